From an optimization exercise on the open Yosys and OpenROAD flow, aimed at small area; shortcuts taken in it are not production practice. At most, simulation tests tie the RTL to the original design; equivalence was not proved. Runs are listed by start time; runs that overlapped did not see each other's results, and the first one shown may already differ from the original design. Some runs may be left out. An edit can pass the tests and still lose a function that they never use. No functional check of the RTL was part of runs 2 to 4, 19, 20, 25 and 26. Power and IR drop assume default switching activity.

--- design/flow/design.v ---
`default_nettype none
package cpi_pix_pkg;
    typedef logic [7:0] cam_byte_t;
    typedef logic [7:0] chan_t;
    typedef logic [15:0] coord_t;
    typedef logic [16:0] filt_sum_t;
    typedef logic [31:0] pix_word_t;
    typedef struct packed {
        chan_t r;
        chan_t g;
        chan_t b;
    } rgb_t;
    typedef struct packed {
        cam_byte_t first;
        cam_byte_t second;
    } cpi_pair_t;
endpackage
`default_nettype wire
`default_nettype none
package cpi_cfg_pkg;
    typedef enum logic [2:0] {
        FMT_RGB565     = 3'b000,
        FMT_RGB555     = 3'b001,
        FMT_RGB444     = 3'b010,
        FMT_BYP_LITEND = 3'b100,
        FMT_BYP_BIGEND = 3'b101
    } cpi_format_e;
    typedef logic [7:0] coeff_t;
    typedef logic [3:0] shift_t;
    typedef logic [5:0] drop_cnt_t;
    typedef struct packed {
        logic        enable;
        logic        vsync_pol;   
        logic        drop_en;
        drop_cnt_t   drop_val;    
        logic        slice_en;
        cpi_format_e format;
        shift_t      shift;
        logic [15:0]         row_len;     
        logic [15:0]         llx;
        logic [15:0]         lly;
        logic [15:0]         urx;
        logic [15:0]         ury;
        coeff_t      coeff_r;
        coeff_t      coeff_g;
        coeff_t      coeff_b;
    } cpi_cfg_t;
endpackage
`default_nettype wire
`timescale 1ns/1ps
`default_nettype none
module cpi_frame_ctrl (
    input  logic                  s_cam_clk_dft,
    input  logic                  rstn_i,
    input  cpi_cfg_pkg::cpi_cfg_t cfg_i,
    input  logic                  cam_vsync_i,
    output logic                  active_o,
    output logic                  frame_ok_o,
    output logic                  sof_o
);
    logic [1:0] en_sync_q;
    logic       en_s;
    logic       vsync_adj;
    logic       vsync_q;
    logic       active_q;
    cpi_cfg_pkg::drop_cnt_t  frame_cnt_q;
    assign en_s      = en_sync_q[1];
    assign vsync_adj = cam_vsync_i ^ cfg_i.vsync_pol;
    assign sof_o     = vsync_adj & ~vsync_q & en_s;   
    assign active_o   = active_q;
    assign frame_ok_o = active_q & (frame_cnt_q == '0);
    always_ff @(posedge s_cam_clk_dft or negedge rstn_i) begin
        if (!rstn_i) begin
            en_sync_q <= 2'b00;
        end else begin
            en_sync_q <= {en_sync_q[0], cfg_i.enable};
        end
    end
    always_ff @(posedge s_cam_clk_dft or negedge rstn_i) begin
        if (!rstn_i) begin
            vsync_q <= 1'b0;
        end else if (en_s) begin
            vsync_q <= vsync_adj;
        end
    end
    always_ff @(posedge s_cam_clk_dft or negedge rstn_i) begin
        if (!rstn_i) begin
            active_q <= 1'b0;
        end else if (!en_s) begin
            active_q <= 1'b0;
        end else if (sof_o) begin
            active_q <= 1'b1;
        end
    end
    always_ff @(posedge s_cam_clk_dft or negedge rstn_i) begin
        if (!rstn_i) begin
            frame_cnt_q <= '0;
        end else if (!en_s) begin
            frame_cnt_q <= '0;   
        end else if (sof_o && active_q) begin
            if (cfg_i.drop_en && (frame_cnt_q != cfg_i.drop_val)) begin
                frame_cnt_q <= frame_cnt_q + 6'd1;
            end else begin
                frame_cnt_q <= '0;
            end
        end
    end
endmodule
`default_nettype wire
`timescale 1ns/1ps
`default_nettype none
module cpi_sampler (
    input  logic                   s_cam_clk_dft,
    input  logic                   rstn_i,
    input  cpi_cfg_pkg::cpi_cfg_t  cfg_i,
    input  cpi_pix_pkg::cam_byte_t cam_data_i,
    input  logic                   cam_hsync_i,
    input  logic                   active_i,
    input  logic                   frame_ok_i,
    input  logic                   sof_i,
    output cpi_pix_pkg::cpi_pair_t pair_o,
    output logic                   pair_valid_o
);
    logic      phase_first_q;
    cpi_pix_pkg::cam_byte_t first_q;
    cpi_pix_pkg::coord_t    col_q;
    cpi_pix_pkg::coord_t    row_q;
    logic      line_on;
    logic      second_byte;
    logic      in_window;
    assign line_on     = cam_hsync_i & active_i;
    assign second_byte = line_on & ~phase_first_q;
    assign in_window = ~cfg_i.slice_en |
                       ((col_q >= cfg_i.llx) && (col_q <= cfg_i.urx) &&
                        (row_q >= cfg_i.lly) && (row_q <= cfg_i.ury));
    assign pair_o       = {first_q, cam_data_i};   
    assign pair_valid_o = second_byte & frame_ok_i & in_window;
    always_ff @(posedge s_cam_clk_dft or negedge rstn_i) begin
        if (!rstn_i) begin
            phase_first_q <= 1'b1;
        end else if (!line_on) begin
            phase_first_q <= 1'b1;   
        end else begin
            phase_first_q <= ~phase_first_q;
        end
    end
    always_ff @(posedge s_cam_clk_dft) begin
        if (line_on && phase_first_q) begin
            first_q <= cam_data_i;
        end
    end
    always_ff @(posedge s_cam_clk_dft or negedge rstn_i) begin
        if (!rstn_i) begin
            col_q <= '0;
            row_q <= '0;
        end else if (sof_i || !active_i) begin
            col_q <= '0;
            row_q <= '0;
        end else if (second_byte && cfg_i.slice_en) begin
            if (col_q == cfg_i.row_len) begin
                col_q <= '0;
                row_q <= row_q + 16'd1;
            end else begin
                col_q <= col_q + 16'd1;
            end
        end
    end
endmodule
`default_nettype wire
`timescale 1ns/1ps
`default_nettype none
module cpi_pixel_format (
    input  logic                   s_cam_clk_dft,
    input  logic                   rstn_i,
    input  cpi_cfg_pkg::cpi_cfg_t  cfg_i,
    input  cpi_pix_pkg::cpi_pair_t pair_i,
    input  logic                   pair_valid_i,
    output cpi_pix_pkg::rgb_t      rgb_o,
    output logic                   rgb_valid_o,
    output cpi_pix_pkg::pix_word_t byp_o,
    output logic                   byp_valid_o
);
    cpi_pix_pkg::rgb_t        rgb_d;
    logic [15:0] byp_d;
    logic        is_rgb;
    always_comb begin
        rgb_d  = '0;
        byp_d  = {pair_i.first, pair_i.second};   
        is_rgb = 1'b1;
        case (cfg_i.format)
            cpi_cfg_pkg::FMT_RGB565: begin
                rgb_d.r = {pair_i.first[7:3], 3'b000};
                rgb_d.g = {pair_i.first[2:0], pair_i.second[7:5], 2'b00};
                rgb_d.b = {pair_i.second[4:0], 3'b000};
            end
            cpi_cfg_pkg::FMT_RGB555: begin
                rgb_d.r = {pair_i.first[6:2], 3'b000};
                rgb_d.g = {pair_i.first[1:0], pair_i.second[7:5], 3'b000};
                rgb_d.b = {pair_i.second[4:0], 3'b000};
            end
            cpi_cfg_pkg::FMT_RGB444: begin
                rgb_d.r = {pair_i.first[3:0], 4'b0000};
                rgb_d.g = {pair_i.second[7:4], 4'b0000};
                rgb_d.b = {pair_i.second[3:0], 4'b0000};
            end
            cpi_cfg_pkg::FMT_BYP_BIGEND: begin
                is_rgb = 1'b0;
                byp_d  = {pair_i.second, pair_i.first};
            end
            default: is_rgb = 1'b0;
        endcase
    end
    always_ff @(posedge s_cam_clk_dft or negedge rstn_i) begin
        if (!rstn_i) begin
            rgb_valid_o <= 1'b0;
            byp_valid_o <= 1'b0;
        end else begin
            rgb_valid_o <= pair_valid_i & is_rgb;
            byp_valid_o <= pair_valid_i & ~is_rgb;
        end
    end
    always_ff @(posedge s_cam_clk_dft) begin
        if (pair_valid_i && is_rgb) begin
            rgb_o <= rgb_d;
        end
        if (pair_valid_i && !is_rgb) begin
            byp_o <= cpi_pix_pkg::pix_word_t'(byp_d);
        end
    end
endmodule
`default_nettype wire
`timescale 1ns/1ps
`default_nettype none
module cpi_luma_filter (
    input  logic                   s_cam_clk_dft,
    input  logic                   rstn_i,
    input  cpi_cfg_pkg::cpi_cfg_t  cfg_i,
    input  cpi_pix_pkg::rgb_t      rgb_i,
    input  logic                   rgb_valid_i,
    input  cpi_pix_pkg::pix_word_t byp_i,
    input  logic                   byp_valid_i,
    output cpi_pix_pkg::pix_word_t word_o,
    output logic                   word_valid_o
);
    logic [15:0] prod_r;
    logic [15:0] prod_g;
    logic [15:0] prod_b;
    cpi_pix_pkg::filt_sum_t   sum_d;
    cpi_pix_pkg::filt_sum_t   sum_q;
    logic        sum_valid_q;
    cpi_pix_pkg::filt_sum_t   sum_shr;
    assign prod_r = rgb_i.r * cfg_i.coeff_r;
    assign prod_g = rgb_i.g * cfg_i.coeff_g;
    assign prod_b = rgb_i.b * cfg_i.coeff_b;
    assign sum_d  = cpi_pix_pkg::filt_sum_t'(prod_r) + cpi_pix_pkg::filt_sum_t'(prod_g) + cpi_pix_pkg::filt_sum_t'(prod_b);
    assign sum_shr = (cfg_i.shift > 4'd9) ? sum_q : (sum_q >> cfg_i.shift);
    always_ff @(posedge s_cam_clk_dft or negedge rstn_i) begin
        if (!rstn_i) begin
            sum_valid_q  <= 1'b0;
            word_valid_o <= 1'b0;
        end else begin
            sum_valid_q  <= rgb_valid_i;
            word_valid_o <= sum_valid_q | byp_valid_i;
        end
    end
    always_ff @(posedge s_cam_clk_dft) begin
        if (rgb_valid_i) begin
            sum_q <= sum_d;
        end
        if (sum_valid_q) begin
            word_o <= cpi_pix_pkg::pix_word_t'(sum_shr[15:0]);
        end else if (byp_valid_i) begin
            word_o <= byp_i;
        end
    end
endmodule
`default_nettype wire
`timescale 1ns/1ps
`default_nettype none
module cpi_out_fifo #(
    parameter int unsigned FIFO_DEPTH = 8
) (
    input  logic                   s_cam_clk_dft,
    input  logic                   rstn_i,
    input  logic                   flush_i,
    input  cpi_pix_pkg::pix_word_t wr_data_i,
    input  logic                   wr_valid_i,
    output cpi_pix_pkg::pix_word_t rd_data_o,
    output logic                   rd_valid_o,
    input  logic                   rd_ready_i,
    output logic                   overflow_o
);
    localparam int unsigned PTR_W = (FIFO_DEPTH > 1) ? $clog2(FIFO_DEPTH) : 1;
    localparam int unsigned CNT_W = $clog2(FIFO_DEPTH + 1);
    cpi_pix_pkg::pix_word_t        mem [FIFO_DEPTH];
    logic [PTR_W-1:0] wr_ptr_q;
    logic [PTR_W-1:0] rd_ptr_q;
    logic [CNT_W-1:0] count_q;
    logic             full;
    logic             wr_en;
    logic             rd_en;
    assign full       = (count_q == CNT_W'(FIFO_DEPTH));
    assign wr_en      = wr_valid_i & ~full & ~flush_i;
    assign rd_en      = rd_valid_o & rd_ready_i;
    assign rd_valid_o = (count_q != '0);
    assign rd_data_o  = mem[rd_ptr_q];
    always_ff @(posedge s_cam_clk_dft or negedge rstn_i) begin
        if (!rstn_i) begin
            wr_ptr_q   <= '0;
            rd_ptr_q   <= '0;
            count_q    <= '0;
            overflow_o <= 1'b0;
        end else if (flush_i) begin
            wr_ptr_q   <= '0;
            rd_ptr_q   <= '0;
            count_q    <= '0;
            overflow_o <= 1'b0;
        end else begin
            if (wr_en) begin
                wr_ptr_q <= (wr_ptr_q == PTR_W'(FIFO_DEPTH - 1)) ? '0 : wr_ptr_q + 1'b1;
            end
            if (rd_en) begin
                rd_ptr_q <= (rd_ptr_q == PTR_W'(FIFO_DEPTH - 1)) ? '0 : rd_ptr_q + 1'b1;
            end
            count_q <= count_q + CNT_W'(wr_en) - CNT_W'(rd_en);
            if (wr_valid_i && full) begin
                overflow_o <= 1'b1;   
            end
        end
    end
    always_ff @(posedge s_cam_clk_dft) begin
        if (wr_en) begin
            mem[wr_ptr_q] <= wr_data_i;
        end
    end
endmodule
`default_nettype wire
`timescale 1ns/1ps
`default_nettype none
module cpi_top #(
    parameter int unsigned FIFO_DEPTH = 8
) (
    input  logic                   s_cam_clk_dft,
    input  logic                   rstn_i,
    input  logic                   cfg_enable_i,
    input  logic                   cfg_vsync_pol_i,
    input  logic                   cfg_drop_en_i,
    input  logic [5:0]             cfg_drop_val_i,
    input  logic                   cfg_slice_en_i,
    input  logic [2:0]             cfg_format_i,
    input  logic [3:0]             cfg_shift_i,
    input  logic [15:0]            cfg_row_len_i,
    input  logic [15:0]            cfg_llx_i,
    input  logic [15:0]            cfg_lly_i,
    input  logic [15:0]            cfg_urx_i,
    input  logic [15:0]            cfg_ury_i,
    input  logic [7:0]             cfg_coeff_r_i,
    input  logic [7:0]             cfg_coeff_g_i,
    input  logic [7:0]             cfg_coeff_b_i,
    input  logic [7:0]             cam_data_i,
    input  logic                   cam_hsync_i,
    input  logic                   cam_vsync_i,
    output logic [31:0]            out_data_o,
    output logic                   out_valid_o,
    input  logic                   out_ready_i,
    output logic                   overflow_o,
    output logic                   frame_evt_o
);
    cpi_cfg_pkg::cpi_cfg_t cfg_i;
    assign cfg_i.enable    = cfg_enable_i;
    assign cfg_i.vsync_pol = cfg_vsync_pol_i;
    assign cfg_i.drop_en   = cfg_drop_en_i;
    assign cfg_i.drop_val  = cfg_drop_val_i;
    assign cfg_i.slice_en  = cfg_slice_en_i;
    assign cfg_i.format    = cpi_cfg_pkg::cpi_format_e'(cfg_format_i);
    assign cfg_i.shift     = cfg_shift_i;
    assign cfg_i.row_len   = cfg_row_len_i;
    assign cfg_i.llx       = cfg_llx_i;
    assign cfg_i.lly       = cfg_lly_i;
    assign cfg_i.urx       = cfg_urx_i;
    assign cfg_i.ury       = cfg_ury_i;
    assign cfg_i.coeff_r   = cfg_coeff_r_i;
    assign cfg_i.coeff_g   = cfg_coeff_g_i;
    assign cfg_i.coeff_b   = cfg_coeff_b_i;
    logic      active;
    logic      frame_ok;
    logic      sof;
    cpi_pix_pkg::cpi_pair_t pair;
    logic      pair_valid;
    cpi_pix_pkg::rgb_t      rgb;
    logic      rgb_valid;
    cpi_pix_pkg::pix_word_t byp;
    logic      byp_valid;
    cpi_pix_pkg::pix_word_t word;
    logic      word_valid;
    assign frame_evt_o = sof;
    cpi_frame_ctrl u_frame_ctrl (
        .s_cam_clk_dft ( s_cam_clk_dft ),
        .rstn_i        ( rstn_i        ),
        .cfg_i         ( cfg_i         ),
        .cam_vsync_i   ( cam_vsync_i   ),
        .active_o      ( active        ),
        .frame_ok_o    ( frame_ok      ),
        .sof_o         ( sof           )
    );
    cpi_sampler u_sampler (
        .s_cam_clk_dft ( s_cam_clk_dft ),
        .rstn_i        ( rstn_i        ),
        .cfg_i         ( cfg_i         ),
        .cam_data_i    ( cam_data_i    ),
        .cam_hsync_i   ( cam_hsync_i   ),
        .active_i      ( active        ),
        .frame_ok_i    ( frame_ok      ),
        .sof_i         ( sof           ),
        .pair_o        ( pair          ),
        .pair_valid_o  ( pair_valid    )
    );
    cpi_pixel_format u_pixel_format (
        .s_cam_clk_dft ( s_cam_clk_dft ),
        .rstn_i        ( rstn_i        ),
        .cfg_i         ( cfg_i         ),
        .pair_i        ( pair          ),
        .pair_valid_i  ( pair_valid    ),
        .rgb_o         ( rgb           ),
        .rgb_valid_o   ( rgb_valid     ),
        .byp_o         ( byp           ),
        .byp_valid_o   ( byp_valid     )
    );
    cpi_luma_filter u_luma_filter (
        .s_cam_clk_dft ( s_cam_clk_dft ),
        .rstn_i        ( rstn_i        ),
        .cfg_i         ( cfg_i         ),
        .rgb_i         ( rgb           ),
        .rgb_valid_i   ( rgb_valid     ),
        .byp_i         ( byp           ),
        .byp_valid_i   ( byp_valid     ),
        .word_o        ( word          ),
        .word_valid_o  ( word_valid    )
    );
    cpi_out_fifo #(
        .FIFO_DEPTH ( FIFO_DEPTH )
    ) u_out_fifo (
        .s_cam_clk_dft ( s_cam_clk_dft ),
        .rstn_i        ( rstn_i        ),
        .flush_i       ( ~cfg_i.enable ),   
        .wr_data_i     ( word          ),
        .wr_valid_i    ( word_valid    ),
        .rd_data_o     ( out_data_o    ),
        .rd_valid_o    ( out_valid_o   ),
        .rd_ready_i    ( out_ready_i   ),
        .overflow_o    ( overflow_o    )
    );
endmodule
`default_nettype wire
--- design/flow/run.sh ---
#!/bin/bash
# synth_recipe.tcl (not shown) runs the flow's synth.tcl, then flattens the netlist and writes it again
# the make line also repeats each setting of config.mk as NAME=value (left out here)
make -C /OpenROAD-flow-scripts/flow DESIGN_CONFIG=/design/flow/config.mk WORK_HOME=/design/flow/orfs CLKGATE_MAP_FILE= SYNTH_SCRIPT=/design/flow/synth_recipe.tcl finish
--- design/flow/config.mk ---
export PLATFORM = sky130hd
export DESIGN_NAME = cpi_top
export DESIGN_NICKNAME = cpi_top
export VERILOG_FILES = /design/flow/design.v
export SDC_FILE = /design/flow/constraint.sdc
export NUM_CORES = 4
export LEC_CHECK = 0
export CAP_MARGIN = 20
export CORE_MARGIN = 2
export CORE_UTILIZATION = 40
export SLEW_MARGIN = 20
--- design/flow/constraint.sdc ---
create_clock -name core_clock -period 10.0 [get_ports {s_cam_clk_dft}]
set_input_delay 2.0000 -clock core_clock [delete_from_list [all_inputs] [get_ports {s_cam_clk_dft}]]
set_output_delay 2.0000 -clock core_clock [all_outputs]
set_load 0.01 [all_outputs]
==> results of run 1 <==
-- report_power, final --
part	leakage, uW	internal (uW)	switching (uW)
Clock	0.000443	595	415
Combinational	0.00595	602	627
Sequential	0.00258	1210	24.4
Total	0.00897	2410	1070
-- registers in the layout, indices dropped and copies added, names as in the netlist, 2 cells and up --
register and cells:
u_out_fifo.mem 128, u_frame_ctrl.en_sync_q 2, u_luma_filter.sum_q 15, u_sampler.row_q 16, u_luma_filter.word_o 16, u_out_fifo.rd_ptr_q 3, u_frame_ctrl.frame_cnt_q 6, u_out_fifo.count_q 4
u_sampler.first_q 8, u_pixel_format.rgb_o 16, u_sampler.col_q 16, u_out_fifo.wr_ptr_q 3, u_pixel_format.byp_o 16
-- metrics by stage --
step | setup slack, ns | cell area, um^2 | util | hold WS [ns]
global route | 2.01 | 21100 | 0.476 | 0.366
detailed placement | 1.73 | 20100 | 0.454 | 0.335
finish | 2.28 | 21100 | 0.476 | 0.351
CTS | 2.31 | 21100 | 0.475 | 0.349
global placement | 1.76 | 20100 | 0.454 | 0.334
floorplan | 2.57 | 18100 | - | 0.331
-- final cells by class --
type / count / area (um^2) / area share
clock inverter: 17 / 185 / 0.00878
inverter: 255 / 957 / 0.0454
sequential: 257 / 7430 / 0.352
antenna: 1 / 2.50 / 0.000119
clock buffer: 35 / 727 / 0.0345
timing repair buffer: 160 / 1590 / 0.0753
tap: 592 / 741 / 0.0351
multi-input combinational: 1027 / 9450 / 0.448
-- per-layer routing --
metal  part of all wire  GRT usage  vias up
met1               0.45      0.235     5791
met2               0.50      0.313      215
met4              0.018     0.0406        2
li1                   -          -     5660
met3              0.035     0.0220       55
met5            0.00022          0        -
-- synthesized netlist by cell type (all sizes together), types with 3 or more instances --
cell,number,share of area
a211oi,20,0.0083
a21boi,3,0.0012
a21o,6,0.0025
a21oi,64,0.018
a31oi,6,0.0024
and2,96,0.033
and3,15,0.0052
and3b,3,0.0015
buf,29,0.010
clkbuf,29,0.0060
dfrtp,57,0.079
edfxtp,199,0.33
fa,102,0.11
ha,168,0.12
inv,255,0.053
mux2,40,0.025
mux2i,25,0.014
mux4,33,0.041
nand2,108,0.022
nand2b,15,0.0052
nand3,26,0.0072
nand3b,3,0.0012
nand4,18,0.0066
nor2,79,0.017
nor2b,18,0.0062
nor3,14,0.0039
nor3b,6,0.0025
nor4,7,0.0038
o211ai,7,0.0029
o21ai,29,0.0083
or2,3,0.0010
xnor2,20,0.010
xor2,46,0.022
-- worst paths after layout --
path / from / to / cells past startpoint
setup reg to reg: u_pixel_format.rgb_o[19] / u_luma_filter.sum_q[16] / 19
hold reg to reg: u_frame_ctrl.en_sync_q[0] / u_frame_ctrl.en_sync_q[1] / 0
setup / recovery: cfg_coeff_r_i[5] / u_luma_filter.sum_q[16] / 20
hold / removal: u_frame_ctrl.en_sync_q[0] / u_frame_ctrl.en_sync_q[1] / 0
min in group asynchronous: rstn_i / u_sampler.row_q[5] / 2
max in group asynchronous: rstn_i / u_out_fifo.rd_ptr_q[1] / 2
-- cells by family (layout without fill, tap and decap cells) --
family / Yosys count / after routing / share of synthesized area
xor gates and xnor gates: 66 / 66 / 0.0325
and+or+nand+nor: 416 / 416 / 0.119
buffers and inverters: 313 / 467 / 0.0695
muxes: 98 / 98 / 0.0801
DFF: 257 / 257 / 0.412
other: 1 / 17 / 0.000208
AOI/OAI and AO/OA: 161 / 161 / 0.0561
adders and majority gates: 270 / 270 / 0.230
==> impl_metrics.env, run 1 <==
export IMPL_fin_cells=2344
export IMPL_gp_congestion=0.866
export IMPL_fill_cells=4004
export IMPL_layout_common_cells="254 x inv_1, 199 x edfxtp_1, 168 x ha_1"
export IMPL_hold_violations=0
export IMPL_numCtsBuffers=28
export IMPL_synth_cells=1582
export IMPL_drive_gt1_frac=0.0845
export IMPL_overflow=0
export IMPL_ios=169
export IMPL_synth_cell_types=72
export IMPL_hold_buffers=0
export IMPL_fin_nets=2133
export IMPL_cts_sinks=257
export IMPL_firstDrtPassIters=5
export IMPL_place_hpwl_mm=30.8
export IMPL_rows=77
export IMPL_crit_path_end_kind="flop"
export IMPL_cp_cell_sequence="clkdlybuf4s50_1, nand2_1, fa_1, fa_1, fa_1, fa_1, inv_1, fa_1, fa_1, inv_1, fa_1, inv_1, ha_1, nor2b_1, o21a_1, nor3_1, nor2_1, o41ai_1, o21ai_1, xnor2_1"
export IMPL_clk_path_buf_depth=3
export IMPL_grt_pass1_vias=12304
export IMPL_critPathKind="input port to flop"
export IMPL_cts_resized=0
export IMPL_core_um2=44300
export IMPL_grt_use_total=0.178
export IMPL_ys_ff_latch=257
export IMPL_num_vias=11723
export IMPL_synthArstFlopShare=0.226
export IMPL_drc=0
export IMPL_crit_top_cell="fa_1"
export IMPL_grt_pass1_wl_mm=66.3
export IMPL_wl_mm=40.6
export IMPL_critPathSlowestCell="fa_1"
export IMPL_die_area_um2=46800
export IMPL_ys_flop_type="edfxtp_1"
export IMPL_maxCapViolations=0
export IMPL_period_needed_ns=7.72
export IMPL_fmax_mhz=130
export IMPL_cts_tree="built"
export IMPL_grt_max_degree=59
export IMPL_clkTransAtPathRegs_ns=0.06
export IMPL_drtIter0Drc=570
export IMPL_synth_edff_count=199
export IMPL_post_cts_buffers=0
export IMPL_root_buffer="clkbuf_16"
export IMPL_power_total_uw=3470
export IMPL_clock_latency_ns=0.55
export IMPL_cp_slowest_stage_delay_ns=0.59
export IMPL_cp_max_fo=5
export IMPL_drv_slew=0
export IMPL_viasPerCell=5.00
export IMPL_syn_cell_area_um2=18000
export IMPL_ant_nets=0
export IMPL_power_density_nw_per_um2=165
export IMPL_final_common_cell="inv_1"
export IMPL_yosys_warnings=5
export IMPL_hp_class="flop to flop"
export IMPL_cp_buffers_inverters=4
export IMPL_area_growth_pct=17.0
export IMPL_critPathTopFamily="adder cells"
export IMPL_tightest_slew_ns=1.11
export IMPL_arrival_ns=8.01
export IMPL_slew_headroom=0.261
export IMPL_dp_cells=2289
export IMPL_crit_path_start_kind="input port"
export IMPL_rrSetupSlack_ns=3.63
export IMPL_vdd_drop_max_v=0.000165
export IMPL_p_leak_uw=0.00897
export IMPL_fp_dieW_um=216
export IMPL_syn_avg_cell_area_um2=11.4
export IMPL_ys_seq_area_frac=0.412
export IMPL_tns_ns=0
export IMPL_setup_viol=0
export IMPL_io_buffers=152
export IMPL_rsz0062_at_grt="no"
export IMPL_htree_levels=1
export IMPL_clock_skew_final_ns=0.0248
export IMPL_start_util=0.407
export IMPL_antenna_found_initial=2
export IMPL_die_y_um=216
export IMPL_period_share=0.772
export IMPL_crit_required_ns=10.29
export IMPL_wl_per_cell_um=17.3
export IMPL_status="finished clean"
==> run 2, diff against run 1 <==
==> design/flow/design.v (replaced) <==
`default_nettype none
package cpi_pix_pkg;
    typedef logic [7:0] cam_byte_t;
    typedef logic [7:0] chan_t;
    typedef logic [15:0] coord_t;
    typedef logic [16:0] filt_sum_t;
    typedef logic [31:0] pix_word_t;
    typedef struct packed {
        chan_t r;
        chan_t g;
        chan_t b;
    } rgb_t;
    typedef struct packed {
        cam_byte_t first;
        cam_byte_t second;
    } cpi_pair_t;
endpackage
`default_nettype wire
`default_nettype none
package cpi_cfg_pkg;
    typedef enum logic [2:0] {
        FMT_RGB565     = 3'b000,
        FMT_RGB555     = 3'b001,
        FMT_RGB444     = 3'b010,
        FMT_BYP_LITEND = 3'b100,
        FMT_BYP_BIGEND = 3'b101
    } cpi_format_e;
    typedef logic [7:0] coeff_t;
    typedef logic [3:0] shift_t;
    typedef logic [5:0] drop_cnt_t;
    typedef struct packed {
        logic        enable;
        logic        vsync_pol;   
        logic        drop_en;
        drop_cnt_t   drop_val;    
        logic        slice_en;
        cpi_format_e format;
        shift_t      shift;
        logic [15:0]         row_len;     
        logic [15:0]         llx;
        logic [15:0]         lly;
        logic [15:0]         urx;
        logic [15:0]         ury;
        coeff_t      coeff_r;
        coeff_t      coeff_g;
        coeff_t      coeff_b;
    } cpi_cfg_t;
endpackage
`default_nettype wire
`timescale 1ns/1ps
`default_nettype none
module cpi_frame_ctrl (
    input  logic                  s_cam_clk_dft,
    input  logic                  rstn_i,
    input  cpi_cfg_pkg::cpi_cfg_t cfg_i,
    input  logic                  cam_vsync_i,
    output logic                  active_o,
    output logic                  frame_ok_o,
    output logic                  sof_o
);
    logic [1:0] en_sync_q;
    logic       en_s;
    logic       vsync_adj;
    logic       vsync_q;
    logic       active_q;
    logic [5:0] skip_q;      
    logic       skip_zero;
    assign en_s      = en_sync_q[1];
    assign vsync_adj = cam_vsync_i ^ cfg_i.vsync_pol;
    assign sof_o     = vsync_adj & ~vsync_q & en_s;
    assign skip_zero = (skip_q == 6'd0);
    assign active_o   = active_q;
    assign frame_ok_o = active_q & skip_zero;
    always_ff @(posedge s_cam_clk_dft or negedge rstn_i) begin
        if (!rstn_i) begin
            en_sync_q <= 2'b00;
        end else begin
            en_sync_q <= {en_sync_q[0], cfg_i.enable};
        end
    end
    always_ff @(posedge s_cam_clk_dft or negedge rstn_i) begin
        if (!rstn_i) begin
            vsync_q <= 1'b0;
        end else if (en_s) begin
            vsync_q <= vsync_adj;
        end
    end
    always_ff @(posedge s_cam_clk_dft or negedge rstn_i) begin
        if (!rstn_i) begin
            active_q <= 1'b0;
        end else if (!en_s) begin
            active_q <= 1'b0;
        end else if (sof_o) begin
            active_q <= 1'b1;
        end
    end
    logic [5:0] skip_dec;
    logic [6:0] skip_bw;
    assign skip_bw[0] = 1'b1;
    for (genvar i = 0; i < 6; i++) begin : g_dec
        assign skip_dec[i]  = skip_q[i] ^ skip_bw[i];
        assign skip_bw[i+1] = ~skip_q[i] & skip_bw[i];
    end
    always_ff @(posedge s_cam_clk_dft) begin
        if (!en_s) begin
            skip_q <= '0;
        end else if (sof_o && active_q) begin
            if (skip_zero) begin
                skip_q <= cfg_i.drop_en ? cfg_i.drop_val : 6'd0;
            end else begin
                skip_q <= skip_dec;
            end
        end
    end
endmodule
`default_nettype wire
`timescale 1ns/1ps
`default_nettype none
module cpi_sampler (
    input  logic                   s_cam_clk_dft,
    input  logic                   rstn_i,
    input  cpi_cfg_pkg::cpi_cfg_t  cfg_i,
    input  cpi_pix_pkg::cam_byte_t cam_data_i,
    input  logic                   cam_hsync_i,
    input  logic                   active_i,
    input  logic                   frame_ok_i,
    input  logic                   sof_i,
    output cpi_pix_pkg::cam_byte_t first_o,
    output logic                   pair_valid_o
);
    logic        phase_first_q;
    logic [7:0]  first_q;
    logic [15:0] col_q;
    logic [15:0] row_q;
    logic        x_lo_seen_q;    
    logic        x_hi_past_q;    
    logic        y_lo_seen_q;
    logic        y_hi_past_q;
    logic        line_on;
    logic        second_byte;
    logic        in_window;
    logic        col_at_llx;
    logic        col_at_urx;
    logic        row_at_lly;
    logic        row_at_ury;
    logic        col_last;
    logic        row_last;
    assign line_on     = cam_hsync_i & active_i;
    assign second_byte = line_on & ~phase_first_q;
    assign col_at_llx = (col_q == cfg_i.llx);
    assign col_at_urx = (col_q == cfg_i.urx);
    assign row_at_lly = (row_q == cfg_i.lly);
    assign row_at_ury = (row_q == cfg_i.ury);
    assign col_last   = (col_q == cfg_i.row_len);
    assign row_last   = row_cy[16];
    assign in_window = ~cfg_i.slice_en |
                       ((x_lo_seen_q | col_at_llx) & ~x_hi_past_q &
                        (y_lo_seen_q | row_at_lly) & ~y_hi_past_q);
    assign first_o      = first_q;
    assign pair_valid_o = second_byte & frame_ok_i & in_window;
    always_ff @(posedge s_cam_clk_dft or negedge rstn_i) begin
        if (!rstn_i) begin
            phase_first_q <= 1'b1;
        end else if (!line_on) begin
            phase_first_q <= 1'b1;
        end else begin
            phase_first_q <= ~phase_first_q;
        end
    end
    always_ff @(posedge s_cam_clk_dft) begin
        if (line_on && phase_first_q) begin
            first_q <= cam_data_i;
        end
    end
    logic [15:0] col_inc;
    logic [15:0] row_inc;
    logic [16:0] col_cy;
    logic [16:0] row_cy;
    assign col_cy[0] = 1'b1;
    assign row_cy[0] = 1'b1;
    for (genvar i = 0; i < 16; i++) begin : g_inc
        assign col_inc[i]  = col_q[i] ^ col_cy[i];
        assign col_cy[i+1] = col_q[i] & col_cy[i];
        assign row_inc[i]  = row_q[i] ^ row_cy[i];
        assign row_cy[i+1] = row_q[i] & row_cy[i];
    end
    always_ff @(posedge s_cam_clk_dft) begin
        if (sof_i || !active_i) begin
            col_q       <= '0;
            row_q       <= '0;
            x_lo_seen_q <= 1'b0;
            x_hi_past_q <= 1'b0;
            y_lo_seen_q <= 1'b0;
            y_hi_past_q <= 1'b0;
        end else if (second_byte && cfg_i.slice_en) begin
            if (col_last) begin
                col_q       <= '0;
                x_lo_seen_q <= 1'b0;
                x_hi_past_q <= 1'b0;
                row_q       <= row_inc;
                y_lo_seen_q <= ~row_last & (y_lo_seen_q | row_at_lly);
                y_hi_past_q <= ~row_last & (y_hi_past_q | row_at_ury);
            end else begin
                col_q       <= col_inc;
                x_lo_seen_q <= x_lo_seen_q | col_at_llx;
                x_hi_past_q <= x_hi_past_q | col_at_urx;
            end
        end
    end
endmodule
`default_nettype wire
`timescale 1ns/1ps
`default_nettype none
module cpi_pixel_format (
    input  cpi_cfg_pkg::cpi_cfg_t  cfg_i,
    input  cpi_pix_pkg::cpi_pair_t pair_i,
    output cpi_pix_pkg::rgb_t      rgb_o,
    output logic [15:0]            byp_o,
    output logic                   is_rgb_o
);
    always_comb begin
        rgb_o    = '0;
        byp_o    = {pair_i.first, pair_i.second};
        is_rgb_o = 1'b1;
        case (cfg_i.format)
            cpi_cfg_pkg::FMT_RGB565: begin
                rgb_o.r = {pair_i.first[7:3], 3'b000};
                rgb_o.g = {pair_i.first[2:0], pair_i.second[7:5], 2'b00};
                rgb_o.b = {pair_i.second[4:0], 3'b000};
            end
            cpi_cfg_pkg::FMT_RGB555: begin
                rgb_o.r = {pair_i.first[6:2], 3'b000};
                rgb_o.g = {pair_i.first[1:0], pair_i.second[7:5], 3'b000};
                rgb_o.b = {pair_i.second[4:0], 3'b000};
            end
            cpi_cfg_pkg::FMT_RGB444: begin
                rgb_o.r = {pair_i.first[3:0], 4'b0000};
                rgb_o.g = {pair_i.second[7:4], 4'b0000};
                rgb_o.b = {pair_i.second[3:0], 4'b0000};
            end
            cpi_cfg_pkg::FMT_BYP_BIGEND: begin
                is_rgb_o = 1'b0;
                byp_o    = {pair_i.second, pair_i.first};
            end
            default: is_rgb_o = 1'b0;
        endcase
    end
endmodule
`default_nettype wire
`timescale 1ns/1ps
`default_nettype none
module cpi_luma_filter (
    input  logic                   s_cam_clk_dft,
    input  logic                   rstn_i,
    input  cpi_cfg_pkg::cpi_cfg_t  cfg_i,
    input  cpi_pix_pkg::rgb_t      rgb_i,
    input  logic [15:0]            byp_i,
    input  logic                   is_rgb_i,
    input  logic                   pair_valid_i,
    output logic [15:0]            word_o,
    output logic                   wr_pend_o,
    output logic                   word_valid_o
);
    logic [16:0] sum_d;
    logic [16:0] hold_q;
    logic        rgb_v1_q;
    logic        rgb_v2_q;
    logic        byp_v1_q;
    cpi_luma_mac u_mac (
        .r   ( rgb_i.r       ),
        .g   ( rgb_i.g       ),
        .b   ( rgb_i.b       ),
        .cr  ( cfg_i.coeff_r ),
        .cg  ( cfg_i.coeff_g ),
        .cb  ( cfg_i.coeff_b ),
        .sum ( sum_d         )
    );
    always_ff @(posedge s_cam_clk_dft or negedge rstn_i) begin
        if (!rstn_i) begin
            rgb_v1_q     <= 1'b0;
            rgb_v2_q     <= 1'b0;
            byp_v1_q     <= 1'b0;
            word_valid_o <= 1'b0;
        end else begin
            rgb_v1_q     <= pair_valid_i & is_rgb_i;
            rgb_v2_q     <= rgb_v1_q;
            byp_v1_q     <= pair_valid_i & ~is_rgb_i;
            word_valid_o <= rgb_v2_q | byp_v1_q;
        end
    end
    always_ff @(posedge s_cam_clk_dft) begin
        if (pair_valid_i) begin
            hold_q <= is_rgb_i ? sum_d : {1'b0, byp_i};
        end
    end
    assign wr_pend_o = rgb_v2_q | byp_v1_q;
    always_comb begin
        if (!rgb_v2_q || cfg_i.shift > 4'd9) begin
            word_o = hold_q[15:0];
        end else begin
            word_o = 16'(hold_q >> cfg_i.shift);
        end
    end
endmodule
module cpi_luma_mac (
    input  logic [7:0]  r,
    input  logic [7:0]  g,
    input  logic [7:0]  b,
    input  logic [7:0]  cr,
    input  logic [7:0]  cg,
    input  logic [7:0]  cb,
    output logic [16:0] sum
);
    logic n1, n2, n3, n4, n5, n6, n7, n8, n9, n10, n11, n12, n13, n14, n15, n16, n17, n18, n19, n20, n21, n22, n23, n24, n25, n26, n27, n28, n29, n30, n31, n32, n33, n34, n35, n36, n37, n38, n39, n40, n41, n42, n43, n44, n45, n46, n47, n48, n49, n50, n51, n52, n53, n54, n55, n56, n57, n58, n59, n60, n61, n62, n63, n64, n65, n66, n67, n68, n69, n70, n71, n72, n73, n74, n75, n76, n77, n78, n79, n80, n81, n82, n83, n84, n85, n86, n87, n88, n89, n90, n91, n92, n93, n94, n95, n96, n97, n98, n99, n100, n101, n102, n103, n104, n105, n106, n107, n108, n109, n110, n111, n112, n113, n114, n115, n116, n117, n118, n119, n120, n121, n122, n123, n124, n125, n126, n127, n128, n129, n130, n131, n132, n133, n134, n135, n136, n137, n138, n139, n140, n141, n142, n143, n144, n145, n146, n147, n148, n149, n150, n151, n152, n153, n154, n155, n156, n157, n158, n159, n160, n161, n162, n163, n164, n165, n166, n167, n168, n169, n170, n171, n172, n173, n174, n175, n176, n177, n178, n179, n180, n181, n182, n183, n184, n185, n186, n187, n188, n189, n190, n191, n192, n193, n194, n195, n196, n197, n198, n199, n200, n201, n202, n203, n204, n205, n206, n207, n208, n209, n210, n211, n212, n213, n214, n215, n216, n217, n218, n219, n220, n221, n222, n223, n224, n225, n226, n227, n228, n229, n230, n231, n232, n233, n234, n235, n236, n237, n238, n239;
    assign n1 = (b[3] & cb[0]) ^ (g[2] & cg[1]) ^ (g[3] & cg[0]);
    assign n2 = ((b[3] & cb[0]) & (g[2] & cg[1])) | ((g[3] & cg[0]) & ((b[3] & cb[0]) ^ (g[2] & cg[1])));
    assign n3 = (r[3] & cr[0]) ^ n1;
    assign n4 = (r[3] & cr[0]) & n1;
    assign n5 = (b[3] & cb[1]) ^ (b[4] & cb[0]) ^ (g[2] & cg[2]);
    assign n6 = ((b[3] & cb[1]) & (b[4] & cb[0])) | ((g[2] & cg[2]) & ((b[3] & cb[1]) ^ (b[4] & cb[0])));
    assign n7 = (g[3] & cg[1]) ^ (g[4] & cg[0]) ^ (r[3] & cr[1]);
    assign n8 = ((g[3] & cg[1]) & (g[4] & cg[0])) | ((r[3] & cr[1]) & ((g[3] & cg[1]) ^ (g[4] & cg[0])));
    assign n9 = (r[4] & cr[0]) ^ n2 ^ n5;
    assign n10 = ((r[4] & cr[0]) & n2) | (n5 & ((r[4] & cr[0]) ^ n2));
    assign n11 = n7 ^ n4 ^ n9;
    assign n12 = (n7 & n4) | (n9 & (n7 ^ n4));
    assign n13 = (b[3] & cb[2]) ^ (b[4] & cb[1]) ^ (b[5] & cb[0]);
    assign n14 = ((b[3] & cb[2]) & (b[4] & cb[1])) | ((b[5] & cb[0]) & ((b[3] & cb[2]) ^ (b[4] & cb[1])));
    assign n15 = (g[2] & cg[3]) ^ (g[3] & cg[2]) ^ (g[4] & cg[1]);
    assign n16 = ((g[2] & cg[3]) & (g[3] & cg[2])) | ((g[4] & cg[1]) & ((g[2] & cg[3]) ^ (g[3] & cg[2])));
    assign n17 = (g[5] & cg[0]) ^ (r[3] & cr[2]) ^ (r[4] & cr[1]);
    assign n18 = ((g[5] & cg[0]) & (r[3] & cr[2])) | ((r[4] & cr[1]) & ((g[5] & cg[0]) ^ (r[3] & cr[2])));
    assign n19 = (r[5] & cr[0]) ^ n6 ^ n8;
    assign n20 = ((r[5] & cr[0]) & n6) | (n8 & ((r[5] & cr[0]) ^ n6));
    assign n21 = n13 ^ n15 ^ n17;
    assign n22 = (n13 & n15) | (n17 & (n13 ^ n15));
    assign n23 = n10 ^ n19 ^ n21;
    assign n24 = (n10 & n19) | (n21 & (n10 ^ n19));
    assign n25 = n12 ^ n23;
    assign n26 = n12 & n23;
    assign n27 = (b[3] & cb[3]) ^ (b[4] & cb[2]) ^ (b[5] & cb[1]);
    assign n28 = ((b[3] & cb[3]) & (b[4] & cb[2])) | ((b[5] & cb[1]) & ((b[3] & cb[3]) ^ (b[4] & cb[2])));
    assign n29 = (b[6] & cb[0]) ^ (g[2] & cg[4]) ^ (g[3] & cg[3]);
    assign n30 = ((b[6] & cb[0]) & (g[2] & cg[4])) | ((g[3] & cg[3]) & ((b[6] & cb[0]) ^ (g[2] & cg[4])));
    assign n31 = (g[4] & cg[2]) ^ (g[5] & cg[1]) ^ (g[6] & cg[0]);
    assign n32 = ((g[4] & cg[2]) & (g[5] & cg[1])) | ((g[6] & cg[0]) & ((g[4] & cg[2]) ^ (g[5] & cg[1])));
    assign n33 = (r[3] & cr[3]) ^ (r[4] & cr[2]) ^ (r[5] & cr[1]);
    assign n34 = ((r[3] & cr[3]) & (r[4] & cr[2])) | ((r[5] & cr[1]) & ((r[3] & cr[3]) ^ (r[4] & cr[2])));
    assign n35 = (r[6] & cr[0]) ^ n14 ^ n16;
    assign n36 = ((r[6] & cr[0]) & n14) | (n16 & ((r[6] & cr[0]) ^ n14));
    assign n37 = n18 ^ n27 ^ n29;
    assign n38 = (n18 & n27) | (n29 & (n18 ^ n27));
    assign n39 = n31 ^ n33 ^ n20;
    assign n40 = (n31 & n33) | (n20 & (n31 ^ n33));
    assign n41 = n22 ^ n35 ^ n37;
    assign n42 = (n22 & n35) | (n37 & (n22 ^ n35));
    assign n43 = n39 ^ n24 ^ n41;
    assign n44 = (n39 & n24) | (n41 & (n39 ^ n24));
    assign n45 = n26 ^ n43;
    assign n46 = n26 & n43;
    assign n47 = (b[3] & cb[4]) ^ (b[4] & cb[3]) ^ (b[5] & cb[2]);
    assign n48 = ((b[3] & cb[4]) & (b[4] & cb[3])) | ((b[5] & cb[2]) & ((b[3] & cb[4]) ^ (b[4] & cb[3])));
    assign n49 = (b[6] & cb[1]) ^ (b[7] & cb[0]) ^ (g[2] & cg[5]);
    assign n50 = ((b[6] & cb[1]) & (b[7] & cb[0])) | ((g[2] & cg[5]) & ((b[6] & cb[1]) ^ (b[7] & cb[0])));
    assign n51 = (g[3] & cg[4]) ^ (g[4] & cg[3]) ^ (g[5] & cg[2]);
    assign n52 = ((g[3] & cg[4]) & (g[4] & cg[3])) | ((g[5] & cg[2]) & ((g[3] & cg[4]) ^ (g[4] & cg[3])));
    assign n53 = (g[6] & cg[1]) ^ (g[7] & cg[0]) ^ (r[3] & cr[4]);
    assign n54 = ((g[6] & cg[1]) & (g[7] & cg[0])) | ((r[3] & cr[4]) & ((g[6] & cg[1]) ^ (g[7] & cg[0])));
    assign n55 = (r[4] & cr[3]) ^ (r[5] & cr[2]) ^ (r[6] & cr[1]);
    assign n56 = ((r[4] & cr[3]) & (r[5] & cr[2])) | ((r[6] & cr[1]) & ((r[4] & cr[3]) ^ (r[5] & cr[2])));
    assign n57 = (r[7] & cr[0]) ^ n28 ^ n30;
    assign n58 = ((r[7] & cr[0]) & n28) | (n30 & ((r[7] & cr[0]) ^ n28));
    assign n59 = n32 ^ n34 ^ n47;
    assign n60 = (n32 & n34) | (n47 & (n32 ^ n34));
    assign n61 = n49 ^ n51 ^ n53;
    assign n62 = (n49 & n51) | (n53 & (n49 ^ n51));
    assign n63 = n55 ^ n36 ^ n38;
    assign n64 = (n55 & n36) | (n38 & (n55 ^ n36));
    assign n65 = n57 ^ n59 ^ n61;
    assign n66 = (n57 & n59) | (n61 & (n57 ^ n59));
    assign n67 = n40 ^ n42 ^ n63;
    assign n68 = (n40 & n42) | (n63 & (n40 ^ n42));
    assign n69 = n65 ^ n44 ^ n67;
    assign n70 = (n65 & n44) | (n67 & (n65 ^ n44));
    assign n71 = n46 ^ n69;
    assign n72 = n46 & n69;
    assign n73 = (b[3] & cb[5]) ^ (b[4] & cb[4]) ^ (b[5] & cb[3]);
    assign n74 = ((b[3] & cb[5]) & (b[4] & cb[4])) | ((b[5] & cb[3]) & ((b[3] & cb[5]) ^ (b[4] & cb[4])));
    assign n75 = (b[6] & cb[2]) ^ (b[7] & cb[1]) ^ (g[2] & cg[6]);
    assign n76 = ((b[6] & cb[2]) & (b[7] & cb[1])) | ((g[2] & cg[6]) & ((b[6] & cb[2]) ^ (b[7] & cb[1])));
    assign n77 = (g[3] & cg[5]) ^ (g[4] & cg[4]) ^ (g[5] & cg[3]);
    assign n78 = ((g[3] & cg[5]) & (g[4] & cg[4])) | ((g[5] & cg[3]) & ((g[3] & cg[5]) ^ (g[4] & cg[4])));
    assign n79 = (g[6] & cg[2]) ^ (g[7] & cg[1]) ^ (r[3] & cr[5]);
    assign n80 = ((g[6] & cg[2]) & (g[7] & cg[1])) | ((r[3] & cr[5]) & ((g[6] & cg[2]) ^ (g[7] & cg[1])));
    assign n81 = (r[4] & cr[4]) ^ (r[5] & cr[3]) ^ (r[6] & cr[2]);
    assign n82 = ((r[4] & cr[4]) & (r[5] & cr[3])) | ((r[6] & cr[2]) & ((r[4] & cr[4]) ^ (r[5] & cr[3])));
    assign n83 = (r[7] & cr[1]) ^ n48 ^ n50;
    assign n84 = ((r[7] & cr[1]) & n48) | (n50 & ((r[7] & cr[1]) ^ n48));
    assign n85 = n52 ^ n54 ^ n56;
    assign n86 = (n52 & n54) | (n56 & (n52 ^ n54));
    assign n87 = n73 ^ n75 ^ n77;
    assign n88 = (n73 & n75) | (n77 & (n73 ^ n75));
    assign n89 = n79 ^ n81 ^ n58;
    assign n90 = (n79 & n81) | (n58 & (n79 ^ n81));
    assign n91 = n60 ^ n62 ^ n83;
    assign n92 = (n60 & n62) | (n83 & (n60 ^ n62));
    assign n93 = n85 ^ n87 ^ n64;
    assign n94 = (n85 & n87) | (n64 & (n85 ^ n87));
    assign n95 = n89 ^ n66 ^ n91;
    assign n96 = (n89 & n66) | (n91 & (n89 ^ n66));
    assign n97 = n68 ^ n93 ^ n95;
    assign n98 = (n68 & n93) | (n95 & (n68 ^ n93));
    assign n99 = n70 ^ n97 ^ n72;
    assign n100 = (n70 & n97) | (n72 & (n70 ^ n97));
    assign n101 = (b[3] & cb[6]) ^ (b[4] & cb[5]) ^ (b[5] & cb[4]);
    assign n102 = ((b[3] & cb[6]) & (b[4] & cb[5])) | ((b[5] & cb[4]) & ((b[3] & cb[6]) ^ (b[4] & cb[5])));
    assign n103 = (b[6] & cb[3]) ^ (b[7] & cb[2]) ^ (g[2] & cg[7]);
    assign n104 = ((b[6] & cb[3]) & (b[7] & cb[2])) | ((g[2] & cg[7]) & ((b[6] & cb[3]) ^ (b[7] & cb[2])));
    assign n105 = (g[3] & cg[6]) ^ (g[4] & cg[5]) ^ (g[5] & cg[4]);
    assign n106 = ((g[3] & cg[6]) & (g[4] & cg[5])) | ((g[5] & cg[4]) & ((g[3] & cg[6]) ^ (g[4] & cg[5])));
    assign n107 = (g[6] & cg[3]) ^ (g[7] & cg[2]) ^ (r[3] & cr[6]);
    assign n108 = ((g[6] & cg[3]) & (g[7] & cg[2])) | ((r[3] & cr[6]) & ((g[6] & cg[3]) ^ (g[7] & cg[2])));
    assign n109 = (r[4] & cr[5]) ^ (r[5] & cr[4]) ^ (r[6] & cr[3]);
    assign n110 = ((r[4] & cr[5]) & (r[5] & cr[4])) | ((r[6] & cr[3]) & ((r[4] & cr[5]) ^ (r[5] & cr[4])));
    assign n111 = (r[7] & cr[2]) ^ n74 ^ n76;
    assign n112 = ((r[7] & cr[2]) & n74) | (n76 & ((r[7] & cr[2]) ^ n74));
    assign n113 = n78 ^ n80 ^ n82;
    assign n114 = (n78 & n80) | (n82 & (n78 ^ n80));
    assign n115 = n101 ^ n103 ^ n105;
    assign n116 = (n101 & n103) | (n105 & (n101 ^ n103));
    assign n117 = n107 ^ n109 ^ n84;
    assign n118 = (n107 & n109) | (n84 & (n107 ^ n109));
    assign n119 = n86 ^ n111 ^ n113;
    assign n120 = (n86 & n111) | (n113 & (n86 ^ n111));
    assign n121 = n88 ^ n115 ^ n90;
    assign n122 = (n88 & n115) | (n90 & (n88 ^ n115));
    assign n123 = n117 ^ n92 ^ n119;
    assign n124 = (n117 & n92) | (n119 & (n117 ^ n92));
    assign n125 = n121 ^ n94 ^ n96;
    assign n126 = (n121 & n94) | (n96 & (n121 ^ n94));
    assign n127 = n123 ^ n125 ^ n98;
    assign n128 = (n123 & n125) | (n98 & (n123 ^ n125));
    assign n129 = n127 ^ n100;
    assign n130 = n127 & n100;
    assign n131 = (b[3] & cb[7]) ^ (b[4] & cb[6]) ^ (b[5] & cb[5]);
    assign n132 = ((b[3] & cb[7]) & (b[4] & cb[6])) | ((b[5] & cb[5]) & ((b[3] & cb[7]) ^ (b[4] & cb[6])));
    assign n133 = (b[6] & cb[4]) ^ (b[7] & cb[3]) ^ (g[3] & cg[7]);
    assign n134 = ((b[6] & cb[4]) & (b[7] & cb[3])) | ((g[3] & cg[7]) & ((b[6] & cb[4]) ^ (b[7] & cb[3])));
    assign n135 = (g[4] & cg[6]) ^ (g[5] & cg[5]) ^ (g[6] & cg[4]);
    assign n136 = ((g[4] & cg[6]) & (g[5] & cg[5])) | ((g[6] & cg[4]) & ((g[4] & cg[6]) ^ (g[5] & cg[5])));
    assign n137 = (g[7] & cg[3]) ^ (r[3] & cr[7]) ^ (r[4] & cr[6]);
    assign n138 = ((g[7] & cg[3]) & (r[3] & cr[7])) | ((r[4] & cr[6]) & ((g[7] & cg[3]) ^ (r[3] & cr[7])));
    assign n139 = (r[5] & cr[5]) ^ (r[6] & cr[4]) ^ (r[7] & cr[3]);
    assign n140 = ((r[5] & cr[5]) & (r[6] & cr[4])) | ((r[7] & cr[3]) & ((r[5] & cr[5]) ^ (r[6] & cr[4])));
    assign n141 = n102 ^ n104 ^ n106;
    assign n142 = (n102 & n104) | (n106 & (n102 ^ n104));
    assign n143 = n108 ^ n110 ^ n131;
    assign n144 = (n108 & n110) | (n131 & (n108 ^ n110));
    assign n145 = n133 ^ n135 ^ n137;
    assign n146 = (n133 & n135) | (n137 & (n133 ^ n135));
    assign n147 = n139 ^ n112 ^ n114;
    assign n148 = (n139 & n112) | (n114 & (n139 ^ n112));
    assign n149 = n116 ^ n141 ^ n143;
    assign n150 = (n116 & n141) | (n143 & (n116 ^ n141));
    assign n151 = n145 ^ n118 ^ n120;
    assign n152 = (n145 & n118) | (n120 & (n145 ^ n118));
    assign n153 = n147 ^ n149 ^ n122;
    assign n154 = (n147 & n149) | (n122 & (n147 ^ n149));
    assign n155 = n124 ^ n151 ^ n153;
    assign n156 = (n124 & n151) | (n153 & (n124 ^ n151));
    assign n157 = n126 ^ n155 ^ n128;
    assign n158 = (n126 & n155) | (n128 & (n126 ^ n155));
    assign n159 = n157 ^ n130;
    assign n160 = n157 & n130;
    assign n161 = (b[4] & cb[7]) ^ (b[5] & cb[6]) ^ (b[6] & cb[5]);
    assign n162 = ((b[4] & cb[7]) & (b[5] & cb[6])) | ((b[6] & cb[5]) & ((b[4] & cb[7]) ^ (b[5] & cb[6])));
    assign n163 = (b[7] & cb[4]) ^ (g[4] & cg[7]) ^ (g[5] & cg[6]);
    assign n164 = ((b[7] & cb[4]) & (g[4] & cg[7])) | ((g[5] & cg[6]) & ((b[7] & cb[4]) ^ (g[4] & cg[7])));
    assign n165 = (g[6] & cg[5]) ^ (g[7] & cg[4]) ^ (r[4] & cr[7]);
    assign n166 = ((g[6] & cg[5]) & (g[7] & cg[4])) | ((r[4] & cr[7]) & ((g[6] & cg[5]) ^ (g[7] & cg[4])));
    assign n167 = (r[5] & cr[6]) ^ (r[6] & cr[5]) ^ (r[7] & cr[4]);
    assign n168 = ((r[5] & cr[6]) & (r[6] & cr[5])) | ((r[7] & cr[4]) & ((r[5] & cr[6]) ^ (r[6] & cr[5])));
    assign n169 = n132 ^ n134 ^ n136;
    assign n170 = (n132 & n134) | (n136 & (n132 ^ n134));
    assign n171 = n138 ^ n140 ^ n161;
    assign n172 = (n138 & n140) | (n161 & (n138 ^ n140));
    assign n173 = n163 ^ n165 ^ n167;
    assign n174 = (n163 & n165) | (n167 & (n163 ^ n165));
    assign n175 = n142 ^ n144 ^ n146;
    assign n176 = (n142 & n144) | (n146 & (n142 ^ n144));
    assign n177 = n169 ^ n171 ^ n173;
    assign n178 = (n169 & n171) | (n173 & (n169 ^ n171));
    assign n179 = n148 ^ n150 ^ n175;
    assign n180 = (n148 & n150) | (n175 & (n148 ^ n150));
    assign n181 = n177 ^ n152 ^ n179;
    assign n182 = (n177 & n152) | (n179 & (n177 ^ n152));
    assign n183 = n154 ^ n181 ^ n156;
    assign n184 = (n154 & n181) | (n156 & (n154 ^ n181));
    assign n185 = n183 ^ n158 ^ n160;
    assign n186 = (n183 & n158) | (n160 & (n183 ^ n158));
    assign n187 = (b[5] & cb[7]) ^ (b[6] & cb[6]) ^ (b[7] & cb[5]);
    assign n188 = ((b[5] & cb[7]) & (b[6] & cb[6])) | ((b[7] & cb[5]) & ((b[5] & cb[7]) ^ (b[6] & cb[6])));
    assign n189 = (g[5] & cg[7]) ^ (g[6] & cg[6]) ^ (g[7] & cg[5]);
    assign n190 = ((g[5] & cg[7]) & (g[6] & cg[6])) | ((g[7] & cg[5]) & ((g[5] & cg[7]) ^ (g[6] & cg[6])));
    assign n191 = (r[5] & cr[7]) ^ (r[6] & cr[6]) ^ (r[7] & cr[5]);
    assign n192 = ((r[5] & cr[7]) & (r[6] & cr[6])) | ((r[7] & cr[5]) & ((r[5] & cr[7]) ^ (r[6] & cr[6])));
    assign n193 = n162 ^ n164 ^ n166;
    assign n194 = (n162 & n164) | (n166 & (n162 ^ n164));
    assign n195 = n168 ^ n187 ^ n189;
    assign n196 = (n168 & n187) | (n189 & (n168 ^ n187));
    assign n197 = n191 ^ n170 ^ n172;
    assign n198 = (n191 & n170) | (n172 & (n191 ^ n170));
    assign n199 = n174 ^ n193 ^ n195;
    assign n200 = (n174 & n193) | (n195 & (n174 ^ n193));
    assign n201 = n176 ^ n178 ^ n197;
    assign n202 = (n176 & n178) | (n197 & (n176 ^ n178));
    assign n203 = n199 ^ n180 ^ n201;
    assign n204 = (n199 & n180) | (n201 & (n199 ^ n180));
    assign n205 = n182 ^ n203 ^ n184;
    assign n206 = (n182 & n203) | (n184 & (n182 ^ n203));
    assign n207 = n205 ^ n186;
    assign n208 = n205 & n186;
    assign n209 = (b[6] & cb[7]) ^ (b[7] & cb[6]) ^ (g[6] & cg[7]);
    assign n210 = ((b[6] & cb[7]) & (b[7] & cb[6])) | ((g[6] & cg[7]) & ((b[6] & cb[7]) ^ (b[7] & cb[6])));
    assign n211 = (g[7] & cg[6]) ^ (r[6] & cr[7]) ^ (r[7] & cr[6]);
    assign n212 = ((g[7] & cg[6]) & (r[6] & cr[7])) | ((r[7] & cr[6]) & ((g[7] & cg[6]) ^ (r[6] & cr[7])));
    assign n213 = n188 ^ n190 ^ n192;
    assign n214 = (n188 & n190) | (n192 & (n188 ^ n190));
    assign n215 = n209 ^ n211 ^ n194;
    assign n216 = (n209 & n211) | (n194 & (n209 ^ n211));
    assign n217 = n196 ^ n213 ^ n198;
    assign n218 = (n196 & n213) | (n198 & (n196 ^ n213));
    assign n219 = n215 ^ n200 ^ n202;
    assign n220 = (n215 & n200) | (n202 & (n215 ^ n200));
    assign n221 = n217 ^ n204 ^ n219;
    assign n222 = (n217 & n204) | (n219 & (n217 ^ n204));
    assign n223 = n221 ^ n206 ^ n208;
    assign n224 = (n221 & n206) | (n208 & (n221 ^ n206));
    assign n225 = (b[7] & cb[7]) ^ (g[7] & cg[7]) ^ (r[7] & cr[7]);
    assign n226 = ((b[7] & cb[7]) & (g[7] & cg[7])) | ((r[7] & cr[7]) & ((b[7] & cb[7]) ^ (g[7] & cg[7])));
    assign n227 = n210 ^ n212 ^ n225;
    assign n228 = (n210 & n212) | (n225 & (n210 ^ n212));
    assign n229 = n214 ^ n227 ^ n216;
    assign n230 = (n214 & n227) | (n216 & (n214 ^ n227));
    assign n231 = n218 ^ n229 ^ n220;
    assign n232 = (n218 & n229) | (n220 & (n218 ^ n229));
    assign n233 = n222 ^ n231 ^ n224;
    assign n234 = (n222 & n231) | (n224 & (n222 ^ n231));
    assign n235 = n226 ^ n228 ^ n230;
    assign n236 = (n226 & n228) | (n230 & (n226 ^ n228));
    assign n237 = n235 ^ n232 ^ n234;
    assign n238 = (n235 & n232) | (n234 & (n235 ^ n232));
    assign n239 = n236 ^ n238;
    assign sum[0] = 1'b0;
    assign sum[1] = 1'b0;
    assign sum[2] = (g[2] & cg[0]);
    assign sum[3] = n3;
    assign sum[4] = n11;
    assign sum[5] = n25;
    assign sum[6] = n45;
    assign sum[7] = n71;
    assign sum[8] = n99;
    assign sum[9] = n129;
    assign sum[10] = n159;
    assign sum[11] = n185;
    assign sum[12] = n207;
    assign sum[13] = n223;
    assign sum[14] = n233;
    assign sum[15] = n237;
    assign sum[16] = n239;
endmodule
`default_nettype wire
`timescale 1ns/1ps
`default_nettype none
module cpi_out_fifo (
    input  logic        s_cam_clk_dft,
    input  logic        rstn_i,
    input  logic        flush_i,
    input  logic [15:0] wr_data_i,
    input  logic        wr_pend_i,
    input  logic        wr_valid_i,
    output logic [31:0] rd_data_o,
    output logic        rd_valid_o,
    input  logic        rd_ready_i,
    output logic        overflow_o
);
    logic [15:0] mem [8];
    logic [3:0]  count_q;
    logic [3:0]  count_d;
    logic        full;
    logic        wr_en;
    logic        rd_en;
    logic        pend;
    logic        shift_in;
    logic [2:0]  rd_idx;
    assign full       = count_q[3];
    assign wr_en      = wr_valid_i & ~full & ~flush_i;
    assign rd_valid_o = (count_q != 4'd0);
    assign rd_en      = rd_valid_o & rd_ready_i;
    assign pend       = wr_valid_i & ~full;
    logic [2:0] cnt_m1;
    assign cnt_m1 = {count_q[2] ^ ~(count_q[1] | count_q[0]), ~(count_q[1] ^ count_q[0]), ~count_q[0]};
    assign rd_idx = pend ? count_q[2:0] : cnt_m1;
    assign rd_data_o  = {16'd0, mem[rd_idx]};
    always_comb begin
        count_d = count_q;
        if (flush_i) begin
            count_d = 4'd0;
        end else if (wr_en && !rd_en) begin
            count_d = {count_q[3] | (&count_q[2:0]), count_q[2] ^ (&count_q[1:0]), count_q[1] ^ count_q[0], ~count_q[0]};
        end else if (rd_en && !wr_en) begin
            count_d = {1'b0, count_q[2] ^ ~(|count_q[1:0]), ~(count_q[1] ^ count_q[0]), ~count_q[0]};
        end
    end
    assign shift_in = wr_pend_i & ~count_d[3];
    always_ff @(posedge s_cam_clk_dft or negedge rstn_i) begin
        if (!rstn_i) begin
            count_q    <= '0;
            overflow_o <= 1'b0;
        end else begin
            count_q <= count_d;
            if (flush_i) begin
                overflow_o <= 1'b0;
            end else if (wr_valid_i && full) begin
                overflow_o <= 1'b1;
            end
        end
    end
    always_ff @(posedge s_cam_clk_dft) begin
        if (shift_in) begin
            mem[0] <= wr_data_i;
            for (int i = 1; i < 8; i++) begin
                mem[i] <= mem[i-1];
            end
        end
    end
endmodule
`default_nettype wire
`timescale 1ns/1ps
`default_nettype none
module cpi_top #(
    parameter int unsigned FIFO_DEPTH = 8
) (
    input  logic                   s_cam_clk_dft,
    input  logic                   rstn_i,
    input  logic                   cfg_enable_i,
    input  logic                   cfg_vsync_pol_i,
    input  logic                   cfg_drop_en_i,
    input  logic [5:0]             cfg_drop_val_i,
    input  logic                   cfg_slice_en_i,
    input  logic [2:0]             cfg_format_i,
    input  logic [3:0]             cfg_shift_i,
    input  logic [15:0]            cfg_row_len_i,
    input  logic [15:0]            cfg_llx_i,
    input  logic [15:0]            cfg_lly_i,
    input  logic [15:0]            cfg_urx_i,
    input  logic [15:0]            cfg_ury_i,
    input  logic [7:0]             cfg_coeff_r_i,
    input  logic [7:0]             cfg_coeff_g_i,
    input  logic [7:0]             cfg_coeff_b_i,
    input  logic [7:0]             cam_data_i,
    input  logic                   cam_hsync_i,
    input  logic                   cam_vsync_i,
    output logic [31:0]            out_data_o,
    output logic                   out_valid_o,
    input  logic                   out_ready_i,
    output logic                   overflow_o,
    output logic                   frame_evt_o
);
    cpi_cfg_pkg::cpi_cfg_t cfg_i;
    assign cfg_i.enable    = cfg_enable_i;
    assign cfg_i.vsync_pol = cfg_vsync_pol_i;
    assign cfg_i.drop_en   = cfg_drop_en_i;
    assign cfg_i.drop_val  = cfg_drop_val_i;
    assign cfg_i.slice_en  = cfg_slice_en_i;
    assign cfg_i.format    = cpi_cfg_pkg::cpi_format_e'(cfg_format_i);
    assign cfg_i.shift     = cfg_shift_i;
    assign cfg_i.row_len   = cfg_row_len_i;
    assign cfg_i.llx       = cfg_llx_i;
    assign cfg_i.lly       = cfg_lly_i;
    assign cfg_i.urx       = cfg_urx_i;
    assign cfg_i.ury       = cfg_ury_i;
    assign cfg_i.coeff_r   = cfg_coeff_r_i;
    assign cfg_i.coeff_g   = cfg_coeff_g_i;
    assign cfg_i.coeff_b   = cfg_coeff_b_i;
    logic        active;
    logic        frame_ok;
    logic        sof;
    cpi_pix_pkg::cam_byte_t first;
    cpi_pix_pkg::cpi_pair_t pair;
    logic        pair_valid;
    cpi_pix_pkg::rgb_t rgb;
    logic [15:0] byp;
    logic        is_rgb;
    logic [15:0] word;
    logic        wr_pend;
    logic        word_valid;
    assign frame_evt_o = sof;
    cpi_frame_ctrl u_frame_ctrl (
        .s_cam_clk_dft ( s_cam_clk_dft ),
        .rstn_i        ( rstn_i        ),
        .cfg_i         ( cfg_i         ),
        .cam_vsync_i   ( cam_vsync_i   ),
        .active_o      ( active        ),
        .frame_ok_o    ( frame_ok      ),
        .sof_o         ( sof           )
    );
    cpi_sampler u_sampler (
        .s_cam_clk_dft ( s_cam_clk_dft ),
        .rstn_i        ( rstn_i        ),
        .cfg_i         ( cfg_i         ),
        .cam_data_i    ( cam_data_i    ),
        .cam_hsync_i   ( cam_hsync_i   ),
        .active_i      ( active        ),
        .frame_ok_i    ( frame_ok      ),
        .sof_i         ( sof           ),
        .first_o       ( first         ),
        .pair_valid_o  ( pair_valid    )
    );
    assign pair = {first, cam_data_i};
    cpi_pixel_format u_pixel_format (
        .cfg_i         ( cfg_i         ),
        .pair_i        ( pair          ),
        .rgb_o         ( rgb           ),
        .byp_o         ( byp           ),
        .is_rgb_o      ( is_rgb        )
    );
    cpi_luma_filter u_luma_filter (
        .s_cam_clk_dft ( s_cam_clk_dft ),
        .rstn_i        ( rstn_i        ),
        .cfg_i         ( cfg_i         ),
        .rgb_i         ( rgb           ),
        .byp_i         ( byp           ),
        .is_rgb_i      ( is_rgb        ),
        .pair_valid_i  ( pair_valid    ),
        .word_o        ( word          ),
        .wr_pend_o     ( wr_pend       ),
        .word_valid_o  ( word_valid    )
    );
    cpi_out_fifo u_out_fifo (
        .s_cam_clk_dft ( s_cam_clk_dft ),
        .rstn_i        ( rstn_i        ),
        .flush_i       ( ~cfg_i.enable ),   
        .wr_data_i     ( word          ),
        .wr_pend_i     ( wr_pend       ),
        .wr_valid_i    ( word_valid    ),
        .rd_data_o     ( out_data_o    ),
        .rd_valid_o    ( out_valid_o   ),
        .rd_ready_i    ( out_ready_i   ),
        .overflow_o    ( overflow_o    )
    );
endmodule
`default_nettype wire
==> run 2 against run 1 <==
Effect of this change: worst hold slack about the same; via count decreased by 11%; register-to-register slack got worse by 0.82 ns; area after synthesis decreased by 19%; sequential share of layout area decreased by 1.9 points; die area decreased by 19%; utilization increased by 1.1 points; flip-flop and latch count decreased by 48; maximum frequency decreased by 15%; largest cell class unchanged.
==> impl_metrics.env, run 2 <==
export IMPL_status="finished clean"
export IMPL_cp_buffers_inverters=3
export IMPL_synthTopCellsByCount="165 x nand2_1, 153 x edfxtp_1, 114 x inv_1, 112 x fa_1, 69 x and2_1"
export IMPL_cp_max_fo=11
export IMPL_grt_pass1_wl_mm=57.0
export IMPL_ys_flop_type="edfxtp_1"
export IMPL_grt_max_degree=79
export IMPL_syn_avg_cell_area_um2=10.9
export IMPL_numCtsBuffers=24
export IMPL_antenna_found_initial=1
export IMPL_period_needed_ns=9.08
export IMPL_p_leak_uw=0.00670
export IMPL_io_buffers=152
export IMPL_drtIter0Drc=856
export IMPL_netlist_area_leader_share=0.317
export IMPL_stdcell_area_um2=17300
export IMPL_cp_cell_sequence="clkdlybuf4s50_1, buf_4, mux2i_1, nor3_1, nand2_1, fa_1, inv_1, fa_1, fa_1, fa_1, fa_1, fa_1, fa_1, ha_1, fa_1, ha_1, fa_1, fa_1, fa_1, xnor2_1, and2_1"
export IMPL_ios=169
export IMPL_drv_slew=0
export IMPL_die_y_um=194
export IMPL_period_share=0.908
export IMPL_final_common_cell="nand2_1"
export IMPL_internal_power_uw=2120
export IMPL_regMostFlops="u_out_fifo.mem"
export IMPL_place_hpwl_mm=27.4
export IMPL_hold_buffers=0
export IMPL_maxCapViolations=0
export IMPL_rows=69
export IMPL_htree_levels=1
export IMPL_grtUsageMet2=0.330
export IMPL_cts_resized=0
export IMPL_synth_area_leaders="edfxtp_1 32%, fa_1 15%, dfxtp_1 5.8%"
export IMPL_yosys_cell_count_top_type="nand2_1"
export IMPL_synth_edff_count=153
export IMPL_fin_nets=1766
export IMPL_p_clk_frac=0.293
export IMPL_clock_skew_final_ns=0.00652
export IMPL_arrival_ns=9.34
export IMPL_cts_sinks=209
export IMPL_fin_hold_ws_ns=0.351
export IMPL_vdd_drop_max_v=0.000115
export IMPL_crit_top_cell="fa_1"
export IMPL_setup_ws_ns=0.919
export IMPL_clock_latency_ns=0.51
export IMPL_synth_cells=1332
export IMPL_switching_share=0.332
export IMPL_crit_path_start_kind="input port"
export IMPL_critPathKind="input port to flop"
export IMPL_clkTransAtPathRegs_ns=0.06
export IMPL_setup_viol=0
export IMPL_syn_cell_area_um2=14500
export IMPL_ys_ff_latch=209
export IMPL_tightest_slew_ns=1.01
export IMPL_critPathSlowestCell="nor3_1"
export IMPL_critPathTopFamily="adder cells"
export IMPL_die_area_um2=37800
export IMPL_wl_mm=35.5
export IMPL_hp_class="flop to flop"
export IMPL_p_seq_frac=0.304
export IMPL_drive_gt1_frac=0.0676
export IMPL_p_comb_frac=0.403
export IMPL_crit_path_end_kind="flop"
export IMPL_ys_seq_area_frac=0.399
export IMPL_crit_required_ns=10.26
export IMPL_fmax_mhz=110
export IMPL_num_vias=10386
export IMPL_firstDrtPassIters=25
export IMPL_post_cts_buffers=0
export IMPL_area_growth_pct=19.5
export IMPL_clk_path_buf_depth=3
export IMPL_ant_nets=0
export IMPL_root_buffer="clkbuf_16"
export IMPL_use_met3=0.0212
export IMPL_synthArstFlopShare=0.0670
export IMPL_hold_violations=0
export IMPL_gp_congestion=0.909
export IMPL_grt_busiest_layer="met2"
export IMPL_power_density_nw_per_um2=183
export IMPL_placed_area_um2=16500
export IMPL_viasPerCell=5.31
export IMPL_yosys_warnings=6
export IMPL_cp_slowest_stage_delay_ns=0.74
export IMPL_cts_tree="built"
export IMPL_grt_use_total=0.187
export IMPL_synth_cell_types=77
export IMPL_layout_common_cells="165 x nand2_1, 153 x edfxtp_1, 152 x clkdlybuf4s50_1"
export IMPL_yosysTopAreaCell="edfxtp_1"
export IMPL_core_um2=35700
export IMPL_start_util=0.407
export IMPL_rsz0062_at_grt="no"
export IMPL_tns_ns=0
export IMPL_reg_largest_list="u_out_fifo.mem: 128 flops, u_luma_filter.hold_q: 17 flops"
export IMPL_fp_dieW_um=194
export IMPL_pre_cts_slack_ns=0.458
export IMPL_drc=0
export IMPL_largest_reg_flops=128
export IMPL_overflow=0
export IMPL_wl_per_cell_um=18.2
export IMPL_slew_headroom=0.324
export IMPL_grt_use_met1=0.248
export IMPL_p_sw_uw=1050
export IMPL_grt_pass1_vias=10399
[run 2: changes by cell type after synthesis, sizes merged, moves of 42 or more]
cell / change
dfrtp: -44
dfxtp: +42
edfxtp: -46
ha: -125
inv: -139
nand2: +57
[run 2: path summary, 6_finish.rpt]
kind | start | to | slack (ns) | cells past startpoint
worst min register to register | u_luma_filter.rgb_v1_q | u_luma_filter.rgb_v2_q | 0.35 | 0
worst max register to register | u_sampler.first_q[2] | u_luma_filter.hold_q[16] | 2.81 | 19
min in group asynchronous | rstn_i | u_frame_ctrl.active_q | 1.89 | 1
max in group asynchronous | rstn_i | u_out_fifo.count_q[3] | 7.70 | 1
worst min-delay path | u_luma_filter.rgb_v1_q | u_luma_filter.rgb_v2_q | 0.35 | 0
worst max-delay path | cfg_format_i[0] | u_luma_filter.hold_q[16] | 0.92 | 21
[run 2: per-layer routing]
| metal | vias up | part of all wire | wire length, um |
|---|---|---|---|
| met2 | 272 | 0.50 | 17900 |
| met5 | - | 0 | 0 |
| met4 | 0 | 0.015 | 548 |
| met3 | 39 | 0.040 | 1420 |
| met1 | 5151 | 0.44 | 15700 |
| li1 | 4924 | - | - |
[run 2: power groups by stage]
stage	Sequential, uW	Combinational, uW	Clock, uW
4_1_cts	963	1290	952
5_1_grt	965	1410	983
3_3_place_gp	980	1280	0
2_1_floorplan	964	820	0
6_report	963	1280	930
3_5_place_dp	981	1290	0
[run 2: cells by family (layout without fill, tap and decap cells)]
family / Yosys count / after routing / synth area share
DFF: 209 / 209 / 0.399
and+or+nand+nor: 412 / 412 / 0.141
buffers and inverters: 185 / 333 / 0.0555
AOI/OAI and AO/OA: 214 / 214 / 0.102
adders and majority gates: 155 / 155 / 0.192
other: 1 / 17 / 0.000258
muxes: 69 / 69 / 0.0573
xor gates and xnor gates: 87 / 87 / 0.0538
[run 2: cell type report]
type | instances | area, um^2
inverters | 116 | 435
flip-flops and latches | 209 | 5790
well taps | 461 | 577
clock inverters | 13 | 164
diodes | 1 | 2.50
repair buffers | 173 | 1680
clock buffers | 31 | 689
fillers | 3208 | 18300
multi-input cells | 953 | 8010
[run 2: per-stage QoR]
stage | instances | total power [uW] | util
6_report | 1957 | 3170 | 0.486
5_1_grt | 1957 | 3360 | 0.486
4_1_cts | 1956 | 3200 | 0.486
3_5_place_dp | 1912 | 2270 | 0.462
3_3_place_gp | 1911 | 2260 | 0.462
2_1_floorplan | 1347 | 1780 | -
==> run 3, diff against run 2 <==
==> design/flow/design.v (replaced) <==
`default_nettype none
package cpi_pix_pkg;
    typedef logic [7:0] cam_byte_t;
    typedef logic [7:0] chan_t;
    typedef logic [15:0] coord_t;
    typedef logic [16:0] filt_sum_t;
    typedef logic [31:0] pix_word_t;
    typedef struct packed {
        chan_t r;
        chan_t g;
        chan_t b;
    } rgb_t;
    typedef struct packed {
        cam_byte_t first;
        cam_byte_t second;
    } cpi_pair_t;
endpackage
`default_nettype wire
`default_nettype none
package cpi_cfg_pkg;
    typedef enum logic [2:0] {
        FMT_RGB565     = 3'b000,
        FMT_RGB555     = 3'b001,
        FMT_RGB444     = 3'b010,
        FMT_BYP_LITEND = 3'b100,
        FMT_BYP_BIGEND = 3'b101
    } cpi_format_e;
    typedef logic [7:0] coeff_t;
    typedef logic [3:0] shift_t;
    typedef logic [5:0] drop_cnt_t;
    typedef struct packed {
        logic        enable;
        logic        vsync_pol;   
        logic        drop_en;
        drop_cnt_t   drop_val;    
        logic        slice_en;
        cpi_format_e format;
        shift_t      shift;
        logic [15:0]         row_len;     
        logic [15:0]         llx;
        logic [15:0]         lly;
        logic [15:0]         urx;
        logic [15:0]         ury;
        coeff_t      coeff_r;
        coeff_t      coeff_g;
        coeff_t      coeff_b;
    } cpi_cfg_t;
endpackage
`default_nettype wire
`timescale 1ns/1ps
`default_nettype none
module cpi_frame_ctrl (
    input  logic                  s_cam_clk_dft,
    input  logic                  rstn_i,
    input  cpi_cfg_pkg::cpi_cfg_t cfg_i,
    input  logic                  cam_vsync_i,
    output logic                  active_o,
    output logic                  frame_ok_o,
    output logic                  sof_o
);
    logic [1:0] en_sync_q;
    logic       en_s;
    logic       vsync_adj;
    logic       vsync_q;
    logic       active_q;
    logic [5:0] skip_q;      
    logic       skip_zero;
    assign en_s      = en_sync_q[1];
    assign vsync_adj = cam_vsync_i ^ cfg_i.vsync_pol;
    assign sof_o     = vsync_adj & ~vsync_q & en_s;
    assign skip_zero = (skip_q == 6'd0);
    assign active_o   = active_q;
    assign frame_ok_o = active_q & skip_zero;
    always_ff @(posedge s_cam_clk_dft or negedge rstn_i) begin
        if (!rstn_i) begin
            en_sync_q <= 2'b00;
        end else begin
            en_sync_q <= {en_sync_q[0], cfg_i.enable};
        end
    end
    always_ff @(posedge s_cam_clk_dft or negedge rstn_i) begin
        if (!rstn_i) begin
            vsync_q <= 1'b0;
        end else if (en_s) begin
            vsync_q <= vsync_adj;
        end
    end
    always_ff @(posedge s_cam_clk_dft or negedge rstn_i) begin
        if (!rstn_i) begin
            active_q <= 1'b0;
        end else if (!en_s) begin
            active_q <= 1'b0;
        end else if (sof_o) begin
            active_q <= 1'b1;
        end
    end
    logic [5:0] skip_dec;
    logic [6:0] skip_bw;
    assign skip_bw[0] = 1'b1;
    for (genvar i = 0; i < 6; i++) begin : g_dec
        assign skip_dec[i]  = skip_q[i] ^ skip_bw[i];
        assign skip_bw[i+1] = ~skip_q[i] & skip_bw[i];
    end
    always_ff @(posedge s_cam_clk_dft) begin
        if (!en_s) begin
            skip_q <= '0;
        end else if (sof_o && active_q) begin
            if (skip_zero) begin
                skip_q <= cfg_i.drop_en ? cfg_i.drop_val : 6'd0;
            end else begin
                skip_q <= skip_dec;
            end
        end
    end
endmodule
`default_nettype wire
`timescale 1ns/1ps
`default_nettype none
module cpi_sampler (
    input  logic                   s_cam_clk_dft,
    input  logic                   rstn_i,
    input  cpi_cfg_pkg::cpi_cfg_t  cfg_i,
    input  cpi_pix_pkg::cam_byte_t cam_data_i,
    input  logic                   cam_hsync_i,
    input  logic                   active_i,
    input  logic                   frame_ok_i,
    input  logic                   sof_i,
    output cpi_pix_pkg::cam_byte_t first_o,
    output logic                   pair_valid_o
);
    logic        phase_first_q;
    logic [7:0]  first_q;
    logic [15:0] col_q;
    logic [15:0] row_q;
    logic        x_lo_seen_q;    
    logic        x_hi_past_q;    
    logic        y_lo_seen_q;
    logic        y_hi_past_q;
    logic        line_on;
    logic        second_byte;
    logic        in_window;
    logic        col_at_llx;
    logic        col_at_urx;
    logic        row_at_lly;
    logic        row_at_ury;
    logic        col_last;
    logic        row_last;
    assign line_on     = cam_hsync_i & active_i;
    assign second_byte = line_on & ~phase_first_q;
    assign col_at_llx = (col_q == cfg_i.llx);
    assign col_at_urx = (col_q == cfg_i.urx);
    assign row_at_lly = (row_q == cfg_i.lly);
    assign row_at_ury = (row_q == cfg_i.ury);
    assign col_last   = (col_q == cfg_i.row_len);
    assign row_last   = row_cy[16];
    assign in_window = ~cfg_i.slice_en |
                       ((x_lo_seen_q | col_at_llx) & ~x_hi_past_q &
                        (y_lo_seen_q | row_at_lly) & ~y_hi_past_q);
    assign first_o      = first_q;
    assign pair_valid_o = second_byte & frame_ok_i & in_window;
    always_ff @(posedge s_cam_clk_dft or negedge rstn_i) begin
        if (!rstn_i) begin
            phase_first_q <= 1'b1;
        end else if (!line_on) begin
            phase_first_q <= 1'b1;
        end else begin
            phase_first_q <= ~phase_first_q;
        end
    end
    always_ff @(posedge s_cam_clk_dft) begin
        if (line_on && phase_first_q) begin
            first_q <= cam_data_i;
        end
    end
    logic [15:0] col_inc;
    logic [15:0] row_inc;
    logic [16:0] col_cy;
    logic [16:0] row_cy;
    assign col_cy[0] = 1'b1;
    assign row_cy[0] = 1'b1;
    for (genvar i = 0; i < 16; i++) begin : g_inc
        assign col_inc[i]  = col_q[i] ^ col_cy[i];
        assign col_cy[i+1] = col_q[i] & col_cy[i];
        assign row_inc[i]  = row_q[i] ^ row_cy[i];
        assign row_cy[i+1] = row_q[i] & row_cy[i];
    end
    always_ff @(posedge s_cam_clk_dft) begin
        if (sof_i || !active_i) begin
            col_q       <= '0;
            row_q       <= '0;
            x_lo_seen_q <= 1'b0;
            x_hi_past_q <= 1'b0;
            y_lo_seen_q <= 1'b0;
            y_hi_past_q <= 1'b0;
        end else if (second_byte && cfg_i.slice_en) begin
            if (col_last) begin
                col_q       <= '0;
                x_lo_seen_q <= 1'b0;
                x_hi_past_q <= 1'b0;
                row_q       <= row_inc;
                y_lo_seen_q <= ~row_last & (y_lo_seen_q | row_at_lly);
                y_hi_past_q <= ~row_last & (y_hi_past_q | row_at_ury);
            end else begin
                col_q       <= col_inc;
                x_lo_seen_q <= x_lo_seen_q | col_at_llx;
                x_hi_past_q <= x_hi_past_q | col_at_urx;
            end
        end
    end
endmodule
`default_nettype wire
`timescale 1ns/1ps
`default_nettype none
module cpi_pixel_format (
    input  cpi_cfg_pkg::cpi_cfg_t  cfg_i,
    input  cpi_pix_pkg::cpi_pair_t pair_i,
    output cpi_pix_pkg::rgb_t      rgb_o,
    output logic [15:0]            byp_o,
    output logic                   is_rgb_o
);
    always_comb begin
        rgb_o    = '0;
        byp_o    = {pair_i.first, pair_i.second};
        is_rgb_o = 1'b1;
        case (cfg_i.format)
            cpi_cfg_pkg::FMT_RGB565: begin
                rgb_o.r = {pair_i.first[7:3], 3'b000};
                rgb_o.g = {pair_i.first[2:0], pair_i.second[7:5], 2'b00};
                rgb_o.b = {pair_i.second[4:0], 3'b000};
            end
            cpi_cfg_pkg::FMT_RGB555: begin
                rgb_o.r = {pair_i.first[6:2], 3'b000};
                rgb_o.g = {pair_i.first[1:0], pair_i.second[7:5], 3'b000};
                rgb_o.b = {pair_i.second[4:0], 3'b000};
            end
            cpi_cfg_pkg::FMT_RGB444: begin
                rgb_o.r = {pair_i.first[3:0], 4'b0000};
                rgb_o.g = {pair_i.second[7:4], 4'b0000};
                rgb_o.b = {pair_i.second[3:0], 4'b0000};
            end
            cpi_cfg_pkg::FMT_BYP_BIGEND: begin
                is_rgb_o = 1'b0;
                byp_o    = {pair_i.second, pair_i.first};
            end
            default: is_rgb_o = 1'b0;
        endcase
    end
endmodule
`default_nettype wire
`timescale 1ns/1ps
`default_nettype none
module cpi_luma_filter (
    input  logic                   s_cam_clk_dft,
    input  logic                   rstn_i,
    input  cpi_cfg_pkg::cpi_cfg_t  cfg_i,
    input  cpi_pix_pkg::rgb_t      rgb_i,
    input  logic [15:0]            byp_i,
    input  logic                   is_rgb_i,
    input  logic                   pair_valid_i,
    output logic [15:0]            word_o,
    output logic                   wr_pend_o,
    output logic                   word_valid_o
);
    logic [16:0] sum_d;
    logic [16:0] hold_q;
    logic        rgb_v1_q;
    logic        rgb_v2_q;
    logic        byp_v1_q;
    logic [7:0]  sb;
    logic [7:0]  sc;
    logic [7:0]  ga;
    logic [16:0] acc;
    assign sb  = rgb_v1_q ? rgb_i.r : rgb_i.b;
    assign sc  = rgb_v1_q ? cfg_i.coeff_r : cfg_i.coeff_b;
    assign ga  = rgb_v1_q ? 8'd0 : rgb_i.g;
    assign acc = rgb_v1_q ? hold_q : 17'd0;
    cpi_luma_mac u_mac (
        .sb  ( sb           ),
        .sc  ( sc           ),
        .ga  ( ga           ),
        .cg  ( cfg_i.coeff_g ),
        .acc ( acc          ),
        .sum ( sum_d        )
    );
    always_ff @(posedge s_cam_clk_dft or negedge rstn_i) begin
        if (!rstn_i) begin
            rgb_v1_q     <= 1'b0;
            rgb_v2_q     <= 1'b0;
            byp_v1_q     <= 1'b0;
            word_valid_o <= 1'b0;
        end else begin
            rgb_v1_q     <= pair_valid_i & is_rgb_i;
            rgb_v2_q     <= rgb_v1_q;
            byp_v1_q     <= pair_valid_i & ~is_rgb_i;
            word_valid_o <= rgb_v2_q | byp_v1_q;
        end
    end
    always_ff @(posedge s_cam_clk_dft) begin
        if (rgb_v1_q || (pair_valid_i && is_rgb_i)) begin
            hold_q <= sum_d;
        end else if (pair_valid_i) begin
            hold_q <= {1'b0, byp_i};
        end
    end
    assign wr_pend_o = rgb_v2_q | byp_v1_q;
    always_comb begin
        if (!rgb_v2_q || cfg_i.shift > 4'd9) begin
            word_o = hold_q[15:0];
        end else begin
            word_o = 16'(hold_q >> cfg_i.shift);
        end
    end
endmodule
module cpi_luma_mac (
    input  logic [7:0]  sb,
    input  logic [7:0]  sc,
    input  logic [7:0]  ga,
    input  logic [7:0]  cg,
    input  logic [16:0] acc,
    output logic [16:0] sum
);
    logic n1, n2, n3, n4, n5, n6, n7, n8, n9, n10, n11, n12, n13, n14, n15, n16, n17, n18, n19, n20, n21, n22, n23, n24, n25, n26, n27, n28, n29, n30, n31, n32, n33, n34, n35, n36, n37, n38, n39, n40, n41, n42, n43, n44, n45, n46, n47, n48, n49, n50, n51, n52, n53, n54, n55, n56, n57, n58, n59, n60, n61, n62, n63, n64, n65, n66, n67, n68, n69, n70, n71, n72, n73, n74, n75, n76, n77, n78, n79, n80, n81, n82, n83, n84, n85, n86, n87, n88, n89, n90, n91, n92, n93, n94, n95, n96, n97, n98, n99, n100, n101, n102, n103, n104, n105, n106, n107, n108, n109, n110, n111, n112, n113, n114, n115, n116, n117, n118, n119, n120, n121, n122, n123, n124, n125, n126, n127, n128, n129, n130, n131, n132, n133, n134, n135, n136, n137, n138, n139, n140, n141, n142, n143, n144, n145, n146, n147, n148, n149, n150, n151, n152, n153, n154, n155, n156, n157, n158, n159, n160, n161, n162, n163;
    assign n1 = ((ga[2] & cg[1]) | acc[3]) ^ (ga[3] & cg[0]) ^ (sb[3] & sc[0]);
    assign n2 = (((ga[2] & cg[1]) | acc[3]) & (ga[3] & cg[0])) | ((sb[3] & sc[0]) & (((ga[2] & cg[1]) | acc[3]) ^ (ga[3] & cg[0])));
    assign n3 = ((ga[2] & cg[2]) | acc[4]) ^ (ga[3] & cg[1]) ^ (ga[4] & cg[0]);
    assign n4 = (((ga[2] & cg[2]) | acc[4]) & (ga[3] & cg[1])) | ((ga[4] & cg[0]) & (((ga[2] & cg[2]) | acc[4]) ^ (ga[3] & cg[1])));
    assign n5 = (sb[3] & sc[1]) ^ (sb[4] & sc[0]) ^ n2;
    assign n6 = ((sb[3] & sc[1]) & (sb[4] & sc[0])) | (n2 & ((sb[3] & sc[1]) ^ (sb[4] & sc[0])));
    assign n7 = n3 ^ n5;
    assign n8 = n3 & n5;
    assign n9 = ((ga[2] & cg[3]) | acc[5]) ^ (ga[3] & cg[2]) ^ (ga[4] & cg[1]);
    assign n10 = (((ga[2] & cg[3]) | acc[5]) & (ga[3] & cg[2])) | ((ga[4] & cg[1]) & (((ga[2] & cg[3]) | acc[5]) ^ (ga[3] & cg[2])));
    assign n11 = (ga[5] & cg[0]) ^ (sb[3] & sc[2]) ^ (sb[4] & sc[1]);
    assign n12 = ((ga[5] & cg[0]) & (sb[3] & sc[2])) | ((sb[4] & sc[1]) & ((ga[5] & cg[0]) ^ (sb[3] & sc[2])));
    assign n13 = (sb[5] & sc[0]) ^ n4 ^ n11;
    assign n14 = ((sb[5] & sc[0]) & n4) | (n11 & ((sb[5] & sc[0]) ^ n4));
    assign n15 = n9 ^ n6 ^ n13;
    assign n16 = (n9 & n6) | (n13 & (n9 ^ n6));
    assign n17 = n8 ^ n15;
    assign n18 = n8 & n15;
    assign n19 = ((ga[2] & cg[4]) | acc[6]) ^ (ga[3] & cg[3]) ^ (ga[4] & cg[2]);
    assign n20 = (((ga[2] & cg[4]) | acc[6]) & (ga[3] & cg[3])) | ((ga[4] & cg[2]) & (((ga[2] & cg[4]) | acc[6]) ^ (ga[3] & cg[3])));
    assign n21 = (ga[5] & cg[1]) ^ (ga[6] & cg[0]) ^ (sb[3] & sc[3]);
    assign n22 = ((ga[5] & cg[1]) & (ga[6] & cg[0])) | ((sb[3] & sc[3]) & ((ga[5] & cg[1]) ^ (ga[6] & cg[0])));
    assign n23 = (sb[4] & sc[2]) ^ (sb[5] & sc[1]) ^ (sb[6] & sc[0]);
    assign n24 = ((sb[4] & sc[2]) & (sb[5] & sc[1])) | ((sb[6] & sc[0]) & ((sb[4] & sc[2]) ^ (sb[5] & sc[1])));
    assign n25 = n10 ^ n12 ^ n19;
    assign n26 = (n10 & n12) | (n19 & (n10 ^ n12));
    assign n27 = n21 ^ n23 ^ n14;
    assign n28 = (n21 & n23) | (n14 & (n21 ^ n23));
    assign n29 = n25 ^ n16 ^ n27;
    assign n30 = (n25 & n16) | (n27 & (n25 ^ n16));
    assign n31 = n18 ^ n29;
    assign n32 = n18 & n29;
    assign n33 = ((ga[2] & cg[5]) | acc[7]) ^ (ga[3] & cg[4]) ^ (ga[4] & cg[3]);
    assign n34 = (((ga[2] & cg[5]) | acc[7]) & (ga[3] & cg[4])) | ((ga[4] & cg[3]) & (((ga[2] & cg[5]) | acc[7]) ^ (ga[3] & cg[4])));
    assign n35 = (ga[5] & cg[2]) ^ (ga[6] & cg[1]) ^ (ga[7] & cg[0]);
    assign n36 = ((ga[5] & cg[2]) & (ga[6] & cg[1])) | ((ga[7] & cg[0]) & ((ga[5] & cg[2]) ^ (ga[6] & cg[1])));
    assign n37 = (sb[3] & sc[4]) ^ (sb[4] & sc[3]) ^ (sb[5] & sc[2]);
    assign n38 = ((sb[3] & sc[4]) & (sb[4] & sc[3])) | ((sb[5] & sc[2]) & ((sb[3] & sc[4]) ^ (sb[4] & sc[3])));
    assign n39 = (sb[6] & sc[1]) ^ (sb[7] & sc[0]) ^ n20;
    assign n40 = ((sb[6] & sc[1]) & (sb[7] & sc[0])) | (n20 & ((sb[6] & sc[1]) ^ (sb[7] & sc[0])));
    assign n41 = n22 ^ n24 ^ n33;
    assign n42 = (n22 & n24) | (n33 & (n22 ^ n24));
    assign n43 = n35 ^ n37 ^ n26;
    assign n44 = (n35 & n37) | (n26 & (n35 ^ n37));
    assign n45 = n39 ^ n41 ^ n28;
    assign n46 = (n39 & n41) | (n28 & (n39 ^ n41));
    assign n47 = n43 ^ n30 ^ n45;
    assign n48 = (n43 & n30) | (n45 & (n43 ^ n30));
    assign n49 = n32 ^ n47;
    assign n50 = n32 & n47;
    assign n51 = ((ga[2] & cg[6]) | acc[8]) ^ (ga[3] & cg[5]) ^ (ga[4] & cg[4]);
    assign n52 = (((ga[2] & cg[6]) | acc[8]) & (ga[3] & cg[5])) | ((ga[4] & cg[4]) & (((ga[2] & cg[6]) | acc[8]) ^ (ga[3] & cg[5])));
    assign n53 = (ga[5] & cg[3]) ^ (ga[6] & cg[2]) ^ (ga[7] & cg[1]);
    assign n54 = ((ga[5] & cg[3]) & (ga[6] & cg[2])) | ((ga[7] & cg[1]) & ((ga[5] & cg[3]) ^ (ga[6] & cg[2])));
    assign n55 = (sb[3] & sc[5]) ^ (sb[4] & sc[4]) ^ (sb[5] & sc[3]);
    assign n56 = ((sb[3] & sc[5]) & (sb[4] & sc[4])) | ((sb[5] & sc[3]) & ((sb[3] & sc[5]) ^ (sb[4] & sc[4])));
    assign n57 = (sb[6] & sc[2]) ^ (sb[7] & sc[1]) ^ n34;
    assign n58 = ((sb[6] & sc[2]) & (sb[7] & sc[1])) | (n34 & ((sb[6] & sc[2]) ^ (sb[7] & sc[1])));
    assign n59 = n36 ^ n38 ^ n51;
    assign n60 = (n36 & n38) | (n51 & (n36 ^ n38));
    assign n61 = n53 ^ n55 ^ n40;
    assign n62 = (n53 & n55) | (n40 & (n53 ^ n55));
    assign n63 = n42 ^ n57 ^ n59;
    assign n64 = (n42 & n57) | (n59 & (n42 ^ n57));
    assign n65 = n44 ^ n61 ^ n63;
    assign n66 = (n44 & n61) | (n63 & (n44 ^ n61));
    assign n67 = n46 ^ n65 ^ n48;
    assign n68 = (n46 & n65) | (n48 & (n46 ^ n65));
    assign n69 = n50 ^ n67;
    assign n70 = n50 & n67;
    assign n71 = ((ga[2] & cg[7]) | acc[9]) ^ (ga[3] & cg[6]) ^ (ga[4] & cg[5]);
    assign n72 = (((ga[2] & cg[7]) | acc[9]) & (ga[3] & cg[6])) | ((ga[4] & cg[5]) & (((ga[2] & cg[7]) | acc[9]) ^ (ga[3] & cg[6])));
    assign n73 = (ga[5] & cg[4]) ^ (ga[6] & cg[3]) ^ (ga[7] & cg[2]);
    assign n74 = ((ga[5] & cg[4]) & (ga[6] & cg[3])) | ((ga[7] & cg[2]) & ((ga[5] & cg[4]) ^ (ga[6] & cg[3])));
    assign n75 = (sb[3] & sc[6]) ^ (sb[4] & sc[5]) ^ (sb[5] & sc[4]);
    assign n76 = ((sb[3] & sc[6]) & (sb[4] & sc[5])) | ((sb[5] & sc[4]) & ((sb[3] & sc[6]) ^ (sb[4] & sc[5])));
    assign n77 = (sb[6] & sc[3]) ^ (sb[7] & sc[2]) ^ n52;
    assign n78 = ((sb[6] & sc[3]) & (sb[7] & sc[2])) | (n52 & ((sb[6] & sc[3]) ^ (sb[7] & sc[2])));
    assign n79 = n54 ^ n56 ^ n71;
    assign n80 = (n54 & n56) | (n71 & (n54 ^ n56));
    assign n81 = n73 ^ n75 ^ n58;
    assign n82 = (n73 & n75) | (n58 & (n73 ^ n75));
    assign n83 = n60 ^ n77 ^ n79;
    assign n84 = (n60 & n77) | (n79 & (n60 ^ n77));
    assign n85 = n62 ^ n81 ^ n64;
    assign n86 = (n62 & n81) | (n64 & (n62 ^ n81));
    assign n87 = n83 ^ n66 ^ n85;
    assign n88 = (n83 & n66) | (n85 & (n83 ^ n66));
    assign n89 = n87 ^ n68 ^ n70;
    assign n90 = (n87 & n68) | (n70 & (n87 ^ n68));
    assign n91 = ((ga[3] & cg[7]) | acc[10]) ^ (ga[4] & cg[6]) ^ (ga[5] & cg[5]);
    assign n92 = (((ga[3] & cg[7]) | acc[10]) & (ga[4] & cg[6])) | ((ga[5] & cg[5]) & (((ga[3] & cg[7]) | acc[10]) ^ (ga[4] & cg[6])));
    assign n93 = (ga[6] & cg[4]) ^ (ga[7] & cg[3]) ^ (sb[3] & sc[7]);
    assign n94 = ((ga[6] & cg[4]) & (ga[7] & cg[3])) | ((sb[3] & sc[7]) & ((ga[6] & cg[4]) ^ (ga[7] & cg[3])));
    assign n95 = (sb[4] & sc[6]) ^ (sb[5] & sc[5]) ^ (sb[6] & sc[4]);
    assign n96 = ((sb[4] & sc[6]) & (sb[5] & sc[5])) | ((sb[6] & sc[4]) & ((sb[4] & sc[6]) ^ (sb[5] & sc[5])));
    assign n97 = (sb[7] & sc[3]) ^ n72 ^ n74;
    assign n98 = ((sb[7] & sc[3]) & n72) | (n74 & ((sb[7] & sc[3]) ^ n72));
    assign n99 = n76 ^ n91 ^ n93;
    assign n100 = (n76 & n91) | (n93 & (n76 ^ n91));
    assign n101 = n95 ^ n78 ^ n80;
    assign n102 = (n95 & n78) | (n80 & (n95 ^ n78));
    assign n103 = n97 ^ n99 ^ n82;
    assign n104 = (n97 & n99) | (n82 & (n97 ^ n99));
    assign n105 = n101 ^ n84 ^ n103;
    assign n106 = (n101 & n84) | (n103 & (n101 ^ n84));
    assign n107 = n86 ^ n105 ^ n88;
    assign n108 = (n86 & n105) | (n88 & (n86 ^ n105));
    assign n109 = n107 ^ n90;
    assign n110 = n107 & n90;
    assign n111 = ((ga[4] & cg[7]) | acc[11]) ^ (ga[5] & cg[6]) ^ (ga[6] & cg[5]);
    assign n112 = (((ga[4] & cg[7]) | acc[11]) & (ga[5] & cg[6])) | ((ga[6] & cg[5]) & (((ga[4] & cg[7]) | acc[11]) ^ (ga[5] & cg[6])));
    assign n113 = (ga[7] & cg[4]) ^ (sb[4] & sc[7]) ^ (sb[5] & sc[6]);
    assign n114 = ((ga[7] & cg[4]) & (sb[4] & sc[7])) | ((sb[5] & sc[6]) & ((ga[7] & cg[4]) ^ (sb[4] & sc[7])));
    assign n115 = (sb[6] & sc[5]) ^ (sb[7] & sc[4]) ^ n92;
    assign n116 = ((sb[6] & sc[5]) & (sb[7] & sc[4])) | (n92 & ((sb[6] & sc[5]) ^ (sb[7] & sc[4])));
    assign n117 = n94 ^ n96 ^ n111;
    assign n118 = (n94 & n96) | (n111 & (n94 ^ n96));
    assign n119 = n113 ^ n98 ^ n100;
    assign n120 = (n113 & n98) | (n100 & (n113 ^ n98));
    assign n121 = n115 ^ n117 ^ n102;
    assign n122 = (n115 & n117) | (n102 & (n115 ^ n117));
    assign n123 = n119 ^ n104 ^ n121;
    assign n124 = (n119 & n104) | (n121 & (n119 ^ n104));
    assign n125 = n106 ^ n123 ^ n108;
    assign n126 = (n106 & n123) | (n108 & (n106 ^ n123));
    assign n127 = n125 ^ n110;
    assign n128 = n125 & n110;
    assign n129 = ((ga[5] & cg[7]) | acc[12]) ^ (ga[6] & cg[6]) ^ (ga[7] & cg[5]);
    assign n130 = (((ga[5] & cg[7]) | acc[12]) & (ga[6] & cg[6])) | ((ga[7] & cg[5]) & (((ga[5] & cg[7]) | acc[12]) ^ (ga[6] & cg[6])));
    assign n131 = (sb[5] & sc[7]) ^ (sb[6] & sc[6]) ^ (sb[7] & sc[5]);
    assign n132 = ((sb[5] & sc[7]) & (sb[6] & sc[6])) | ((sb[7] & sc[5]) & ((sb[5] & sc[7]) ^ (sb[6] & sc[6])));
    assign n133 = n112 ^ n114 ^ n129;
    assign n134 = (n112 & n114) | (n129 & (n112 ^ n114));
    assign n135 = n131 ^ n116 ^ n118;
    assign n136 = (n131 & n116) | (n118 & (n131 ^ n116));
    assign n137 = n133 ^ n120 ^ n135;
    assign n138 = (n133 & n120) | (n135 & (n133 ^ n120));
    assign n139 = n122 ^ n137 ^ n124;
    assign n140 = (n122 & n137) | (n124 & (n122 ^ n137));
    assign n141 = n139 ^ n126 ^ n128;
    assign n142 = (n139 & n126) | (n128 & (n139 ^ n126));
    assign n143 = ((ga[6] & cg[7]) | acc[13]) ^ (ga[7] & cg[6]) ^ (sb[6] & sc[7]);
    assign n144 = (((ga[6] & cg[7]) | acc[13]) & (ga[7] & cg[6])) | ((sb[6] & sc[7]) & (((ga[6] & cg[7]) | acc[13]) ^ (ga[7] & cg[6])));
    assign n145 = (sb[7] & sc[6]) ^ n130 ^ n132;
    assign n146 = ((sb[7] & sc[6]) & n130) | (n132 & ((sb[7] & sc[6]) ^ n130));
    assign n147 = n143 ^ n134 ^ n145;
    assign n148 = (n143 & n134) | (n145 & (n143 ^ n134));
    assign n149 = n136 ^ n147 ^ n138;
    assign n150 = (n136 & n147) | (n138 & (n136 ^ n147));
    assign n151 = n149 ^ n140 ^ n142;
    assign n152 = (n149 & n140) | (n142 & (n149 ^ n140));
    assign n153 = ((ga[7] & cg[7]) | acc[14]) ^ (sb[7] & sc[7]) ^ n144;
    assign n154 = (((ga[7] & cg[7]) | acc[14]) & (sb[7] & sc[7])) | (n144 & (((ga[7] & cg[7]) | acc[14]) ^ (sb[7] & sc[7])));
    assign n155 = n146 ^ n153 ^ n148;
    assign n156 = (n146 & n153) | (n148 & (n146 ^ n153));
    assign n157 = n155 ^ n150 ^ n152;
    assign n158 = (n155 & n150) | (n152 & (n155 ^ n150));
    assign n159 = acc[15] ^ n154 ^ n156;
    assign n160 = (acc[15] & n154) | (n156 & (acc[15] ^ n154));
    assign n161 = n159 ^ n158;
    assign n162 = n159 & n158;
    assign n163 = acc[16] ^ n160 ^ n162;
    assign sum[0] = acc[0];
    assign sum[1] = acc[1];
    assign sum[2] = ((ga[2] & cg[0]) | acc[2]);
    assign sum[3] = n1;
    assign sum[4] = n7;
    assign sum[5] = n17;
    assign sum[6] = n31;
    assign sum[7] = n49;
    assign sum[8] = n69;
    assign sum[9] = n89;
    assign sum[10] = n109;
    assign sum[11] = n127;
    assign sum[12] = n141;
    assign sum[13] = n151;
    assign sum[14] = n157;
    assign sum[15] = n161;
    assign sum[16] = n163;
endmodule
`default_nettype wire
`timescale 1ns/1ps
`default_nettype none
module cpi_out_fifo (
    input  logic        s_cam_clk_dft,
    input  logic        rstn_i,
    input  logic        flush_i,
    input  logic [15:0] wr_data_i,
    input  logic        wr_pend_i,
    input  logic        wr_valid_i,
    output logic [31:0] rd_data_o,
    output logic        rd_valid_o,
    input  logic        rd_ready_i,
    output logic        overflow_o
);
    logic [15:0] mem [8];
    logic [3:0]  count_q;
    logic [3:0]  count_d;
    logic        full;
    logic        wr_en;
    logic        rd_en;
    logic        pend;
    logic        shift_in;
    logic [2:0]  rd_idx;
    assign full       = count_q[3];
    assign wr_en      = wr_valid_i & ~full & ~flush_i;
    assign rd_valid_o = (count_q != 4'd0);
    assign rd_en      = rd_valid_o & rd_ready_i;
    assign pend       = wr_valid_i & ~full;
    logic [2:0] cnt_m1;
    assign cnt_m1 = {count_q[2] ^ ~(count_q[1] | count_q[0]), ~(count_q[1] ^ count_q[0]), ~count_q[0]};
    assign rd_idx = pend ? count_q[2:0] : cnt_m1;
    assign rd_data_o  = {16'd0, mem[rd_idx]};
    always_comb begin
        count_d = count_q;
        if (flush_i) begin
            count_d = 4'd0;
        end else if (wr_en && !rd_en) begin
            count_d = {count_q[3] | (&count_q[2:0]), count_q[2] ^ (&count_q[1:0]), count_q[1] ^ count_q[0], ~count_q[0]};
        end else if (rd_en && !wr_en) begin
            count_d = {1'b0, count_q[2] ^ ~(|count_q[1:0]), ~(count_q[1] ^ count_q[0]), ~count_q[0]};
        end
    end
    assign shift_in = wr_pend_i & ~count_d[3];
    always_ff @(posedge s_cam_clk_dft or negedge rstn_i) begin
        if (!rstn_i) begin
            count_q    <= '0;
            overflow_o <= 1'b0;
        end else begin
            count_q <= count_d;
            if (flush_i) begin
                overflow_o <= 1'b0;
            end else if (wr_valid_i && full) begin
                overflow_o <= 1'b1;
            end
        end
    end
    always_ff @(posedge s_cam_clk_dft) begin
        if (shift_in) begin
            mem[0] <= wr_data_i;
            for (int i = 1; i < 8; i++) begin
                mem[i] <= mem[i-1];
            end
        end
    end
endmodule
`default_nettype wire
`timescale 1ns/1ps
`default_nettype none
module cpi_top #(
    parameter int unsigned FIFO_DEPTH = 8
) (
    input  logic                   s_cam_clk_dft,
    input  logic                   rstn_i,
    input  logic                   cfg_enable_i,
    input  logic                   cfg_vsync_pol_i,
    input  logic                   cfg_drop_en_i,
    input  logic [5:0]             cfg_drop_val_i,
    input  logic                   cfg_slice_en_i,
    input  logic [2:0]             cfg_format_i,
    input  logic [3:0]             cfg_shift_i,
    input  logic [15:0]            cfg_row_len_i,
    input  logic [15:0]            cfg_llx_i,
    input  logic [15:0]            cfg_lly_i,
    input  logic [15:0]            cfg_urx_i,
    input  logic [15:0]            cfg_ury_i,
    input  logic [7:0]             cfg_coeff_r_i,
    input  logic [7:0]             cfg_coeff_g_i,
    input  logic [7:0]             cfg_coeff_b_i,
    input  logic [7:0]             cam_data_i,
    input  logic                   cam_hsync_i,
    input  logic                   cam_vsync_i,
    output logic [31:0]            out_data_o,
    output logic                   out_valid_o,
    input  logic                   out_ready_i,
    output logic                   overflow_o,
    output logic                   frame_evt_o
);
    cpi_cfg_pkg::cpi_cfg_t cfg_i;
    assign cfg_i.enable    = cfg_enable_i;
    assign cfg_i.vsync_pol = cfg_vsync_pol_i;
    assign cfg_i.drop_en   = cfg_drop_en_i;
    assign cfg_i.drop_val  = cfg_drop_val_i;
    assign cfg_i.slice_en  = cfg_slice_en_i;
    assign cfg_i.format    = cpi_cfg_pkg::cpi_format_e'(cfg_format_i);
    assign cfg_i.shift     = cfg_shift_i;
    assign cfg_i.row_len   = cfg_row_len_i;
    assign cfg_i.llx       = cfg_llx_i;
    assign cfg_i.lly       = cfg_lly_i;
    assign cfg_i.urx       = cfg_urx_i;
    assign cfg_i.ury       = cfg_ury_i;
    assign cfg_i.coeff_r   = cfg_coeff_r_i;
    assign cfg_i.coeff_g   = cfg_coeff_g_i;
    assign cfg_i.coeff_b   = cfg_coeff_b_i;
    logic        active;
    logic        frame_ok;
    logic        sof;
    cpi_pix_pkg::cam_byte_t first;
    cpi_pix_pkg::cpi_pair_t pair;
    logic        pair_valid;
    cpi_pix_pkg::rgb_t rgb;
    logic [15:0] byp;
    logic        is_rgb;
    logic [15:0] word;
    logic        wr_pend;
    logic        word_valid;
    assign frame_evt_o = sof;
    cpi_frame_ctrl u_frame_ctrl (
        .s_cam_clk_dft ( s_cam_clk_dft ),
        .rstn_i        ( rstn_i        ),
        .cfg_i         ( cfg_i         ),
        .cam_vsync_i   ( cam_vsync_i   ),
        .active_o      ( active        ),
        .frame_ok_o    ( frame_ok      ),
        .sof_o         ( sof           )
    );
    cpi_sampler u_sampler (
        .s_cam_clk_dft ( s_cam_clk_dft ),
        .rstn_i        ( rstn_i        ),
        .cfg_i         ( cfg_i         ),
        .cam_data_i    ( cam_data_i    ),
        .cam_hsync_i   ( cam_hsync_i   ),
        .active_i      ( active        ),
        .frame_ok_i    ( frame_ok      ),
        .sof_i         ( sof           ),
        .first_o       ( first         ),
        .pair_valid_o  ( pair_valid    )
    );
    assign pair = {first, cam_data_i};
    cpi_pixel_format u_pixel_format (
        .cfg_i         ( cfg_i         ),
        .pair_i        ( pair          ),
        .rgb_o         ( rgb           ),
        .byp_o         ( byp           ),
        .is_rgb_o      ( is_rgb        )
    );
    cpi_luma_filter u_luma_filter (
        .s_cam_clk_dft ( s_cam_clk_dft ),
        .rstn_i        ( rstn_i        ),
        .cfg_i         ( cfg_i         ),
        .rgb_i         ( rgb           ),
        .byp_i         ( byp           ),
        .is_rgb_i      ( is_rgb        ),
        .pair_valid_i  ( pair_valid    ),
        .word_o        ( word          ),
        .wr_pend_o     ( wr_pend       ),
        .word_valid_o  ( word_valid    )
    );
    cpi_out_fifo u_out_fifo (
        .s_cam_clk_dft ( s_cam_clk_dft ),
        .rstn_i        ( rstn_i        ),
        .flush_i       ( ~cfg_i.enable ),   
        .wr_data_i     ( word          ),
        .wr_pend_i     ( wr_pend       ),
        .wr_valid_i    ( word_valid    ),
        .rd_data_o     ( out_data_o    ),
        .rd_valid_o    ( out_valid_o   ),
        .rd_ready_i    ( out_ready_i   ),
        .overflow_o    ( overflow_o    )
    );
endmodule
`default_nettype wire
==> run 3 against run 2 <==
Effect of this change: first-iteration DRC count shrank 22%; utilization fell by 0.14 points; worst hold slack better by 0.0034 ns; critical path depth rose by 5; area after synthesis decreased by 7.3%; sequential power fell by 2.7%; register-to-register slack better by 0.03 ns; non-clock buffer count is 3 higher; maximum frequency grew 2.0%; cell count decreased by 7.4%; die area down 7.2%; setup slack improved by 0.18 ns.
==> impl_metrics.env, run 3 <==
export IMPL_yosysTopAreaCell="edfxtp_1"
export IMPL_cts_tree="built"
export IMPL_start_util=0.404
export IMPL_final_util=0.485
export IMPL_timing_rr_end="u_luma_filter.hold_q[16]"
export IMPL_ant_nets=0
export IMPL_fp_dieW_um=187
export IMPL_hold_violations=0
export IMPL_grt_pass1_wl_mm=54.2
export IMPL_clk_path_buf_depth=3
export IMPL_grt_max_degree=66
export IMPL_clkTransAtPathRegs_ns=0.06
export IMPL_ys_flop_type="edfxtp_1"
export IMPL_wl_mm=33.5
export IMPL_antenna_found_initial=1
export IMPL_cp_max_fo=18
export IMPL_overflow=0
export IMPL_ys_ff_latch=209
export IMPL_slew_headroom=0.256
export IMPL_wl_per_cell_um=18.5
export IMPL_yosys_cell_count_top_type="edfxtp_1"
export IMPL_rr_worst_depth=24
export IMPL_final_common_cell="edfxtp_1"
export IMPL_clock_skew_final_ns=0.0190
export IMPL_core_um2=33300
export IMPL_setup_viol=0
export IMPL_reg_largest_list="u_out_fifo.mem: 128 flops, u_luma_filter.hold_q: 17 flops"
export IMPL_min_to="u_frame_ctrl.en_sync_q[1]"
export IMPL_yosys_warnings=6
export IMPL_gp_congestion=0.871
export IMPL_die_y_um=187
export IMPL_syn_avg_cell_area_um2=11.2
export IMPL_critPathKind="input port to flop"
export IMPL_power_density_nw_per_um2=150
export IMPL_place_hpwl_mm=24.5
export IMPL_largest_reg_flops=128
export IMPL_grt_pass1_vias=9769
export IMPL_crit_top_cell="fa_1"
export IMPL_htree_levels=1
export IMPL_ios=169
export IMPL_synthArstFlopShare=0.0670
export IMPL_fmax_mhz=112
export IMPL_drtIter0Drc=667
export IMPL_synthTopCellsByCount="153 x edfxtp_1, 145 x nand2_1, 79 x inv_1, 73 x fa_1, 68 x xnor2_1"
export IMPL_cp_slowest_stage_delay_ns=0.77
export IMPL_synth_area_leaders="edfxtp_1 34%, fa_1 11%, dfxtp_1 6.3%"
export IMPL_area_growth_pct=20.1
export IMPL_crit_required_ns=10.22
export IMPL_rrSetupSlack_ns=2.84
export IMPL_numCtsBuffers=24
export IMPL_r2r_start="u_luma_filter.rgb_v1_q"
export IMPL_crit_path_end_kind="flop"
export IMPL_netlist_area_leader_share=0.342
export IMPL_firstDrtPassIters=6
export IMPL_grt_use_total=0.194
export IMPL_period_share=0.890
export IMPL_period_needed_ns=8.90
export IMPL_ys_seq_area_frac=0.430
export IMPL_tns_ns=0
export IMPL_dp_cells=1767
export IMPL_fin_cells=1812
export IMPL_root_buffer="clkbuf_16"
export IMPL_num_vias=9438
export IMPL_regMostFlops="u_out_fifo.mem"
export IMPL_drc=0
export IMPL_cts_sinks=209
export IMPL_maxCapViolations=0
export IMPL_tightest_slew_ns=1.11
export IMPL_p_leak_uw=0.00603
export IMPL_crit_path_start_kind="input port"
export IMPL_layout_common_cells="153 x edfxtp_1, 152 x clkdlybuf4s50_1, 145 x nand2_1"
export IMPL_critPathTopFamily="adder cells"
export IMPL_drive_gt1_frac=0.0961
export IMPL_rsz0062_at_grt="no"
export IMPL_die_area_um2=35100
export IMPL_hp_class="flop to flop"
export IMPL_drv_slew=0
export IMPL_viasPerCell=5.21
export IMPL_clock_latency_ns=0.52
export IMPL_synth_cells=1197
export IMPL_synth_edff_count=153
export IMPL_min_from="u_frame_ctrl.en_sync_q[0]"
export IMPL_arrival_ns=9.12
export IMPL_io_buffers=152
export IMPL_whs_path_depth=0
export IMPL_status="finished clean"
export IMPL_synth_cell_types=68
export IMPL_critPathSlowestCell="clkdlybuf4s50_1"
export IMPL_syn_cell_area_um2=13400
export IMPL_post_cts_buffers=0
export IMPL_vdd_drop_max_v=0.000166
export IMPL_rows=67
export IMPL_cts_resized=0
export IMPL_hold_buffers=0
export IMPL_cp_buffers_inverters=6
export IMPL_fin_nets=1596
## run 3: report_power, final
group	total, uW	switching (uW)	internal (uW)
Sequential	937	7.09	930
Combinational	635	339	295
Clock	844	345	499
Total	2420	691	1720
## run 3: routing by layer
layer  track usage  vias up  part of all wire
met3        0.0229       36             0.042
met4        0.0424        0             0.016
met5             0        -                 0
met2         0.332      241              0.49
met1         0.265     4667              0.45
li1              -     4494                 -
## run 3: through the flow
step | hold slack (ns) | setup slack [ns] | total power, uW | cell area, um^2
after floorplan | 0.331 | 1.67 | 1340 | 13500
after global placement | 0.342 | 0.708 | 1590 | 15400
after detailed placement | 0.338 | 0.594 | 1590 | 15400
after CTS | 0.363 | 1.15 | 2450 | 16100
after global routing | 0.381 | 0.719 | 2530 | 16100
final | 0.354 | 1.10 | 2420 | 16100
## run 3: layout make-up
type,count,area (um^2)
Multi-Input combinational cell,855,7030
Inverter,79,297
Clock inverter,8,82.6
Antenna cell,1,2.50
Fill cell,3079,17100
Tap cell,448,561
Clock buffer,36,681
Timing Repair Buffer,176,1700
Sequential cell,209,5790
## run 3: how the worst max path moves through the flow
stage / start / end / slack (ns) / cells past startpoint
finish: cfg_format_i[0] / u_luma_filter.hold_q[16] / 1.10 / 26
global route: cfg_format_i[0] / u_luma_filter.hold_q[16] / 0.72 / 26
CTS: cfg_format_i[0] / u_luma_filter.hold_q[16] / 1.15 / 26
detailed placement: cfg_format_i[0] / u_luma_filter.hold_q[16] / 0.59 / 26
global placement: cfg_format_i[0] / u_luma_filter.hold_q[16] / 0.71 / 26
floorplan: out_ready_i / u_out_fifo.mem[0][0] / 1.67 / 4
## run 3: cells by family after synthesis
group / Yosys count / synth area share
fa+ha+maj: 117 / 0.150
other cells: 1 / 0.000279
compound gates: 212 / 0.106
flops: 209 / 0.430
simple gates: 328 / 0.116
xor+xnor: 89 / 0.0599
buf+inv: 148 / 0.0521
mux: 93 / 0.0856
==> run 4, diff against run 3 <==
--- a/design/flow/config.mk
+++ b/design/flow/config.mk
@@ -10,2 +10,3 @@
 export CORE_UTILIZATION = 40
+export CTS_BUF_LIST = sky130_fd_sc_hd__clkbuf_4
 export SLEW_MARGIN = 20
==> run 4 against run 3 <==
Effect of this change: non-clock buffer count unchanged; count of clock-buffer cells in the layout increased by 54; worst hold slack improved by 0.00057 ns; highest routed layer unchanged; area after synthesis unchanged; critical path type unchanged; total power decreased by 2.1%; clock skew increased by 0.026 ns; clock power decreased by 5.7%; still clean on timing, DRC and antenna; combinational power about the same; register-to-register slack about the same; cell count increased by 3.5%.
==> impl_metrics.env, run 4 <==
export IMPL_tns_ns=0
export IMPL_synth_area_leaders="edfxtp_1 34%, fa_1 11%, dfxtp_1 6.3%"
export IMPL_slew_headroom=0.274
export IMPL_fin_nets=1630
export IMPL_post_cts_buffers=0
export IMPL_p_seq_frac=0.396
export IMPL_fp_dieW_um=187
export IMPL_cts_sinks=209
export IMPL_p_comb_frac=0.268
export IMPL_layout_common_cells="153 x edfxtp_1, 152 x clkdlybuf4s50_1, 145 x nand2_1"
export IMPL_status="finished clean"
export IMPL_synthAdderAreaFrac=0.150
export IMPL_reg_largest_list="u_out_fifo.mem: 128 flops, u_luma_filter.hold_q: 17 flops"
export IMPL_critPathKind="input port to flop"
export IMPL_gp_congestion=0.871
export IMPL_hold_violations=0
export IMPL_drv_slew=0
export IMPL_drtIter0Drc=715
export IMPL_syn_cell_area_um2=13400
export IMPL_synth_cell_types=68
export IMPL_clock_skew_final_ns=0.0454
export IMPL_viasPerCell=5.16
export IMPL_wl_met3_mm=1.65
export IMPL_largest_reg_flops=128
export IMPL_drive_gt1_frac=0.135
export IMPL_yosys_cell_count_top_type="edfxtp_1"
export IMPL_rr_worst_depth=24
export IMPL_crit_path_end_kind="flop"
export IMPL_cp_max_fo=18
export IMPL_min_to="u_frame_ctrl.en_sync_q[1]"
export IMPL_wl_met1_mm=14.9
export IMPL_rrSetupSlack_ns=2.85
export IMPL_synth_cells=1197
export IMPL_drc=0
export IMPL_synth_edff_count=153
export IMPL_period_needed_ns=8.73
export IMPL_ys_flop_type="edfxtp_1"
export IMPL_cts_resized=0
export IMPL_root_buffer="clkbuf_4"
export IMPL_power_total_uw=2370
export IMPL_ios=169
export IMPL_die_y_um=187
export IMPL_maxCapViolations=0
export IMPL_grt_max_degree=66
export IMPL_timing_rr_end="u_luma_filter.hold_q[16]"
export IMPL_synthArstFlopShare=0.0670
export IMPL_rows=67
export IMPL_synth_simple_gate_area_frac=0.116
export IMPL_arrival_ns=9.11
export IMPL_ys_ff_latch=209
export IMPL_grt_use_total=0.197
export IMPL_internal_power_uw=1660
export IMPL_clock_latency_ns=0.70
export IMPL_grt_pass1_vias=10091
export IMPL_period_share=0.873
export IMPL_synth_xor_area_frac=0.0599
export IMPL_yosys_warnings=6
export IMPL_die_area_um2=35100
export IMPL_ys_seq_area_frac=0.430
export IMPL_crit_required_ns=10.38
export IMPL_setup_viol=0
export IMPL_place_hpwl_mm=24.5
export IMPL_whs_path_depth=0
export IMPL_rsz0062_at_grt="no"
export IMPL_p_clk_frac=0.336
export IMPL_yosysTopAreaCell="edfxtp_1"
export IMPL_crit_path_start_kind="input port"
export IMPL_final_common_cell="edfxtp_1"
export IMPL_ant_nets=0
export IMPL_synth_comb_area_leader="adder cells"
export IMPL_p_leak_uw=0.00613
export IMPL_overflow=0
export IMPL_netlist_area_leader_share=0.342
export IMPL_regMostFlops="u_out_fifo.mem"
export IMPL_syn_avg_cell_area_um2=11.2
export IMPL_fmax_mhz=115
export IMPL_start_util=0.404
export IMPL_firstDrtPassIters=5
export IMPL_grt_pass1_wl_mm=54.9
export IMPL_hold_buffers=0
export IMPL_htree_levels=2
export IMPL_power_density_nw_per_um2=146
export IMPL_io_buffers=152
export IMPL_clk_path_buf_depth=3
export IMPL_min_from="u_frame_ctrl.en_sync_q[0]"
export IMPL_switching_share=0.298
export IMPL_synth_compound_area_frac=0.106
export IMPL_final_util=0.485
export IMPL_p_sw_uw=705
export IMPL_topRoutingLayerUsed="met4"
export IMPL_wl_mm=33.7
export IMPL_synthTopCellsByCount="153 x edfxtp_1, 145 x nand2_1, 79 x inv_1, 73 x fa_1, 68 x xnor2_1"
export IMPL_hp_class="flop to flop"
export IMPL_area_growth_pct=20.2
export IMPL_tightest_slew_ns=1.08
export IMPL_num_vias=9669
export IMPL_cts_tree="built"
export IMPL_wl_per_cell_um=18.0
export IMPL_numCtsBuffers=58
export IMPL_antenna_found_initial=2
export IMPL_core_um2=33300
export IMPL_yosys_mux_area_fraction=0.0856
export IMPL_r2r_start="u_luma_filter.rgb_v1_q"
export IMPL_wl_met2_mm=16.5
export IMPL_clkTransAtPathRegs_ns=0.07
export IMPL_vdd_drop_max_v=0.0000854
run 4: cell counts after synthesis:
No cell type changed its count.
run 4: critical path, stage by stage:
cell and delay [ns]:
clkdlybuf4s50_1 0.77, nor2b_1 0.43, a21oi_1 0.12, nor2_1 0.55
nand2_1 0.15, fa_1 0.50, inv_1 0.05, fa_1 0.40
fa_1 0.55, inv_1 0.05, fa_1 0.46, fa_1 0.51
inv_1 0.04, ha_1 0.19, fa_1 0.38, ha_1 0.20
ha_1 0.20, inv_1 0.07, fa_1 0.15, inv_1 0.05
fa_1 0.37, fa_1 0.37, ha_1 0.20, xnor2_1 0.16
xnor2_1 0.13, nor2_1 0.06
run 4: how the worst max path moves through the flow:
stage                          from                       end
floorplan               out_ready_i      u_out_fifo.mem[0][0]
global placement    cfg_format_i[0]  u_luma_filter.hold_q[16]
detailed placement  cfg_format_i[0]  u_luma_filter.hold_q[16]
CTS                 cfg_format_i[0]  u_luma_filter.hold_q[16]
global route        cfg_format_i[0]  u_luma_filter.hold_q[16]
finish              cfg_format_i[0]  u_luma_filter.hold_q[16]
run 4: final cells by class:
cell class | count | area (um^2)
diodes | 2 | 5.00
clock buffers | 90 | 676
clock inverters | 16 | 98.8
fillers | 3119 | 17100
inverters | 79 | 297
multi-input cells | 855 | 7030
flip-flops and latches | 209 | 5790
well taps | 448 | 561
repair buffers | 176 | 1700
run 4: metrics by stage:
stage / area, um^2 / setup WS, ns / instances / hold slack (ns)
floorplan: 13500 / 1.67 / 1212 / 0.331
global placement: 15400 / 0.708 / 1767 / 0.342
detailed placement: 15400 / 0.594 / 1767 / 0.338
CTS: 16200 / 1.36 / 1873 / 0.361
global route: 16200 / 0.937 / 1874 / 0.376
finish: 16200 / 1.27 / 1875 / 0.354
run 4: layer usage:
layer	vias to the layer above	global-route usage
met5	-	0
met4	0	0.0565
met3	55	0.0343
met2	253	0.333
met1	4747	0.260
li1	4614	-
run 4: power groups by stage:
stage          clock network, uW  registers (uW)  logic (uW)
2_1_floorplan                  0             953         385
3_3_place_gp                   0             955         635
3_5_place_dp                   0             955         639
4_1_cts                      827             937         642
5_1_grt                      871             937         694
6_report                     796             937         633
run 4: kinds of logic (layout without fill, tap and decap cells):
group | after synthesis | after routing
multiplexers | 93 | 93
adder cells (fa/ha/maj) | 117 | 117
flip-flops | 209 | 209
AO/OA/AOI/OAI | 212 | 212
buffers and inverters | 148 | 361
AND/OR/NAND/NOR | 328 | 328
other | 1 | 18
XOR/XNOR | 89 | 89
==> run 5, diff against run 4 <==
--- a/design/flow/design.v
+++ b/design/flow/design.v
@@ -535,3 +535,12 @@
     assign rd_idx = pend ? count_q[2:0] : cnt_m1;
-    assign rd_data_o  = {16'd0, mem[rd_idx]};
+    logic [7:0]  rd_sel;
+    logic [15:0] rd_word;
+    always_comb begin
+        rd_word = '0;
+        for (int i = 0; i < 8; i++) begin
+            rd_sel[i] = (rd_idx == 3'(i));
+            rd_word   = rd_word | (mem[i] & {16{rd_sel[i]}});
+        end
+    end
+    assign rd_data_o  = {16'd0, rd_word};
     always_comb begin
--- a/design/flow/config.mk
+++ b/design/flow/config.mk
@@ -10,3 +10,2 @@
 export CORE_UTILIZATION = 40
-export CTS_BUF_LIST = sky130_fd_sc_hd__clkbuf_4
 export SLEW_MARGIN = 20
==> run 5 against run 4 <==
Effect of this change: still clean on timing, DRC and antenna; utilization up 0.26 points; die area fell by 2.0%; synthesized cell count down 3.4%; cell area is 2.0% lower; maximum frequency shrank 1.6%; worst hold slack gained 0.014 ns; sequential power about the same; flip-flop and latch count stayed put; routed wire length decreased by 4.4%; largest cell class unchanged; highest routed layer unchanged.
==> impl_metrics.env, run 5 <==
export IMPL_status="finished clean"
export IMPL_ys_ff_latch=209
export IMPL_yosys_cell_count_top_type="edfxtp_1"
export IMPL_ant_nets=0
export IMPL_synth_cells=1156
export IMPL_wl_mm=32.2
export IMPL_synthArstFlopShare=0.0670
export IMPL_period_share=0.887
export IMPL_setup_ws_ns=1.13
export IMPL_maxCapViolations=0
export IMPL_numCtsBuffers=24
export IMPL_synth_cell_types=64
export IMPL_gp_congestion=0.891
export IMPL_fp_dieW_um=185
export IMPL_largest_reg_flops=128
export IMPL_critPathKind="input port to flop"
export IMPL_rr_worst_depth=28
export IMPL_r2r_start="u_luma_filter.rgb_v1_q"
export IMPL_synthTopCellsByCount="153 x edfxtp_1, 151 x nand2_1, 80 x inv_1, 73 x fa_1, 70 x xnor2_1"
export IMPL_core_um2=32500
export IMPL_synthAdderAreaFrac=0.153
export IMPL_syn_avg_cell_area_um2=11.4
export IMPL_grt_max_degree=77
export IMPL_synth_comb_area_leader="adder cells"
export IMPL_drv_slew=0
export IMPL_arrival_ns=9.10
export IMPL_cts_tree="built"
export IMPL_clock_skew_final_ns=0.0142
export IMPL_rows=66
export IMPL_layout_common_cells="153 x edfxtp_1, 152 x clkdlybuf4s50_1, 151 x nand2_1"
export IMPL_grt_use_total=0.190
export IMPL_clkTransAtPathRegs_ns=0.06
export IMPL_netlist_area_leader_share=0.349
export IMPL_antenna_found_initial=2
export IMPL_min_to="u_frame_ctrl.en_sync_q[1]"
export IMPL_firstDrtPassIters=5
export IMPL_ys_seq_area_frac=0.440
export IMPL_die_y_um=185
export IMPL_area_growth_pct=20.3
export IMPL_rsz0062_at_grt="no"
export IMPL_start_util=0.406
export IMPL_synth_compound_area_frac=0.0985
export IMPL_slew_headroom=0.256
export IMPL_cp_max_fo=18
export IMPL_num_vias=9279
export IMPL_grt_pass1_wl_mm=51.0
export IMPL_hold_violations=0
export IMPL_crit_path_end_kind="flop"
export IMPL_power_density_nw_per_um2=148
export IMPL_die_area_um2=34400
export IMPL_yosys_mux_area_fraction=0.0912
export IMPL_cts_sinks=209
export IMPL_cts_resized=0
export IMPL_setup_viol=0
export IMPL_htree_levels=1
export IMPL_final_common_cell="edfxtp_1"
export IMPL_synth_xor_area_frac=0.0592
export IMPL_fin_nets=1559
export IMPL_viasPerCell=5.25
export IMPL_clk_path_buf_depth=3
export IMPL_yosysTopAreaCell="edfxtp_1"
export IMPL_drtIter0Drc=561
export IMPL_drc=0
export IMPL_tns_ns=0
export IMPL_clock_latency_ns=0.52
export IMPL_pre_cts_slack_ns=0.662
export IMPL_crit_path_start_kind="input port"
export IMPL_rrSetupSlack_ns=3.05
export IMPL_tightest_slew_ns=1.11
export IMPL_regMostFlops="u_out_fifo.mem"
export IMPL_overflow=0
export IMPL_synth_simple_gate_area_frac=0.108
export IMPL_yosys_warnings=6
export IMPL_fin_hold_ws_ns=0.369
export IMPL_grt_pass1_vias=9396
export IMPL_final_util=0.488
export IMPL_hold_buffers=0
export IMPL_place_hpwl_mm=23.9
export IMPL_wl_per_cell_um=18.2
export IMPL_synth_edff_count=153
export IMPL_ys_flop_type="edfxtp_1"
export IMPL_io_buffers=152
export IMPL_ios=169
export IMPL_drive_gt1_frac=0.0853
export IMPL_fmax_mhz=113
export IMPL_min_from="u_frame_ctrl.en_sync_q[0]"
export IMPL_crit_required_ns=10.23
export IMPL_period_needed_ns=8.87
export IMPL_timing_rr_end="u_luma_filter.hold_q[16]"
export IMPL_hp_class="flop to flop"
export IMPL_post_cts_buffers=0
export IMPL_root_buffer="clkbuf_16"
export IMPL_reg_largest_list="u_out_fifo.mem: 128 flops, u_luma_filter.hold_q: 17 flops"
export IMPL_vdd_drop_max_v=0.000125
export IMPL_synth_area_leaders="edfxtp_1 35%, fa_1 11%, dfxtp_1 6.4%"
export IMPL_syn_cell_area_um2=13200
export IMPL_whs_path_depth=0
export IMPL_p_leak_uw=0.00595
run 5: changes by cell type in the layout (fill, tap and decap cells not counted), sizes merged, moves of 10 or more:
cell,change
clkbuf,-61
a221oi,+22
o21ai,-20
nand3,-19
a21oi,-15
mux2i,+15
a21o,-11
a211oi,+10
run 5: worst max-delay path: stages:
cell and delay [ns]:
clkdlybuf4s50_1 0.78, nor2b_1 0.44, a21oi_1 0.12, nor2_1 0.54, nand2_1 0.15, fa_1 0.50, inv_1 0.05, fa_1 0.38
fa_1 0.55, inv_1 0.05, fa_1 0.47, fa_1 0.52, inv_1 0.05, ha_1 0.18, fa_1 0.36, ha_1 0.19
ha_1 0.17, inv_1 0.06, fa_1 0.16, inv_1 0.05, fa_1 0.38, fa_1 0.38, ha_1 0.20, xnor2_1 0.18
xnor2_1 0.13, nor2_1 0.05
run 5: worst max path at each step:
| stage | from | to | slack [ns] |
|---|---|---|---|
| detailed placement | cfg_format_i[0] | u_luma_filter.hold_q[16] | 0.66 |
| floorplan | out_ready_i | u_out_fifo.mem[0][0] | 1.66 |
| global route | cfg_format_i[0] | u_luma_filter.hold_q[16] | 0.73 |
| CTS | cfg_format_i[0] | u_luma_filter.hold_q[16] | 1.17 |
| finish | cfg_format_i[0] | u_luma_filter.hold_q[16] | 1.13 |
| global placement | cfg_format_i[0] | u_luma_filter.hold_q[16] | 0.76 |
run 5: routing by layer:
layer / GRT usage / share of wire / up-vias
met5: 0 / 0 / -
met4: 0.0581 / 0.029 / 0
met3: 0.0224 / 0.041 / 54
met2: 0.321 / 0.49 / 235
met1: 0.255 / 0.44 / 4610
li1: - / - / 4380
run 5: kinds of logic (layout without fill, tap and decap cells):
logic type	after synthesis	count (layout)
and+or+nand+nor	306	306
DFF	209	209
AOI/OAI and AO/OA	187	187
buffers and inverters	144	298
adders and majority gates	117	117
muxes	103	103
xor gates and xnor gates	89	89
other	1	18
run 5: cell type report:
cell class / count / area [um^2]
fill: 3024 / 16600
multi-input combinational: 818 / 6800
sequential: 209 / 5790
timing repair buffer: 175 / 1690
clock buffer: 29 / 619
tap: 442 / 553
inverter: 80 / 300
clock inverter: 14 / 80.1
antenna: 2 / 5.00
run 5: through the flow:
step                cells  total power (uW)  instance area (um^2)
global placement     1724              1570                 15100
finish               1769              2350                 15800
detailed placement   1724              1580                 15100
CTS                  1767              2370                 15800
floorplan            1171              1320                 13200
global route         1768              2460                 15800
run 5: report_power, final:
group / internal [uW] / leakage [uW] / switching (uW)
registers: 930 / 0.00190 / 7.41
logic: 293 / 0.00371 / 326
clock network: 441 / 0.000340 / 350
total: 1660 / 0.00595 / 683
==> run 6, diff against run 5 <==
==> design/flow/flow/run.sh (new file) <==
#!/bin/bash
# The standard layout (standard.sh, standard synthesis included) with
# three placement/CTS choices changed through ORFS variables:
#  - port buffers use the smallest buffer cell instead of clkdlybuf4s50_1,
#  - CTS builds larger sink clusters with clkbuf_16 and inserts no dummy loads,
#  - the single tie cell from synthesis is kept instead of one per tied port.
set -euo pipefail
export BUFFER_PORTS_ARGS="-buffer_cell sky130_fd_sc_hd__buf_1"
export CTS_ARGS="-sink_clustering_enable -repair_clock_nets -dont_use_dummy_load -sink_clustering_size 30 -sink_clustering_max_diameter 150 -buf_list sky130_fd_sc_hd__clkbuf_16"
export SKIP_REPAIR_TIE_FANOUT=1
bash standard.sh > standard.log 2>&1
==> design/flow/standard.sh (new file) <==
#!/bin/bash
# synth_recipe.tcl (not shown) runs the flow's synth.tcl, then flattens the netlist and writes it again
# the make line also repeats each setting of config.mk as NAME=value (left out here)
make -C /OpenROAD-flow-scripts/flow DESIGN_CONFIG=/design/flow/config.mk WORK_HOME=/design/flow/orfs CLKGATE_MAP_FILE= SYNTH_SCRIPT=/design/flow/synth_recipe.tcl "${@:-finish}"
--- a/design/flow/config.mk
+++ b/design/flow/config.mk
@@ -10,2 +10,3 @@
 export CORE_UTILIZATION = 40
+export GPL_TIMING_DRIVEN = 0
 export SLEW_MARGIN = 20
removed: design/flow/run.sh
==> run 6 against run 5 <==
Effect of this change: still clean; register-to-register slack worse by 1.2 ns; combinational power down 12%; clock power is 45% lower; first-iteration DRC count is 15% higher; total power is 19% lower; utilization is 3.5 points lower; maximum frequency is 1.5% lower; via count is essentially flat; die area unchanged; routed wire length fell by 1.7%; highest routed layer unchanged.
==> impl_metrics.env, run 6 <==
export IMPL_rsz0062_at_grt="no"
export IMPL_drc=0
export IMPL_crit_path_start_kind="input port"
export IMPL_synth_cell_types=64
export IMPL_yosys_warnings=6
export IMPL_synthArstFlopShare=0.0670
export IMPL_pre_cts_slack_ns=0.579
export IMPL_grt_use_total=0.188
export IMPL_stdcell_area_um2=14700
export IMPL_post_cts_buffers=0
export IMPL_drive_gt1_frac=0.0855
export IMPL_cp_max_fo=10
export IMPL_final_common_cell="edfxtp_1"
export IMPL_min_from="u_frame_ctrl.en_sync_q[0]"
export IMPL_rr_worst_depth=25
export IMPL_numCtsBuffers=10
export IMPL_io_buffers=150
export IMPL_viasPerCell=5.25
export IMPL_largest_reg_flops=128
export IMPL_synth_cells=1156
export IMPL_htree_levels=1
export IMPL_grtUsageMet2=0.323
export IMPL_min_to="u_frame_ctrl.en_sync_q[1]"
export IMPL_drv_slew=0
export IMPL_ant_nets=0
export IMPL_layout_common_cells="153 x edfxtp_1, 152 x buf_1, 151 x nand2_1"
export IMPL_ios=169
export IMPL_synth_area_leaders="edfxtp_1 35%, fa_1 11%, dfxtp_1 6.4%"
export IMPL_setup_ws_ns=0.991
export IMPL_syn_avg_cell_area_um2=11.4
export IMPL_period_share=0.901
export IMPL_whs_path_depth=0
export IMPL_firstDrtPassIters=5
export IMPL_fill_cells=3036
export IMPL_synthTopCellsByCount="153 x edfxtp_1, 151 x nand2_1, 80 x inv_1, 73 x fa_1, 70 x xnor2_1"
export IMPL_clock_skew_final_ns=0.0341
export IMPL_hp_class="flop to flop"
export IMPL_root_buffer="clkbuf_16"
export IMPL_tns_ns=0
export IMPL_maxCapViolations=0
export IMPL_use_met3=0.0224
export IMPL_drtIter0Drc=644
export IMPL_arrival_ns=9.25
export IMPL_hold_violations=0
export IMPL_grt_max_degree=31
export IMPL_yosysTopAreaCell="edfxtp_1"
export IMPL_p_leak_uw=0.00543
export IMPL_r2r_start="u_luma_filter.rgb_v1_q"
export IMPL_setup_viol=0
export IMPL_period_needed_ns=9.01
export IMPL_grt_pass1_vias=9467
export IMPL_cts_sinks=209
export IMPL_fmax_mhz=111
export IMPL_syn_cell_area_um2=13200
export IMPL_critPathKind="input port to flop"
export IMPL_ys_ff_latch=209
export IMPL_antenna_found_initial=1
export IMPL_ys_seq_area_frac=0.440
export IMPL_core_um2=32500
export IMPL_slew_headroom=0.250
export IMPL_die_area_um2=34400
export IMPL_fin_nets=1574
export IMPL_fp_dieW_um=185
export IMPL_vdd_drop_max_v=0.0000981
export IMPL_overflow=0
export IMPL_grt_use_met1=0.250
export IMPL_hold_buffers=0
export IMPL_start_util=0.406
export IMPL_tightest_slew_ns=1.12
export IMPL_synth_edff_count=153
export IMPL_power_density_nw_per_um2=130
export IMPL_rrSetupSlack_ns=1.90
export IMPL_ys_flop_type="edfxtp_1"
export IMPL_final_util=0.453
export IMPL_clk_path_buf_depth=3
export IMPL_yosys_cell_count_top_type="edfxtp_1"
export IMPL_crit_path_end_kind="flop"
export IMPL_multi_input_comb_area_um2=6750
export IMPL_placed_area_um2=14400
export IMPL_fin_hold_ws_ns=0.365
export IMPL_area_growth_pct=11.7
export IMPL_clkTransAtPathRegs_ns=0.11
export IMPL_die_y_um=185
export IMPL_timing_rr_end="u_luma_filter.hold_q[16]"
export IMPL_rows=66
export IMPL_num_vias=9273
export IMPL_crit_required_ns=10.25
export IMPL_place_hpwl_mm=24.8
export IMPL_gp_congestion=0.910
export IMPL_cts_resized=0
export IMPL_regArea_um2=5790
export IMPL_netlist_area_leader_share=0.349
export IMPL_wl_mm=31.7
export IMPL_reg_largest_list="u_out_fifo.mem: 128 flops, u_luma_filter.hold_q: 17 flops"
export IMPL_status="finished clean"
export IMPL_wl_per_cell_um=18.0
export IMPL_clock_latency_ns=0.47
export IMPL_regMostFlops="u_out_fifo.mem"
export IMPL_grt_busiest_layer="met2"
export IMPL_grt_pass1_wl_mm=50.6
export IMPL_cts_tree="built"
run 6: cell counts after synthesis:
Identical to the previous run, type by type.
run 6: how the worst max path moves through the flow:
stage | slack, ns | from | cells past startpoint | endpoint
floorplan | 1.66 | out_ready_i | 4 | u_out_fifo.mem[0][0]
global placement | -0.61 | out_ready_i | 5 | u_out_fifo.mem[3][11]
detailed placement | 0.58 | cfg_format_i[1] | 27 | u_luma_filter.hold_q[16]
CTS | 1.09 | cfg_format_i[1] | 27 | u_luma_filter.hold_q[16]
global route | 0.78 | cfg_format_i[1] | 27 | u_luma_filter.hold_q[16]
finish | 0.99 | cfg_format_i[1] | 27 | u_luma_filter.hold_q[16]
run 6: final cells by class:
class                      instances  share of cell area
multi-input combinational        803               0.459
sequential                       209               0.394
timing repair buffer             155              0.0471
tap                              442              0.0376
buffer                            64              0.0250
inverter                          80              0.0204
clock buffer                      10              0.0170
antenna                            2            0.000340
run 6: logic make-up after synthesis:
group,count (synthesis),share of synthesized area
AOI/OAI and AO/OA,187,0.0985
xor gates and xnor gates,89,0.0592
adders and majority gates,117,0.153
buffers and inverters,144,0.0508
DFF,209,0.440
muxes,103,0.0912
other,1,0.000285
and+or+nand+nor,306,0.108
run 6: stage by stage:
step / std cells / total power, uW
CTS: 1763 / 1930
detailed placement: 1753 / 1500
global placement: 1748 / 1490
floorplan: 1156 / 1320
global route: 1763 / 2020
finish: 1765 / 1910
run 6: per-layer routing:
metal	vias to the layer above	part of all wire
li1	4407	-
met4	0	0.024
met5	-	0
met1	4607	0.44
met3	49	0.043
met2	210	0.49
run 6: where the power goes:
part	leakage, uW	internal, uW	switching, uW	total (uW)
clock	0.000123	182	253	435
sequential	0.00190	929	6.43	935
combinational	0.00340	215	327	542
run 6: worst max-delay path: stages:
cell and delay, ns:
buf_1 0.15, buf_1 0.43, clkbuf_1 0.44, a21oi_1 0.16, o22ai_1 0.74, nand2_1 0.14
fa_1 0.42, inv_1 0.08, fa_1 0.45, fa_1 0.50, inv_1 0.05, fa_1 0.48
fa_1 0.53, inv_1 0.04, ha_1 0.18, fa_1 0.36, ha_1 0.20, ha_1 0.17
inv_1 0.06, fa_1 0.15, inv_1 0.05, fa_1 0.38, fa_1 0.38, ha_1 0.20
xnor2_1 0.29, xnor2_1 0.16, nor2_1 0.05
==> run 7, diff against run 6 <==
--- a/design/flow/config.mk
+++ b/design/flow/config.mk
@@ -7,6 +7,5 @@
 export LEC_CHECK = 0
-export CAP_MARGIN = 20
+export CAP_MARGIN = 0
 export CORE_MARGIN = 2
-export CORE_UTILIZATION = 40
-export GPL_TIMING_DRIVEN = 0
-export SLEW_MARGIN = 20
+export CORE_UTILIZATION = 65
+export SLEW_MARGIN = 0
==> run 7 against run 6 <==
Effect of this change: combinational power about the same; still clean on timing, DRC and antenna; register-to-register slack improved by 0.51 ns; worst hold slack worse by 0.0014 ns; sequential share of layout area is 1.5 points higher; clock skew is 0.022 ns lower; routed wire length shrank 7.0%; first-iteration DRC count grew 19%; largest power group unchanged; critical endpoint unchanged.
==> impl_metrics.env, run 7 <==
export IMPL_final_common_cell="edfxtp_1"
export IMPL_tightest_slew_ns=1.06
export IMPL_fill_cells=1556
export IMPL_overflow=0
export IMPL_tns_ns=0
export IMPL_drc=0
export IMPL_firstDrtPassIters=5
export IMPL_topRoutingLayerUsed="met5"
export IMPL_cts_sinks=209
export IMPL_cp_buffers_inverters=6
export IMPL_crit_top_cell="fa_1"
export IMPL_crit_required_ns=10.19
export IMPL_regMostFlops="u_out_fifo.mem"
export IMPL_clkTransAtPathRegs_ns=0.11
export IMPL_r2r_start="u_luma_filter.rgb_v1_q"
export IMPL_wl_mm=29.5
export IMPL_p_leak_uw=0.00526
export IMPL_fin_nets=1528
export IMPL_post_cts_buffers=0
export IMPL_clock_latency_ns=0.46
export IMPL_status="finished clean"
export IMPL_rows=52
export IMPL_power_density_nw_per_um2=135
export IMPL_gp_congestion=0.909
export IMPL_fp_dieW_um=146
export IMPL_ys_ff_latch=209
export IMPL_cp_depth=26
export IMPL_hold_buffers=0
export IMPL_timing_rr_end="u_luma_filter.hold_q[16]"
export IMPL_pre_cts_slack_ns=0.845
export IMPL_synthArstFlopShare=0.0670
export IMPL_yosysTopAreaCell="edfxtp_1"
export IMPL_synth_edff_count=153
export IMPL_ios=169
export IMPL_numCtsBuffers=10
export IMPL_cp_max_fo=18
export IMPL_critPathTopFamily="adder cells"
export IMPL_maxCapViolations=0
export IMPL_place_hpwl_mm=21.8
export IMPL_wl_met3_mm=1.78
export IMPL_clock_skew_final_ns=0.0118
export IMPL_num_vias=9233
export IMPL_antenna_found_initial=1
export IMPL_start_util=0.657
export IMPL_drtIter0Drc=768
export IMPL_grt_pass1_wl_mm=46.7
export IMPL_drive_gt1_frac=0.0690
export IMPL_core_um2=20000
export IMPL_rsz0062_at_grt="no"
export IMPL_syn_avg_cell_area_um2=11.4
export IMPL_grt_use_total=0.274
export IMPL_layout_common_cells="153 x edfxtp_1, 152 x buf_1, 151 x nand2_1"
export IMPL_whs_path_depth=0
export IMPL_crit_path_end_kind="flop"
export IMPL_grt_pass1_vias=8960
export IMPL_cts_resized=0
export IMPL_yosys_cell_count_top_type="edfxtp_1"
export IMPL_die_y_um=146
export IMPL_rrSetupSlack_ns=2.41
export IMPL_area_growth_pct=7.47
export IMPL_io_buffers=152
export IMPL_ys_flop_type="edfxtp_1"
export IMPL_setup_ws_ns=1.33
export IMPL_period_needed_ns=8.67
export IMPL_fmax_mhz=115
export IMPL_netlist_area_leader_share=0.349
export IMPL_arrival_ns=8.87
export IMPL_htree_levels=1
export IMPL_final_util=0.706
export IMPL_largest_reg_flops=128
export IMPL_synth_cell_types=64
export IMPL_grt_max_degree=79
export IMPL_hold_violations=0
export IMPL_hp_class="flop to flop"
export IMPL_synth_cells=1156
export IMPL_synth_area_leaders="edfxtp_1 35%, fa_1 11%, dfxtp_1 6.4%"
export IMPL_critPathSlowestCell="a211oi_1"
export IMPL_die_area_um2=21400
export IMPL_startpoint="cfg_format_i[0]"
export IMPL_wl_met1_mm=12.4
export IMPL_period_share=0.867
export IMPL_clk_path_buf_depth=3
export IMPL_wl_per_cell_um=19.1
export IMPL_ant_nets=0
export IMPL_wl_met2_mm=14.5
export IMPL_cts_tree="built"
export IMPL_vdd_drop_max_v=0.0000901
export IMPL_critPathKind="input port to flop"
export IMPL_synthTopCellsByCount="153 x edfxtp_1, 151 x nand2_1, 80 x inv_1, 73 x fa_1, 70 x xnor2_1"
export IMPL_endpoint="u_luma_filter.hold_q[16]"
export IMPL_viasPerCell=5.98
export IMPL_yosys_warnings=6
export IMPL_slew_headroom=0.286
export IMPL_drv_slew=0
export IMPL_ys_seq_area_frac=0.440
export IMPL_cp_slowest_stage_delay_ns=0.74
export IMPL_rr_worst_depth=25
export IMPL_crit_path_start_kind="input port"
export IMPL_setup_viol=0
export IMPL_syn_cell_area_um2=13200
export IMPL_root_buffer="clkbuf_16"
export IMPL_antenna_cells=0
export IMPL_reg_largest_list="u_out_fifo.mem: 128 flops, u_luma_filter.hold_q: 17 flops"
[run 7: area by class of cell]
class,instances,area [um^2],area share
Tap cell,270,338,0.0239
Timing Repair Buffer,173,728,0.0515
Clock buffer,10,250,0.0177
Multi-Input combinational cell,803,6750,0.477
Sequential cell,209,5790,0.409
Inverter,80,300,0.0212
[run 7: worst min path at each step]
stage                                   start                        end
global route        u_frame_ctrl.en_sync_q[0]  u_frame_ctrl.en_sync_q[1]
detailed placement  u_frame_ctrl.en_sync_q[0]  u_frame_ctrl.en_sync_q[1]
global placement    u_frame_ctrl.en_sync_q[0]  u_frame_ctrl.en_sync_q[1]
finish              u_frame_ctrl.en_sync_q[0]  u_frame_ctrl.en_sync_q[1]
CTS                 u_frame_ctrl.en_sync_q[0]  u_frame_ctrl.en_sync_q[1]
floorplan           u_frame_ctrl.en_sync_q[0]  u_frame_ctrl.en_sync_q[1]
[run 7: cells by family (layout without fill, tap and decap cells)]
kind of cell / after synthesis / count (layout) / share of synthesized area
and+or+nand+nor: 306 / 306 / 0.108
DFF: 209 / 209 / 0.440
AOI/OAI and AO/OA: 187 / 187 / 0.0985
buffers and inverters: 144 / 263 / 0.0508
adders and majority gates: 117 / 117 / 0.153
muxes: 103 / 103 / 0.0912
xor gates and xnor gates: 89 / 89 / 0.0592
other: 1 / 1 / 0.000285
[run 7: routing by layer]
metal,up-vias,GRT usage
met5,-,0
met4,2,0.0718
met2,337,0.464
li1,4313,-
met3,54,0.0353
met1,4527,0.381
[run 7: stage by stage]
step	instance area [um^2]	instances	power, uW	hold WS (ns)
floorplan	13200	1156	1320	0.331
global placement	13900	1535	1490	0.334
detailed placement	13900	1535	1500	0.344
CTS	14100	1545	1920	0.364
global route	14100	1545	2000	0.368
finish	14100	1545	1910	0.363
[run 7: report_power, final]
| group | switching (uW) | internal [uW] |
|---|---|---|
| clock network | 250 | 182 |
| logic | 328 | 213 |
| registers | 7.36 | 929 |
[run 7: worst reg2reg max path, stage by stage, from the launching register on]
cell	delay [ns]
dfrtp_1	0.38
buf_4	0.26
or2_2	0.45
nor3_1	0.88
a22oi_1	0.22
fa_1	0.58
inv_1	0.05
fa_1	0.39
fa_1	0.55
inv_1	0.05
fa_1	0.46
fa_1	0.52
inv_1	0.04
ha_1	0.18
fa_1	0.39
ha_1	0.20
ha_1	0.17
inv_1	0.06
fa_1	0.15
inv_1	0.04
fa_1	0.37
fa_1	0.39
ha_1	0.20
xnor2_1	0.16
xnor2_1	0.13
nor2_1	0.05
==> run 8, diff against run 7 <==
--- a/design/flow/config.mk
+++ b/design/flow/config.mk
@@ -9,3 +9,3 @@
 export CORE_MARGIN = 2
-export CORE_UTILIZATION = 65
+export CORE_UTILIZATION = 40
 export SLEW_MARGIN = 0
==> run 8 against run 7 <==
Effect of this change: still clean; die area up 61%; clock power about the same; cell count up 11%; sequential power about the same; count of clock-buffer cells in the layout unchanged; first-iteration DRC count down 19%; sequential share of layout area down 0.68 points; synthesized cell count unchanged; total power down 0.23%; worst hold slack better by 0.0048 ns; utilization down 26 points; critical endpoint unchanged.
==> impl_metrics.env, run 8 <==
export IMPL_overflow=0
export IMPL_clk_path_buf_depth=3
export IMPL_regMostFlops="u_out_fifo.mem"
export IMPL_crit_path_start_kind="input port"
export IMPL_yosys_warnings=6
export IMPL_antenna_cells=0
export IMPL_status="finished clean"
export IMPL_period_share=0.842
export IMPL_cts_sinks=209
export IMPL_antenna_found_initial=0
export IMPL_setup_ws_ns=1.58
export IMPL_fin_nets=1531
export IMPL_yosys_cell_count_top_type="edfxtp_1"
export IMPL_fmax_mhz=119
export IMPL_final_common_cell="edfxtp_1"
export IMPL_viasPerCell=5.26
export IMPL_io_buffers=152
export IMPL_wl_mm=30.6
export IMPL_drc=0
export IMPL_largest_reg_flops=128
export IMPL_clkTransAtPathRegs_ns=0.11
export IMPL_hold_buffers=0
export IMPL_tightest_slew_ns=1.13
export IMPL_core_um2=32500
export IMPL_min_from="u_frame_ctrl.en_sync_q[0]"
export IMPL_cp_buffers_inverters=6
export IMPL_crit_path_end_kind="flop"
export IMPL_die_area_um2=34400
export IMPL_vdd_drop_max_v=0.000121
export IMPL_post_cts_buffers=0
export IMPL_crit_required_ns=10.18
export IMPL_netlist_area_leader_share=0.349
export IMPL_arrival_ns=8.60
export IMPL_r2r_start="u_luma_filter.rgb_v1_q"
export IMPL_start_util=0.406
export IMPL_rsz0062_at_grt="no"
export IMPL_ys_ff_latch=209
export IMPL_critPathSlowestCell="buf_1"
export IMPL_grt_pass1_wl_mm=49.1
export IMPL_synth_area_leaders="edfxtp_1 35%, fa_1 11%, dfxtp_1 6.4%"
export IMPL_fp_dieW_um=185
export IMPL_cp_slowest_stage_delay_ns=0.60
export IMPL_grt_use_total=0.182
export IMPL_ant_nets=0
export IMPL_pre_cts_slack_ns=1.11
export IMPL_synth_cells=1156
export IMPL_timing_rr_end="u_luma_filter.hold_q[16]"
export IMPL_clock_skew_final_ns=0.0271
export IMPL_p_leak_uw=0.00528
export IMPL_synth_cell_types=64
export IMPL_numCtsBuffers=10
export IMPL_syn_cell_area_um2=13200
export IMPL_root_buffer="clkbuf_16"
export IMPL_ios=169
export IMPL_cp_max_fo=18
export IMPL_cts_tree="built"
export IMPL_clock_latency_ns=0.47
export IMPL_ys_seq_area_frac=0.440
export IMPL_rrSetupSlack_ns=3.08
export IMPL_htree_levels=1
export IMPL_rr_worst_depth=24
export IMPL_grt_max_degree=85
export IMPL_syn_avg_cell_area_um2=11.4
export IMPL_wl_per_cell_um=17.8
export IMPL_min_to="u_frame_ctrl.en_sync_q[1]"
export IMPL_drive_gt1_frac=0.0712
export IMPL_rows=66
export IMPL_hold_violations=0
export IMPL_area_growth_pct=9.28
export IMPL_period_needed_ns=8.42
export IMPL_hp_class="flop to flop"
export IMPL_grt_pass1_vias=9100
export IMPL_crit_top_cell="fa_1"
export IMPL_cts_resized=0
export IMPL_tns_ns=0
export IMPL_critPathTopFamily="adder cells"
export IMPL_drtIter0Drc=624
export IMPL_place_hpwl_mm=23.2
export IMPL_slew_headroom=0.245
export IMPL_die_y_um=185
export IMPL_synthTopCellsByCount="153 x edfxtp_1, 151 x nand2_1, 80 x inv_1, 73 x fa_1, 70 x xnor2_1"
export IMPL_power_density_nw_per_um2=132
export IMPL_maxCapViolations=0
export IMPL_critPathKind="input port to flop"
export IMPL_reg_largest_list="u_out_fifo.mem: 128 flops, u_luma_filter.hold_q: 17 flops"
export IMPL_layout_common_cells="153 x edfxtp_1, 152 x buf_1, 151 x nand2_1"
export IMPL_num_vias=9039
export IMPL_yosysTopAreaCell="edfxtp_1"
export IMPL_drv_slew=0
export IMPL_gp_congestion=0.867
export IMPL_ys_flop_type="edfxtp_1"
export IMPL_setup_viol=0
export IMPL_fill_cells=3070
export IMPL_synthArstFlopShare=0.0670
export IMPL_whs_path_depth=0
export IMPL_synth_edff_count=153
export IMPL_firstDrtPassIters=5
==> run 8: cell count changes in the layout (fill, tap and decap cells not counted) <==
cell / previous run / this run
buf_4: 21 / 24
==> run 8: power breakdown <==
| part | switching (uW) | internal (uW) |
|---|---|---|
| Clock | 248 | 182 |
| Combinational | 328 | 211 |
| Sequential | 7.35 | 929 |
==> run 8: final cells by class <==
cell class	count	area, um^2	share of cell area
multi-input combinational	803	6750	0.469
inverter	80	300	0.0209
timing repair buffer	176	751	0.0522
sequential	209	5790	0.402
clock buffer	10	250	0.0174
tap	442	553	0.0384
==> run 8: per-stage QoR <==
step	power, uW	cells	hold WS, ns	util	instance area (um^2)
global placement	1500	1710	0.341	0.436	14100
finish	1900	1720	0.368	0.443	14400
detailed placement	1500	1710	0.346	0.436	14100
floorplan	1320	1156	0.331	-	13200
global route	2010	1720	0.376	0.443	14400
CTS	1930	1720	0.370	0.443	14400
==> run 8: cell families (layout without fill, tap and decap cells) <==
group / Yosys count / after routing / synth area share
multiplexers: 103 / 103 / 0.0912
other: 1 / 1 / 0.000285
AO/OA/AOI/OAI: 187 / 187 / 0.0985
adder cells (fa/ha/maj): 117 / 117 / 0.153
XOR/XNOR: 89 / 89 / 0.0592
buffers and inverters: 144 / 266 / 0.0508
AND/OR/NAND/NOR: 306 / 306 / 0.108
flip-flops: 209 / 209 / 0.440
==> run 8: how the worst max path moves through the flow <==
stage	start	to	slack, ns	cells after the start
after floorplan	out_ready_i	u_out_fifo.mem[0][0]	1.66	4
after global placement	cfg_format_i[0]	u_luma_filter.hold_q[16]	1.18	27
after detailed placement	cfg_format_i[0]	u_luma_filter.hold_q[16]	1.11	27
after CTS	cfg_format_i[0]	u_luma_filter.hold_q[16]	1.59	27
after global routing	cfg_format_i[0]	u_luma_filter.hold_q[16]	1.17	27
final	cfg_format_i[0]	u_luma_filter.hold_q[16]	1.58	27
==> run 8: routing by layer <==
| layer | track usage | up-vias | wire, um |
|---|---|---|---|
| met3 | 0.0175 | 27 | 1310 |
| met1 | 0.252 | 4477 | 13900 |
| met5 | 0 | - | 0 |
| met2 | 0.310 | 226 | 15000 |
| met4 | 0.0371 | 0 | 420 |
| li1 | - | 4309 | - |
==> run 9, diff against run 8 <==
--- a/design/flow/flow/run.sh
+++ b/design/flow/flow/run.sh
@@ -5,3 +5,4 @@
 #  - CTS builds larger sink clusters with clkbuf_16 and inserts no dummy loads,
-#  - the single tie cell from synthesis is kept instead of one per tied port.
+#  - the single tie cell from synthesis is kept instead of one per tied port,
+#  - synthesis buffers are removed at floorplan (with no timing-driven placement).
 set -euo pipefail
@@ -10,2 +11,3 @@
 export SKIP_REPAIR_TIE_FANOUT=1
+export REMOVE_ABC_BUFFERS=1
 bash standard.sh > standard.log 2>&1
--- a/design/flow/config.mk
+++ b/design/flow/config.mk
@@ -10,2 +10,3 @@
 export CORE_UTILIZATION = 40
+export GPL_TIMING_DRIVEN = 0
 export SLEW_MARGIN = 0
==> run 9 against run 8 <==
Effect of this change: utilization shrank 0.13 points; clock skew decreased by 0.0043 ns; clock power increased by 2%; non-clock buffer count is 17 lower; flip-flop and latch count unchanged; total power shrank 0.17%; still clean; first-iteration DRC count increased by 23%; area after synthesis stayed put; global-route usage decreased by 0.62 points; via count decreased by 0.76%.
==> impl_metrics.env, run 9 <==
export IMPL_synth_cells=1156
export IMPL_largest_reg_flops=128
export IMPL_hp_class="flop to flop"
export IMPL_fill_cells=3047
export IMPL_cp_max_fo=18
export IMPL_synthTopCellsByCount="153 x edfxtp_1, 151 x nand2_1, 80 x inv_1, 73 x fa_1, 70 x xnor2_1"
export IMPL_synth_area_leaders="edfxtp_1 35%, fa_1 11%, dfxtp_1 6.4%"
export IMPL_ys_flop_type="edfxtp_1"
export IMPL_cp_slowest_stage_delay_ns=1.20
export IMPL_htree_levels=1
export IMPL_layout_common_cells="153 x edfxtp_1, 152 x buf_1, 151 x nand2_1"
export IMPL_use_met3=0.0173
export IMPL_grt_use_total=0.176
export IMPL_cts_resized=0
export IMPL_crit_path_start_kind="input port"
export IMPL_drv_slew=0
export IMPL_crit_required_ns=10.20
export IMPL_post_cts_buffers=0
export IMPL_drtIter0Drc=767
export IMPL_status="finished clean"
export IMPL_reg_largest_list="u_out_fifo.mem: 128 flops, u_luma_filter.hold_q: 17 flops"
export IMPL_arrival_ns=9.41
export IMPL_ant_nets=0
export IMPL_grt_use_met1=0.249
export IMPL_regMostFlops="u_out_fifo.mem"
export IMPL_cp_buffers_inverters=6
export IMPL_viasPerCell=5.27
export IMPL_clock_skew_final_ns=0.0228
export IMPL_syn_cell_area_um2=13200
export IMPL_grt_busiest_layer="met2"
export IMPL_ios=169
export IMPL_fin_hold_ws_ns=0.361
export IMPL_netlist_area_leader_share=0.349
export IMPL_final_common_cell="edfxtp_1"
export IMPL_period_needed_ns=9.21
export IMPL_fp_dieW_um=185
export IMPL_crit_top_cell="fa_1"
export IMPL_hold_violations=0
export IMPL_rr_worst_depth=25
export IMPL_wl_mm=30.1
export IMPL_power_density_nw_per_um2=133
export IMPL_wl_per_cell_um=17.7
export IMPL_cts_tree="built"
export IMPL_die_area_um2=34400
export IMPL_period_share=0.921
export IMPL_cts_sinks=209
export IMPL_synth_edff_count=153
export IMPL_rsz0062_at_grt="no"
export IMPL_yosys_cell_count_top_type="edfxtp_1"
export IMPL_yosysTopAreaCell="edfxtp_1"
export IMPL_placed_area_um2=14100
export IMPL_grt_pass1_wl_mm=47.5
export IMPL_antenna_found_initial=0
export IMPL_tightest_slew_ns=1.32
export IMPL_slew_headroom=0.120
export IMPL_hold_buffers=0
export IMPL_die_y_um=185
export IMPL_stdcell_area_um2=14300
export IMPL_setup_viol=0
export IMPL_grtUsageMet2=0.287
export IMPL_grt_max_degree=37
export IMPL_io_buffers=152
export IMPL_whs_path_depth=0
export IMPL_critPathTopFamily="adder cells"
export IMPL_p_leak_uw=0.00522
export IMPL_drive_gt1_frac=0.0603
export IMPL_clock_latency_ns=0.47
export IMPL_fin_nets=1514
export IMPL_place_hpwl_mm=22.7
export IMPL_maxCapViolations=0
export IMPL_core_um2=32500
export IMPL_rows=66
export IMPL_clkTransAtPathRegs_ns=0.12
export IMPL_ys_ff_latch=209
export IMPL_crit_path_end_kind="flop"
export IMPL_synth_cell_types=64
export IMPL_numCtsBuffers=10
export IMPL_gp_congestion=0.858
export IMPL_start_util=0.406
export IMPL_overflow=0
export IMPL_fin_cells=1703
export IMPL_num_vias=8970
export IMPL_firstDrtPassIters=5
export IMPL_area_growth_pct=8.95
export IMPL_syn_avg_cell_area_um2=11.4
export IMPL_ys_seq_area_frac=0.440
export IMPL_synthArstFlopShare=0.0670
export IMPL_grt_pass1_vias=8788
export IMPL_dp_cells=1693
export IMPL_root_buffer="clkbuf_16"
export IMPL_critPathSlowestCell="a2111oi_2"
export IMPL_clk_path_buf_depth=3
export IMPL_critPathKind="input port to flop"
export IMPL_drc=0
export IMPL_yosys_warnings=6
export IMPL_cp_depth=26
export IMPL_antenna_cells=0
export IMPL_fmax_mhz=109
export IMPL_vdd_drop_max_v=0.0000987
-- run 9: cell counts after synthesis --
No cell type changed its count.
-- run 9: worst register-to-register path, delay by kind of cell (launching register included) --
kind                     cells  cell delay (ns)
buffers and inverters        5             0.28
AO/OA/AOI/OAI                1             1.16
adder cells (fa/ha/maj)     14             4.57
AND/OR/NAND/NOR              3             0.40
XOR/XNOR                     2             0.30
flip-flops                   1             0.85
-- run 9: area by class of cell --
class	count	area, um^2	area share
multi-input cells	803	6750	0.471
well taps	442	553	0.0386
clock buffers	10	250	0.0174
flip-flops and latches	209	5790	0.404
inverters	80	300	0.0209
repair buffers	159	703	0.0490
-- run 9: metal layers --
layer	wire length, um	share of wire
met5	0	0
met4	646	0.021
met3	1350	0.045
met2	14100	0.47
met1	14000	0.47
-- run 9: cells by family (layout without fill, tap and decap cells) --
| group | after synthesis | in the layout | share of synthesized area |
|---|---|---|---|
| xor gates and xnor gates | 89 | 89 | 0.0592 |
| buffers and inverters | 144 | 249 | 0.0508 |
| AOI/OAI and AO/OA | 187 | 187 | 0.0985 |
| DFF | 209 | 209 | 0.440 |
| and+or+nand+nor | 306 | 306 | 0.108 |
| muxes | 103 | 103 | 0.0912 |
| adders and majority gates | 117 | 117 | 0.153 |
| other | 1 | 1 | 0.000285 |
-- run 9: path summary, 6_finish.rpt --
| check | from | endpoint | slack, ns |
|---|---|---|---|
| hold / removal | u_frame_ctrl.en_sync_q[0] | u_frame_ctrl.en_sync_q[1] | 0.36 |
| min in group asynchronous | rstn_i | u_frame_ctrl.active_q | 1.55 |
| max in group asynchronous | rstn_i | u_luma_filter.rgb_v1_q | 7.93 |
| setup / recovery | cfg_format_i[0] | u_luma_filter.hold_q[16] | 0.79 |
| setup reg to reg | u_luma_filter.rgb_v1_q | u_luma_filter.hold_q[16] | 2.19 |
| hold reg to reg | u_frame_ctrl.en_sync_q[0] | u_frame_ctrl.en_sync_q[1] | 0.36 |
-- run 9: power breakdown --
part           internal (uW)  switching (uW)  total [uW]
Clock                    182             255         437
Combinational            206             322         528
Sequential               929            7.57         936
Total                   1320             585        1900
-- run 9: stage by stage --
stage               utilization  TNS (ns)  total power (uW)  setup slack (ns)
finish                    0.442         0              1900             0.789
global route              0.442         0              2010             0.343
CTS                       0.442         0              1930             0.761
detailed placement        0.434         0              1490             0.272
global placement          0.429    -67.96              1470            -0.539
floorplan                     -         0              1290              1.71
==> run 10, diff against run 9 <==
--- a/design/flow/config.mk
+++ b/design/flow/config.mk
@@ -7,3 +7,3 @@
 export LEC_CHECK = 0
-export CAP_MARGIN = 0
+export CAP_MARGIN = 20
 export CORE_MARGIN = 2
@@ -11,2 +11,2 @@
 export GPL_TIMING_DRIVEN = 0
-export SLEW_MARGIN = 0
+export SLEW_MARGIN = 20
==> run 10 against run 9 <==
Effect of this change: sequential share of layout area shrank 0.28 points; critical path depth is the same; utilization grew 0.30 points; non-clock buffer count grew 3; setup slack gained 0.14 ns; clock power is essentially flat; combinational power is essentially flat.
==> impl_metrics.env, run 10 <==
export IMPL_synth_area_leaders="edfxtp_1 35%, fa_1 11%, dfxtp_1 6.4%"
export IMPL_clock_skew_final_ns=0.0294
export IMPL_ys_seq_area_frac=0.440
export IMPL_rsz0062_at_grt="no"
export IMPL_cp_slowest_stage_delay_ns=0.78
export IMPL_critPathTopFamily="adder cells"
export IMPL_area_growth_pct=9.70
export IMPL_hold_buffers=0
export IMPL_drtIter0Drc=753
export IMPL_fmax_mhz=110
export IMPL_synth_comb_area_leader="adder cells"
export IMPL_drc=0
export IMPL_grt_use_total=0.177
export IMPL_die_area_um2=34400
export IMPL_timing_rr_end="u_luma_filter.hold_q[16]"
export IMPL_critPathSlowestCell="o22ai_1"
export IMPL_whs_path_depth=0
export IMPL_crit_path_end_kind="flop"
export IMPL_grt_pass1_wl_mm=47.8
export IMPL_status="finished clean"
export IMPL_synth_cell_types=64
export IMPL_cts_resized=0
export IMPL_p_leak_uw=0.00525
export IMPL_ios=169
export IMPL_drive_gt1_frac=0.0665
export IMPL_synthArstFlopShare=0.0670
export IMPL_internal_power_uw=1320
export IMPL_ys_ff_latch=209
export IMPL_overflow=0
export IMPL_clkTransAtPathRegs_ns=0.12
export IMPL_yosys_cell_count_top_type="edfxtp_1"
export IMPL_numCtsBuffers=10
export IMPL_synth_compound_area_frac=0.0985
export IMPL_clk_path_buf_depth=3
export IMPL_rrSetupSlack_ns=2.21
export IMPL_antenna_cells=0
export IMPL_clock_latency_ns=0.48
export IMPL_layout_common_cells="153 x edfxtp_1, 151 x nand2_1, 151 x buf_1"
export IMPL_core_um2=32500
export IMPL_synthAdderAreaFrac=0.153
export IMPL_p_comb_frac=0.278
export IMPL_place_hpwl_mm=22.8
export IMPL_viasPerCell=5.29
export IMPL_period_share=0.907
export IMPL_cp_buffers_inverters=6
export IMPL_cts_sinks=209
export IMPL_p_sw_uw=586
export IMPL_crit_required_ns=10.21
export IMPL_synth_edff_count=153
export IMPL_rows=66
export IMPL_p_clk_frac=0.230
export IMPL_setup_viol=0
export IMPL_hold_violations=0
export IMPL_maxCapViolations=0
export IMPL_die_y_um=185
export IMPL_tightest_slew_ns=1.14
export IMPL_period_needed_ns=9.07
export IMPL_reg_largest_list="u_out_fifo.mem: 128 flops, u_luma_filter.hold_q: 17 flops"
export IMPL_power_density_nw_per_um2=132
export IMPL_rr_worst_depth=24
export IMPL_antenna_found_initial=0
export IMPL_start_util=0.406
export IMPL_placed_area_um2=14200
export IMPL_cts_tree="built"
export IMPL_critPathKind="input port to flop"
export IMPL_final_common_cell="edfxtp_1"
export IMPL_firstDrtPassIters=5
export IMPL_slew_headroom=0.234
export IMPL_yosysTopAreaCell="edfxtp_1"
export IMPL_min_from="u_frame_ctrl.en_sync_q[0]"
export IMPL_largest_reg_flops=128
export IMPL_arrival_ns=9.28
export IMPL_crit_top_cell="fa_1"
export IMPL_synthTopCellsByCount="153 x edfxtp_1, 151 x nand2_1, 80 x inv_1, 73 x fa_1, 70 x xnor2_1"
export IMPL_wl_per_cell_um=17.7
export IMPL_power_total_uw=1900
export IMPL_crit_path_start_kind="input port"
export IMPL_syn_cell_area_um2=13200
export IMPL_yosys_mux_area_fraction=0.0912
export IMPL_post_cts_buffers=0
export IMPL_num_vias=9029
export IMPL_yosys_warnings=6
export IMPL_wl_mm=30.1
export IMPL_grt_max_degree=35
export IMPL_htree_levels=1
export IMPL_switching_share=0.308
export IMPL_ant_nets=0
export IMPL_synth_cells=1156
export IMPL_stdcell_area_um2=14400
export IMPL_syn_avg_cell_area_um2=11.4
export IMPL_synth_xor_area_frac=0.0592
export IMPL_min_to="u_frame_ctrl.en_sync_q[1]"
export IMPL_ys_flop_type="edfxtp_1"
export IMPL_vdd_drop_max_v=0.0000986
export IMPL_cp_max_fo=23
export IMPL_fin_nets=1517
export IMPL_r2r_start="u_luma_filter.rgb_v1_q"
export IMPL_fp_dieW_um=185
export IMPL_hp_class="flop to flop"
export IMPL_netlist_area_leader_share=0.349
export IMPL_gp_congestion=0.858
export IMPL_drv_slew=0
export IMPL_p_seq_frac=0.492
export IMPL_synth_simple_gate_area_frac=0.108
export IMPL_grt_pass1_vias=8843
export IMPL_regMostFlops="u_out_fifo.mem"
export IMPL_io_buffers=152
export IMPL_root_buffer="clkbuf_16"
==> run 10: worst reg2reg max path: cells and delay by family, from the launching register on <==
| kind | cells | cell delay (ns) |
|---|---|---|
| adder cells (fa/ha/maj) | 13 | 4.63 |
| AND/OR/NAND/NOR | 3 | 1.43 |
| flip-flops | 1 | 0.69 |
| XOR/XNOR | 2 | 0.30 |
| buffers and inverters | 5 | 0.25 |
| AO/OA/AOI/OAI | 1 | 0.23 |
==> run 10: stage by stage <==
stage | worst slack (ns) | std cells | utilization | setup TNS, ns | hold slack (ns)
2_1_floorplan | 1.71 | 1092 | - | 0 | 0.331
3_3_place_gp | -0.539 | 1686 | 0.429 | -67.96 | 0.337
3_5_place_dp | 0.569 | 1695 | 0.436 | 0 | 0.346
4_1_cts | 1.05 | 1705 | 0.444 | 0 | 0.358
5_1_grt | 0.614 | 1706 | 0.445 | 0 | 0.368
6_report | 0.930 | 1706 | 0.445 | 0 | 0.348
==> run 10: cell type report <==
| class | count | area, um^2 |
|---|---|---|
| Sequential cell | 209 | 5790 |
| Timing Repair Buffer | 162 | 764 |
| Fill cell | 3007 | 18000 |
| Multi-Input combinational cell | 803 | 6790 |
| Clock buffer | 10 | 250 |
| Tap cell | 442 | 553 |
| Inverter | 80 | 300 |
==> run 10: cell families after synthesis <==
logic type / Yosys count
other: 1
XOR/XNOR: 89
flip-flops: 209
AND/OR/NAND/NOR: 306
buffers and inverters: 144
AO/OA/AOI/OAI: 187
multiplexers: 103
adder cells (fa/ha/maj): 117
==> run 10: how the worst max path moves through the flow <==
stage | start | end | slack [ns] | cells after the start
floorplan | out_ready_i | u_out_fifo.mem[0][0] | 1.71 | 3
global placement | out_ready_i | u_out_fifo.mem[4][2] | -0.54 | 4
detailed placement | cfg_format_i[1] | u_luma_filter.hold_q[16] | 0.57 | 26
CTS | cfg_format_i[1] | u_luma_filter.hold_q[16] | 1.05 | 26
global route | cfg_format_i[1] | u_luma_filter.hold_q[16] | 0.61 | 26
finish | cfg_format_i[1] | u_luma_filter.hold_q[16] | 0.93 | 26
==> run 10: routing by layer <==
layer	global-route usage	vias up	share of wire
li1	-	4299	-
met1	0.248	4449	0.46
met2	0.290	239	0.47
met3	0.0208	42	0.049
met4	0.0451	0	0.020
met5	0	-	0
==> run 10: power by group through the flow <==
stage               registers (uW)  logic (uW)  clock network, uW
CTS                            936         530                457
global route                   938         590                481
finish                         936         528                438
floorplan                      953         341                  0
global placement               956         512                  0
detailed placement             956         528                  0
==> run 11, diff against run 10 <==
--- a/design/flow/design.v
+++ b/design/flow/design.v
@@ -96,5 +96,7 @@
     end
+    logic       skip_ev;
     logic [5:0] skip_dec;
     logic [6:0] skip_bw;
-    assign skip_bw[0] = 1'b1;
+    assign skip_ev    = sof_o & active_q;
+    assign skip_bw[0] = skip_ev & ~skip_zero;
     for (genvar i = 0; i < 6; i++) begin : g_dec
@@ -104,11 +106,3 @@
     always_ff @(posedge s_cam_clk_dft) begin
-        if (!en_s) begin
-            skip_q <= '0;
-        end else if (sof_o && active_q) begin
-            if (skip_zero) begin
-                skip_q <= cfg_i.drop_en ? cfg_i.drop_val : 6'd0;
-            end else begin
-                skip_q <= skip_dec;
-            end
-        end
+        skip_q <= {6{en_s}} & (skip_dec | ({6{skip_ev & skip_zero & cfg_i.drop_en}} & cfg_i.drop_val));
     end
@@ -154,3 +148,2 @@
     assign col_last   = (col_q == cfg_i.row_len);
-    assign row_last   = row_cy[16];
     assign in_window = ~cfg_i.slice_en |
@@ -170,6 +163,7 @@
     always_ff @(posedge s_cam_clk_dft) begin
-        if (line_on && phase_first_q) begin
-            first_q <= cam_data_i;
-        end
+        first_q <= cam_data_i;
     end
+    logic        clear;
+    logic        col_step;
+    logic        row_step;
     logic [15:0] col_inc;
@@ -178,4 +172,7 @@
     logic [16:0] row_cy;
-    assign col_cy[0] = 1'b1;
-    assign row_cy[0] = 1'b1;
+    assign clear    = sof_i | ~active_i;
+    assign col_step = second_byte & cfg_i.slice_en;
+    assign row_step = col_step & col_last;
+    assign col_cy[0] = col_step;
+    assign row_cy[0] = row_step;
     for (genvar i = 0; i < 16; i++) begin : g_inc
@@ -186,24 +183,10 @@
     end
+    assign row_last = row_cy[16];
     always_ff @(posedge s_cam_clk_dft) begin
-        if (sof_i || !active_i) begin
-            col_q       <= '0;
-            row_q       <= '0;
-            x_lo_seen_q <= 1'b0;
-            x_hi_past_q <= 1'b0;
-            y_lo_seen_q <= 1'b0;
-            y_hi_past_q <= 1'b0;
-        end else if (second_byte && cfg_i.slice_en) begin
-            if (col_last) begin
-                col_q       <= '0;
-                x_lo_seen_q <= 1'b0;
-                x_hi_past_q <= 1'b0;
-                row_q       <= row_inc;
-                y_lo_seen_q <= ~row_last & (y_lo_seen_q | row_at_lly);
-                y_hi_past_q <= ~row_last & (y_hi_past_q | row_at_ury);
-            end else begin
-                col_q       <= col_inc;
-                x_lo_seen_q <= x_lo_seen_q | col_at_llx;
-                x_hi_past_q <= x_hi_past_q | col_at_urx;
-            end
-        end
+        col_q       <= {16{~clear & ~row_step}} & col_inc;
+        row_q       <= {16{~clear}} & row_inc;
+        x_lo_seen_q <= ~clear & ~row_step & (x_lo_seen_q | (col_step & col_at_llx));
+        x_hi_past_q <= ~clear & ~row_step & (x_hi_past_q | (col_step & col_at_urx));
+        y_lo_seen_q <= ~clear & ~row_last & (y_lo_seen_q | (row_step & row_at_lly));
+        y_hi_past_q <= ~clear & ~row_last & (y_hi_past_q | (row_step & row_at_ury));
     end
@@ -215,4 +198,7 @@
     input  cpi_cfg_pkg::cpi_cfg_t  cfg_i,
-    input  cpi_pix_pkg::cpi_pair_t pair_i,
-    output cpi_pix_pkg::rgb_t      rgb_o,
+    input  cpi_pix_pkg::cam_byte_t prev_i,
+    input  cpi_pix_pkg::cam_byte_t cam_i,
+    input  logic                   cycle_b_i,
+    output logic [7:0]             sb_o,
+    output logic [7:0]             ga_o,
     output logic [15:0]            byp_o,
@@ -221,4 +207,5 @@
     always_comb begin
-        rgb_o    = '0;
-        byp_o    = {pair_i.first, pair_i.second};
+        sb_o     = '0;
+        ga_o     = '0;
+        byp_o    = {prev_i, cam_i};   
         is_rgb_o = 1'b1;
@@ -226,15 +213,22 @@
             cpi_cfg_pkg::FMT_RGB565: begin
-                rgb_o.r = {pair_i.first[7:3], 3'b000};
-                rgb_o.g = {pair_i.first[2:0], pair_i.second[7:5], 2'b00};
-                rgb_o.b = {pair_i.second[4:0], 3'b000};
+                if (cycle_b_i) begin
+                    sb_o = {prev_i[4:0], 3'b000};
+                end else begin
+                    sb_o = {prev_i[7:3], 3'b000};
+                    ga_o = {prev_i[2:0], cam_i[7:5], 2'b00};
+                end
             end
             cpi_cfg_pkg::FMT_RGB555: begin
-                rgb_o.r = {pair_i.first[6:2], 3'b000};
-                rgb_o.g = {pair_i.first[1:0], pair_i.second[7:5], 3'b000};
-                rgb_o.b = {pair_i.second[4:0], 3'b000};
+                if (cycle_b_i) begin
+                    sb_o = {prev_i[4:0], 3'b000};
+                end else begin
+                    sb_o = {prev_i[6:2], 3'b000};
+                    ga_o = {prev_i[1:0], cam_i[7:5], 3'b000};
+                end
             end
             cpi_cfg_pkg::FMT_RGB444: begin
-                rgb_o.r = {pair_i.first[3:0], 4'b0000};
-                rgb_o.g = {pair_i.second[7:4], 4'b0000};
-                rgb_o.b = {pair_i.second[3:0], 4'b0000};
+                sb_o = {prev_i[3:0], 4'b0000};
+                if (!cycle_b_i) begin
+                    ga_o = {cam_i[7:4], 4'b0000};
+                end
             end
@@ -242,3 +236,3 @@
                 is_rgb_o = 1'b0;
-                byp_o    = {pair_i.second, pair_i.first};
+                byp_o    = {cam_i, prev_i};
             end
@@ -255,3 +249,4 @@
     input  cpi_cfg_pkg::cpi_cfg_t  cfg_i,
-    input  cpi_pix_pkg::rgb_t      rgb_i,
+    input  logic [7:0]             sb_i,
+    input  logic [7:0]             ga_i,
     input  logic [15:0]            byp_i,
@@ -259,2 +254,3 @@
     input  logic                   pair_valid_i,
+    output logic                   cycle_b_o,
     output logic [15:0]            word_o,
@@ -268,17 +264,14 @@
     logic        byp_v1_q;
-    logic [7:0]  sb;
     logic [7:0]  sc;
-    logic [7:0]  ga;
     logic [16:0] acc;
-    assign sb  = rgb_v1_q ? rgb_i.r : rgb_i.b;
-    assign sc  = rgb_v1_q ? cfg_i.coeff_r : cfg_i.coeff_b;
-    assign ga  = rgb_v1_q ? 8'd0 : rgb_i.g;
+    assign cycle_b_o = rgb_v1_q;
+    assign sc  = rgb_v1_q ? cfg_i.coeff_b : cfg_i.coeff_r;
     assign acc = rgb_v1_q ? hold_q : 17'd0;
     cpi_luma_mac u_mac (
-        .sb  ( sb           ),
-        .sc  ( sc           ),
-        .ga  ( ga           ),
+        .sb  ( sb_i          ),
+        .sc  ( sc            ),
+        .ga  ( ga_i          ),
         .cg  ( cfg_i.coeff_g ),
-        .acc ( acc          ),
-        .sum ( sum_d        )
+        .acc ( acc           ),
+        .sum ( sum_d         )
     );
@@ -298,7 +291,3 @@
     always_ff @(posedge s_cam_clk_dft) begin
-        if (rgb_v1_q || (pair_valid_i && is_rgb_i)) begin
-            hold_q <= sum_d;
-        end else if (pair_valid_i) begin
-            hold_q <= {1'b0, byp_i};
-        end
+        hold_q <= is_rgb_i ? sum_d : {1'b0, byp_i};
     end
@@ -629,8 +618,9 @@
     logic        sof;
-    cpi_pix_pkg::cam_byte_t first;
-    cpi_pix_pkg::cpi_pair_t pair;
+    cpi_pix_pkg::cam_byte_t prev;
     logic        pair_valid;
-    cpi_pix_pkg::rgb_t rgb;
+    logic [7:0]  sb;
+    logic [7:0]  ga;
     logic [15:0] byp;
     logic        is_rgb;
+    logic        cycle_b;
     logic [15:0] word;
@@ -657,10 +647,12 @@
         .sof_i         ( sof           ),
-        .first_o       ( first         ),
+        .first_o       ( prev          ),
         .pair_valid_o  ( pair_valid    )
     );
-    assign pair = {first, cam_data_i};
     cpi_pixel_format u_pixel_format (
         .cfg_i         ( cfg_i         ),
-        .pair_i        ( pair          ),
-        .rgb_o         ( rgb           ),
+        .prev_i        ( prev          ),
+        .cam_i         ( cam_data_i    ),
+        .cycle_b_i     ( cycle_b       ),
+        .sb_o          ( sb            ),
+        .ga_o          ( ga            ),
         .byp_o         ( byp           ),
@@ -672,3 +664,4 @@
         .cfg_i         ( cfg_i         ),
-        .rgb_i         ( rgb           ),
+        .sb_i          ( sb            ),
+        .ga_i          ( ga            ),
         .byp_i         ( byp           ),
@@ -676,2 +669,3 @@
         .pair_valid_i  ( pair_valid    ),
+        .cycle_b_o     ( cycle_b       ),
         .word_o        ( word          ),
--- a/design/flow/flow/run.sh
+++ b/design/flow/flow/run.sh
@@ -5,4 +5,3 @@
 #  - CTS builds larger sink clusters with clkbuf_16 and inserts no dummy loads,
-#  - the single tie cell from synthesis is kept instead of one per tied port,
-#  - synthesis buffers are removed at floorplan (with no timing-driven placement).
+#  - the single tie cell from synthesis is kept instead of one per tied port.
 set -euo pipefail
@@ -11,3 +10,2 @@
 export SKIP_REPAIR_TIE_FANOUT=1
-export REMOVE_ABC_BUFFERS=1
 bash standard.sh > standard.log 2>&1
--- a/design/flow/config.mk
+++ b/design/flow/config.mk
@@ -7,6 +7,5 @@
 export LEC_CHECK = 0
-export CAP_MARGIN = 20
+export CAP_MARGIN = 0
 export CORE_MARGIN = 2
 export CORE_UTILIZATION = 40
-export GPL_TIMING_DRIVEN = 0
-export SLEW_MARGIN = 20
+export SLEW_MARGIN = 0
==> run 11 against run 10 <==
Effect of this change: largest power group unchanged; still clean on timing, DRC and antenna; utilization down 0.55 points; critical path type unchanged; highest routed layer is now met5; critical path depth unchanged; cell area down 4.2%; sequential power up 3.5%; flip-flop and latch count unchanged; maximum frequency up 5.3%.
==> impl_metrics.env, run 11 <==
export IMPL_clkTransAtPathRegs_ns=0.12
export IMPL_wl_mm=30.3
export IMPL_ant_nets=0
export IMPL_reg_largest_list="u_out_fifo.mem: 128 flops, u_luma_filter.hold_q: 17 flops"
export IMPL_regMostFlops="u_out_fifo.mem"
export IMPL_crit_path_start_kind="input port"
export IMPL_timing_rr_end="u_luma_filter.hold_q[16]"
export IMPL_num_vias=8660
export IMPL_p_clk_frac=0.219
export IMPL_synth_edff_count=130
export IMPL_grt_max_degree=71
export IMPL_cts_tree="built"
export IMPL_ys_flop_type="edfxtp_1"
export IMPL_clock_latency_ns=0.46
export IMPL_final_common_cell="buf_1"
export IMPL_netlist_area_leader_share=0.306
export IMPL_cts_resized=0
export IMPL_grt_pass1_wl_mm=47.9
export IMPL_drtIter0Drc=807
export IMPL_crit_required_ns=10.36
export IMPL_fp_dieW_um=183
export IMPL_layout_common_cells="152 x buf_1, 130 x edfxtp_1, 110 x nand2_1"
export IMPL_area_growth_pct=8.38
export IMPL_crit_path_end_kind="flop"
export IMPL_switching_share=0.318
export IMPL_crit_top_cell="fa_1"
export IMPL_r2r_start="u_luma_filter.rgb_v1_q"
export IMPL_fill_cells=2971
export IMPL_period_needed_ns=8.61
export IMPL_p_seq_frac=0.490
export IMPL_hold_violations=0
export IMPL_gp_congestion=0.892
export IMPL_root_buffer="clkbuf_16"
export IMPL_yosysTopAreaCell="edfxtp_1"
export IMPL_multi_input_comb_area_um2=6510
export IMPL_ios=169
export IMPL_critPathSlowestCell="a2111oi_2"
export IMPL_drc=0
export IMPL_synthArstFlopShare=0.0670
export IMPL_regArea_um2=5560
export IMPL_whs_path_depth=0
export IMPL_fin_nets=1474
export IMPL_overflow=0
export IMPL_p_sw_uw=629
export IMPL_rrSetupSlack_ns=2.93
export IMPL_clk_path_buf_depth=3
export IMPL_hold_buffers=0
export IMPL_cp_buffers_inverters=6
export IMPL_power_total_uw=1980
export IMPL_p_leak_uw=0.00546
export IMPL_cp_slowest_stage_delay_ns=0.83
export IMPL_vdd_drop_max_v=0.0000821
export IMPL_cp_max_fo=18
export IMPL_numCtsBuffers=10
export IMPL_hp_class="flop to flop"
export IMPL_synth_area_leaders="edfxtp_1 31%, fa_1 11%, dfxtp_1 10%"
export IMPL_ys_ff_latch=209
export IMPL_p_comb_frac=0.291
export IMPL_yosys_warnings=6
export IMPL_firstDrtPassIters=8
export IMPL_arrival_ns=8.97
export IMPL_slew_headroom=0.220
export IMPL_critPathKind="input port to flop"
export IMPL_yosys_cell_count_top_type="edfxtp_1"
export IMPL_antenna_found_initial=1
export IMPL_synth_cell_types=72
export IMPL_tns_ns=0
export IMPL_htree_levels=1
export IMPL_rr_worst_depth=26
export IMPL_place_hpwl_mm=22.9
export IMPL_power_density_nw_per_um2=143
export IMPL_syn_cell_area_um2=12800
export IMPL_drv_slew=0
export IMPL_placed_area_um2=13600
export IMPL_die_area_um2=33400
export IMPL_grt_pass1_vias=8792
export IMPL_tightest_slew_ns=1.16
export IMPL_min_from="u_frame_ctrl.en_sync_q[0]"
export IMPL_period_share=0.861
export IMPL_synthTopCellsByCount="130 x edfxtp_1, 110 x nand2_1, 92 x inv_1, 73 x fa_1, 65 x dfxtp_1"
export IMPL_fmax_mhz=116
export IMPL_status="finished clean"
export IMPL_io_buffers=152
export IMPL_wl_per_cell_um=18.7
export IMPL_start_util=0.406
export IMPL_die_y_um=183
export IMPL_cts_sinks=209
export IMPL_ys_seq_area_frac=0.435
export IMPL_grt_use_total=0.182
export IMPL_syn_avg_cell_area_um2=11.6
export IMPL_post_cts_buffers=0
export IMPL_drive_gt1_frac=0.0616
export IMPL_rows=65
export IMPL_maxCapViolations=0
export IMPL_min_to="u_frame_ctrl.en_sync_q[1]"
export IMPL_synth_cells=1104
export IMPL_critPathTopFamily="adder cells"
export IMPL_core_um2=31500
export IMPL_antenna_cells=0
export IMPL_largest_reg_flops=128
export IMPL_clock_skew_final_ns=0.0155
export IMPL_stdcell_area_um2=13800
export IMPL_setup_viol=0
export IMPL_viasPerCell=5.35
export IMPL_rsz0062_at_grt="no"
export IMPL_internal_power_uw=1350
## run 11: cell types whose count changed in the layout (fill, tap and decap cells not counted), sizes merged, moves of 15 or more
cell	previous run	this run
and2	29	44
a21oi	53	21
edfxtp	153	130
nand2	151	111
o21ai	17	43
and3	2	18
a221oi	25	2
dfxtp	42	65
xnor2	70	30
a222oi	0	24
nor2	50	25
xor2	19	58
## run 11: worst max path at each step
| stage | start | end | slack (ns) | depth (start not counted) |
|---|---|---|---|---|
| 2_1_floorplan | cfg_format_i[0] | u_luma_filter.hold_q[16] | 1.79 | 26 |
| 3_3_place_gp | cfg_format_i[0] | u_luma_filter.hold_q[16] | 1.00 | 26 |
| 3_5_place_dp | cfg_format_i[0] | u_luma_filter.hold_q[16] | 0.88 | 26 |
| 4_1_cts | cfg_format_i[0] | u_luma_filter.hold_q[16] | 1.35 | 26 |
| 5_1_grt | cfg_format_i[0] | u_luma_filter.hold_q[16] | 1.02 | 27 |
| 6_report | cfg_format_i[0] | u_luma_filter.hold_q[16] | 1.39 | 26 |
## run 11: kinds of logic (layout without fill, tap and decap cells)
family	Yosys count	in the layout	synth area share
buffers and inverters	154	268	0.0569
multiplexers	81	81	0.0713
XOR/XNOR	88	88	0.0619
AO/OA/AOI/OAI	180	180	0.105
AND/OR/NAND/NOR	271	271	0.109
flip-flops	209	209	0.435
adder cells (fa/ha/maj)	120	120	0.161
other	1	1	0.000294
## run 11: final cells by class
class / count / area share
clock buffer: 10 / 0.0181
tap: 402 / 0.0364
multi-input combinational: 741 / 0.470
sequential: 209 / 0.402
inverter: 93 / 0.0252
timing repair buffer: 165 / 0.0483
## run 11: metal layers
layer  vias to the layer above  part of all wire  wire length (um)  GRT usage
met5                         -           0.00040                12          0
met4                         2             0.029               880     0.0539
met3                        47             0.043              1310     0.0202
met2                       225              0.49             14700      0.305
met1                      4250              0.44             13300      0.249
li1                       4136                 -                 -          -
## run 11: power groups by stage
stage                     Clock (uW)  Combinational (uW)  Sequential (uW)
after detailed placement           0                 582              987
final                            433                 575              969
after CTS                        450                 584              967
after floorplan                    0                 402              966
after global placement             0                 573              987
after global routing             478                 640              971
## run 11: through the flow
step,cells,setup slack [ns],util,hold slack [ns]
3_5_place_dp,1610,0.876,0.432,0.339
2_1_floorplan,1104,1.79,-,0.331
3_3_place_gp,1610,1.00,0.432,0.337
4_1_cts,1620,1.35,0.440,0.375
5_1_grt,1620,1.02,0.440,0.382
6_report,1620,1.39,0.440,0.373
==> run 12, diff against run 11 <==
==> design/flow/run.sh (new file) <==
#!/bin/bash
# synth_recipe.tcl (not shown) runs the flow's synth.tcl, then flattens the netlist and writes it again
# the make line also repeats each setting of config.mk as NAME=value (left out here)
make -C /OpenROAD-flow-scripts/flow DESIGN_CONFIG=/design/flow/config.mk WORK_HOME=/design/flow/orfs CLKGATE_MAP_FILE= SYNTH_SCRIPT=/design/flow/synth_recipe.tcl finish
--- a/design/flow/config.mk
+++ b/design/flow/config.mk
@@ -10,2 +10,5 @@
 export CORE_UTILIZATION = 40
+export CTS_BUF_LIST = sky130_fd_sc_hd__clkbuf_16
+export CTS_CLUSTER_DIAMETER = 150
+export CTS_CLUSTER_SIZE = 30
 export SLEW_MARGIN = 0
removed: design/flow/flow/run.sh
removed: design/flow/standard.sh
==> run 12 against run 11 <==
Effect of this change: count of clock-buffer cells in the layout rose by 1; total power rose by 5.3%; setup slack got worse by 0.26 ns; maximum frequency fell by 2.9%; register-to-register slack got worse by 0.53 ns; clock skew barely moved; highest routed layer is now met4; worst hold slack got worse by 0.0050 ns; combinational power rose by 14%; area after synthesis did not move; largest cell class unchanged; sequential power barely moved; flip-flop and latch count did not move.
==> impl_metrics.env, run 12 <==
export IMPL_status="finished clean"
export IMPL_clock_skew_final_ns=0.0152
export IMPL_final_util=0.473
export IMPL_overflow=0
export IMPL_stdcell_area_um2=14900
export IMPL_ys_flop_type="edfxtp_1"
export IMPL_layout_common_cells="152 x clkdlybuf4s50_1, 130 x edfxtp_1, 110 x nand2_1"
export IMPL_fin_cells=1643
export IMPL_root_buffer="clkbuf_16"
export IMPL_period_needed_ns=8.87
export IMPL_slew_headroom=0.189
export IMPL_synth_cell_types=72
export IMPL_synthArstFlopShare=0.0670
export IMPL_cts_sinks=209
export IMPL_drc=0
export IMPL_yosys_cell_count_top_type="edfxtp_1"
export IMPL_maxCapViolations=0
export IMPL_numCtsBuffers=10
export IMPL_area_growth_pct=16.7
export IMPL_io_buffers=152
export IMPL_fin_hold_ws_ns=0.368
export IMPL_ios=169
export IMPL_fin_nets=1491
export IMPL_cts_resized=0
export IMPL_rsz0062_at_grt="no"
export IMPL_p_leak_uw=0.00597
export IMPL_die_y_um=183
export IMPL_fp_dieW_um=183
export IMPL_crit_required_ns=10.37
export IMPL_gp_congestion=0.899
export IMPL_fmax_mhz=113
export IMPL_synthTopCellsByCount="130 x edfxtp_1, 110 x nand2_1, 92 x inv_1, 73 x fa_1, 65 x dfxtp_1"
export IMPL_yosysTopAreaCell="edfxtp_1"
export IMPL_core_um2=31500
export IMPL_start_util=0.406
export IMPL_drv_slew=0
export IMPL_grt_pass1_wl_mm=48.9
export IMPL_drive_gt1_frac=0.0629
export IMPL_setup_viol=0
export IMPL_crit_path_end_kind="flop"
export IMPL_power_density_nw_per_um2=140
export IMPL_cp_max_fo=18
export IMPL_hold_violations=0
export IMPL_wl_mm=31.2
export IMPL_clk_path_buf_depth=3
export IMPL_vdd_drop_max_v=0.0000932
export IMPL_period_share=0.887
export IMPL_ys_seq_area_frac=0.435
export IMPL_rows=65
export IMPL_num_vias=8749
export IMPL_grt_max_degree=90
export IMPL_htree_levels=1
export IMPL_final_common_cell="clkdlybuf4s50_1"
export IMPL_tns_ns=0
export IMPL_post_cts_buffers=0
export IMPL_drtIter0Drc=770
export IMPL_arrival_ns=9.24
export IMPL_reg_largest_list="u_out_fifo.mem: 128 flops, u_luma_filter.hold_q: 17 flops"
export IMPL_synth_edff_count=130
export IMPL_synth_cells=1104
export IMPL_tightest_slew_ns=1.21
export IMPL_antenna_found_initial=0
export IMPL_critPathKind="input port to flop"
export IMPL_clkTransAtPathRegs_ns=0.12
export IMPL_regMostFlops="u_out_fifo.mem"
export IMPL_yosys_warnings=6
export IMPL_antenna_cells=0
export IMPL_hp_class="flop to flop"
export IMPL_viasPerCell=5.33
export IMPL_placed_area_um2=14600
export IMPL_ys_ff_latch=209
export IMPL_hold_buffers=0
export IMPL_die_area_um2=33400
export IMPL_cts_tree="built"
export IMPL_place_hpwl_mm=24.0
export IMPL_clock_latency_ns=0.47
export IMPL_dp_cells=1627
export IMPL_syn_avg_cell_area_um2=11.6
export IMPL_fill_cells=2873
export IMPL_wl_per_cell_um=19.0
export IMPL_netlist_area_leader_share=0.306
export IMPL_ant_nets=0
export IMPL_crit_path_start_kind="input port"
export IMPL_syn_cell_area_um2=12800
export IMPL_firstDrtPassIters=5
export IMPL_synth_area_leaders="edfxtp_1 31%, fa_1 11%, dfxtp_1 10%"
export IMPL_grt_pass1_vias=8860
export IMPL_largest_reg_flops=128
export IMPL_grt_use_total=0.185
run 12: cell counts after synthesis:
Identical to the previous run, type by type.
run 12: layout make-up:
type	count	area (um^2)	share of cell area
clock buffer	11	275	0.0185
clock inverter	5	18.8	0.00126
inverter	93	349	0.0234
multi-input combinational	756	6560	0.440
sequential	209	5560	0.373
tap	402	503	0.0338
timing repair buffer	167	1630	0.110
run 12: final timing paths:
kind                            cells past startpoint                      start  slack (ns)                   endpoint
worst max-delay path                               28            cfg_format_i[0]        1.13   u_luma_filter.hold_q[16]
worst min-delay path                                0  u_frame_ctrl.en_sync_q[0]        0.37  u_frame_ctrl.en_sync_q[1]
worst max register to register                     27     u_luma_filter.rgb_v1_q        2.40   u_luma_filter.hold_q[16]
worst min register to register                      0  u_frame_ctrl.en_sync_q[0]        0.37  u_frame_ctrl.en_sync_q[1]
max in group asynchronous                           1                     rstn_i        7.65      u_out_fifo.count_q[0]
min in group asynchronous                           1                     rstn_i        1.92  u_frame_ctrl.en_sync_q[0]
run 12: critical path: stages:
cell and delay (ns):
clkdlybuf4s50_1 0.79, nor2b_1 0.32, a211oi_1 0.08, a211oi_1 0.50
and2_1 0.28, nand2_1 0.11, fa_1 0.58, fa_1 0.43
fa_1 0.40, fa_1 0.39, inv_1 0.09, fa_1 0.17
inv_1 0.05, fa_1 0.47, inv_1 0.04, ha_1 0.18
fa_1 0.37, ha_1 0.20, ha_1 0.19, inv_1 0.06
fa_1 0.16, inv_1 0.05, fa_1 0.38, fa_1 0.38
ha_1 0.20, xnor2_1 0.16, xnor2_1 0.13, nor2_1 0.05
run 12: cell families after synthesis:
kind of cell,count (synthesis),share of synthesized area
xor gates and xnor gates,88,0.0619
DFF,209,0.435
AOI/OAI and AO/OA,180,0.105
buffers and inverters,154,0.0569
other,1,0.000294
and+or+nand+nor,271,0.109
muxes,81,0.0713
adders and majority gates,120,0.161
run 12: through the flow:
| step | worst slack [ns] | power [uW] |
|---|---|---|
| after floorplan | 1.79 | 1370 |
| after global placement | 0.817 | 1640 |
| after detailed placement | 0.657 | 1650 |
| after CTS | 1.16 | 2120 |
| after global routing | 0.742 | 2200 |
| final | 1.13 | 2080 |
run 12: per-layer routing:
layer | vias to the layer above | routed length [um] | global-route usage
li1 | 4152 | - | -
met1 | 4344 | 13800 | 0.252
met2 | 224 | 15700 | 0.325
met3 | 29 | 1120 | 0.0176
met4 | 0 | 523 | 0.0361
met5 | - | 0 | 0
run 12: where the power goes:
group | internal, uW | switching (uW)
registers | 931 | 40.5
logic | 314 | 339
clock network | 201 | 257
total | 1450 | 637
==> run 13, diff against run 12 <==
--- a/design/flow/design.v
+++ b/design/flow/design.v
@@ -294,9 +294,10 @@
     assign wr_pend_o = rgb_v2_q | byp_v1_q;
-    always_comb begin
-        if (!rgb_v2_q || cfg_i.shift > 4'd9) begin
-            word_o = hold_q[15:0];
-        end else begin
-            word_o = 16'(hold_q >> cfg_i.shift);
-        end
-    end
+    logic [3:0]  sh;
+    logic [16:0] t8, t4, t2, t1;
+    assign sh = (rgb_v2_q && cfg_i.shift <= 4'd9) ? cfg_i.shift : 4'd0;
+    assign t1 = sh[0] ? (hold_q >> 1) : hold_q;
+    assign t2 = sh[1] ? (t1 >> 2) : t1;
+    assign t4 = sh[2] ? (t2 >> 4) : t2;
+    assign t8 = sh[3] ? (t4 >> 8) : t4;
+    assign word_o = t8[15:0];
 endmodule
@@ -521,5 +522,22 @@
     assign pend       = wr_valid_i & ~full;
-    logic [2:0] cnt_m1;
-    assign cnt_m1 = {count_q[2] ^ ~(count_q[1] | count_q[0]), ~(count_q[1] ^ count_q[0]), ~count_q[0]};
-    assign rd_idx = pend ? count_q[2:0] : cnt_m1;
+    logic [2:0] idx_q;
+    logic [2:0] idx_d;
+    assign rd_idx = idx_q;
+    always_comb begin
+        idx_d = idx_q;
+        if (flush_i) begin
+            idx_d = shift_in ? 3'd0 : 3'd7;
+        end else if (shift_in && !rd_en) begin
+            idx_d = idx_q + 3'd1;
+        end else if (rd_en && !shift_in) begin
+            idx_d = idx_q - 3'd1;
+        end
+    end
+    always_ff @(posedge s_cam_clk_dft or negedge rstn_i) begin
+        if (!rstn_i) begin
+            idx_q <= 3'd7;
+        end else begin
+            idx_q <= idx_d;
+        end
+    end
     logic [7:0]  rd_sel;
==> design/flow/flow/run.sh (new file) <==
#!/bin/bash
# The standard layout (standard.sh, standard synthesis included) with
# three placement/CTS choices changed through ORFS variables:
#  - port buffers use the smallest buffer cell instead of clkdlybuf4s50_1,
#  - CTS builds larger sink clusters with clkbuf_16 and inserts no dummy loads,
#  - the single tie cell from synthesis is kept instead of one per tied port.
set -euo pipefail
export BUFFER_PORTS_ARGS="-buffer_cell sky130_fd_sc_hd__buf_1"
export CTS_ARGS="-sink_clustering_enable -repair_clock_nets -dont_use_dummy_load -sink_clustering_size 30 -sink_clustering_max_diameter 150 -buf_list sky130_fd_sc_hd__clkbuf_16"
export SKIP_REPAIR_TIE_FANOUT=1
bash standard.sh > standard.log 2>&1
==> design/flow/standard.sh (new file) <==
#!/bin/bash
# synth_recipe.tcl (not shown) runs the flow's synth.tcl, then flattens the netlist and writes it again
# the make line also repeats each setting of config.mk as NAME=value (left out here)
make -C /OpenROAD-flow-scripts/flow DESIGN_CONFIG=/design/flow/config.mk WORK_HOME=/design/flow/orfs CLKGATE_MAP_FILE= SYNTH_SCRIPT=/design/flow/synth_recipe.tcl "${@:-finish}"
--- a/design/flow/config.mk
+++ b/design/flow/config.mk
@@ -10,5 +10,2 @@
 export CORE_UTILIZATION = 40
-export CTS_BUF_LIST = sky130_fd_sc_hd__clkbuf_16
-export CTS_CLUSTER_DIAMETER = 150
-export CTS_CLUSTER_SIZE = 30
 export SLEW_MARGIN = 0
removed: design/flow/run.sh
==> run 13 against run 12 <==
Effect of this change: count of clock-buffer cells in the layout unchanged; clock power hardly changed; first-iteration DRC count is 13% lower; utilization down 2.9 points; via count fell by 6.0%; flip-flop and latch count is 3 higher; sequential share of layout area increased by 4.0 points; routed wire length is 11% lower; synthesized cell count shrank 5.6%; critical path depth fell by 1; global-route usage decreased by 1.7 points.
==> impl_metrics.env, run 13 <==
export IMPL_status="finished clean"
export IMPL_netlist_area_leader_share=0.313
export IMPL_timing_rr_end="u_luma_filter.hold_q[16]"
export IMPL_clkTransAtPathRegs_ns=0.12
export IMPL_start_util=0.407
export IMPL_power_density_nw_per_um2=137
export IMPL_layout_common_cells="152 x buf_1, 130 x edfxtp_1, 109 x nand2_1"
export IMPL_num_vias=8222
export IMPL_tightest_slew_ns=1.02
export IMPL_drtIter0Drc=667
export IMPL_wl_per_cell_um=17.7
export IMPL_period_share=0.864
export IMPL_grt_use_total=0.169
export IMPL_p_sw_uw=540
export IMPL_rr_worst_depth=24
export IMPL_synth_area_leaders="edfxtp_1 31%, fa_1 12%, dfxtp_1 10%"
export IMPL_firstDrtPassIters=6
export IMPL_place_hpwl_mm=20.6
export IMPL_maxCapViolations=0
export IMPL_fin_nets=1424
export IMPL_area_growth_pct=9.21
export IMPL_switching_share=0.288
export IMPL_synthTopCellsByCount="130 x edfxtp_1, 109 x nand2_1, 88 x inv_1, 73 x fa_1, 65 x dfxtp_1"
export IMPL_placed_area_um2=13400
export IMPL_io_buffers=152
export IMPL_synth_cell_types=62
export IMPL_r2r_start="u_luma_filter.rgb_v1_q"
export IMPL_p_leak_uw=0.00541
export IMPL_die_area_um2=32700
export IMPL_ios=169
export IMPL_hold_violations=0
export IMPL_fp_dieW_um=181
export IMPL_ys_flop_type="edfxtp_1"
export IMPL_grt_max_degree=80
export IMPL_synth_cells=1042
export IMPL_multi_input_comb_area_um2=6230
export IMPL_cts_tree="built"
export IMPL_yosys_warnings=6
export IMPL_cts_resized=0
export IMPL_vdd_drop_max_v=0.0000901
export IMPL_ant_nets=0
export IMPL_grt_pass1_vias=8496
export IMPL_regArea_um2=5640
export IMPL_fill_cells=2913
export IMPL_min_to="u_frame_ctrl.en_sync_q[1]"
export IMPL_post_cts_buffers=0
export IMPL_power_total_uw=1870
export IMPL_critPathKind="input port to flop"
export IMPL_yosysTopAreaCell="edfxtp_1"
export IMPL_clock_latency_ns=0.48
export IMPL_hold_buffers=0
export IMPL_hp_class="flop to flop"
export IMPL_wl_mm=27.6
export IMPL_overflow=0
export IMPL_crit_required_ns=10.39
export IMPL_largest_reg_flops=128
export IMPL_regMostFlops="u_out_fifo.mem"
export IMPL_gp_congestion=0.827
export IMPL_p_seq_frac=0.524
export IMPL_internal_power_uw=1330
export IMPL_reg_largest_list="u_out_fifo.mem: 128 flops, u_luma_filter.hold_q: 17 flops"
export IMPL_htree_levels=1
export IMPL_cts_sinks=212
export IMPL_p_clk_frac=0.244
export IMPL_fin_hold_ws_ns=0.359
export IMPL_syn_avg_cell_area_um2=12.0
export IMPL_ys_seq_area_frac=0.451
export IMPL_startpoint="cfg_format_i[0]"
export IMPL_final_common_cell="buf_1"
export IMPL_stdcell_area_um2=13600
export IMPL_crit_path_start_kind="input port"
export IMPL_setup_viol=0
export IMPL_syn_cell_area_um2=12500
export IMPL_viasPerCell=5.28
export IMPL_rows=64
export IMPL_p_comb_frac=0.231
export IMPL_slew_headroom=0.322
export IMPL_die_y_um=181
export IMPL_tns_ns=0
export IMPL_rsz0062_at_grt="no"
export IMPL_grt_pass1_wl_mm=44.5
export IMPL_period_needed_ns=8.64
export IMPL_drive_gt1_frac=0.0491
export IMPL_yosys_cell_count_top_type="edfxtp_1"
export IMPL_drv_slew=0
export IMPL_fmax_mhz=116
export IMPL_min_from="u_frame_ctrl.en_sync_q[0]"
export IMPL_cp_max_fo=18
export IMPL_whs_path_depth=0
export IMPL_arrival_ns=9.03
export IMPL_rrSetupSlack_ns=3.01
export IMPL_antenna_found_initial=1
export IMPL_clk_path_buf_depth=3
export IMPL_ys_ff_latch=212
export IMPL_numCtsBuffers=11
export IMPL_core_um2=30700
export IMPL_clock_skew_final_ns=0.0760
export IMPL_crit_path_end_kind="flop"
export IMPL_root_buffer="clkbuf_16"
export IMPL_synthArstFlopShare=0.0802
export IMPL_drc=0
export IMPL_synth_edff_count=130
## run 13: cell count changes after synthesis, sizes merged, moves of 8 or more
cell / previous run / this run
and2: 44 / 56
and3: 18 / 3
mux2i: 50 / 39
o21ai: 43 / 23
mux2: 26 / 10
a22oi: 26 / 18
a221o: 5 / 16
clkbuf: 17 / 27
buf: 44 / 30
mux4: 5 / 14
## run 13: layout make-up
| type | count | share of cell area |
|---|---|---|
| multi-input combinational | 684 | 0.457 |
| sequential | 212 | 0.413 |
| timing repair buffer | 165 | 0.0490 |
| tap | 396 | 0.0363 |
| inverter | 89 | 0.0245 |
| clock buffer | 11 | 0.0202 |
| antenna | 1 | 0.000183 |
## run 13: cell families (layout without fill, tap and decap cells)
family,after synthesis,after routing,share of synthesized area
muxes,63,63,0.0667
xor gates and xnor gates,89,89,0.0624
AOI/OAI and AO/OA,146,146,0.0922
DFF,212,212,0.451
and+or+nand+nor,258,258,0.105
buffers and inverters,146,265,0.0510
adders and majority gates,127,127,0.171
other,1,2,0.000300
## run 13: worst max path at each step
stage                                    end  slack (ns)
floorplan               u_out_fifo.mem[0][0]        1.71
global placement    u_luma_filter.hold_q[16]        0.98
detailed placement  u_luma_filter.hold_q[16]        0.85
CTS                 u_luma_filter.hold_q[16]        1.36
global route        u_luma_filter.hold_q[16]        0.98
finish              u_luma_filter.hold_q[16]        1.36
## run 13: metrics by stage
step | worst slack (ns) | instances | utilization
floorplan | 1.71 | 1042 | -
global placement | 0.980 | 1546 | 0.436
detailed placement | 0.851 | 1546 | 0.436
CTS | 1.36 | 1557 | 0.445
global route | 0.977 | 1558 | 0.445
finish | 1.36 | 1558 | 0.445
## run 13: power by group through the flow
stage	logic, uW	clock network (uW)	registers [uW]
final	433	458	981
after global routing	486	505	984
after CTS	442	474	980
after detailed placement	441	0	1000
after global placement	429	0	999
after floorplan	295	0	980
## run 13: per-layer routing
layer | share of wire | up-vias | track usage | routed length, um
met2 | 0.47 | 213 | 0.279 | 13000
li1 | - | 3930 | - | -
met5 | 0 | - | 0 | 0
met1 | 0.45 | 4037 | 0.230 | 12500
met3 | 0.048 | 42 | 0.0238 | 1330
met4 | 0.027 | 0 | 0.0535 | 753
## run 13: worst max-delay path: stages
cell	delay (ns)
buf_1	0.61
nand2_1	0.10
a21oi_1	0.18
a31oi_1	0.08
nor3_1	0.69
nand2_1	0.15
fa_1	0.52
inv_1	0.05
fa_1	0.40
fa_1	0.56
inv_1	0.06
fa_1	0.46
fa_1	0.52
inv_1	0.04
ha_1	0.18
fa_1	0.36
ha_1	0.19
ha_1	0.18
inv_1	0.07
fa_1	0.16
inv_1	0.05
fa_1	0.37
fa_1	0.40
ha_1	0.20
xor2_1	0.15
a21oi_1	0.11
and3b_1	0.18
==> run 14, diff against run 13 <==
--- a/design/flow/design.v
+++ b/design/flow/design.v
@@ -291,3 +291,3 @@
     always_ff @(posedge s_cam_clk_dft) begin
-        hold_q <= is_rgb_i ? sum_d : {1'b0, byp_i};
+        hold_q <= is_rgb_i ? sum_d : {1'b0, byp_i};   
     end
@@ -475,4 +475,4 @@
     assign n163 = acc[16] ^ n160 ^ n162;
-    assign sum[0] = acc[0];
-    assign sum[1] = acc[1];
+    assign sum[0] = 1'b0;
+    assign sum[1] = 1'b0;
     assign sum[2] = ((ga[2] & cg[0]) | acc[2]);
==> run 14 against run 13 <==
Effect of this change: die area decreased by 0.27%; cell area decreased by 0.36%; worst hold slack improved by 0.0011 ns; global-route usage decreased by 0.052 points; critical path depth unchanged; register-to-register slack got worse by 0.02 ns; first-iteration DRC count increased by 0.90%; count of clock-buffer cells in the layout unchanged; sequential share of layout area about the same; maximum frequency increased by 1.2%.
==> impl_metrics.env, run 14 <==
export IMPL_wl_per_cell_um=17.8
export IMPL_slew_headroom=0.267
export IMPL_root_buffer="clkbuf_16"
export IMPL_clk_path_buf_depth=3
export IMPL_tns_ns=0
export IMPL_period_needed_ns=8.54
export IMPL_drv_slew=0
export IMPL_critPathKind="input port to flop"
export IMPL_vdd_drop_max_v=0.0000894
export IMPL_yosys_cell_count_top_type="edfxtp_1"
export IMPL_crit_top_cell="fa_1"
export IMPL_stdcell_area_um2=13600
export IMPL_fp_dieW_um=180
export IMPL_area_growth_pct=9.11
export IMPL_fin_nets=1420
export IMPL_place_hpwl_mm=20.7
export IMPL_rsz0062_at_grt="no"
export IMPL_rows=64
export IMPL_maxCapViolations=0
export IMPL_netlist_area_leader_share=0.309
export IMPL_placed_area_um2=13300
export IMPL_critPathTopFamily="adder cells"
export IMPL_p_leak_uw=0.00539
export IMPL_die_y_um=180
export IMPL_synth_cells=1040
export IMPL_die_area_um2=32600
export IMPL_io_buffers=152
export IMPL_reg_largest_list="u_out_fifo.mem: 128 flops, u_luma_filter.hold_q: 17 flops"
export IMPL_drc=0
export IMPL_syn_avg_cell_area_um2=12.0
export IMPL_cp_buffers_inverters=6
export IMPL_layout_common_cells="152 x buf_1, 128 x edfxtp_1, 112 x nand2_1"
export IMPL_fmax_mhz=117
export IMPL_post_cts_buffers=0
export IMPL_wl_mm=27.7
export IMPL_grt_max_degree=92
export IMPL_hp_class="flop to flop"
export IMPL_drtIter0Drc=673
export IMPL_arrival_ns=8.93
export IMPL_multi_input_comb_area_um2=6210
export IMPL_synth_cell_types=59
export IMPL_drive_gt1_frac=0.0467
export IMPL_gp_congestion=0.849
export IMPL_grt_pass1_vias=8186
export IMPL_overflow=0
export IMPL_numCtsBuffers=11
export IMPL_power_density_nw_per_um2=151
export IMPL_fill_cells=2923
export IMPL_final_common_cell="buf_1"
export IMPL_crit_required_ns=10.38
export IMPL_firstDrtPassIters=9
export IMPL_status="finished clean"
export IMPL_ys_seq_area_frac=0.451
export IMPL_synthTopCellsByCount="128 x edfxtp_1, 112 x nand2_1, 88 x inv_1, 73 x fa_1, 67 x dfxtp_1"
export IMPL_cts_sinks=212
export IMPL_fin_cells=1555
export IMPL_hold_buffers=0
export IMPL_regArea_um2=5620
export IMPL_grt_pass1_wl_mm=44.4
export IMPL_clock_skew_final_ns=0.0839
export IMPL_ios=169
export IMPL_yosysTopAreaCell="edfxtp_1"
export IMPL_dp_cells=1542
export IMPL_synthArstFlopShare=0.0802
export IMPL_cts_tree="built"
export IMPL_regMostFlops="u_out_fifo.mem"
export IMPL_ys_flop_type="edfxtp_1"
export IMPL_cp_max_fo=19
export IMPL_hold_violations=0
export IMPL_period_share=0.854
export IMPL_htree_levels=1
export IMPL_viasPerCell=5.24
export IMPL_synth_edff_count=128
export IMPL_setup_viol=0
export IMPL_ant_nets=0
export IMPL_ys_ff_latch=212
export IMPL_final_util=0.444
export IMPL_tightest_slew_ns=1.10
export IMPL_yosys_warnings=6
export IMPL_syn_cell_area_um2=12500
export IMPL_num_vias=8149
export IMPL_largest_reg_flops=128
export IMPL_clock_latency_ns=0.48
export IMPL_clkTransAtPathRegs_ns=0.12
export IMPL_critPathSlowestCell="nor3_1"
export IMPL_grt_use_total=0.168
export IMPL_synth_area_leaders="edfxtp_1 31%, fa_1 12%, dfxtp_1 11%"
export IMPL_cp_slowest_stage_delay_ns=0.71
export IMPL_core_um2=30600
export IMPL_crit_path_start_kind="input port"
export IMPL_cts_resized=0
export IMPL_start_util=0.407
export IMPL_antenna_found_initial=2
export IMPL_crit_path_end_kind="flop"
-- run 14: logic make-up after synthesis --
logic type | Yosys count | synth area share
buf+inv | 146 | 0.0513
other cells | 1 | 0.000301
fa+ha+maj | 127 | 0.172
xor+xnor | 91 | 0.0640
flops | 212 | 0.451
compound gates | 140 | 0.0902
mux | 64 | 0.0677
simple gates | 259 | 0.104
-- run 14: final cells by class --
class                   instances  area share
repair buffers                163      0.0481
clock buffers                  11      0.0203
multi-input cells             682       0.457
well taps                     396      0.0365
diodes                          2    0.000368
inverters                      89      0.0246
flip-flops and latches        212       0.413
-- run 14: power by group --
| part | switching [uW] | internal [uW] |
|---|---|---|
| Clock | 258 | 199 |
| Combinational | 340 | 259 |
| Sequential | 42.2 | 951 |
| Total | 640 | 1410 |
-- run 14: final timing paths --
kind / startpoint / end / slack [ns] / depth (start not counted)
worst max register to register: u_luma_filter.rgb_v1_q / u_luma_filter.hold_q[16] / 2.99 / 24
worst min register to register: u_frame_ctrl.en_sync_q[0] / u_frame_ctrl.en_sync_q[1] / 0.36 / 0
min in group asynchronous: rstn_i / u_luma_filter.rgb_v1_q / 1.65 / 1
worst min-delay path: u_frame_ctrl.en_sync_q[0] / u_frame_ctrl.en_sync_q[1] / 0.36 / 0
max in group asynchronous: rstn_i / u_out_fifo.count_q[0] / 7.75 / 1
worst max-delay path: cfg_format_i[0] / u_luma_filter.hold_q[16] / 1.46 / 27
-- run 14: worst register-to-register path: stages (launching register included) --
cell,delay (ns)
dfrtp_1,0.59
buf_4,0.35
nor3_1,0.75
nand2_1,0.16
fa_1,0.51
inv_1,0.05
fa_1,0.39
fa_1,0.54
inv_1,0.05
fa_1,0.47
fa_1,0.52
inv_1,0.04
ha_1,0.18
fa_1,0.36
ha_1,0.20
ha_1,0.18
inv_1,0.07
fa_1,0.16
inv_1,0.05
fa_1,0.38
fa_1,0.37
ha_1,0.19
xnor2_1,0.16
xnor2_1,0.13
nor2_1,0.05
-- run 14: stage by stage --
step	power (uW)	hold slack, ns	setup WS (ns)
2_1_floorplan	1410	0.331	1.70
3_3_place_gp	1610	0.334	1.06
3_5_place_dp	1620	0.335	0.910
4_1_cts	2080	0.362	1.42
5_1_grt	2170	0.372	0.918
6_report	2050	0.360	1.46
-- run 14: routing by layer --
layer  vias to the layer above  share of wire  track usage
li1                       3908              -            -
met1                      4052           0.47        0.245
met2                       162           0.48        0.276
met3                        27          0.036       0.0146
met4                         0          0.017       0.0361
met5                         -              0            0
==> run 15, diff against run 14 <==
==> design/flow/run.sh (new file) <==
#!/bin/bash
# synth_recipe.tcl (not shown) runs the flow's synth.tcl, then flattens the netlist and writes it again
# the make line also repeats each setting of config.mk as NAME=value (left out here)
make -C /OpenROAD-flow-scripts/flow DESIGN_CONFIG=/design/flow/config.mk WORK_HOME=/design/flow/orfs CLKGATE_MAP_FILE= SYNTH_SCRIPT=/design/flow/synth_recipe.tcl finish
--- a/design/flow/config.mk
+++ b/design/flow/config.mk
@@ -10,2 +10,5 @@
 export CORE_UTILIZATION = 40
+export CTS_BUF_LIST = sky130_fd_sc_hd__clkbuf_16
+export CTS_CLUSTER_DIAMETER = 150
+export CTS_CLUSTER_SIZE = 30
 export SLEW_MARGIN = 0
removed: design/flow/flow/run.sh
removed: design/flow/standard.sh
==> run 15 against run 14 <==
Effect of this change: still clean on timing, DRC and antenna; sequential share of layout area decreased by 3.0 points; utilization increased by 3.5 points; critical path depth unchanged; non-clock buffer count increased by 3; synthesized cell count unchanged; largest power group unchanged.
==> impl_metrics.env, run 15 <==
export IMPL_die_y_um=180
export IMPL_placed_area_um2=14300
export IMPL_ios=169
export IMPL_ys_seq_area_frac=0.451
export IMPL_wl_per_cell_um=18.1
export IMPL_synth_comb_area_leader="adder cells"
export IMPL_stdcell_area_um2=14700
export IMPL_final_common_cell="clkdlybuf4s50_1"
export IMPL_synth_area_leaders="edfxtp_1 31%, fa_1 12%, dfxtp_1 11%"
export IMPL_ys_flop_type="edfxtp_1"
export IMPL_cp_max_fo=19
export IMPL_synthAdderAreaFrac=0.172
export IMPL_clkTransAtPathRegs_ns=0.13
export IMPL_synth_cells=1040
export IMPL_post_cts_buffers=0
export IMPL_num_vias=8316
export IMPL_numCtsBuffers=11
export IMPL_rows=64
export IMPL_drv_slew=0
export IMPL_crit_top_cell="fa_1"
export IMPL_yosys_mux_area_fraction=0.0677
export IMPL_cp_buffers_inverters=6
export IMPL_clk_path_buf_depth=3
export IMPL_vdd_drop_max_v=0.0000851
export IMPL_ant_nets=0
export IMPL_crit_path_end_kind="flop"
export IMPL_fin_nets=1438
export IMPL_pre_cts_slack_ns=0.542
export IMPL_largest_reg_flops=128
export IMPL_fp_dieW_um=180
export IMPL_critPathSlowestCell="clkdlybuf4s50_1"
export IMPL_start_util=0.407
export IMPL_synth_simple_gate_area_frac=0.104
export IMPL_cp_slowest_stage_delay_ns=0.80
export IMPL_hold_buffers=0
export IMPL_slew_headroom=0.191
export IMPL_die_area_um2=32600
export IMPL_cts_sinks=212
export IMPL_viasPerCell=5.27
export IMPL_critPathKind="input port to flop"
export IMPL_gp_congestion=0.854
export IMPL_status="finished clean"
export IMPL_regMostFlops="u_out_fifo.mem"
export IMPL_place_hpwl_mm=21.5
export IMPL_reg_largest_list="u_out_fifo.mem: 128 flops, u_luma_filter.hold_q: 17 flops"
export IMPL_antenna_found_initial=2
export IMPL_drtIter0Drc=724
export IMPL_grt_use_total=0.178
export IMPL_p_leak_uw=0.00590
export IMPL_core_um2=30600
export IMPL_synth_cell_types=59
export IMPL_grt_pass1_wl_mm=46.7
export IMPL_grt_max_degree=90
export IMPL_power_total_uw=2160
export IMPL_hp_class="flop to flop"
export IMPL_critPathTopFamily="adder cells"
export IMPL_io_buffers=152
export IMPL_synth_compound_area_frac=0.0902
export IMPL_synth_edff_count=128
export IMPL_arrival_ns=9.36
export IMPL_root_buffer="clkbuf_16"
export IMPL_layout_common_cells="152 x clkdlybuf4s50_1, 128 x edfxtp_1, 112 x nand2_1"
export IMPL_clock_skew_final_ns=0.0511
export IMPL_synth_xor_area_frac=0.0640
export IMPL_period_share=0.897
export IMPL_firstDrtPassIters=6
export IMPL_maxCapViolations=0
export IMPL_overflow=0
export IMPL_drive_gt1_frac=0.0491
export IMPL_final_util=0.480
export IMPL_ys_ff_latch=212
export IMPL_setup_viol=0
export IMPL_synthTopCellsByCount="128 x edfxtp_1, 112 x nand2_1, 88 x inv_1, 73 x fa_1, 67 x dfxtp_1"
export IMPL_crit_path_start_kind="input port"
export IMPL_tightest_slew_ns=1.21
export IMPL_synthArstFlopShare=0.0802
export IMPL_yosysTopAreaCell="edfxtp_1"
export IMPL_syn_avg_cell_area_um2=12.0
export IMPL_period_needed_ns=8.97
export IMPL_netlist_area_leader_share=0.309
export IMPL_yosys_warnings=6
export IMPL_rsz0062_at_grt="no"
export IMPL_crit_required_ns=10.39
export IMPL_power_density_nw_per_um2=148
export IMPL_grt_pass1_vias=8647
export IMPL_fmax_mhz=111
export IMPL_fill_cells=2806
export IMPL_cts_resized=0
export IMPL_hold_violations=0
export IMPL_tns_ns=0
export IMPL_syn_cell_area_um2=12500
export IMPL_setup_ws_ns=1.03
export IMPL_clock_latency_ns=0.49
export IMPL_htree_levels=1
export IMPL_drc=0
export IMPL_cts_tree="built"
export IMPL_yosys_cell_count_top_type="edfxtp_1"
export IMPL_wl_mm=28.6
export IMPL_area_growth_pct=17.8
-- run 15: cell counts after synthesis --
No cell type changed its count.
-- run 15: area by class of cell --
cell class,instances,area [um^2],area share
inverters,89,334,0.0228
diodes,2,5.00,0.000341
well taps,396,495,0.0338
clock buffers,11,275,0.0188
flip-flops and latches,212,5620,0.383
clock inverters,6,48.8,0.00333
multi-input cells,697,6270,0.427
repair buffers,166,1630,0.111
-- run 15: cell families (layout without fill, tap and decap cells) --
family	after synthesis	after routing
AND/OR/NAND/NOR	259	259
multiplexers	64	64
adder cells (fa/ha/maj)	127	127
flip-flops	212	212
AO/OA/AOI/OAI	140	140
XOR/XNOR	91	91
other	1	18
buffers and inverters	146	272
-- run 15: worst reg2reg max path, delay by kind of cell (launching register included) --
kind            cells  cell delay (ns)
mux                 1             0.10
compound gates      1             0.10
fa+ha+maj          14             4.49
simple gates        4             0.83
buf+inv             6             0.68
flops               1             0.35
xor+xnor            2             0.30
-- run 15: per-stage QoR --
step                hold slack (ns)  cells
floorplan                     0.331   1055
global placement              0.335   1560
detailed placement            0.342   1560
CTS                           0.370   1577
global route                  0.375   1579
finish                        0.364   1579
-- run 15: final timing paths --
path,cells after the start,slack [ns],end,startpoint
min in group asynchronous,1,2.01,u_luma_filter.rgb_v1_q,rstn_i
setup reg to reg,28,3.08,u_luma_filter.hold_q[16],u_luma_filter.rgb_v1_q
hold reg to reg,0,0.36,u_frame_ctrl.en_sync_q[1],u_frame_ctrl.en_sync_q[0]
setup / recovery,27,1.03,u_luma_filter.hold_q[16],cfg_format_i[0]
max in group asynchronous,1,7.44,u_luma_filter.word_valid_o,rstn_i
hold / removal,0,0.36,u_frame_ctrl.en_sync_q[1],u_frame_ctrl.en_sync_q[0]
-- run 15: per-layer routing --
metal / wire [um] / vias up / global-route usage
met2: 14000 / 204 / 0.304
met4: 626 / 0 / 0.0429
met3: 1120 / 32 / 0.0198
li1: - / 3935 / -
met5: 0 / - / 0
met1: 12900 / 4145 / 0.243
-- run 15: power by group --
group | internal, uW | switching, uW
Sequential | 951 | 41.2
Combinational | 342 | 341
Clock | 209 | 281
==> run 16, diff against run 15 <==
==> design/flow/flow/run.sh (new file) <==
#!/bin/bash
# The standard layout (standard.sh, standard synthesis included) with
# three placement/CTS choices changed through ORFS variables:
#  - port buffers use the smallest buffer cell instead of clkdlybuf4s50_1,
#  - CTS builds larger sink clusters with clkbuf_8 and inserts no dummy loads,
#  - the single tie cell from synthesis is kept instead of one per tied port.
set -euo pipefail
export BUFFER_PORTS_ARGS="-buffer_cell sky130_fd_sc_hd__buf_1"
export CTS_ARGS="-sink_clustering_enable -repair_clock_nets -dont_use_dummy_load -sink_clustering_size 16 -sink_clustering_max_diameter 80 -buf_list sky130_fd_sc_hd__clkbuf_8"
export SKIP_REPAIR_TIE_FANOUT=1
bash standard.sh > standard.log 2>&1
==> design/flow/standard.sh (new file) <==
#!/bin/bash
# synth_recipe.tcl (not shown) runs the flow's synth.tcl, then flattens the netlist and writes it again
# the make line also repeats each setting of config.mk as NAME=value (left out here)
make -C /OpenROAD-flow-scripts/flow DESIGN_CONFIG=/design/flow/config.mk WORK_HOME=/design/flow/orfs CLKGATE_MAP_FILE= SYNTH_SCRIPT=/design/flow/synth_recipe.tcl "${@:-finish}"
--- a/design/flow/config.mk
+++ b/design/flow/config.mk
@@ -9,6 +9,3 @@
 export CORE_MARGIN = 2
-export CORE_UTILIZATION = 40
-export CTS_BUF_LIST = sky130_fd_sc_hd__clkbuf_16
-export CTS_CLUSTER_DIAMETER = 150
-export CTS_CLUSTER_SIZE = 30
+export CORE_UTILIZATION = 60
 export SLEW_MARGIN = 0
removed: design/flow/run.sh
==> run 16 against run 15 <==
Effect of this change: utilization is 18 points higher; cell area is 8.7% lower; highest routed layer unchanged; setup slack improved by 0.39 ns; still clean on timing, DRC and antenna; register-to-register slack gained 0.02 ns; total power down 7.7%; combinational power decreased by 13%; critical path type unchanged; non-clock buffer count fell by 3; first-iteration DRC count shrank 5.1%; flip-flop and latch count stayed put.
==> impl_metrics.env, run 16 <==
export IMPL_critPathKind="input port to flop"
export IMPL_synth_area_leaders="edfxtp_1 31%, fa_1 12%, dfxtp_1 11%"
export IMPL_hold_buffers=0
export IMPL_cp_buffers_inverters=6
export IMPL_start_util=0.614
export IMPL_critPathSlowestCell="nor3_1"
export IMPL_fmax_mhz=117
export IMPL_switching_share=0.318
export IMPL_num_vias=8289
export IMPL_drc=0
export IMPL_clock_latency_ns=0.51
export IMPL_crit_path_start_kind="input port"
export IMPL_antenna_found_initial=0
export IMPL_grt_pass1_wl_mm=43.8
export IMPL_critPathTopFamily="adder cells"
export IMPL_p_seq_frac=0.497
export IMPL_synthArstFlopShare=0.0802
export IMPL_syn_cell_area_um2=12500
export IMPL_period_needed_ns=8.58
export IMPL_p_clk_frac=0.206
export IMPL_ys_flop_type="edfxtp_1"
export IMPL_ios=169
export IMPL_yosys_cell_count_top_type="edfxtp_1"
export IMPL_core_um2=20300
export IMPL_wl_mm=26.4
export IMPL_ys_seq_area_frac=0.451
export IMPL_period_share=0.858
export IMPL_tightest_slew_ns=1.14
export IMPL_final_common_cell="buf_1"
export IMPL_slew_headroom=0.242
export IMPL_firstDrtPassIters=9
export IMPL_overflow=0
export IMPL_rows=52
export IMPL_p_sw_uw=636
export IMPL_crit_top_cell="fa_1"
export IMPL_wl_per_cell_um=18.4
export IMPL_ys_ff_latch=212
export IMPL_clk_path_buf_depth=3
export IMPL_gp_congestion=0.878
export IMPL_die_y_um=148
export IMPL_area_growth_pct=7.47
export IMPL_clock_skew_final_ns=0.0216
export IMPL_regMostFlops="u_out_fifo.mem"
export IMPL_cts_resized=0
export IMPL_io_buffers=152
export IMPL_maxCapViolations=0
export IMPL_p_leak_uw=0.00537
export IMPL_hp_class="flop to flop"
export IMPL_status="finished clean"
export IMPL_netlist_area_leader_share=0.309
export IMPL_cp_slowest_stage_delay_ns=0.69
export IMPL_fin_nets=1426
export IMPL_die_area_um2=21900
export IMPL_fp_dieW_um=148
export IMPL_hold_violations=0
export IMPL_htree_levels=1
export IMPL_cts_sinks=212
export IMPL_drtIter0Drc=687
export IMPL_root_buffer="clkbuf_8"
export IMPL_numCtsBuffers=17
export IMPL_final_util=0.659
export IMPL_post_cts_buffers=0
export IMPL_power_density_nw_per_um2=149
export IMPL_dp_cells=1416
export IMPL_grt_pass1_vias=8498
export IMPL_drive_gt1_frac=0.0516
export IMPL_grt_use_total=0.250
export IMPL_internal_power_uw=1360
export IMPL_ant_nets=0
export IMPL_yosysTopAreaCell="edfxtp_1"
export IMPL_cts_tree="built"
export IMPL_synth_edff_count=128
export IMPL_arrival_ns=8.97
export IMPL_grt_max_degree=80
export IMPL_setup_viol=0
export IMPL_crit_path_end_kind="flop"
export IMPL_crit_required_ns=10.39
export IMPL_antenna_cells=0
export IMPL_cp_max_fo=19
export IMPL_synth_cell_types=59
export IMPL_clkTransAtPathRegs_ns=0.09
export IMPL_drv_slew=0
export IMPL_yosys_warnings=6
export IMPL_synth_cells=1040
export IMPL_vdd_drop_max_v=0.0000961
export IMPL_place_hpwl_mm=19.3
export IMPL_fin_cells=1433
export IMPL_viasPerCell=5.78
export IMPL_synthTopCellsByCount="128 x edfxtp_1, 112 x nand2_1, 88 x inv_1, 73 x fa_1, 67 x dfxtp_1"
export IMPL_tns_ns=0
export IMPL_layout_common_cells="152 x buf_1, 128 x edfxtp_1, 112 x nand2_1"
export IMPL_p_comb_frac=0.297
export IMPL_rsz0062_at_grt="no"
export IMPL_reg_largest_list="u_out_fifo.mem: 128 flops, u_luma_filter.hold_q: 17 flops"
export IMPL_syn_avg_cell_area_um2=12.0
export IMPL_largest_reg_flops=128
-- run 16: cell types whose count changed in the layout (fill, tap and decap cells not counted), moves of 3 or more --
cell / delta
clkbuf_16: -11
buf_1: +152
buf_4: -3
clkbuf_8: +17
conb_1: -15
inv_1: -5
clkdlybuf4s50_1: -152
-- run 16: cell families (layout without fill, tap and decap cells) --
| logic type | after synthesis | in the layout | share of synthesized area |
|---|---|---|---|
| and+or+nand+nor | 259 | 259 | 0.104 |
| DFF | 212 | 212 | 0.451 |
| buffers and inverters | 146 | 269 | 0.0513 |
| AOI/OAI and AO/OA | 140 | 140 | 0.0902 |
| adders and majority gates | 127 | 127 | 0.172 |
| xor gates and xnor gates | 91 | 91 | 0.0640 |
| muxes | 64 | 64 | 0.0677 |
| other | 1 | 1 | 0.000301 |
-- run 16: power by group through the flow --
stage                     Sequential [uW]  Clock (uW)  Combinational [uW]
after floorplan                       992           0                 423
after global placement               1010           0                 592
after detailed placement             1010           0                 600
after CTS                             992         431                 603
after global routing                  997         457                 666
final                                 993         412                 593
-- run 16: metal layers --
layer / vias to the layer above / track usage / share of wire
met5: - / 0 / 0
met4: 0 / 0.0657 / 0.024
met3: 51 / 0.0301 / 0.057
met2: 270 / 0.417 / 0.49
met1: 4044 / 0.352 / 0.43
li1: 3924 / - / -
-- run 16: path summary, 6_finish.rpt --
check / from / to / slack [ns] / depth (start not counted)
hold reg to reg: u_frame_ctrl.en_sync_q[0] / u_frame_ctrl.en_sync_q[1] / 0.36 / 0
min in group asynchronous: rstn_i / u_luma_filter.rgb_v1_q / 1.64 / 1
hold / removal: u_frame_ctrl.en_sync_q[0] / u_frame_ctrl.en_sync_q[1] / 0.36 / 0
setup / recovery: cfg_format_i[0] / u_luma_filter.hold_q[16] / 1.42 / 27
setup reg to reg: u_luma_filter.rgb_v1_q / u_luma_filter.hold_q[16] / 3.10 / 28
max in group asynchronous: rstn_i / u_out_fifo.count_q[2] / 7.73 / 1
-- run 16: final cells by class --
type / count / area [um^2]
inverters: 89 / 334
well taps: 270 / 338
repair buffers: 163 / 653
flip-flops and latches: 212 / 5620
clock buffers: 17 / 234
fillers: 1651 / 6910
multi-input cells: 682 / 6210
-- run 16: metrics by stage --
stage          hold slack [ns]  cell area (um^2)  total power, uW  setup WS [ns]
2_1_floorplan            0.331             12500             1410           1.70
3_3_place_gp             0.335             13200             1600           1.09
3_5_place_dp             0.343             13200             1610          0.970
4_1_cts                  0.365             13400             2030           1.50
5_1_grt                  0.371             13400             2120          0.973
6_report                 0.363             13400             2000           1.42
==> run 17, diff against run 16 <==
==> design/flow/flow/run.sh (replaced) <==
#!/bin/bash
# The standard layout (standard.sh, standard synthesis included) with
# three placement/CTS choices changed through ORFS variables:
#  - port buffers use the smallest buffer cell instead of clkdlybuf4s50_1,
#  - CTS builds larger sink clusters with clkbuf_16 and inserts no dummy loads,
#  - the single tie cell from synthesis is kept instead of one per tied port.
set -euo pipefail
export BUFFER_PORTS_ARGS="-buffer_cell sky130_fd_sc_hd__buf_1"
export CTS_ARGS="-sink_clustering_enable -repair_clock_nets -dont_use_dummy_load -sink_clustering_size 25 -sink_clustering_max_diameter 100 -buf_list sky130_fd_sc_hd__clkbuf_16"
export SKIP_REPAIR_TIE_FANOUT=1
bash standard.sh > standard.log 2>&1
--- a/design/flow/config.mk
+++ b/design/flow/config.mk
@@ -9,3 +9,3 @@
 export CORE_MARGIN = 2
-export CORE_UTILIZATION = 60
+export CORE_UTILIZATION = 40
 export SLEW_MARGIN = 0
==> run 17 against run 16 <==
Effect of this change: clock power is 17% higher; sequential share of layout area is 0.71 points lower; setup slack better by 0.024 ns; die area is 49% higher; routed wire length is 4.7% higher; combinational power is 0.8% higher; flip-flop and latch count stayed put; non-clock buffer count stayed put; synthesized cell count stayed put; utilization is 21 points lower; sequential power hardly changed; via count is 1.3% lower.
==> impl_metrics.env, run 17 <==
export IMPL_grt_pass1_vias=8212
export IMPL_root_buffer="clkbuf_16"
export IMPL_power_density_nw_per_um2=152
export IMPL_cp_buffers_inverters=6
export IMPL_clkTransAtPathRegs_ns=0.10
export IMPL_yosys_cell_count_top_type="edfxtp_1"
export IMPL_ant_nets=0
export IMPL_cts_sinks=212
export IMPL_hp_class="flop to flop"
export IMPL_grt_max_degree=92
export IMPL_grt_pass1_wl_mm=44.6
export IMPL_htree_levels=1
export IMPL_vdd_drop_max_v=0.0000873
export IMPL_crit_path_end_kind="flop"
export IMPL_cp_slowest_stage_delay_ns=0.70
export IMPL_clock_skew_final_ns=0.0223
export IMPL_cts_resized=0
export IMPL_drtIter0Drc=674
export IMPL_p_sw_uw=644
export IMPL_crit_path_start_kind="input port"
export IMPL_firstDrtPassIters=6
export IMPL_dp_cells=1542
export IMPL_cp_max_fo=19
export IMPL_synthArstFlopShare=0.0802
export IMPL_crit_required_ns=10.37
export IMPL_period_needed_ns=8.56
export IMPL_p_leak_uw=0.00540
export IMPL_antenna_found_initial=2
export IMPL_whs_path_depth=0
export IMPL_drc=0
export IMPL_final_common_cell="buf_1"
export IMPL_period_share=0.856
export IMPL_p_comb_frac=0.289
export IMPL_yosysTopAreaCell="edfxtp_1"
export IMPL_fill_cells=2917
export IMPL_viasPerCell=5.26
export IMPL_rr_worst_depth=24
export IMPL_numCtsBuffers=12
export IMPL_wl_met1_mm=12.9
export IMPL_rsz0062_at_grt="no"
export IMPL_critPathKind="input port to flop"
export IMPL_hold_buffers=0
export IMPL_maxCapViolations=0
export IMPL_crit_top_cell="fa_1"
export IMPL_wl_mm=27.7
export IMPL_cts_tree="built"
export IMPL_internal_power_uw=1430
export IMPL_ys_ff_latch=212
export IMPL_ios=169
export IMPL_arrival_ns=8.92
export IMPL_ys_flop_type="edfxtp_1"
export IMPL_overflow=0
export IMPL_synth_edff_count=128
export IMPL_reg_largest_list="u_out_fifo.mem: 128 flops, u_luma_filter.hold_q: 17 flops"
export IMPL_clk_path_buf_depth=3
export IMPL_setup_viol=0
export IMPL_tns_ns=0
export IMPL_syn_avg_cell_area_um2=12.0
export IMPL_critPathSlowestCell="nor3_1"
export IMPL_ys_seq_area_frac=0.451
export IMPL_drv_slew=0
export IMPL_drive_gt1_frac=0.0475
export IMPL_fp_dieW_um=180
export IMPL_synthTopCellsByCount="128 x edfxtp_1, 112 x nand2_1, 88 x inv_1, 73 x fa_1, 67 x dfxtp_1"
export IMPL_die_y_um=180
export IMPL_post_cts_buffers=0
export IMPL_slew_headroom=0.261
export IMPL_clock_latency_ns=0.47
export IMPL_status="finished clean"
export IMPL_core_um2=30600
export IMPL_fin_nets=1421
export IMPL_rrSetupSlack_ns=3.01
export IMPL_synth_cell_types=59
export IMPL_min_from="u_frame_ctrl.en_sync_q[0]"
export IMPL_regMostFlops="u_out_fifo.mem"
export IMPL_synth_area_leaders="edfxtp_1 31%, fa_1 12%, dfxtp_1 11%"
export IMPL_switching_share=0.311
export IMPL_tightest_slew_ns=1.11
export IMPL_min_to="u_frame_ctrl.en_sync_q[1]"
export IMPL_num_vias=8179
export IMPL_yosys_warnings=6
export IMPL_start_util=0.407
export IMPL_r2r_start="u_luma_filter.rgb_v1_q"
export IMPL_critPathTopFamily="adder cells"
export IMPL_wl_met3_mm=1.01
export IMPL_place_hpwl_mm=20.7
export IMPL_largest_reg_flops=128
export IMPL_netlist_area_leader_share=0.309
export IMPL_fin_cells=1556
export IMPL_wl_met2_mm=13.2
export IMPL_area_growth_pct=9.31
export IMPL_gp_congestion=0.849
export IMPL_timing_rr_end="u_luma_filter.hold_q[16]"
export IMPL_wl_per_cell_um=17.8
export IMPL_rows=64
export IMPL_syn_cell_area_um2=12500
export IMPL_grt_use_total=0.169
export IMPL_synth_cells=1040
export IMPL_p_clk_frac=0.232
export IMPL_die_area_um2=32600
export IMPL_topRoutingLayerUsed="met4"
export IMPL_layout_common_cells="152 x buf_1, 128 x edfxtp_1, 112 x nand2_1"
export IMPL_io_buffers=152
export IMPL_hold_violations=0
export IMPL_fmax_mhz=117
export IMPL_p_seq_frac=0.479
-- run 17: cell counts after synthesis --
No cell type changed its count.
-- run 17: per-stage QoR --
stage	cell area (um^2)	util	hold slack, ns	total power, uW	setup WS, ns
after floorplan	12500	-	0.331	1410	1.70
after global placement	13300	0.435	0.334	1610	1.06
after detailed placement	13300	0.435	0.335	1620	0.910
after CTS	13600	0.445	0.362	2110	1.40
after global routing	13600	0.445	0.363	2190	0.900
final	13600	0.445	0.358	2070	1.44
-- run 17: per-layer routing --
layer  GRT usage  vias up
met4      0.0400        0
met3      0.0148       29
met2       0.280      181
met5           0        -
li1            -     3917
met1       0.241     4052
-- run 17: worst max path at each step --
stage,from,endpoint,slack [ns],depth (start not counted)
finish,cfg_format_i[0],u_luma_filter.hold_q[16],1.44,27
detailed placement,cfg_format_i[0],u_luma_filter.hold_q[16],0.91,27
CTS,cfg_format_i[0],u_luma_filter.hold_q[16],1.40,27
global route,cfg_format_i[0],u_luma_filter.hold_q[16],0.90,27
floorplan,cfg_enable_i,u_out_fifo.mem[0][0],1.70,3
global placement,cfg_format_i[0],u_luma_filter.hold_q[16],1.06,27
-- run 17: cell type report --
| class | count | area [um^2] | area share |
|---|---|---|---|
| inverter | 89 | 334 | 0.0245 |
| multi-input combinational | 682 | 6210 | 0.456 |
| timing repair buffer | 163 | 653 | 0.0480 |
| clock buffer | 12 | 300 | 0.0221 |
| tap | 396 | 495 | 0.0364 |
| sequential | 212 | 5620 | 0.412 |
| antenna | 2 | 5.00 | 0.000368 |
-- run 17: power by group through the flow --
stage          logic, uW  clock network [uW]  registers, uW
3_5_place_dp         611                   0           1010
2_1_floorplan        423                   0            992
6_report             598                 480            993
3_3_place_gp         600                   0           1010
5_1_grt              670                 526            997
4_1_cts              613                 504            992
-- run 17: cells by family (layout without fill, tap and decap cells) --
logic type	after synthesis	in the layout	share of synthesized area
and+or+nand+nor	259	259	0.104
DFF	212	212	0.451
buffers and inverters	146	264	0.0513
AOI/OAI and AO/OA	140	140	0.0902
adders and majority gates	127	127	0.172
xor gates and xnor gates	91	91	0.0640
muxes	64	64	0.0677
other	1	3	0.000301
-- run 17: worst register-to-register path: stages (launching register included) --
cell,delay (ns)
dfrtp_1,0.58
buf_4,0.35
nor3_1,0.74
nand2_1,0.16
fa_1,0.51
inv_1,0.05
fa_1,0.39
fa_1,0.54
inv_1,0.05
fa_1,0.47
fa_1,0.52
inv_1,0.04
ha_1,0.18
fa_1,0.36
ha_1,0.20
ha_1,0.18
inv_1,0.07
fa_1,0.16
inv_1,0.05
fa_1,0.38
fa_1,0.37
ha_1,0.19
xnor2_1,0.16
xnor2_1,0.13
nor2_1,0.05
==> run 18, diff against run 17 <==
==> design/flow/flow/run.sh (replaced) <==
#!/bin/bash
# The standard layout (standard.sh, standard synthesis included) with
# three placement/CTS choices changed through ORFS variables:
#  - port buffers use the smallest buffer cell instead of clkdlybuf4s50_1,
#  - CTS builds larger sink clusters with clkbuf_4 and inserts no dummy loads,
#  - the single tie cell from synthesis is kept instead of one per tied port.
set -euo pipefail
export BUFFER_PORTS_ARGS="-buffer_cell sky130_fd_sc_hd__buf_1"
export CTS_ARGS="-sink_clustering_enable -repair_clock_nets -dont_use_dummy_load -sink_clustering_size 10 -sink_clustering_max_diameter 60 -buf_list sky130_fd_sc_hd__clkbuf_4"
export SKIP_REPAIR_TIE_FANOUT=1
bash standard.sh > standard.log 2>&1
--- a/design/flow/config.mk
+++ b/design/flow/config.mk
@@ -9,3 +9,3 @@
 export CORE_MARGIN = 2
-export CORE_UTILIZATION = 40
+export CORE_UTILIZATION = 60
 export SLEW_MARGIN = 0
==> run 18 against run 17 <==
Effect of this change: still clean; die area down 33%; setup slack gained 0.090 ns; routed wire length down 3.7%; clock power shrank about 20%; largest cell class unchanged; count of clock-buffer cells in the layout increased by 14; area after synthesis unchanged; via count is 2.3% higher; combinational power shrank 0.8%; utilization grew 21 points.
==> impl_metrics.env, run 18 <==
export IMPL_status="finished clean"
export IMPL_htree_levels=1
export IMPL_grt_pass1_wl_mm=43.9
export IMPL_start_util=0.614
export IMPL_hold_violations=0
export IMPL_slew_headroom=0.245
export IMPL_yosys_warnings=6
export IMPL_die_y_um=148
export IMPL_viasPerCell=5.80
export IMPL_synth_cell_types=59
export IMPL_die_area_um2=21900
export IMPL_setup_ws_ns=1.53
export IMPL_drc=0
export IMPL_arrival_ns=8.95
export IMPL_firstDrtPassIters=8
export IMPL_clk_path_buf_depth=3
export IMPL_synth_edff_count=128
export IMPL_largest_reg_flops=128
export IMPL_overflow=0
export IMPL_antenna_found_initial=1
export IMPL_hold_buffers=0
export IMPL_syn_cell_area_um2=12500
export IMPL_p_leak_uw=0.00537
export IMPL_final_common_cell="buf_1"
export IMPL_drv_slew=0
export IMPL_pre_cts_slack_ns=0.970
export IMPL_power_density_nw_per_um2=148
export IMPL_numCtsBuffers=26
export IMPL_fp_dieW_um=148
export IMPL_cts_tree="built"
export IMPL_period_share=0.847
export IMPL_cts_sinks=212
export IMPL_rows=52
export IMPL_gp_congestion=0.878
export IMPL_layout_common_cells="152 x buf_1, 128 x edfxtp_1, 112 x nand2_1"
export IMPL_rsz0062_at_grt="no"
export IMPL_regArea_um2=5620
export IMPL_grt_max_degree=80
export IMPL_grt_use_total=0.251
export IMPL_synthArstFlopShare=0.0802
export IMPL_reg_largest_list="u_out_fifo.mem: 128 flops, u_luma_filter.hold_q: 17 flops"
export IMPL_wl_per_cell_um=18.4
export IMPL_tightest_slew_ns=1.13
export IMPL_multi_input_comb_area_um2=6210
export IMPL_yosys_cell_count_top_type="edfxtp_1"
export IMPL_fill_cells=1656
export IMPL_setup_viol=0
export IMPL_critPathKind="input port to flop"
export IMPL_clock_latency_ns=0.67
export IMPL_grt_pass1_vias=8516
export IMPL_fin_cells=1443
export IMPL_maxCapViolations=0
export IMPL_num_vias=8370
export IMPL_hp_class="flop to flop"
export IMPL_rr_worst_depth=28
export IMPL_drtIter0Drc=749
export IMPL_root_buffer="clkbuf_4"
export IMPL_netlist_area_leader_share=0.309
export IMPL_synthTopCellsByCount="128 x edfxtp_1, 112 x nand2_1, 88 x inv_1, 73 x fa_1, 67 x dfxtp_1"
export IMPL_fmax_mhz=118
export IMPL_ys_flop_type="edfxtp_1"
export IMPL_area_growth_pct=7.18
export IMPL_clock_skew_final_ns=0.0736
export IMPL_ys_ff_latch=212
export IMPL_clkTransAtPathRegs_ns=0.10
export IMPL_drive_gt1_frac=0.0589
export IMPL_ant_nets=0
export IMPL_period_needed_ns=8.47
export IMPL_ys_seq_area_frac=0.451
export IMPL_io_buffers=152
export IMPL_crit_path_end_kind="flop"
export IMPL_core_um2=20300
export IMPL_crit_path_start_kind="input port"
export IMPL_post_cts_buffers=0
export IMPL_place_hpwl_mm=19.3
export IMPL_crit_required_ns=10.48
export IMPL_ios=169
export IMPL_yosysTopAreaCell="edfxtp_1"
export IMPL_tns_ns=0
export IMPL_regMostFlops="u_out_fifo.mem"
export IMPL_fin_nets=1435
export IMPL_wl_mm=26.6
export IMPL_cts_resized=0
export IMPL_vdd_drop_max_v=0.000100
export IMPL_whs_path_depth=0
export IMPL_synth_area_leaders="edfxtp_1 31%, fa_1 12%, dfxtp_1 11%"
export IMPL_syn_avg_cell_area_um2=12.0
export IMPL_cp_max_fo=19
export IMPL_synth_cells=1040
export IMPL_dp_cells=1416
run 18: cells by family after synthesis:
kind of cell | after synthesis | synth area share
simple gates | 259 | 0.104
other cells | 1 | 0.000301
flops | 212 | 0.451
xor+xnor | 91 | 0.0640
mux | 64 | 0.0677
buf+inv | 146 | 0.0513
compound gates | 140 | 0.0902
fa+ha+maj | 127 | 0.172
run 18: where the power goes:
group | leakage, uW | switching [uW] | total (uW) | internal [uW]
Clock | 0.000120 | 266 | 385 | 119
Sequential | 0.00191 | 42.7 | 994 | 951
Combinational | 0.00334 | 336 | 593 | 258
run 18: stage by stage:
| stage | util | hold slack [ns] | instance area, um^2 | total power (uW) |
|---|---|---|---|---|
| 4_1_cts | 0.657 | 0.367 | 13300 | 2000 |
| 6_report | 0.658 | 0.365 | 13300 | 1970 |
| 2_1_floorplan | - | 0.331 | 12500 | 1410 |
| 5_1_grt | 0.658 | 0.374 | 13300 | 2100 |
| 3_3_place_gp | 0.648 | 0.335 | 13200 | 1600 |
| 3_5_place_dp | 0.648 | 0.343 | 13200 | 1610 |
run 18: worst max-delay path, cell delays in order:
cell,delay [ns]
buf_1,0.64
nand2_1,0.10
a21oi_1,0.18
a31oi_1,0.08
nor3_1,0.69
nand2_1,0.17
fa_1,0.52
inv_1,0.05
fa_1,0.38
fa_1,0.54
inv_1,0.05
fa_1,0.46
fa_1,0.52
inv_1,0.04
ha_1,0.19
fa_1,0.36
ha_1,0.19
ha_1,0.20
inv_1,0.07
fa_1,0.16
inv_1,0.05
fa_1,0.37
fa_1,0.37
ha_1,0.20
xnor2_1,0.16
xnor2_1,0.13
nor2_1,0.05
run 18: final cells by class:
type / count / share of cell area
multi-input combinational: 682 / 0.465
antenna: 1 / 0.000187
timing repair buffer: 163 / 0.0489
sequential: 212 / 0.421
inverter: 89 / 0.0250
clock buffer: 26 / 0.0146
tap: 270 / 0.0253
run 18: final timing paths:
check	startpoint	end	slack, ns
max	cfg_format_i[0]	u_luma_filter.hold_q[16]	1.53
min	u_frame_ctrl.en_sync_q[0]	u_frame_ctrl.en_sync_q[1]	0.36
max reg2reg	u_luma_filter.rgb_v1_q	u_luma_filter.hold_q[16]	3.06
min reg2reg	u_frame_ctrl.en_sync_q[0]	u_frame_ctrl.en_sync_q[1]	0.36
max in group asynchronous	rstn_i	u_luma_filter.rgb_v2_q	7.89
min in group asynchronous	rstn_i	u_out_fifo.overflow_o	1.47
run 18: metal layers:
metal,wire [um],global-route usage,part of all wire
met5,0,0,0
met4,732,0.0714,0.027
met3,1540,0.0328,0.058
met2,12800,0.416,0.48
met1,11600,0.352,0.43
==> run 19, diff against run 18 <==
--- a/design/flow/design.v
+++ b/design/flow/design.v
@@ -262,4 +262,3 @@
     logic        rgb_v1_q;
-    logic        rgb_v2_q;
-    logic        byp_v1_q;
+    logic        pend_q;      
     logic [7:0]  sc;
@@ -280,4 +279,3 @@
             rgb_v1_q     <= 1'b0;
-            rgb_v2_q     <= 1'b0;
-            byp_v1_q     <= 1'b0;
+            pend_q       <= 1'b0;
             word_valid_o <= 1'b0;
@@ -285,5 +283,4 @@
             rgb_v1_q     <= pair_valid_i & is_rgb_i;
-            rgb_v2_q     <= rgb_v1_q;
-            byp_v1_q     <= pair_valid_i & ~is_rgb_i;
-            word_valid_o <= rgb_v2_q | byp_v1_q;
+            pend_q       <= rgb_v1_q | (pair_valid_i & ~is_rgb_i);
+            word_valid_o <= pend_q;
         end
@@ -293,6 +290,6 @@
     end
-    assign wr_pend_o = rgb_v2_q | byp_v1_q;
+    assign wr_pend_o = pend_q;
     logic [3:0]  sh;
     logic [16:0] t8, t4, t2, t1;
-    assign sh = (rgb_v2_q && cfg_i.shift <= 4'd9) ? cfg_i.shift : 4'd0;
+    assign sh = (is_rgb_i && cfg_i.shift <= 4'd9) ? cfg_i.shift : 4'd0;
     assign t1 = sh[0] ? (hold_q >> 1) : hold_q;
@@ -509,62 +506,42 @@
     logic [15:0] mem [8];
-    logic [3:0]  count_q;
-    logic [3:0]  count_d;
+    logic [2:0]  rd_idx_q;
+    logic [2:0]  rd_idx_d;
+    logic        empty_q;
+    logic        empty_d;
+    logic        pend_q;
+    logic        idx7;
     logic        full;
+    logic        full_d;
     logic        wr_en;
     logic        rd_en;
-    logic        pend;
     logic        shift_in;
-    logic [2:0]  rd_idx;
-    assign full       = count_q[3];
-    assign wr_en      = wr_valid_i & ~full & ~flush_i;
-    assign rd_valid_o = (count_q != 4'd0);
-    assign rd_en      = rd_valid_o & rd_ready_i;
-    assign pend       = wr_valid_i & ~full;
-    logic [2:0] idx_q;
-    logic [2:0] idx_d;
-    assign rd_idx = idx_q;
+    assign idx7       = (rd_idx_q == 3'd7);
+    assign full       = ~empty_q & ~pend_q & idx7;
+    assign wr_en      = pend_q & ~flush_i;
+    assign rd_valid_o = ~empty_q;
+    assign rd_en      = ~empty_q & rd_ready_i;
+    assign full_d     = ~flush_i & ~rd_en & ~empty_q & idx7;
+    assign shift_in   = wr_pend_i & ~full_d;
     always_comb begin
-        idx_d = idx_q;
+        rd_idx_d = rd_idx_q;
         if (flush_i) begin
-            idx_d = shift_in ? 3'd0 : 3'd7;
+            rd_idx_d = shift_in ? 3'd0 : 3'd7;
         end else if (shift_in && !rd_en) begin
-            idx_d = idx_q + 3'd1;
+            rd_idx_d = rd_idx_q + 3'd1;
         end else if (rd_en && !shift_in) begin
-            idx_d = idx_q - 3'd1;
+            rd_idx_d = rd_idx_q - 3'd1;
         end
     end
+    assign empty_d = flush_i | (empty_q & ~wr_en) |
+                     (~empty_q & (rd_idx_q == {2'b00, pend_q}) & rd_en & ~wr_en);
     always_ff @(posedge s_cam_clk_dft or negedge rstn_i) begin
         if (!rstn_i) begin
-            idx_q <= 3'd7;
-        end else begin
-            idx_q <= idx_d;
-        end
-    end
-    logic [7:0]  rd_sel;
-    logic [15:0] rd_word;
-    always_comb begin
-        rd_word = '0;
-        for (int i = 0; i < 8; i++) begin
-            rd_sel[i] = (rd_idx == 3'(i));
-            rd_word   = rd_word | (mem[i] & {16{rd_sel[i]}});
-        end
-    end
-    assign rd_data_o  = {16'd0, rd_word};
-    always_comb begin
-        count_d = count_q;
-        if (flush_i) begin
-            count_d = 4'd0;
-        end else if (wr_en && !rd_en) begin
-            count_d = {count_q[3] | (&count_q[2:0]), count_q[2] ^ (&count_q[1:0]), count_q[1] ^ count_q[0], ~count_q[0]};
-        end else if (rd_en && !wr_en) begin
-            count_d = {1'b0, count_q[2] ^ ~(|count_q[1:0]), ~(count_q[1] ^ count_q[0]), ~count_q[0]};
-        end
-    end
-    assign shift_in = wr_pend_i & ~count_d[3];
-    always_ff @(posedge s_cam_clk_dft or negedge rstn_i) begin
-        if (!rstn_i) begin
-            count_q    <= '0;
+            rd_idx_q   <= 3'd7;
+            empty_q    <= 1'b1;
+            pend_q     <= 1'b0;
             overflow_o <= 1'b0;
         end else begin
-            count_q <= count_d;
+            rd_idx_q <= rd_idx_d;
+            empty_q  <= empty_d;
+            pend_q   <= shift_in;
             if (flush_i) begin
@@ -576,2 +553,10 @@
     end
+    logic [15:0] rd_word;
+    always_comb begin
+        rd_word = '0;
+        for (int i = 0; i < 8; i++) begin
+            rd_word = rd_word | (mem[i] & {16{rd_idx_q == 3'(i)}});
+        end
+    end
+    assign rd_data_o = {16'd0, rd_word};
     always_ff @(posedge s_cam_clk_dft) begin
==> design/flow/flow/run.sh (replaced) <==
#!/bin/bash
# The standard layout (standard.sh, standard synthesis included) with
# three placement/CTS choices changed through ORFS variables:
#  - port buffers use the smallest buffer cell instead of clkdlybuf4s50_1,
#  - CTS builds larger sink clusters with clkbuf_8 and inserts no dummy loads,
#  - the single tie cell from synthesis is kept instead of one per tied port.
set -euo pipefail
export BUFFER_PORTS_ARGS="-buffer_cell sky130_fd_sc_hd__buf_1"
export CTS_ARGS="-sink_clustering_enable -repair_clock_nets -dont_use_dummy_load -sink_clustering_size 16 -sink_clustering_max_diameter 80 -buf_list sky130_fd_sc_hd__clkbuf_8"
export SKIP_REPAIR_TIE_FANOUT=1
bash standard.sh > standard.log 2>&1
==> run 19 against run 18 <==
Effect of this change: still clean; routed wire length is 2.1% lower; synthesized cell count is 1.3% higher; sequential power is 4.0% lower; area after synthesis is 0.13% higher; critical path type unchanged; highest routed layer unchanged.
==> impl_metrics.env, run 19 <==
export IMPL_wl_met2_mm=12.4
export IMPL_ys_ff_latch=209
export IMPL_fin_nets=1433
export IMPL_fill_cells=1644
export IMPL_cts_resized=0
export IMPL_regMostFlops="u_out_fifo.mem"
export IMPL_synth_cell_types=75
export IMPL_clk_path_buf_depth=3
export IMPL_cts_tree="built"
export IMPL_power_total_uw=1770
export IMPL_fin_cells=1443
export IMPL_ys_seq_area_frac=0.444
export IMPL_rows=52
export IMPL_yosysTopAreaCell="edfxtp_1"
export IMPL_clkTransAtPathRegs_ns=0.10
export IMPL_antenna_cells=0
export IMPL_largest_reg_flops=128
export IMPL_setup_viol=0
export IMPL_wl_met1_mm=12.1
export IMPL_synth_cells=1053
export IMPL_synthArstFlopShare=0.0670
export IMPL_start_util=0.614
export IMPL_crit_path_end_kind="flop"
export IMPL_ios=169
export IMPL_antenna_found_initial=0
export IMPL_regArea_um2=5540
export IMPL_syn_avg_cell_area_um2=11.8
export IMPL_slew_headroom=0.365
export IMPL_yosys_warnings=6
export IMPL_drc=0
export IMPL_hp_class="flop to flop"
export IMPL_grt_pass1_vias=8308
export IMPL_cp_max_fo=19
export IMPL_hold_buffers=0
export IMPL_wl_met3_mm=1.26
export IMPL_firstDrtPassIters=5
export IMPL_die_area_um2=22000
export IMPL_clock_latency_ns=0.51
export IMPL_maxCapViolations=0
export IMPL_num_vias=8250
export IMPL_synth_area_leaders="edfxtp_1 31%, fa_1 12%, dfxtp_1 11%"
export IMPL_wl_per_cell_um=18.1
export IMPL_syn_cell_area_um2=12500
export IMPL_period_share=0.847
export IMPL_placed_area_um2=13100
export IMPL_tightest_slew_ns=0.952
export IMPL_yosys_cell_count_top_type="edfxtp_1"
export IMPL_multi_input_comb_area_um2=6270
export IMPL_grt_pass1_wl_mm=42.5
export IMPL_core_um2=20300
export IMPL_p_leak_uw=0.00521
export IMPL_die_y_um=148
export IMPL_hold_violations=0
export IMPL_gp_congestion=0.905
export IMPL_cts_sinks=209
export IMPL_final_common_cell="buf_1"
export IMPL_power_density_nw_per_um2=132
export IMPL_fmax_mhz=118
export IMPL_grt_max_degree=68
export IMPL_tns_ns=0
export IMPL_viasPerCell=5.72
export IMPL_final_util=0.657
export IMPL_overflow=0
export IMPL_period_needed_ns=8.47
export IMPL_crit_required_ns=10.37
export IMPL_area_growth_pct=6.97
export IMPL_synthTopCellsByCount="128 x edfxtp_1, 92 x nand2_1, 85 x inv_1, 73 x fa_1, 67 x dfxtp_1"
export IMPL_io_buffers=152
export IMPL_wl_mm=26.1
export IMPL_htree_levels=1
export IMPL_root_buffer="clkbuf_8"
export IMPL_ant_nets=0
export IMPL_topRoutingLayerUsed="met4"
export IMPL_clock_skew_final_ns=0.0412
export IMPL_post_cts_buffers=0
export IMPL_synth_edff_count=128
export IMPL_crit_path_start_kind="input port"
export IMPL_critPathKind="input port to flop"
export IMPL_place_hpwl_mm=19.5
export IMPL_fp_dieW_um=148
export IMPL_reg_largest_list="u_out_fifo.mem: 128 flops, u_luma_filter.hold_q: 17 flops"
export IMPL_drv_slew=0
export IMPL_drtIter0Drc=651
export IMPL_rsz0062_at_grt="no"
export IMPL_status="finished clean"
export IMPL_arrival_ns=8.84
export IMPL_netlist_area_leader_share=0.308
export IMPL_ys_flop_type="edfxtp_1"
export IMPL_vdd_drop_max_v=0.0000611
export IMPL_numCtsBuffers=17
export IMPL_dp_cells=1426
export IMPL_drive_gt1_frac=0.0563
export IMPL_grt_use_total=0.241
export IMPL_stdcell_area_um2=13300
export IMPL_layout_common_cells="152 x buf_1, 128 x edfxtp_1, 92 x nand2_1"
==> run 19: cell count changes after synthesis, moves of 5 or more <==
cell      change
nand2_1      -20
xor2_1       -18
o21ai_0      +13
mux4_2        -9
buf_2         +6
nand3_1      +11
clkbuf_1     -11
xnor2_1      +14
a211oi_1      +6
mux2i_1       +6
a22oi_1       -7
and3_1        +5
==> run 19: per-stage QoR <==
stage | hold WS [ns] | setup slack, ns
6_report | 0.357 | 1.53
5_1_grt | 0.379 | 1.16
4_1_cts | 0.359 | 1.59
3_5_place_dp | 0.336 | 1.05
3_3_place_gp | 0.332 | 1.10
2_1_floorplan | 0.331 | 1.48
==> run 19: power by group <==
| part | leakage (uW) | switching, uW | internal, uW |
|---|---|---|---|
| Combinational | 0.00322 | 237 | 165 |
| Clock | 0.000122 | 257 | 154 |
| Sequential | 0.00187 | 23.1 | 931 |
| Total | 0.00521 | 517 | 1250 |
==> run 19: final timing paths <==
check | slack [ns] | endpoint | startpoint | cells past startpoint
setup / recovery | 1.53 | u_luma_filter.hold_q[16] | cfg_format_i[0] | 27
max in group asynchronous | 8.01 | u_luma_filter.word_valid_o | rstn_i | 1
hold / removal | 0.36 | u_frame_ctrl.en_sync_q[1] | u_frame_ctrl.en_sync_q[0] | 0
hold reg to reg | 0.36 | u_frame_ctrl.en_sync_q[1] | u_frame_ctrl.en_sync_q[0] | 0
min in group asynchronous | 1.52 | u_out_fifo.overflow_o | rstn_i | 1
setup reg to reg | 2.72 | u_luma_filter.hold_q[16] | u_luma_filter.rgb_v1_q | 28
==> run 19: cell families (layout without fill, tap and decap cells) <==
logic type	after synthesis	after routing	share of synthesized area
AND/OR/NAND/NOR	265	265	0.114
buffers and inverters	144	264	0.0538
other	1	1	0.000301
AO/OA/AOI/OAI	166	166	0.111
flip-flops	209	209	0.444
multiplexers	57	57	0.0478
adder cells (fa/ha/maj)	124	124	0.168
XOR/XNOR	87	87	0.0611
==> run 19: area by class of cell <==
type	instances	area share
clock buffer	17	0.0175
inverter	86	0.0242
multi-input combinational	700	0.470
sequential	209	0.415
tap	270	0.0253
timing repair buffer	161	0.0478
==> run 19: critical path: stages <==
cell	delay [ns]
buf_1	0.69
a211oi_1	0.16
a211oi_1	0.35
nor2b_1	0.42
nand2_1	0.14
fa_1	0.58
fa_1	0.43
fa_1	0.40
fa_1	0.39
inv_1	0.08
fa_1	0.16
inv_1	0.05
fa_1	0.47
inv_1	0.04
ha_1	0.18
fa_1	0.37
ha_1	0.20
ha_1	0.17
inv_1	0.06
fa_1	0.15
inv_1	0.05
fa_1	0.37
fa_1	0.37
ha_1	0.20
xnor2_1	0.16
xnor2_1	0.13
nor2_1	0.05
==> run 19: per-layer routing <==
layer,GRT usage,up-vias
met5,0,-
met4,0.0410,0
met3,0.0322,23
met1,0.347,4020
met2,0.403,216
li1,-,3991
==> run 20, diff against run 19 <==
--- a/design/flow/design.v
+++ b/design/flow/design.v
@@ -262,3 +262,4 @@
     logic        rgb_v1_q;
-    logic        pend_q;      
+    logic        rgb_v2_q;
+    logic        byp_v1_q;
     logic [7:0]  sc;
@@ -267,3 +268,3 @@
     assign sc  = rgb_v1_q ? cfg_i.coeff_b : cfg_i.coeff_r;
-    assign acc = rgb_v1_q ? hold_q : 17'd0;
+    assign acc = rgb_v1_q ? hold_q : (is_rgb_i ? 17'd0 : {1'b0, byp_i});
     cpi_luma_mac u_mac (
@@ -279,3 +280,4 @@
             rgb_v1_q     <= 1'b0;
-            pend_q       <= 1'b0;
+            rgb_v2_q     <= 1'b0;
+            byp_v1_q     <= 1'b0;
             word_valid_o <= 1'b0;
@@ -283,4 +285,5 @@
             rgb_v1_q     <= pair_valid_i & is_rgb_i;
-            pend_q       <= rgb_v1_q | (pair_valid_i & ~is_rgb_i);
-            word_valid_o <= pend_q;
+            rgb_v2_q     <= rgb_v1_q;
+            byp_v1_q     <= pair_valid_i & ~is_rgb_i;
+            word_valid_o <= rgb_v2_q | byp_v1_q;
         end
@@ -288,8 +291,8 @@
     always_ff @(posedge s_cam_clk_dft) begin
-        hold_q <= is_rgb_i ? sum_d : {1'b0, byp_i};   
+        hold_q <= sum_d;
     end
-    assign wr_pend_o = pend_q;
+    assign wr_pend_o = rgb_v2_q | byp_v1_q;
     logic [3:0]  sh;
     logic [16:0] t8, t4, t2, t1;
-    assign sh = (is_rgb_i && cfg_i.shift <= 4'd9) ? cfg_i.shift : 4'd0;
+    assign sh = (rgb_v2_q && cfg_i.shift <= 4'd9) ? cfg_i.shift : 4'd0;
     assign t1 = sh[0] ? (hold_q >> 1) : hold_q;
@@ -472,4 +475,4 @@
     assign n163 = acc[16] ^ n160 ^ n162;
-    assign sum[0] = 1'b0;
-    assign sum[1] = 1'b0;
+    assign sum[0] = acc[0];
+    assign sum[1] = acc[1];
     assign sum[2] = ((ga[2] & cg[0]) | acc[2]);
@@ -506,49 +509,36 @@
     logic [15:0] mem [8];
-    logic [2:0]  rd_idx_q;
-    logic [2:0]  rd_idx_d;
-    logic        empty_q;
-    logic        empty_d;
-    logic        pend_q;
-    logic        idx7;
+    logic [3:0]  count_q;
+    logic [3:0]  count_d;
     logic        full;
-    logic        full_d;
     logic        wr_en;
     logic        rd_en;
+    logic        pend;
     logic        shift_in;
-    assign idx7       = (rd_idx_q == 3'd7);
-    assign full       = ~empty_q & ~pend_q & idx7;
-    assign wr_en      = pend_q & ~flush_i;
-    assign rd_valid_o = ~empty_q;
-    assign rd_en      = ~empty_q & rd_ready_i;
-    assign full_d     = ~flush_i & ~rd_en & ~empty_q & idx7;
-    assign shift_in   = wr_pend_i & ~full_d;
+    logic [2:0]  rd_idx;
+    assign full       = count_q[3];
+    assign wr_en      = wr_valid_i & ~full & ~flush_i;
+    assign rd_valid_o = (count_q != 4'd0);
+    assign rd_en      = rd_valid_o & rd_ready_i;
+    assign pend       = wr_valid_i & ~full;
+    logic [2:0] idx_q;
+    logic [2:0] idx_d;
+    assign rd_idx = idx_q;
     always_comb begin
-        rd_idx_d = rd_idx_q;
+        idx_d = idx_q;
         if (flush_i) begin
-            rd_idx_d = shift_in ? 3'd0 : 3'd7;
+            idx_d = shift_in ? 3'd0 : 3'd7;
         end else if (shift_in && !rd_en) begin
-            rd_idx_d = rd_idx_q + 3'd1;
+            idx_d = idx_q + 3'd1;
         end else if (rd_en && !shift_in) begin
-            rd_idx_d = rd_idx_q - 3'd1;
+            idx_d = idx_q - 3'd1;
         end
     end
-    assign empty_d = flush_i | (empty_q & ~wr_en) |
-                     (~empty_q & (rd_idx_q == {2'b00, pend_q}) & rd_en & ~wr_en);
     always_ff @(posedge s_cam_clk_dft or negedge rstn_i) begin
         if (!rstn_i) begin
-            rd_idx_q   <= 3'd7;
-            empty_q    <= 1'b1;
-            pend_q     <= 1'b0;
-            overflow_o <= 1'b0;
+            idx_q <= 3'd7;
         end else begin
-            rd_idx_q <= rd_idx_d;
-            empty_q  <= empty_d;
-            pend_q   <= shift_in;
-            if (flush_i) begin
-                overflow_o <= 1'b0;
-            end else if (wr_valid_i && full) begin
-                overflow_o <= 1'b1;
-            end
+            idx_q <= idx_d;
         end
     end
+    logic [7:0]  rd_sel;
     logic [15:0] rd_word;
@@ -557,6 +547,31 @@
         for (int i = 0; i < 8; i++) begin
-            rd_word = rd_word | (mem[i] & {16{rd_idx_q == 3'(i)}});
+            rd_sel[i] = (rd_idx == 3'(i));
+            rd_word   = rd_word | (mem[i] & {16{rd_sel[i]}});
+        end
+    end
+    assign rd_data_o  = {16'd0, rd_word};
+    always_comb begin
+        count_d = count_q;
+        if (flush_i) begin
+            count_d = 4'd0;
+        end else if (wr_en && !rd_en) begin
+            count_d = {count_q[3] | (&count_q[2:0]), count_q[2] ^ (&count_q[1:0]), count_q[1] ^ count_q[0], ~count_q[0]};
+        end else if (rd_en && !wr_en) begin
+            count_d = {1'b0, count_q[2] ^ ~(|count_q[1:0]), ~(count_q[1] ^ count_q[0]), ~count_q[0]};
+        end
+    end
+    assign shift_in = wr_pend_i & ~count_d[3];
+    always_ff @(posedge s_cam_clk_dft or negedge rstn_i) begin
+        if (!rstn_i) begin
+            count_q    <= '0;
+            overflow_o <= 1'b0;
+        end else begin
+            count_q <= count_d;
+            if (flush_i) begin
+                overflow_o <= 1'b0;
+            end else if (wr_valid_i && full) begin
+                overflow_o <= 1'b1;
+            end
         end
     end
-    assign rd_data_o = {16'd0, rd_word};
     always_ff @(posedge s_cam_clk_dft) begin
==> design/flow/flow/run.sh (replaced) <==
#!/bin/bash
# The standard layout (standard.sh, standard synthesis included) with
# three placement/CTS choices changed through ORFS variables:
#  - port buffers use the smallest buffer cell instead of clkdlybuf4s50_1,
#  - CTS builds larger sink clusters with clkbuf_4 and inserts no dummy loads,
#  - the single tie cell from synthesis is kept instead of one per tied port.
set -euo pipefail
export BUFFER_PORTS_ARGS="-buffer_cell sky130_fd_sc_hd__buf_1"
export CTS_ARGS="-sink_clustering_enable -repair_clock_nets -dont_use_dummy_load -sink_clustering_size 10 -sink_clustering_max_diameter 60 -buf_list sky130_fd_sc_hd__clkbuf_4"
export SKIP_REPAIR_TIE_FANOUT=1
bash standard.sh > standard.log 2>&1
==> run 20 against run 19 <==
Effect of this change: cell count fell by 4.2%; synthesized cell count shrank 8.0%; highest routed layer unchanged; die area fell by 2.2%; routed wire length fell by 3.0%; via count decreased by 2.2%; sequential power grew 7%; clock skew rose by 0.041 ns; utilization down 0.34 points; first-iteration DRC count increased by 12%; worst hold slack got worse by 0.0075 ns; critical path type unchanged; setup slack better by 0.029 ns.
==> impl_metrics.env, run 20 <==
export IMPL_status="finished clean"
export IMPL_p_leak_uw=0.00493
export IMPL_largest_reg_flops=128
export IMPL_period_share=0.844
export IMPL_setup_viol=0
export IMPL_rr_worst_depth=23
export IMPL_grt_max_degree=85
export IMPL_critPathKind="input port to flop"
export IMPL_synthArstFlopShare=0.0802
export IMPL_clock_skew_final_ns=0.0819
export IMPL_yosys_warnings=6
export IMPL_ios=169
export IMPL_cp_max_fo=19
export IMPL_numCtsBuffers=25
export IMPL_yosysTopAreaCell="edfxtp_1"
export IMPL_fmax_mhz=119
export IMPL_crit_top_cell="fa_1"
export IMPL_crit_path_end_kind="flop"
export IMPL_wl_mm=25.3
export IMPL_synth_edff_count=130
export IMPL_netlist_area_leader_share=0.320
export IMPL_period_needed_ns=8.44
export IMPL_grt_pass1_vias=8074
export IMPL_min_from="u_frame_ctrl.en_sync_q[0]"
export IMPL_fp_dieW_um=147
export IMPL_synth_cells=969
export IMPL_critPathSlowestCell="nor3_1"
export IMPL_cts_resized=0
export IMPL_syn_avg_cell_area_um2=12.6
export IMPL_fin_hold_ws_ns=0.349
export IMPL_synth_area_leaders="edfxtp_1 32%, fa_1 12%, dfxtp_1 11%"
export IMPL_ys_ff_latch=212
export IMPL_rsz0062_at_grt="no"
export IMPL_firstDrtPassIters=8
export IMPL_overflow=0
export IMPL_ys_flop_type="edfxtp_1"
export IMPL_hp_class="flop to flop"
export IMPL_io_buffers=152
export IMPL_layout_common_cells="152 x buf_1, 130 x edfxtp_1, 106 x nand2_1"
export IMPL_clock_latency_ns=0.65
export IMPL_reg_largest_list="u_out_fifo.mem: 128 flops, u_luma_filter.hold_q: 17 flops"
export IMPL_die_area_um2=21500
export IMPL_htree_levels=1
export IMPL_crit_required_ns=10.48
export IMPL_start_util=0.606
export IMPL_dp_cells=1356
export IMPL_tns_ns=0
export IMPL_fin_cells=1382
export IMPL_cts_tree="built"
export IMPL_final_common_cell="buf_1"
export IMPL_rows=52
export IMPL_rrSetupSlack_ns=2.66
export IMPL_area_growth_pct=7.87
export IMPL_multi_input_comb_area_um2=6120
export IMPL_drc=0
export IMPL_core_um2=20100
export IMPL_crit_path_start_kind="input port"
export IMPL_synthTopCellsByCount="130 x edfxtp_1, 106 x nand2_1, 73 x fa_1, 65 x dfxtp_1, 59 x xor2_1"
export IMPL_tightest_slew_ns=1.04
export IMPL_die_y_um=147
export IMPL_final_util=0.654
export IMPL_maxCapViolations=0
export IMPL_cp_slowest_stage_delay_ns=0.72
export IMPL_fin_nets=1374
export IMPL_drv_slew=0
export IMPL_place_hpwl_mm=18.6
export IMPL_synth_cell_types=60
export IMPL_syn_cell_area_um2=12200
export IMPL_min_to="u_frame_ctrl.en_sync_q[1]"
export IMPL_ant_nets=0
export IMPL_root_buffer="clkbuf_4"
export IMPL_clk_path_buf_depth=3
export IMPL_wl_per_cell_um=18.3
export IMPL_timing_rr_end="u_luma_filter.hold_q[16]"
export IMPL_cts_sinks=212
export IMPL_yosys_cell_count_top_type="edfxtp_1"
export IMPL_grt_pass1_wl_mm=41.7
export IMPL_whs_path_depth=0
export IMPL_viasPerCell=5.84
export IMPL_slew_headroom=0.304
export IMPL_ys_seq_area_frac=0.462
export IMPL_power_density_nw_per_um2=152
export IMPL_regMostFlops="u_out_fifo.mem"
export IMPL_drive_gt1_frac=0.0765
export IMPL_grt_use_total=0.242
export IMPL_gp_congestion=0.919
export IMPL_hold_violations=0
export IMPL_post_cts_buffers=0
export IMPL_arrival_ns=8.92
export IMPL_clkTransAtPathRegs_ns=0.11
export IMPL_regArea_um2=5640
export IMPL_r2r_start="u_luma_filter.rgb_v1_q"
export IMPL_num_vias=8065
export IMPL_vdd_drop_max_v=0.0000808
export IMPL_drtIter0Drc=726
export IMPL_cp_cell_sequence="buf_1, inv_1, nand2_1, nor3_1, a22oi_1, o21ai_0, fa_1, inv_1, fa_1, fa_1, fa_1, fa_1, fa_1, inv_1, ha_1, fa_1, ha_1, ha_1, fa_1, fa_1, fa_1, ha_1, xor2_1, xnor2_1"
export IMPL_antenna_found_initial=1
export IMPL_fill_cells=1622
export IMPL_hold_buffers=0
run 20: changes by cell type after synthesis, moves of 10 or more:
cell / previous run / this run
inv_1: 85 / 41
xor2_1: 40 / 59
o21ai_0: 31 / 13
xnor2_1: 47 / 31
nand2_1: 92 / 106
mux2i_1: 46 / 33
mux4_2: 1 / 14
nor2_1: 26 / 15
a222oi_1: 30 / 40
nand3_1: 16 / 6
run 20: area by class of cell:
class	count	area share
multi-input cells	662	0.465
flip-flops and latches	212	0.429
repair buffers	170	0.0537
well taps	270	0.0257
clock buffers	25	0.0143
inverters	42	0.0120
diodes	1	0.000190
run 20: how the worst max path moves through the flow:
stage | slack [ns] | start | cells after the start | endpoint
6_report | 1.56 | cfg_format_i[0] | 24 | u_luma_filter.hold_q[16]
5_1_grt | 1.19 | cfg_format_i[0] | 24 | u_luma_filter.hold_q[16]
4_1_cts | 1.62 | cfg_format_i[0] | 24 | u_luma_filter.hold_q[16]
3_5_place_dp | 0.98 | cfg_format_i[0] | 24 | u_luma_filter.hold_q[16]
3_3_place_gp | 1.02 | cfg_format_i[0] | 21 | u_luma_filter.hold_q[16]
2_1_floorplan | 1.55 | cfg_format_i[0] | 23 | u_luma_filter.hold_q[16]
run 20: per-stage QoR:
step	cell area [um^2]	setup WS, ns	power [uW]
4_1_cts	13100	1.62	2020
3_5_place_dp	13000	0.975	1640
5_1_grt	13100	1.19	2130
6_report	13100	1.56	1990
2_1_floorplan	12200	1.55	1440
3_3_place_gp	13000	1.02	1640
run 20: cell families after synthesis:
| family | synth area share |
|---|---|
| simple gates | 0.101 |
| flops | 0.462 |
| compound gates | 0.0919 |
| fa+ha+maj | 0.175 |
| buf+inv | 0.0361 |
| xor+xnor | 0.0647 |
| mux | 0.0678 |
| other cells | 0.000308 |
run 20: worst max-delay path, delay by kind of cell:
family	cells	cell delay, ns
adder cells (fa/ha/maj)	14	4.77
buffers and inverters	4	0.74
XOR/XNOR	2	0.27
AND/OR/NAND/NOR	2	0.82
AO/OA/AOI/OAI	2	0.31
run 20: report_power, final:
group / switching, uW / internal [uW]
Clock: 258 / 115
Combinational: 325 / 272
Sequential: 55.9 / 967
Total: 639 / 1350
run 20: metal layers:
layer	up-vias	wire length, um	GRT usage
met5	-	0	0
met4	0	408	0.0471
met3	37	1640	0.0334
met2	282	12200	0.400
met1	3927	11100	0.348
li1	3819	-	-
==> run 21, diff against run 20 <==
--- a/design/flow/design.v
+++ b/design/flow/design.v
@@ -262,4 +262,3 @@
     logic        rgb_v1_q;
-    logic        rgb_v2_q;
-    logic        byp_v1_q;
+    logic        pend_q;      
     logic [7:0]  sc;
@@ -280,4 +279,3 @@
             rgb_v1_q     <= 1'b0;
-            rgb_v2_q     <= 1'b0;
-            byp_v1_q     <= 1'b0;
+            pend_q       <= 1'b0;
             word_valid_o <= 1'b0;
@@ -285,5 +283,4 @@
             rgb_v1_q     <= pair_valid_i & is_rgb_i;
-            rgb_v2_q     <= rgb_v1_q;
-            byp_v1_q     <= pair_valid_i & ~is_rgb_i;
-            word_valid_o <= rgb_v2_q | byp_v1_q;
+            pend_q       <= rgb_v1_q | (pair_valid_i & ~is_rgb_i);
+            word_valid_o <= pend_q;
         end
@@ -293,6 +290,6 @@
     end
-    assign wr_pend_o = rgb_v2_q | byp_v1_q;
+    assign wr_pend_o = pend_q;
     logic [3:0]  sh;
     logic [16:0] t8, t4, t2, t1;
-    assign sh = (rgb_v2_q && cfg_i.shift <= 4'd9) ? cfg_i.shift : 4'd0;
+    assign sh = (is_rgb_i && cfg_i.shift <= 4'd9) ? cfg_i.shift : 4'd0;
     assign t1 = sh[0] ? (hold_q >> 1) : hold_q;
@@ -509,62 +506,42 @@
     logic [15:0] mem [8];
-    logic [3:0]  count_q;
-    logic [3:0]  count_d;
+    logic [2:0]  rd_idx_q;
+    logic [2:0]  rd_idx_d;
+    logic        empty_q;
+    logic        empty_d;
+    logic        pend_q;
+    logic        idx7;
     logic        full;
+    logic        full_d;
     logic        wr_en;
     logic        rd_en;
-    logic        pend;
     logic        shift_in;
-    logic [2:0]  rd_idx;
-    assign full       = count_q[3];
-    assign wr_en      = wr_valid_i & ~full & ~flush_i;
-    assign rd_valid_o = (count_q != 4'd0);
-    assign rd_en      = rd_valid_o & rd_ready_i;
-    assign pend       = wr_valid_i & ~full;
-    logic [2:0] idx_q;
-    logic [2:0] idx_d;
-    assign rd_idx = idx_q;
+    assign idx7       = (rd_idx_q == 3'd7);
+    assign full       = ~empty_q & ~pend_q & idx7;
+    assign wr_en      = pend_q & ~flush_i;
+    assign rd_valid_o = ~empty_q;
+    assign rd_en      = ~empty_q & rd_ready_i;
+    assign full_d     = ~flush_i & ~rd_en & ~empty_q & idx7;
+    assign shift_in   = wr_pend_i & ~full_d;
     always_comb begin
-        idx_d = idx_q;
+        rd_idx_d = rd_idx_q;
         if (flush_i) begin
-            idx_d = shift_in ? 3'd0 : 3'd7;
+            rd_idx_d = shift_in ? 3'd0 : 3'd7;
         end else if (shift_in && !rd_en) begin
-            idx_d = idx_q + 3'd1;
+            rd_idx_d = rd_idx_q + 3'd1;
         end else if (rd_en && !shift_in) begin
-            idx_d = idx_q - 3'd1;
+            rd_idx_d = rd_idx_q - 3'd1;
         end
     end
+    assign empty_d = flush_i | (empty_q & ~wr_en) |
+                     (~empty_q & (rd_idx_q == {2'b00, pend_q}) & rd_en & ~wr_en);
     always_ff @(posedge s_cam_clk_dft or negedge rstn_i) begin
         if (!rstn_i) begin
-            idx_q <= 3'd7;
-        end else begin
-            idx_q <= idx_d;
-        end
-    end
-    logic [7:0]  rd_sel;
-    logic [15:0] rd_word;
-    always_comb begin
-        rd_word = '0;
-        for (int i = 0; i < 8; i++) begin
-            rd_sel[i] = (rd_idx == 3'(i));
-            rd_word   = rd_word | (mem[i] & {16{rd_sel[i]}});
-        end
-    end
-    assign rd_data_o  = {16'd0, rd_word};
-    always_comb begin
-        count_d = count_q;
-        if (flush_i) begin
-            count_d = 4'd0;
-        end else if (wr_en && !rd_en) begin
-            count_d = {count_q[3] | (&count_q[2:0]), count_q[2] ^ (&count_q[1:0]), count_q[1] ^ count_q[0], ~count_q[0]};
-        end else if (rd_en && !wr_en) begin
-            count_d = {1'b0, count_q[2] ^ ~(|count_q[1:0]), ~(count_q[1] ^ count_q[0]), ~count_q[0]};
-        end
-    end
-    assign shift_in = wr_pend_i & ~count_d[3];
-    always_ff @(posedge s_cam_clk_dft or negedge rstn_i) begin
-        if (!rstn_i) begin
-            count_q    <= '0;
+            rd_idx_q   <= 3'd7;
+            empty_q    <= 1'b1;
+            pend_q     <= 1'b0;
             overflow_o <= 1'b0;
         end else begin
-            count_q <= count_d;
+            rd_idx_q <= rd_idx_d;
+            empty_q  <= empty_d;
+            pend_q   <= shift_in;
             if (flush_i) begin
@@ -576,2 +553,10 @@
     end
+    logic [15:0] rd_word;
+    always_comb begin
+        rd_word = '0;
+        for (int i = 0; i < 8; i++) begin
+            rd_word = rd_word | (mem[i] & {16{rd_idx_q == 3'(i)}});
+        end
+    end
+    assign rd_data_o = {16'd0, rd_word};
     always_ff @(posedge s_cam_clk_dft) begin
==> design/flow/flow/run.sh (replaced) <==
#!/bin/bash
# The standard layout (standard.sh, with its standard synthesis) with
# a few placement and CTS choices changed through ORFS variables:
#  - port buffers use the smallest buffer cell (buf_1) instead of
#    clkdlybuf4s50_1; every port still gets its own buffer,
#  - CTS clusters at most 10 sinks within 60 um per clkbuf_4 and inserts no
#    dummy loads,
#  - the single tie cell from synthesis is kept instead of one per tied port.
# The full make output goes to standard.log; ORFS keeps each step's log under
# orfs/logs/.
set -euo pipefail
export BUFFER_PORTS_ARGS="-buffer_cell sky130_fd_sc_hd__buf_1"
export CTS_ARGS="-sink_clustering_enable -repair_clock_nets -dont_use_dummy_load -sink_clustering_size 10 -sink_clustering_max_diameter 60 -buf_list sky130_fd_sc_hd__clkbuf_4"
export SKIP_REPAIR_TIE_FANOUT=1
bash standard.sh > standard.log 2>&1
==> run 21 against run 20 <==
Effect of this change: worst hold slack worse by 0.032 ns; still clean; register-to-register slack better by 0.26 ns; clock power increased by 3%; utilization rose by 0.76 points; setup slack got worse by 0.052 ns; area after synthesis shrank 1.0%.
==> impl_metrics.env, run 21 <==
export IMPL_synth_area_leaders="edfxtp_1 32%, fa_1 12%, dfxtp_1 11%"
export IMPL_drtIter0Drc=564
export IMPL_wl_per_cell_um=19.2
export IMPL_clkTransAtPathRegs_ns=0.11
export IMPL_fmax_mhz=118
export IMPL_tightest_slew_ns=1.15
export IMPL_startpoint="cfg_format_i[0]"
export IMPL_hp_class="flop to flop"
export IMPL_cp_max_fo=18
export IMPL_pre_cts_slack_ns=0.866
export IMPL_vdd_drop_max_v=0.0000857
export IMPL_slew_headroom=0.230
export IMPL_period_needed_ns=8.49
export IMPL_yosysTopAreaCell="edfxtp_1"
export IMPL_synth_cell_types=72
export IMPL_num_vias=8102
export IMPL_place_hpwl_mm=19.3
export IMPL_status="finished clean"
export IMPL_regMostFlops="u_out_fifo.mem"
export IMPL_grt_pass1_wl_mm=42.7
export IMPL_crit_required_ns=10.53
export IMPL_dp_cells=1354
export IMPL_synth_edff_count=130
export IMPL_final_common_cell="buf_1"
export IMPL_fp_dieW_um=146
export IMPL_tns_ns=0
export IMPL_cts_resized=0
export IMPL_maxCapViolations=0
export IMPL_reg_largest_list="u_out_fifo.mem: 128 flops, u_luma_filter.hold_q: 17 flops"
export IMPL_crit_path_end_kind="flop"
export IMPL_post_cts_buffers=0
export IMPL_crit_path_start_kind="input port"
export IMPL_synthArstFlopShare=0.0670
export IMPL_root_buffer="clkbuf_4"
export IMPL_area_growth_pct=7.42
export IMPL_firstDrtPassIters=6
export IMPL_antenna_found_initial=0
export IMPL_r2r_start="u_luma_filter.rgb_v1_q"
export IMPL_overflow=0
export IMPL_setup_viol=0
export IMPL_period_share=0.849
export IMPL_clock_latency_ns=0.68
export IMPL_numCtsBuffers=27
export IMPL_netlist_area_leader_share=0.324
export IMPL_drv_slew=0
export IMPL_grt_use_total=0.250
export IMPL_synthTopCellsByCount="130 x edfxtp_1, 106 x nand2_1, 73 x fa_1, 65 x dfxtp_1, 60 x xnor2_1"
export IMPL_die_y_um=146
export IMPL_die_area_um2=21300
export IMPL_yosys_warnings=6
export IMPL_clock_skew_final_ns=0.0990
export IMPL_setup_ws_ns=1.51
export IMPL_core_um2=19600
export IMPL_gp_congestion=0.895
export IMPL_min_from="u_frame_ctrl.en_sync_q[0]"
export IMPL_synth_cells=980
export IMPL_syn_avg_cell_area_um2=12.3
export IMPL_ys_ff_latch=209
export IMPL_viasPerCell=5.87
export IMPL_arrival_ns=9.02
export IMPL_start_util=0.616
export IMPL_ant_nets=0
export IMPL_rows=51
export IMPL_rsz0062_at_grt="no"
export IMPL_grt_max_degree=80
export IMPL_power_density_nw_per_um2=146
export IMPL_io_buffers=152
export IMPL_hold_violations=0
export IMPL_wl_mm=26.5
export IMPL_grt_pass1_vias=8182
export IMPL_hold_buffers=0
export IMPL_fin_nets=1376
export IMPL_fin_cells=1381
export IMPL_drive_gt1_frac=0.0681
export IMPL_drc=0
export IMPL_cts_tree="built"
export IMPL_ios=169
export IMPL_largest_reg_flops=128
export IMPL_ys_flop_type="edfxtp_1"
export IMPL_syn_cell_area_um2=12100
export IMPL_layout_common_cells="152 x buf_1, 130 x edfxtp_1, 106 x nand2_1"
export IMPL_cts_sinks=209
export IMPL_yosys_cell_count_top_type="edfxtp_1"
export IMPL_critPathKind="input port to flop"
export IMPL_ys_seq_area_frac=0.461
export IMPL_antenna_cells=0
export IMPL_clk_path_buf_depth=3
export IMPL_p_leak_uw=0.00476
export IMPL_htree_levels=1
## run 21: routing by layer
layer  share of wire  GRT usage  vias to the layer above
li1                -          -                     3820
met1            0.44      0.346                     3941
met2            0.47      0.412                      292
met3           0.066     0.0414                       49
met4           0.027     0.0735                        0
met5               0          0                        -
## run 21: cell families after synthesis
kind of cell	synth area share
and+or+nand+nor	0.104
muxes	0.0577
adders and majority gates	0.174
xor gates and xnor gates	0.0632
AOI/OAI and AO/OA	0.0994
other	0.000311
DFF	0.461
buffers and inverters	0.0398
## run 21: critical path, cell delays in order
cell	delay, ns
buf_1	0.83
mux2i_1	0.28
nand2_1	0.07
o211ai_1	0.11
a21oi_1	0.08
buf_4	0.19
and2_1	0.15
fa_1	0.49
inv_1	0.06
fa_1	0.45
fa_1	0.40
fa_1	0.43
fa_1	0.42
fa_1	0.48
inv_1	0.04
ha_1	0.18
fa_1	0.36
ha_1	0.19
ha_1	0.19
fa_1	0.38
fa_1	0.39
fa_1	0.38
ha_1	0.20
xor2_1	0.15
xnor2_1	0.12
## run 21: worst paths after layout
path / endpoint / slack (ns) / cells after the start
max in group asynchronous: u_luma_filter.pend_q / 8.12 / 1
min reg2reg: u_frame_ctrl.en_sync_q[1] / 0.32 / 0
max: u_luma_filter.hold_q[16] / 1.51 / 25
min in group asynchronous: u_frame_ctrl.vsync_q / 1.34 / 1
max reg2reg: u_luma_filter.hold_q[16] / 2.92 / 22
min: u_frame_ctrl.en_sync_q[1] / 0.32 / 0
## run 21: metrics by stage
step	cell area (um^2)	hold WS [ns]	total power, uW	util
detailed placement	12800	0.341	1520	0.651
CTS	13000	0.325	1910	0.661
floorplan	12100	0.331	1360	-
global route	13000	0.316	2010	0.661
global placement	12800	0.336	1520	0.651
finish	13000	0.317	1900	0.661
## run 21: final cells by class
cell class / count / area [um^2]
Fill cell: 1597 / 6630
Multi-Input combinational cell: 674 / 6040
Sequential cell: 209 / 5560
Timing Repair Buffer: 165 / 668
Tap cell: 265 / 332
Clock buffer: 27 / 203
Inverter: 41 / 154
## run 21: report_power, final
group          switching (uW)  internal [uW]  leakage [uW]
combinational             287            213       0.00276
clock                     264            123      0.000124
sequential               54.7            954       0.00188
total                     605           1290       0.00476
==> run 22, diff against run 21 <==
--- a/design/flow/flow/run.sh
+++ b/design/flow/flow/run.sh
@@ -7,5 +7,3 @@
 #    dummy loads,
-#  - the single tie cell from synthesis is kept instead of one per tied port.
-# The full make output goes to standard.log; ORFS keeps each step's log under
-# orfs/logs/.
+#  - the single tie cell from synthesis is kept instead of one per tied port,
 set -euo pipefail
@@ -14,2 +12,3 @@
 export SKIP_REPAIR_TIE_FANOUT=1
+export REMOVE_ABC_BUFFERS=1
 bash standard.sh > standard.log 2>&1
--- a/design/flow/config.mk
+++ b/design/flow/config.mk
@@ -10,2 +10,3 @@
 export CORE_UTILIZATION = 60
+export GPL_TIMING_DRIVEN = 0
 export SLEW_MARGIN = 0
==> run 22 against run 21 <==
Effect of this change: via count increased by 0.49%; critical path type unchanged; die area unchanged; clock power decreased by 1%.
==> impl_metrics.env, run 22 <==
export IMPL_place_hpwl_mm=19.0
export IMPL_fin_cells=1374
export IMPL_synth_area_leaders="edfxtp_1 32%, fa_1 12%, dfxtp_1 11%"
export IMPL_clkTransAtPathRegs_ns=0.12
export IMPL_reg_largest_list="u_out_fifo.mem: 128 flops, u_luma_filter.hold_q: 17 flops"
export IMPL_critPathKind="input port to flop"
export IMPL_crit_required_ns=10.53
export IMPL_vdd_drop_max_v=0.0000723
export IMPL_dp_cells=1347
export IMPL_cp_cell_sequence="buf_1, mux2i_1, nand2_1, o21ai_0, nor3_1, and2_1, fa_1, inv_1, fa_1, fa_1, fa_1, fa_1, fa_1, inv_1, ha_1, fa_1, ha_1, ha_1, fa_1, fa_1, fa_1, ha_1, xor2_1, xnor2_1"
export IMPL_fp_dieW_um=146
export IMPL_pre_cts_slack_ns=0.115
export IMPL_ys_flop_type="edfxtp_1"
export IMPL_rrSetupSlack_ns=1.48
export IMPL_ys_ff_latch=209
export IMPL_ys_seq_area_frac=0.461
export IMPL_cp_slowest_stage_delay_ns=0.97
export IMPL_post_cts_buffers=0
export IMPL_crit_top_cell="fa_1"
export IMPL_largest_reg_flops=128
export IMPL_p_leak_uw=0.00475
export IMPL_critPathTopFamily="adder cells"
export IMPL_yosysTopAreaCell="edfxtp_1"
export IMPL_overflow=0
export IMPL_htree_levels=1
export IMPL_clock_skew_final_ns=0.0629
export IMPL_drtIter0Drc=687
export IMPL_root_buffer="clkbuf_4"
export IMPL_layout_common_cells="152 x buf_1, 130 x edfxtp_1, 106 x nand2_1"
export IMPL_synthTopCellsByCount="130 x edfxtp_1, 106 x nand2_1, 73 x fa_1, 65 x dfxtp_1, 60 x xnor2_1"
export IMPL_slew_headroom=0.0616
export IMPL_period_share=0.928
export IMPL_area_growth_pct=7.87
export IMPL_die_area_um2=21300
export IMPL_firstDrtPassIters=7
export IMPL_syn_avg_cell_area_um2=12.3
export IMPL_yosys_cell_count_top_type="edfxtp_1"
export IMPL_rows=51
export IMPL_netlist_area_leader_share=0.324
export IMPL_final_util=0.664
export IMPL_maxCapViolations=0
export IMPL_numCtsBuffers=26
export IMPL_grt_max_degree=33
export IMPL_drive_gt1_frac=0.0614
export IMPL_yosys_warnings=6
export IMPL_fmax_mhz=108
export IMPL_clock_latency_ns=0.65
export IMPL_wl_per_cell_um=18.8
export IMPL_hold_buffers=0
export IMPL_viasPerCell=5.93
export IMPL_drc=0
export IMPL_cts_resized=0
export IMPL_clk_path_buf_depth=3
export IMPL_cp_buffers_inverters=3
export IMPL_core_um2=19600
export IMPL_cp_max_fo=18
export IMPL_crit_path_start_kind="input port"
export IMPL_rsz0062_at_grt="no"
export IMPL_synth_edff_count=130
export IMPL_multi_input_comb_area_um2=6040
export IMPL_io_buffers=152
export IMPL_drv_slew=0
export IMPL_syn_cell_area_um2=12100
export IMPL_grt_pass1_vias=8311
export IMPL_final_common_cell="buf_1"
export IMPL_grt_use_total=0.243
export IMPL_synthArstFlopShare=0.0670
export IMPL_cts_sinks=209
export IMPL_period_needed_ns=9.28
export IMPL_critPathSlowestCell="nor3_1"
export IMPL_arrival_ns=9.81
export IMPL_start_util=0.616
export IMPL_wl_mm=25.8
export IMPL_power_total_uw=1880
export IMPL_ios=169
export IMPL_synth_cells=980
export IMPL_setup_viol=0
export IMPL_regArea_um2=5560
export IMPL_cts_tree="built"
export IMPL_tightest_slew_ns=1.41
export IMPL_die_y_um=146
export IMPL_ant_nets=0
export IMPL_crit_path_end_kind="flop"
export IMPL_antenna_found_initial=1
export IMPL_regMostFlops="u_out_fifo.mem"
export IMPL_hold_violations=0
export IMPL_fin_nets=1368
export IMPL_fill_cells=1575
export IMPL_num_vias=8142
export IMPL_hp_class="flop to flop"
export IMPL_power_density_nw_per_um2=144
export IMPL_setup_ws_ns=0.720
export IMPL_grt_pass1_wl_mm=42.4
export IMPL_fin_hold_ws_ns=0.358
export IMPL_status="finished clean"
export IMPL_gp_congestion=0.876
export IMPL_synth_cell_types=72
## run 22: cell counts after synthesis
Identical to the previous run, type by type.
## run 22: area by class of cell
cell class                      count  share of cell area
Timing Repair Buffer              158              0.0560
Antenna cell                        1            0.000192
Sequential cell                   209               0.427
Clock buffer                       26              0.0150
Inverter                           41              0.0118
Multi-Input combinational cell    674               0.464
Tap cell                          265              0.0255
## run 22: worst reg2reg max path, delay by kind of cell (launching register included)
kind / cells / cell delay (ns)
flip-flops: 1 / 1.08
AO/OA/AOI/OAI: 1 / 0.09
buffers and inverters: 3 / 0.61
adder cells (fa/ha/maj): 14 / 4.97
AND/OR/NAND/NOR: 3 / 1.40
XOR/XNOR: 2 / 0.27
## run 22: cells by family after synthesis
logic type,count (synthesis),share of synthesized area
AND/OR/NAND/NOR,248,0.104
multiplexers,67,0.0577
flip-flops,209,0.461
XOR/XNOR,87,0.0632
adder cells (fa/ha/maj),124,0.174
other,1,0.000311
AO/OA/AOI/OAI,147,0.0994
buffers and inverters,97,0.0398
## run 22: stage by stage
stage               TNS [ns]  cell area, um^2
floorplan             -0.215            11700
global placement     -307.96            12600
detailed placement         0            12800
CTS                        0            13000
global route               0            13000
finish                     0            13000
## run 22: worst paths after layout
| check | startpoint | endpoint | cells past startpoint |
|---|---|---|---|
| setup / recovery | cfg_format_i[0] | u_luma_filter.hold_q[16] | 24 |
| hold / removal | u_frame_ctrl.en_sync_q[0] | u_frame_ctrl.en_sync_q[1] | 0 |
| setup reg to reg | u_luma_filter.rgb_v1_q | u_luma_filter.hold_q[16] | 23 |
| hold reg to reg | u_frame_ctrl.en_sync_q[0] | u_frame_ctrl.en_sync_q[1] | 0 |
| max in group asynchronous | rstn_i | u_frame_ctrl.en_sync_q[1] | 1 |
| min in group asynchronous | rstn_i | u_luma_filter.rgb_v1_q | 1 |
## run 22: power by group
group | switching, uW | total, uW | internal [uW]
sequential | 40.1 | 994 | 953
combinational | 287 | 502 | 215
clock | 264 | 383 | 119
total | 591 | 1880 | 1290
## run 22: routing by layer
layer  track usage  wire, um  up-vias
met5             0         0        -
met4        0.0422       372        0
met3        0.0320      1650       38
met2         0.399     12400      290
met1         0.355     11400     4011
li1              -         -     3803
==> run 23, diff against run 22 <==
--- a/design/flow/flow/run.sh
+++ b/design/flow/flow/run.sh
@@ -7,3 +7,5 @@
 #    dummy loads,
-#  - the single tie cell from synthesis is kept instead of one per tied port,
+#  - the single tie cell from synthesis is kept instead of one per tied port.
+# The full make output goes to standard.log; ORFS keeps each step's log under
+# orfs/logs/.
 set -euo pipefail
@@ -12,3 +14,2 @@
 export SKIP_REPAIR_TIE_FANOUT=1
-export REMOVE_ABC_BUFFERS=1
 bash standard.sh > standard.log 2>&1
--- a/design/flow/config.mk
+++ b/design/flow/config.mk
@@ -9,4 +9,3 @@
 export CORE_MARGIN = 2
-export CORE_UTILIZATION = 60
-export GPL_TIMING_DRIVEN = 0
+export CORE_UTILIZATION = 75
 export SLEW_MARGIN = 0
==> run 23 against run 22 <==
Effect of this change: critical path depth unchanged; global-route usage increased by 7.2 points; utilization increased by 15 points; area after synthesis unchanged; sequential share of layout area increased by 0.45 points; critical endpoint unchanged; largest cell class unchanged; largest power group unchanged; highest routed layer unchanged.
==> impl_metrics.env, run 23 <==
export IMPL_ys_ff_latch=209
export IMPL_period_needed_ns=8.79
export IMPL_critPathTopFamily="adder cells"
export IMPL_reg_largest_list="u_out_fifo.mem: 128 flops, u_luma_filter.hold_q: 17 flops"
export IMPL_firstDrtPassIters=6
export IMPL_clk_path_buf_depth=3
export IMPL_gp_congestion=0.929
export IMPL_synth_cells=980
export IMPL_crit_top_cell="fa_1"
export IMPL_root_buffer="clkbuf_4"
export IMPL_grt_pass1_vias=8389
export IMPL_die_y_um=131
export IMPL_drtIter0Drc=735
export IMPL_yosys_cell_count_top_type="edfxtp_1"
export IMPL_antenna_found_initial=0
export IMPL_grt_max_degree=94
export IMPL_viasPerCell=6.38
export IMPL_tns_ns=0
export IMPL_crit_path_start_kind="input port"
export IMPL_setup_viol=0
export IMPL_core_um2=15800
export IMPL_syn_avg_cell_area_um2=12.3
export IMPL_dp_cells=1304
export IMPL_drc=0
export IMPL_numCtsBuffers=25
export IMPL_cp_buffers_inverters=3
export IMPL_synth_edff_count=130
export IMPL_fp_dieW_um=131
export IMPL_crit_required_ns=10.51
export IMPL_hold_buffers=0
export IMPL_htree_levels=1
export IMPL_netlist_area_leader_share=0.324
export IMPL_clock_skew_final_ns=0.0570
export IMPL_hold_violations=0
export IMPL_wl_per_cell_um=19.9
export IMPL_largest_reg_flops=128
export IMPL_period_share=0.879
export IMPL_rsz0062_at_grt="no"
export IMPL_ant_nets=0
export IMPL_layout_common_cells="152 x buf_1, 130 x edfxtp_1, 106 x nand2_1"
export IMPL_arrival_ns=9.30
export IMPL_yosysTopAreaCell="edfxtp_1"
export IMPL_power_density_nw_per_um2=146
export IMPL_vdd_drop_max_v=0.0000933
export IMPL_power_total_uw=1880
export IMPL_slew_headroom=0.246
export IMPL_ys_flop_type="edfxtp_1"
export IMPL_cp_max_fo=18
export IMPL_synth_area_leaders="edfxtp_1 32%, fa_1 12%, dfxtp_1 11%"
export IMPL_area_growth_pct=6.74
export IMPL_cp_cell_sequence="buf_1, mux2i_1, nand2_1, o211ai_1, a21oi_1, and2_1, fa_1, inv_1, fa_1, fa_1, fa_1, fa_1, fa_1, inv_1, ha_1, fa_1, ha_1, ha_1, fa_1, fa_1, fa_1, ha_1, xor2_1, xnor2_1"
export IMPL_place_hpwl_mm=19.5
export IMPL_cts_resized=0
export IMPL_post_cts_buffers=0
export IMPL_yosys_warnings=6
export IMPL_critPathSlowestCell="buf_1"
export IMPL_ios=169
export IMPL_io_buffers=152
export IMPL_drv_slew=0
export IMPL_fmax_mhz=114
export IMPL_overflow=0
export IMPL_wl_mm=26.5
export IMPL_cp_slowest_stage_delay_ns=0.81
export IMPL_drive_gt1_frac=0.0656
export IMPL_synthTopCellsByCount="130 x edfxtp_1, 106 x nand2_1, 73 x fa_1, 65 x dfxtp_1, 60 x xnor2_1"
export IMPL_hp_class="flop to flop"
export IMPL_synthArstFlopShare=0.0670
export IMPL_syn_cell_area_um2=12100
export IMPL_cts_tree="built"
export IMPL_tightest_slew_ns=1.13
export IMPL_clock_latency_ns=0.62
export IMPL_maxCapViolations=0
export IMPL_cts_sinks=209
export IMPL_ys_seq_area_frac=0.461
export IMPL_grt_use_total=0.316
export IMPL_p_leak_uw=0.00474
export IMPL_rows=46
export IMPL_fin_cells=1330
export IMPL_grt_pass1_wl_mm=41.9
export IMPL_fill_cells=965
export IMPL_die_area_um2=17100
export IMPL_fin_nets=1373
export IMPL_regMostFlops="u_out_fifo.mem"
export IMPL_clkTransAtPathRegs_ns=0.11
export IMPL_critPathKind="input port to flop"
export IMPL_crit_path_end_kind="flop"
export IMPL_final_common_cell="buf_1"
export IMPL_num_vias=8481
export IMPL_synth_cell_types=72
export IMPL_start_util=0.762
export IMPL_status="finished clean"
## run 23: layout make-up
type                    instances  area, um^2  area share
diodes                          1        2.50    0.000194
clock buffers                  25         188      0.0146
inverters                      41         154      0.0120
multi-input cells             674        6040       0.469
flip-flops and latches        209        5560       0.432
well taps                     216         270      0.0210
repair buffers                164         661      0.0513
## run 23: kinds of logic after synthesis
kind of cell,share of synthesized area
xor+xnor,0.0632
compound gates,0.0994
flops,0.461
mux,0.0577
simple gates,0.104
other cells,0.000311
buf+inv,0.0398
fa+ha+maj,0.174
## run 23: stage by stage
stage / cell area, um^2 / util / setup WS (ns) / hold slack (ns)
5_1_grt: 12900 / 0.813 / 0.931 / 0.380
3_5_place_dp: 12700 / 0.801 / 0.658 / 0.336
4_1_cts: 12900 / 0.813 / 1.30 / 0.371
2_1_floorplan: 12100 / - / 1.72 / 0.331
6_report: 12900 / 0.813 / 1.21 / 0.369
3_3_place_gp: 12700 / 0.801 / 0.829 / 0.334
## run 23: report_power, final
part | leakage, uW | switching (uW) | internal [uW] | total [uW]
registers | 0.00188 | 49.0 | 954 | 1000
logic | 0.00275 | 293 | 214 | 507
clock network | 0.000115 | 256 | 115 | 371
total | 0.00474 | 597 | 1280 | 1880
## run 23: final timing paths
check | start | endpoint | slack (ns) | cells after the start
worst max-delay path | cfg_format_i[0] | u_luma_filter.hold_q[16] | 1.21 | 24
worst min-delay path | u_frame_ctrl.en_sync_q[0] | u_frame_ctrl.en_sync_q[1] | 0.37 | 0
worst max register to register | u_luma_filter.rgb_v1_q | u_luma_filter.hold_q[16] | 2.61 | 24
worst min register to register | u_frame_ctrl.en_sync_q[0] | u_frame_ctrl.en_sync_q[1] | 0.37 | 0
max in group asynchronous | rstn_i | u_out_fifo.overflow_o | 8.12 | 1
min in group asynchronous | rstn_i | u_luma_filter.pend_q | 1.41 | 1
## run 23: per-layer routing
metal,part of all wire,GRT usage,vias up
met5,0,0,-
met4,0.035,0.114,0
met3,0.084,0.0485,88
met2,0.48,0.524,468
met1,0.40,0.429,4106
li1,-,-,3819
## run 23: worst reg2reg max path: cells and delay by family (launching register included)
kind	cells	cell delay, ns
flip-flops	1	0.35
XOR/XNOR	2	0.27
adder cells (fa/ha/maj)	14	4.87
AND/OR/NAND/NOR	2	0.37
buffers and inverters	4	0.77
AO/OA/AOI/OAI	2	0.65
==> run 24, diff against run 23 <==
==> design/flow/run.sh (new file) <==
#!/bin/bash
# synth_recipe.tcl (not shown) runs the flow's synth.tcl, then flattens the netlist and writes it again
# the make line also repeats each setting of config.mk as NAME=value (left out here)
make -C /OpenROAD-flow-scripts/flow DESIGN_CONFIG=/design/flow/config.mk WORK_HOME=/design/flow/orfs CLKGATE_MAP_FILE= SYNTH_SCRIPT=/design/flow/synth_recipe.tcl finish
--- a/design/flow/config.mk
+++ b/design/flow/config.mk
@@ -9,3 +9,6 @@
 export CORE_MARGIN = 2
-export CORE_UTILIZATION = 75
+export CORE_UTILIZATION = 60
+export CTS_BUF_LIST = sky130_fd_sc_hd__clkbuf_8
+export CTS_CLUSTER_DIAMETER = 80
+export CTS_CLUSTER_SIZE = 16
 export SLEW_MARGIN = 0
removed: design/flow/flow/run.sh
removed: design/flow/standard.sh
==> run 24 against run 23 <==
Effect of this change: still clean on timing, DRC and antenna; non-clock buffer count down 1; cell area rose by 9.1%; die area increased by 24%; count of clock-buffer cells in the layout fell by 8; sequential share of layout area down 3.6 points; cell count is 5.0% higher; clock power up 19%; synthesized cell count is the same.
==> impl_metrics.env, run 24 <==
export IMPL_antenna_found_initial=0
export IMPL_p_leak_uw=0.00527
export IMPL_status="finished clean"
export IMPL_p_seq_frac=0.503
export IMPL_tns_ns=0
export IMPL_p_sw_uw=624
export IMPL_overflow=0
export IMPL_cts_tree="built"
export IMPL_cp_max_fo=16
export IMPL_firstDrtPassIters=6
export IMPL_ant_nets=0
export IMPL_drv_slew=0
export IMPL_grt_max_degree=68
export IMPL_p_clk_frac=0.219
export IMPL_drtIter0Drc=691
export IMPL_setup_viol=0
export IMPL_internal_power_uw=1390
export IMPL_vdd_drop_max_v=0.0000787
export IMPL_rsz0062_at_grt="no"
export IMPL_grt_use_total=0.250
export IMPL_core_um2=19600
export IMPL_netlist_area_leader_share=0.324
export IMPL_power_density_nw_per_um2=143
export IMPL_yosys_cell_count_top_type="edfxtp_1"
export IMPL_reg_largest_list="u_out_fifo.mem: 128 flops, u_luma_filter.hold_q: 17 flops"
export IMPL_tightest_slew_ns=0.890
export IMPL_die_y_um=146
export IMPL_largest_reg_flops=128
export IMPL_switching_share=0.310
export IMPL_numCtsBuffers=17
export IMPL_crit_path_start_kind="input port"
export IMPL_antenna_cells=0
export IMPL_clock_latency_ns=0.52
export IMPL_regArea_um2=5560
export IMPL_gp_congestion=0.926
export IMPL_critPathKind="input port to flop"
export IMPL_wl_per_cell_um=18.9
export IMPL_crit_required_ns=10.40
export IMPL_grt_pass1_wl_mm=42.9
export IMPL_fmax_mhz=111
export IMPL_period_needed_ns=9.00
export IMPL_maxCapViolations=0
export IMPL_fill_cells=1459
export IMPL_rows=51
export IMPL_arrival_ns=9.41
export IMPL_fin_nets=1379
export IMPL_synth_area_leaders="edfxtp_1 32%, fa_1 12%, dfxtp_1 11%"
export IMPL_io_buffers=152
export IMPL_syn_avg_cell_area_um2=12.3
export IMPL_hold_buffers=0
export IMPL_synthTopCellsByCount="130 x edfxtp_1, 106 x nand2_1, 73 x fa_1, 65 x dfxtp_1, 60 x xnor2_1"
export IMPL_clock_skew_final_ns=0.0204
export IMPL_ys_seq_area_frac=0.461
export IMPL_area_growth_pct=16.4
export IMPL_yosysTopAreaCell="edfxtp_1"
export IMPL_drive_gt1_frac=0.0592
export IMPL_wl_mm=26.4
export IMPL_hold_violations=0
export IMPL_root_buffer="clkbuf_8"
export IMPL_ys_flop_type="edfxtp_1"
export IMPL_fp_dieW_um=146
export IMPL_multi_input_comb_area_um2=6090
export IMPL_grt_pass1_vias=8219
export IMPL_num_vias=8159
export IMPL_synthArstFlopShare=0.0670
export IMPL_syn_cell_area_um2=12100
export IMPL_viasPerCell=5.84
export IMPL_synth_cells=980
export IMPL_die_area_um2=21300
export IMPL_regMostFlops="u_out_fifo.mem"
export IMPL_final_common_cell="clkdlybuf4s50_1"
export IMPL_yosys_warnings=6
export IMPL_power_total_uw=2010
export IMPL_clk_path_buf_depth=3
export IMPL_clkTransAtPathRegs_ns=0.10
export IMPL_ys_ff_latch=209
export IMPL_hp_class="flop to flop"
export IMPL_post_cts_buffers=0
export IMPL_place_hpwl_mm=19.9
export IMPL_crit_path_end_kind="flop"
export IMPL_start_util=0.616
export IMPL_synth_cell_types=72
export IMPL_cts_sinks=209
export IMPL_slew_headroom=0.407
export IMPL_p_comb_frac=0.278
export IMPL_layout_common_cells="152 x clkdlybuf4s50_1, 130 x edfxtp_1, 106 x nand2_1"
export IMPL_drc=0
export IMPL_cts_resized=0
export IMPL_ios=169
export IMPL_period_share=0.900
export IMPL_htree_levels=1
export IMPL_synth_edff_count=130
run 24: cell count changes in the layout (fill, tap and decap cells not counted), sizes merged:
cell / delta
buf: -153
clkbuf: -8
clkdlybuf4s50: +152
clkinv: +2
clkinvlp: +1
conb: +15
diode: -1
inv: +10
run 24: routing by layer:
| metal | part of all wire | GRT usage | vias up | wire length [um] |
|---|---|---|---|---|
| met3 | 0.056 | 0.0313 | 36 | 1470 |
| li1 | - | - | 3817 | - |
| met4 | 0.017 | 0.0593 | 0 | 440 |
| met1 | 0.43 | 0.348 | 4011 | 11500 |
| met5 | 0 | 0 | - | 0 |
| met2 | 0.49 | 0.421 | 295 | 13000 |
run 24: worst paths after layout:
path | start | endpoint | slack [ns] | depth (start not counted)
setup / recovery | cfg_format_i[0] | u_luma_filter.hold_q[16] | 1.0 | 22
hold / removal | u_frame_ctrl.en_sync_q[0] | u_frame_ctrl.en_sync_q[1] | 0.34 | 0
setup reg to reg | u_luma_filter.rgb_v1_q | u_luma_filter.hold_q[16] | 2.87 | 24
hold reg to reg | u_frame_ctrl.en_sync_q[0] | u_frame_ctrl.en_sync_q[1] | 0.34 | 0
max in group asynchronous | rstn_i | u_frame_ctrl.en_sync_q[0] | 7.72 | 1
min in group asynchronous | rstn_i | u_frame_ctrl.en_sync_q[1] | 1.86 | 1
run 24: final cells by class:
| type | instances | area share |
|---|---|---|
| well taps | 265 | 0.0236 |
| clock buffers | 17 | 0.0167 |
| repair buffers | 163 | 0.114 |
| multi-input cells | 689 | 0.434 |
| inverters | 41 | 0.0110 |
| flip-flops and latches | 209 | 0.396 |
| clock inverters | 13 | 0.00446 |
run 24: cells by family (layout without fill, tap and decap cells):
| logic type | after synthesis | count (layout) | share of synthesized area |
|---|---|---|---|
| AOI/OAI and AO/OA | 147 | 147 | 0.0994 |
| xor gates and xnor gates | 87 | 87 | 0.0632 |
| adders and majority gates | 124 | 124 | 0.174 |
| buffers and inverters | 97 | 234 | 0.0398 |
| DFF | 209 | 209 | 0.461 |
| muxes | 67 | 67 | 0.0577 |
| other | 1 | 16 | 0.000311 |
| and+or+nand+nor | 248 | 248 | 0.104 |
run 24: power groups by stage:
stage                     Clock, uW  Sequential (uW)  Combinational, uW
after CTS                       457             1010                563
after detailed placement          0             1030                560
final                           441             1010                559
after floorplan                   0              996                366
after global routing            485             1010                624
after global placement            0             1030                541
run 24: through the flow:
step           worst slack, ns  hold WS, ns  utilization  std cells  instance area [um^2]
2_1_floorplan             1.72        0.331            -        995                 12100
3_3_place_gp             0.586        0.334        0.702       1367                 13700
3_5_place_dp             0.471        0.340        0.702       1367                 13700
4_1_cts                   1.02        0.348        0.717       1397                 14000
5_1_grt                  0.577        0.367        0.717       1397                 14000
6_report                 0.995        0.340        0.717       1397                 14000
run 24: worst max-delay path: stages:
cell and delay [ns]:
clkdlybuf4s50_1 0.97, nand3_2 0.60, mux2i_1 0.33, o21ai_0 0.15, fa_1 0.45, inv_1 0.09, fa_1 0.43, fa_1 0.41
fa_1 0.43, fa_1 0.41, fa_1 0.49, inv_1 0.04, ha_1 0.18, fa_1 0.37, ha_1 0.21, ha_1 0.19
fa_1 0.38, fa_1 0.40, fa_1 0.38, ha_1 0.20, xor2_1 0.15, xnor2_1 0.13
==> run 25, diff against run 24 <==
--- a/design/flow/design.v
+++ b/design/flow/design.v
@@ -267,3 +267,4 @@
     assign sc  = rgb_v1_q ? cfg_i.coeff_b : cfg_i.coeff_r;
-    assign acc = rgb_v1_q ? hold_q : (is_rgb_i ? 17'd0 : {1'b0, byp_i});
+    assign acc[16:2] = rgb_v1_q ? hold_q[16:2] : (is_rgb_i ? 15'd0 : {1'b0, byp_i[15:2]});
+    assign acc[1:0]  = is_rgb_i ? 2'd0 : byp_i[1:0];
     cpi_luma_mac u_mac (
@@ -506,8 +507,8 @@
     logic [15:0] mem [8];
-    logic [2:0]  rd_idx_q;
-    logic [2:0]  rd_idx_d;
-    logic        empty_q;
-    logic        empty_d;
+    logic [2:0]  top_q;
+    logic [2:0]  top_d;
+    logic        any_q;
+    logic        any_d;
     logic        pend_q;
-    logic        idx7;
+    logic        top0;
     logic        full;
@@ -517,25 +518,25 @@
     logic        shift_in;
-    assign idx7       = (rd_idx_q == 3'd7);
-    assign full       = ~empty_q & ~pend_q & idx7;
+    assign top0       = (top_q == 3'd0);
+    assign full       = any_q & ~pend_q & top0;
     assign wr_en      = pend_q & ~flush_i;
-    assign rd_valid_o = ~empty_q;
-    assign rd_en      = ~empty_q & rd_ready_i;
-    assign full_d     = ~flush_i & ~rd_en & ~empty_q & idx7;
+    assign rd_valid_o = any_q;
+    assign rd_en      = any_q & rd_ready_i;
+    assign full_d     = ~flush_i & ~rd_en & any_q & top0;
     assign shift_in   = wr_pend_i & ~full_d;
     always_comb begin
-        rd_idx_d = rd_idx_q;
+        top_d = top_q;
         if (flush_i) begin
-            rd_idx_d = shift_in ? 3'd0 : 3'd7;
+            top_d = shift_in ? 3'd1 : 3'd0;
         end else if (shift_in && !rd_en) begin
-            rd_idx_d = rd_idx_q + 3'd1;
+            top_d = top_q + 3'd1;
         end else if (rd_en && !shift_in) begin
-            rd_idx_d = rd_idx_q - 3'd1;
+            top_d = top_q - 3'd1;
         end
     end
-    assign empty_d = flush_i | (empty_q & ~wr_en) |
-                     (~empty_q & (rd_idx_q == {2'b00, pend_q}) & rd_en & ~wr_en);
+    assign any_d = ~flush_i & (wr_en |
+                   (any_q & ~((top_q == {1'b0, pend_q, ~pend_q}) & rd_en)));
     always_ff @(posedge s_cam_clk_dft or negedge rstn_i) begin
         if (!rstn_i) begin
-            rd_idx_q   <= 3'd7;
-            empty_q    <= 1'b1;
+            top_q      <= 3'd0;
+            any_q      <= 1'b0;
             pend_q     <= 1'b0;
@@ -543,4 +544,4 @@
         end else begin
-            rd_idx_q <= rd_idx_d;
-            empty_q  <= empty_d;
+            top_q    <= top_d;
+            any_q    <= any_d;
             pend_q   <= shift_in;
@@ -557,3 +558,3 @@
         for (int i = 0; i < 8; i++) begin
-            rd_word = rd_word | (mem[i] & {16{rd_idx_q == 3'(i)}});
+            rd_word = rd_word | (mem[i] & {16{top_q == 3'(i + 1)}});
         end
==> design/flow/flow/run.sh (new file) <==
#!/bin/bash
# The standard layout (standard.sh, with its standard synthesis) with
# a few placement and CTS choices changed through ORFS variables:
#  - port buffers use the smallest buffer cell (buf_1) instead of
#    clkdlybuf4s50_1; every port still gets its own buffer,
#  - CTS clusters at most 10 sinks within 60 um per clkbuf_4 and inserts no
#    dummy loads,
#  - the single tie cell from synthesis is kept instead of one per tied port.
# The full make output goes to standard.log; ORFS keeps each step's log under
# orfs/logs/.
set -euo pipefail
export BUFFER_PORTS_ARGS="-buffer_cell sky130_fd_sc_hd__buf_1"
export CTS_ARGS="-sink_clustering_enable -repair_clock_nets -dont_use_dummy_load -sink_clustering_size 10 -sink_clustering_max_diameter 60 -buf_list sky130_fd_sc_hd__clkbuf_4"
export SKIP_REPAIR_TIE_FANOUT=1
bash standard.sh > standard.log 2>&1
==> design/flow/standard.sh (new file) <==
#!/bin/bash
# synth_recipe.tcl (not shown) runs the flow's synth.tcl, then flattens the netlist and writes it again
# the make line also repeats each setting of config.mk as NAME=value (left out here)
make -C /OpenROAD-flow-scripts/flow DESIGN_CONFIG=/design/flow/config.mk WORK_HOME=/design/flow/orfs CLKGATE_MAP_FILE= SYNTH_SCRIPT=/design/flow/synth_recipe.tcl "${@:-finish}"
--- a/design/flow/config.mk
+++ b/design/flow/config.mk
@@ -10,5 +10,2 @@
 export CORE_UTILIZATION = 60
-export CTS_BUF_LIST = sky130_fd_sc_hd__clkbuf_8
-export CTS_CLUSTER_DIAMETER = 80
-export CTS_CLUSTER_SIZE = 16
 export SLEW_MARGIN = 0
removed: design/flow/run.sh
==> run 25 against run 24 <==
Effect of this change: combinational power fell by 31%; utilization fell by 5.6 points; first-iteration DRC count fell by 4.8%; synthesized cell count fell by 0.20%; setup slack improved by 0.64 ns; flip-flop and latch count did not move; largest cell class unchanged; sequential share of layout area rose by 3.1 points; critical path type unchanged; routed wire length rose by 1.4%.
==> impl_metrics.env, run 25 <==
export IMPL_layout_common_cells="152 x buf_1, 128 x edfxtp_1, 102 x nand2_1"
export IMPL_drtIter0Drc=658
export IMPL_start_util=0.614
export IMPL_viasPerCell=5.93
export IMPL_clock_skew_final_ns=0.0996
export IMPL_drc=0
export IMPL_timing_rr_end="u_luma_filter.hold_q[16]"
export IMPL_rsz0062_at_grt="no"
export IMPL_period_share=0.837
export IMPL_cp_cell_sequence="buf_1, nand3_1, mux2i_1, o21ai_0, fa_1, inv_1, fa_1, fa_1, fa_1, fa_1, fa_1, inv_1, ha_1, fa_1, ha_1, ha_1, fa_1, fa_1, fa_1, ha_1, xor2_1, xnor2_1"
export IMPL_clock_latency_ns=0.69
export IMPL_grt_pass1_vias=8202
export IMPL_yosys_warnings=6
export IMPL_arrival_ns=8.92
export IMPL_topRoutingLayerUsed="met4"
export IMPL_hp_class="flop to flop"
export IMPL_cp_slowest_stage_delay_ns=0.60
export IMPL_wl_met1_mm=11.6
export IMPL_fin_nets=1376
export IMPL_fill_cells=1591
export IMPL_synth_area_leaders="edfxtp_1 32%, fa_1 12%, dfxtp_1 11%"
export IMPL_root_buffer="clkbuf_4"
export IMPL_syn_cell_area_um2=12000
export IMPL_hold_violations=0
export IMPL_grt_use_total=0.255
export IMPL_critPathKind="input port to flop"
export IMPL_fmax_mhz=120
export IMPL_rrSetupSlack_ns=2.77
export IMPL_final_common_cell="buf_1"
export IMPL_cts_resized=0
export IMPL_crit_path_end_kind="flop"
export IMPL_die_area_um2=21200
export IMPL_wl_met2_mm=12.8
export IMPL_netlist_area_leader_share=0.319
export IMPL_rr_worst_depth=23
export IMPL_cts_tree="built"
export IMPL_overflow=0
export IMPL_hold_buffers=0
export IMPL_maxCapViolations=0
export IMPL_p_leak_uw=0.00494
export IMPL_core_um2=19600
export IMPL_wl_per_cell_um=19.4
export IMPL_min_from="u_frame_ctrl.en_sync_q[0]"
export IMPL_ys_seq_area_frac=0.460
export IMPL_clk_path_buf_depth=3
export IMPL_grt_pass1_wl_mm=43.5
export IMPL_wl_mm=26.8
export IMPL_yosys_cell_count_top_type="edfxtp_1"
export IMPL_vdd_drop_max_v=0.0000721
export IMPL_ys_ff_latch=209
export IMPL_grt_max_degree=85
export IMPL_synth_cells=978
export IMPL_fp_dieW_um=146
export IMPL_gp_congestion=0.929
export IMPL_synthArstFlopShare=0.0670
export IMPL_crit_path_start_kind="input port"
export IMPL_tns_ns=0
export IMPL_io_buffers=152
export IMPL_synthTopCellsByCount="128 x edfxtp_1, 102 x nand2_1, 73 x fa_1, 67 x dfxtp_1"
export IMPL_num_vias=8190
export IMPL_slew_headroom=0.298
export IMPL_synth_cell_types=71
export IMPL_power_density_nw_per_um2=137
export IMPL_cp_max_fo=11
export IMPL_crit_top_cell="fa_1"
export IMPL_r2r_start="u_luma_filter.rgb_v1_q"
export IMPL_status="finished clean"
export IMPL_critPathSlowestCell="nand3_1"
export IMPL_setup_viol=0
export IMPL_post_cts_buffers=0
export IMPL_tightest_slew_ns=1.05
export IMPL_drv_slew=0
export IMPL_area_growth_pct=7.59
export IMPL_clkTransAtPathRegs_ns=0.11
export IMPL_ant_nets=0
export IMPL_die_y_um=146
export IMPL_min_to="u_frame_ctrl.en_sync_q[1]"
export IMPL_whs_path_depth=0
export IMPL_reg_largest_list="u_out_fifo.mem: 128 flops, u_luma_filter.hold_q: 17 flops"
export IMPL_largest_reg_flops=128
export IMPL_ys_flop_type="edfxtp_1"
export IMPL_wl_met3_mm=1.55
export IMPL_firstDrtPassIters=7
export IMPL_period_needed_ns=8.37
export IMPL_numCtsBuffers=27
export IMPL_multi_input_comb_area_um2=6030
export IMPL_syn_avg_cell_area_um2=12.3
export IMPL_regMostFlops="u_out_fifo.mem"
export IMPL_cts_sinks=209
export IMPL_place_hpwl_mm=19.3
export IMPL_fin_hold_ws_ns=0.328
export IMPL_htree_levels=1
export IMPL_antenna_found_initial=0
export IMPL_regArea_um2=5540
export IMPL_synth_edff_count=128
export IMPL_ios=169
export IMPL_rows=51
export IMPL_crit_required_ns=10.55
export IMPL_yosysTopAreaCell="edfxtp_1"
export IMPL_drive_gt1_frac=0.0618
-- run 25: cell types whose count changed after synthesis, sizes merged, moves of 5 or more --
cell | previous run | this run
xor2 | 27 | 38
xnor2 | 60 | 50
a221o | 15 | 20
mux2i | 56 | 42
-- run 25: how the worst max path moves through the flow --
stage,cells past startpoint,from,endpoint,slack (ns)
2_1_floorplan,23,cfg_format_i[2],u_luma_filter.hold_q[16],1.51
3_3_place_gp,22,cfg_format_i[2],u_luma_filter.hold_q[16],1.07
3_5_place_dp,22,cfg_format_i[2],u_luma_filter.hold_q[16],1.02
4_1_cts,22,cfg_format_i[2],u_luma_filter.hold_q[16],1.74
5_1_grt,23,cfg_format_i[2],u_luma_filter.hold_q[16],1.39
6_report,22,cfg_format_i[2],u_luma_filter.hold_q[16],1.63
-- run 25: per-stage QoR --
stage               worst slack [ns]  instance area, um^2   util  std cells  total power, uW
floorplan                       1.51                12000      -        978             1260
global placement                1.07                12700  0.651       1354             1400
detailed placement              1.02                12700  0.651       1354             1400
CTS                             1.74                12900  0.661       1381             1790
global route                    1.39                12900  0.661       1381             1870
finish                          1.63                12900  0.661       1382             1770
-- run 25: worst max-delay path, delay by kind of cell --
| family | cells | cell delay [ns] |
|---|---|---|
| AOI/OAI and AO/OA | 1 | 0.15 |
| xor gates and xnor gates | 2 | 0.27 |
| adders and majority gates | 14 | 4.99 |
| buffers and inverters | 3 | 0.59 |
| muxes | 1 | 0.34 |
| and+or+nand+nor | 1 | 0.60 |
-- run 25: cell type report --
cell class | instances | share of cell area
Multi-Input combinational cell | 672 | 0.466
Sequential cell | 209 | 0.428
Timing Repair Buffer | 168 | 0.0533
Tap cell | 265 | 0.0256
Clock buffer | 27 | 0.0157
Inverter | 40 | 0.0118
Antenna cell | 1 | 0.000193
-- run 25: cell families (layout without fill, tap and decap cells) --
logic type | count (synthesis) | after routing | synth area share
other | 1 | 2 | 0.000312
multiplexers | 57 | 57 | 0.0533
XOR/XNOR | 88 | 88 | 0.0640
AO/OA/AOI/OAI | 155 | 155 | 0.105
buffers and inverters | 97 | 235 | 0.0388
adder cells (fa/ha/maj) | 124 | 124 | 0.174
AND/OR/NAND/NOR | 247 | 247 | 0.104
flip-flops | 209 | 209 | 0.460
-- run 25: power breakdown --
part           total, uW  leakage (uW)  internal [uW]  switching, uW
combinational        386       0.00293            170            216
clock                389      0.000124            123            266
sequential           998       0.00188            947           50.7
-- run 25: layer usage --
metal,vias to the layer above,global-route usage
met5,-,0
met4,0,0.0858
met3,64,0.0313
met2,316,0.420
met1,3974,0.357
li1,3836,-
==> run 26, diff against run 25 <==
--- a/design/flow/flow/run.sh
+++ b/design/flow/flow/run.sh
@@ -5,3 +5,3 @@
 #    clkdlybuf4s50_1; every port still gets its own buffer,
-#  - CTS clusters at most 10 sinks within 60 um per clkbuf_4 and inserts no
+#  - CTS clusters at most 10 sinks within 45 um per clkbuf_4 and inserts no
 #    dummy loads,
@@ -12,3 +12,3 @@
 export BUFFER_PORTS_ARGS="-buffer_cell sky130_fd_sc_hd__buf_1"
-export CTS_ARGS="-sink_clustering_enable -repair_clock_nets -dont_use_dummy_load -sink_clustering_size 10 -sink_clustering_max_diameter 60 -buf_list sky130_fd_sc_hd__clkbuf_4"
+export CTS_ARGS="-sink_clustering_enable -repair_clock_nets -dont_use_dummy_load -sink_clustering_size 10 -sink_clustering_max_diameter 45 -buf_list sky130_fd_sc_hd__clkbuf_4"
 export SKIP_REPAIR_TIE_FANOUT=1
==> run 26 against run 25 <==
Effect of this change: non-clock buffer count is the same; die area did not move; via count is 0.46% higher; setup slack got worse by 0.042 ns; largest power group unchanged; highest routed layer unchanged; count of clock-buffer cells in the layout is 2 higher; worst hold slack better by 0.032 ns; flip-flop and latch count stayed put; cell area grew 0.12%; clock power is essentially flat.
==> impl_metrics.env, run 26 <==
export IMPL_status="finished clean"
export IMPL_start_util=0.614
export IMPL_syn_cell_area_um2=12000
export IMPL_grt_pass1_vias=8243
export IMPL_yosys_warnings=6
export IMPL_arrival_ns=8.93
export IMPL_syn_avg_cell_area_um2=12.3
export IMPL_rsz0062_at_grt="no"
export IMPL_antenna_found_initial=0
export IMPL_hold_buffers=0
export IMPL_wl_per_cell_um=19.2
export IMPL_r2r_start="u_luma_filter.rgb_v1_q"
export IMPL_htree_levels=1
export IMPL_fmax_mhz=119
export IMPL_yosys_cell_count_top_type="edfxtp_1"
export IMPL_overflow=0
export IMPL_drive_gt1_frac=0.0635
export IMPL_grt_max_degree=85
export IMPL_largest_reg_flops=128
export IMPL_power_density_nw_per_um2=137
export IMPL_drtIter0Drc=690
export IMPL_setup_viol=0
export IMPL_drv_slew=0
export IMPL_reg_largest_list="u_out_fifo.mem: 128 flops, u_luma_filter.hold_q: 17 flops"
export IMPL_drc=0
export IMPL_crit_path_start_kind="input port"
export IMPL_grt_use_total=0.255
export IMPL_tightest_slew_ns=1.04
export IMPL_synth_cells=978
export IMPL_synth_area_leaders="edfxtp_1 32%, fa_1 12%, dfxtp_1 11%"
export IMPL_ios=169
export IMPL_synth_edff_count=128
export IMPL_final_common_cell="buf_1"
export IMPL_core_um2=19600
export IMPL_crit_path_end_kind="flop"
export IMPL_final_util=0.662
export IMPL_cts_sinks=209
export IMPL_fill_cells=1588
export IMPL_vdd_drop_max_v=0.0000700
export IMPL_ys_ff_latch=209
export IMPL_cts_resized=0
export IMPL_fp_dieW_um=146
export IMPL_critPathKind="input port to flop"
export IMPL_tns_ns=0
export IMPL_ys_flop_type="edfxtp_1"
export IMPL_netlist_area_leader_share=0.319
export IMPL_wl_mm=26.6
export IMPL_io_buffers=152
export IMPL_gp_congestion=0.929
export IMPL_layout_common_cells="152 x buf_1, 128 x edfxtp_1, 102 x nand2_1"
export IMPL_period_needed_ns=8.41
export IMPL_synth_cell_types=71
export IMPL_root_buffer="clkbuf_4"
export IMPL_yosysTopAreaCell="edfxtp_1"
export IMPL_synthArstFlopShare=0.0670
export IMPL_die_area_um2=21200
export IMPL_fin_nets=1378
export IMPL_cts_tree="built"
export IMPL_numCtsBuffers=29
export IMPL_hold_violations=0
export IMPL_synthTopCellsByCount="128 x edfxtp_1, 102 x nand2_1, 73 x fa_1, 67 x dfxtp_1"
export IMPL_ant_nets=0
export IMPL_place_hpwl_mm=19.3
export IMPL_clock_latency_ns=0.65
export IMPL_cp_max_fo=11
export IMPL_startpoint="cfg_format_i[2]"
export IMPL_rows=51
export IMPL_p_leak_uw=0.00495
export IMPL_period_share=0.841
export IMPL_post_cts_buffers=0
export IMPL_grt_pass1_wl_mm=43.5
export IMPL_regMostFlops="u_out_fifo.mem"
export IMPL_clkTransAtPathRegs_ns=0.10
export IMPL_num_vias=8228
export IMPL_hp_class="flop to flop"
export IMPL_ys_seq_area_frac=0.460
export IMPL_firstDrtPassIters=9
export IMPL_crit_required_ns=10.52
export IMPL_min_from="u_frame_ctrl.en_sync_q[0]"
export IMPL_area_growth_pct=7.71
export IMPL_maxCapViolations=0
export IMPL_die_y_um=146
export IMPL_clock_skew_final_ns=0.0790
export IMPL_clk_path_buf_depth=3
export IMPL_slew_headroom=0.308
export IMPL_viasPerCell=5.95
-- run 26: area by class of cell --
| type | count | area [um^2] | area share |
|---|---|---|---|
| timing repair buffer | 168 | 691 | 0.0533 |
| inverter | 40 | 153 | 0.0118 |
| multi-input combinational | 672 | 6030 | 0.465 |
| sequential | 209 | 5540 | 0.427 |
| tap | 265 | 332 | 0.0256 |
| clock buffer | 29 | 218 | 0.0168 |
| antenna | 1 | 2.50 | 0.000193 |
-- run 26: path summary, 6_finish.rpt --
kind / end / slack, ns / depth (start not counted)
hold reg to reg: u_frame_ctrl.en_sync_q[1] / 0.36 / 0
setup / recovery: u_luma_filter.hold_q[16] / 1.59 / 22
max in group asynchronous: u_frame_ctrl.en_sync_q[0] / 8.15 / 1
setup reg to reg: u_luma_filter.hold_q[16] / 2.74 / 23
hold / removal: u_frame_ctrl.en_sync_q[1] / 0.36 / 0
min in group asynchronous: u_out_fifo.top_q[2] / 1.37 / 1
-- run 26: layer usage --
layer / part of all wire / GRT usage / vias up
li1: - / - / 3843
met1: 0.43 / 0.354 / 3973
met2: 0.48 / 0.421 / 355
met3: 0.062 / 0.0317 / 57
met4: 0.031 / 0.0877 / 0
met5: 0 / 0 / -
-- run 26: where the power goes --
part / internal, uW / leakage, uW / switching, uW
combinational: 170 / 0.00293 / 216
sequential: 947 / 0.00188 / 49.9
clock: 132 / 0.000133 / 260
total: 1250 / 0.00495 / 525
-- run 26: logic make-up after synthesis --
group	share of synthesized area
AND/OR/NAND/NOR	0.104
XOR/XNOR	0.0640
other	0.000312
AO/OA/AOI/OAI	0.105
buffers and inverters	0.0388
adder cells (fa/ha/maj)	0.174
flip-flops	0.460
multiplexers	0.0533
-- run 26: per-stage QoR --
step	setup WS [ns]	std cells	cell area [um^2]	hold WS [ns]	power, uW
finish	1.59	1384	13000	0.360	1780
CTS	1.72	1383	13000	0.361	1800
global route	1.38	1383	13000	0.371	1880
detailed placement	1.02	1354	12700	0.343	1400
global placement	1.07	1354	12700	0.335	1400
floorplan	1.51	978	12000	0.331	1260
-- run 26: critical path, cell delays in order --
cell     delay, ns
buf_1         0.47
nand3_1       0.60
mux2i_1       0.33
o21ai_0       0.15
fa_1          0.44
inv_1         0.09
fa_1          0.43
fa_1          0.40
fa_1          0.43
fa_1          0.42
fa_1          0.48
inv_1         0.04
ha_1          0.18
fa_1          0.40
ha_1          0.22
ha_1          0.21
fa_1          0.38
fa_1          0.42
fa_1          0.38
ha_1          0.20
xor2_1        0.15
xnor2_1       0.12

separate check: timing with driven ports:
Ports are ideal in the flow. The routed layouts listed here were re-timed in OpenROAD.
Step 1 assumes that a clkbuf_16 drives the clock port and a buf_2 every other input.
Step 2 moves the port delays by t, midway between the first and last clock arrival at a register: inputs arrive t later, outputs are due t later. That takes back most of the time a late clock gives input paths.
Slacks: ideal ports / drivers / drivers and shift; pairs: ideal ports / drivers.
run | shift t [ns] | setup WS [ns] | worst setup path at the end | latest minus earliest clock arrival (ns) | cell pins on the clock port's net
run 1 | 0.593 | 2.280 / 2.297 / 1.704 | input to register | 0.025 / 0.025 | 1
run 2 | 0.556 | 0.919 / 0.949 / 0.393 | input to register | 0.007 / 0.008 | 1
run 3 | 0.558 | 1.096 / 1.123 / 0.565 | input to register | 0.020 / 0.020 | 1
run 4 | 0.714 | 1.271 / 1.288 / 0.573 | input to register | 0.045 / 0.045 | 1
run 5 | 0.569 | 1.129 / 1.158 / 0.589 | input to register | 0.014 / 0.015 | 1
run 6 | 0.514 | 0.991 / 1.026 / 0.512 | input to register | 0.037 / 0.037 | 1
run 7 | 0.508 | 1.325 / 1.351 / 0.843 | input to register | 0.012 / 0.012 | 1
run 8 | 0.508 | 1.579 / 1.604 / 1.096 | input to register | 0.030 / 0.030 | 1
run 9 | 0.508 | 0.789 / 0.813 / 0.305 | input to register | 0.025 / 0.025 | 1
run 10 | 0.510 | 0.930 / 0.951 / 0.441 | input to register | 0.030 / 0.030 | 1
run 11 | 0.503 | 1.388 / 1.408 / 0.905 | input to register | 0.016 / 0.016 | 1
run 12 | 0.516 | 1.132 / 1.161 / 0.645 | input to register | 0.015 / 0.015 | 1
run 13 | 0.491 | 1.358 / 1.375 / 0.884 | input to register | 0.080 / 0.080 | 1
run 14 | 0.490 | 1.458 / 1.471 / 0.981 | input to register | 0.084 / 0.084 | 1
run 15 | 0.512 | 1.026 / 1.055 / 0.543 | input to register | 0.051 / 0.051 | 1
run 16 | 0.540 | 1.418 / 1.436 / 0.896 | input to register | 0.022 / 0.021 | 1
run 17 | 0.506 | 1.443 / 1.457 / 0.951 | input to register | 0.023 / 0.023 | 1
run 18 | 0.682 | 1.532 / 1.550 / 0.868 | input to register | 0.079 / 0.079 | 1
run 19 | 0.528 | 1.533 / 1.513 / 0.985 | input to register | 0.045 / 0.045 | 1
run 20 | 0.652 | 1.562 / 1.576 / 0.924 | input to register | 0.093 / 0.093 | 1
run 21 | 0.662 | 1.510 / 1.508 / 0.846 | input to register | 0.113 / 0.112 | 1
run 22 | 0.651 | 0.720 / 0.723 / 0.073 | input to register | 0.063 / 0.063 | 1
run 23 | 0.636 | 1.214 / 1.220 / 0.584 | input to register | 0.073 / 0.072 | 1
run 24 | 0.550 | 0.995 / 1.010 / 0.461 | input to register | 0.025 / 0.025 | 1
run 25 | 0.675 | 1.633 / 1.609 / 0.933 | input to register | 0.107 / 0.107 | 1
run 26 | 0.660 | 1.591 / 1.566 / 0.905 | input to register | 0.095 / 0.095 | 1
After both steps setup and hold are still met in every run listed. The setup slack of run 25, which loses most, moves by -0.024 ns with the drivers and by -0.700 ns with both steps.
